This is an optimization exercise on Yosys and OpenROAD, whose aim is small area and a short achievable clock period, not a production implementation.
In this exercise RTL edits were held to simulation tests only and were not proved equivalent to the original.
The runs stand in the order in which they began. Some may have run side by side, so a run need not build on the results above it, and the first need not be the original design.
The series may have gaps, and a smaller design here may also do less where the tests do not look.
In runs 9, 11 to 13 and 15 to 21 the design's own scripts or RTL, not TritonCTS, make the clock network.
No driver is modelled on the clock port, so clock power and skew are understated where the tree is cut down; a real chip needs a root buffer or a tree.
Power figures rest on the tool's default switching activity, not on a simulated workload.

`design/flow/constraint.sdc`:
```
create_clock -name core_clock -period 3.0 [get_ports {clk}]
set_input_delay 0.6000 -clock core_clock [delete_from_list [all_inputs] [get_ports {clk}]]
set_output_delay 0.6000 -clock core_clock [all_outputs]
set_load 0.01 [all_outputs]
```
`design/flow/design.v`:
```
`timescale 1ns/1ps
module adder_tree_25 (
    input  wire         clk,
    input  wire         rst,
    input  wire         data_v,
    input  wire [399:0] elems,
    output wire [15:0]  sum,
    output wire         sum_valid
);
    reg [2:0] vld;
    always @(posedge clk) begin
        if (!rst) vld <= 3'd0;
        else vld <= {vld[1:0], data_v};
    end
    assign sum_valid = vld[2];
    reg r0_0_0;
    reg r0_0_1;
    reg r0_0_2;
    reg r0_1_0;
    reg r0_1_1;
    reg r0_1_2;
    reg r0_1_3;
    reg r0_1_4;
    reg r0_1_5;
    reg r0_1_6;
    reg r0_1_7;
    reg r0_1_8;
    reg r0_1_9;
    reg r0_2_0;
    reg r0_2_1;
    reg r0_2_2;
    reg r0_2_3;
    reg r0_2_4;
    reg r0_2_5;
    reg r0_2_6;
    reg r0_2_7;
    reg r0_2_8;
    reg r0_2_9;
    reg r0_2_10;
    reg r0_2_11;
    reg r0_3_0;
    reg r0_3_1;
    reg r0_3_2;
    reg r0_3_3;
    reg r0_3_4;
    reg r0_3_5;
    reg r0_3_6;
    reg r0_3_7;
    reg r0_3_8;
    reg r0_3_9;
    reg r0_3_10;
    reg r0_3_11;
    reg r0_4_0;
    reg r0_4_1;
    reg r0_4_2;
    reg r0_4_3;
    reg r0_4_4;
    reg r0_4_5;
    reg r0_4_6;
    reg r0_4_7;
    reg r0_4_8;
    reg r0_4_9;
    reg r0_4_10;
    reg r0_4_11;
    reg r0_5_0;
    reg r0_5_1;
    reg r0_5_2;
    reg r0_5_3;
    reg r0_5_4;
    reg r0_5_5;
    reg r0_5_6;
    reg r0_5_7;
    reg r0_5_8;
    reg r0_5_9;
    reg r0_5_10;
    reg r0_5_11;
    reg r0_6_0;
    reg r0_6_1;
    reg r0_6_2;
    reg r0_6_3;
    reg r0_6_4;
    reg r0_6_5;
    reg r0_6_6;
    reg r0_6_7;
    reg r0_6_8;
    reg r0_6_9;
    reg r0_6_10;
    reg r0_6_11;
    reg r0_7_0;
    reg r0_7_1;
    reg r0_7_2;
    reg r0_7_3;
    reg r0_7_4;
    reg r0_7_5;
    reg r0_7_6;
    reg r0_7_7;
    reg r0_7_8;
    reg r0_7_9;
    reg r0_7_10;
    reg r0_7_11;
    reg r0_8_0;
    reg r0_8_1;
    reg r0_8_2;
    reg r0_8_3;
    reg r0_8_4;
    reg r0_8_5;
    reg r0_8_6;
    reg r0_8_7;
    reg r0_8_8;
    reg r0_8_9;
    reg r0_8_10;
    reg r0_8_11;
    reg r0_9_0;
    reg r0_9_1;
    reg r0_9_2;
    reg r0_9_3;
    reg r0_9_4;
    reg r0_9_5;
    reg r0_9_6;
    reg r0_9_7;
    reg r0_9_8;
    reg r0_9_9;
    reg r0_9_10;
    reg r0_9_11;
    reg r0_10_0;
    reg r0_10_1;
    reg r0_10_2;
    reg r0_10_3;
    reg r0_10_4;
    reg r0_10_5;
    reg r0_10_6;
    reg r0_10_7;
    reg r0_10_8;
    reg r0_10_9;
    reg r0_10_10;
    reg r0_10_11;
    reg r0_11_0;
    reg r0_11_1;
    reg r0_11_2;
    reg r0_11_3;
    reg r0_11_4;
    reg r0_11_5;
    reg r0_11_6;
    reg r0_11_7;
    reg r0_11_8;
    reg r0_11_9;
    reg r0_11_10;
    reg r0_11_11;
    reg r0_12_0;
    reg r0_12_1;
    reg r0_12_2;
    reg r0_12_3;
    reg r0_12_4;
    reg r0_12_5;
    reg r0_12_6;
    reg r0_12_7;
    reg r0_12_8;
    reg r0_12_9;
    reg r0_12_10;
    reg r0_12_11;
    reg r0_13_0;
    reg r0_13_1;
    reg r0_13_2;
    reg r0_13_3;
    reg r0_13_4;
    reg r0_13_5;
    reg r0_13_6;
    reg r0_13_7;
    reg r0_13_8;
    reg r0_13_9;
    reg r0_13_10;
    reg r0_13_11;
    reg r0_14_0;
    reg r0_14_1;
    reg r0_14_2;
    reg r0_14_3;
    reg r0_14_4;
    reg r0_14_5;
    reg r0_14_6;
    reg r0_14_7;
    reg r0_14_8;
    reg r0_14_9;
    reg r0_14_10;
    reg r0_14_11;
    reg r0_15_0;
    reg r0_15_1;
    reg r0_15_2;
    reg r0_15_3;
    reg r0_15_4;
    reg r0_15_5;
    reg r0_15_6;
    reg r0_15_7;
    reg r0_15_8;
    reg r1_0_0;
    reg r1_1_0;
    reg r1_2_0;
    reg r1_2_1;
    reg r1_2_2;
    reg r1_3_0;
    reg r1_3_1;
    reg r1_3_2;
    reg r1_4_0;
    reg r1_4_1;
    reg r1_4_2;
    reg r1_4_3;
    reg r1_5_0;
    reg r1_5_1;
    reg r1_5_2;
    reg r1_5_3;
    reg r1_6_0;
    reg r1_6_1;
    reg r1_6_2;
    reg r1_6_3;
    reg r1_7_0;
    reg r1_7_1;
    reg r1_7_2;
    reg r1_7_3;
    reg r1_8_0;
    reg r1_8_1;
    reg r1_8_2;
    reg r1_8_3;
    reg r1_9_0;
    reg r1_9_1;
    reg r1_9_2;
    reg r1_9_3;
    reg r1_10_0;
    reg r1_10_1;
    reg r1_10_2;
    reg r1_10_3;
    reg r1_11_0;
    reg r1_11_1;
    reg r1_11_2;
    reg r1_11_3;
    reg r1_12_0;
    reg r1_12_1;
    reg r1_12_2;
    reg r1_12_3;
    reg r1_13_0;
    reg r1_13_1;
    reg r1_13_2;
    reg r1_13_3;
    reg r1_14_0;
    reg r1_14_1;
    reg r1_14_2;
    reg r1_14_3;
    reg r1_15_0;
    reg r1_15_1;
    reg r1_15_2;
    reg r2_0_0;
    reg r2_1_0;
    reg r2_2_0;
    reg r2_3_0;
    reg r2_3_1;
    reg r2_4_0;
    reg r2_5_0;
    reg r2_5_1;
    reg r2_6_0;
    reg r2_6_1;
    reg r2_7_0;
    reg r2_7_1;
    reg r2_8_0;
    reg r2_8_1;
    reg r2_9_0;
    reg r2_9_1;
    reg r2_10_0;
    reg r2_10_1;
    reg r2_11_0;
    reg r2_11_1;
    reg r2_12_0;
    reg r2_12_1;
    reg r2_13_0;
    reg r2_13_1;
    reg r2_14_0;
    reg r2_14_1;
    reg r2_15_0;
    reg r2_15_1;
    wire s1;
    wire c2;
    wire s3;
    wire c4;
    wire s5;
    wire c6;
    wire s7;
    wire c8;
    wire s9;
    wire c10;
    wire s11;
    wire c12;
    wire s13;
    wire c14;
    wire s15;
    wire c16;
    wire s17;
    wire c18;
    wire s19;
    wire c20;
    wire s21;
    wire c22;
    wire s23;
    wire c24;
    wire s25;
    wire c26;
    wire s27;
    wire c28;
    wire s29;
    wire c30;
    wire s31;
    wire c32;
    wire s33;
    wire c34;
    wire s35;
    wire c36;
    wire s37;
    wire c38;
    wire s39;
    wire c40;
    wire s41;
    wire c42;
    wire s43;
    wire c44;
    wire s45;
    wire c46;
    wire s47;
    wire c48;
    wire s49;
    wire c50;
    wire s51;
    wire c52;
    wire s53;
    wire c54;
    wire s55;
    wire c56;
    wire s57;
    wire c58;
    wire s59;
    wire c60;
    wire s61;
    wire c62;
    wire s63;
    wire c64;
    wire s65;
    wire c66;
    wire s67;
    wire c68;
    wire s69;
    wire c70;
    wire s71;
    wire c72;
    wire s73;
    wire c74;
    wire s75;
    wire c76;
    wire s77;
    wire c78;
    wire s79;
    wire c80;
    wire s81;
    wire c82;
    wire s83;
    wire c84;
    wire s85;
    wire c86;
    wire s87;
    wire c88;
    wire s89;
    wire c90;
    wire s91;
    wire c92;
    wire s93;
    wire c94;
    wire s95;
    wire c96;
    wire s97;
    wire c98;
    wire s99;
    wire c100;
    wire s101;
    wire c102;
    wire s103;
    wire c104;
    wire s105;
    wire c106;
    wire s107;
    wire c108;
    wire s109;
    wire c110;
    wire s111;
    wire c112;
    wire s113;
    wire c114;
    wire s115;
    wire c116;
    wire s117;
    wire c118;
    wire s119;
    wire c120;
    wire s121;
    wire c122;
    wire s123;
    wire c124;
    wire s125;
    wire c126;
    wire s127;
    wire c128;
    wire s129;
    wire c130;
    wire s131;
    wire c132;
    wire s133;
    wire c134;
    wire s135;
    wire c136;
    wire s137;
    wire c138;
    wire s139;
    wire c140;
    wire s141;
    wire c142;
    wire s143;
    wire c144;
    wire s145;
    wire c146;
    wire s147;
    wire c148;
    wire s149;
    wire c150;
    wire s151;
    wire c152;
    wire s153;
    wire c154;
    wire s155;
    wire c156;
    wire s157;
    wire c158;
    wire s159;
    wire c160;
    wire s161;
    wire c162;
    wire s163;
    wire c164;
    wire s165;
    wire c166;
    wire s167;
    wire c168;
    wire s169;
    wire c170;
    wire s171;
    wire c172;
    wire s173;
    wire c174;
    wire s175;
    wire c176;
    wire s177;
    wire c178;
    wire s179;
    wire c180;
    wire s181;
    wire c182;
    wire s183;
    wire c184;
    wire s185;
    wire c186;
    wire s187;
    wire c188;
    wire s189;
    wire c190;
    wire s191;
    wire c192;
    wire s193;
    wire c194;
    wire s195;
    wire c196;
    wire s197;
    wire c198;
    wire s199;
    wire c200;
    wire s201;
    wire c202;
    wire s203;
    wire c204;
    wire s205;
    wire c206;
    wire s207;
    wire c208;
    wire s209;
    wire c210;
    wire s211;
    wire c212;
    wire s213;
    wire c214;
    wire s215;
    wire c216;
    wire s217;
    wire c218;
    wire s219;
    wire c220;
    wire s221;
    wire c222;
    wire s223;
    wire c224;
    wire s225;
    wire c226;
    wire s227;
    wire c228;
    wire s229;
    wire c230;
    wire s231;
    wire c232;
    wire s233;
    wire c234;
    wire s235;
    wire c236;
    wire s237;
    wire c238;
    wire s239;
    wire c240;
    wire s241;
    wire c242;
    wire s243;
    wire c244;
    wire s245;
    wire c246;
    wire s247;
    wire c248;
    wire s249;
    wire c250;
    wire s251;
    wire c252;
    wire s253;
    wire c254;
    wire s255;
    wire c256;
    wire s257;
    wire c258;
    wire s259;
    wire c260;
    wire s261;
    wire c262;
    wire s263;
    wire c264;
    wire s265;
    wire c266;
    wire s267;
    wire c268;
    wire s269;
    wire c270;
    wire s271;
    wire c272;
    wire s273;
    wire c274;
    wire s275;
    wire c276;
    wire s277;
    wire c278;
    wire s279;
    wire c280;
    wire s281;
    wire c282;
    wire s283;
    wire c284;
    wire s285;
    wire c286;
    wire s287;
    wire c288;
    wire s289;
    wire c290;
    wire s291;
    wire c292;
    wire s293;
    wire c294;
    wire s295;
    wire c296;
    wire s297;
    wire c298;
    wire s299;
    wire c300;
    wire s301;
    wire c302;
    wire s303;
    wire c304;
    wire s305;
    wire c306;
    wire s307;
    wire c308;
    wire s309;
    wire c310;
    wire s311;
    wire c312;
    wire s313;
    wire c314;
    wire s315;
    wire c316;
    wire s317;
    wire c318;
    wire s319;
    wire c320;
    wire s321;
    wire c322;
    wire s323;
    wire c324;
    wire s325;
    wire c326;
    wire s327;
    wire c328;
    wire s329;
    wire c330;
    wire s331;
    wire c332;
    wire s333;
    wire c334;
    wire s335;
    wire c336;
    wire s337;
    wire c338;
    wire s339;
    wire c340;
    wire s341;
    wire c342;
    wire s343;
    wire c344;
    wire s345;
    wire c346;
    wire s347;
    wire c348;
    wire s349;
    wire c350;
    wire s351;
    wire c352;
    wire s353;
    wire c354;
    wire s355;
    wire c356;
    wire s357;
    wire c358;
    wire s359;
    wire c360;
    wire s361;
    wire c362;
    wire s363;
    wire c364;
    wire s365;
    wire c366;
    wire s367;
    wire c368;
    wire s369;
    wire c370;
    wire s371;
    wire c372;
    wire s373;
    wire c374;
    wire s375;
    wire c376;
    wire s377;
    wire c378;
    wire s379;
    wire c380;
    wire s381;
    wire c382;
    wire s383;
    wire c384;
    wire s385;
    wire c386;
    wire x387;
    wire x388;
    wire x389;
    wire x390;
    wire x391;
    wire x392;
    wire x393;
    wire x394;
    wire x395;
    wire x396;
    wire x397;
    wire x398;
    wire x399;
    wire x400;
    wire x401;
    wire x402;
    wire x403;
    wire x404;
    wire x405;
    wire x406;
    wire x407;
    wire x408;
    wire x409;
    wire x410;
    wire x411;
    wire x412;
    wire x413;
    wire x414;
    wire x415;
    wire s416;
    wire c417;
    wire s418;
    wire c419;
    wire s420;
    wire c421;
    wire s422;
    wire c423;
    wire s424;
    wire c425;
    wire s426;
    wire c427;
    wire s428;
    wire c429;
    wire s430;
    wire c431;
    wire s432;
    wire c433;
    wire s434;
    wire c435;
    wire s436;
    wire c437;
    wire s438;
    wire c439;
    wire s440;
    wire c441;
    wire s442;
    wire c443;
    wire s444;
    wire c445;
    wire s446;
    wire c447;
    wire s448;
    wire c449;
    wire s450;
    wire c451;
    wire s452;
    wire c453;
    wire s454;
    wire c455;
    wire s456;
    wire c457;
    wire s458;
    wire c459;
    wire s460;
    wire c461;
    wire s462;
    wire c463;
    wire s464;
    wire c465;
    wire s466;
    wire c467;
    wire s468;
    wire c469;
    wire s470;
    wire c471;
    wire s472;
    wire c473;
    wire s474;
    wire c475;
    wire s476;
    wire c477;
    wire s478;
    wire c479;
    wire s480;
    wire c481;
    wire s482;
    wire c483;
    wire s484;
    wire c485;
    wire s486;
    wire c487;
    wire s488;
    wire c489;
    wire s490;
    wire c491;
    wire s492;
    wire c493;
    wire s494;
    wire c495;
    wire s496;
    wire c497;
    wire s498;
    wire c499;
    wire s500;
    wire c501;
    wire s502;
    wire c503;
    wire s504;
    wire c505;
    wire s506;
    wire c507;
    wire s508;
    wire c509;
    wire s510;
    wire c511;
    wire s512;
    wire c513;
    wire s514;
    wire c515;
    wire s516;
    wire c517;
    wire s518;
    wire c519;
    wire s520;
    wire c521;
    wire s522;
    wire c523;
    wire s524;
    wire c525;
    wire s526;
    wire c527;
    wire s528;
    wire c529;
    wire s530;
    wire c531;
    wire s532;
    wire c533;
    wire s534;
    wire c535;
    wire s536;
    wire c537;
    wire s538;
    wire c539;
    wire s540;
    wire c541;
    wire s542;
    wire c543;
    wire s544;
    wire c545;
    wire s546;
    wire c547;
    wire s548;
    wire c549;
    wire s550;
    wire c551;
    wire s552;
    wire c553;
    wire s554;
    wire c555;
    wire s556;
    wire c557;
    wire s558;
    wire c559;
    wire s560;
    wire c561;
    wire s562;
    wire c563;
    wire s564;
    wire c565;
    wire s566;
    wire c567;
    wire s568;
    wire c569;
    wire s570;
    wire c571;
    wire s572;
    wire c573;
    wire s574;
    wire c575;
    wire s576;
    wire c577;
    wire s578;
    wire c579;
    wire s580;
    wire c581;
    wire s582;
    wire c583;
    wire s584;
    wire c585;
    wire s586;
    wire c587;
    wire s588;
    wire c589;
    wire s590;
    wire c591;
    wire s592;
    wire c593;
    wire s594;
    wire c595;
    wire s596;
    wire c597;
    wire s598;
    wire c599;
    wire s600;
    wire c601;
    wire s602;
    wire c603;
    wire s604;
    wire c605;
    wire s606;
    wire c607;
    wire s608;
    wire c609;
    wire s610;
    wire c611;
    wire s612;
    wire c613;
    wire s614;
    wire c615;
    wire s616;
    wire c617;
    wire s618;
    wire c619;
    wire s620;
    wire c621;
    wire s622;
    wire c623;
    wire s624;
    wire c625;
    wire s626;
    wire c627;
    wire s628;
    wire c629;
    wire s630;
    wire c631;
    wire s632;
    wire c633;
    wire x634;
    wire x635;
    wire x636;
    wire x637;
    wire x638;
    wire x639;
    wire x640;
    wire x641;
    wire x642;
    wire x643;
    wire x644;
    wire x645;
    wire x646;
    wire x647;
    wire s648;
    wire c649;
    wire s650;
    wire c651;
    wire s652;
    wire c653;
    wire s654;
    wire c655;
    wire s656;
    wire c657;
    wire s658;
    wire c659;
    wire s660;
    wire c661;
    wire s662;
    wire c663;
    wire s664;
    wire c665;
    wire s666;
    wire c667;
    wire s668;
    wire c669;
    wire s670;
    wire c671;
    wire s672;
    wire c673;
    wire s674;
    wire c675;
    wire s676;
    wire c677;
    wire s678;
    wire c679;
    wire s680;
    wire c681;
    wire s682;
    wire c683;
    wire s684;
    wire c685;
    wire s686;
    wire c687;
    wire s688;
    wire c689;
    wire s690;
    wire c691;
    wire s692;
    wire c693;
    wire s694;
    wire c695;
    wire x696;
    wire x697;
    wire x698;
    wire [15:0] cpa_a, cpa_b;
    assign s1 = elems[0] ^ elems[112] ^ elems[128];
    assign c2 = (elems[0] & elems[112]) | (elems[0] & elems[128]) | (elems[112] & elems[128]);
    assign s3 = elems[144] ^ elems[160] ^ elems[16];
    assign c4 = (elems[144] & elems[160]) | (elems[144] & elems[16]) | (elems[160] & elems[16]);
    assign s5 = elems[176] ^ elems[192] ^ elems[208];
    assign c6 = (elems[176] & elems[192]) | (elems[176] & elems[208]) | (elems[192] & elems[208]);
    assign s7 = elems[224] ^ elems[240] ^ elems[256];
    assign c8 = (elems[224] & elems[240]) | (elems[224] & elems[256]) | (elems[240] & elems[256]);
    assign s9 = elems[272] ^ elems[288] ^ elems[304];
    assign c10 = (elems[272] & elems[288]) | (elems[272] & elems[304]) | (elems[288] & elems[304]);
    assign s11 = elems[320] ^ elems[32] ^ elems[336];
    assign c12 = (elems[320] & elems[32]) | (elems[320] & elems[336]) | (elems[32] & elems[336]);
    assign s13 = elems[352] ^ elems[368] ^ elems[384];
    assign c14 = (elems[352] & elems[368]) | (elems[352] & elems[384]) | (elems[368] & elems[384]);
    assign s15 = elems[48] ^ elems[64] ^ elems[80];
    assign c16 = (elems[48] & elems[64]) | (elems[48] & elems[80]) | (elems[64] & elems[80]);
    assign s17 = elems[96] ^ s1 ^ s11;
    assign c18 = (elems[96] & s1) | (elems[96] & s11) | (s1 & s11);
    assign s19 = s13 ^ s15 ^ s3;
    assign c20 = (s13 & s15) | (s13 & s3) | (s15 & s3);
    assign s21 = s5 ^ s7 ^ s9;
    assign c22 = (s5 & s7) | (s5 & s9) | (s7 & s9);
    assign s23 = elems[113] ^ elems[129] ^ elems[145];
    assign c24 = (elems[113] & elems[129]) | (elems[113] & elems[145]) | (elems[129] & elems[145]);
    assign s25 = elems[161] ^ elems[177] ^ elems[17];
    assign c26 = (elems[161] & elems[177]) | (elems[161] & elems[17]) | (elems[177] & elems[17]);
    assign s27 = elems[193] ^ elems[1] ^ elems[209];
    assign c28 = (elems[193] & elems[1]) | (elems[193] & elems[209]) | (elems[1] & elems[209]);
    assign s29 = elems[225] ^ elems[241] ^ elems[257];
    assign c30 = (elems[225] & elems[241]) | (elems[225] & elems[257]) | (elems[241] & elems[257]);
    assign s31 = elems[273] ^ elems[289] ^ elems[305];
    assign c32 = (elems[273] & elems[289]) | (elems[273] & elems[305]) | (elems[289] & elems[305]);
    assign s33 = elems[321] ^ elems[337] ^ elems[33];
    assign c34 = (elems[321] & elems[337]) | (elems[321] & elems[33]) | (elems[337] & elems[33]);
    assign s35 = elems[353] ^ elems[369] ^ elems[385];
    assign c36 = (elems[353] & elems[369]) | (elems[353] & elems[385]) | (elems[369] & elems[385]);
    assign s37 = elems[49] ^ elems[65] ^ elems[81];
    assign c38 = (elems[49] & elems[65]) | (elems[49] & elems[81]) | (elems[65] & elems[81]);
    assign s39 = elems[97] ^ c10 ^ c12;
    assign c40 = (elems[97] & c10) | (elems[97] & c12) | (c10 & c12);
    assign s41 = c14 ^ c16 ^ c2;
    assign c42 = (c14 & c16) | (c14 & c2) | (c16 & c2);
    assign s43 = c4 ^ c6 ^ c8;
    assign c44 = (c4 & c6) | (c4 & c8) | (c6 & c8);
    assign s45 = s23 ^ s25 ^ s27;
    assign c46 = (s23 & s25) | (s23 & s27) | (s25 & s27);
    assign s47 = s29 ^ s31 ^ s33;
    assign c48 = (s29 & s31) | (s29 & s33) | (s31 & s33);
    assign s49 = elems[114] ^ elems[130] ^ elems[146];
    assign c50 = (elems[114] & elems[130]) | (elems[114] & elems[146]) | (elems[130] & elems[146]);
    assign s51 = elems[162] ^ elems[178] ^ elems[18];
    assign c52 = (elems[162] & elems[178]) | (elems[162] & elems[18]) | (elems[178] & elems[18]);
    assign s53 = elems[194] ^ elems[210] ^ elems[226];
    assign c54 = (elems[194] & elems[210]) | (elems[194] & elems[226]) | (elems[210] & elems[226]);
    assign s55 = elems[242] ^ elems[258] ^ elems[274];
    assign c56 = (elems[242] & elems[258]) | (elems[242] & elems[274]) | (elems[258] & elems[274]);
    assign s57 = elems[290] ^ elems[2] ^ elems[306];
    assign c58 = (elems[290] & elems[2]) | (elems[290] & elems[306]) | (elems[2] & elems[306]);
    assign s59 = elems[322] ^ elems[338] ^ elems[34];
    assign c60 = (elems[322] & elems[338]) | (elems[322] & elems[34]) | (elems[338] & elems[34]);
    assign s61 = elems[354] ^ elems[370] ^ elems[386];
    assign c62 = (elems[354] & elems[370]) | (elems[354] & elems[386]) | (elems[370] & elems[386]);
    assign s63 = elems[50] ^ elems[66] ^ elems[82];
    assign c64 = (elems[50] & elems[66]) | (elems[50] & elems[82]) | (elems[66] & elems[82]);
    assign s65 = elems[98] ^ c24 ^ c26;
    assign c66 = (elems[98] & c24) | (elems[98] & c26) | (c24 & c26);
    assign s67 = c28 ^ c30 ^ c32;
    assign c68 = (c28 & c30) | (c28 & c32) | (c30 & c32);
    assign s69 = c34 ^ c36 ^ c38;
    assign c70 = (c34 & c36) | (c34 & c38) | (c36 & c38);
    assign s71 = s49 ^ s51 ^ s53;
    assign c72 = (s49 & s51) | (s49 & s53) | (s51 & s53);
    assign s73 = s55 ^ s57 ^ s59;
    assign c74 = (s55 & s57) | (s55 & s59) | (s57 & s59);
    assign s75 = elems[115] ^ elems[131] ^ elems[147];
    assign c76 = (elems[115] & elems[131]) | (elems[115] & elems[147]) | (elems[131] & elems[147]);
    assign s77 = elems[163] ^ elems[179] ^ elems[195];
    assign c78 = (elems[163] & elems[179]) | (elems[163] & elems[195]) | (elems[179] & elems[195]);
    assign s79 = elems[19] ^ elems[211] ^ elems[227];
    assign c80 = (elems[19] & elems[211]) | (elems[19] & elems[227]) | (elems[211] & elems[227]);
    assign s81 = elems[243] ^ elems[259] ^ elems[275];
    assign c82 = (elems[243] & elems[259]) | (elems[243] & elems[275]) | (elems[259] & elems[275]);
    assign s83 = elems[291] ^ elems[307] ^ elems[323];
    assign c84 = (elems[291] & elems[307]) | (elems[291] & elems[323]) | (elems[307] & elems[323]);
    assign s85 = elems[339] ^ elems[355] ^ elems[35];
    assign c86 = (elems[339] & elems[355]) | (elems[339] & elems[35]) | (elems[355] & elems[35]);
    assign s87 = elems[371] ^ elems[387] ^ elems[3];
    assign c88 = (elems[371] & elems[387]) | (elems[371] & elems[3]) | (elems[387] & elems[3]);
    assign s89 = elems[51] ^ elems[67] ^ elems[83];
    assign c90 = (elems[51] & elems[67]) | (elems[51] & elems[83]) | (elems[67] & elems[83]);
    assign s91 = elems[99] ^ c50 ^ c52;
    assign c92 = (elems[99] & c50) | (elems[99] & c52) | (c50 & c52);
    assign s93 = c54 ^ c56 ^ c58;
    assign c94 = (c54 & c56) | (c54 & c58) | (c56 & c58);
    assign s95 = c60 ^ c62 ^ c64;
    assign c96 = (c60 & c62) | (c60 & c64) | (c62 & c64);
    assign s97 = s75 ^ s77 ^ s79;
    assign c98 = (s75 & s77) | (s75 & s79) | (s77 & s79);
    assign s99 = s81 ^ s83 ^ s85;
    assign c100 = (s81 & s83) | (s81 & s85) | (s83 & s85);
    assign s101 = elems[100] ^ elems[116] ^ elems[132];
    assign c102 = (elems[100] & elems[116]) | (elems[100] & elems[132]) | (elems[116] & elems[132]);
    assign s103 = elems[148] ^ elems[164] ^ elems[180];
    assign c104 = (elems[148] & elems[164]) | (elems[148] & elems[180]) | (elems[164] & elems[180]);
    assign s105 = elems[196] ^ elems[20] ^ elems[212];
    assign c106 = (elems[196] & elems[20]) | (elems[196] & elems[212]) | (elems[20] & elems[212]);
    assign s107 = elems[228] ^ elems[244] ^ elems[260];
    assign c108 = (elems[228] & elems[244]) | (elems[228] & elems[260]) | (elems[244] & elems[260]);
    assign s109 = elems[276] ^ elems[292] ^ elems[308];
    assign c110 = (elems[276] & elems[292]) | (elems[276] & elems[308]) | (elems[292] & elems[308]);
    assign s111 = elems[324] ^ elems[340] ^ elems[356];
    assign c112 = (elems[324] & elems[340]) | (elems[324] & elems[356]) | (elems[340] & elems[356]);
    assign s113 = elems[36] ^ elems[372] ^ elems[388];
    assign c114 = (elems[36] & elems[372]) | (elems[36] & elems[388]) | (elems[372] & elems[388]);
    assign s115 = elems[4] ^ elems[52] ^ elems[68];
    assign c116 = (elems[4] & elems[52]) | (elems[4] & elems[68]) | (elems[52] & elems[68]);
    assign s117 = elems[84] ^ c76 ^ c78;
    assign c118 = (elems[84] & c76) | (elems[84] & c78) | (c76 & c78);
    assign s119 = c80 ^ c82 ^ c84;
    assign c120 = (c80 & c82) | (c80 & c84) | (c82 & c84);
    assign s121 = c86 ^ c88 ^ c90;
    assign c122 = (c86 & c88) | (c86 & c90) | (c88 & c90);
    assign s123 = s101 ^ s103 ^ s105;
    assign c124 = (s101 & s103) | (s101 & s105) | (s103 & s105);
    assign s125 = s107 ^ s109 ^ s111;
    assign c126 = (s107 & s109) | (s107 & s111) | (s109 & s111);
    assign s127 = elems[101] ^ elems[117] ^ elems[133];
    assign c128 = (elems[101] & elems[117]) | (elems[101] & elems[133]) | (elems[117] & elems[133]);
    assign s129 = elems[149] ^ elems[165] ^ elems[181];
    assign c130 = (elems[149] & elems[165]) | (elems[149] & elems[181]) | (elems[165] & elems[181]);
    assign s131 = elems[197] ^ elems[213] ^ elems[21];
    assign c132 = (elems[197] & elems[213]) | (elems[197] & elems[21]) | (elems[213] & elems[21]);
    assign s133 = elems[229] ^ elems[245] ^ elems[261];
    assign c134 = (elems[229] & elems[245]) | (elems[229] & elems[261]) | (elems[245] & elems[261]);
    assign s135 = elems[277] ^ elems[293] ^ elems[309];
    assign c136 = (elems[277] & elems[293]) | (elems[277] & elems[309]) | (elems[293] & elems[309]);
    assign s137 = elems[325] ^ elems[341] ^ elems[357];
    assign c138 = (elems[325] & elems[341]) | (elems[325] & elems[357]) | (elems[341] & elems[357]);
    assign s139 = elems[373] ^ elems[37] ^ elems[389];
    assign c140 = (elems[373] & elems[37]) | (elems[373] & elems[389]) | (elems[37] & elems[389]);
    assign s141 = elems[53] ^ elems[5] ^ elems[69];
    assign c142 = (elems[53] & elems[5]) | (elems[53] & elems[69]) | (elems[5] & elems[69]);
    assign s143 = elems[85] ^ c102 ^ c104;
    assign c144 = (elems[85] & c102) | (elems[85] & c104) | (c102 & c104);
    assign s145 = c106 ^ c108 ^ c110;
    assign c146 = (c106 & c108) | (c106 & c110) | (c108 & c110);
    assign s147 = c112 ^ c114 ^ c116;
    assign c148 = (c112 & c114) | (c112 & c116) | (c114 & c116);
    assign s149 = s127 ^ s129 ^ s131;
    assign c150 = (s127 & s129) | (s127 & s131) | (s129 & s131);
    assign s151 = s133 ^ s135 ^ s137;
    assign c152 = (s133 & s135) | (s133 & s137) | (s135 & s137);
    assign s153 = elems[102] ^ elems[118] ^ elems[134];
    assign c154 = (elems[102] & elems[118]) | (elems[102] & elems[134]) | (elems[118] & elems[134]);
    assign s155 = elems[150] ^ elems[166] ^ elems[182];
    assign c156 = (elems[150] & elems[166]) | (elems[150] & elems[182]) | (elems[166] & elems[182]);
    assign s157 = elems[198] ^ elems[214] ^ elems[22];
    assign c158 = (elems[198] & elems[214]) | (elems[198] & elems[22]) | (elems[214] & elems[22]);
    assign s159 = elems[230] ^ elems[246] ^ elems[262];
    assign c160 = (elems[230] & elems[246]) | (elems[230] & elems[262]) | (elems[246] & elems[262]);
    assign s161 = elems[278] ^ elems[294] ^ elems[310];
    assign c162 = (elems[278] & elems[294]) | (elems[278] & elems[310]) | (elems[294] & elems[310]);
    assign s163 = elems[326] ^ elems[342] ^ elems[358];
    assign c164 = (elems[326] & elems[342]) | (elems[326] & elems[358]) | (elems[342] & elems[358]);
    assign s165 = elems[374] ^ elems[38] ^ elems[390];
    assign c166 = (elems[374] & elems[38]) | (elems[374] & elems[390]) | (elems[38] & elems[390]);
    assign s167 = elems[54] ^ elems[6] ^ elems[70];
    assign c168 = (elems[54] & elems[6]) | (elems[54] & elems[70]) | (elems[6] & elems[70]);
    assign s169 = elems[86] ^ c128 ^ c130;
    assign c170 = (elems[86] & c128) | (elems[86] & c130) | (c128 & c130);
    assign s171 = c132 ^ c134 ^ c136;
    assign c172 = (c132 & c134) | (c132 & c136) | (c134 & c136);
    assign s173 = c138 ^ c140 ^ c142;
    assign c174 = (c138 & c140) | (c138 & c142) | (c140 & c142);
    assign s175 = s153 ^ s155 ^ s157;
    assign c176 = (s153 & s155) | (s153 & s157) | (s155 & s157);
    assign s177 = s159 ^ s161 ^ s163;
    assign c178 = (s159 & s161) | (s159 & s163) | (s161 & s163);
    assign s179 = elems[103] ^ elems[119] ^ elems[135];
    assign c180 = (elems[103] & elems[119]) | (elems[103] & elems[135]) | (elems[119] & elems[135]);
    assign s181 = elems[151] ^ elems[167] ^ elems[183];
    assign c182 = (elems[151] & elems[167]) | (elems[151] & elems[183]) | (elems[167] & elems[183]);
    assign s183 = elems[199] ^ elems[215] ^ elems[231];
    assign c184 = (elems[199] & elems[215]) | (elems[199] & elems[231]) | (elems[215] & elems[231]);
    assign s185 = elems[23] ^ elems[247] ^ elems[263];
    assign c186 = (elems[23] & elems[247]) | (elems[23] & elems[263]) | (elems[247] & elems[263]);
    assign s187 = elems[279] ^ elems[295] ^ elems[311];
    assign c188 = (elems[279] & elems[295]) | (elems[279] & elems[311]) | (elems[295] & elems[311]);
    assign s189 = elems[327] ^ elems[343] ^ elems[359];
    assign c190 = (elems[327] & elems[343]) | (elems[327] & elems[359]) | (elems[343] & elems[359]);
    assign s191 = elems[375] ^ elems[391] ^ elems[39];
    assign c192 = (elems[375] & elems[391]) | (elems[375] & elems[39]) | (elems[391] & elems[39]);
    assign s193 = elems[55] ^ elems[71] ^ elems[7];
    assign c194 = (elems[55] & elems[71]) | (elems[55] & elems[7]) | (elems[71] & elems[7]);
    assign s195 = elems[87] ^ c154 ^ c156;
    assign c196 = (elems[87] & c154) | (elems[87] & c156) | (c154 & c156);
    assign s197 = c158 ^ c160 ^ c162;
    assign c198 = (c158 & c160) | (c158 & c162) | (c160 & c162);
    assign s199 = c164 ^ c166 ^ c168;
    assign c200 = (c164 & c166) | (c164 & c168) | (c166 & c168);
    assign s201 = s179 ^ s181 ^ s183;
    assign c202 = (s179 & s181) | (s179 & s183) | (s181 & s183);
    assign s203 = s185 ^ s187 ^ s189;
    assign c204 = (s185 & s187) | (s185 & s189) | (s187 & s189);
    assign s205 = elems[104] ^ elems[120] ^ elems[136];
    assign c206 = (elems[104] & elems[120]) | (elems[104] & elems[136]) | (elems[120] & elems[136]);
    assign s207 = elems[152] ^ elems[168] ^ elems[184];
    assign c208 = (elems[152] & elems[168]) | (elems[152] & elems[184]) | (elems[168] & elems[184]);
    assign s209 = elems[200] ^ elems[216] ^ elems[232];
    assign c210 = (elems[200] & elems[216]) | (elems[200] & elems[232]) | (elems[216] & elems[232]);
    assign s211 = elems[248] ^ elems[24] ^ elems[264];
    assign c212 = (elems[248] & elems[24]) | (elems[248] & elems[264]) | (elems[24] & elems[264]);
    assign s213 = elems[280] ^ elems[296] ^ elems[312];
    assign c214 = (elems[280] & elems[296]) | (elems[280] & elems[312]) | (elems[296] & elems[312]);
    assign s215 = elems[328] ^ elems[344] ^ elems[360];
    assign c216 = (elems[328] & elems[344]) | (elems[328] & elems[360]) | (elems[344] & elems[360]);
    assign s217 = elems[376] ^ elems[392] ^ elems[40];
    assign c218 = (elems[376] & elems[392]) | (elems[376] & elems[40]) | (elems[392] & elems[40]);
    assign s219 = elems[56] ^ elems[72] ^ elems[88];
    assign c220 = (elems[56] & elems[72]) | (elems[56] & elems[88]) | (elems[72] & elems[88]);
    assign s221 = elems[8] ^ c180 ^ c182;
    assign c222 = (elems[8] & c180) | (elems[8] & c182) | (c180 & c182);
    assign s223 = c184 ^ c186 ^ c188;
    assign c224 = (c184 & c186) | (c184 & c188) | (c186 & c188);
    assign s225 = c190 ^ c192 ^ c194;
    assign c226 = (c190 & c192) | (c190 & c194) | (c192 & c194);
    assign s227 = s205 ^ s207 ^ s209;
    assign c228 = (s205 & s207) | (s205 & s209) | (s207 & s209);
    assign s229 = s211 ^ s213 ^ s215;
    assign c230 = (s211 & s213) | (s211 & s215) | (s213 & s215);
    assign s231 = elems[105] ^ elems[121] ^ elems[137];
    assign c232 = (elems[105] & elems[121]) | (elems[105] & elems[137]) | (elems[121] & elems[137]);
    assign s233 = elems[153] ^ elems[169] ^ elems[185];
    assign c234 = (elems[153] & elems[169]) | (elems[153] & elems[185]) | (elems[169] & elems[185]);
    assign s235 = elems[201] ^ elems[217] ^ elems[233];
    assign c236 = (elems[201] & elems[217]) | (elems[201] & elems[233]) | (elems[217] & elems[233]);
    assign s237 = elems[249] ^ elems[25] ^ elems[265];
    assign c238 = (elems[249] & elems[25]) | (elems[249] & elems[265]) | (elems[25] & elems[265]);
    assign s239 = elems[281] ^ elems[297] ^ elems[313];
    assign c240 = (elems[281] & elems[297]) | (elems[281] & elems[313]) | (elems[297] & elems[313]);
    assign s241 = elems[329] ^ elems[345] ^ elems[361];
    assign c242 = (elems[329] & elems[345]) | (elems[329] & elems[361]) | (elems[345] & elems[361]);
    assign s243 = elems[377] ^ elems[393] ^ elems[41];
    assign c244 = (elems[377] & elems[393]) | (elems[377] & elems[41]) | (elems[393] & elems[41]);
    assign s245 = elems[57] ^ elems[73] ^ elems[89];
    assign c246 = (elems[57] & elems[73]) | (elems[57] & elems[89]) | (elems[73] & elems[89]);
    assign s247 = elems[9] ^ c206 ^ c208;
    assign c248 = (elems[9] & c206) | (elems[9] & c208) | (c206 & c208);
    assign s249 = c210 ^ c212 ^ c214;
    assign c250 = (c210 & c212) | (c210 & c214) | (c212 & c214);
    assign s251 = c216 ^ c218 ^ c220;
    assign c252 = (c216 & c218) | (c216 & c220) | (c218 & c220);
    assign s253 = s231 ^ s233 ^ s235;
    assign c254 = (s231 & s233) | (s231 & s235) | (s233 & s235);
    assign s255 = s237 ^ s239 ^ s241;
    assign c256 = (s237 & s239) | (s237 & s241) | (s239 & s241);
    assign s257 = elems[106] ^ elems[10] ^ elems[122];
    assign c258 = (elems[106] & elems[10]) | (elems[106] & elems[122]) | (elems[10] & elems[122]);
    assign s259 = elems[138] ^ elems[154] ^ elems[170];
    assign c260 = (elems[138] & elems[154]) | (elems[138] & elems[170]) | (elems[154] & elems[170]);
    assign s261 = elems[186] ^ elems[202] ^ elems[218];
    assign c262 = (elems[186] & elems[202]) | (elems[186] & elems[218]) | (elems[202] & elems[218]);
    assign s263 = elems[234] ^ elems[250] ^ elems[266];
    assign c264 = (elems[234] & elems[250]) | (elems[234] & elems[266]) | (elems[250] & elems[266]);
    assign s265 = elems[26] ^ elems[282] ^ elems[298];
    assign c266 = (elems[26] & elems[282]) | (elems[26] & elems[298]) | (elems[282] & elems[298]);
    assign s267 = elems[314] ^ elems[330] ^ elems[346];
    assign c268 = (elems[314] & elems[330]) | (elems[314] & elems[346]) | (elems[330] & elems[346]);
    assign s269 = elems[362] ^ elems[378] ^ elems[394];
    assign c270 = (elems[362] & elems[378]) | (elems[362] & elems[394]) | (elems[378] & elems[394]);
    assign s271 = elems[42] ^ elems[58] ^ elems[74];
    assign c272 = (elems[42] & elems[58]) | (elems[42] & elems[74]) | (elems[58] & elems[74]);
    assign s273 = elems[90] ^ c232 ^ c234;
    assign c274 = (elems[90] & c232) | (elems[90] & c234) | (c232 & c234);
    assign s275 = c236 ^ c238 ^ c240;
    assign c276 = (c236 & c238) | (c236 & c240) | (c238 & c240);
    assign s277 = c242 ^ c244 ^ c246;
    assign c278 = (c242 & c244) | (c242 & c246) | (c244 & c246);
    assign s279 = s257 ^ s259 ^ s261;
    assign c280 = (s257 & s259) | (s257 & s261) | (s259 & s261);
    assign s281 = s263 ^ s265 ^ s267;
    assign c282 = (s263 & s265) | (s263 & s267) | (s265 & s267);
    assign s283 = elems[107] ^ elems[11] ^ elems[123];
    assign c284 = (elems[107] & elems[11]) | (elems[107] & elems[123]) | (elems[11] & elems[123]);
    assign s285 = elems[139] ^ elems[155] ^ elems[171];
    assign c286 = (elems[139] & elems[155]) | (elems[139] & elems[171]) | (elems[155] & elems[171]);
    assign s287 = elems[187] ^ elems[203] ^ elems[219];
    assign c288 = (elems[187] & elems[203]) | (elems[187] & elems[219]) | (elems[203] & elems[219]);
    assign s289 = elems[235] ^ elems[251] ^ elems[267];
    assign c290 = (elems[235] & elems[251]) | (elems[235] & elems[267]) | (elems[251] & elems[267]);
    assign s291 = elems[27] ^ elems[283] ^ elems[299];
    assign c292 = (elems[27] & elems[283]) | (elems[27] & elems[299]) | (elems[283] & elems[299]);
    assign s293 = elems[315] ^ elems[331] ^ elems[347];
    assign c294 = (elems[315] & elems[331]) | (elems[315] & elems[347]) | (elems[331] & elems[347]);
    assign s295 = elems[363] ^ elems[379] ^ elems[395];
    assign c296 = (elems[363] & elems[379]) | (elems[363] & elems[395]) | (elems[379] & elems[395]);
    assign s297 = elems[43] ^ elems[59] ^ elems[75];
    assign c298 = (elems[43] & elems[59]) | (elems[43] & elems[75]) | (elems[59] & elems[75]);
    assign s299 = elems[91] ^ c258 ^ c260;
    assign c300 = (elems[91] & c258) | (elems[91] & c260) | (c258 & c260);
    assign s301 = c262 ^ c264 ^ c266;
    assign c302 = (c262 & c264) | (c262 & c266) | (c264 & c266);
    assign s303 = c268 ^ c270 ^ c272;
    assign c304 = (c268 & c270) | (c268 & c272) | (c270 & c272);
    assign s305 = s283 ^ s285 ^ s287;
    assign c306 = (s283 & s285) | (s283 & s287) | (s285 & s287);
    assign s307 = s289 ^ s291 ^ s293;
    assign c308 = (s289 & s291) | (s289 & s293) | (s291 & s293);
    assign s309 = elems[108] ^ elems[124] ^ elems[12];
    assign c310 = (elems[108] & elems[124]) | (elems[108] & elems[12]) | (elems[124] & elems[12]);
    assign s311 = elems[140] ^ elems[156] ^ elems[172];
    assign c312 = (elems[140] & elems[156]) | (elems[140] & elems[172]) | (elems[156] & elems[172]);
    assign s313 = elems[188] ^ elems[204] ^ elems[220];
    assign c314 = (elems[188] & elems[204]) | (elems[188] & elems[220]) | (elems[204] & elems[220]);
    assign s315 = elems[236] ^ elems[252] ^ elems[268];
    assign c316 = (elems[236] & elems[252]) | (elems[236] & elems[268]) | (elems[252] & elems[268]);
    assign s317 = elems[284] ^ elems[28] ^ elems[300];
    assign c318 = (elems[284] & elems[28]) | (elems[284] & elems[300]) | (elems[28] & elems[300]);
    assign s319 = elems[316] ^ elems[332] ^ elems[348];
    assign c320 = (elems[316] & elems[332]) | (elems[316] & elems[348]) | (elems[332] & elems[348]);
    assign s321 = elems[364] ^ elems[380] ^ elems[396];
    assign c322 = (elems[364] & elems[380]) | (elems[364] & elems[396]) | (elems[380] & elems[396]);
    assign s323 = elems[44] ^ elems[60] ^ elems[76];
    assign c324 = (elems[44] & elems[60]) | (elems[44] & elems[76]) | (elems[60] & elems[76]);
    assign s325 = elems[92] ^ c284 ^ c286;
    assign c326 = (elems[92] & c284) | (elems[92] & c286) | (c284 & c286);
    assign s327 = c288 ^ c290 ^ c292;
    assign c328 = (c288 & c290) | (c288 & c292) | (c290 & c292);
    assign s329 = c294 ^ c296 ^ c298;
    assign c330 = (c294 & c296) | (c294 & c298) | (c296 & c298);
    assign s331 = s309 ^ s311 ^ s313;
    assign c332 = (s309 & s311) | (s309 & s313) | (s311 & s313);
    assign s333 = s315 ^ s317 ^ s319;
    assign c334 = (s315 & s317) | (s315 & s319) | (s317 & s319);
    assign s335 = elems[109] ^ elems[125] ^ elems[13];
    assign c336 = (elems[109] & elems[125]) | (elems[109] & elems[13]) | (elems[125] & elems[13]);
    assign s337 = elems[141] ^ elems[157] ^ elems[173];
    assign c338 = (elems[141] & elems[157]) | (elems[141] & elems[173]) | (elems[157] & elems[173]);
    assign s339 = elems[189] ^ elems[205] ^ elems[221];
    assign c340 = (elems[189] & elems[205]) | (elems[189] & elems[221]) | (elems[205] & elems[221]);
    assign s341 = elems[237] ^ elems[253] ^ elems[269];
    assign c342 = (elems[237] & elems[253]) | (elems[237] & elems[269]) | (elems[253] & elems[269]);
    assign s343 = elems[285] ^ elems[29] ^ elems[301];
    assign c344 = (elems[285] & elems[29]) | (elems[285] & elems[301]) | (elems[29] & elems[301]);
    assign s345 = elems[317] ^ elems[333] ^ elems[349];
    assign c346 = (elems[317] & elems[333]) | (elems[317] & elems[349]) | (elems[333] & elems[349]);
    assign s347 = elems[365] ^ elems[381] ^ elems[397];
    assign c348 = (elems[365] & elems[381]) | (elems[365] & elems[397]) | (elems[381] & elems[397]);
    assign s349 = elems[45] ^ elems[61] ^ elems[77];
    assign c350 = (elems[45] & elems[61]) | (elems[45] & elems[77]) | (elems[61] & elems[77]);
    assign s351 = elems[93] ^ c310 ^ c312;
    assign c352 = (elems[93] & c310) | (elems[93] & c312) | (c310 & c312);
    assign s353 = c314 ^ c316 ^ c318;
    assign c354 = (c314 & c316) | (c314 & c318) | (c316 & c318);
    assign s355 = c320 ^ c322 ^ c324;
    assign c356 = (c320 & c322) | (c320 & c324) | (c322 & c324);
    assign s357 = s335 ^ s337 ^ s339;
    assign c358 = (s335 & s337) | (s335 & s339) | (s337 & s339);
    assign s359 = s341 ^ s343 ^ s345;
    assign c360 = (s341 & s343) | (s341 & s345) | (s343 & s345);
    assign s361 = elems[110] ^ elems[126] ^ elems[142];
    assign c362 = (elems[110] & elems[126]) | (elems[110] & elems[142]) | (elems[126] & elems[142]);
    assign s363 = elems[14] ^ elems[158] ^ elems[174];
    assign c364 = (elems[14] & elems[158]) | (elems[14] & elems[174]) | (elems[158] & elems[174]);
    assign s365 = elems[190] ^ elems[206] ^ elems[222];
    assign c366 = (elems[190] & elems[206]) | (elems[190] & elems[222]) | (elems[206] & elems[222]);
    assign s367 = elems[238] ^ elems[254] ^ elems[270];
    assign c368 = (elems[238] & elems[254]) | (elems[238] & elems[270]) | (elems[254] & elems[270]);
    assign s369 = elems[286] ^ elems[302] ^ elems[30];
    assign c370 = (elems[286] & elems[302]) | (elems[286] & elems[30]) | (elems[302] & elems[30]);
    assign s371 = elems[318] ^ elems[334] ^ elems[350];
    assign c372 = (elems[318] & elems[334]) | (elems[318] & elems[350]) | (elems[334] & elems[350]);
    assign s373 = elems[366] ^ elems[382] ^ elems[398];
    assign c374 = (elems[366] & elems[382]) | (elems[366] & elems[398]) | (elems[382] & elems[398]);
    assign s375 = elems[46] ^ elems[62] ^ elems[78];
    assign c376 = (elems[46] & elems[62]) | (elems[46] & elems[78]) | (elems[62] & elems[78]);
    assign s377 = elems[94] ^ c336 ^ c338;
    assign c378 = (elems[94] & c336) | (elems[94] & c338) | (c336 & c338);
    assign s379 = c340 ^ c342 ^ c344;
    assign c380 = (c340 & c342) | (c340 & c344) | (c342 & c344);
    assign s381 = c346 ^ c348 ^ c350;
    assign c382 = (c346 & c348) | (c346 & c350) | (c348 & c350);
    assign s383 = s361 ^ s363 ^ s365;
    assign c384 = (s361 & s363) | (s361 & s365) | (s363 & s365);
    assign s385 = s367 ^ s369 ^ s371;
    assign c386 = (s367 & s369) | (s367 & s371) | (s369 & s371);
    assign x387 = elems[111] ^ elems[127];
    assign x388 = elems[143] ^ elems[159];
    assign x389 = elems[15] ^ elems[175];
    assign x390 = elems[191] ^ elems[207];
    assign x391 = elems[223] ^ elems[239];
    assign x392 = elems[255] ^ elems[271];
    assign x393 = elems[287] ^ elems[303];
    assign x394 = elems[319] ^ elems[31];
    assign x395 = elems[335] ^ elems[351];
    assign x396 = elems[367] ^ elems[383];
    assign x397 = elems[399] ^ elems[47];
    assign x398 = elems[63] ^ elems[79];
    assign x399 = elems[95] ^ x387;
    assign x400 = x388 ^ x389;
    assign x401 = x390 ^ x391;
    assign x402 = x392 ^ x393;
    assign x403 = x394 ^ x395;
    assign x404 = x396 ^ x397;
    assign x405 = x398 ^ c362;
    assign x406 = c364 ^ c366;
    assign x407 = c368 ^ c370;
    assign x408 = c372 ^ c374;
    assign x409 = c376 ^ x399;
    assign x410 = x400 ^ x401;
    assign x411 = x402 ^ x403;
    assign x412 = x404 ^ x405;
    assign x413 = x406 ^ x407;
    assign x414 = x408 ^ x409;
    assign x415 = x410 ^ x411;
    assign s416 = r0_0_0 ^ r0_0_1 ^ r0_0_2;
    assign c417 = (r0_0_0 & r0_0_1) | (r0_0_0 & r0_0_2) | (r0_0_1 & r0_0_2);
    assign s418 = r0_1_0 ^ r0_1_1 ^ r0_1_2;
    assign c419 = (r0_1_0 & r0_1_1) | (r0_1_0 & r0_1_2) | (r0_1_1 & r0_1_2);
    assign s420 = r0_1_3 ^ r0_1_4 ^ r0_1_5;
    assign c421 = (r0_1_3 & r0_1_4) | (r0_1_3 & r0_1_5) | (r0_1_4 & r0_1_5);
    assign s422 = r0_1_6 ^ r0_1_7 ^ r0_1_8;
    assign c423 = (r0_1_6 & r0_1_7) | (r0_1_6 & r0_1_8) | (r0_1_7 & r0_1_8);
    assign s424 = r0_1_9 ^ c417 ^ s418;
    assign c425 = (r0_1_9 & c417) | (r0_1_9 & s418) | (c417 & s418);
    assign s426 = s420 ^ s422 ^ s424;
    assign c427 = (s420 & s422) | (s420 & s424) | (s422 & s424);
    assign s428 = r0_2_0 ^ r0_2_1 ^ r0_2_10;
    assign c429 = (r0_2_0 & r0_2_1) | (r0_2_0 & r0_2_10) | (r0_2_1 & r0_2_10);
    assign s430 = r0_2_11 ^ r0_2_2 ^ r0_2_3;
    assign c431 = (r0_2_11 & r0_2_2) | (r0_2_11 & r0_2_3) | (r0_2_2 & r0_2_3);
    assign s432 = r0_2_4 ^ r0_2_5 ^ r0_2_6;
    assign c433 = (r0_2_4 & r0_2_5) | (r0_2_4 & r0_2_6) | (r0_2_5 & r0_2_6);
    assign s434 = r0_2_7 ^ r0_2_8 ^ r0_2_9;
    assign c435 = (r0_2_7 & r0_2_8) | (r0_2_7 & r0_2_9) | (r0_2_8 & r0_2_9);
    assign s436 = c419 ^ c421 ^ c423;
    assign c437 = (c419 & c421) | (c419 & c423) | (c421 & c423);
    assign s438 = s428 ^ s430 ^ s432;
    assign c439 = (s428 & s430) | (s428 & s432) | (s430 & s432);
    assign s440 = s434 ^ c425 ^ s436;
    assign c441 = (s434 & c425) | (s434 & s436) | (c425 & s436);
    assign s442 = r0_3_0 ^ r0_3_1 ^ r0_3_10;
    assign c443 = (r0_3_0 & r0_3_1) | (r0_3_0 & r0_3_10) | (r0_3_1 & r0_3_10);
    assign s444 = r0_3_11 ^ r0_3_2 ^ r0_3_3;
    assign c445 = (r0_3_11 & r0_3_2) | (r0_3_11 & r0_3_3) | (r0_3_2 & r0_3_3);
    assign s446 = r0_3_4 ^ r0_3_5 ^ r0_3_6;
    assign c447 = (r0_3_4 & r0_3_5) | (r0_3_4 & r0_3_6) | (r0_3_5 & r0_3_6);
    assign s448 = r0_3_7 ^ r0_3_8 ^ r0_3_9;
    assign c449 = (r0_3_7 & r0_3_8) | (r0_3_7 & r0_3_9) | (r0_3_8 & r0_3_9);
    assign s450 = c429 ^ c431 ^ c433;
    assign c451 = (c429 & c431) | (c429 & c433) | (c431 & c433);
    assign s452 = c435 ^ s442 ^ s444;
    assign c453 = (c435 & s442) | (c435 & s444) | (s442 & s444);
    assign s454 = s446 ^ s448 ^ c437;
    assign c455 = (s446 & s448) | (s446 & c437) | (s448 & c437);
    assign s456 = c439 ^ s450 ^ s452;
    assign c457 = (c439 & s450) | (c439 & s452) | (s450 & s452);
    assign s458 = r0_4_0 ^ r0_4_1 ^ r0_4_10;
    assign c459 = (r0_4_0 & r0_4_1) | (r0_4_0 & r0_4_10) | (r0_4_1 & r0_4_10);
    assign s460 = r0_4_11 ^ r0_4_2 ^ r0_4_3;
    assign c461 = (r0_4_11 & r0_4_2) | (r0_4_11 & r0_4_3) | (r0_4_2 & r0_4_3);
    assign s462 = r0_4_4 ^ r0_4_5 ^ r0_4_6;
    assign c463 = (r0_4_4 & r0_4_5) | (r0_4_4 & r0_4_6) | (r0_4_5 & r0_4_6);
    assign s464 = r0_4_7 ^ r0_4_8 ^ r0_4_9;
    assign c465 = (r0_4_7 & r0_4_8) | (r0_4_7 & r0_4_9) | (r0_4_8 & r0_4_9);
    assign s466 = c443 ^ c445 ^ c447;
    assign c467 = (c443 & c445) | (c443 & c447) | (c445 & c447);
    assign s468 = c449 ^ s458 ^ s460;
    assign c469 = (c449 & s458) | (c449 & s460) | (s458 & s460);
    assign s470 = s462 ^ s464 ^ c451;
    assign c471 = (s462 & s464) | (s462 & c451) | (s464 & c451);
    assign s472 = c453 ^ s466 ^ s468;
    assign c473 = (c453 & s466) | (c453 & s468) | (s466 & s468);
    assign s474 = r0_5_0 ^ r0_5_1 ^ r0_5_10;
    assign c475 = (r0_5_0 & r0_5_1) | (r0_5_0 & r0_5_10) | (r0_5_1 & r0_5_10);
    assign s476 = r0_5_11 ^ r0_5_2 ^ r0_5_3;
    assign c477 = (r0_5_11 & r0_5_2) | (r0_5_11 & r0_5_3) | (r0_5_2 & r0_5_3);
    assign s478 = r0_5_4 ^ r0_5_5 ^ r0_5_6;
    assign c479 = (r0_5_4 & r0_5_5) | (r0_5_4 & r0_5_6) | (r0_5_5 & r0_5_6);
    assign s480 = r0_5_7 ^ r0_5_8 ^ r0_5_9;
    assign c481 = (r0_5_7 & r0_5_8) | (r0_5_7 & r0_5_9) | (r0_5_8 & r0_5_9);
    assign s482 = c459 ^ c461 ^ c463;
    assign c483 = (c459 & c461) | (c459 & c463) | (c461 & c463);
    assign s484 = c465 ^ s474 ^ s476;
    assign c485 = (c465 & s474) | (c465 & s476) | (s474 & s476);
    assign s486 = s478 ^ s480 ^ c467;
    assign c487 = (s478 & s480) | (s478 & c467) | (s480 & c467);
    assign s488 = c469 ^ s482 ^ s484;
    assign c489 = (c469 & s482) | (c469 & s484) | (s482 & s484);
    assign s490 = r0_6_0 ^ r0_6_1 ^ r0_6_10;
    assign c491 = (r0_6_0 & r0_6_1) | (r0_6_0 & r0_6_10) | (r0_6_1 & r0_6_10);
    assign s492 = r0_6_11 ^ r0_6_2 ^ r0_6_3;
    assign c493 = (r0_6_11 & r0_6_2) | (r0_6_11 & r0_6_3) | (r0_6_2 & r0_6_3);
    assign s494 = r0_6_4 ^ r0_6_5 ^ r0_6_6;
    assign c495 = (r0_6_4 & r0_6_5) | (r0_6_4 & r0_6_6) | (r0_6_5 & r0_6_6);
    assign s496 = r0_6_7 ^ r0_6_8 ^ r0_6_9;
    assign c497 = (r0_6_7 & r0_6_8) | (r0_6_7 & r0_6_9) | (r0_6_8 & r0_6_9);
    assign s498 = c475 ^ c477 ^ c479;
    assign c499 = (c475 & c477) | (c475 & c479) | (c477 & c479);
    assign s500 = c481 ^ s490 ^ s492;
    assign c501 = (c481 & s490) | (c481 & s492) | (s490 & s492);
    assign s502 = s494 ^ s496 ^ c483;
    assign c503 = (s494 & s496) | (s494 & c483) | (s496 & c483);
    assign s504 = c485 ^ s498 ^ s500;
    assign c505 = (c485 & s498) | (c485 & s500) | (s498 & s500);
    assign s506 = r0_7_0 ^ r0_7_1 ^ r0_7_10;
    assign c507 = (r0_7_0 & r0_7_1) | (r0_7_0 & r0_7_10) | (r0_7_1 & r0_7_10);
    assign s508 = r0_7_11 ^ r0_7_2 ^ r0_7_3;
    assign c509 = (r0_7_11 & r0_7_2) | (r0_7_11 & r0_7_3) | (r0_7_2 & r0_7_3);
    assign s510 = r0_7_4 ^ r0_7_5 ^ r0_7_6;
    assign c511 = (r0_7_4 & r0_7_5) | (r0_7_4 & r0_7_6) | (r0_7_5 & r0_7_6);
    assign s512 = r0_7_7 ^ r0_7_8 ^ r0_7_9;
    assign c513 = (r0_7_7 & r0_7_8) | (r0_7_7 & r0_7_9) | (r0_7_8 & r0_7_9);
    assign s514 = c491 ^ c493 ^ c495;
    assign c515 = (c491 & c493) | (c491 & c495) | (c493 & c495);
    assign s516 = c497 ^ s506 ^ s508;
    assign c517 = (c497 & s506) | (c497 & s508) | (s506 & s508);
    assign s518 = s510 ^ s512 ^ c499;
    assign c519 = (s510 & s512) | (s510 & c499) | (s512 & c499);
    assign s520 = c501 ^ s514 ^ s516;
    assign c521 = (c501 & s514) | (c501 & s516) | (s514 & s516);
    assign s522 = r0_8_0 ^ r0_8_1 ^ r0_8_10;
    assign c523 = (r0_8_0 & r0_8_1) | (r0_8_0 & r0_8_10) | (r0_8_1 & r0_8_10);
    assign s524 = r0_8_11 ^ r0_8_2 ^ r0_8_3;
    assign c525 = (r0_8_11 & r0_8_2) | (r0_8_11 & r0_8_3) | (r0_8_2 & r0_8_3);
    assign s526 = r0_8_4 ^ r0_8_5 ^ r0_8_6;
    assign c527 = (r0_8_4 & r0_8_5) | (r0_8_4 & r0_8_6) | (r0_8_5 & r0_8_6);
    assign s528 = r0_8_7 ^ r0_8_8 ^ r0_8_9;
    assign c529 = (r0_8_7 & r0_8_8) | (r0_8_7 & r0_8_9) | (r0_8_8 & r0_8_9);
    assign s530 = c507 ^ c509 ^ c511;
    assign c531 = (c507 & c509) | (c507 & c511) | (c509 & c511);
    assign s532 = c513 ^ s522 ^ s524;
    assign c533 = (c513 & s522) | (c513 & s524) | (s522 & s524);
    assign s534 = s526 ^ s528 ^ c515;
    assign c535 = (s526 & s528) | (s526 & c515) | (s528 & c515);
    assign s536 = c517 ^ s530 ^ s532;
    assign c537 = (c517 & s530) | (c517 & s532) | (s530 & s532);
    assign s538 = r0_9_0 ^ r0_9_1 ^ r0_9_10;
    assign c539 = (r0_9_0 & r0_9_1) | (r0_9_0 & r0_9_10) | (r0_9_1 & r0_9_10);
    assign s540 = r0_9_11 ^ r0_9_2 ^ r0_9_3;
    assign c541 = (r0_9_11 & r0_9_2) | (r0_9_11 & r0_9_3) | (r0_9_2 & r0_9_3);
    assign s542 = r0_9_4 ^ r0_9_5 ^ r0_9_6;
    assign c543 = (r0_9_4 & r0_9_5) | (r0_9_4 & r0_9_6) | (r0_9_5 & r0_9_6);
    assign s544 = r0_9_7 ^ r0_9_8 ^ r0_9_9;
    assign c545 = (r0_9_7 & r0_9_8) | (r0_9_7 & r0_9_9) | (r0_9_8 & r0_9_9);
    assign s546 = c523 ^ c525 ^ c527;
    assign c547 = (c523 & c525) | (c523 & c527) | (c525 & c527);
    assign s548 = c529 ^ s538 ^ s540;
    assign c549 = (c529 & s538) | (c529 & s540) | (s538 & s540);
    assign s550 = s542 ^ s544 ^ c531;
    assign c551 = (s542 & s544) | (s542 & c531) | (s544 & c531);
    assign s552 = c533 ^ s546 ^ s548;
    assign c553 = (c533 & s546) | (c533 & s548) | (s546 & s548);
    assign s554 = r0_10_0 ^ r0_10_1 ^ r0_10_10;
    assign c555 = (r0_10_0 & r0_10_1) | (r0_10_0 & r0_10_10) | (r0_10_1 & r0_10_10);
    assign s556 = r0_10_11 ^ r0_10_2 ^ r0_10_3;
    assign c557 = (r0_10_11 & r0_10_2) | (r0_10_11 & r0_10_3) | (r0_10_2 & r0_10_3);
    assign s558 = r0_10_4 ^ r0_10_5 ^ r0_10_6;
    assign c559 = (r0_10_4 & r0_10_5) | (r0_10_4 & r0_10_6) | (r0_10_5 & r0_10_6);
    assign s560 = r0_10_7 ^ r0_10_8 ^ r0_10_9;
    assign c561 = (r0_10_7 & r0_10_8) | (r0_10_7 & r0_10_9) | (r0_10_8 & r0_10_9);
    assign s562 = c539 ^ c541 ^ c543;
    assign c563 = (c539 & c541) | (c539 & c543) | (c541 & c543);
    assign s564 = c545 ^ s554 ^ s556;
    assign c565 = (c545 & s554) | (c545 & s556) | (s554 & s556);
    assign s566 = s558 ^ s560 ^ c547;
    assign c567 = (s558 & s560) | (s558 & c547) | (s560 & c547);
    assign s568 = c549 ^ s562 ^ s564;
    assign c569 = (c549 & s562) | (c549 & s564) | (s562 & s564);
    assign s570 = r0_11_0 ^ r0_11_1 ^ r0_11_10;
    assign c571 = (r0_11_0 & r0_11_1) | (r0_11_0 & r0_11_10) | (r0_11_1 & r0_11_10);
    assign s572 = r0_11_11 ^ r0_11_2 ^ r0_11_3;
    assign c573 = (r0_11_11 & r0_11_2) | (r0_11_11 & r0_11_3) | (r0_11_2 & r0_11_3);
    assign s574 = r0_11_4 ^ r0_11_5 ^ r0_11_6;
    assign c575 = (r0_11_4 & r0_11_5) | (r0_11_4 & r0_11_6) | (r0_11_5 & r0_11_6);
    assign s576 = r0_11_7 ^ r0_11_8 ^ r0_11_9;
    assign c577 = (r0_11_7 & r0_11_8) | (r0_11_7 & r0_11_9) | (r0_11_8 & r0_11_9);
    assign s578 = c555 ^ c557 ^ c559;
    assign c579 = (c555 & c557) | (c555 & c559) | (c557 & c559);
    assign s580 = c561 ^ s570 ^ s572;
    assign c581 = (c561 & s570) | (c561 & s572) | (s570 & s572);
    assign s582 = s574 ^ s576 ^ c563;
    assign c583 = (s574 & s576) | (s574 & c563) | (s576 & c563);
    assign s584 = c565 ^ s578 ^ s580;
    assign c585 = (c565 & s578) | (c565 & s580) | (s578 & s580);
    assign s586 = r0_12_0 ^ r0_12_1 ^ r0_12_10;
    assign c587 = (r0_12_0 & r0_12_1) | (r0_12_0 & r0_12_10) | (r0_12_1 & r0_12_10);
    assign s588 = r0_12_11 ^ r0_12_2 ^ r0_12_3;
    assign c589 = (r0_12_11 & r0_12_2) | (r0_12_11 & r0_12_3) | (r0_12_2 & r0_12_3);
    assign s590 = r0_12_4 ^ r0_12_5 ^ r0_12_6;
    assign c591 = (r0_12_4 & r0_12_5) | (r0_12_4 & r0_12_6) | (r0_12_5 & r0_12_6);
    assign s592 = r0_12_7 ^ r0_12_8 ^ r0_12_9;
    assign c593 = (r0_12_7 & r0_12_8) | (r0_12_7 & r0_12_9) | (r0_12_8 & r0_12_9);
    assign s594 = c571 ^ c573 ^ c575;
    assign c595 = (c571 & c573) | (c571 & c575) | (c573 & c575);
    assign s596 = c577 ^ s586 ^ s588;
    assign c597 = (c577 & s586) | (c577 & s588) | (s586 & s588);
    assign s598 = s590 ^ s592 ^ c579;
    assign c599 = (s590 & s592) | (s590 & c579) | (s592 & c579);
    assign s600 = c581 ^ s594 ^ s596;
    assign c601 = (c581 & s594) | (c581 & s596) | (s594 & s596);
    assign s602 = r0_13_0 ^ r0_13_1 ^ r0_13_10;
    assign c603 = (r0_13_0 & r0_13_1) | (r0_13_0 & r0_13_10) | (r0_13_1 & r0_13_10);
    assign s604 = r0_13_11 ^ r0_13_2 ^ r0_13_3;
    assign c605 = (r0_13_11 & r0_13_2) | (r0_13_11 & r0_13_3) | (r0_13_2 & r0_13_3);
    assign s606 = r0_13_4 ^ r0_13_5 ^ r0_13_6;
    assign c607 = (r0_13_4 & r0_13_5) | (r0_13_4 & r0_13_6) | (r0_13_5 & r0_13_6);
    assign s608 = r0_13_7 ^ r0_13_8 ^ r0_13_9;
    assign c609 = (r0_13_7 & r0_13_8) | (r0_13_7 & r0_13_9) | (r0_13_8 & r0_13_9);
    assign s610 = c587 ^ c589 ^ c591;
    assign c611 = (c587 & c589) | (c587 & c591) | (c589 & c591);
    assign s612 = c593 ^ s602 ^ s604;
    assign c613 = (c593 & s602) | (c593 & s604) | (s602 & s604);
    assign s614 = s606 ^ s608 ^ c595;
    assign c615 = (s606 & s608) | (s606 & c595) | (s608 & c595);
    assign s616 = c597 ^ s610 ^ s612;
    assign c617 = (c597 & s610) | (c597 & s612) | (s610 & s612);
    assign s618 = r0_14_0 ^ r0_14_1 ^ r0_14_10;
    assign c619 = (r0_14_0 & r0_14_1) | (r0_14_0 & r0_14_10) | (r0_14_1 & r0_14_10);
    assign s620 = r0_14_11 ^ r0_14_2 ^ r0_14_3;
    assign c621 = (r0_14_11 & r0_14_2) | (r0_14_11 & r0_14_3) | (r0_14_2 & r0_14_3);
    assign s622 = r0_14_4 ^ r0_14_5 ^ r0_14_6;
    assign c623 = (r0_14_4 & r0_14_5) | (r0_14_4 & r0_14_6) | (r0_14_5 & r0_14_6);
    assign s624 = r0_14_7 ^ r0_14_8 ^ r0_14_9;
    assign c625 = (r0_14_7 & r0_14_8) | (r0_14_7 & r0_14_9) | (r0_14_8 & r0_14_9);
    assign s626 = c603 ^ c605 ^ c607;
    assign c627 = (c603 & c605) | (c603 & c607) | (c605 & c607);
    assign s628 = c609 ^ s618 ^ s620;
    assign c629 = (c609 & s618) | (c609 & s620) | (s618 & s620);
    assign s630 = s622 ^ s624 ^ c611;
    assign c631 = (s622 & s624) | (s622 & c611) | (s624 & c611);
    assign s632 = c613 ^ s626 ^ s628;
    assign c633 = (c613 & s626) | (c613 & s628) | (s626 & s628);
    assign x634 = r0_15_0 ^ r0_15_1;
    assign x635 = r0_15_2 ^ r0_15_3;
    assign x636 = r0_15_4 ^ r0_15_5;
    assign x637 = r0_15_6 ^ r0_15_7;
    assign x638 = r0_15_8 ^ x634;
    assign x639 = x635 ^ x636;
    assign x640 = x637 ^ c619;
    assign x641 = c621 ^ c623;
    assign x642 = c625 ^ x638;
    assign x643 = x639 ^ x640;
    assign x644 = x641 ^ x642;
    assign x645 = c627 ^ c629;
    assign x646 = x643 ^ x644;
    assign x647 = x645 ^ x646;
    assign s648 = r1_2_0 ^ r1_2_1 ^ r1_2_2;
    assign c649 = (r1_2_0 & r1_2_1) | (r1_2_0 & r1_2_2) | (r1_2_1 & r1_2_2);
    assign s650 = r1_3_0 ^ r1_3_1 ^ r1_3_2;
    assign c651 = (r1_3_0 & r1_3_1) | (r1_3_0 & r1_3_2) | (r1_3_1 & r1_3_2);
    assign s652 = r1_4_0 ^ r1_4_1 ^ r1_4_2;
    assign c653 = (r1_4_0 & r1_4_1) | (r1_4_0 & r1_4_2) | (r1_4_1 & r1_4_2);
    assign s654 = r1_4_3 ^ c651 ^ s652;
    assign c655 = (r1_4_3 & c651) | (r1_4_3 & s652) | (c651 & s652);
    assign s656 = r1_5_0 ^ r1_5_1 ^ r1_5_2;
    assign c657 = (r1_5_0 & r1_5_1) | (r1_5_0 & r1_5_2) | (r1_5_1 & r1_5_2);
    assign s658 = r1_5_3 ^ c653 ^ s656;
    assign c659 = (r1_5_3 & c653) | (r1_5_3 & s656) | (c653 & s656);
    assign s660 = r1_6_0 ^ r1_6_1 ^ r1_6_2;
    assign c661 = (r1_6_0 & r1_6_1) | (r1_6_0 & r1_6_2) | (r1_6_1 & r1_6_2);
    assign s662 = r1_6_3 ^ c657 ^ s660;
    assign c663 = (r1_6_3 & c657) | (r1_6_3 & s660) | (c657 & s660);
    assign s664 = r1_7_0 ^ r1_7_1 ^ r1_7_2;
    assign c665 = (r1_7_0 & r1_7_1) | (r1_7_0 & r1_7_2) | (r1_7_1 & r1_7_2);
    assign s666 = r1_7_3 ^ c661 ^ s664;
    assign c667 = (r1_7_3 & c661) | (r1_7_3 & s664) | (c661 & s664);
    assign s668 = r1_8_0 ^ r1_8_1 ^ r1_8_2;
    assign c669 = (r1_8_0 & r1_8_1) | (r1_8_0 & r1_8_2) | (r1_8_1 & r1_8_2);
    assign s670 = r1_8_3 ^ c665 ^ s668;
    assign c671 = (r1_8_3 & c665) | (r1_8_3 & s668) | (c665 & s668);
    assign s672 = r1_9_0 ^ r1_9_1 ^ r1_9_2;
    assign c673 = (r1_9_0 & r1_9_1) | (r1_9_0 & r1_9_2) | (r1_9_1 & r1_9_2);
    assign s674 = r1_9_3 ^ c669 ^ s672;
    assign c675 = (r1_9_3 & c669) | (r1_9_3 & s672) | (c669 & s672);
    assign s676 = r1_10_0 ^ r1_10_1 ^ r1_10_2;
    assign c677 = (r1_10_0 & r1_10_1) | (r1_10_0 & r1_10_2) | (r1_10_1 & r1_10_2);
    assign s678 = r1_10_3 ^ c673 ^ s676;
    assign c679 = (r1_10_3 & c673) | (r1_10_3 & s676) | (c673 & s676);
    assign s680 = r1_11_0 ^ r1_11_1 ^ r1_11_2;
    assign c681 = (r1_11_0 & r1_11_1) | (r1_11_0 & r1_11_2) | (r1_11_1 & r1_11_2);
    assign s682 = r1_11_3 ^ c677 ^ s680;
    assign c683 = (r1_11_3 & c677) | (r1_11_3 & s680) | (c677 & s680);
    assign s684 = r1_12_0 ^ r1_12_1 ^ r1_12_2;
    assign c685 = (r1_12_0 & r1_12_1) | (r1_12_0 & r1_12_2) | (r1_12_1 & r1_12_2);
    assign s686 = r1_12_3 ^ c681 ^ s684;
    assign c687 = (r1_12_3 & c681) | (r1_12_3 & s684) | (c681 & s684);
    assign s688 = r1_13_0 ^ r1_13_1 ^ r1_13_2;
    assign c689 = (r1_13_0 & r1_13_1) | (r1_13_0 & r1_13_2) | (r1_13_1 & r1_13_2);
    assign s690 = r1_13_3 ^ c685 ^ s688;
    assign c691 = (r1_13_3 & c685) | (r1_13_3 & s688) | (c685 & s688);
    assign s692 = r1_14_0 ^ r1_14_1 ^ r1_14_2;
    assign c693 = (r1_14_0 & r1_14_1) | (r1_14_0 & r1_14_2) | (r1_14_1 & r1_14_2);
    assign s694 = r1_14_3 ^ c689 ^ s692;
    assign c695 = (r1_14_3 & c689) | (r1_14_3 & s692) | (c689 & s692);
    assign x696 = r1_15_0 ^ r1_15_1;
    assign x697 = r1_15_2 ^ x696;
    assign x698 = c693 ^ x697;
    assign cpa_a = {r2_15_0, r2_14_0, r2_13_0, r2_12_0, r2_11_0, r2_10_0, r2_9_0, r2_8_0, r2_7_0, r2_6_0, r2_5_0, r2_4_0, r2_3_0, r2_2_0, r2_1_0, r2_0_0};
    assign cpa_b = {r2_15_1, r2_14_1, r2_13_1, r2_12_1, r2_11_1, r2_10_1, r2_9_1, r2_8_1, r2_7_1, r2_6_1, r2_5_1, 1'b0, r2_3_1, 1'b0, 1'b0, 1'b0};
    always @(posedge clk) begin
        r0_0_0 <= s17;
        r0_0_1 <= s19;
        r0_0_2 <= s21;
        r0_1_0 <= s35;
        r0_1_1 <= s37;
        r0_1_2 <= c18;
        r0_1_3 <= c20;
        r0_1_4 <= c22;
        r0_1_5 <= s39;
        r0_1_6 <= s41;
        r0_1_7 <= s43;
        r0_1_8 <= s45;
        r0_1_9 <= s47;
        r0_2_0 <= s61;
        r0_2_1 <= s63;
        r0_2_2 <= c40;
        r0_2_3 <= c42;
        r0_2_4 <= c44;
        r0_2_5 <= c46;
        r0_2_6 <= c48;
        r0_2_7 <= s65;
        r0_2_8 <= s67;
        r0_2_9 <= s69;
        r0_2_10 <= s71;
        r0_2_11 <= s73;
        r0_3_0 <= s87;
        r0_3_1 <= s89;
        r0_3_2 <= c66;
        r0_3_3 <= c68;
        r0_3_4 <= c70;
        r0_3_5 <= c72;
        r0_3_6 <= c74;
        r0_3_7 <= s91;
        r0_3_8 <= s93;
        r0_3_9 <= s95;
        r0_3_10 <= s97;
        r0_3_11 <= s99;
        r0_4_0 <= s113;
        r0_4_1 <= s115;
        r0_4_2 <= c92;
        r0_4_3 <= c94;
        r0_4_4 <= c96;
        r0_4_5 <= c100;
        r0_4_6 <= c98;
        r0_4_7 <= s117;
        r0_4_8 <= s119;
        r0_4_9 <= s121;
        r0_4_10 <= s123;
        r0_4_11 <= s125;
        r0_5_0 <= s139;
        r0_5_1 <= s141;
        r0_5_2 <= c118;
        r0_5_3 <= c120;
        r0_5_4 <= c122;
        r0_5_5 <= c124;
        r0_5_6 <= c126;
        r0_5_7 <= s143;
        r0_5_8 <= s145;
        r0_5_9 <= s147;
        r0_5_10 <= s149;
        r0_5_11 <= s151;
        r0_6_0 <= s165;
        r0_6_1 <= s167;
        r0_6_2 <= c144;
        r0_6_3 <= c146;
        r0_6_4 <= c148;
        r0_6_5 <= c150;
        r0_6_6 <= c152;
        r0_6_7 <= s169;
        r0_6_8 <= s171;
        r0_6_9 <= s173;
        r0_6_10 <= s175;
        r0_6_11 <= s177;
        r0_7_0 <= s191;
        r0_7_1 <= s193;
        r0_7_2 <= c170;
        r0_7_3 <= c172;
        r0_7_4 <= c174;
        r0_7_5 <= c176;
        r0_7_6 <= c178;
        r0_7_7 <= s195;
        r0_7_8 <= s197;
        r0_7_9 <= s199;
        r0_7_10 <= s201;
        r0_7_11 <= s203;
        r0_8_0 <= s217;
        r0_8_1 <= s219;
        r0_8_2 <= c196;
        r0_8_3 <= c198;
        r0_8_4 <= c200;
        r0_8_5 <= c202;
        r0_8_6 <= c204;
        r0_8_7 <= s221;
        r0_8_8 <= s223;
        r0_8_9 <= s225;
        r0_8_10 <= s227;
        r0_8_11 <= s229;
        r0_9_0 <= s243;
        r0_9_1 <= s245;
        r0_9_2 <= c222;
        r0_9_3 <= c224;
        r0_9_4 <= c226;
        r0_9_5 <= c228;
        r0_9_6 <= c230;
        r0_9_7 <= s247;
        r0_9_8 <= s249;
        r0_9_9 <= s251;
        r0_9_10 <= s253;
        r0_9_11 <= s255;
        r0_10_0 <= s269;
        r0_10_1 <= s271;
        r0_10_2 <= c248;
        r0_10_3 <= c250;
        r0_10_4 <= c252;
        r0_10_5 <= c254;
        r0_10_6 <= c256;
        r0_10_7 <= s273;
        r0_10_8 <= s275;
        r0_10_9 <= s277;
        r0_10_10 <= s279;
        r0_10_11 <= s281;
        r0_11_0 <= s295;
        r0_11_1 <= s297;
        r0_11_2 <= c274;
        r0_11_3 <= c276;
        r0_11_4 <= c278;
        r0_11_5 <= c280;
        r0_11_6 <= c282;
        r0_11_7 <= s299;
        r0_11_8 <= s301;
        r0_11_9 <= s303;
        r0_11_10 <= s305;
        r0_11_11 <= s307;
        r0_12_0 <= s321;
        r0_12_1 <= s323;
        r0_12_2 <= c300;
        r0_12_3 <= c302;
        r0_12_4 <= c304;
        r0_12_5 <= c306;
        r0_12_6 <= c308;
        r0_12_7 <= s325;
        r0_12_8 <= s327;
        r0_12_9 <= s329;
        r0_12_10 <= s331;
        r0_12_11 <= s333;
        r0_13_0 <= s347;
        r0_13_1 <= s349;
        r0_13_2 <= c326;
        r0_13_3 <= c328;
        r0_13_4 <= c330;
        r0_13_5 <= c332;
        r0_13_6 <= c334;
        r0_13_7 <= s351;
        r0_13_8 <= s353;
        r0_13_9 <= s355;
        r0_13_10 <= s357;
        r0_13_11 <= s359;
        r0_14_0 <= s373;
        r0_14_1 <= s375;
        r0_14_2 <= c352;
        r0_14_3 <= c354;
        r0_14_4 <= c356;
        r0_14_5 <= c358;
        r0_14_6 <= c360;
        r0_14_7 <= s377;
        r0_14_8 <= s379;
        r0_14_9 <= s381;
        r0_14_10 <= s383;
        r0_14_11 <= s385;
        r0_15_0 <= c378;
        r0_15_1 <= c380;
        r0_15_2 <= c382;
        r0_15_3 <= c384;
        r0_15_4 <= c386;
        r0_15_5 <= x412;
        r0_15_6 <= x413;
        r0_15_7 <= x414;
        r0_15_8 <= x415;
        r1_0_0 <= s416;
        r1_1_0 <= s426;
        r1_2_0 <= s438;
        r1_2_1 <= c427;
        r1_2_2 <= s440;
        r1_3_0 <= c441;
        r1_3_1 <= s454;
        r1_3_2 <= s456;
        r1_4_0 <= c455;
        r1_4_1 <= s470;
        r1_4_2 <= c457;
        r1_4_3 <= s472;
        r1_5_0 <= c471;
        r1_5_1 <= s486;
        r1_5_2 <= c473;
        r1_5_3 <= s488;
        r1_6_0 <= c487;
        r1_6_1 <= s502;
        r1_6_2 <= c489;
        r1_6_3 <= s504;
        r1_7_0 <= c503;
        r1_7_1 <= s518;
        r1_7_2 <= c505;
        r1_7_3 <= s520;
        r1_8_0 <= c519;
        r1_8_1 <= s534;
        r1_8_2 <= c521;
        r1_8_3 <= s536;
        r1_9_0 <= c535;
        r1_9_1 <= s550;
        r1_9_2 <= c537;
        r1_9_3 <= s552;
        r1_10_0 <= c551;
        r1_10_1 <= s566;
        r1_10_2 <= c553;
        r1_10_3 <= s568;
        r1_11_0 <= c567;
        r1_11_1 <= s582;
        r1_11_2 <= c569;
        r1_11_3 <= s584;
        r1_12_0 <= c583;
        r1_12_1 <= s598;
        r1_12_2 <= c585;
        r1_12_3 <= s600;
        r1_13_0 <= c599;
        r1_13_1 <= s614;
        r1_13_2 <= c601;
        r1_13_3 <= s616;
        r1_14_0 <= c615;
        r1_14_1 <= s630;
        r1_14_2 <= c617;
        r1_14_3 <= s632;
        r1_15_0 <= c631;
        r1_15_1 <= c633;
        r1_15_2 <= x647;
        r2_0_0 <= r1_0_0;
        r2_1_0 <= r1_1_0;
        r2_2_0 <= s648;
        r2_3_0 <= c649;
        r2_3_1 <= s650;
        r2_4_0 <= s654;
        r2_5_0 <= c655;
        r2_5_1 <= s658;
        r2_6_0 <= c659;
        r2_6_1 <= s662;
        r2_7_0 <= c663;
        r2_7_1 <= s666;
        r2_8_0 <= c667;
        r2_8_1 <= s670;
        r2_9_0 <= c671;
        r2_9_1 <= s674;
        r2_10_0 <= c675;
        r2_10_1 <= s678;
        r2_11_0 <= c679;
        r2_11_1 <= s682;
        r2_12_0 <= c683;
        r2_12_1 <= s686;
        r2_13_0 <= c687;
        r2_13_1 <= s690;
        r2_14_0 <= c691;
        r2_14_1 <= s694;
        r2_15_0 <= c695;
        r2_15_1 <= x698;
    end
    assign sum = cpa_a + cpa_b;
endmodule
```
`design/flow/run.sh`:
```
#!/bin/bash
# synth_recipe.tcl (not shown) runs the flow's synth.tcl, then flattens the netlist and writes it again
# the make line also repeats each setting of config.mk as NAME=value (left out here)
make -C /OpenROAD-flow-scripts/flow DESIGN_CONFIG=/design/flow/config.mk WORK_HOME=/design/flow/orfs CLKGATE_MAP_FILE= SYNTH_SCRIPT=/design/flow/synth_recipe.tcl finish
```
`design/flow/config.mk`:
```
export PLATFORM = sky130hd
export DESIGN_NAME = adder_tree_25
export DESIGN_NICKNAME = adder_tree_25
export VERILOG_FILES = /design/flow/design.v
export SDC_FILE = /design/flow/constraint.sdc
export NUM_CORES = 4
export LEC_CHECK = 0
export CAP_MARGIN = 20
export CORE_MARGIN = 2
export CORE_UTILIZATION = 40
export SLEW_MARGIN = 20
```
==> metrics.cfg, run 1 <==
[status]
outcome=finished clean

[cells_and_area]
synthToLayoutAreaGrowth_pct=39.0
drive_above_1_share_pct=4.48
multi_input_area_um2=7570
num-fill-cells=3309
num_antenna_cells=0
largest_reg_flops=3
finalInstanceArea_um2=21000
layout.nets=2529
stdcell_count=2321
largest_register=vld
seq_area_um2=5290

[sta]
final-setup-viol-count=0
fin_crit_ps=2950
drv_slew=0
holdWs_ps=325
hold_violations=0
fmax_mhz=338
slew-limit-headroom_pct=77.4
worst_slack_ps=45.4
tightest_slew_ps=338
finalCritPeriodShare_pct=98.5
final.setup.tns_ps=0
finClkSkew_ps=14.8
rsz0062_at_grt=yes

[critical_path]
reg2reg_setup_slack_ps=900
path_class=reg -> out
startpoint_type=flip-flop
critPathMaxFanout=3
path_delay_family=compound AO/OA/AOI/OAI gates
cpMaxStageDelayCell=dfxtp_2
rr_endpoint=r1_14_3
path_cells=ha_4 > ha_4 > a211oi_4 > o211ai_1 > nand2_2 > o221ai_2 > a2111oi_2 > buf_2
cp-startpoint=r2_3_1
cp.arrival_ps=2350
r2r-start=r0_14_2
cpMostUsedCell=ha_4
max_stage_delay_ps=330
end_kind=output pin
crit_buf_inv=1
r2r_cells=5
crit_required_ps=2400
endpoint=sum[15]
cp.depth=8

[yosys]
synth_area_um2=15100
syn_nets=2073
ys_async_sr_fraction_pct=0
ys_top_cells_by_count=inv_1 (624), fa_1 (326), dfxtp_1 (264)
syn_area_per_cell_um2=11.4
yosysMostFrequentCell=inv_1
yosysTopAreaCellShare_pct=43.1
synthCells=1332
synth_cell_types=29
ys_seq_area_share_pct=34.9
ys_ff_latch=264
yosys_most_used_dff=dfxtp_1
ys_warn_count=1
yosysTopAreaCell=fa_1
synthTopCellsByArea=fa_1 (43%), dfxtp_1 (35%), inv_1 (15%), xnor2_1 (2.8%), ha_1 (0.99%)
synth_edf_count=0

[power_and_ir_drop]
pwr-share-clk_pct=20.3
pwr-share-seq_pct=31.6
vdd.ir_drop.worst_mv=0.690
p_sw_share_pct=35.8
power_density_nw_per_um2=813
leakage_nw=10.4
internal-power_mw=11.0
pwr-share-comb_pct=48.1
p_sw_mw=6.12

[floorplan]
rows=71
core_um2=37500
die_w_um=199
io_pins=420
start_util_pct=40.4
die_h_um=199
die-area_um2=39400

[global_route]
grt_pass1_vias=10500
grt_overflow=0
antenna_found_initial=0
grt_max_degree=16
grt_pass1_wl_um=50000
grt_use_total_pct=16.2

[routing]
num_vias=9060
ant_nets=0
drt_iter0_drc=153
drt_pass1_iterations=4
wl_per_cell_um=13.1
wirelength_um=30300
viasPerCell=3.90
drc_errors=0

[clock_network]
cts_made_buffers=29
cts.sinks=264
cts_max_path_buffers=3
cts-root-buf=clkbuf_16
clk_pin_slew_ps=60
tritoncts=done
clk_latency_ps=550
htree_levels=1

[worst_hold_path]
hold_depth=0
holdCritPathClass=reg -> reg

[place]
io_buffers=419
place_inst=2265
place_ws_ps=-19.3
place_area_um2=20000
hpwl_um=27400
gp_congestion=0.794

[job]
drv_cap=0

[how the worst min path moves through the flow]
stage	startpoint	end	slack, ps
2_1_floorplan	r1_0_0	r2_0_0	310
3_3_place_gp	r1_0_0	r2_0_0	310
3_5_place_dp	r1_1_0	r2_1_0	310
4_1_cts	r1_1_0	r2_1_0	330
5_1_grt	r1_0_0	r2_0_0	330
6_report	r1_1_0	r2_1_0	320
[layout by cell type (no fill, tap or decap), types with 3 or more instances in the layout]
cell type / synthesis / final
inv_1: 624 / 624
clkdlybuf4s50_1: 0 / 410
fa_1: 326 / 326
dfxtp_1: 264 / 263
xnor2_1: 49 / 49
clkbuf_16: 0 / 29
buf_4: 3 / 11
xor2_1: 7 / 7
a21oi_1: 8 / 7
ha_1: 12 / 7
clkbuf_1: 0 / 7
nand2_1: 6 / 6
clkbuf_8: 0 / 5
clkinv_2: 0 / 5
nor2_1: 4 / 4
and2_1: 3 / 3
ha_4: 0 / 3
[kinds of logic (layout without fill, tap and decap cells)]
kind of cell             count (synthesis)  after routing  synth area share, %
AO/OA/AOI/OAI                           25             25                 1.31
XOR/XNOR                                57             57                 3.35
adder cells (fa/ha/maj)                338            338                 44.1
buffers and inverters                  627           1105                 15.6
flip-flops                             264            264                 34.9
AND/OR/NAND/NOR                         21             21                0.678
[metal layers]
layer  global-route usage [%]  routed length, µm  vias up
met3                     3.49               2060       34
li1                         -                  -     4368
met5                        0                  0        -
met4                     3.23                582        0
met1                     19.1              12000     4384
met2                     30.4              15700      274
[stage by stage]
step	power, mW	util, %
6_report	17.1	56.1
5_1_grt	18.9	56.1
4_1_cts	17.4	55.9
3_5_place_dp	13.9	53.3
3_3_place_gp	13.8	53.3
2_1_floorplan	10.3	-
[final cells by class]
class / count / area share [%]
Multi-Input combinational cell: 441 / 36.0
Clock buffer: 41 / 3.90
Timing Repair Buffer: 428 / 20.1
Tap cell: 511 / 3.04
Sequential cell: 264 / 25.1
Clock inverter: 12 / 0.654
Inverter: 624 / 11.1
[worst register-to-register path, delay by kind of cell, from the launching register on]
| family | cells | cell delay [ps] |
|---|---|---|
| buf+inv | 2 | 120 |
| fa+ha+maj | 3 | 1540 |
| flops | 1 | 320 |
[what timing repair did]
item | in CTS | in global routing
pin swaps | 4 | 9
setup endpoints to repair | 9 | 8
setup buffers | 1 | 2
hold buffers | 0 | 0
resized for setup | 28 | 20
[power by group through the flow]
stage / clock network [mW] / logic, mW / registers [mW]
2_1_floorplan: 0 / 4.97 / 5.34
3_5_place_dp: 0 / 8.41 / 5.48
6_report: 3.48 / 8.23 / 5.40
3_3_place_gp: 0 / 8.36 / 5.45
5_1_grt: 3.74 / 9.61 / 5.55
4_1_cts: 3.58 / 8.39 / 5.42
==> run 2: changes to the inputs <==
==> design/flow/design.v (replaced) <==
`timescale 1ns/1ps
module adder_tree_25 (
    input  wire         clk,
    input  wire         rst,
    input  wire         data_v,
    input  wire [399:0] elems,
    output wire [15:0]  sum,
    output wire         sum_valid
);
    reg [1:0] vld;
    always @(posedge clk) begin
        if (!rst) vld <= 2'd0;
        else vld <= {vld[0:0], data_v};
    end
    assign sum_valid = vld[1];
    reg r0_0_0;
    reg r0_1_0;
    reg r0_1_1;
    reg r0_1_2;
    reg r0_1_3;
    reg r0_1_4;
    reg r0_2_0;
    reg r0_2_1;
    reg r0_2_2;
    reg r0_2_3;
    reg r0_2_4;
    reg r0_2_5;
    reg r0_2_6;
    reg r0_3_0;
    reg r0_3_1;
    reg r0_3_2;
    reg r0_3_3;
    reg r0_3_4;
    reg r0_3_5;
    reg r0_3_6;
    reg r0_3_7;
    reg r0_4_0;
    reg r0_4_1;
    reg r0_4_2;
    reg r0_4_3;
    reg r0_4_4;
    reg r0_4_5;
    reg r0_4_6;
    reg r0_4_7;
    reg r0_5_0;
    reg r0_5_1;
    reg r0_5_2;
    reg r0_5_3;
    reg r0_5_4;
    reg r0_5_5;
    reg r0_5_6;
    reg r0_5_7;
    reg r0_6_0;
    reg r0_6_1;
    reg r0_6_2;
    reg r0_6_3;
    reg r0_6_4;
    reg r0_6_5;
    reg r0_6_6;
    reg r0_6_7;
    reg r0_7_0;
    reg r0_7_1;
    reg r0_7_2;
    reg r0_7_3;
    reg r0_7_4;
    reg r0_7_5;
    reg r0_7_6;
    reg r0_7_7;
    reg r0_8_0;
    reg r0_8_1;
    reg r0_8_2;
    reg r0_8_3;
    reg r0_8_4;
    reg r0_8_5;
    reg r0_8_6;
    reg r0_8_7;
    reg r0_9_0;
    reg r0_9_1;
    reg r0_9_2;
    reg r0_9_3;
    reg r0_9_4;
    reg r0_9_5;
    reg r0_9_6;
    reg r0_9_7;
    reg r0_10_0;
    reg r0_10_1;
    reg r0_10_2;
    reg r0_10_3;
    reg r0_10_4;
    reg r0_10_5;
    reg r0_10_6;
    reg r0_10_7;
    reg r0_11_0;
    reg r0_11_1;
    reg r0_11_2;
    reg r0_11_3;
    reg r0_11_4;
    reg r0_11_5;
    reg r0_11_6;
    reg r0_11_7;
    reg r0_12_0;
    reg r0_12_1;
    reg r0_12_2;
    reg r0_12_3;
    reg r0_12_4;
    reg r0_12_5;
    reg r0_12_6;
    reg r0_12_7;
    reg r0_13_0;
    reg r0_13_1;
    reg r0_13_2;
    reg r0_13_3;
    reg r0_13_4;
    reg r0_13_5;
    reg r0_13_6;
    reg r0_13_7;
    reg r0_14_0;
    reg r0_14_1;
    reg r0_14_2;
    reg r0_14_3;
    reg r0_14_4;
    reg r0_14_5;
    reg r0_14_6;
    reg r0_14_7;
    reg r0_15_0;
    reg r0_15_1;
    reg r0_15_2;
    reg r0_15_3;
    reg r0_15_4;
    reg r0_15_5;
    reg r0_15_6;
    reg r1_0_0;
    reg r1_1_0;
    reg r1_2_0;
    reg r1_3_0;
    reg r1_3_1;
    reg r1_4_0;
    reg r1_5_0;
    reg r1_5_1;
    reg r1_6_0;
    reg r1_6_1;
    reg r1_7_0;
    reg r1_7_1;
    reg r1_8_0;
    reg r1_8_1;
    reg r1_9_0;
    reg r1_9_1;
    reg r1_10_0;
    reg r1_10_1;
    reg r1_11_0;
    reg r1_11_1;
    reg r1_12_0;
    reg r1_12_1;
    reg r1_13_0;
    reg r1_13_1;
    reg r1_14_0;
    reg r1_14_1;
    reg r1_15_0;
    reg r1_15_1;
    wire s1;
    wire c2;
    wire s3;
    wire c4;
    wire s5;
    wire c6;
    wire s7;
    wire c8;
    wire s9;
    wire c10;
    wire s11;
    wire c12;
    wire s13;
    wire c14;
    wire s15;
    wire c16;
    wire s17;
    wire c18;
    wire s19;
    wire c20;
    wire s21;
    wire c22;
    wire s23;
    wire c24;
    wire s25;
    wire c26;
    wire s27;
    wire c28;
    wire s29;
    wire c30;
    wire s31;
    wire c32;
    wire s33;
    wire c34;
    wire s35;
    wire c36;
    wire s37;
    wire c38;
    wire s39;
    wire c40;
    wire s41;
    wire c42;
    wire s43;
    wire c44;
    wire s45;
    wire c46;
    wire s47;
    wire c48;
    wire s49;
    wire c50;
    wire s51;
    wire c52;
    wire s53;
    wire c54;
    wire s55;
    wire c56;
    wire s57;
    wire c58;
    wire s59;
    wire c60;
    wire s61;
    wire c62;
    wire s63;
    wire c64;
    wire s65;
    wire c66;
    wire s67;
    wire c68;
    wire s69;
    wire c70;
    wire s71;
    wire c72;
    wire s73;
    wire c74;
    wire s75;
    wire c76;
    wire s77;
    wire c78;
    wire s79;
    wire c80;
    wire s81;
    wire c82;
    wire s83;
    wire c84;
    wire s85;
    wire c86;
    wire s87;
    wire c88;
    wire s89;
    wire c90;
    wire s91;
    wire c92;
    wire s93;
    wire c94;
    wire s95;
    wire c96;
    wire s97;
    wire c98;
    wire s99;
    wire c100;
    wire s101;
    wire c102;
    wire s103;
    wire c104;
    wire s105;
    wire c106;
    wire s107;
    wire c108;
    wire s109;
    wire c110;
    wire s111;
    wire c112;
    wire s113;
    wire c114;
    wire s115;
    wire c116;
    wire s117;
    wire c118;
    wire s119;
    wire c120;
    wire s121;
    wire c122;
    wire s123;
    wire c124;
    wire s125;
    wire c126;
    wire s127;
    wire c128;
    wire s129;
    wire c130;
    wire s131;
    wire c132;
    wire s133;
    wire c134;
    wire s135;
    wire c136;
    wire s137;
    wire c138;
    wire s139;
    wire c140;
    wire s141;
    wire c142;
    wire s143;
    wire c144;
    wire s145;
    wire c146;
    wire s147;
    wire c148;
    wire s149;
    wire c150;
    wire s151;
    wire c152;
    wire s153;
    wire c154;
    wire s155;
    wire c156;
    wire s157;
    wire c158;
    wire s159;
    wire c160;
    wire s161;
    wire c162;
    wire s163;
    wire c164;
    wire s165;
    wire c166;
    wire s167;
    wire c168;
    wire s169;
    wire c170;
    wire s171;
    wire c172;
    wire s173;
    wire c174;
    wire s175;
    wire c176;
    wire s177;
    wire c178;
    wire s179;
    wire c180;
    wire s181;
    wire c182;
    wire s183;
    wire c184;
    wire s185;
    wire c186;
    wire s187;
    wire c188;
    wire s189;
    wire c190;
    wire s191;
    wire c192;
    wire s193;
    wire c194;
    wire s195;
    wire c196;
    wire s197;
    wire c198;
    wire s199;
    wire c200;
    wire s201;
    wire c202;
    wire s203;
    wire c204;
    wire s205;
    wire c206;
    wire s207;
    wire c208;
    wire s209;
    wire c210;
    wire s211;
    wire c212;
    wire s213;
    wire c214;
    wire s215;
    wire c216;
    wire s217;
    wire c218;
    wire s219;
    wire c220;
    wire s221;
    wire c222;
    wire s223;
    wire c224;
    wire s225;
    wire c226;
    wire s227;
    wire c228;
    wire s229;
    wire c230;
    wire s231;
    wire c232;
    wire s233;
    wire c234;
    wire s235;
    wire c236;
    wire s237;
    wire c238;
    wire s239;
    wire c240;
    wire s241;
    wire c242;
    wire s243;
    wire c244;
    wire s245;
    wire c246;
    wire s247;
    wire c248;
    wire s249;
    wire c250;
    wire s251;
    wire c252;
    wire s253;
    wire c254;
    wire s255;
    wire c256;
    wire s257;
    wire c258;
    wire s259;
    wire c260;
    wire s261;
    wire c262;
    wire s263;
    wire c264;
    wire s265;
    wire c266;
    wire s267;
    wire c268;
    wire s269;
    wire c270;
    wire s271;
    wire c272;
    wire s273;
    wire c274;
    wire s275;
    wire c276;
    wire s277;
    wire c278;
    wire s279;
    wire c280;
    wire s281;
    wire c282;
    wire s283;
    wire c284;
    wire s285;
    wire c286;
    wire s287;
    wire c288;
    wire s289;
    wire c290;
    wire s291;
    wire c292;
    wire s293;
    wire c294;
    wire s295;
    wire c296;
    wire s297;
    wire c298;
    wire s299;
    wire c300;
    wire s301;
    wire c302;
    wire s303;
    wire c304;
    wire s305;
    wire c306;
    wire s307;
    wire c308;
    wire s309;
    wire c310;
    wire s311;
    wire c312;
    wire s313;
    wire c314;
    wire s315;
    wire c316;
    wire s317;
    wire c318;
    wire s319;
    wire c320;
    wire s321;
    wire c322;
    wire s323;
    wire c324;
    wire s325;
    wire c326;
    wire s327;
    wire c328;
    wire s329;
    wire c330;
    wire s331;
    wire c332;
    wire s333;
    wire c334;
    wire s335;
    wire c336;
    wire s337;
    wire c338;
    wire s339;
    wire c340;
    wire s341;
    wire c342;
    wire s343;
    wire c344;
    wire s345;
    wire c346;
    wire s347;
    wire c348;
    wire s349;
    wire c350;
    wire s351;
    wire c352;
    wire s353;
    wire c354;
    wire s355;
    wire c356;
    wire s357;
    wire c358;
    wire s359;
    wire c360;
    wire s361;
    wire c362;
    wire s363;
    wire c364;
    wire s365;
    wire c366;
    wire s367;
    wire c368;
    wire s369;
    wire c370;
    wire s371;
    wire c372;
    wire s373;
    wire c374;
    wire s375;
    wire c376;
    wire s377;
    wire c378;
    wire s379;
    wire c380;
    wire s381;
    wire c382;
    wire s383;
    wire c384;
    wire s385;
    wire c386;
    wire s387;
    wire c388;
    wire s389;
    wire c390;
    wire s391;
    wire c392;
    wire s393;
    wire c394;
    wire s395;
    wire c396;
    wire s397;
    wire c398;
    wire s399;
    wire c400;
    wire s401;
    wire c402;
    wire s403;
    wire c404;
    wire s405;
    wire c406;
    wire s407;
    wire c408;
    wire s409;
    wire c410;
    wire s411;
    wire c412;
    wire s413;
    wire c414;
    wire s415;
    wire c416;
    wire s417;
    wire c418;
    wire s419;
    wire c420;
    wire s421;
    wire c422;
    wire s423;
    wire c424;
    wire s425;
    wire c426;
    wire s427;
    wire c428;
    wire s429;
    wire c430;
    wire s431;
    wire c432;
    wire s433;
    wire c434;
    wire s435;
    wire c436;
    wire s437;
    wire c438;
    wire s439;
    wire c440;
    wire s441;
    wire c442;
    wire s443;
    wire c444;
    wire s445;
    wire c446;
    wire s447;
    wire c448;
    wire s449;
    wire c450;
    wire s451;
    wire c452;
    wire s453;
    wire c454;
    wire s455;
    wire c456;
    wire s457;
    wire c458;
    wire s459;
    wire c460;
    wire s461;
    wire c462;
    wire s463;
    wire c464;
    wire s465;
    wire c466;
    wire s467;
    wire c468;
    wire s469;
    wire c470;
    wire s471;
    wire c472;
    wire s473;
    wire c474;
    wire s475;
    wire c476;
    wire s477;
    wire c478;
    wire s479;
    wire c480;
    wire s481;
    wire c482;
    wire s483;
    wire c484;
    wire s485;
    wire c486;
    wire s487;
    wire c488;
    wire s489;
    wire c490;
    wire s491;
    wire c492;
    wire s493;
    wire c494;
    wire s495;
    wire c496;
    wire s497;
    wire c498;
    wire x499;
    wire x500;
    wire x501;
    wire x502;
    wire x503;
    wire x504;
    wire x505;
    wire x506;
    wire x507;
    wire x508;
    wire x509;
    wire x510;
    wire x511;
    wire x512;
    wire x513;
    wire x514;
    wire x515;
    wire x516;
    wire x517;
    wire x518;
    wire x519;
    wire x520;
    wire x521;
    wire x522;
    wire x523;
    wire x524;
    wire x525;
    wire x526;
    wire x527;
    wire x528;
    wire x529;
    wire x530;
    wire x531;
    wire x532;
    wire x533;
    wire s534;
    wire c535;
    wire s536;
    wire c537;
    wire s538;
    wire c539;
    wire s540;
    wire c541;
    wire s542;
    wire c543;
    wire s544;
    wire c545;
    wire s546;
    wire c547;
    wire s548;
    wire c549;
    wire s550;
    wire c551;
    wire s552;
    wire c553;
    wire s554;
    wire c555;
    wire s556;
    wire c557;
    wire s558;
    wire c559;
    wire s560;
    wire c561;
    wire s562;
    wire c563;
    wire s564;
    wire c565;
    wire s566;
    wire c567;
    wire s568;
    wire c569;
    wire s570;
    wire c571;
    wire s572;
    wire c573;
    wire s574;
    wire c575;
    wire s576;
    wire c577;
    wire s578;
    wire c579;
    wire s580;
    wire c581;
    wire s582;
    wire c583;
    wire s584;
    wire c585;
    wire s586;
    wire c587;
    wire s588;
    wire c589;
    wire s590;
    wire c591;
    wire s592;
    wire c593;
    wire s594;
    wire c595;
    wire s596;
    wire c597;
    wire s598;
    wire c599;
    wire s600;
    wire c601;
    wire s602;
    wire c603;
    wire s604;
    wire c605;
    wire s606;
    wire c607;
    wire s608;
    wire c609;
    wire s610;
    wire c611;
    wire s612;
    wire c613;
    wire s614;
    wire c615;
    wire s616;
    wire c617;
    wire s618;
    wire c619;
    wire s620;
    wire c621;
    wire s622;
    wire c623;
    wire s624;
    wire c625;
    wire s626;
    wire c627;
    wire s628;
    wire c629;
    wire s630;
    wire c631;
    wire s632;
    wire c633;
    wire s634;
    wire c635;
    wire s636;
    wire c637;
    wire s638;
    wire c639;
    wire s640;
    wire c641;
    wire s642;
    wire c643;
    wire s644;
    wire c645;
    wire s646;
    wire c647;
    wire s648;
    wire c649;
    wire s650;
    wire c651;
    wire s652;
    wire c653;
    wire s654;
    wire c655;
    wire s656;
    wire c657;
    wire s658;
    wire c659;
    wire s660;
    wire c661;
    wire s662;
    wire c663;
    wire s664;
    wire c665;
    wire s666;
    wire c667;
    wire s668;
    wire c669;
    wire s670;
    wire c671;
    wire s672;
    wire c673;
    wire s674;
    wire c675;
    wire s676;
    wire c677;
    wire s678;
    wire c679;
    wire s680;
    wire c681;
    wire s682;
    wire c683;
    wire s684;
    wire c685;
    wire s686;
    wire c687;
    wire x688;
    wire x689;
    wire x690;
    wire x691;
    wire x692;
    wire x693;
    wire x694;
    wire x695;
    wire x696;
    wire x697;
    wire x698;
    wire [15:0] cpa_a, cpa_b;
    assign s1 = elems[0] ^ elems[112] ^ elems[128];
    assign c2 = (elems[0] & elems[112]) | (elems[0] & elems[128]) | (elems[112] & elems[128]);
    assign s3 = elems[144] ^ elems[160] ^ elems[16];
    assign c4 = (elems[144] & elems[160]) | (elems[144] & elems[16]) | (elems[160] & elems[16]);
    assign s5 = elems[176] ^ elems[192] ^ elems[208];
    assign c6 = (elems[176] & elems[192]) | (elems[176] & elems[208]) | (elems[192] & elems[208]);
    assign s7 = elems[224] ^ elems[240] ^ elems[256];
    assign c8 = (elems[224] & elems[240]) | (elems[224] & elems[256]) | (elems[240] & elems[256]);
    assign s9 = elems[272] ^ elems[288] ^ elems[304];
    assign c10 = (elems[272] & elems[288]) | (elems[272] & elems[304]) | (elems[288] & elems[304]);
    assign s11 = elems[320] ^ elems[32] ^ elems[336];
    assign c12 = (elems[320] & elems[32]) | (elems[320] & elems[336]) | (elems[32] & elems[336]);
    assign s13 = elems[352] ^ elems[368] ^ elems[384];
    assign c14 = (elems[352] & elems[368]) | (elems[352] & elems[384]) | (elems[368] & elems[384]);
    assign s15 = elems[48] ^ elems[64] ^ elems[80];
    assign c16 = (elems[48] & elems[64]) | (elems[48] & elems[80]) | (elems[64] & elems[80]);
    assign s17 = elems[96] ^ s1 ^ s11;
    assign c18 = (elems[96] & s1) | (elems[96] & s11) | (s1 & s11);
    assign s19 = s13 ^ s15 ^ s3;
    assign c20 = (s13 & s15) | (s13 & s3) | (s15 & s3);
    assign s21 = s5 ^ s7 ^ s9;
    assign c22 = (s5 & s7) | (s5 & s9) | (s7 & s9);
    assign s23 = s17 ^ s19 ^ s21;
    assign c24 = (s17 & s19) | (s17 & s21) | (s19 & s21);
    assign s25 = elems[113] ^ elems[129] ^ elems[145];
    assign c26 = (elems[113] & elems[129]) | (elems[113] & elems[145]) | (elems[129] & elems[145]);
    assign s27 = elems[161] ^ elems[177] ^ elems[17];
    assign c28 = (elems[161] & elems[177]) | (elems[161] & elems[17]) | (elems[177] & elems[17]);
    assign s29 = elems[193] ^ elems[1] ^ elems[209];
    assign c30 = (elems[193] & elems[1]) | (elems[193] & elems[209]) | (elems[1] & elems[209]);
    assign s31 = elems[225] ^ elems[241] ^ elems[257];
    assign c32 = (elems[225] & elems[241]) | (elems[225] & elems[257]) | (elems[241] & elems[257]);
    assign s33 = elems[273] ^ elems[289] ^ elems[305];
    assign c34 = (elems[273] & elems[289]) | (elems[273] & elems[305]) | (elems[289] & elems[305]);
    assign s35 = elems[321] ^ elems[337] ^ elems[33];
    assign c36 = (elems[321] & elems[337]) | (elems[321] & elems[33]) | (elems[337] & elems[33]);
    assign s37 = elems[353] ^ elems[369] ^ elems[385];
    assign c38 = (elems[353] & elems[369]) | (elems[353] & elems[385]) | (elems[369] & elems[385]);
    assign s39 = elems[49] ^ elems[65] ^ elems[81];
    assign c40 = (elems[49] & elems[65]) | (elems[49] & elems[81]) | (elems[65] & elems[81]);
    assign s41 = elems[97] ^ c10 ^ c12;
    assign c42 = (elems[97] & c10) | (elems[97] & c12) | (c10 & c12);
    assign s43 = c14 ^ c16 ^ c2;
    assign c44 = (c14 & c16) | (c14 & c2) | (c16 & c2);
    assign s45 = c4 ^ c6 ^ c8;
    assign c46 = (c4 & c6) | (c4 & c8) | (c6 & c8);
    assign s47 = s25 ^ s27 ^ s29;
    assign c48 = (s25 & s27) | (s25 & s29) | (s27 & s29);
    assign s49 = s31 ^ s33 ^ s35;
    assign c50 = (s31 & s33) | (s31 & s35) | (s33 & s35);
    assign s51 = s37 ^ s39 ^ c18;
    assign c52 = (s37 & s39) | (s37 & c18) | (s39 & c18);
    assign s53 = c20 ^ c22 ^ s41;
    assign c54 = (c20 & c22) | (c20 & s41) | (c22 & s41);
    assign s55 = s43 ^ s45 ^ s47;
    assign c56 = (s43 & s45) | (s43 & s47) | (s45 & s47);
    assign s57 = elems[114] ^ elems[130] ^ elems[146];
    assign c58 = (elems[114] & elems[130]) | (elems[114] & elems[146]) | (elems[130] & elems[146]);
    assign s59 = elems[162] ^ elems[178] ^ elems[18];
    assign c60 = (elems[162] & elems[178]) | (elems[162] & elems[18]) | (elems[178] & elems[18]);
    assign s61 = elems[194] ^ elems[210] ^ elems[226];
    assign c62 = (elems[194] & elems[210]) | (elems[194] & elems[226]) | (elems[210] & elems[226]);
    assign s63 = elems[242] ^ elems[258] ^ elems[274];
    assign c64 = (elems[242] & elems[258]) | (elems[242] & elems[274]) | (elems[258] & elems[274]);
    assign s65 = elems[290] ^ elems[2] ^ elems[306];
    assign c66 = (elems[290] & elems[2]) | (elems[290] & elems[306]) | (elems[2] & elems[306]);
    assign s67 = elems[322] ^ elems[338] ^ elems[34];
    assign c68 = (elems[322] & elems[338]) | (elems[322] & elems[34]) | (elems[338] & elems[34]);
    assign s69 = elems[354] ^ elems[370] ^ elems[386];
    assign c70 = (elems[354] & elems[370]) | (elems[354] & elems[386]) | (elems[370] & elems[386]);
    assign s71 = elems[50] ^ elems[66] ^ elems[82];
    assign c72 = (elems[50] & elems[66]) | (elems[50] & elems[82]) | (elems[66] & elems[82]);
    assign s73 = elems[98] ^ c26 ^ c28;
    assign c74 = (elems[98] & c26) | (elems[98] & c28) | (c26 & c28);
    assign s75 = c30 ^ c32 ^ c34;
    assign c76 = (c30 & c32) | (c30 & c34) | (c32 & c34);
    assign s77 = c36 ^ c38 ^ c40;
    assign c78 = (c36 & c38) | (c36 & c40) | (c38 & c40);
    assign s79 = s57 ^ s59 ^ s61;
    assign c80 = (s57 & s59) | (s57 & s61) | (s59 & s61);
    assign s81 = s63 ^ s65 ^ s67;
    assign c82 = (s63 & s65) | (s63 & s67) | (s65 & s67);
    assign s83 = s69 ^ s71 ^ c42;
    assign c84 = (s69 & s71) | (s69 & c42) | (s71 & c42);
    assign s85 = c44 ^ c46 ^ c48;
    assign c86 = (c44 & c46) | (c44 & c48) | (c46 & c48);
    assign s87 = c50 ^ s73 ^ s75;
    assign c88 = (c50 & s73) | (c50 & s75) | (s73 & s75);
    assign s89 = s77 ^ s79 ^ s81;
    assign c90 = (s77 & s79) | (s77 & s81) | (s79 & s81);
    assign s91 = elems[115] ^ elems[131] ^ elems[147];
    assign c92 = (elems[115] & elems[131]) | (elems[115] & elems[147]) | (elems[131] & elems[147]);
    assign s93 = elems[163] ^ elems[179] ^ elems[195];
    assign c94 = (elems[163] & elems[179]) | (elems[163] & elems[195]) | (elems[179] & elems[195]);
    assign s95 = elems[19] ^ elems[211] ^ elems[227];
    assign c96 = (elems[19] & elems[211]) | (elems[19] & elems[227]) | (elems[211] & elems[227]);
    assign s97 = elems[243] ^ elems[259] ^ elems[275];
    assign c98 = (elems[243] & elems[259]) | (elems[243] & elems[275]) | (elems[259] & elems[275]);
    assign s99 = elems[291] ^ elems[307] ^ elems[323];
    assign c100 = (elems[291] & elems[307]) | (elems[291] & elems[323]) | (elems[307] & elems[323]);
    assign s101 = elems[339] ^ elems[355] ^ elems[35];
    assign c102 = (elems[339] & elems[355]) | (elems[339] & elems[35]) | (elems[355] & elems[35]);
    assign s103 = elems[371] ^ elems[387] ^ elems[3];
    assign c104 = (elems[371] & elems[387]) | (elems[371] & elems[3]) | (elems[387] & elems[3]);
    assign s105 = elems[51] ^ elems[67] ^ elems[83];
    assign c106 = (elems[51] & elems[67]) | (elems[51] & elems[83]) | (elems[67] & elems[83]);
    assign s107 = elems[99] ^ c58 ^ c60;
    assign c108 = (elems[99] & c58) | (elems[99] & c60) | (c58 & c60);
    assign s109 = c62 ^ c64 ^ c66;
    assign c110 = (c62 & c64) | (c62 & c66) | (c64 & c66);
    assign s111 = c68 ^ c70 ^ c72;
    assign c112 = (c68 & c70) | (c68 & c72) | (c70 & c72);
    assign s113 = s101 ^ s103 ^ s105;
    assign c114 = (s101 & s103) | (s101 & s105) | (s103 & s105);
    assign s115 = s91 ^ s93 ^ s95;
    assign c116 = (s91 & s93) | (s91 & s95) | (s93 & s95);
    assign s117 = s97 ^ s99 ^ c74;
    assign c118 = (s97 & s99) | (s97 & c74) | (s99 & c74);
    assign s119 = c76 ^ c78 ^ c80;
    assign c120 = (c76 & c78) | (c76 & c80) | (c78 & c80);
    assign s121 = c82 ^ s107 ^ s109;
    assign c122 = (c82 & s107) | (c82 & s109) | (s107 & s109);
    assign s123 = s111 ^ s113 ^ s115;
    assign c124 = (s111 & s113) | (s111 & s115) | (s113 & s115);
    assign s125 = elems[100] ^ elems[116] ^ elems[132];
    assign c126 = (elems[100] & elems[116]) | (elems[100] & elems[132]) | (elems[116] & elems[132]);
    assign s127 = elems[148] ^ elems[164] ^ elems[180];
    assign c128 = (elems[148] & elems[164]) | (elems[148] & elems[180]) | (elems[164] & elems[180]);
    assign s129 = elems[196] ^ elems[20] ^ elems[212];
    assign c130 = (elems[196] & elems[20]) | (elems[196] & elems[212]) | (elems[20] & elems[212]);
    assign s131 = elems[228] ^ elems[244] ^ elems[260];
    assign c132 = (elems[228] & elems[244]) | (elems[228] & elems[260]) | (elems[244] & elems[260]);
    assign s133 = elems[276] ^ elems[292] ^ elems[308];
    assign c134 = (elems[276] & elems[292]) | (elems[276] & elems[308]) | (elems[292] & elems[308]);
    assign s135 = elems[324] ^ elems[340] ^ elems[356];
    assign c136 = (elems[324] & elems[340]) | (elems[324] & elems[356]) | (elems[340] & elems[356]);
    assign s137 = elems[36] ^ elems[372] ^ elems[388];
    assign c138 = (elems[36] & elems[372]) | (elems[36] & elems[388]) | (elems[372] & elems[388]);
    assign s139 = elems[4] ^ elems[52] ^ elems[68];
    assign c140 = (elems[4] & elems[52]) | (elems[4] & elems[68]) | (elems[52] & elems[68]);
    assign s141 = elems[84] ^ c100 ^ c102;
    assign c142 = (elems[84] & c100) | (elems[84] & c102) | (c100 & c102);
    assign s143 = c104 ^ c106 ^ c92;
    assign c144 = (c104 & c106) | (c104 & c92) | (c106 & c92);
    assign s145 = c94 ^ c96 ^ c98;
    assign c146 = (c94 & c96) | (c94 & c98) | (c96 & c98);
    assign s147 = s125 ^ s127 ^ s129;
    assign c148 = (s125 & s127) | (s125 & s129) | (s127 & s129);
    assign s149 = s131 ^ s133 ^ s135;
    assign c150 = (s131 & s133) | (s131 & s135) | (s133 & s135);
    assign s151 = s137 ^ s139 ^ c108;
    assign c152 = (s137 & s139) | (s137 & c108) | (s139 & c108);
    assign s153 = c110 ^ c112 ^ c114;
    assign c154 = (c110 & c112) | (c110 & c114) | (c112 & c114);
    assign s155 = c116 ^ s141 ^ s143;
    assign c156 = (c116 & s141) | (c116 & s143) | (s141 & s143);
    assign s157 = s145 ^ s147 ^ s149;
    assign c158 = (s145 & s147) | (s145 & s149) | (s147 & s149);
    assign s159 = elems[101] ^ elems[117] ^ elems[133];
    assign c160 = (elems[101] & elems[117]) | (elems[101] & elems[133]) | (elems[117] & elems[133]);
    assign s161 = elems[149] ^ elems[165] ^ elems[181];
    assign c162 = (elems[149] & elems[165]) | (elems[149] & elems[181]) | (elems[165] & elems[181]);
    assign s163 = elems[197] ^ elems[213] ^ elems[21];
    assign c164 = (elems[197] & elems[213]) | (elems[197] & elems[21]) | (elems[213] & elems[21]);
    assign s165 = elems[229] ^ elems[245] ^ elems[261];
    assign c166 = (elems[229] & elems[245]) | (elems[229] & elems[261]) | (elems[245] & elems[261]);
    assign s167 = elems[277] ^ elems[293] ^ elems[309];
    assign c168 = (elems[277] & elems[293]) | (elems[277] & elems[309]) | (elems[293] & elems[309]);
    assign s169 = elems[325] ^ elems[341] ^ elems[357];
    assign c170 = (elems[325] & elems[341]) | (elems[325] & elems[357]) | (elems[341] & elems[357]);
    assign s171 = elems[373] ^ elems[37] ^ elems[389];
    assign c172 = (elems[373] & elems[37]) | (elems[373] & elems[389]) | (elems[37] & elems[389]);
    assign s173 = elems[53] ^ elems[5] ^ elems[69];
    assign c174 = (elems[53] & elems[5]) | (elems[53] & elems[69]) | (elems[5] & elems[69]);
    assign s175 = elems[85] ^ c126 ^ c128;
    assign c176 = (elems[85] & c126) | (elems[85] & c128) | (c126 & c128);
    assign s177 = c130 ^ c132 ^ c134;
    assign c178 = (c130 & c132) | (c130 & c134) | (c132 & c134);
    assign s179 = c136 ^ c138 ^ c140;
    assign c180 = (c136 & c138) | (c136 & c140) | (c138 & c140);
    assign s181 = s159 ^ s161 ^ s163;
    assign c182 = (s159 & s161) | (s159 & s163) | (s161 & s163);
    assign s183 = s165 ^ s167 ^ s169;
    assign c184 = (s165 & s167) | (s165 & s169) | (s167 & s169);
    assign s185 = s171 ^ s173 ^ c142;
    assign c186 = (s171 & s173) | (s171 & c142) | (s173 & c142);
    assign s187 = c144 ^ c146 ^ c148;
    assign c188 = (c144 & c146) | (c144 & c148) | (c146 & c148);
    assign s189 = c150 ^ s175 ^ s177;
    assign c190 = (c150 & s175) | (c150 & s177) | (s175 & s177);
    assign s191 = s179 ^ s181 ^ s183;
    assign c192 = (s179 & s181) | (s179 & s183) | (s181 & s183);
    assign s193 = elems[102] ^ elems[118] ^ elems[134];
    assign c194 = (elems[102] & elems[118]) | (elems[102] & elems[134]) | (elems[118] & elems[134]);
    assign s195 = elems[150] ^ elems[166] ^ elems[182];
    assign c196 = (elems[150] & elems[166]) | (elems[150] & elems[182]) | (elems[166] & elems[182]);
    assign s197 = elems[198] ^ elems[214] ^ elems[22];
    assign c198 = (elems[198] & elems[214]) | (elems[198] & elems[22]) | (elems[214] & elems[22]);
    assign s199 = elems[230] ^ elems[246] ^ elems[262];
    assign c200 = (elems[230] & elems[246]) | (elems[230] & elems[262]) | (elems[246] & elems[262]);
    assign s201 = elems[278] ^ elems[294] ^ elems[310];
    assign c202 = (elems[278] & elems[294]) | (elems[278] & elems[310]) | (elems[294] & elems[310]);
    assign s203 = elems[326] ^ elems[342] ^ elems[358];
    assign c204 = (elems[326] & elems[342]) | (elems[326] & elems[358]) | (elems[342] & elems[358]);
    assign s205 = elems[374] ^ elems[38] ^ elems[390];
    assign c206 = (elems[374] & elems[38]) | (elems[374] & elems[390]) | (elems[38] & elems[390]);
    assign s207 = elems[54] ^ elems[6] ^ elems[70];
    assign c208 = (elems[54] & elems[6]) | (elems[54] & elems[70]) | (elems[6] & elems[70]);
    assign s209 = elems[86] ^ c160 ^ c162;
    assign c210 = (elems[86] & c160) | (elems[86] & c162) | (c160 & c162);
    assign s211 = c164 ^ c166 ^ c168;
    assign c212 = (c164 & c166) | (c164 & c168) | (c166 & c168);
    assign s213 = c170 ^ c172 ^ c174;
    assign c214 = (c170 & c172) | (c170 & c174) | (c172 & c174);
    assign s215 = s193 ^ s195 ^ s197;
    assign c216 = (s193 & s195) | (s193 & s197) | (s195 & s197);
    assign s217 = s199 ^ s201 ^ s203;
    assign c218 = (s199 & s201) | (s199 & s203) | (s201 & s203);
    assign s219 = s205 ^ s207 ^ c176;
    assign c220 = (s205 & s207) | (s205 & c176) | (s207 & c176);
    assign s221 = c178 ^ c180 ^ c182;
    assign c222 = (c178 & c180) | (c178 & c182) | (c180 & c182);
    assign s223 = c184 ^ s209 ^ s211;
    assign c224 = (c184 & s209) | (c184 & s211) | (s209 & s211);
    assign s225 = s213 ^ s215 ^ s217;
    assign c226 = (s213 & s215) | (s213 & s217) | (s215 & s217);
    assign s227 = elems[103] ^ elems[119] ^ elems[135];
    assign c228 = (elems[103] & elems[119]) | (elems[103] & elems[135]) | (elems[119] & elems[135]);
    assign s229 = elems[151] ^ elems[167] ^ elems[183];
    assign c230 = (elems[151] & elems[167]) | (elems[151] & elems[183]) | (elems[167] & elems[183]);
    assign s231 = elems[199] ^ elems[215] ^ elems[231];
    assign c232 = (elems[199] & elems[215]) | (elems[199] & elems[231]) | (elems[215] & elems[231]);
    assign s233 = elems[23] ^ elems[247] ^ elems[263];
    assign c234 = (elems[23] & elems[247]) | (elems[23] & elems[263]) | (elems[247] & elems[263]);
    assign s235 = elems[279] ^ elems[295] ^ elems[311];
    assign c236 = (elems[279] & elems[295]) | (elems[279] & elems[311]) | (elems[295] & elems[311]);
    assign s237 = elems[327] ^ elems[343] ^ elems[359];
    assign c238 = (elems[327] & elems[343]) | (elems[327] & elems[359]) | (elems[343] & elems[359]);
    assign s239 = elems[375] ^ elems[391] ^ elems[39];
    assign c240 = (elems[375] & elems[391]) | (elems[375] & elems[39]) | (elems[391] & elems[39]);
    assign s241 = elems[55] ^ elems[71] ^ elems[7];
    assign c242 = (elems[55] & elems[71]) | (elems[55] & elems[7]) | (elems[71] & elems[7]);
    assign s243 = elems[87] ^ c194 ^ c196;
    assign c244 = (elems[87] & c194) | (elems[87] & c196) | (c194 & c196);
    assign s245 = c198 ^ c200 ^ c202;
    assign c246 = (c198 & c200) | (c198 & c202) | (c200 & c202);
    assign s247 = c204 ^ c206 ^ c208;
    assign c248 = (c204 & c206) | (c204 & c208) | (c206 & c208);
    assign s249 = s227 ^ s229 ^ s231;
    assign c250 = (s227 & s229) | (s227 & s231) | (s229 & s231);
    assign s251 = s233 ^ s235 ^ s237;
    assign c252 = (s233 & s235) | (s233 & s237) | (s235 & s237);
    assign s253 = s239 ^ s241 ^ c210;
    assign c254 = (s239 & s241) | (s239 & c210) | (s241 & c210);
    assign s255 = c212 ^ c214 ^ c216;
    assign c256 = (c212 & c214) | (c212 & c216) | (c214 & c216);
    assign s257 = c218 ^ s243 ^ s245;
    assign c258 = (c218 & s243) | (c218 & s245) | (s243 & s245);
    assign s259 = s247 ^ s249 ^ s251;
    assign c260 = (s247 & s249) | (s247 & s251) | (s249 & s251);
    assign s261 = elems[104] ^ elems[120] ^ elems[136];
    assign c262 = (elems[104] & elems[120]) | (elems[104] & elems[136]) | (elems[120] & elems[136]);
    assign s263 = elems[152] ^ elems[168] ^ elems[184];
    assign c264 = (elems[152] & elems[168]) | (elems[152] & elems[184]) | (elems[168] & elems[184]);
    assign s265 = elems[200] ^ elems[216] ^ elems[232];
    assign c266 = (elems[200] & elems[216]) | (elems[200] & elems[232]) | (elems[216] & elems[232]);
    assign s267 = elems[248] ^ elems[24] ^ elems[264];
    assign c268 = (elems[248] & elems[24]) | (elems[248] & elems[264]) | (elems[24] & elems[264]);
    assign s269 = elems[280] ^ elems[296] ^ elems[312];
    assign c270 = (elems[280] & elems[296]) | (elems[280] & elems[312]) | (elems[296] & elems[312]);
    assign s271 = elems[328] ^ elems[344] ^ elems[360];
    assign c272 = (elems[328] & elems[344]) | (elems[328] & elems[360]) | (elems[344] & elems[360]);
    assign s273 = elems[376] ^ elems[392] ^ elems[40];
    assign c274 = (elems[376] & elems[392]) | (elems[376] & elems[40]) | (elems[392] & elems[40]);
    assign s275 = elems[56] ^ elems[72] ^ elems[88];
    assign c276 = (elems[56] & elems[72]) | (elems[56] & elems[88]) | (elems[72] & elems[88]);
    assign s277 = elems[8] ^ c228 ^ c230;
    assign c278 = (elems[8] & c228) | (elems[8] & c230) | (c228 & c230);
    assign s279 = c232 ^ c234 ^ c236;
    assign c280 = (c232 & c234) | (c232 & c236) | (c234 & c236);
    assign s281 = c238 ^ c240 ^ c242;
    assign c282 = (c238 & c240) | (c238 & c242) | (c240 & c242);
    assign s283 = s261 ^ s263 ^ s265;
    assign c284 = (s261 & s263) | (s261 & s265) | (s263 & s265);
    assign s285 = s267 ^ s269 ^ s271;
    assign c286 = (s267 & s269) | (s267 & s271) | (s269 & s271);
    assign s287 = s273 ^ s275 ^ c244;
    assign c288 = (s273 & s275) | (s273 & c244) | (s275 & c244);
    assign s289 = c246 ^ c248 ^ c250;
    assign c290 = (c246 & c248) | (c246 & c250) | (c248 & c250);
    assign s291 = c252 ^ s277 ^ s279;
    assign c292 = (c252 & s277) | (c252 & s279) | (s277 & s279);
    assign s293 = s281 ^ s283 ^ s285;
    assign c294 = (s281 & s283) | (s281 & s285) | (s283 & s285);
    assign s295 = elems[105] ^ elems[121] ^ elems[137];
    assign c296 = (elems[105] & elems[121]) | (elems[105] & elems[137]) | (elems[121] & elems[137]);
    assign s297 = elems[153] ^ elems[169] ^ elems[185];
    assign c298 = (elems[153] & elems[169]) | (elems[153] & elems[185]) | (elems[169] & elems[185]);
    assign s299 = elems[201] ^ elems[217] ^ elems[233];
    assign c300 = (elems[201] & elems[217]) | (elems[201] & elems[233]) | (elems[217] & elems[233]);
    assign s301 = elems[249] ^ elems[25] ^ elems[265];
    assign c302 = (elems[249] & elems[25]) | (elems[249] & elems[265]) | (elems[25] & elems[265]);
    assign s303 = elems[281] ^ elems[297] ^ elems[313];
    assign c304 = (elems[281] & elems[297]) | (elems[281] & elems[313]) | (elems[297] & elems[313]);
    assign s305 = elems[329] ^ elems[345] ^ elems[361];
    assign c306 = (elems[329] & elems[345]) | (elems[329] & elems[361]) | (elems[345] & elems[361]);
    assign s307 = elems[377] ^ elems[393] ^ elems[41];
    assign c308 = (elems[377] & elems[393]) | (elems[377] & elems[41]) | (elems[393] & elems[41]);
    assign s309 = elems[57] ^ elems[73] ^ elems[89];
    assign c310 = (elems[57] & elems[73]) | (elems[57] & elems[89]) | (elems[73] & elems[89]);
    assign s311 = elems[9] ^ c262 ^ c264;
    assign c312 = (elems[9] & c262) | (elems[9] & c264) | (c262 & c264);
    assign s313 = c266 ^ c268 ^ c270;
    assign c314 = (c266 & c268) | (c266 & c270) | (c268 & c270);
    assign s315 = c272 ^ c274 ^ c276;
    assign c316 = (c272 & c274) | (c272 & c276) | (c274 & c276);
    assign s317 = s295 ^ s297 ^ s299;
    assign c318 = (s295 & s297) | (s295 & s299) | (s297 & s299);
    assign s319 = s301 ^ s303 ^ s305;
    assign c320 = (s301 & s303) | (s301 & s305) | (s303 & s305);
    assign s321 = s307 ^ s309 ^ c278;
    assign c322 = (s307 & s309) | (s307 & c278) | (s309 & c278);
    assign s323 = c280 ^ c282 ^ c284;
    assign c324 = (c280 & c282) | (c280 & c284) | (c282 & c284);
    assign s325 = c286 ^ s311 ^ s313;
    assign c326 = (c286 & s311) | (c286 & s313) | (s311 & s313);
    assign s327 = s315 ^ s317 ^ s319;
    assign c328 = (s315 & s317) | (s315 & s319) | (s317 & s319);
    assign s329 = elems[106] ^ elems[10] ^ elems[122];
    assign c330 = (elems[106] & elems[10]) | (elems[106] & elems[122]) | (elems[10] & elems[122]);
    assign s331 = elems[138] ^ elems[154] ^ elems[170];
    assign c332 = (elems[138] & elems[154]) | (elems[138] & elems[170]) | (elems[154] & elems[170]);
    assign s333 = elems[186] ^ elems[202] ^ elems[218];
    assign c334 = (elems[186] & elems[202]) | (elems[186] & elems[218]) | (elems[202] & elems[218]);
    assign s335 = elems[234] ^ elems[250] ^ elems[266];
    assign c336 = (elems[234] & elems[250]) | (elems[234] & elems[266]) | (elems[250] & elems[266]);
    assign s337 = elems[26] ^ elems[282] ^ elems[298];
    assign c338 = (elems[26] & elems[282]) | (elems[26] & elems[298]) | (elems[282] & elems[298]);
    assign s339 = elems[314] ^ elems[330] ^ elems[346];
    assign c340 = (elems[314] & elems[330]) | (elems[314] & elems[346]) | (elems[330] & elems[346]);
    assign s341 = elems[362] ^ elems[378] ^ elems[394];
    assign c342 = (elems[362] & elems[378]) | (elems[362] & elems[394]) | (elems[378] & elems[394]);
    assign s343 = elems[42] ^ elems[58] ^ elems[74];
    assign c344 = (elems[42] & elems[58]) | (elems[42] & elems[74]) | (elems[58] & elems[74]);
    assign s345 = elems[90] ^ c296 ^ c298;
    assign c346 = (elems[90] & c296) | (elems[90] & c298) | (c296 & c298);
    assign s347 = c300 ^ c302 ^ c304;
    assign c348 = (c300 & c302) | (c300 & c304) | (c302 & c304);
    assign s349 = c306 ^ c308 ^ c310;
    assign c350 = (c306 & c308) | (c306 & c310) | (c308 & c310);
    assign s351 = s329 ^ s331 ^ s333;
    assign c352 = (s329 & s331) | (s329 & s333) | (s331 & s333);
    assign s353 = s335 ^ s337 ^ s339;
    assign c354 = (s335 & s337) | (s335 & s339) | (s337 & s339);
    assign s355 = s341 ^ s343 ^ c312;
    assign c356 = (s341 & s343) | (s341 & c312) | (s343 & c312);
    assign s357 = c314 ^ c316 ^ c318;
    assign c358 = (c314 & c316) | (c314 & c318) | (c316 & c318);
    assign s359 = c320 ^ s345 ^ s347;
    assign c360 = (c320 & s345) | (c320 & s347) | (s345 & s347);
    assign s361 = s349 ^ s351 ^ s353;
    assign c362 = (s349 & s351) | (s349 & s353) | (s351 & s353);
    assign s363 = elems[107] ^ elems[11] ^ elems[123];
    assign c364 = (elems[107] & elems[11]) | (elems[107] & elems[123]) | (elems[11] & elems[123]);
    assign s365 = elems[139] ^ elems[155] ^ elems[171];
    assign c366 = (elems[139] & elems[155]) | (elems[139] & elems[171]) | (elems[155] & elems[171]);
    assign s367 = elems[187] ^ elems[203] ^ elems[219];
    assign c368 = (elems[187] & elems[203]) | (elems[187] & elems[219]) | (elems[203] & elems[219]);
    assign s369 = elems[235] ^ elems[251] ^ elems[267];
    assign c370 = (elems[235] & elems[251]) | (elems[235] & elems[267]) | (elems[251] & elems[267]);
    assign s371 = elems[27] ^ elems[283] ^ elems[299];
    assign c372 = (elems[27] & elems[283]) | (elems[27] & elems[299]) | (elems[283] & elems[299]);
    assign s373 = elems[315] ^ elems[331] ^ elems[347];
    assign c374 = (elems[315] & elems[331]) | (elems[315] & elems[347]) | (elems[331] & elems[347]);
    assign s375 = elems[363] ^ elems[379] ^ elems[395];
    assign c376 = (elems[363] & elems[379]) | (elems[363] & elems[395]) | (elems[379] & elems[395]);
    assign s377 = elems[43] ^ elems[59] ^ elems[75];
    assign c378 = (elems[43] & elems[59]) | (elems[43] & elems[75]) | (elems[59] & elems[75]);
    assign s379 = elems[91] ^ c330 ^ c332;
    assign c380 = (elems[91] & c330) | (elems[91] & c332) | (c330 & c332);
    assign s381 = c334 ^ c336 ^ c338;
    assign c382 = (c334 & c336) | (c334 & c338) | (c336 & c338);
    assign s383 = c340 ^ c342 ^ c344;
    assign c384 = (c340 & c342) | (c340 & c344) | (c342 & c344);
    assign s385 = s363 ^ s365 ^ s367;
    assign c386 = (s363 & s365) | (s363 & s367) | (s365 & s367);
    assign s387 = s369 ^ s371 ^ s373;
    assign c388 = (s369 & s371) | (s369 & s373) | (s371 & s373);
    assign s389 = s375 ^ s377 ^ c346;
    assign c390 = (s375 & s377) | (s375 & c346) | (s377 & c346);
    assign s391 = c348 ^ c350 ^ c352;
    assign c392 = (c348 & c350) | (c348 & c352) | (c350 & c352);
    assign s393 = c354 ^ s379 ^ s381;
    assign c394 = (c354 & s379) | (c354 & s381) | (s379 & s381);
    assign s395 = s383 ^ s385 ^ s387;
    assign c396 = (s383 & s385) | (s383 & s387) | (s385 & s387);
    assign s397 = elems[108] ^ elems[124] ^ elems[12];
    assign c398 = (elems[108] & elems[124]) | (elems[108] & elems[12]) | (elems[124] & elems[12]);
    assign s399 = elems[140] ^ elems[156] ^ elems[172];
    assign c400 = (elems[140] & elems[156]) | (elems[140] & elems[172]) | (elems[156] & elems[172]);
    assign s401 = elems[188] ^ elems[204] ^ elems[220];
    assign c402 = (elems[188] & elems[204]) | (elems[188] & elems[220]) | (elems[204] & elems[220]);
    assign s403 = elems[236] ^ elems[252] ^ elems[268];
    assign c404 = (elems[236] & elems[252]) | (elems[236] & elems[268]) | (elems[252] & elems[268]);
    assign s405 = elems[284] ^ elems[28] ^ elems[300];
    assign c406 = (elems[284] & elems[28]) | (elems[284] & elems[300]) | (elems[28] & elems[300]);
    assign s407 = elems[316] ^ elems[332] ^ elems[348];
    assign c408 = (elems[316] & elems[332]) | (elems[316] & elems[348]) | (elems[332] & elems[348]);
    assign s409 = elems[364] ^ elems[380] ^ elems[396];
    assign c410 = (elems[364] & elems[380]) | (elems[364] & elems[396]) | (elems[380] & elems[396]);
    assign s411 = elems[44] ^ elems[60] ^ elems[76];
    assign c412 = (elems[44] & elems[60]) | (elems[44] & elems[76]) | (elems[60] & elems[76]);
    assign s413 = elems[92] ^ c364 ^ c366;
    assign c414 = (elems[92] & c364) | (elems[92] & c366) | (c364 & c366);
    assign s415 = c368 ^ c370 ^ c372;
    assign c416 = (c368 & c370) | (c368 & c372) | (c370 & c372);
    assign s417 = c374 ^ c376 ^ c378;
    assign c418 = (c374 & c376) | (c374 & c378) | (c376 & c378);
    assign s419 = s397 ^ s399 ^ s401;
    assign c420 = (s397 & s399) | (s397 & s401) | (s399 & s401);
    assign s421 = s403 ^ s405 ^ s407;
    assign c422 = (s403 & s405) | (s403 & s407) | (s405 & s407);
    assign s423 = s409 ^ s411 ^ c380;
    assign c424 = (s409 & s411) | (s409 & c380) | (s411 & c380);
    assign s425 = c382 ^ c384 ^ c386;
    assign c426 = (c382 & c384) | (c382 & c386) | (c384 & c386);
    assign s427 = c388 ^ s413 ^ s415;
    assign c428 = (c388 & s413) | (c388 & s415) | (s413 & s415);
    assign s429 = s417 ^ s419 ^ s421;
    assign c430 = (s417 & s419) | (s417 & s421) | (s419 & s421);
    assign s431 = elems[109] ^ elems[125] ^ elems[13];
    assign c432 = (elems[109] & elems[125]) | (elems[109] & elems[13]) | (elems[125] & elems[13]);
    assign s433 = elems[141] ^ elems[157] ^ elems[173];
    assign c434 = (elems[141] & elems[157]) | (elems[141] & elems[173]) | (elems[157] & elems[173]);
    assign s435 = elems[189] ^ elems[205] ^ elems[221];
    assign c436 = (elems[189] & elems[205]) | (elems[189] & elems[221]) | (elems[205] & elems[221]);
    assign s437 = elems[237] ^ elems[253] ^ elems[269];
    assign c438 = (elems[237] & elems[253]) | (elems[237] & elems[269]) | (elems[253] & elems[269]);
    assign s439 = elems[285] ^ elems[29] ^ elems[301];
    assign c440 = (elems[285] & elems[29]) | (elems[285] & elems[301]) | (elems[29] & elems[301]);
    assign s441 = elems[317] ^ elems[333] ^ elems[349];
    assign c442 = (elems[317] & elems[333]) | (elems[317] & elems[349]) | (elems[333] & elems[349]);
    assign s443 = elems[365] ^ elems[381] ^ elems[397];
    assign c444 = (elems[365] & elems[381]) | (elems[365] & elems[397]) | (elems[381] & elems[397]);
    assign s445 = elems[45] ^ elems[61] ^ elems[77];
    assign c446 = (elems[45] & elems[61]) | (elems[45] & elems[77]) | (elems[61] & elems[77]);
    assign s447 = elems[93] ^ c398 ^ c400;
    assign c448 = (elems[93] & c398) | (elems[93] & c400) | (c398 & c400);
    assign s449 = c402 ^ c404 ^ c406;
    assign c450 = (c402 & c404) | (c402 & c406) | (c404 & c406);
    assign s451 = c408 ^ c410 ^ c412;
    assign c452 = (c408 & c410) | (c408 & c412) | (c410 & c412);
    assign s453 = s431 ^ s433 ^ s435;
    assign c454 = (s431 & s433) | (s431 & s435) | (s433 & s435);
    assign s455 = s437 ^ s439 ^ s441;
    assign c456 = (s437 & s439) | (s437 & s441) | (s439 & s441);
    assign s457 = s443 ^ s445 ^ c414;
    assign c458 = (s443 & s445) | (s443 & c414) | (s445 & c414);
    assign s459 = c416 ^ c418 ^ c420;
    assign c460 = (c416 & c418) | (c416 & c420) | (c418 & c420);
    assign s461 = c422 ^ s447 ^ s449;
    assign c462 = (c422 & s447) | (c422 & s449) | (s447 & s449);
    assign s463 = s451 ^ s453 ^ s455;
    assign c464 = (s451 & s453) | (s451 & s455) | (s453 & s455);
    assign s465 = elems[110] ^ elems[126] ^ elems[142];
    assign c466 = (elems[110] & elems[126]) | (elems[110] & elems[142]) | (elems[126] & elems[142]);
    assign s467 = elems[14] ^ elems[158] ^ elems[174];
    assign c468 = (elems[14] & elems[158]) | (elems[14] & elems[174]) | (elems[158] & elems[174]);
    assign s469 = elems[190] ^ elems[206] ^ elems[222];
    assign c470 = (elems[190] & elems[206]) | (elems[190] & elems[222]) | (elems[206] & elems[222]);
    assign s471 = elems[238] ^ elems[254] ^ elems[270];
    assign c472 = (elems[238] & elems[254]) | (elems[238] & elems[270]) | (elems[254] & elems[270]);
    assign s473 = elems[286] ^ elems[302] ^ elems[30];
    assign c474 = (elems[286] & elems[302]) | (elems[286] & elems[30]) | (elems[302] & elems[30]);
    assign s475 = elems[318] ^ elems[334] ^ elems[350];
    assign c476 = (elems[318] & elems[334]) | (elems[318] & elems[350]) | (elems[334] & elems[350]);
    assign s477 = elems[366] ^ elems[382] ^ elems[398];
    assign c478 = (elems[366] & elems[382]) | (elems[366] & elems[398]) | (elems[382] & elems[398]);
    assign s479 = elems[46] ^ elems[62] ^ elems[78];
    assign c480 = (elems[46] & elems[62]) | (elems[46] & elems[78]) | (elems[62] & elems[78]);
    assign s481 = elems[94] ^ c432 ^ c434;
    assign c482 = (elems[94] & c432) | (elems[94] & c434) | (c432 & c434);
    assign s483 = c436 ^ c438 ^ c440;
    assign c484 = (c436 & c438) | (c436 & c440) | (c438 & c440);
    assign s485 = c442 ^ c444 ^ c446;
    assign c486 = (c442 & c444) | (c442 & c446) | (c444 & c446);
    assign s487 = s465 ^ s467 ^ s469;
    assign c488 = (s465 & s467) | (s465 & s469) | (s467 & s469);
    assign s489 = s471 ^ s473 ^ s475;
    assign c490 = (s471 & s473) | (s471 & s475) | (s473 & s475);
    assign s491 = s477 ^ s479 ^ c448;
    assign c492 = (s477 & s479) | (s477 & c448) | (s479 & c448);
    assign s493 = c450 ^ c452 ^ c454;
    assign c494 = (c450 & c452) | (c450 & c454) | (c452 & c454);
    assign s495 = c456 ^ s481 ^ s483;
    assign c496 = (c456 & s481) | (c456 & s483) | (s481 & s483);
    assign s497 = s485 ^ s487 ^ s489;
    assign c498 = (s485 & s487) | (s485 & s489) | (s487 & s489);
    assign x499 = elems[111] ^ elems[127];
    assign x500 = elems[143] ^ elems[159];
    assign x501 = elems[15] ^ elems[175];
    assign x502 = elems[191] ^ elems[207];
    assign x503 = elems[223] ^ elems[239];
    assign x504 = elems[255] ^ elems[271];
    assign x505 = elems[287] ^ elems[303];
    assign x506 = elems[319] ^ elems[31];
    assign x507 = elems[335] ^ elems[351];
    assign x508 = elems[367] ^ elems[383];
    assign x509 = elems[399] ^ elems[47];
    assign x510 = elems[63] ^ elems[79];
    assign x511 = elems[95] ^ x499;
    assign x512 = x500 ^ x501;
    assign x513 = x502 ^ x503;
    assign x514 = x504 ^ x505;
    assign x515 = x506 ^ x507;
    assign x516 = x508 ^ x509;
    assign x517 = x510 ^ c466;
    assign x518 = c468 ^ c470;
    assign x519 = c472 ^ c474;
    assign x520 = c476 ^ c478;
    assign x521 = c480 ^ x511;
    assign x522 = x512 ^ x513;
    assign x523 = x514 ^ x515;
    assign x524 = x516 ^ x517;
    assign x525 = x518 ^ x519;
    assign x526 = x520 ^ x521;
    assign x527 = x522 ^ x523;
    assign x528 = c482 ^ c484;
    assign x529 = c486 ^ c488;
    assign x530 = c490 ^ x524;
    assign x531 = x525 ^ x526;
    assign x532 = x527 ^ x528;
    assign x533 = x529 ^ x530;
    assign s534 = r0_1_0 ^ r0_1_1 ^ r0_1_2;
    assign c535 = (r0_1_0 & r0_1_1) | (r0_1_0 & r0_1_2) | (r0_1_1 & r0_1_2);
    assign s536 = r0_1_3 ^ r0_1_4 ^ s534;
    assign c537 = (r0_1_3 & r0_1_4) | (r0_1_3 & s534) | (r0_1_4 & s534);
    assign s538 = r0_2_0 ^ r0_2_1 ^ r0_2_2;
    assign c539 = (r0_2_0 & r0_2_1) | (r0_2_0 & r0_2_2) | (r0_2_1 & r0_2_2);
    assign s540 = r0_2_3 ^ r0_2_4 ^ r0_2_5;
    assign c541 = (r0_2_3 & r0_2_4) | (r0_2_3 & r0_2_5) | (r0_2_4 & r0_2_5);
    assign s542 = r0_2_6 ^ c535 ^ s538;
    assign c543 = (r0_2_6 & c535) | (r0_2_6 & s538) | (c535 & s538);
    assign s544 = s540 ^ c537 ^ s542;
    assign c545 = (s540 & c537) | (s540 & s542) | (c537 & s542);
    assign s546 = r0_3_0 ^ r0_3_1 ^ r0_3_2;
    assign c547 = (r0_3_0 & r0_3_1) | (r0_3_0 & r0_3_2) | (r0_3_1 & r0_3_2);
    assign s548 = r0_3_3 ^ r0_3_4 ^ r0_3_5;
    assign c549 = (r0_3_3 & r0_3_4) | (r0_3_3 & r0_3_5) | (r0_3_4 & r0_3_5);
    assign s550 = r0_3_6 ^ r0_3_7 ^ c539;
    assign c551 = (r0_3_6 & r0_3_7) | (r0_3_6 & c539) | (r0_3_7 & c539);
    assign s552 = c541 ^ s546 ^ s548;
    assign c553 = (c541 & s546) | (c541 & s548) | (s546 & s548);
    assign s554 = c543 ^ s550 ^ s552;
    assign c555 = (c543 & s550) | (c543 & s552) | (s550 & s552);
    assign s556 = r0_4_0 ^ r0_4_1 ^ r0_4_2;
    assign c557 = (r0_4_0 & r0_4_1) | (r0_4_0 & r0_4_2) | (r0_4_1 & r0_4_2);
    assign s558 = r0_4_3 ^ r0_4_4 ^ r0_4_5;
    assign c559 = (r0_4_3 & r0_4_4) | (r0_4_3 & r0_4_5) | (r0_4_4 & r0_4_5);
    assign s560 = r0_4_6 ^ r0_4_7 ^ c547;
    assign c561 = (r0_4_6 & r0_4_7) | (r0_4_6 & c547) | (r0_4_7 & c547);
    assign s562 = c549 ^ s556 ^ s558;
    assign c563 = (c549 & s556) | (c549 & s558) | (s556 & s558);
    assign s564 = c551 ^ c553 ^ s560;
    assign c565 = (c551 & c553) | (c551 & s560) | (c553 & s560);
    assign s566 = s562 ^ c555 ^ s564;
    assign c567 = (s562 & c555) | (s562 & s564) | (c555 & s564);
    assign s568 = r0_5_0 ^ r0_5_1 ^ r0_5_2;
    assign c569 = (r0_5_0 & r0_5_1) | (r0_5_0 & r0_5_2) | (r0_5_1 & r0_5_2);
    assign s570 = r0_5_3 ^ r0_5_4 ^ r0_5_5;
    assign c571 = (r0_5_3 & r0_5_4) | (r0_5_3 & r0_5_5) | (r0_5_4 & r0_5_5);
    assign s572 = r0_5_6 ^ r0_5_7 ^ c557;
    assign c573 = (r0_5_6 & r0_5_7) | (r0_5_6 & c557) | (r0_5_7 & c557);
    assign s574 = c559 ^ s568 ^ s570;
    assign c575 = (c559 & s568) | (c559 & s570) | (s568 & s570);
    assign s576 = c561 ^ c563 ^ s572;
    assign c577 = (c561 & c563) | (c561 & s572) | (c563 & s572);
    assign s578 = s574 ^ c565 ^ s576;
    assign c579 = (s574 & c565) | (s574 & s576) | (c565 & s576);
    assign s580 = r0_6_0 ^ r0_6_1 ^ r0_6_2;
    assign c581 = (r0_6_0 & r0_6_1) | (r0_6_0 & r0_6_2) | (r0_6_1 & r0_6_2);
    assign s582 = r0_6_3 ^ r0_6_4 ^ r0_6_5;
    assign c583 = (r0_6_3 & r0_6_4) | (r0_6_3 & r0_6_5) | (r0_6_4 & r0_6_5);
    assign s584 = r0_6_6 ^ r0_6_7 ^ c569;
    assign c585 = (r0_6_6 & r0_6_7) | (r0_6_6 & c569) | (r0_6_7 & c569);
    assign s586 = c571 ^ s580 ^ s582;
    assign c587 = (c571 & s580) | (c571 & s582) | (s580 & s582);
    assign s588 = c573 ^ c575 ^ s584;
    assign c589 = (c573 & c575) | (c573 & s584) | (c575 & s584);
    assign s590 = s586 ^ c577 ^ s588;
    assign c591 = (s586 & c577) | (s586 & s588) | (c577 & s588);
    assign s592 = r0_7_0 ^ r0_7_1 ^ r0_7_2;
    assign c593 = (r0_7_0 & r0_7_1) | (r0_7_0 & r0_7_2) | (r0_7_1 & r0_7_2);
    assign s594 = r0_7_3 ^ r0_7_4 ^ r0_7_5;
    assign c595 = (r0_7_3 & r0_7_4) | (r0_7_3 & r0_7_5) | (r0_7_4 & r0_7_5);
    assign s596 = r0_7_6 ^ r0_7_7 ^ c581;
    assign c597 = (r0_7_6 & r0_7_7) | (r0_7_6 & c581) | (r0_7_7 & c581);
    assign s598 = c583 ^ s592 ^ s594;
    assign c599 = (c583 & s592) | (c583 & s594) | (s592 & s594);
    assign s600 = c585 ^ c587 ^ s596;
    assign c601 = (c585 & c587) | (c585 & s596) | (c587 & s596);
    assign s602 = s598 ^ c589 ^ s600;
    assign c603 = (s598 & c589) | (s598 & s600) | (c589 & s600);
    assign s604 = r0_8_0 ^ r0_8_1 ^ r0_8_2;
    assign c605 = (r0_8_0 & r0_8_1) | (r0_8_0 & r0_8_2) | (r0_8_1 & r0_8_2);
    assign s606 = r0_8_3 ^ r0_8_4 ^ r0_8_5;
    assign c607 = (r0_8_3 & r0_8_4) | (r0_8_3 & r0_8_5) | (r0_8_4 & r0_8_5);
    assign s608 = r0_8_6 ^ r0_8_7 ^ c593;
    assign c609 = (r0_8_6 & r0_8_7) | (r0_8_6 & c593) | (r0_8_7 & c593);
    assign s610 = c595 ^ s604 ^ s606;
    assign c611 = (c595 & s604) | (c595 & s606) | (s604 & s606);
    assign s612 = c597 ^ c599 ^ s608;
    assign c613 = (c597 & c599) | (c597 & s608) | (c599 & s608);
    assign s614 = s610 ^ c601 ^ s612;
    assign c615 = (s610 & c601) | (s610 & s612) | (c601 & s612);
    assign s616 = r0_9_0 ^ r0_9_1 ^ r0_9_2;
    assign c617 = (r0_9_0 & r0_9_1) | (r0_9_0 & r0_9_2) | (r0_9_1 & r0_9_2);
    assign s618 = r0_9_3 ^ r0_9_4 ^ r0_9_5;
    assign c619 = (r0_9_3 & r0_9_4) | (r0_9_3 & r0_9_5) | (r0_9_4 & r0_9_5);
    assign s620 = r0_9_6 ^ r0_9_7 ^ c605;
    assign c621 = (r0_9_6 & r0_9_7) | (r0_9_6 & c605) | (r0_9_7 & c605);
    assign s622 = c607 ^ s616 ^ s618;
    assign c623 = (c607 & s616) | (c607 & s618) | (s616 & s618);
    assign s624 = c609 ^ c611 ^ s620;
    assign c625 = (c609 & c611) | (c609 & s620) | (c611 & s620);
    assign s626 = s622 ^ c613 ^ s624;
    assign c627 = (s622 & c613) | (s622 & s624) | (c613 & s624);
    assign s628 = r0_10_0 ^ r0_10_1 ^ r0_10_2;
    assign c629 = (r0_10_0 & r0_10_1) | (r0_10_0 & r0_10_2) | (r0_10_1 & r0_10_2);
    assign s630 = r0_10_3 ^ r0_10_4 ^ r0_10_5;
    assign c631 = (r0_10_3 & r0_10_4) | (r0_10_3 & r0_10_5) | (r0_10_4 & r0_10_5);
    assign s632 = r0_10_6 ^ r0_10_7 ^ c617;
    assign c633 = (r0_10_6 & r0_10_7) | (r0_10_6 & c617) | (r0_10_7 & c617);
    assign s634 = c619 ^ s628 ^ s630;
    assign c635 = (c619 & s628) | (c619 & s630) | (s628 & s630);
    assign s636 = c621 ^ c623 ^ s632;
    assign c637 = (c621 & c623) | (c621 & s632) | (c623 & s632);
    assign s638 = s634 ^ c625 ^ s636;
    assign c639 = (s634 & c625) | (s634 & s636) | (c625 & s636);
    assign s640 = r0_11_0 ^ r0_11_1 ^ r0_11_2;
    assign c641 = (r0_11_0 & r0_11_1) | (r0_11_0 & r0_11_2) | (r0_11_1 & r0_11_2);
    assign s642 = r0_11_3 ^ r0_11_4 ^ r0_11_5;
    assign c643 = (r0_11_3 & r0_11_4) | (r0_11_3 & r0_11_5) | (r0_11_4 & r0_11_5);
    assign s644 = r0_11_6 ^ r0_11_7 ^ c629;
    assign c645 = (r0_11_6 & r0_11_7) | (r0_11_6 & c629) | (r0_11_7 & c629);
    assign s646 = c631 ^ s640 ^ s642;
    assign c647 = (c631 & s640) | (c631 & s642) | (s640 & s642);
    assign s648 = c633 ^ c635 ^ s644;
    assign c649 = (c633 & c635) | (c633 & s644) | (c635 & s644);
    assign s650 = s646 ^ c637 ^ s648;
    assign c651 = (s646 & c637) | (s646 & s648) | (c637 & s648);
    assign s652 = r0_12_0 ^ r0_12_1 ^ r0_12_2;
    assign c653 = (r0_12_0 & r0_12_1) | (r0_12_0 & r0_12_2) | (r0_12_1 & r0_12_2);
    assign s654 = r0_12_3 ^ r0_12_4 ^ r0_12_5;
    assign c655 = (r0_12_3 & r0_12_4) | (r0_12_3 & r0_12_5) | (r0_12_4 & r0_12_5);
    assign s656 = r0_12_6 ^ r0_12_7 ^ c641;
    assign c657 = (r0_12_6 & r0_12_7) | (r0_12_6 & c641) | (r0_12_7 & c641);
    assign s658 = c643 ^ s652 ^ s654;
    assign c659 = (c643 & s652) | (c643 & s654) | (s652 & s654);
    assign s660 = c645 ^ c647 ^ s656;
    assign c661 = (c645 & c647) | (c645 & s656) | (c647 & s656);
    assign s662 = s658 ^ c649 ^ s660;
    assign c663 = (s658 & c649) | (s658 & s660) | (c649 & s660);
    assign s664 = r0_13_0 ^ r0_13_1 ^ r0_13_2;
    assign c665 = (r0_13_0 & r0_13_1) | (r0_13_0 & r0_13_2) | (r0_13_1 & r0_13_2);
    assign s666 = r0_13_3 ^ r0_13_4 ^ r0_13_5;
    assign c667 = (r0_13_3 & r0_13_4) | (r0_13_3 & r0_13_5) | (r0_13_4 & r0_13_5);
    assign s668 = r0_13_6 ^ r0_13_7 ^ c653;
    assign c669 = (r0_13_6 & r0_13_7) | (r0_13_6 & c653) | (r0_13_7 & c653);
    assign s670 = c655 ^ s664 ^ s666;
    assign c671 = (c655 & s664) | (c655 & s666) | (s664 & s666);
    assign s672 = c657 ^ c659 ^ s668;
    assign c673 = (c657 & c659) | (c657 & s668) | (c659 & s668);
    assign s674 = s670 ^ c661 ^ s672;
    assign c675 = (s670 & c661) | (s670 & s672) | (c661 & s672);
    assign s676 = r0_14_0 ^ r0_14_1 ^ r0_14_2;
    assign c677 = (r0_14_0 & r0_14_1) | (r0_14_0 & r0_14_2) | (r0_14_1 & r0_14_2);
    assign s678 = r0_14_3 ^ r0_14_4 ^ r0_14_5;
    assign c679 = (r0_14_3 & r0_14_4) | (r0_14_3 & r0_14_5) | (r0_14_4 & r0_14_5);
    assign s680 = r0_14_6 ^ r0_14_7 ^ c665;
    assign c681 = (r0_14_6 & r0_14_7) | (r0_14_6 & c665) | (r0_14_7 & c665);
    assign s682 = c667 ^ s676 ^ s678;
    assign c683 = (c667 & s676) | (c667 & s678) | (s676 & s678);
    assign s684 = c669 ^ c671 ^ s680;
    assign c685 = (c669 & c671) | (c669 & s680) | (c671 & s680);
    assign s686 = s682 ^ c673 ^ s684;
    assign c687 = (s682 & c673) | (s682 & s684) | (c673 & s684);
    assign x688 = r0_15_0 ^ r0_15_1;
    assign x689 = r0_15_2 ^ r0_15_3;
    assign x690 = r0_15_4 ^ r0_15_5;
    assign x691 = r0_15_6 ^ x688;
    assign x692 = x689 ^ x690;
    assign x693 = c677 ^ c679;
    assign x694 = x691 ^ x692;
    assign x695 = x693 ^ x694;
    assign x696 = c681 ^ c683;
    assign x697 = x695 ^ x696;
    assign x698 = c685 ^ x697;
    assign cpa_a = {r1_15_0, r1_14_0, r1_13_0, r1_12_0, r1_11_0, r1_10_0, r1_9_0, r1_8_0, r1_7_0, r1_6_0, r1_5_0, r1_4_0, r1_3_0, r1_2_0, r1_1_0, r1_0_0};
    assign cpa_b = {r1_15_1, r1_14_1, r1_13_1, r1_12_1, r1_11_1, r1_10_1, r1_9_1, r1_8_1, r1_7_1, r1_6_1, r1_5_1, 1'b0, r1_3_1, 1'b0, 1'b0, 1'b0};
    always @(posedge clk) begin
        r0_0_0 <= s23;
        r0_1_0 <= s49;
        r0_1_1 <= c24;
        r0_1_2 <= s51;
        r0_1_3 <= s53;
        r0_1_4 <= s55;
        r0_2_0 <= c52;
        r0_2_1 <= c54;
        r0_2_2 <= s83;
        r0_2_3 <= c56;
        r0_2_4 <= s85;
        r0_2_5 <= s87;
        r0_2_6 <= s89;
        r0_3_0 <= c84;
        r0_3_1 <= c86;
        r0_3_2 <= c88;
        r0_3_3 <= s117;
        r0_3_4 <= c90;
        r0_3_5 <= s119;
        r0_3_6 <= s121;
        r0_3_7 <= s123;
        r0_4_0 <= c118;
        r0_4_1 <= c120;
        r0_4_2 <= c122;
        r0_4_3 <= s151;
        r0_4_4 <= c124;
        r0_4_5 <= s153;
        r0_4_6 <= s155;
        r0_4_7 <= s157;
        r0_5_0 <= c152;
        r0_5_1 <= c154;
        r0_5_2 <= c156;
        r0_5_3 <= s185;
        r0_5_4 <= c158;
        r0_5_5 <= s187;
        r0_5_6 <= s189;
        r0_5_7 <= s191;
        r0_6_0 <= c186;
        r0_6_1 <= c188;
        r0_6_2 <= c190;
        r0_6_3 <= s219;
        r0_6_4 <= c192;
        r0_6_5 <= s221;
        r0_6_6 <= s223;
        r0_6_7 <= s225;
        r0_7_0 <= c220;
        r0_7_1 <= c222;
        r0_7_2 <= c224;
        r0_7_3 <= s253;
        r0_7_4 <= c226;
        r0_7_5 <= s255;
        r0_7_6 <= s257;
        r0_7_7 <= s259;
        r0_8_0 <= c254;
        r0_8_1 <= c256;
        r0_8_2 <= c258;
        r0_8_3 <= s287;
        r0_8_4 <= c260;
        r0_8_5 <= s289;
        r0_8_6 <= s291;
        r0_8_7 <= s293;
        r0_9_0 <= c288;
        r0_9_1 <= c290;
        r0_9_2 <= c292;
        r0_9_3 <= s321;
        r0_9_4 <= c294;
        r0_9_5 <= s323;
        r0_9_6 <= s325;
        r0_9_7 <= s327;
        r0_10_0 <= c322;
        r0_10_1 <= c324;
        r0_10_2 <= c326;
        r0_10_3 <= s355;
        r0_10_4 <= c328;
        r0_10_5 <= s357;
        r0_10_6 <= s359;
        r0_10_7 <= s361;
        r0_11_0 <= c356;
        r0_11_1 <= c358;
        r0_11_2 <= c360;
        r0_11_3 <= s389;
        r0_11_4 <= c362;
        r0_11_5 <= s391;
        r0_11_6 <= s393;
        r0_11_7 <= s395;
        r0_12_0 <= c390;
        r0_12_1 <= c392;
        r0_12_2 <= c394;
        r0_12_3 <= s423;
        r0_12_4 <= c396;
        r0_12_5 <= s425;
        r0_12_6 <= s427;
        r0_12_7 <= s429;
        r0_13_0 <= c424;
        r0_13_1 <= c426;
        r0_13_2 <= c428;
        r0_13_3 <= s457;
        r0_13_4 <= c430;
        r0_13_5 <= s459;
        r0_13_6 <= s461;
        r0_13_7 <= s463;
        r0_14_0 <= c458;
        r0_14_1 <= c460;
        r0_14_2 <= c462;
        r0_14_3 <= s491;
        r0_14_4 <= c464;
        r0_14_5 <= s493;
        r0_14_6 <= s495;
        r0_14_7 <= s497;
        r0_15_0 <= x531;
        r0_15_1 <= c492;
        r0_15_2 <= c494;
        r0_15_3 <= c496;
        r0_15_4 <= x532;
        r0_15_5 <= c498;
        r0_15_6 <= x533;
        r1_0_0 <= r0_0_0;
        r1_1_0 <= s536;
        r1_2_0 <= s544;
        r1_3_0 <= c545;
        r1_3_1 <= s554;
        r1_4_0 <= s566;
        r1_5_0 <= c567;
        r1_5_1 <= s578;
        r1_6_0 <= c579;
        r1_6_1 <= s590;
        r1_7_0 <= c591;
        r1_7_1 <= s602;
        r1_8_0 <= c603;
        r1_8_1 <= s614;
        r1_9_0 <= c615;
        r1_9_1 <= s626;
        r1_10_0 <= c627;
        r1_10_1 <= s638;
        r1_11_0 <= c639;
        r1_11_1 <= s650;
        r1_12_0 <= c651;
        r1_12_1 <= s662;
        r1_13_0 <= c663;
        r1_13_1 <= s674;
        r1_14_0 <= c675;
        r1_14_1 <= s686;
        r1_15_0 <= c687;
        r1_15_1 <= x698;
    end
    assign sum = cpa_a + cpa_b;
endmodule
==> run 2 against run 1 <==
Effect of this change:
- still clean
- cell count shrank 15%
- critical path depth is the same
- synthesized cell count decreased by 17%
- combinational power grew 23%
- register-to-register slack got worse by 440 ps
- die area fell by 18%
- area after synthesis shrank 18%
- first-iteration DRC count increased by 3.9%
- setup slack worse by 17 ps
- critical path type unchanged
- largest power group unchanged
- highest routed layer unchanged
==> metrics.cfg, run 2 <==
[status]
outcome=finished clean  ; unchanged

[global_route]
grt_pass1_vias=9875  ; was 10500
grt_max_degree=17  ; was 16
grt_pass1_wl_um=48200  ; was 50000 µm
grt_overflow=0  ; unchanged
grt_use_total_pct=19.2  ; was 16.2%
antenna_found_initial=0  ; unchanged

[floorplan]
die_w_um=180  ; was 199 µm
io_pins=420  ; unchanged
start_util_pct=40.6  ; was 40.4%
die_h_um=180  ; was 199 µm
rows=64  ; was 71
core_um2=30500  ; was 37500 µm²
die-area_um2=32400  ; was 39400 µm²

[sta]
drv_slew=0  ; unchanged
rsz0062_at_grt=yes  ; unchanged
hold_violations=0  ; unchanged
fmax_mhz=337  ; was 338 MHz
finClkSkew_ps=11.2  ; was 14.8 ps
finalCritPeriodShare_pct=99.0  ; was 98.5%
final-setup-viol-count=0  ; unchanged
slew-limit-headroom_pct=73.1  ; was 77.4%
fin_crit_ps=2970  ; was 2950 ps
final.setup.tns_ps=0  ; unchanged
tightest_slew_ps=398  ; was 338 ps

[routing]
drt_iter0_drc=159  ; was 153
wirelength_um=28400  ; was 30300 µm
drt_pass1_iterations=4  ; unchanged
routed.top_layer=met4  ; unchanged
viasPerCell=4.06  ; was 3.90
ant_nets=0  ; unchanged
num_vias=7989  ; was 9060
wl_met1_um=10400  ; was 12000 µm
wl_met2_um=15800  ; was 15700 µm
dr_wl_met3_um=1790  ; was 2060 µm
drc_errors=0  ; unchanged
wl_per_cell_um=14.4  ; was 13.1 µm

[clock_network]
postCtsHoldBufs=0  ; unchanged
tritoncts=done  ; unchanged
cts.sinks=146  ; was 264
cts_made_buffers=17  ; was 29
htree_levels=4  ; was 1
clk_pin_slew_ps=60  ; about the same
cts_max_path_buffers=2  ; was 3
cts-root-buf=clkbuf_16  ; unchanged
clk_latency_ps=420  ; was 550 ps

[yosys]
synthTopCellsByArea=fa_1 (53%), dfxtp_1 (24%), inv_1 (16%), xnor2_1 (3.5%), ha_1 (1.2%)  ; was fa_1 (43%), dfxtp_1 (35%), inv_1 (15%), xnor2_1 (2.8%), ha_1 (0.99%)
ys_async_sr_fraction_pct=0  ; unchanged
syn_nets=1853  ; was 2073
synth_compound_area_share_pct=1.77  ; was 1.31%
synth_area_um2=12400  ; was 15100 µm²
ys_warn_count=1  ; unchanged
ys_top_cells_by_count=inv_1 (520), fa_1 (326), dfxtp_1 (146)  ; was inv_1 (624), fa_1 (326), dfxtp_1 (264)
synth_fa_ha_area_share_pct=53.9  ; was 44.1%
syn_area_per_cell_um2=11.1  ; was 11.4 µm²
synth_xor_area_share_pct=3.82  ; was 3.35%
ys_ff_latch=146  ; was 264
synth_edf_count=0  ; unchanged
yosysTopAreaCellShare_pct=52.7  ; was 43.1%
synth_comb_area_leader=adder cells  ; unchanged
ys_seq_area_share_pct=23.6  ; was 34.9%
yosys_most_used_dff=dfxtp_1  ; unchanged
synth_cell_types=36  ; was 29
yosysMostFrequentCell=inv_1  ; unchanged
synth.area.mux_share_pct=0  ; unchanged
yosysTopAreaCell=fa_1  ; unchanged
synthCells=1112  ; was 1332
yosys.area_share.simple_pct=0.970  ; was 0.678%

[power_and_ir_drop]
pwr-share-clk_pct=14.2  ; was 20.3%
pwr-share-comb_pct=64.4  ; was 48.1%
p_sw_share_pct=41.3  ; was 35.8%
total_power_mw=15.6  ; was 17.1 mW
leakage_nw=8.77  ; was 10.4 nW
internal-power_mw=9.17  ; was 11.0 mW
power_density_nw_per_um2=875  ; was 813 nW/µm²
p_sw_mw=6.45  ; was 6.12 mW
vdd.ir_drop.worst_mv=0.529  ; was 0.690 mV
pwr-share-seq_pct=21.4  ; was 31.6%

[critical_path]
critPathMaxFanout=3  ; unchanged
rr_endpoint=r1_11_1  ; was r1_14_3
crit_required_ps=2400  ; about the same
startpoint_type=flip-flop  ; unchanged
cp.arrival_ps=2370  ; was 2350 ps
end_kind=output pin  ; unchanged
r2r_cells=6  ; was 5
path_class=reg -> out  ; unchanged
reg2reg_setup_slack_ps=460  ; was 900 ps
r2r-start=r0_10_0  ; was r0_14_2
cp-startpoint=r1_10_1  ; was r2_3_1

[place]
hpwl_um=26700  ; was 27400 µm
io_buffers=419  ; unchanged
gp_congestion=0.820  ; was 0.794

[worst_hold_path]
hp-start=r0_0_0  ; was r1_1_0
holdCritPathClass=reg -> reg  ; unchanged
hold_end=r1_0_0  ; was r2_1_0
hold_depth=0  ; unchanged

[cells_and_area]
largest_reg_flops=2  ; was 3
num-fill-cells=2621  ; was 3309
fin_util_pct=58.5  ; was 56.1%
final_common_cell=inv_1  ; unchanged
layout.nets=2301  ; was 2529
synthToLayoutAreaGrowth_pct=44.1  ; was 39.0%
largest_register=vld  ; unchanged
num_antenna_cells=0  ; unchanged
layout_common_cells=inv_1 (519), clkdlybuf4s50_1 (410), fa_1 (326), dfxtp_1 (146), xnor2_1 (48)  ; was inv_1 (624), clkdlybuf4s50_1 (410), fa_1 (326), dfxtp_1 (263), xnor2_1 (49)
drive_above_1_share_pct=4.39  ; was 4.48%

[job]
drv_cap=0  ; unchanged

run 2: changes by cell type after synthesis, sizes merged, moves of 3 or more:
cell / delta
a21o: +3
a21oi: -3
dfxtp: -118
inv: -104
nand2: -3
o311ai: +3
xor2: -3
run 2: how the worst max path moves through the flow:
stage                     endpoint  cells after the start
after floorplan             r1_4_0                      6
after global placement     sum[15]                      8
after detailed placement   sum[15]                      8
after CTS                  sum[13]                      8
after global routing       sum[14]                      8
final                      sum[14]                      8
run 2: kinds of logic (layout without fill, tap and decap cells):
family	count (synthesis)	in the layout
buffers and inverters	523	984
and+or+nand+nor	22	22
adders and majority gates	338	338
DFF	146	146
AOI/OAI and AO/OA	29	29
xor gates and xnor gates	54	54
run 2: repair_timing:
| action | 4_1_cts | 5_1_grt |
|---|---|---|
| hold endpoints to repair | 0 | 0 |
| resized for setup | 32 | 11 |
| setup endpoints to repair | 8 | 7 |
| setup buffers | 1 | 1 |
| pin swaps | 7 | 2 |
run 2: area by class of cell:
| type | instances | area (µm²) | area share, % |
|---|---|---|---|
| inverter | 520 | 1950 | 10.9 |
| timing repair buffer | 432 | 4270 | 23.9 |
| multi-input combinational | 443 | 7590 | 42.5 |
| clock inverter | 13 | 171 | 0.960 |
| clock buffer | 19 | 453 | 2.54 |
| sequential | 146 | 2920 | 16.4 |
| tap | 396 | 495 | 2.78 |
run 2: through the flow:
stage | instances | hold WS, ps | setup WS (ps) | instance area [µm²]
3_5_place_dp | 1935 | 332 | 85.5 | 17100
3_3_place_gp | 1935 | 338 | 85.0 | 17100
2_1_floorplan | 1112 | 310 | 596 | 12400
4_1_cts | 1968 | 347 | -14.6 | 17800
6_report | 1969 | 341 | 28.7 | 17900
5_1_grt | 1969 | 353 | -79.5 | 17900
run 2: power by group through the flow:
| stage | sequential [mW] | clock [mW] | combinational (mW) |
|---|---|---|---|
| after floorplan | 3.28 | 0 | 6.35 |
| after global placement | 3.40 | 0 | 10.2 |
| after detailed placement | 3.39 | 0 | 10.3 |
| after CTS | 3.36 | 2.27 | 10.5 |
| after global routing | 3.44 | 2.35 | 12.0 |
| final | 3.35 | 2.22 | 10.1 |
run 2: critical path, stage by stage, from the launching register on:
cell and delay, ps:
dfxtp_1 300, ha_1 300, buf_4 130, and3_4 170, a211o_1 300, a31o_4 230
o311ai_2 260, buf_4 160, buf_4 110
run 2: metal layers:
metal	vias to the layer above	GRT usage [%]
met2	271	36.8
met4	0	4.36
met1	3890	21.5
met5	-	0
li1	3799	-
met3	29	4.50
==> run 3: changes to the inputs <==
==> design/flow/design.v (replaced) <==
`timescale 1ns/1ps
module csa_fa (
    input  wire a,
    input  wire b,
    input  wire c,
    output wire s,
    output wire co
);
    assign s  = a ^ b ^ c;
    assign co = (a & b) | (a & c) | (b & c);
endmodule
`timescale 1ns/1ps
module adder_tree_25 (
    input  wire         clk,
    input  wire         rst,
    input  wire         data_v,
    input  wire [399:0] elems,
    output wire [15:0]  sum,
    output wire         sum_valid
);
    reg [2:0] vld;
    always @(posedge clk) begin
        if (!rst) vld <= 3'd0;
        else vld <= {vld[1:0], data_v};
    end
    assign sum_valid = vld[2];
    reg r0_0_0;
    reg r0_1_0;
    reg r0_1_1;
    reg r0_1_2;
    reg r0_1_3;
    reg r0_1_4;
    reg r0_2_0;
    reg r0_2_1;
    reg r0_2_2;
    reg r0_2_3;
    reg r0_2_4;
    reg r0_2_5;
    reg r0_2_6;
    reg r0_3_0;
    reg r0_3_1;
    reg r0_3_2;
    reg r0_3_3;
    reg r0_3_4;
    reg r0_3_5;
    reg r0_3_6;
    reg r0_3_7;
    reg r0_4_0;
    reg r0_4_1;
    reg r0_4_2;
    reg r0_4_3;
    reg r0_4_4;
    reg r0_4_5;
    reg r0_4_6;
    reg r0_4_7;
    reg r0_5_0;
    reg r0_5_1;
    reg r0_5_2;
    reg r0_5_3;
    reg r0_5_4;
    reg r0_5_5;
    reg r0_5_6;
    reg r0_5_7;
    reg r0_6_0;
    reg r0_6_1;
    reg r0_6_2;
    reg r0_6_3;
    reg r0_6_4;
    reg r0_6_5;
    reg r0_6_6;
    reg r0_6_7;
    reg r0_7_0;
    reg r0_7_1;
    reg r0_7_2;
    reg r0_7_3;
    reg r0_7_4;
    reg r0_7_5;
    reg r0_7_6;
    reg r0_7_7;
    reg r0_8_0;
    reg r0_8_1;
    reg r0_8_2;
    reg r0_8_3;
    reg r0_8_4;
    reg r0_8_5;
    reg r0_8_6;
    reg r0_8_7;
    reg r0_9_0;
    reg r0_9_1;
    reg r0_9_2;
    reg r0_9_3;
    reg r0_9_4;
    reg r0_9_5;
    reg r0_9_6;
    reg r0_9_7;
    reg r0_10_0;
    reg r0_10_1;
    reg r0_10_2;
    reg r0_10_3;
    reg r0_10_4;
    reg r0_10_5;
    reg r0_10_6;
    reg r0_10_7;
    reg r0_11_0;
    reg r0_11_1;
    reg r0_11_2;
    reg r0_11_3;
    reg r0_11_4;
    reg r0_11_5;
    reg r0_11_6;
    reg r0_11_7;
    reg r0_12_0;
    reg r0_12_1;
    reg r0_12_2;
    reg r0_12_3;
    reg r0_12_4;
    reg r0_12_5;
    reg r0_12_6;
    reg r0_12_7;
    reg r0_13_0;
    reg r0_13_1;
    reg r0_13_2;
    reg r0_13_3;
    reg r0_13_4;
    reg r0_13_5;
    reg r0_13_6;
    reg r0_13_7;
    reg r0_14_0;
    reg r0_14_1;
    reg r0_14_2;
    reg r0_14_3;
    reg r0_14_4;
    reg r0_14_5;
    reg r0_14_6;
    reg r0_14_7;
    reg r0_15_0;
    reg r0_15_1;
    reg r0_15_2;
    reg r0_15_3;
    reg r0_15_4;
    reg r0_15_5;
    reg r1_0_0;
    reg r1_1_0;
    reg r1_2_0;
    reg r1_3_0;
    reg r1_3_1;
    reg r1_4_0;
    reg r1_4_1;
    reg r1_4_2;
    reg r1_5_0;
    reg r1_5_1;
    reg r1_5_2;
    reg r1_6_0;
    reg r1_6_1;
    reg r1_6_2;
    reg r1_7_0;
    reg r1_7_1;
    reg r1_7_2;
    reg r1_8_0;
    reg r1_8_1;
    reg r1_8_2;
    reg r1_9_0;
    reg r1_9_1;
    reg r1_9_2;
    reg r1_10_0;
    reg r1_10_1;
    reg r1_10_2;
    reg r1_11_0;
    reg r1_11_1;
    reg r1_11_2;
    reg r1_12_0;
    reg r1_12_1;
    reg r1_12_2;
    reg r1_13_0;
    reg r1_13_1;
    reg r1_13_2;
    reg r1_14_0;
    reg r1_14_1;
    reg r1_14_2;
    reg r1_15_0;
    reg r1_15_1;
    wire s1;
    wire c2;
    wire s3;
    wire c4;
    wire s5;
    wire c6;
    wire s7;
    wire c8;
    wire s9;
    wire c10;
    wire s11;
    wire c12;
    wire s13;
    wire c14;
    wire s15;
    wire c16;
    wire s17;
    wire c18;
    wire s19;
    wire c20;
    wire s21;
    wire c22;
    wire s23;
    wire c24;
    wire s25;
    wire c26;
    wire s27;
    wire c28;
    wire s29;
    wire c30;
    wire s31;
    wire c32;
    wire s33;
    wire c34;
    wire s35;
    wire c36;
    wire s37;
    wire c38;
    wire s39;
    wire c40;
    wire s41;
    wire c42;
    wire s43;
    wire c44;
    wire s45;
    wire c46;
    wire s47;
    wire c48;
    wire s49;
    wire c50;
    wire s51;
    wire c52;
    wire s53;
    wire c54;
    wire s55;
    wire c56;
    wire s57;
    wire c58;
    wire s59;
    wire c60;
    wire s61;
    wire c62;
    wire s63;
    wire c64;
    wire s65;
    wire c66;
    wire s67;
    wire c68;
    wire s69;
    wire c70;
    wire s71;
    wire c72;
    wire s73;
    wire c74;
    wire s75;
    wire c76;
    wire s77;
    wire c78;
    wire s79;
    wire c80;
    wire s81;
    wire c82;
    wire s83;
    wire c84;
    wire s85;
    wire c86;
    wire s87;
    wire c88;
    wire s89;
    wire c90;
    wire s91;
    wire c92;
    wire s93;
    wire c94;
    wire s95;
    wire c96;
    wire s97;
    wire c98;
    wire s99;
    wire c100;
    wire s101;
    wire c102;
    wire s103;
    wire c104;
    wire s105;
    wire c106;
    wire s107;
    wire c108;
    wire s109;
    wire c110;
    wire s111;
    wire c112;
    wire s113;
    wire c114;
    wire s115;
    wire c116;
    wire s117;
    wire c118;
    wire s119;
    wire c120;
    wire s121;
    wire c122;
    wire s123;
    wire c124;
    wire s125;
    wire c126;
    wire s127;
    wire c128;
    wire s129;
    wire c130;
    wire s131;
    wire c132;
    wire s133;
    wire c134;
    wire s135;
    wire c136;
    wire s137;
    wire c138;
    wire s139;
    wire c140;
    wire s141;
    wire c142;
    wire s143;
    wire c144;
    wire s145;
    wire c146;
    wire s147;
    wire c148;
    wire s149;
    wire c150;
    wire s151;
    wire c152;
    wire s153;
    wire c154;
    wire s155;
    wire c156;
    wire s157;
    wire c158;
    wire s159;
    wire c160;
    wire s161;
    wire c162;
    wire s163;
    wire c164;
    wire s165;
    wire c166;
    wire s167;
    wire c168;
    wire s169;
    wire c170;
    wire s171;
    wire c172;
    wire s173;
    wire c174;
    wire s175;
    wire c176;
    wire s177;
    wire c178;
    wire s179;
    wire c180;
    wire s181;
    wire c182;
    wire s183;
    wire c184;
    wire s185;
    wire c186;
    wire s187;
    wire c188;
    wire s189;
    wire c190;
    wire s191;
    wire c192;
    wire s193;
    wire c194;
    wire s195;
    wire c196;
    wire s197;
    wire c198;
    wire s199;
    wire c200;
    wire s201;
    wire c202;
    wire s203;
    wire c204;
    wire s205;
    wire c206;
    wire s207;
    wire c208;
    wire s209;
    wire c210;
    wire s211;
    wire c212;
    wire s213;
    wire c214;
    wire s215;
    wire c216;
    wire s217;
    wire c218;
    wire s219;
    wire c220;
    wire s221;
    wire c222;
    wire s223;
    wire c224;
    wire s225;
    wire c226;
    wire s227;
    wire c228;
    wire s229;
    wire c230;
    wire s231;
    wire c232;
    wire s233;
    wire c234;
    wire s235;
    wire c236;
    wire s237;
    wire c238;
    wire s239;
    wire c240;
    wire s241;
    wire c242;
    wire s243;
    wire c244;
    wire s245;
    wire c246;
    wire s247;
    wire c248;
    wire s249;
    wire c250;
    wire s251;
    wire c252;
    wire s253;
    wire c254;
    wire s255;
    wire c256;
    wire s257;
    wire c258;
    wire s259;
    wire c260;
    wire s261;
    wire c262;
    wire s263;
    wire c264;
    wire s265;
    wire c266;
    wire s267;
    wire c268;
    wire s269;
    wire c270;
    wire s271;
    wire c272;
    wire s273;
    wire c274;
    wire s275;
    wire c276;
    wire s277;
    wire c278;
    wire s279;
    wire c280;
    wire s281;
    wire c282;
    wire s283;
    wire c284;
    wire s285;
    wire c286;
    wire s287;
    wire c288;
    wire s289;
    wire c290;
    wire s291;
    wire c292;
    wire s293;
    wire c294;
    wire s295;
    wire c296;
    wire s297;
    wire c298;
    wire s299;
    wire c300;
    wire s301;
    wire c302;
    wire s303;
    wire c304;
    wire s305;
    wire c306;
    wire s307;
    wire c308;
    wire s309;
    wire c310;
    wire s311;
    wire c312;
    wire s313;
    wire c314;
    wire s315;
    wire c316;
    wire s317;
    wire c318;
    wire s319;
    wire c320;
    wire s321;
    wire c322;
    wire s323;
    wire c324;
    wire s325;
    wire c326;
    wire s327;
    wire c328;
    wire s329;
    wire c330;
    wire s331;
    wire c332;
    wire s333;
    wire c334;
    wire s335;
    wire c336;
    wire s337;
    wire c338;
    wire s339;
    wire c340;
    wire s341;
    wire c342;
    wire s343;
    wire c344;
    wire s345;
    wire c346;
    wire s347;
    wire c348;
    wire s349;
    wire c350;
    wire s351;
    wire c352;
    wire s353;
    wire c354;
    wire s355;
    wire c356;
    wire s357;
    wire c358;
    wire s359;
    wire c360;
    wire s361;
    wire c362;
    wire s363;
    wire c364;
    wire s365;
    wire c366;
    wire s367;
    wire c368;
    wire s369;
    wire c370;
    wire s371;
    wire c372;
    wire s373;
    wire c374;
    wire s375;
    wire c376;
    wire s377;
    wire c378;
    wire s379;
    wire c380;
    wire s381;
    wire c382;
    wire s383;
    wire c384;
    wire s385;
    wire c386;
    wire s387;
    wire c388;
    wire s389;
    wire c390;
    wire s391;
    wire c392;
    wire s393;
    wire c394;
    wire s395;
    wire c396;
    wire s397;
    wire c398;
    wire s399;
    wire c400;
    wire s401;
    wire c402;
    wire s403;
    wire c404;
    wire s405;
    wire c406;
    wire s407;
    wire c408;
    wire s409;
    wire c410;
    wire s411;
    wire c412;
    wire s413;
    wire c414;
    wire s415;
    wire c416;
    wire s417;
    wire c418;
    wire s419;
    wire c420;
    wire s421;
    wire c422;
    wire s423;
    wire c424;
    wire s425;
    wire c426;
    wire s427;
    wire c428;
    wire s429;
    wire c430;
    wire s431;
    wire c432;
    wire s433;
    wire c434;
    wire s435;
    wire c436;
    wire s437;
    wire c438;
    wire s439;
    wire c440;
    wire s441;
    wire c442;
    wire s443;
    wire c444;
    wire s445;
    wire c446;
    wire s447;
    wire c448;
    wire s449;
    wire c450;
    wire s451;
    wire c452;
    wire s453;
    wire c454;
    wire s455;
    wire c456;
    wire s457;
    wire c458;
    wire s459;
    wire c460;
    wire s461;
    wire c462;
    wire s463;
    wire c464;
    wire s465;
    wire c466;
    wire s467;
    wire c468;
    wire s469;
    wire c470;
    wire s471;
    wire c472;
    wire s473;
    wire c474;
    wire s475;
    wire c476;
    wire s477;
    wire c478;
    wire s479;
    wire c480;
    wire s481;
    wire c482;
    wire s483;
    wire c484;
    wire s485;
    wire c486;
    wire s487;
    wire c488;
    wire s489;
    wire c490;
    wire s491;
    wire c492;
    wire s493;
    wire c494;
    wire s495;
    wire c496;
    wire s497;
    wire c498;
    wire x499;
    wire x500;
    wire x501;
    wire x502;
    wire x503;
    wire x504;
    wire x505;
    wire x506;
    wire x507;
    wire x508;
    wire x509;
    wire x510;
    wire x511;
    wire x512;
    wire x513;
    wire x514;
    wire x515;
    wire x516;
    wire x517;
    wire x518;
    wire x519;
    wire x520;
    wire x521;
    wire x522;
    wire x523;
    wire x524;
    wire x525;
    wire x526;
    wire x527;
    wire x528;
    wire x529;
    wire x530;
    wire x531;
    wire x532;
    wire x533;
    wire x534;
    wire s535;
    wire c536;
    wire s537;
    wire c538;
    wire s539;
    wire c540;
    wire s541;
    wire c542;
    wire s543;
    wire c544;
    wire s545;
    wire c546;
    wire s547;
    wire c548;
    wire s549;
    wire c550;
    wire s551;
    wire c552;
    wire s553;
    wire c554;
    wire s555;
    wire c556;
    wire s557;
    wire c558;
    wire s559;
    wire c560;
    wire s561;
    wire c562;
    wire s563;
    wire c564;
    wire s565;
    wire c566;
    wire s567;
    wire c568;
    wire s569;
    wire c570;
    wire s571;
    wire c572;
    wire s573;
    wire c574;
    wire s575;
    wire c576;
    wire s577;
    wire c578;
    wire s579;
    wire c580;
    wire s581;
    wire c582;
    wire s583;
    wire c584;
    wire s585;
    wire c586;
    wire s587;
    wire c588;
    wire s589;
    wire c590;
    wire s591;
    wire c592;
    wire s593;
    wire c594;
    wire s595;
    wire c596;
    wire s597;
    wire c598;
    wire s599;
    wire c600;
    wire s601;
    wire c602;
    wire s603;
    wire c604;
    wire s605;
    wire c606;
    wire s607;
    wire c608;
    wire s609;
    wire c610;
    wire s611;
    wire c612;
    wire s613;
    wire c614;
    wire s615;
    wire c616;
    wire s617;
    wire c618;
    wire s619;
    wire c620;
    wire s621;
    wire c622;
    wire s623;
    wire c624;
    wire s625;
    wire c626;
    wire s627;
    wire c628;
    wire s629;
    wire c630;
    wire s631;
    wire c632;
    wire s633;
    wire c634;
    wire s635;
    wire c636;
    wire s637;
    wire c638;
    wire s639;
    wire c640;
    wire s641;
    wire c642;
    wire s643;
    wire c644;
    wire s645;
    wire c646;
    wire s647;
    wire c648;
    wire s649;
    wire c650;
    wire s651;
    wire c652;
    wire s653;
    wire c654;
    wire s655;
    wire c656;
    wire s657;
    wire c658;
    wire s659;
    wire c660;
    wire s661;
    wire c662;
    wire s663;
    wire c664;
    wire s665;
    wire c666;
    wire x667;
    wire x668;
    wire x669;
    wire x670;
    wire x671;
    wire x672;
    wire x673;
    wire x674;
    wire x675;
    wire s676;
    wire c677;
    wire s678;
    wire c679;
    wire s680;
    wire c681;
    wire s682;
    wire c683;
    wire s684;
    wire c685;
    wire s686;
    wire c687;
    wire s688;
    wire c689;
    wire s690;
    wire c691;
    wire s692;
    wire c693;
    wire s694;
    wire c695;
    wire s696;
    wire c697;
    wire x698;
    wire [15:0] cpa_a, cpa_b;
    csa_fa u_s1 (.a(elems[0]), .b(elems[112]), .c(elems[128]), .s(s1), .co(c2));
    csa_fa u_s3 (.a(elems[144]), .b(elems[160]), .c(elems[16]), .s(s3), .co(c4));
    csa_fa u_s5 (.a(elems[176]), .b(elems[192]), .c(elems[208]), .s(s5), .co(c6));
    csa_fa u_s7 (.a(elems[224]), .b(elems[240]), .c(elems[256]), .s(s7), .co(c8));
    csa_fa u_s9 (.a(elems[272]), .b(elems[288]), .c(elems[304]), .s(s9), .co(c10));
    csa_fa u_s11 (.a(elems[320]), .b(elems[32]), .c(elems[336]), .s(s11), .co(c12));
    csa_fa u_s13 (.a(elems[352]), .b(elems[368]), .c(elems[384]), .s(s13), .co(c14));
    csa_fa u_s15 (.a(elems[48]), .b(elems[64]), .c(elems[80]), .s(s15), .co(c16));
    csa_fa u_s17 (.a(elems[96]), .b(s1), .c(s11), .s(s17), .co(c18));
    csa_fa u_s19 (.a(s13), .b(s15), .c(s3), .s(s19), .co(c20));
    csa_fa u_s21 (.a(s5), .b(s7), .c(s9), .s(s21), .co(c22));
    csa_fa u_s23 (.a(s17), .b(s19), .c(s21), .s(s23), .co(c24));
    csa_fa u_s25 (.a(elems[113]), .b(elems[129]), .c(elems[145]), .s(s25), .co(c26));
    csa_fa u_s27 (.a(elems[161]), .b(elems[177]), .c(elems[17]), .s(s27), .co(c28));
    csa_fa u_s29 (.a(elems[193]), .b(elems[1]), .c(elems[209]), .s(s29), .co(c30));
    csa_fa u_s31 (.a(elems[225]), .b(elems[241]), .c(elems[257]), .s(s31), .co(c32));
    csa_fa u_s33 (.a(elems[273]), .b(elems[289]), .c(elems[305]), .s(s33), .co(c34));
    csa_fa u_s35 (.a(elems[321]), .b(elems[337]), .c(elems[33]), .s(s35), .co(c36));
    csa_fa u_s37 (.a(elems[353]), .b(elems[369]), .c(elems[385]), .s(s37), .co(c38));
    csa_fa u_s39 (.a(elems[49]), .b(elems[65]), .c(elems[81]), .s(s39), .co(c40));
    csa_fa u_s41 (.a(elems[97]), .b(c10), .c(c12), .s(s41), .co(c42));
    csa_fa u_s43 (.a(c14), .b(c16), .c(c2), .s(s43), .co(c44));
    csa_fa u_s45 (.a(c4), .b(c6), .c(c8), .s(s45), .co(c46));
    csa_fa u_s47 (.a(s25), .b(s27), .c(s29), .s(s47), .co(c48));
    csa_fa u_s49 (.a(s31), .b(s33), .c(s35), .s(s49), .co(c50));
    csa_fa u_s51 (.a(s37), .b(s39), .c(c18), .s(s51), .co(c52));
    csa_fa u_s53 (.a(c20), .b(c22), .c(s41), .s(s53), .co(c54));
    csa_fa u_s55 (.a(s43), .b(s45), .c(s47), .s(s55), .co(c56));
    csa_fa u_s57 (.a(elems[114]), .b(elems[130]), .c(elems[146]), .s(s57), .co(c58));
    csa_fa u_s59 (.a(elems[162]), .b(elems[178]), .c(elems[18]), .s(s59), .co(c60));
    csa_fa u_s61 (.a(elems[194]), .b(elems[210]), .c(elems[226]), .s(s61), .co(c62));
    csa_fa u_s63 (.a(elems[242]), .b(elems[258]), .c(elems[274]), .s(s63), .co(c64));
    csa_fa u_s65 (.a(elems[290]), .b(elems[2]), .c(elems[306]), .s(s65), .co(c66));
    csa_fa u_s67 (.a(elems[322]), .b(elems[338]), .c(elems[34]), .s(s67), .co(c68));
    csa_fa u_s69 (.a(elems[354]), .b(elems[370]), .c(elems[386]), .s(s69), .co(c70));
    csa_fa u_s71 (.a(elems[50]), .b(elems[66]), .c(elems[82]), .s(s71), .co(c72));
    csa_fa u_s73 (.a(elems[98]), .b(c26), .c(c28), .s(s73), .co(c74));
    csa_fa u_s75 (.a(c30), .b(c32), .c(c34), .s(s75), .co(c76));
    csa_fa u_s77 (.a(c36), .b(c38), .c(c40), .s(s77), .co(c78));
    csa_fa u_s79 (.a(s57), .b(s59), .c(s61), .s(s79), .co(c80));
    csa_fa u_s81 (.a(s63), .b(s65), .c(s67), .s(s81), .co(c82));
    csa_fa u_s83 (.a(s69), .b(s71), .c(c42), .s(s83), .co(c84));
    csa_fa u_s85 (.a(c44), .b(c46), .c(c48), .s(s85), .co(c86));
    csa_fa u_s87 (.a(c50), .b(s73), .c(s75), .s(s87), .co(c88));
    csa_fa u_s89 (.a(s77), .b(s79), .c(s81), .s(s89), .co(c90));
    csa_fa u_s91 (.a(elems[115]), .b(elems[131]), .c(elems[147]), .s(s91), .co(c92));
    csa_fa u_s93 (.a(elems[163]), .b(elems[179]), .c(elems[195]), .s(s93), .co(c94));
    csa_fa u_s95 (.a(elems[19]), .b(elems[211]), .c(elems[227]), .s(s95), .co(c96));
    csa_fa u_s97 (.a(elems[243]), .b(elems[259]), .c(elems[275]), .s(s97), .co(c98));
    csa_fa u_s99 (.a(elems[291]), .b(elems[307]), .c(elems[323]), .s(s99), .co(c100));
    csa_fa u_s101 (.a(elems[339]), .b(elems[355]), .c(elems[35]), .s(s101), .co(c102));
    csa_fa u_s103 (.a(elems[371]), .b(elems[387]), .c(elems[3]), .s(s103), .co(c104));
    csa_fa u_s105 (.a(elems[51]), .b(elems[67]), .c(elems[83]), .s(s105), .co(c106));
    csa_fa u_s107 (.a(elems[99]), .b(c58), .c(c60), .s(s107), .co(c108));
    csa_fa u_s109 (.a(c62), .b(c64), .c(c66), .s(s109), .co(c110));
    csa_fa u_s111 (.a(c68), .b(c70), .c(c72), .s(s111), .co(c112));
    csa_fa u_s113 (.a(s101), .b(s103), .c(s105), .s(s113), .co(c114));
    csa_fa u_s115 (.a(s91), .b(s93), .c(s95), .s(s115), .co(c116));
    csa_fa u_s117 (.a(s97), .b(s99), .c(c74), .s(s117), .co(c118));
    csa_fa u_s119 (.a(c76), .b(c78), .c(c80), .s(s119), .co(c120));
    csa_fa u_s121 (.a(c82), .b(s107), .c(s109), .s(s121), .co(c122));
    csa_fa u_s123 (.a(s111), .b(s113), .c(s115), .s(s123), .co(c124));
    csa_fa u_s125 (.a(elems[100]), .b(elems[116]), .c(elems[132]), .s(s125), .co(c126));
    csa_fa u_s127 (.a(elems[148]), .b(elems[164]), .c(elems[180]), .s(s127), .co(c128));
    csa_fa u_s129 (.a(elems[196]), .b(elems[20]), .c(elems[212]), .s(s129), .co(c130));
    csa_fa u_s131 (.a(elems[228]), .b(elems[244]), .c(elems[260]), .s(s131), .co(c132));
    csa_fa u_s133 (.a(elems[276]), .b(elems[292]), .c(elems[308]), .s(s133), .co(c134));
    csa_fa u_s135 (.a(elems[324]), .b(elems[340]), .c(elems[356]), .s(s135), .co(c136));
    csa_fa u_s137 (.a(elems[36]), .b(elems[372]), .c(elems[388]), .s(s137), .co(c138));
    csa_fa u_s139 (.a(elems[4]), .b(elems[52]), .c(elems[68]), .s(s139), .co(c140));
    csa_fa u_s141 (.a(elems[84]), .b(c100), .c(c102), .s(s141), .co(c142));
    csa_fa u_s143 (.a(c104), .b(c106), .c(c92), .s(s143), .co(c144));
    csa_fa u_s145 (.a(c94), .b(c96), .c(c98), .s(s145), .co(c146));
    csa_fa u_s147 (.a(s125), .b(s127), .c(s129), .s(s147), .co(c148));
    csa_fa u_s149 (.a(s131), .b(s133), .c(s135), .s(s149), .co(c150));
    csa_fa u_s151 (.a(s137), .b(s139), .c(c108), .s(s151), .co(c152));
    csa_fa u_s153 (.a(c110), .b(c112), .c(c114), .s(s153), .co(c154));
    csa_fa u_s155 (.a(c116), .b(s141), .c(s143), .s(s155), .co(c156));
    csa_fa u_s157 (.a(s145), .b(s147), .c(s149), .s(s157), .co(c158));
    csa_fa u_s159 (.a(elems[101]), .b(elems[117]), .c(elems[133]), .s(s159), .co(c160));
    csa_fa u_s161 (.a(elems[149]), .b(elems[165]), .c(elems[181]), .s(s161), .co(c162));
    csa_fa u_s163 (.a(elems[197]), .b(elems[213]), .c(elems[21]), .s(s163), .co(c164));
    csa_fa u_s165 (.a(elems[229]), .b(elems[245]), .c(elems[261]), .s(s165), .co(c166));
    csa_fa u_s167 (.a(elems[277]), .b(elems[293]), .c(elems[309]), .s(s167), .co(c168));
    csa_fa u_s169 (.a(elems[325]), .b(elems[341]), .c(elems[357]), .s(s169), .co(c170));
    csa_fa u_s171 (.a(elems[373]), .b(elems[37]), .c(elems[389]), .s(s171), .co(c172));
    csa_fa u_s173 (.a(elems[53]), .b(elems[5]), .c(elems[69]), .s(s173), .co(c174));
    csa_fa u_s175 (.a(elems[85]), .b(c126), .c(c128), .s(s175), .co(c176));
    csa_fa u_s177 (.a(c130), .b(c132), .c(c134), .s(s177), .co(c178));
    csa_fa u_s179 (.a(c136), .b(c138), .c(c140), .s(s179), .co(c180));
    csa_fa u_s181 (.a(s159), .b(s161), .c(s163), .s(s181), .co(c182));
    csa_fa u_s183 (.a(s165), .b(s167), .c(s169), .s(s183), .co(c184));
    csa_fa u_s185 (.a(s171), .b(s173), .c(c142), .s(s185), .co(c186));
    csa_fa u_s187 (.a(c144), .b(c146), .c(c148), .s(s187), .co(c188));
    csa_fa u_s189 (.a(c150), .b(s175), .c(s177), .s(s189), .co(c190));
    csa_fa u_s191 (.a(s179), .b(s181), .c(s183), .s(s191), .co(c192));
    csa_fa u_s193 (.a(elems[102]), .b(elems[118]), .c(elems[134]), .s(s193), .co(c194));
    csa_fa u_s195 (.a(elems[150]), .b(elems[166]), .c(elems[182]), .s(s195), .co(c196));
    csa_fa u_s197 (.a(elems[198]), .b(elems[214]), .c(elems[22]), .s(s197), .co(c198));
    csa_fa u_s199 (.a(elems[230]), .b(elems[246]), .c(elems[262]), .s(s199), .co(c200));
    csa_fa u_s201 (.a(elems[278]), .b(elems[294]), .c(elems[310]), .s(s201), .co(c202));
    csa_fa u_s203 (.a(elems[326]), .b(elems[342]), .c(elems[358]), .s(s203), .co(c204));
    csa_fa u_s205 (.a(elems[374]), .b(elems[38]), .c(elems[390]), .s(s205), .co(c206));
    csa_fa u_s207 (.a(elems[54]), .b(elems[6]), .c(elems[70]), .s(s207), .co(c208));
    csa_fa u_s209 (.a(elems[86]), .b(c160), .c(c162), .s(s209), .co(c210));
    csa_fa u_s211 (.a(c164), .b(c166), .c(c168), .s(s211), .co(c212));
    csa_fa u_s213 (.a(c170), .b(c172), .c(c174), .s(s213), .co(c214));
    csa_fa u_s215 (.a(s193), .b(s195), .c(s197), .s(s215), .co(c216));
    csa_fa u_s217 (.a(s199), .b(s201), .c(s203), .s(s217), .co(c218));
    csa_fa u_s219 (.a(s205), .b(s207), .c(c176), .s(s219), .co(c220));
    csa_fa u_s221 (.a(c178), .b(c180), .c(c182), .s(s221), .co(c222));
    csa_fa u_s223 (.a(c184), .b(s209), .c(s211), .s(s223), .co(c224));
    csa_fa u_s225 (.a(s213), .b(s215), .c(s217), .s(s225), .co(c226));
    csa_fa u_s227 (.a(elems[103]), .b(elems[119]), .c(elems[135]), .s(s227), .co(c228));
    csa_fa u_s229 (.a(elems[151]), .b(elems[167]), .c(elems[183]), .s(s229), .co(c230));
    csa_fa u_s231 (.a(elems[199]), .b(elems[215]), .c(elems[231]), .s(s231), .co(c232));
    csa_fa u_s233 (.a(elems[23]), .b(elems[247]), .c(elems[263]), .s(s233), .co(c234));
    csa_fa u_s235 (.a(elems[279]), .b(elems[295]), .c(elems[311]), .s(s235), .co(c236));
    csa_fa u_s237 (.a(elems[327]), .b(elems[343]), .c(elems[359]), .s(s237), .co(c238));
    csa_fa u_s239 (.a(elems[375]), .b(elems[391]), .c(elems[39]), .s(s239), .co(c240));
    csa_fa u_s241 (.a(elems[55]), .b(elems[71]), .c(elems[7]), .s(s241), .co(c242));
    csa_fa u_s243 (.a(elems[87]), .b(c194), .c(c196), .s(s243), .co(c244));
    csa_fa u_s245 (.a(c198), .b(c200), .c(c202), .s(s245), .co(c246));
    csa_fa u_s247 (.a(c204), .b(c206), .c(c208), .s(s247), .co(c248));
    csa_fa u_s249 (.a(s227), .b(s229), .c(s231), .s(s249), .co(c250));
    csa_fa u_s251 (.a(s233), .b(s235), .c(s237), .s(s251), .co(c252));
    csa_fa u_s253 (.a(s239), .b(s241), .c(c210), .s(s253), .co(c254));
    csa_fa u_s255 (.a(c212), .b(c214), .c(c216), .s(s255), .co(c256));
    csa_fa u_s257 (.a(c218), .b(s243), .c(s245), .s(s257), .co(c258));
    csa_fa u_s259 (.a(s247), .b(s249), .c(s251), .s(s259), .co(c260));
    csa_fa u_s261 (.a(elems[104]), .b(elems[120]), .c(elems[136]), .s(s261), .co(c262));
    csa_fa u_s263 (.a(elems[152]), .b(elems[168]), .c(elems[184]), .s(s263), .co(c264));
    csa_fa u_s265 (.a(elems[200]), .b(elems[216]), .c(elems[232]), .s(s265), .co(c266));
    csa_fa u_s267 (.a(elems[248]), .b(elems[24]), .c(elems[264]), .s(s267), .co(c268));
    csa_fa u_s269 (.a(elems[280]), .b(elems[296]), .c(elems[312]), .s(s269), .co(c270));
    csa_fa u_s271 (.a(elems[328]), .b(elems[344]), .c(elems[360]), .s(s271), .co(c272));
    csa_fa u_s273 (.a(elems[376]), .b(elems[392]), .c(elems[40]), .s(s273), .co(c274));
    csa_fa u_s275 (.a(elems[56]), .b(elems[72]), .c(elems[88]), .s(s275), .co(c276));
    csa_fa u_s277 (.a(elems[8]), .b(c228), .c(c230), .s(s277), .co(c278));
    csa_fa u_s279 (.a(c232), .b(c234), .c(c236), .s(s279), .co(c280));
    csa_fa u_s281 (.a(c238), .b(c240), .c(c242), .s(s281), .co(c282));
    csa_fa u_s283 (.a(s261), .b(s263), .c(s265), .s(s283), .co(c284));
    csa_fa u_s285 (.a(s267), .b(s269), .c(s271), .s(s285), .co(c286));
    csa_fa u_s287 (.a(s273), .b(s275), .c(c244), .s(s287), .co(c288));
    csa_fa u_s289 (.a(c246), .b(c248), .c(c250), .s(s289), .co(c290));
    csa_fa u_s291 (.a(c252), .b(s277), .c(s279), .s(s291), .co(c292));
    csa_fa u_s293 (.a(s281), .b(s283), .c(s285), .s(s293), .co(c294));
    csa_fa u_s295 (.a(elems[105]), .b(elems[121]), .c(elems[137]), .s(s295), .co(c296));
    csa_fa u_s297 (.a(elems[153]), .b(elems[169]), .c(elems[185]), .s(s297), .co(c298));
    csa_fa u_s299 (.a(elems[201]), .b(elems[217]), .c(elems[233]), .s(s299), .co(c300));
    csa_fa u_s301 (.a(elems[249]), .b(elems[25]), .c(elems[265]), .s(s301), .co(c302));
    csa_fa u_s303 (.a(elems[281]), .b(elems[297]), .c(elems[313]), .s(s303), .co(c304));
    csa_fa u_s305 (.a(elems[329]), .b(elems[345]), .c(elems[361]), .s(s305), .co(c306));
    csa_fa u_s307 (.a(elems[377]), .b(elems[393]), .c(elems[41]), .s(s307), .co(c308));
    csa_fa u_s309 (.a(elems[57]), .b(elems[73]), .c(elems[89]), .s(s309), .co(c310));
    csa_fa u_s311 (.a(elems[9]), .b(c262), .c(c264), .s(s311), .co(c312));
    csa_fa u_s313 (.a(c266), .b(c268), .c(c270), .s(s313), .co(c314));
    csa_fa u_s315 (.a(c272), .b(c274), .c(c276), .s(s315), .co(c316));
    csa_fa u_s317 (.a(s295), .b(s297), .c(s299), .s(s317), .co(c318));
    csa_fa u_s319 (.a(s301), .b(s303), .c(s305), .s(s319), .co(c320));
    csa_fa u_s321 (.a(s307), .b(s309), .c(c278), .s(s321), .co(c322));
    csa_fa u_s323 (.a(c280), .b(c282), .c(c284), .s(s323), .co(c324));
    csa_fa u_s325 (.a(c286), .b(s311), .c(s313), .s(s325), .co(c326));
    csa_fa u_s327 (.a(s315), .b(s317), .c(s319), .s(s327), .co(c328));
    csa_fa u_s329 (.a(elems[106]), .b(elems[10]), .c(elems[122]), .s(s329), .co(c330));
    csa_fa u_s331 (.a(elems[138]), .b(elems[154]), .c(elems[170]), .s(s331), .co(c332));
    csa_fa u_s333 (.a(elems[186]), .b(elems[202]), .c(elems[218]), .s(s333), .co(c334));
    csa_fa u_s335 (.a(elems[234]), .b(elems[250]), .c(elems[266]), .s(s335), .co(c336));
    csa_fa u_s337 (.a(elems[26]), .b(elems[282]), .c(elems[298]), .s(s337), .co(c338));
    csa_fa u_s339 (.a(elems[314]), .b(elems[330]), .c(elems[346]), .s(s339), .co(c340));
    csa_fa u_s341 (.a(elems[362]), .b(elems[378]), .c(elems[394]), .s(s341), .co(c342));
    csa_fa u_s343 (.a(elems[42]), .b(elems[58]), .c(elems[74]), .s(s343), .co(c344));
    csa_fa u_s345 (.a(elems[90]), .b(c296), .c(c298), .s(s345), .co(c346));
    csa_fa u_s347 (.a(c300), .b(c302), .c(c304), .s(s347), .co(c348));
    csa_fa u_s349 (.a(c306), .b(c308), .c(c310), .s(s349), .co(c350));
    csa_fa u_s351 (.a(s329), .b(s331), .c(s333), .s(s351), .co(c352));
    csa_fa u_s353 (.a(s335), .b(s337), .c(s339), .s(s353), .co(c354));
    csa_fa u_s355 (.a(s341), .b(s343), .c(c312), .s(s355), .co(c356));
    csa_fa u_s357 (.a(c314), .b(c316), .c(c318), .s(s357), .co(c358));
    csa_fa u_s359 (.a(c320), .b(s345), .c(s347), .s(s359), .co(c360));
    csa_fa u_s361 (.a(s349), .b(s351), .c(s353), .s(s361), .co(c362));
    csa_fa u_s363 (.a(elems[107]), .b(elems[11]), .c(elems[123]), .s(s363), .co(c364));
    csa_fa u_s365 (.a(elems[139]), .b(elems[155]), .c(elems[171]), .s(s365), .co(c366));
    csa_fa u_s367 (.a(elems[187]), .b(elems[203]), .c(elems[219]), .s(s367), .co(c368));
    csa_fa u_s369 (.a(elems[235]), .b(elems[251]), .c(elems[267]), .s(s369), .co(c370));
    csa_fa u_s371 (.a(elems[27]), .b(elems[283]), .c(elems[299]), .s(s371), .co(c372));
    csa_fa u_s373 (.a(elems[315]), .b(elems[331]), .c(elems[347]), .s(s373), .co(c374));
    csa_fa u_s375 (.a(elems[363]), .b(elems[379]), .c(elems[395]), .s(s375), .co(c376));
    csa_fa u_s377 (.a(elems[43]), .b(elems[59]), .c(elems[75]), .s(s377), .co(c378));
    csa_fa u_s379 (.a(elems[91]), .b(c330), .c(c332), .s(s379), .co(c380));
    csa_fa u_s381 (.a(c334), .b(c336), .c(c338), .s(s381), .co(c382));
    csa_fa u_s383 (.a(c340), .b(c342), .c(c344), .s(s383), .co(c384));
    csa_fa u_s385 (.a(s363), .b(s365), .c(s367), .s(s385), .co(c386));
    csa_fa u_s387 (.a(s369), .b(s371), .c(s373), .s(s387), .co(c388));
    csa_fa u_s389 (.a(s375), .b(s377), .c(c346), .s(s389), .co(c390));
    csa_fa u_s391 (.a(c348), .b(c350), .c(c352), .s(s391), .co(c392));
    csa_fa u_s393 (.a(c354), .b(s379), .c(s381), .s(s393), .co(c394));
    csa_fa u_s395 (.a(s383), .b(s385), .c(s387), .s(s395), .co(c396));
    csa_fa u_s397 (.a(elems[108]), .b(elems[124]), .c(elems[12]), .s(s397), .co(c398));
    csa_fa u_s399 (.a(elems[140]), .b(elems[156]), .c(elems[172]), .s(s399), .co(c400));
    csa_fa u_s401 (.a(elems[188]), .b(elems[204]), .c(elems[220]), .s(s401), .co(c402));
    csa_fa u_s403 (.a(elems[236]), .b(elems[252]), .c(elems[268]), .s(s403), .co(c404));
    csa_fa u_s405 (.a(elems[284]), .b(elems[28]), .c(elems[300]), .s(s405), .co(c406));
    csa_fa u_s407 (.a(elems[316]), .b(elems[332]), .c(elems[348]), .s(s407), .co(c408));
    csa_fa u_s409 (.a(elems[364]), .b(elems[380]), .c(elems[396]), .s(s409), .co(c410));
    csa_fa u_s411 (.a(elems[44]), .b(elems[60]), .c(elems[76]), .s(s411), .co(c412));
    csa_fa u_s413 (.a(elems[92]), .b(c364), .c(c366), .s(s413), .co(c414));
    csa_fa u_s415 (.a(c368), .b(c370), .c(c372), .s(s415), .co(c416));
    csa_fa u_s417 (.a(c374), .b(c376), .c(c378), .s(s417), .co(c418));
    csa_fa u_s419 (.a(s397), .b(s399), .c(s401), .s(s419), .co(c420));
    csa_fa u_s421 (.a(s403), .b(s405), .c(s407), .s(s421), .co(c422));
    csa_fa u_s423 (.a(s409), .b(s411), .c(c380), .s(s423), .co(c424));
    csa_fa u_s425 (.a(c382), .b(c384), .c(c386), .s(s425), .co(c426));
    csa_fa u_s427 (.a(c388), .b(s413), .c(s415), .s(s427), .co(c428));
    csa_fa u_s429 (.a(s417), .b(s419), .c(s421), .s(s429), .co(c430));
    csa_fa u_s431 (.a(elems[109]), .b(elems[125]), .c(elems[13]), .s(s431), .co(c432));
    csa_fa u_s433 (.a(elems[141]), .b(elems[157]), .c(elems[173]), .s(s433), .co(c434));
    csa_fa u_s435 (.a(elems[189]), .b(elems[205]), .c(elems[221]), .s(s435), .co(c436));
    csa_fa u_s437 (.a(elems[237]), .b(elems[253]), .c(elems[269]), .s(s437), .co(c438));
    csa_fa u_s439 (.a(elems[285]), .b(elems[29]), .c(elems[301]), .s(s439), .co(c440));
    csa_fa u_s441 (.a(elems[317]), .b(elems[333]), .c(elems[349]), .s(s441), .co(c442));
    csa_fa u_s443 (.a(elems[365]), .b(elems[381]), .c(elems[397]), .s(s443), .co(c444));
    csa_fa u_s445 (.a(elems[45]), .b(elems[61]), .c(elems[77]), .s(s445), .co(c446));
    csa_fa u_s447 (.a(elems[93]), .b(c398), .c(c400), .s(s447), .co(c448));
    csa_fa u_s449 (.a(c402), .b(c404), .c(c406), .s(s449), .co(c450));
    csa_fa u_s451 (.a(c408), .b(c410), .c(c412), .s(s451), .co(c452));
    csa_fa u_s453 (.a(s431), .b(s433), .c(s435), .s(s453), .co(c454));
    csa_fa u_s455 (.a(s437), .b(s439), .c(s441), .s(s455), .co(c456));
    csa_fa u_s457 (.a(s443), .b(s445), .c(c414), .s(s457), .co(c458));
    csa_fa u_s459 (.a(c416), .b(c418), .c(c420), .s(s459), .co(c460));
    csa_fa u_s461 (.a(c422), .b(s447), .c(s449), .s(s461), .co(c462));
    csa_fa u_s463 (.a(s451), .b(s453), .c(s455), .s(s463), .co(c464));
    csa_fa u_s465 (.a(elems[110]), .b(elems[126]), .c(elems[142]), .s(s465), .co(c466));
    csa_fa u_s467 (.a(elems[14]), .b(elems[158]), .c(elems[174]), .s(s467), .co(c468));
    csa_fa u_s469 (.a(elems[190]), .b(elems[206]), .c(elems[222]), .s(s469), .co(c470));
    csa_fa u_s471 (.a(elems[238]), .b(elems[254]), .c(elems[270]), .s(s471), .co(c472));
    csa_fa u_s473 (.a(elems[286]), .b(elems[302]), .c(elems[30]), .s(s473), .co(c474));
    csa_fa u_s475 (.a(elems[318]), .b(elems[334]), .c(elems[350]), .s(s475), .co(c476));
    csa_fa u_s477 (.a(elems[366]), .b(elems[382]), .c(elems[398]), .s(s477), .co(c478));
    csa_fa u_s479 (.a(elems[46]), .b(elems[62]), .c(elems[78]), .s(s479), .co(c480));
    csa_fa u_s481 (.a(elems[94]), .b(c432), .c(c434), .s(s481), .co(c482));
    csa_fa u_s483 (.a(c436), .b(c438), .c(c440), .s(s483), .co(c484));
    csa_fa u_s485 (.a(c442), .b(c444), .c(c446), .s(s485), .co(c486));
    csa_fa u_s487 (.a(s465), .b(s467), .c(s469), .s(s487), .co(c488));
    csa_fa u_s489 (.a(s471), .b(s473), .c(s475), .s(s489), .co(c490));
    csa_fa u_s491 (.a(s477), .b(s479), .c(c448), .s(s491), .co(c492));
    csa_fa u_s493 (.a(c450), .b(c452), .c(c454), .s(s493), .co(c494));
    csa_fa u_s495 (.a(c456), .b(s481), .c(s483), .s(s495), .co(c496));
    csa_fa u_s497 (.a(s485), .b(s487), .c(s489), .s(s497), .co(c498));
    assign x499 = elems[111] ^ elems[127];
    assign x500 = elems[143] ^ elems[159];
    assign x501 = elems[15] ^ elems[175];
    assign x502 = elems[191] ^ elems[207];
    assign x503 = elems[223] ^ elems[239];
    assign x504 = elems[255] ^ elems[271];
    assign x505 = elems[287] ^ elems[303];
    assign x506 = elems[319] ^ elems[31];
    assign x507 = elems[335] ^ elems[351];
    assign x508 = elems[367] ^ elems[383];
    assign x509 = elems[399] ^ elems[47];
    assign x510 = elems[63] ^ elems[79];
    assign x511 = elems[95] ^ x499;
    assign x512 = x500 ^ x501;
    assign x513 = x502 ^ x503;
    assign x514 = x504 ^ x505;
    assign x515 = x506 ^ x507;
    assign x516 = x508 ^ x509;
    assign x517 = x510 ^ c466;
    assign x518 = c468 ^ c470;
    assign x519 = c472 ^ c474;
    assign x520 = c476 ^ c478;
    assign x521 = c480 ^ x511;
    assign x522 = x512 ^ x513;
    assign x523 = x514 ^ x515;
    assign x524 = x516 ^ x517;
    assign x525 = x518 ^ x519;
    assign x526 = x520 ^ x521;
    assign x527 = x522 ^ x523;
    assign x528 = c482 ^ c484;
    assign x529 = c486 ^ c488;
    assign x530 = c490 ^ x524;
    assign x531 = x525 ^ x526;
    assign x532 = x527 ^ x528;
    assign x533 = x529 ^ x530;
    assign x534 = x531 ^ c492;
    csa_fa u_s535 (.a(r0_1_0), .b(r0_1_1), .c(r0_1_2), .s(s535), .co(c536));
    csa_fa u_s537 (.a(r0_1_3), .b(r0_1_4), .c(s535), .s(s537), .co(c538));
    csa_fa u_s539 (.a(r0_2_0), .b(r0_2_1), .c(r0_2_2), .s(s539), .co(c540));
    csa_fa u_s541 (.a(r0_2_3), .b(r0_2_4), .c(r0_2_5), .s(s541), .co(c542));
    csa_fa u_s543 (.a(r0_2_6), .b(c536), .c(s539), .s(s543), .co(c544));
    csa_fa u_s545 (.a(s541), .b(c538), .c(s543), .s(s545), .co(c546));
    csa_fa u_s547 (.a(r0_3_0), .b(r0_3_1), .c(r0_3_2), .s(s547), .co(c548));
    csa_fa u_s549 (.a(r0_3_3), .b(r0_3_4), .c(r0_3_5), .s(s549), .co(c550));
    csa_fa u_s551 (.a(r0_3_6), .b(r0_3_7), .c(c540), .s(s551), .co(c552));
    csa_fa u_s553 (.a(c542), .b(s547), .c(s549), .s(s553), .co(c554));
    csa_fa u_s555 (.a(c544), .b(s551), .c(s553), .s(s555), .co(c556));
    csa_fa u_s557 (.a(r0_4_0), .b(r0_4_1), .c(r0_4_2), .s(s557), .co(c558));
    csa_fa u_s559 (.a(r0_4_3), .b(r0_4_4), .c(r0_4_5), .s(s559), .co(c560));
    csa_fa u_s561 (.a(r0_4_6), .b(r0_4_7), .c(c548), .s(s561), .co(c562));
    csa_fa u_s563 (.a(c550), .b(s557), .c(s559), .s(s563), .co(c564));
    csa_fa u_s565 (.a(c552), .b(c554), .c(s561), .s(s565), .co(c566));
    csa_fa u_s567 (.a(r0_5_0), .b(r0_5_1), .c(r0_5_2), .s(s567), .co(c568));
    csa_fa u_s569 (.a(r0_5_3), .b(r0_5_4), .c(r0_5_5), .s(s569), .co(c570));
    csa_fa u_s571 (.a(r0_5_6), .b(r0_5_7), .c(c558), .s(s571), .co(c572));
    csa_fa u_s573 (.a(c560), .b(s567), .c(s569), .s(s573), .co(c574));
    csa_fa u_s575 (.a(c562), .b(c564), .c(s571), .s(s575), .co(c576));
    csa_fa u_s577 (.a(r0_6_0), .b(r0_6_1), .c(r0_6_2), .s(s577), .co(c578));
    csa_fa u_s579 (.a(r0_6_3), .b(r0_6_4), .c(r0_6_5), .s(s579), .co(c580));
    csa_fa u_s581 (.a(r0_6_6), .b(r0_6_7), .c(c568), .s(s581), .co(c582));
    csa_fa u_s583 (.a(c570), .b(s577), .c(s579), .s(s583), .co(c584));
    csa_fa u_s585 (.a(c572), .b(c574), .c(s581), .s(s585), .co(c586));
    csa_fa u_s587 (.a(r0_7_0), .b(r0_7_1), .c(r0_7_2), .s(s587), .co(c588));
    csa_fa u_s589 (.a(r0_7_3), .b(r0_7_4), .c(r0_7_5), .s(s589), .co(c590));
    csa_fa u_s591 (.a(r0_7_6), .b(r0_7_7), .c(c578), .s(s591), .co(c592));
    csa_fa u_s593 (.a(c580), .b(s587), .c(s589), .s(s593), .co(c594));
    csa_fa u_s595 (.a(c582), .b(c584), .c(s591), .s(s595), .co(c596));
    csa_fa u_s597 (.a(r0_8_0), .b(r0_8_1), .c(r0_8_2), .s(s597), .co(c598));
    csa_fa u_s599 (.a(r0_8_3), .b(r0_8_4), .c(r0_8_5), .s(s599), .co(c600));
    csa_fa u_s601 (.a(r0_8_6), .b(r0_8_7), .c(c588), .s(s601), .co(c602));
    csa_fa u_s603 (.a(c590), .b(s597), .c(s599), .s(s603), .co(c604));
    csa_fa u_s605 (.a(c592), .b(c594), .c(s601), .s(s605), .co(c606));
    csa_fa u_s607 (.a(r0_9_0), .b(r0_9_1), .c(r0_9_2), .s(s607), .co(c608));
    csa_fa u_s609 (.a(r0_9_3), .b(r0_9_4), .c(r0_9_5), .s(s609), .co(c610));
    csa_fa u_s611 (.a(r0_9_6), .b(r0_9_7), .c(c598), .s(s611), .co(c612));
    csa_fa u_s613 (.a(c600), .b(s607), .c(s609), .s(s613), .co(c614));
    csa_fa u_s615 (.a(c602), .b(c604), .c(s611), .s(s615), .co(c616));
    csa_fa u_s617 (.a(r0_10_0), .b(r0_10_1), .c(r0_10_2), .s(s617), .co(c618));
    csa_fa u_s619 (.a(r0_10_3), .b(r0_10_4), .c(r0_10_5), .s(s619), .co(c620));
    csa_fa u_s621 (.a(r0_10_6), .b(r0_10_7), .c(c608), .s(s621), .co(c622));
    csa_fa u_s623 (.a(c610), .b(s617), .c(s619), .s(s623), .co(c624));
    csa_fa u_s625 (.a(c612), .b(c614), .c(s621), .s(s625), .co(c626));
    csa_fa u_s627 (.a(r0_11_0), .b(r0_11_1), .c(r0_11_2), .s(s627), .co(c628));
    csa_fa u_s629 (.a(r0_11_3), .b(r0_11_4), .c(r0_11_5), .s(s629), .co(c630));
    csa_fa u_s631 (.a(r0_11_6), .b(r0_11_7), .c(c618), .s(s631), .co(c632));
    csa_fa u_s633 (.a(c620), .b(s627), .c(s629), .s(s633), .co(c634));
    csa_fa u_s635 (.a(c622), .b(c624), .c(s631), .s(s635), .co(c636));
    csa_fa u_s637 (.a(r0_12_0), .b(r0_12_1), .c(r0_12_2), .s(s637), .co(c638));
    csa_fa u_s639 (.a(r0_12_3), .b(r0_12_4), .c(r0_12_5), .s(s639), .co(c640));
    csa_fa u_s641 (.a(r0_12_6), .b(r0_12_7), .c(c628), .s(s641), .co(c642));
    csa_fa u_s643 (.a(c630), .b(s637), .c(s639), .s(s643), .co(c644));
    csa_fa u_s645 (.a(c632), .b(c634), .c(s641), .s(s645), .co(c646));
    csa_fa u_s647 (.a(r0_13_0), .b(r0_13_1), .c(r0_13_2), .s(s647), .co(c648));
    csa_fa u_s649 (.a(r0_13_3), .b(r0_13_4), .c(r0_13_5), .s(s649), .co(c650));
    csa_fa u_s651 (.a(r0_13_6), .b(r0_13_7), .c(c638), .s(s651), .co(c652));
    csa_fa u_s653 (.a(c640), .b(s647), .c(s649), .s(s653), .co(c654));
    csa_fa u_s655 (.a(c642), .b(c644), .c(s651), .s(s655), .co(c656));
    csa_fa u_s657 (.a(r0_14_0), .b(r0_14_1), .c(r0_14_2), .s(s657), .co(c658));
    csa_fa u_s659 (.a(r0_14_3), .b(r0_14_4), .c(r0_14_5), .s(s659), .co(c660));
    csa_fa u_s661 (.a(r0_14_6), .b(r0_14_7), .c(c648), .s(s661), .co(c662));
    csa_fa u_s663 (.a(c650), .b(s657), .c(s659), .s(s663), .co(c664));
    csa_fa u_s665 (.a(c652), .b(c654), .c(s661), .s(s665), .co(c666));
    assign x667 = r0_15_0 ^ r0_15_1;
    assign x668 = r0_15_2 ^ r0_15_3;
    assign x669 = r0_15_4 ^ r0_15_5;
    assign x670 = x667 ^ x668;
    assign x671 = x669 ^ c658;
    assign x672 = c660 ^ x670;
    assign x673 = x671 ^ x672;
    assign x674 = c662 ^ c664;
    assign x675 = x673 ^ x674;
    csa_fa u_s676 (.a(r1_4_0), .b(r1_4_1), .c(r1_4_2), .s(s676), .co(c677));
    csa_fa u_s678 (.a(r1_5_0), .b(r1_5_1), .c(r1_5_2), .s(s678), .co(c679));
    csa_fa u_s680 (.a(r1_6_0), .b(r1_6_1), .c(r1_6_2), .s(s680), .co(c681));
    csa_fa u_s682 (.a(r1_7_0), .b(r1_7_1), .c(r1_7_2), .s(s682), .co(c683));
    csa_fa u_s684 (.a(r1_8_0), .b(r1_8_1), .c(r1_8_2), .s(s684), .co(c685));
    csa_fa u_s686 (.a(r1_9_0), .b(r1_9_1), .c(r1_9_2), .s(s686), .co(c687));
    csa_fa u_s688 (.a(r1_10_0), .b(r1_10_1), .c(r1_10_2), .s(s688), .co(c689));
    csa_fa u_s690 (.a(r1_11_0), .b(r1_11_1), .c(r1_11_2), .s(s690), .co(c691));
    csa_fa u_s692 (.a(r1_12_0), .b(r1_12_1), .c(r1_12_2), .s(s692), .co(c693));
    csa_fa u_s694 (.a(r1_13_0), .b(r1_13_1), .c(r1_13_2), .s(s694), .co(c695));
    csa_fa u_s696 (.a(r1_14_0), .b(r1_14_1), .c(r1_14_2), .s(s696), .co(c697));
    assign x698 = r1_15_0 ^ r1_15_1;
    assign cpa_a = {c697, c695, c693, c691, c689, c687, c685, c683, c681, c679, c677, s676, r1_3_0, r1_2_0, r1_1_0, r1_0_0};
    assign cpa_b = {x698, s696, s694, s692, s690, s688, s686, s684, s682, s680, s678, 1'b0, r1_3_1, 1'b0, 1'b0, 1'b0};
    always @(posedge clk) begin
        r0_0_0 <= s23;
        r0_1_0 <= s49;
        r0_1_1 <= c24;
        r0_1_2 <= s51;
        r0_1_3 <= s53;
        r0_1_4 <= s55;
        r0_2_0 <= c52;
        r0_2_1 <= c54;
        r0_2_2 <= s83;
        r0_2_3 <= c56;
        r0_2_4 <= s85;
        r0_2_5 <= s87;
        r0_2_6 <= s89;
        r0_3_0 <= c84;
        r0_3_1 <= c86;
        r0_3_2 <= c88;
        r0_3_3 <= s117;
        r0_3_4 <= c90;
        r0_3_5 <= s119;
        r0_3_6 <= s121;
        r0_3_7 <= s123;
        r0_4_0 <= c118;
        r0_4_1 <= c120;
        r0_4_2 <= c122;
        r0_4_3 <= s151;
        r0_4_4 <= c124;
        r0_4_5 <= s153;
        r0_4_6 <= s155;
        r0_4_7 <= s157;
        r0_5_0 <= c152;
        r0_5_1 <= c154;
        r0_5_2 <= c156;
        r0_5_3 <= s185;
        r0_5_4 <= c158;
        r0_5_5 <= s187;
        r0_5_6 <= s189;
        r0_5_7 <= s191;
        r0_6_0 <= c186;
        r0_6_1 <= c188;
        r0_6_2 <= c190;
        r0_6_3 <= s219;
        r0_6_4 <= c192;
        r0_6_5 <= s221;
        r0_6_6 <= s223;
        r0_6_7 <= s225;
        r0_7_0 <= c220;
        r0_7_1 <= c222;
        r0_7_2 <= c224;
        r0_7_3 <= s253;
        r0_7_4 <= c226;
        r0_7_5 <= s255;
        r0_7_6 <= s257;
        r0_7_7 <= s259;
        r0_8_0 <= c254;
        r0_8_1 <= c256;
        r0_8_2 <= c258;
        r0_8_3 <= s287;
        r0_8_4 <= c260;
        r0_8_5 <= s289;
        r0_8_6 <= s291;
        r0_8_7 <= s293;
        r0_9_0 <= c288;
        r0_9_1 <= c290;
        r0_9_2 <= c292;
        r0_9_3 <= s321;
        r0_9_4 <= c294;
        r0_9_5 <= s323;
        r0_9_6 <= s325;
        r0_9_7 <= s327;
        r0_10_0 <= c322;
        r0_10_1 <= c324;
        r0_10_2 <= c326;
        r0_10_3 <= s355;
        r0_10_4 <= c328;
        r0_10_5 <= s357;
        r0_10_6 <= s359;
        r0_10_7 <= s361;
        r0_11_0 <= c356;
        r0_11_1 <= c358;
        r0_11_2 <= c360;
        r0_11_3 <= s389;
        r0_11_4 <= c362;
        r0_11_5 <= s391;
        r0_11_6 <= s393;
        r0_11_7 <= s395;
        r0_12_0 <= c390;
        r0_12_1 <= c392;
        r0_12_2 <= c394;
        r0_12_3 <= s423;
        r0_12_4 <= c396;
        r0_12_5 <= s425;
        r0_12_6 <= s427;
        r0_12_7 <= s429;
        r0_13_0 <= c424;
        r0_13_1 <= c426;
        r0_13_2 <= c428;
        r0_13_3 <= s457;
        r0_13_4 <= c430;
        r0_13_5 <= s459;
        r0_13_6 <= s461;
        r0_13_7 <= s463;
        r0_14_0 <= c458;
        r0_14_1 <= c460;
        r0_14_2 <= c462;
        r0_14_3 <= s491;
        r0_14_4 <= c464;
        r0_14_5 <= s493;
        r0_14_6 <= s495;
        r0_14_7 <= s497;
        r0_15_0 <= c494;
        r0_15_1 <= c496;
        r0_15_2 <= x532;
        r0_15_3 <= c498;
        r0_15_4 <= x533;
        r0_15_5 <= x534;
        r1_0_0 <= r0_0_0;
        r1_1_0 <= s537;
        r1_2_0 <= s545;
        r1_3_0 <= c546;
        r1_3_1 <= s555;
        r1_4_0 <= s563;
        r1_4_1 <= c556;
        r1_4_2 <= s565;
        r1_5_0 <= s573;
        r1_5_1 <= c566;
        r1_5_2 <= s575;
        r1_6_0 <= s583;
        r1_6_1 <= c576;
        r1_6_2 <= s585;
        r1_7_0 <= s593;
        r1_7_1 <= c586;
        r1_7_2 <= s595;
        r1_8_0 <= s603;
        r1_8_1 <= c596;
        r1_8_2 <= s605;
        r1_9_0 <= s613;
        r1_9_1 <= c606;
        r1_9_2 <= s615;
        r1_10_0 <= s623;
        r1_10_1 <= c616;
        r1_10_2 <= s625;
        r1_11_0 <= s633;
        r1_11_1 <= c626;
        r1_11_2 <= s635;
        r1_12_0 <= s643;
        r1_12_1 <= c636;
        r1_12_2 <= s645;
        r1_13_0 <= s653;
        r1_13_1 <= c646;
        r1_13_2 <= s655;
        r1_14_0 <= s663;
        r1_14_1 <= c656;
        r1_14_2 <= s665;
        r1_15_0 <= c666;
        r1_15_1 <= x675;
    end
    reg [15:0] sum_q;
    always @(posedge clk) sum_q <= cpa_a + cpa_b;
    assign sum = sum_q;
endmodule
==> design/flow/flow/run.sh (new file) <==
#!/bin/bash
# The standard layout, with buf_1 as the port buffer cell instead of the
# cell buffer_ports picks by itself (clkdlybuf4s50_1, 2.7x the area)
set -euo pipefail
export BUFFER_PORTS_ARGS="-buffer_cell sky130_fd_sc_hd__buf_1"
bash standard.sh > standard_flow.log 2>&1
==> design/flow/standard.sh (new file) <==
#!/bin/bash
# synth_recipe.tcl (not shown) runs the flow's synth.tcl, then flattens the netlist and writes it again
# the make line also repeats each setting of config.mk as NAME=value (left out here)
make -C /OpenROAD-flow-scripts/flow DESIGN_CONFIG=/design/flow/config.mk WORK_HOME=/design/flow/orfs CLKGATE_MAP_FILE= SYNTH_SCRIPT=/design/flow/synth_recipe.tcl "${@:-finish}"
--- a/design/flow/config.mk
+++ b/design/flow/config.mk
@@ -9,3 +9,5 @@
 export CORE_MARGIN = 2
 export CORE_UTILIZATION = 40
+export SETUP_SLACK_MARGIN = 0.9
 export SLEW_MARGIN = 20
+export SYNTH_HIERARCHICAL = 1
removed: design/flow/run.sh
==> run 3 against run 2 <==
Effect of this change:
- still clean on timing, DRC and antenna
- critical path depth fell by 1
- design area fell by 21%
- global-route usage fell by 2.5 points
- first-iteration DRC count fell by 27%
- flip-flop and latch count rose by 28
- setup slack improved by 810 ps
- combinational power fell by 9%
- sequential power rose by 24%
- non-clock buffer count did not move
- clock skew fell by 2.6 ps
- synthesized cell count fell by 44%
- cell count fell by 28%
- critical endpoint is now sum_q[13]
- largest cell class unchanged
==> metrics.cfg, run 3 <==
[clock_network]
postCtsHoldBufs=0  ; unchanged
htree_levels=4  ; unchanged
cts-root-buf=clkbuf_16  ; unchanged
cts_made_buffers=17  ; unchanged
clk_pin_slew_ps=70  ; was 60 ps
tritoncts=done  ; unchanged
cts.sinks=174  ; was 146
cts_max_path_buffers=2  ; unchanged
clk_latency_ps=420  ; about the same

[routing]
wirelength_um=22300  ; was 28400 µm
wl_per_cell_um=15.6  ; was 14.4 µm
drt_pass1_iterations=4  ; unchanged
drt_iter0_drc=116  ; was 159
viasPerCell=4.37  ; was 4.06
ant_nets=0  ; unchanged
num_vias=6236  ; was 7989
drc_errors=0  ; unchanged

[yosys]
syn_area_per_cell_um2=17.7  ; was 11.1 µm²
yosys_most_used_dff=dfxtp_1  ; unchanged
synth_area_um2=11000  ; was 12400 µm²
yosysTopAreaCell=fa_1  ; unchanged
yosysMostFrequentCell=fa_1  ; was inv_1
ys_seq_area_share_pct=31.6  ; was 23.6%
ys_top_cells_by_count=fa_1 (326), dfxtp_1 (174), xnor2_1 (44)  ; was inv_1 (520), fa_1 (326), dfxtp_1 (146)
synthTopCellsByArea=fa_1 (59%), dfxtp_1 (32%), xnor2_1 (3.5%), ha_1 (1.4%), xor2_1 (0.79%)  ; was fa_1 (53%), dfxtp_1 (24%), inv_1 (16%), xnor2_1 (3.5%), ha_1 (1.2%)
yosysTopAreaCellShare_pct=59.2  ; was 52.7%
synth_cell_types=35  ; was 36
synth_edf_count=0  ; unchanged
syn_nets=1363  ; was 1853
ys_ff_latch=174  ; was 146
ys_warn_count=7  ; was 1
ys_async_sr_fraction_pct=0  ; unchanged
synthCells=622  ; was 1112

[place]
io_buffers=419  ; unchanged
gp_congestion=0.799  ; was 0.820
place_ws_ps=429  ; was 85.5 ps
hpwl_um=20500  ; was 26700 µm
place_inst=1382  ; was 1935

[status]
outcome=finished clean  ; unchanged

[cells_and_area]
drive_above_1_share_pct=11.8  ; was 4.39%
layout.nets=1814  ; was 2301
largest_reg_flops=16  ; was 2
top_regs=sum_q x16, vld x3
synthToLayoutAreaGrowth_pct=27.3  ; was 44.1%
largest_register=sum_q  ; was vld
final_common_cell=buf_1  ; was inv_1
stdcell_count=1427  ; was 1969
num_antenna_cells=0  ; unchanged
layout_common_cells=buf_1 (417), fa_1 (278), dfxtp_1 (167), fa_2 (48), xnor2_1 (42)  ; was inv_1 (519), clkdlybuf4s50_1 (410), fa_1 (326), dfxtp_1 (146), xnor2_1 (48)

[sta]
finClkSkew_ps=8.58  ; was 11.2 ps
rsz0062_at_grt=yes  ; unchanged
finalCritPeriodShare_pct=72.1  ; was 99.0%
slew-limit-headroom_pct=60.2  ; was 73.1%
fmax_mhz=462  ; was 337 MHz
tightest_slew_ps=593  ; was 398 ps
holdWs_ps=328  ; was 341 ps
final.setup.tns_ps=0  ; unchanged
fin_crit_ps=2160  ; was 2970 ps
hold_violations=0  ; unchanged
drv_slew=0  ; unchanged
final-setup-viol-count=0  ; unchanged
worst_slack_ps=837  ; was 28.7 ps

[critical_path]
crit_required_ps=3300  ; was 2400 ps
path_class=reg -> reg  ; was reg -> out
critPathMaxFanout=4  ; was 3
cp.arrival_ps=2460  ; was 2370 ps
startpoint_type=flip-flop  ; unchanged
end_kind=flip-flop  ; was output pin

[global_route]
grt_pass1_vias=7641  ; was 9875
grt_use_total_pct=16.7  ; was 19.2%
grt_max_degree=19  ; was 17
antenna_found_initial=0  ; unchanged
grt_pass1_wl_um=36600  ; was 48200 µm
grt_overflow=0  ; unchanged

[floorplan]
io_pins=420  ; unchanged
die-area_um2=28900  ; was 32400 µm²
start_util_pct=40.8  ; was 40.6%
die_w_um=170  ; was 180 µm
die_h_um=170  ; was 180 µm
rows=60  ; was 64
core_um2=27000  ; was 30500 µm²

[power_and_ir_drop]
total_power_mw=15.5  ; was 15.6 mW
leakage_nw=5.08  ; was 8.77 nW
vdd.ir_drop.worst_mv=0.857  ; was 0.529 mV
power_density_nw_per_um2=1100  ; was 875 nW/µm²

[job]
drv_cap=0  ; unchanged

[worst_hold_path]
holdCritPathClass=reg -> reg  ; unchanged

-- run 3: cell types whose count changed after synthesis, sizes merged, moves of 3 or more --
cell / delta
dfxtp: +28
nor2: -4
xor2: +5
xnor2: -5
buf: -3
inv: -517
-- run 3: final cells by class --
cell class | count | area [µm²]
multi-input cells | 445 | 7840
repair buffers | 432 | 1680
flip-flops and latches | 174 | 3490
fillers | 2319 | 13000
well taps | 341 | 427
inverters | 3 | 15.0
clock buffers | 18 | 429
clock inverters | 14 | 150
-- run 3: kinds of logic after synthesis --
logic type,after synthesis,share of synthesized area (%)
fa+ha+maj,338,60.6
flops,174,31.6
xor+xnor,54,4.29
compound gates,29,2.05
simple gates,24,1.37
buf+inv,3,0.102
-- run 3: stage by stage --
step           instance area, µm²  utilization [%]
2_1_floorplan               11200                -
3_3_place_gp                13200             48.8
3_5_place_dp                13200             48.8
4_1_cts                     13900             51.3
5_1_grt                     14000             51.9
6_report                    14000             51.9
-- run 3: timing repair --
action                     4_1_cts  5_1_grt
gates cloned                     0        0
setup buffers                    4        9
pin swaps                       15       31
setup endpoints to repair        8        8
resized for setup                9       28
-- run 3: worst paths after layout --
check / startpoint / end / slack (ps) / cells past startpoint
max: r1_5_2 / sum_q[13] / 840 / 7
min: r1_1_0 / sum_q[1] / 330 / 0
max reg2reg: r1_5_2 / sum_q[13] / 840 / 7
min reg2reg: r1_1_0 / sum_q[1] / 330 / 0
-- run 3: worst max-delay path, stage by stage, from the launching register on --
cell      delay, ps
dfxtp_2         330
fa_1            570
ha_4            220
a21o_1          200
a21oi_4         160
nand3b_1        180
a21oi_1          80
o31a_1          290
-- run 3: power by group --
part           switching (mW)  total [mW]  internal [mW]
Clock                    1.00        2.11           1.11
Sequential              0.533        4.16           3.63
Combinational            4.43        9.22           4.79
-- run 3: per-layer routing --
metal / share of wire, % / global-route usage [%] / up-vias
met3: 6.1 / 3.05 / 13
met5: 0 / 0 / -
met4: 0.92 / 4.09 / 0
met1: 36 / 19.0 / 3114
met2: 57 / 32.2 / 250
li1: - / - / 2859
-- run 3: per-module statistics from Yosys (local to each module, per instance) --
| module | times used | cells |
|---|---|---|
| adder_tree_25 | 1 | 296 |
| csa_fa | 326 | 1 |
==> run 4: changes to the inputs <==
==> design/flow/design.v (replaced) <==
`timescale 1ns/1ps
module csa_fa (
    input  wire a,
    input  wire b,
    input  wire c,
    output wire s,
    output wire co
);
    assign s  = a ^ b ^ c;
    assign co = (a & b) | (a & c) | (b & c);
endmodule
`timescale 1ns/1ps
module adder_tree_25 (
    input  wire         clk,
    input  wire         rst,
    input  wire         data_v,
    input  wire [399:0] elems,
    output wire [15:0]  sum,
    output wire         sum_valid
);
    reg [4:0] vld;
    always @(posedge clk) begin
        if (!rst) vld <= 5'd0;
        else vld <= {vld[3:0], data_v};
    end
    assign sum_valid = vld[4];
    reg r0_0_0;
    reg r0_0_1;
    reg r0_0_2;
    reg r0_1_0;
    reg r0_1_1;
    reg r0_1_2;
    reg r0_1_3;
    reg r0_1_4;
    reg r0_1_5;
    reg r0_1_6;
    reg r0_1_7;
    reg r0_1_8;
    reg r0_1_9;
    reg r0_2_0;
    reg r0_2_1;
    reg r0_2_2;
    reg r0_2_3;
    reg r0_2_4;
    reg r0_2_5;
    reg r0_2_6;
    reg r0_2_7;
    reg r0_2_8;
    reg r0_2_9;
    reg r0_2_10;
    reg r0_2_11;
    reg r0_3_0;
    reg r0_3_1;
    reg r0_3_2;
    reg r0_3_3;
    reg r0_3_4;
    reg r0_3_5;
    reg r0_3_6;
    reg r0_3_7;
    reg r0_3_8;
    reg r0_3_9;
    reg r0_3_10;
    reg r0_3_11;
    reg r0_4_0;
    reg r0_4_1;
    reg r0_4_2;
    reg r0_4_3;
    reg r0_4_4;
    reg r0_4_5;
    reg r0_4_6;
    reg r0_4_7;
    reg r0_4_8;
    reg r0_4_9;
    reg r0_4_10;
    reg r0_4_11;
    reg r0_5_0;
    reg r0_5_1;
    reg r0_5_2;
    reg r0_5_3;
    reg r0_5_4;
    reg r0_5_5;
    reg r0_5_6;
    reg r0_5_7;
    reg r0_5_8;
    reg r0_5_9;
    reg r0_5_10;
    reg r0_5_11;
    reg r0_6_0;
    reg r0_6_1;
    reg r0_6_2;
    reg r0_6_3;
    reg r0_6_4;
    reg r0_6_5;
    reg r0_6_6;
    reg r0_6_7;
    reg r0_6_8;
    reg r0_6_9;
    reg r0_6_10;
    reg r0_6_11;
    reg r0_7_0;
    reg r0_7_1;
    reg r0_7_2;
    reg r0_7_3;
    reg r0_7_4;
    reg r0_7_5;
    reg r0_7_6;
    reg r0_7_7;
    reg r0_7_8;
    reg r0_7_9;
    reg r0_7_10;
    reg r0_7_11;
    reg r0_8_0;
    reg r0_8_1;
    reg r0_8_2;
    reg r0_8_3;
    reg r0_8_4;
    reg r0_8_5;
    reg r0_8_6;
    reg r0_8_7;
    reg r0_8_8;
    reg r0_8_9;
    reg r0_8_10;
    reg r0_8_11;
    reg r0_9_0;
    reg r0_9_1;
    reg r0_9_2;
    reg r0_9_3;
    reg r0_9_4;
    reg r0_9_5;
    reg r0_9_6;
    reg r0_9_7;
    reg r0_9_8;
    reg r0_9_9;
    reg r0_9_10;
    reg r0_9_11;
    reg r0_10_0;
    reg r0_10_1;
    reg r0_10_2;
    reg r0_10_3;
    reg r0_10_4;
    reg r0_10_5;
    reg r0_10_6;
    reg r0_10_7;
    reg r0_10_8;
    reg r0_10_9;
    reg r0_10_10;
    reg r0_10_11;
    reg r0_11_0;
    reg r0_11_1;
    reg r0_11_2;
    reg r0_11_3;
    reg r0_11_4;
    reg r0_11_5;
    reg r0_11_6;
    reg r0_11_7;
    reg r0_11_8;
    reg r0_11_9;
    reg r0_11_10;
    reg r0_11_11;
    reg r0_12_0;
    reg r0_12_1;
    reg r0_12_2;
    reg r0_12_3;
    reg r0_12_4;
    reg r0_12_5;
    reg r0_12_6;
    reg r0_12_7;
    reg r0_12_8;
    reg r0_12_9;
    reg r0_12_10;
    reg r0_12_11;
    reg r0_13_0;
    reg r0_13_1;
    reg r0_13_2;
    reg r0_13_3;
    reg r0_13_4;
    reg r0_13_5;
    reg r0_13_6;
    reg r0_13_7;
    reg r0_13_8;
    reg r0_13_9;
    reg r0_13_10;
    reg r0_13_11;
    reg r0_14_0;
    reg r0_14_1;
    reg r0_14_2;
    reg r0_14_3;
    reg r0_14_4;
    reg r0_14_5;
    reg r0_14_6;
    reg r0_14_7;
    reg r0_14_8;
    reg r0_14_9;
    reg r0_14_10;
    reg r0_14_11;
    reg r0_15_0;
    reg r0_15_1;
    reg r0_15_2;
    reg r0_15_3;
    reg r0_15_4;
    reg r0_15_5;
    reg r0_15_6;
    reg r0_15_7;
    reg r0_15_8;
    reg r1_0_0;
    reg r1_1_0;
    reg r1_1_1;
    reg r1_1_2;
    reg r1_2_0;
    reg r1_2_1;
    reg r1_2_2;
    reg r1_2_3;
    reg r1_3_0;
    reg r1_3_1;
    reg r1_3_2;
    reg r1_3_3;
    reg r1_3_4;
    reg r1_3_5;
    reg r1_4_0;
    reg r1_4_1;
    reg r1_4_2;
    reg r1_4_3;
    reg r1_4_4;
    reg r1_4_5;
    reg r1_5_0;
    reg r1_5_1;
    reg r1_5_2;
    reg r1_5_3;
    reg r1_5_4;
    reg r1_5_5;
    reg r1_6_0;
    reg r1_6_1;
    reg r1_6_2;
    reg r1_6_3;
    reg r1_6_4;
    reg r1_6_5;
    reg r1_7_0;
    reg r1_7_1;
    reg r1_7_2;
    reg r1_7_3;
    reg r1_7_4;
    reg r1_7_5;
    reg r1_8_0;
    reg r1_8_1;
    reg r1_8_2;
    reg r1_8_3;
    reg r1_8_4;
    reg r1_8_5;
    reg r1_9_0;
    reg r1_9_1;
    reg r1_9_2;
    reg r1_9_3;
    reg r1_9_4;
    reg r1_9_5;
    reg r1_10_0;
    reg r1_10_1;
    reg r1_10_2;
    reg r1_10_3;
    reg r1_10_4;
    reg r1_10_5;
    reg r1_11_0;
    reg r1_11_1;
    reg r1_11_2;
    reg r1_11_3;
    reg r1_11_4;
    reg r1_11_5;
    reg r1_12_0;
    reg r1_12_1;
    reg r1_12_2;
    reg r1_12_3;
    reg r1_12_4;
    reg r1_12_5;
    reg r1_13_0;
    reg r1_13_1;
    reg r1_13_2;
    reg r1_13_3;
    reg r1_13_4;
    reg r1_13_5;
    reg r1_14_0;
    reg r1_14_1;
    reg r1_14_2;
    reg r1_14_3;
    reg r1_14_4;
    reg r1_14_5;
    reg r1_15_0;
    reg r1_15_1;
    reg r1_15_2;
    reg r1_15_3;
    reg r2_0_0;
    reg r2_1_0;
    reg r2_2_0;
    reg r2_3_0;
    reg r2_3_1;
    reg r2_4_0;
    reg r2_4_1;
    reg r2_4_2;
    reg r2_5_0;
    reg r2_5_1;
    reg r2_5_2;
    reg r2_6_0;
    reg r2_6_1;
    reg r2_6_2;
    reg r2_7_0;
    reg r2_7_1;
    reg r2_7_2;
    reg r2_8_0;
    reg r2_8_1;
    reg r2_8_2;
    reg r2_9_0;
    reg r2_9_1;
    reg r2_9_2;
    reg r2_10_0;
    reg r2_10_1;
    reg r2_10_2;
    reg r2_11_0;
    reg r2_11_1;
    reg r2_11_2;
    reg r2_12_0;
    reg r2_12_1;
    reg r2_12_2;
    reg r2_13_0;
    reg r2_13_1;
    reg r2_13_2;
    reg r2_14_0;
    reg r2_14_1;
    reg r2_14_2;
    reg r2_15_0;
    reg r2_15_1;
    reg r3_0_0;
    reg r3_1_0;
    reg r3_2_0;
    reg r3_3_0;
    reg r3_3_1;
    reg r3_4_0;
    reg r3_5_0;
    reg r3_5_1;
    reg r3_6_0;
    reg r3_6_1;
    reg r3_7_0;
    reg r3_7_1;
    reg r3_8_0;
    reg r3_8_1;
    reg r3_9_0;
    reg r3_9_1;
    reg r3_10_0;
    reg r3_10_1;
    reg r3_11_0;
    reg r3_11_1;
    reg r3_12_0;
    reg r3_12_1;
    reg r3_13_0;
    reg r3_13_1;
    reg r3_14_0;
    reg r3_14_1;
    reg r3_15_0;
    reg r3_15_1;
    wire s1;
    wire c2;
    wire s3;
    wire c4;
    wire s5;
    wire c6;
    wire s7;
    wire c8;
    wire s9;
    wire c10;
    wire s11;
    wire c12;
    wire s13;
    wire c14;
    wire s15;
    wire c16;
    wire s17;
    wire c18;
    wire s19;
    wire c20;
    wire s21;
    wire c22;
    wire s23;
    wire c24;
    wire s25;
    wire c26;
    wire s27;
    wire c28;
    wire s29;
    wire c30;
    wire s31;
    wire c32;
    wire s33;
    wire c34;
    wire s35;
    wire c36;
    wire s37;
    wire c38;
    wire s39;
    wire c40;
    wire s41;
    wire c42;
    wire s43;
    wire c44;
    wire s45;
    wire c46;
    wire s47;
    wire c48;
    wire s49;
    wire c50;
    wire s51;
    wire c52;
    wire s53;
    wire c54;
    wire s55;
    wire c56;
    wire s57;
    wire c58;
    wire s59;
    wire c60;
    wire s61;
    wire c62;
    wire s63;
    wire c64;
    wire s65;
    wire c66;
    wire s67;
    wire c68;
    wire s69;
    wire c70;
    wire s71;
    wire c72;
    wire s73;
    wire c74;
    wire s75;
    wire c76;
    wire s77;
    wire c78;
    wire s79;
    wire c80;
    wire s81;
    wire c82;
    wire s83;
    wire c84;
    wire s85;
    wire c86;
    wire s87;
    wire c88;
    wire s89;
    wire c90;
    wire s91;
    wire c92;
    wire s93;
    wire c94;
    wire s95;
    wire c96;
    wire s97;
    wire c98;
    wire s99;
    wire c100;
    wire s101;
    wire c102;
    wire s103;
    wire c104;
    wire s105;
    wire c106;
    wire s107;
    wire c108;
    wire s109;
    wire c110;
    wire s111;
    wire c112;
    wire s113;
    wire c114;
    wire s115;
    wire c116;
    wire s117;
    wire c118;
    wire s119;
    wire c120;
    wire s121;
    wire c122;
    wire s123;
    wire c124;
    wire s125;
    wire c126;
    wire s127;
    wire c128;
    wire s129;
    wire c130;
    wire s131;
    wire c132;
    wire s133;
    wire c134;
    wire s135;
    wire c136;
    wire s137;
    wire c138;
    wire s139;
    wire c140;
    wire s141;
    wire c142;
    wire s143;
    wire c144;
    wire s145;
    wire c146;
    wire s147;
    wire c148;
    wire s149;
    wire c150;
    wire s151;
    wire c152;
    wire s153;
    wire c154;
    wire s155;
    wire c156;
    wire s157;
    wire c158;
    wire s159;
    wire c160;
    wire s161;
    wire c162;
    wire s163;
    wire c164;
    wire s165;
    wire c166;
    wire s167;
    wire c168;
    wire s169;
    wire c170;
    wire s171;
    wire c172;
    wire s173;
    wire c174;
    wire s175;
    wire c176;
    wire s177;
    wire c178;
    wire s179;
    wire c180;
    wire s181;
    wire c182;
    wire s183;
    wire c184;
    wire s185;
    wire c186;
    wire s187;
    wire c188;
    wire s189;
    wire c190;
    wire s191;
    wire c192;
    wire s193;
    wire c194;
    wire s195;
    wire c196;
    wire s197;
    wire c198;
    wire s199;
    wire c200;
    wire s201;
    wire c202;
    wire s203;
    wire c204;
    wire s205;
    wire c206;
    wire s207;
    wire c208;
    wire s209;
    wire c210;
    wire s211;
    wire c212;
    wire s213;
    wire c214;
    wire s215;
    wire c216;
    wire s217;
    wire c218;
    wire s219;
    wire c220;
    wire s221;
    wire c222;
    wire s223;
    wire c224;
    wire s225;
    wire c226;
    wire s227;
    wire c228;
    wire s229;
    wire c230;
    wire s231;
    wire c232;
    wire s233;
    wire c234;
    wire s235;
    wire c236;
    wire s237;
    wire c238;
    wire s239;
    wire c240;
    wire s241;
    wire c242;
    wire s243;
    wire c244;
    wire s245;
    wire c246;
    wire s247;
    wire c248;
    wire s249;
    wire c250;
    wire s251;
    wire c252;
    wire s253;
    wire c254;
    wire s255;
    wire c256;
    wire s257;
    wire c258;
    wire s259;
    wire c260;
    wire s261;
    wire c262;
    wire s263;
    wire c264;
    wire s265;
    wire c266;
    wire s267;
    wire c268;
    wire s269;
    wire c270;
    wire s271;
    wire c272;
    wire s273;
    wire c274;
    wire s275;
    wire c276;
    wire s277;
    wire c278;
    wire s279;
    wire c280;
    wire s281;
    wire c282;
    wire s283;
    wire c284;
    wire s285;
    wire c286;
    wire s287;
    wire c288;
    wire s289;
    wire c290;
    wire s291;
    wire c292;
    wire s293;
    wire c294;
    wire s295;
    wire c296;
    wire s297;
    wire c298;
    wire s299;
    wire c300;
    wire s301;
    wire c302;
    wire s303;
    wire c304;
    wire s305;
    wire c306;
    wire s307;
    wire c308;
    wire s309;
    wire c310;
    wire s311;
    wire c312;
    wire s313;
    wire c314;
    wire s315;
    wire c316;
    wire s317;
    wire c318;
    wire s319;
    wire c320;
    wire s321;
    wire c322;
    wire s323;
    wire c324;
    wire s325;
    wire c326;
    wire s327;
    wire c328;
    wire s329;
    wire c330;
    wire s331;
    wire c332;
    wire s333;
    wire c334;
    wire s335;
    wire c336;
    wire s337;
    wire c338;
    wire s339;
    wire c340;
    wire s341;
    wire c342;
    wire s343;
    wire c344;
    wire s345;
    wire c346;
    wire s347;
    wire c348;
    wire s349;
    wire c350;
    wire s351;
    wire c352;
    wire s353;
    wire c354;
    wire s355;
    wire c356;
    wire s357;
    wire c358;
    wire s359;
    wire c360;
    wire s361;
    wire c362;
    wire s363;
    wire c364;
    wire s365;
    wire c366;
    wire s367;
    wire c368;
    wire s369;
    wire c370;
    wire s371;
    wire c372;
    wire s373;
    wire c374;
    wire s375;
    wire c376;
    wire s377;
    wire c378;
    wire s379;
    wire c380;
    wire s381;
    wire c382;
    wire s383;
    wire c384;
    wire s385;
    wire c386;
    wire x387;
    wire x388;
    wire x389;
    wire x390;
    wire x391;
    wire x392;
    wire x393;
    wire x394;
    wire x395;
    wire x396;
    wire x397;
    wire x398;
    wire x399;
    wire x400;
    wire x401;
    wire x402;
    wire x403;
    wire x404;
    wire x405;
    wire x406;
    wire x407;
    wire x408;
    wire x409;
    wire x410;
    wire x411;
    wire x412;
    wire x413;
    wire x414;
    wire x415;
    wire s416;
    wire c417;
    wire s418;
    wire c419;
    wire s420;
    wire c421;
    wire s422;
    wire c423;
    wire s424;
    wire c425;
    wire s426;
    wire c427;
    wire s428;
    wire c429;
    wire s430;
    wire c431;
    wire s432;
    wire c433;
    wire s434;
    wire c435;
    wire s436;
    wire c437;
    wire s438;
    wire c439;
    wire s440;
    wire c441;
    wire s442;
    wire c443;
    wire s444;
    wire c445;
    wire s446;
    wire c447;
    wire s448;
    wire c449;
    wire s450;
    wire c451;
    wire s452;
    wire c453;
    wire s454;
    wire c455;
    wire s456;
    wire c457;
    wire s458;
    wire c459;
    wire s460;
    wire c461;
    wire s462;
    wire c463;
    wire s464;
    wire c465;
    wire s466;
    wire c467;
    wire s468;
    wire c469;
    wire s470;
    wire c471;
    wire s472;
    wire c473;
    wire s474;
    wire c475;
    wire s476;
    wire c477;
    wire s478;
    wire c479;
    wire s480;
    wire c481;
    wire s482;
    wire c483;
    wire s484;
    wire c485;
    wire s486;
    wire c487;
    wire s488;
    wire c489;
    wire s490;
    wire c491;
    wire s492;
    wire c493;
    wire s494;
    wire c495;
    wire s496;
    wire c497;
    wire s498;
    wire c499;
    wire s500;
    wire c501;
    wire s502;
    wire c503;
    wire s504;
    wire c505;
    wire s506;
    wire c507;
    wire s508;
    wire c509;
    wire s510;
    wire c511;
    wire s512;
    wire c513;
    wire s514;
    wire c515;
    wire s516;
    wire c517;
    wire s518;
    wire c519;
    wire s520;
    wire c521;
    wire s522;
    wire c523;
    wire s524;
    wire c525;
    wire s526;
    wire c527;
    wire s528;
    wire c529;
    wire s530;
    wire c531;
    wire s532;
    wire c533;
    wire s534;
    wire c535;
    wire s536;
    wire c537;
    wire s538;
    wire c539;
    wire s540;
    wire c541;
    wire s542;
    wire c543;
    wire s544;
    wire c545;
    wire s546;
    wire c547;
    wire s548;
    wire c549;
    wire s550;
    wire c551;
    wire s552;
    wire c553;
    wire s554;
    wire c555;
    wire s556;
    wire c557;
    wire s558;
    wire c559;
    wire s560;
    wire c561;
    wire s562;
    wire c563;
    wire s564;
    wire c565;
    wire s566;
    wire c567;
    wire s568;
    wire c569;
    wire s570;
    wire c571;
    wire s572;
    wire c573;
    wire s574;
    wire c575;
    wire s576;
    wire c577;
    wire s578;
    wire c579;
    wire s580;
    wire c581;
    wire x582;
    wire x583;
    wire x584;
    wire x585;
    wire x586;
    wire x587;
    wire x588;
    wire x589;
    wire x590;
    wire x591;
    wire x592;
    wire s593;
    wire c594;
    wire s595;
    wire c596;
    wire s597;
    wire c598;
    wire s599;
    wire c600;
    wire s601;
    wire c602;
    wire s603;
    wire c604;
    wire s605;
    wire c606;
    wire s607;
    wire c608;
    wire s609;
    wire c610;
    wire s611;
    wire c612;
    wire s613;
    wire c614;
    wire s615;
    wire c616;
    wire s617;
    wire c618;
    wire s619;
    wire c620;
    wire s621;
    wire c622;
    wire s623;
    wire c624;
    wire s625;
    wire c626;
    wire s627;
    wire c628;
    wire s629;
    wire c630;
    wire s631;
    wire c632;
    wire s633;
    wire c634;
    wire s635;
    wire c636;
    wire s637;
    wire c638;
    wire s639;
    wire c640;
    wire s641;
    wire c642;
    wire s643;
    wire c644;
    wire s645;
    wire c646;
    wire s647;
    wire c648;
    wire s649;
    wire c650;
    wire s651;
    wire c652;
    wire s653;
    wire c654;
    wire s655;
    wire c656;
    wire s657;
    wire c658;
    wire s659;
    wire c660;
    wire s661;
    wire c662;
    wire s663;
    wire c664;
    wire s665;
    wire c666;
    wire s667;
    wire c668;
    wire s669;
    wire c670;
    wire x671;
    wire x672;
    wire x673;
    wire x674;
    wire x675;
    wire s676;
    wire c677;
    wire s678;
    wire c679;
    wire s680;
    wire c681;
    wire s682;
    wire c683;
    wire s684;
    wire c685;
    wire s686;
    wire c687;
    wire s688;
    wire c689;
    wire s690;
    wire c691;
    wire s692;
    wire c693;
    wire s694;
    wire c695;
    wire s696;
    wire c697;
    wire x698;
    wire [15:0] cpa_a, cpa_b;
    csa_fa u_s1 (.a(elems[0]), .b(elems[112]), .c(elems[128]), .s(s1), .co(c2));
    csa_fa u_s3 (.a(elems[144]), .b(elems[160]), .c(elems[16]), .s(s3), .co(c4));
    csa_fa u_s5 (.a(elems[176]), .b(elems[192]), .c(elems[208]), .s(s5), .co(c6));
    csa_fa u_s7 (.a(elems[224]), .b(elems[240]), .c(elems[256]), .s(s7), .co(c8));
    csa_fa u_s9 (.a(elems[272]), .b(elems[288]), .c(elems[304]), .s(s9), .co(c10));
    csa_fa u_s11 (.a(elems[320]), .b(elems[32]), .c(elems[336]), .s(s11), .co(c12));
    csa_fa u_s13 (.a(elems[352]), .b(elems[368]), .c(elems[384]), .s(s13), .co(c14));
    csa_fa u_s15 (.a(elems[48]), .b(elems[64]), .c(elems[80]), .s(s15), .co(c16));
    csa_fa u_s17 (.a(elems[96]), .b(s1), .c(s11), .s(s17), .co(c18));
    csa_fa u_s19 (.a(s13), .b(s15), .c(s3), .s(s19), .co(c20));
    csa_fa u_s21 (.a(s5), .b(s7), .c(s9), .s(s21), .co(c22));
    csa_fa u_s23 (.a(elems[113]), .b(elems[129]), .c(elems[145]), .s(s23), .co(c24));
    csa_fa u_s25 (.a(elems[161]), .b(elems[177]), .c(elems[17]), .s(s25), .co(c26));
    csa_fa u_s27 (.a(elems[193]), .b(elems[1]), .c(elems[209]), .s(s27), .co(c28));
    csa_fa u_s29 (.a(elems[225]), .b(elems[241]), .c(elems[257]), .s(s29), .co(c30));
    csa_fa u_s31 (.a(elems[273]), .b(elems[289]), .c(elems[305]), .s(s31), .co(c32));
    csa_fa u_s33 (.a(elems[321]), .b(elems[337]), .c(elems[33]), .s(s33), .co(c34));
    csa_fa u_s35 (.a(elems[353]), .b(elems[369]), .c(elems[385]), .s(s35), .co(c36));
    csa_fa u_s37 (.a(elems[49]), .b(elems[65]), .c(elems[81]), .s(s37), .co(c38));
    csa_fa u_s39 (.a(elems[97]), .b(c10), .c(c12), .s(s39), .co(c40));
    csa_fa u_s41 (.a(c14), .b(c16), .c(c2), .s(s41), .co(c42));
    csa_fa u_s43 (.a(c4), .b(c6), .c(c8), .s(s43), .co(c44));
    csa_fa u_s45 (.a(s23), .b(s25), .c(s27), .s(s45), .co(c46));
    csa_fa u_s47 (.a(s29), .b(s31), .c(s33), .s(s47), .co(c48));
    csa_fa u_s49 (.a(elems[114]), .b(elems[130]), .c(elems[146]), .s(s49), .co(c50));
    csa_fa u_s51 (.a(elems[162]), .b(elems[178]), .c(elems[18]), .s(s51), .co(c52));
    csa_fa u_s53 (.a(elems[194]), .b(elems[210]), .c(elems[226]), .s(s53), .co(c54));
    csa_fa u_s55 (.a(elems[242]), .b(elems[258]), .c(elems[274]), .s(s55), .co(c56));
    csa_fa u_s57 (.a(elems[290]), .b(elems[2]), .c(elems[306]), .s(s57), .co(c58));
    csa_fa u_s59 (.a(elems[322]), .b(elems[338]), .c(elems[34]), .s(s59), .co(c60));
    csa_fa u_s61 (.a(elems[354]), .b(elems[370]), .c(elems[386]), .s(s61), .co(c62));
    csa_fa u_s63 (.a(elems[50]), .b(elems[66]), .c(elems[82]), .s(s63), .co(c64));
    csa_fa u_s65 (.a(elems[98]), .b(c24), .c(c26), .s(s65), .co(c66));
    csa_fa u_s67 (.a(c28), .b(c30), .c(c32), .s(s67), .co(c68));
    csa_fa u_s69 (.a(c34), .b(c36), .c(c38), .s(s69), .co(c70));
    csa_fa u_s71 (.a(s49), .b(s51), .c(s53), .s(s71), .co(c72));
    csa_fa u_s73 (.a(s55), .b(s57), .c(s59), .s(s73), .co(c74));
    csa_fa u_s75 (.a(elems[115]), .b(elems[131]), .c(elems[147]), .s(s75), .co(c76));
    csa_fa u_s77 (.a(elems[163]), .b(elems[179]), .c(elems[195]), .s(s77), .co(c78));
    csa_fa u_s79 (.a(elems[19]), .b(elems[211]), .c(elems[227]), .s(s79), .co(c80));
    csa_fa u_s81 (.a(elems[243]), .b(elems[259]), .c(elems[275]), .s(s81), .co(c82));
    csa_fa u_s83 (.a(elems[291]), .b(elems[307]), .c(elems[323]), .s(s83), .co(c84));
    csa_fa u_s85 (.a(elems[339]), .b(elems[355]), .c(elems[35]), .s(s85), .co(c86));
    csa_fa u_s87 (.a(elems[371]), .b(elems[387]), .c(elems[3]), .s(s87), .co(c88));
    csa_fa u_s89 (.a(elems[51]), .b(elems[67]), .c(elems[83]), .s(s89), .co(c90));
    csa_fa u_s91 (.a(elems[99]), .b(c50), .c(c52), .s(s91), .co(c92));
    csa_fa u_s93 (.a(c54), .b(c56), .c(c58), .s(s93), .co(c94));
    csa_fa u_s95 (.a(c60), .b(c62), .c(c64), .s(s95), .co(c96));
    csa_fa u_s97 (.a(s75), .b(s77), .c(s79), .s(s97), .co(c98));
    csa_fa u_s99 (.a(s81), .b(s83), .c(s85), .s(s99), .co(c100));
    csa_fa u_s101 (.a(elems[100]), .b(elems[116]), .c(elems[132]), .s(s101), .co(c102));
    csa_fa u_s103 (.a(elems[148]), .b(elems[164]), .c(elems[180]), .s(s103), .co(c104));
    csa_fa u_s105 (.a(elems[196]), .b(elems[20]), .c(elems[212]), .s(s105), .co(c106));
    csa_fa u_s107 (.a(elems[228]), .b(elems[244]), .c(elems[260]), .s(s107), .co(c108));
    csa_fa u_s109 (.a(elems[276]), .b(elems[292]), .c(elems[308]), .s(s109), .co(c110));
    csa_fa u_s111 (.a(elems[324]), .b(elems[340]), .c(elems[356]), .s(s111), .co(c112));
    csa_fa u_s113 (.a(elems[36]), .b(elems[372]), .c(elems[388]), .s(s113), .co(c114));
    csa_fa u_s115 (.a(elems[4]), .b(elems[52]), .c(elems[68]), .s(s115), .co(c116));
    csa_fa u_s117 (.a(elems[84]), .b(c76), .c(c78), .s(s117), .co(c118));
    csa_fa u_s119 (.a(c80), .b(c82), .c(c84), .s(s119), .co(c120));
    csa_fa u_s121 (.a(c86), .b(c88), .c(c90), .s(s121), .co(c122));
    csa_fa u_s123 (.a(s101), .b(s103), .c(s105), .s(s123), .co(c124));
    csa_fa u_s125 (.a(s107), .b(s109), .c(s111), .s(s125), .co(c126));
    csa_fa u_s127 (.a(elems[101]), .b(elems[117]), .c(elems[133]), .s(s127), .co(c128));
    csa_fa u_s129 (.a(elems[149]), .b(elems[165]), .c(elems[181]), .s(s129), .co(c130));
    csa_fa u_s131 (.a(elems[197]), .b(elems[213]), .c(elems[21]), .s(s131), .co(c132));
    csa_fa u_s133 (.a(elems[229]), .b(elems[245]), .c(elems[261]), .s(s133), .co(c134));
    csa_fa u_s135 (.a(elems[277]), .b(elems[293]), .c(elems[309]), .s(s135), .co(c136));
    csa_fa u_s137 (.a(elems[325]), .b(elems[341]), .c(elems[357]), .s(s137), .co(c138));
    csa_fa u_s139 (.a(elems[373]), .b(elems[37]), .c(elems[389]), .s(s139), .co(c140));
    csa_fa u_s141 (.a(elems[53]), .b(elems[5]), .c(elems[69]), .s(s141), .co(c142));
    csa_fa u_s143 (.a(elems[85]), .b(c102), .c(c104), .s(s143), .co(c144));
    csa_fa u_s145 (.a(c106), .b(c108), .c(c110), .s(s145), .co(c146));
    csa_fa u_s147 (.a(c112), .b(c114), .c(c116), .s(s147), .co(c148));
    csa_fa u_s149 (.a(s127), .b(s129), .c(s131), .s(s149), .co(c150));
    csa_fa u_s151 (.a(s133), .b(s135), .c(s137), .s(s151), .co(c152));
    csa_fa u_s153 (.a(elems[102]), .b(elems[118]), .c(elems[134]), .s(s153), .co(c154));
    csa_fa u_s155 (.a(elems[150]), .b(elems[166]), .c(elems[182]), .s(s155), .co(c156));
    csa_fa u_s157 (.a(elems[198]), .b(elems[214]), .c(elems[22]), .s(s157), .co(c158));
    csa_fa u_s159 (.a(elems[230]), .b(elems[246]), .c(elems[262]), .s(s159), .co(c160));
    csa_fa u_s161 (.a(elems[278]), .b(elems[294]), .c(elems[310]), .s(s161), .co(c162));
    csa_fa u_s163 (.a(elems[326]), .b(elems[342]), .c(elems[358]), .s(s163), .co(c164));
    csa_fa u_s165 (.a(elems[374]), .b(elems[38]), .c(elems[390]), .s(s165), .co(c166));
    csa_fa u_s167 (.a(elems[54]), .b(elems[6]), .c(elems[70]), .s(s167), .co(c168));
    csa_fa u_s169 (.a(elems[86]), .b(c128), .c(c130), .s(s169), .co(c170));
    csa_fa u_s171 (.a(c132), .b(c134), .c(c136), .s(s171), .co(c172));
    csa_fa u_s173 (.a(c138), .b(c140), .c(c142), .s(s173), .co(c174));
    csa_fa u_s175 (.a(s153), .b(s155), .c(s157), .s(s175), .co(c176));
    csa_fa u_s177 (.a(s159), .b(s161), .c(s163), .s(s177), .co(c178));
    csa_fa u_s179 (.a(elems[103]), .b(elems[119]), .c(elems[135]), .s(s179), .co(c180));
    csa_fa u_s181 (.a(elems[151]), .b(elems[167]), .c(elems[183]), .s(s181), .co(c182));
    csa_fa u_s183 (.a(elems[199]), .b(elems[215]), .c(elems[231]), .s(s183), .co(c184));
    csa_fa u_s185 (.a(elems[23]), .b(elems[247]), .c(elems[263]), .s(s185), .co(c186));
    csa_fa u_s187 (.a(elems[279]), .b(elems[295]), .c(elems[311]), .s(s187), .co(c188));
    csa_fa u_s189 (.a(elems[327]), .b(elems[343]), .c(elems[359]), .s(s189), .co(c190));
    csa_fa u_s191 (.a(elems[375]), .b(elems[391]), .c(elems[39]), .s(s191), .co(c192));
    csa_fa u_s193 (.a(elems[55]), .b(elems[71]), .c(elems[7]), .s(s193), .co(c194));
    csa_fa u_s195 (.a(elems[87]), .b(c154), .c(c156), .s(s195), .co(c196));
    csa_fa u_s197 (.a(c158), .b(c160), .c(c162), .s(s197), .co(c198));
    csa_fa u_s199 (.a(c164), .b(c166), .c(c168), .s(s199), .co(c200));
    csa_fa u_s201 (.a(s179), .b(s181), .c(s183), .s(s201), .co(c202));
    csa_fa u_s203 (.a(s185), .b(s187), .c(s189), .s(s203), .co(c204));
    csa_fa u_s205 (.a(elems[104]), .b(elems[120]), .c(elems[136]), .s(s205), .co(c206));
    csa_fa u_s207 (.a(elems[152]), .b(elems[168]), .c(elems[184]), .s(s207), .co(c208));
    csa_fa u_s209 (.a(elems[200]), .b(elems[216]), .c(elems[232]), .s(s209), .co(c210));
    csa_fa u_s211 (.a(elems[248]), .b(elems[24]), .c(elems[264]), .s(s211), .co(c212));
    csa_fa u_s213 (.a(elems[280]), .b(elems[296]), .c(elems[312]), .s(s213), .co(c214));
    csa_fa u_s215 (.a(elems[328]), .b(elems[344]), .c(elems[360]), .s(s215), .co(c216));
    csa_fa u_s217 (.a(elems[376]), .b(elems[392]), .c(elems[40]), .s(s217), .co(c218));
    csa_fa u_s219 (.a(elems[56]), .b(elems[72]), .c(elems[88]), .s(s219), .co(c220));
    csa_fa u_s221 (.a(elems[8]), .b(c180), .c(c182), .s(s221), .co(c222));
    csa_fa u_s223 (.a(c184), .b(c186), .c(c188), .s(s223), .co(c224));
    csa_fa u_s225 (.a(c190), .b(c192), .c(c194), .s(s225), .co(c226));
    csa_fa u_s227 (.a(s205), .b(s207), .c(s209), .s(s227), .co(c228));
    csa_fa u_s229 (.a(s211), .b(s213), .c(s215), .s(s229), .co(c230));
    csa_fa u_s231 (.a(elems[105]), .b(elems[121]), .c(elems[137]), .s(s231), .co(c232));
    csa_fa u_s233 (.a(elems[153]), .b(elems[169]), .c(elems[185]), .s(s233), .co(c234));
    csa_fa u_s235 (.a(elems[201]), .b(elems[217]), .c(elems[233]), .s(s235), .co(c236));
    csa_fa u_s237 (.a(elems[249]), .b(elems[25]), .c(elems[265]), .s(s237), .co(c238));
    csa_fa u_s239 (.a(elems[281]), .b(elems[297]), .c(elems[313]), .s(s239), .co(c240));
    csa_fa u_s241 (.a(elems[329]), .b(elems[345]), .c(elems[361]), .s(s241), .co(c242));
    csa_fa u_s243 (.a(elems[377]), .b(elems[393]), .c(elems[41]), .s(s243), .co(c244));
    csa_fa u_s245 (.a(elems[57]), .b(elems[73]), .c(elems[89]), .s(s245), .co(c246));
    csa_fa u_s247 (.a(elems[9]), .b(c206), .c(c208), .s(s247), .co(c248));
    csa_fa u_s249 (.a(c210), .b(c212), .c(c214), .s(s249), .co(c250));
    csa_fa u_s251 (.a(c216), .b(c218), .c(c220), .s(s251), .co(c252));
    csa_fa u_s253 (.a(s231), .b(s233), .c(s235), .s(s253), .co(c254));
    csa_fa u_s255 (.a(s237), .b(s239), .c(s241), .s(s255), .co(c256));
    csa_fa u_s257 (.a(elems[106]), .b(elems[10]), .c(elems[122]), .s(s257), .co(c258));
    csa_fa u_s259 (.a(elems[138]), .b(elems[154]), .c(elems[170]), .s(s259), .co(c260));
    csa_fa u_s261 (.a(elems[186]), .b(elems[202]), .c(elems[218]), .s(s261), .co(c262));
    csa_fa u_s263 (.a(elems[234]), .b(elems[250]), .c(elems[266]), .s(s263), .co(c264));
    csa_fa u_s265 (.a(elems[26]), .b(elems[282]), .c(elems[298]), .s(s265), .co(c266));
    csa_fa u_s267 (.a(elems[314]), .b(elems[330]), .c(elems[346]), .s(s267), .co(c268));
    csa_fa u_s269 (.a(elems[362]), .b(elems[378]), .c(elems[394]), .s(s269), .co(c270));
    csa_fa u_s271 (.a(elems[42]), .b(elems[58]), .c(elems[74]), .s(s271), .co(c272));
    csa_fa u_s273 (.a(elems[90]), .b(c232), .c(c234), .s(s273), .co(c274));
    csa_fa u_s275 (.a(c236), .b(c238), .c(c240), .s(s275), .co(c276));
    csa_fa u_s277 (.a(c242), .b(c244), .c(c246), .s(s277), .co(c278));
    csa_fa u_s279 (.a(s257), .b(s259), .c(s261), .s(s279), .co(c280));
    csa_fa u_s281 (.a(s263), .b(s265), .c(s267), .s(s281), .co(c282));
    csa_fa u_s283 (.a(elems[107]), .b(elems[11]), .c(elems[123]), .s(s283), .co(c284));
    csa_fa u_s285 (.a(elems[139]), .b(elems[155]), .c(elems[171]), .s(s285), .co(c286));
    csa_fa u_s287 (.a(elems[187]), .b(elems[203]), .c(elems[219]), .s(s287), .co(c288));
    csa_fa u_s289 (.a(elems[235]), .b(elems[251]), .c(elems[267]), .s(s289), .co(c290));
    csa_fa u_s291 (.a(elems[27]), .b(elems[283]), .c(elems[299]), .s(s291), .co(c292));
    csa_fa u_s293 (.a(elems[315]), .b(elems[331]), .c(elems[347]), .s(s293), .co(c294));
    csa_fa u_s295 (.a(elems[363]), .b(elems[379]), .c(elems[395]), .s(s295), .co(c296));
    csa_fa u_s297 (.a(elems[43]), .b(elems[59]), .c(elems[75]), .s(s297), .co(c298));
    csa_fa u_s299 (.a(elems[91]), .b(c258), .c(c260), .s(s299), .co(c300));
    csa_fa u_s301 (.a(c262), .b(c264), .c(c266), .s(s301), .co(c302));
    csa_fa u_s303 (.a(c268), .b(c270), .c(c272), .s(s303), .co(c304));
    csa_fa u_s305 (.a(s283), .b(s285), .c(s287), .s(s305), .co(c306));
    csa_fa u_s307 (.a(s289), .b(s291), .c(s293), .s(s307), .co(c308));
    csa_fa u_s309 (.a(elems[108]), .b(elems[124]), .c(elems[12]), .s(s309), .co(c310));
    csa_fa u_s311 (.a(elems[140]), .b(elems[156]), .c(elems[172]), .s(s311), .co(c312));
    csa_fa u_s313 (.a(elems[188]), .b(elems[204]), .c(elems[220]), .s(s313), .co(c314));
    csa_fa u_s315 (.a(elems[236]), .b(elems[252]), .c(elems[268]), .s(s315), .co(c316));
    csa_fa u_s317 (.a(elems[284]), .b(elems[28]), .c(elems[300]), .s(s317), .co(c318));
    csa_fa u_s319 (.a(elems[316]), .b(elems[332]), .c(elems[348]), .s(s319), .co(c320));
    csa_fa u_s321 (.a(elems[364]), .b(elems[380]), .c(elems[396]), .s(s321), .co(c322));
    csa_fa u_s323 (.a(elems[44]), .b(elems[60]), .c(elems[76]), .s(s323), .co(c324));
    csa_fa u_s325 (.a(elems[92]), .b(c284), .c(c286), .s(s325), .co(c326));
    csa_fa u_s327 (.a(c288), .b(c290), .c(c292), .s(s327), .co(c328));
    csa_fa u_s329 (.a(c294), .b(c296), .c(c298), .s(s329), .co(c330));
    csa_fa u_s331 (.a(s309), .b(s311), .c(s313), .s(s331), .co(c332));
    csa_fa u_s333 (.a(s315), .b(s317), .c(s319), .s(s333), .co(c334));
    csa_fa u_s335 (.a(elems[109]), .b(elems[125]), .c(elems[13]), .s(s335), .co(c336));
    csa_fa u_s337 (.a(elems[141]), .b(elems[157]), .c(elems[173]), .s(s337), .co(c338));
    csa_fa u_s339 (.a(elems[189]), .b(elems[205]), .c(elems[221]), .s(s339), .co(c340));
    csa_fa u_s341 (.a(elems[237]), .b(elems[253]), .c(elems[269]), .s(s341), .co(c342));
    csa_fa u_s343 (.a(elems[285]), .b(elems[29]), .c(elems[301]), .s(s343), .co(c344));
    csa_fa u_s345 (.a(elems[317]), .b(elems[333]), .c(elems[349]), .s(s345), .co(c346));
    csa_fa u_s347 (.a(elems[365]), .b(elems[381]), .c(elems[397]), .s(s347), .co(c348));
    csa_fa u_s349 (.a(elems[45]), .b(elems[61]), .c(elems[77]), .s(s349), .co(c350));
    csa_fa u_s351 (.a(elems[93]), .b(c310), .c(c312), .s(s351), .co(c352));
    csa_fa u_s353 (.a(c314), .b(c316), .c(c318), .s(s353), .co(c354));
    csa_fa u_s355 (.a(c320), .b(c322), .c(c324), .s(s355), .co(c356));
    csa_fa u_s357 (.a(s335), .b(s337), .c(s339), .s(s357), .co(c358));
    csa_fa u_s359 (.a(s341), .b(s343), .c(s345), .s(s359), .co(c360));
    csa_fa u_s361 (.a(elems[110]), .b(elems[126]), .c(elems[142]), .s(s361), .co(c362));
    csa_fa u_s363 (.a(elems[14]), .b(elems[158]), .c(elems[174]), .s(s363), .co(c364));
    csa_fa u_s365 (.a(elems[190]), .b(elems[206]), .c(elems[222]), .s(s365), .co(c366));
    csa_fa u_s367 (.a(elems[238]), .b(elems[254]), .c(elems[270]), .s(s367), .co(c368));
    csa_fa u_s369 (.a(elems[286]), .b(elems[302]), .c(elems[30]), .s(s369), .co(c370));
    csa_fa u_s371 (.a(elems[318]), .b(elems[334]), .c(elems[350]), .s(s371), .co(c372));
    csa_fa u_s373 (.a(elems[366]), .b(elems[382]), .c(elems[398]), .s(s373), .co(c374));
    csa_fa u_s375 (.a(elems[46]), .b(elems[62]), .c(elems[78]), .s(s375), .co(c376));
    csa_fa u_s377 (.a(elems[94]), .b(c336), .c(c338), .s(s377), .co(c378));
    csa_fa u_s379 (.a(c340), .b(c342), .c(c344), .s(s379), .co(c380));
    csa_fa u_s381 (.a(c346), .b(c348), .c(c350), .s(s381), .co(c382));
    csa_fa u_s383 (.a(s361), .b(s363), .c(s365), .s(s383), .co(c384));
    csa_fa u_s385 (.a(s367), .b(s369), .c(s371), .s(s385), .co(c386));
    assign x387 = elems[111] ^ elems[127];
    assign x388 = elems[143] ^ elems[159];
    assign x389 = elems[15] ^ elems[175];
    assign x390 = elems[191] ^ elems[207];
    assign x391 = elems[223] ^ elems[239];
    assign x392 = elems[255] ^ elems[271];
    assign x393 = elems[287] ^ elems[303];
    assign x394 = elems[319] ^ elems[31];
    assign x395 = elems[335] ^ elems[351];
    assign x396 = elems[367] ^ elems[383];
    assign x397 = elems[399] ^ elems[47];
    assign x398 = elems[63] ^ elems[79];
    assign x399 = elems[95] ^ x387;
    assign x400 = x388 ^ x389;
    assign x401 = x390 ^ x391;
    assign x402 = x392 ^ x393;
    assign x403 = x394 ^ x395;
    assign x404 = x396 ^ x397;
    assign x405 = x398 ^ c362;
    assign x406 = c364 ^ c366;
    assign x407 = c368 ^ c370;
    assign x408 = c372 ^ c374;
    assign x409 = c376 ^ x399;
    assign x410 = x400 ^ x401;
    assign x411 = x402 ^ x403;
    assign x412 = x404 ^ x405;
    assign x413 = x406 ^ x407;
    assign x414 = x408 ^ x409;
    assign x415 = x410 ^ x411;
    csa_fa u_s416 (.a(r0_0_0), .b(r0_0_1), .c(r0_0_2), .s(s416), .co(c417));
    csa_fa u_s418 (.a(r0_1_0), .b(r0_1_1), .c(r0_1_2), .s(s418), .co(c419));
    csa_fa u_s420 (.a(r0_1_3), .b(r0_1_4), .c(r0_1_5), .s(s420), .co(c421));
    csa_fa u_s422 (.a(r0_1_6), .b(r0_1_7), .c(r0_1_8), .s(s422), .co(c423));
    csa_fa u_s424 (.a(r0_1_9), .b(c417), .c(s418), .s(s424), .co(c425));
    csa_fa u_s426 (.a(r0_2_0), .b(r0_2_1), .c(r0_2_10), .s(s426), .co(c427));
    csa_fa u_s428 (.a(r0_2_11), .b(r0_2_2), .c(r0_2_3), .s(s428), .co(c429));
    csa_fa u_s430 (.a(r0_2_4), .b(r0_2_5), .c(r0_2_6), .s(s430), .co(c431));
    csa_fa u_s432 (.a(r0_2_7), .b(r0_2_8), .c(r0_2_9), .s(s432), .co(c433));
    csa_fa u_s434 (.a(c419), .b(c421), .c(c423), .s(s434), .co(c435));
    csa_fa u_s436 (.a(s426), .b(s428), .c(s430), .s(s436), .co(c437));
    csa_fa u_s438 (.a(r0_3_0), .b(r0_3_1), .c(r0_3_10), .s(s438), .co(c439));
    csa_fa u_s440 (.a(r0_3_11), .b(r0_3_2), .c(r0_3_3), .s(s440), .co(c441));
    csa_fa u_s442 (.a(r0_3_4), .b(r0_3_5), .c(r0_3_6), .s(s442), .co(c443));
    csa_fa u_s444 (.a(r0_3_7), .b(r0_3_8), .c(r0_3_9), .s(s444), .co(c445));
    csa_fa u_s446 (.a(c427), .b(c429), .c(c431), .s(s446), .co(c447));
    csa_fa u_s448 (.a(c433), .b(s438), .c(s440), .s(s448), .co(c449));
    csa_fa u_s450 (.a(r0_4_0), .b(r0_4_1), .c(r0_4_10), .s(s450), .co(c451));
    csa_fa u_s452 (.a(r0_4_11), .b(r0_4_2), .c(r0_4_3), .s(s452), .co(c453));
    csa_fa u_s454 (.a(r0_4_4), .b(r0_4_5), .c(r0_4_6), .s(s454), .co(c455));
    csa_fa u_s456 (.a(r0_4_7), .b(r0_4_8), .c(r0_4_9), .s(s456), .co(c457));
    csa_fa u_s458 (.a(c439), .b(c441), .c(c443), .s(s458), .co(c459));
    csa_fa u_s460 (.a(c445), .b(s450), .c(s452), .s(s460), .co(c461));
    csa_fa u_s462 (.a(r0_5_0), .b(r0_5_1), .c(r0_5_10), .s(s462), .co(c463));
    csa_fa u_s464 (.a(r0_5_11), .b(r0_5_2), .c(r0_5_3), .s(s464), .co(c465));
    csa_fa u_s466 (.a(r0_5_4), .b(r0_5_5), .c(r0_5_6), .s(s466), .co(c467));
    csa_fa u_s468 (.a(r0_5_7), .b(r0_5_8), .c(r0_5_9), .s(s468), .co(c469));
    csa_fa u_s470 (.a(c451), .b(c453), .c(c455), .s(s470), .co(c471));
    csa_fa u_s472 (.a(c457), .b(s462), .c(s464), .s(s472), .co(c473));
    csa_fa u_s474 (.a(r0_6_0), .b(r0_6_1), .c(r0_6_10), .s(s474), .co(c475));
    csa_fa u_s476 (.a(r0_6_11), .b(r0_6_2), .c(r0_6_3), .s(s476), .co(c477));
    csa_fa u_s478 (.a(r0_6_4), .b(r0_6_5), .c(r0_6_6), .s(s478), .co(c479));
    csa_fa u_s480 (.a(r0_6_7), .b(r0_6_8), .c(r0_6_9), .s(s480), .co(c481));
    csa_fa u_s482 (.a(c463), .b(c465), .c(c467), .s(s482), .co(c483));
    csa_fa u_s484 (.a(c469), .b(s474), .c(s476), .s(s484), .co(c485));
    csa_fa u_s486 (.a(r0_7_0), .b(r0_7_1), .c(r0_7_10), .s(s486), .co(c487));
    csa_fa u_s488 (.a(r0_7_11), .b(r0_7_2), .c(r0_7_3), .s(s488), .co(c489));
    csa_fa u_s490 (.a(r0_7_4), .b(r0_7_5), .c(r0_7_6), .s(s490), .co(c491));
    csa_fa u_s492 (.a(r0_7_7), .b(r0_7_8), .c(r0_7_9), .s(s492), .co(c493));
    csa_fa u_s494 (.a(c475), .b(c477), .c(c479), .s(s494), .co(c495));
    csa_fa u_s496 (.a(c481), .b(s486), .c(s488), .s(s496), .co(c497));
    csa_fa u_s498 (.a(r0_8_0), .b(r0_8_1), .c(r0_8_10), .s(s498), .co(c499));
    csa_fa u_s500 (.a(r0_8_11), .b(r0_8_2), .c(r0_8_3), .s(s500), .co(c501));
    csa_fa u_s502 (.a(r0_8_4), .b(r0_8_5), .c(r0_8_6), .s(s502), .co(c503));
    csa_fa u_s504 (.a(r0_8_7), .b(r0_8_8), .c(r0_8_9), .s(s504), .co(c505));
    csa_fa u_s506 (.a(c487), .b(c489), .c(c491), .s(s506), .co(c507));
    csa_fa u_s508 (.a(c493), .b(s498), .c(s500), .s(s508), .co(c509));
    csa_fa u_s510 (.a(r0_9_0), .b(r0_9_1), .c(r0_9_10), .s(s510), .co(c511));
    csa_fa u_s512 (.a(r0_9_11), .b(r0_9_2), .c(r0_9_3), .s(s512), .co(c513));
    csa_fa u_s514 (.a(r0_9_4), .b(r0_9_5), .c(r0_9_6), .s(s514), .co(c515));
    csa_fa u_s516 (.a(r0_9_7), .b(r0_9_8), .c(r0_9_9), .s(s516), .co(c517));
    csa_fa u_s518 (.a(c499), .b(c501), .c(c503), .s(s518), .co(c519));
    csa_fa u_s520 (.a(c505), .b(s510), .c(s512), .s(s520), .co(c521));
    csa_fa u_s522 (.a(r0_10_0), .b(r0_10_1), .c(r0_10_10), .s(s522), .co(c523));
    csa_fa u_s524 (.a(r0_10_11), .b(r0_10_2), .c(r0_10_3), .s(s524), .co(c525));
    csa_fa u_s526 (.a(r0_10_4), .b(r0_10_5), .c(r0_10_6), .s(s526), .co(c527));
    csa_fa u_s528 (.a(r0_10_7), .b(r0_10_8), .c(r0_10_9), .s(s528), .co(c529));
    csa_fa u_s530 (.a(c511), .b(c513), .c(c515), .s(s530), .co(c531));
    csa_fa u_s532 (.a(c517), .b(s522), .c(s524), .s(s532), .co(c533));
    csa_fa u_s534 (.a(r0_11_0), .b(r0_11_1), .c(r0_11_10), .s(s534), .co(c535));
    csa_fa u_s536 (.a(r0_11_11), .b(r0_11_2), .c(r0_11_3), .s(s536), .co(c537));
    csa_fa u_s538 (.a(r0_11_4), .b(r0_11_5), .c(r0_11_6), .s(s538), .co(c539));
    csa_fa u_s540 (.a(r0_11_7), .b(r0_11_8), .c(r0_11_9), .s(s540), .co(c541));
    csa_fa u_s542 (.a(c523), .b(c525), .c(c527), .s(s542), .co(c543));
    csa_fa u_s544 (.a(c529), .b(s534), .c(s536), .s(s544), .co(c545));
    csa_fa u_s546 (.a(r0_12_0), .b(r0_12_1), .c(r0_12_10), .s(s546), .co(c547));
    csa_fa u_s548 (.a(r0_12_11), .b(r0_12_2), .c(r0_12_3), .s(s548), .co(c549));
    csa_fa u_s550 (.a(r0_12_4), .b(r0_12_5), .c(r0_12_6), .s(s550), .co(c551));
    csa_fa u_s552 (.a(r0_12_7), .b(r0_12_8), .c(r0_12_9), .s(s552), .co(c553));
    csa_fa u_s554 (.a(c535), .b(c537), .c(c539), .s(s554), .co(c555));
    csa_fa u_s556 (.a(c541), .b(s546), .c(s548), .s(s556), .co(c557));
    csa_fa u_s558 (.a(r0_13_0), .b(r0_13_1), .c(r0_13_10), .s(s558), .co(c559));
    csa_fa u_s560 (.a(r0_13_11), .b(r0_13_2), .c(r0_13_3), .s(s560), .co(c561));
    csa_fa u_s562 (.a(r0_13_4), .b(r0_13_5), .c(r0_13_6), .s(s562), .co(c563));
    csa_fa u_s564 (.a(r0_13_7), .b(r0_13_8), .c(r0_13_9), .s(s564), .co(c565));
    csa_fa u_s566 (.a(c547), .b(c549), .c(c551), .s(s566), .co(c567));
    csa_fa u_s568 (.a(c553), .b(s558), .c(s560), .s(s568), .co(c569));
    csa_fa u_s570 (.a(r0_14_0), .b(r0_14_1), .c(r0_14_10), .s(s570), .co(c571));
    csa_fa u_s572 (.a(r0_14_11), .b(r0_14_2), .c(r0_14_3), .s(s572), .co(c573));
    csa_fa u_s574 (.a(r0_14_4), .b(r0_14_5), .c(r0_14_6), .s(s574), .co(c575));
    csa_fa u_s576 (.a(r0_14_7), .b(r0_14_8), .c(r0_14_9), .s(s576), .co(c577));
    csa_fa u_s578 (.a(c559), .b(c561), .c(c563), .s(s578), .co(c579));
    csa_fa u_s580 (.a(c565), .b(s570), .c(s572), .s(s580), .co(c581));
    assign x582 = r0_15_0 ^ r0_15_1;
    assign x583 = r0_15_2 ^ r0_15_3;
    assign x584 = r0_15_4 ^ r0_15_5;
    assign x585 = r0_15_6 ^ r0_15_7;
    assign x586 = r0_15_8 ^ x582;
    assign x587 = x583 ^ x584;
    assign x588 = x585 ^ c571;
    assign x589 = c573 ^ c575;
    assign x590 = c577 ^ x586;
    assign x591 = x587 ^ x588;
    assign x592 = x589 ^ x590;
    csa_fa u_s593 (.a(r1_1_0), .b(r1_1_1), .c(r1_1_2), .s(s593), .co(c594));
    csa_fa u_s595 (.a(r1_2_0), .b(r1_2_1), .c(r1_2_2), .s(s595), .co(c596));
    csa_fa u_s597 (.a(r1_2_3), .b(c594), .c(s595), .s(s597), .co(c598));
    csa_fa u_s599 (.a(r1_3_0), .b(r1_3_1), .c(r1_3_2), .s(s599), .co(c600));
    csa_fa u_s601 (.a(r1_3_3), .b(r1_3_4), .c(r1_3_5), .s(s601), .co(c602));
    csa_fa u_s603 (.a(c596), .b(s599), .c(s601), .s(s603), .co(c604));
    csa_fa u_s605 (.a(r1_4_0), .b(r1_4_1), .c(r1_4_2), .s(s605), .co(c606));
    csa_fa u_s607 (.a(r1_4_3), .b(r1_4_4), .c(r1_4_5), .s(s607), .co(c608));
    csa_fa u_s609 (.a(c600), .b(c602), .c(s605), .s(s609), .co(c610));
    csa_fa u_s611 (.a(r1_5_0), .b(r1_5_1), .c(r1_5_2), .s(s611), .co(c612));
    csa_fa u_s613 (.a(r1_5_3), .b(r1_5_4), .c(r1_5_5), .s(s613), .co(c614));
    csa_fa u_s615 (.a(c606), .b(c608), .c(s611), .s(s615), .co(c616));
    csa_fa u_s617 (.a(r1_6_0), .b(r1_6_1), .c(r1_6_2), .s(s617), .co(c618));
    csa_fa u_s619 (.a(r1_6_3), .b(r1_6_4), .c(r1_6_5), .s(s619), .co(c620));
    csa_fa u_s621 (.a(c612), .b(c614), .c(s617), .s(s621), .co(c622));
    csa_fa u_s623 (.a(r1_7_0), .b(r1_7_1), .c(r1_7_2), .s(s623), .co(c624));
    csa_fa u_s625 (.a(r1_7_3), .b(r1_7_4), .c(r1_7_5), .s(s625), .co(c626));
    csa_fa u_s627 (.a(c618), .b(c620), .c(s623), .s(s627), .co(c628));
    csa_fa u_s629 (.a(r1_8_0), .b(r1_8_1), .c(r1_8_2), .s(s629), .co(c630));
    csa_fa u_s631 (.a(r1_8_3), .b(r1_8_4), .c(r1_8_5), .s(s631), .co(c632));
    csa_fa u_s633 (.a(c624), .b(c626), .c(s629), .s(s633), .co(c634));
    csa_fa u_s635 (.a(r1_9_0), .b(r1_9_1), .c(r1_9_2), .s(s635), .co(c636));
    csa_fa u_s637 (.a(r1_9_3), .b(r1_9_4), .c(r1_9_5), .s(s637), .co(c638));
    csa_fa u_s639 (.a(c630), .b(c632), .c(s635), .s(s639), .co(c640));
    csa_fa u_s641 (.a(r1_10_0), .b(r1_10_1), .c(r1_10_2), .s(s641), .co(c642));
    csa_fa u_s643 (.a(r1_10_3), .b(r1_10_4), .c(r1_10_5), .s(s643), .co(c644));
    csa_fa u_s645 (.a(c636), .b(c638), .c(s641), .s(s645), .co(c646));
    csa_fa u_s647 (.a(r1_11_0), .b(r1_11_1), .c(r1_11_2), .s(s647), .co(c648));
    csa_fa u_s649 (.a(r1_11_3), .b(r1_11_4), .c(r1_11_5), .s(s649), .co(c650));
    csa_fa u_s651 (.a(c642), .b(c644), .c(s647), .s(s651), .co(c652));
    csa_fa u_s653 (.a(r1_12_0), .b(r1_12_1), .c(r1_12_2), .s(s653), .co(c654));
    csa_fa u_s655 (.a(r1_12_3), .b(r1_12_4), .c(r1_12_5), .s(s655), .co(c656));
    csa_fa u_s657 (.a(c648), .b(c650), .c(s653), .s(s657), .co(c658));
    csa_fa u_s659 (.a(r1_13_0), .b(r1_13_1), .c(r1_13_2), .s(s659), .co(c660));
    csa_fa u_s661 (.a(r1_13_3), .b(r1_13_4), .c(r1_13_5), .s(s661), .co(c662));
    csa_fa u_s663 (.a(c654), .b(c656), .c(s659), .s(s663), .co(c664));
    csa_fa u_s665 (.a(r1_14_0), .b(r1_14_1), .c(r1_14_2), .s(s665), .co(c666));
    csa_fa u_s667 (.a(r1_14_3), .b(r1_14_4), .c(r1_14_5), .s(s667), .co(c668));
    csa_fa u_s669 (.a(c660), .b(c662), .c(s665), .s(s669), .co(c670));
    assign x671 = r1_15_0 ^ r1_15_1;
    assign x672 = r1_15_2 ^ r1_15_3;
    assign x673 = x671 ^ x672;
    assign x674 = c666 ^ c668;
    assign x675 = x673 ^ x674;
    csa_fa u_s676 (.a(r2_4_0), .b(r2_4_1), .c(r2_4_2), .s(s676), .co(c677));
    csa_fa u_s678 (.a(r2_5_0), .b(r2_5_1), .c(r2_5_2), .s(s678), .co(c679));
    csa_fa u_s680 (.a(r2_6_0), .b(r2_6_1), .c(r2_6_2), .s(s680), .co(c681));
    csa_fa u_s682 (.a(r2_7_0), .b(r2_7_1), .c(r2_7_2), .s(s682), .co(c683));
    csa_fa u_s684 (.a(r2_8_0), .b(r2_8_1), .c(r2_8_2), .s(s684), .co(c685));
    csa_fa u_s686 (.a(r2_9_0), .b(r2_9_1), .c(r2_9_2), .s(s686), .co(c687));
    csa_fa u_s688 (.a(r2_10_0), .b(r2_10_1), .c(r2_10_2), .s(s688), .co(c689));
    csa_fa u_s690 (.a(r2_11_0), .b(r2_11_1), .c(r2_11_2), .s(s690), .co(c691));
    csa_fa u_s692 (.a(r2_12_0), .b(r2_12_1), .c(r2_12_2), .s(s692), .co(c693));
    csa_fa u_s694 (.a(r2_13_0), .b(r2_13_1), .c(r2_13_2), .s(s694), .co(c695));
    csa_fa u_s696 (.a(r2_14_0), .b(r2_14_1), .c(r2_14_2), .s(s696), .co(c697));
    assign x698 = r2_15_0 ^ r2_15_1;
    assign cpa_a = {r3_15_0, r3_14_0, r3_13_0, r3_12_0, r3_11_0, r3_10_0, r3_9_0, r3_8_0, r3_7_0, r3_6_0, r3_5_0, r3_4_0, r3_3_0, r3_2_0, r3_1_0, r3_0_0};
    assign cpa_b = {r3_15_1, r3_14_1, r3_13_1, r3_12_1, r3_11_1, r3_10_1, r3_9_1, r3_8_1, r3_7_1, r3_6_1, r3_5_1, 1'b0, r3_3_1, 1'b0, 1'b0, 1'b0};
    always @(posedge clk) begin
        r0_0_0 <= s17;
        r0_0_1 <= s19;
        r0_0_2 <= s21;
        r0_1_0 <= s35;
        r0_1_1 <= s37;
        r0_1_2 <= c18;
        r0_1_3 <= c20;
        r0_1_4 <= c22;
        r0_1_5 <= s39;
        r0_1_6 <= s41;
        r0_1_7 <= s43;
        r0_1_8 <= s45;
        r0_1_9 <= s47;
        r0_2_0 <= s61;
        r0_2_1 <= s63;
        r0_2_2 <= c40;
        r0_2_3 <= c42;
        r0_2_4 <= c44;
        r0_2_5 <= c46;
        r0_2_6 <= c48;
        r0_2_7 <= s65;
        r0_2_8 <= s67;
        r0_2_9 <= s69;
        r0_2_10 <= s71;
        r0_2_11 <= s73;
        r0_3_0 <= s87;
        r0_3_1 <= s89;
        r0_3_2 <= c66;
        r0_3_3 <= c68;
        r0_3_4 <= c70;
        r0_3_5 <= c72;
        r0_3_6 <= c74;
        r0_3_7 <= s91;
        r0_3_8 <= s93;
        r0_3_9 <= s95;
        r0_3_10 <= s97;
        r0_3_11 <= s99;
        r0_4_0 <= s113;
        r0_4_1 <= s115;
        r0_4_2 <= c92;
        r0_4_3 <= c94;
        r0_4_4 <= c96;
        r0_4_5 <= c100;
        r0_4_6 <= c98;
        r0_4_7 <= s117;
        r0_4_8 <= s119;
        r0_4_9 <= s121;
        r0_4_10 <= s123;
        r0_4_11 <= s125;
        r0_5_0 <= s139;
        r0_5_1 <= s141;
        r0_5_2 <= c118;
        r0_5_3 <= c120;
        r0_5_4 <= c122;
        r0_5_5 <= c124;
        r0_5_6 <= c126;
        r0_5_7 <= s143;
        r0_5_8 <= s145;
        r0_5_9 <= s147;
        r0_5_10 <= s149;
        r0_5_11 <= s151;
        r0_6_0 <= s165;
        r0_6_1 <= s167;
        r0_6_2 <= c144;
        r0_6_3 <= c146;
        r0_6_4 <= c148;
        r0_6_5 <= c150;
        r0_6_6 <= c152;
        r0_6_7 <= s169;
        r0_6_8 <= s171;
        r0_6_9 <= s173;
        r0_6_10 <= s175;
        r0_6_11 <= s177;
        r0_7_0 <= s191;
        r0_7_1 <= s193;
        r0_7_2 <= c170;
        r0_7_3 <= c172;
        r0_7_4 <= c174;
        r0_7_5 <= c176;
        r0_7_6 <= c178;
        r0_7_7 <= s195;
        r0_7_8 <= s197;
        r0_7_9 <= s199;
        r0_7_10 <= s201;
        r0_7_11 <= s203;
        r0_8_0 <= s217;
        r0_8_1 <= s219;
        r0_8_2 <= c196;
        r0_8_3 <= c198;
        r0_8_4 <= c200;
        r0_8_5 <= c202;
        r0_8_6 <= c204;
        r0_8_7 <= s221;
        r0_8_8 <= s223;
        r0_8_9 <= s225;
        r0_8_10 <= s227;
        r0_8_11 <= s229;
        r0_9_0 <= s243;
        r0_9_1 <= s245;
        r0_9_2 <= c222;
        r0_9_3 <= c224;
        r0_9_4 <= c226;
        r0_9_5 <= c228;
        r0_9_6 <= c230;
        r0_9_7 <= s247;
        r0_9_8 <= s249;
        r0_9_9 <= s251;
        r0_9_10 <= s253;
        r0_9_11 <= s255;
        r0_10_0 <= s269;
        r0_10_1 <= s271;
        r0_10_2 <= c248;
        r0_10_3 <= c250;
        r0_10_4 <= c252;
        r0_10_5 <= c254;
        r0_10_6 <= c256;
        r0_10_7 <= s273;
        r0_10_8 <= s275;
        r0_10_9 <= s277;
        r0_10_10 <= s279;
        r0_10_11 <= s281;
        r0_11_0 <= s295;
        r0_11_1 <= s297;
        r0_11_2 <= c274;
        r0_11_3 <= c276;
        r0_11_4 <= c278;
        r0_11_5 <= c280;
        r0_11_6 <= c282;
        r0_11_7 <= s299;
        r0_11_8 <= s301;
        r0_11_9 <= s303;
        r0_11_10 <= s305;
        r0_11_11 <= s307;
        r0_12_0 <= s321;
        r0_12_1 <= s323;
        r0_12_2 <= c300;
        r0_12_3 <= c302;
        r0_12_4 <= c304;
        r0_12_5 <= c306;
        r0_12_6 <= c308;
        r0_12_7 <= s325;
        r0_12_8 <= s327;
        r0_12_9 <= s329;
        r0_12_10 <= s331;
        r0_12_11 <= s333;
        r0_13_0 <= s347;
        r0_13_1 <= s349;
        r0_13_2 <= c326;
        r0_13_3 <= c328;
        r0_13_4 <= c330;
        r0_13_5 <= c332;
        r0_13_6 <= c334;
        r0_13_7 <= s351;
        r0_13_8 <= s353;
        r0_13_9 <= s355;
        r0_13_10 <= s357;
        r0_13_11 <= s359;
        r0_14_0 <= s373;
        r0_14_1 <= s375;
        r0_14_2 <= c352;
        r0_14_3 <= c354;
        r0_14_4 <= c356;
        r0_14_5 <= c358;
        r0_14_6 <= c360;
        r0_14_7 <= s377;
        r0_14_8 <= s379;
        r0_14_9 <= s381;
        r0_14_10 <= s383;
        r0_14_11 <= s385;
        r0_15_0 <= c378;
        r0_15_1 <= c380;
        r0_15_2 <= c382;
        r0_15_3 <= c384;
        r0_15_4 <= c386;
        r0_15_5 <= x412;
        r0_15_6 <= x413;
        r0_15_7 <= x414;
        r0_15_8 <= x415;
        r1_0_0 <= s416;
        r1_1_0 <= s420;
        r1_1_1 <= s422;
        r1_1_2 <= s424;
        r1_2_0 <= s432;
        r1_2_1 <= c425;
        r1_2_2 <= s434;
        r1_2_3 <= s436;
        r1_3_0 <= s442;
        r1_3_1 <= s444;
        r1_3_2 <= c435;
        r1_3_3 <= c437;
        r1_3_4 <= s446;
        r1_3_5 <= s448;
        r1_4_0 <= s454;
        r1_4_1 <= s456;
        r1_4_2 <= c447;
        r1_4_3 <= c449;
        r1_4_4 <= s458;
        r1_4_5 <= s460;
        r1_5_0 <= s466;
        r1_5_1 <= s468;
        r1_5_2 <= c459;
        r1_5_3 <= c461;
        r1_5_4 <= s470;
        r1_5_5 <= s472;
        r1_6_0 <= s478;
        r1_6_1 <= s480;
        r1_6_2 <= c471;
        r1_6_3 <= c473;
        r1_6_4 <= s482;
        r1_6_5 <= s484;
        r1_7_0 <= s490;
        r1_7_1 <= s492;
        r1_7_2 <= c483;
        r1_7_3 <= c485;
        r1_7_4 <= s494;
        r1_7_5 <= s496;
        r1_8_0 <= s502;
        r1_8_1 <= s504;
        r1_8_2 <= c495;
        r1_8_3 <= c497;
        r1_8_4 <= s506;
        r1_8_5 <= s508;
        r1_9_0 <= s514;
        r1_9_1 <= s516;
        r1_9_2 <= c507;
        r1_9_3 <= c509;
        r1_9_4 <= s518;
        r1_9_5 <= s520;
        r1_10_0 <= s526;
        r1_10_1 <= s528;
        r1_10_2 <= c519;
        r1_10_3 <= c521;
        r1_10_4 <= s530;
        r1_10_5 <= s532;
        r1_11_0 <= s538;
        r1_11_1 <= s540;
        r1_11_2 <= c531;
        r1_11_3 <= c533;
        r1_11_4 <= s542;
        r1_11_5 <= s544;
        r1_12_0 <= s550;
        r1_12_1 <= s552;
        r1_12_2 <= c543;
        r1_12_3 <= c545;
        r1_12_4 <= s554;
        r1_12_5 <= s556;
        r1_13_0 <= s562;
        r1_13_1 <= s564;
        r1_13_2 <= c555;
        r1_13_3 <= c557;
        r1_13_4 <= s566;
        r1_13_5 <= s568;
        r1_14_0 <= s574;
        r1_14_1 <= s576;
        r1_14_2 <= c567;
        r1_14_3 <= c569;
        r1_14_4 <= s578;
        r1_14_5 <= s580;
        r1_15_0 <= c579;
        r1_15_1 <= c581;
        r1_15_2 <= x591;
        r1_15_3 <= x592;
        r2_0_0 <= r1_0_0;
        r2_1_0 <= s593;
        r2_2_0 <= s597;
        r2_3_0 <= c598;
        r2_3_1 <= s603;
        r2_4_0 <= s607;
        r2_4_1 <= c604;
        r2_4_2 <= s609;
        r2_5_0 <= s613;
        r2_5_1 <= c610;
        r2_5_2 <= s615;
        r2_6_0 <= s619;
        r2_6_1 <= c616;
        r2_6_2 <= s621;
        r2_7_0 <= s625;
        r2_7_1 <= c622;
        r2_7_2 <= s627;
        r2_8_0 <= s631;
        r2_8_1 <= c628;
        r2_8_2 <= s633;
        r2_9_0 <= s637;
        r2_9_1 <= c634;
        r2_9_2 <= s639;
        r2_10_0 <= s643;
        r2_10_1 <= c640;
        r2_10_2 <= s645;
        r2_11_0 <= s649;
        r2_11_1 <= c646;
        r2_11_2 <= s651;
        r2_12_0 <= s655;
        r2_12_1 <= c652;
        r2_12_2 <= s657;
        r2_13_0 <= s661;
        r2_13_1 <= c658;
        r2_13_2 <= s663;
        r2_14_0 <= s667;
        r2_14_1 <= c664;
        r2_14_2 <= s669;
        r2_15_0 <= c670;
        r2_15_1 <= x675;
        r3_0_0 <= r2_0_0;
        r3_1_0 <= r2_1_0;
        r3_2_0 <= r2_2_0;
        r3_3_0 <= r2_3_0;
        r3_3_1 <= r2_3_1;
        r3_4_0 <= s676;
        r3_5_0 <= c677;
        r3_5_1 <= s678;
        r3_6_0 <= c679;
        r3_6_1 <= s680;
        r3_7_0 <= c681;
        r3_7_1 <= s682;
        r3_8_0 <= c683;
        r3_8_1 <= s684;
        r3_9_0 <= c685;
        r3_9_1 <= s686;
        r3_10_0 <= c687;
        r3_10_1 <= s688;
        r3_11_0 <= c689;
        r3_11_1 <= s690;
        r3_12_0 <= c691;
        r3_12_1 <= s692;
        r3_13_0 <= c693;
        r3_13_1 <= s694;
        r3_14_0 <= c695;
        r3_14_1 <= s696;
        r3_15_0 <= c697;
        r3_15_1 <= x698;
    end
    reg [15:0] sum_q;
    always @(posedge clk) sum_q <= cpa_a + cpa_b;
    assign sum = sum_q;
endmodule
--- a/design/flow/config.mk
+++ b/design/flow/config.mk
@@ -9,5 +9,5 @@
 export CORE_MARGIN = 2
 export CORE_UTILIZATION = 40
-export SETUP_SLACK_MARGIN = 0.9
+export SETUP_SLACK_MARGIN = 1.3
 export SLEW_MARGIN = 20
 export SYNTH_HIERARCHICAL = 1
==> run 4 against run 3 <==
Effect of this change:
- highest routed layer unchanged
- non-clock buffer count shrank 8
- synthesized cell count rose by 28%
- critical endpoint is now sum_q[15]
- first-iteration DRC count rose by 42%
- largest cell class unchanged
- largest power group is now sequential cells
- power increased by 17%
- combinational power fell by 37%
- still clean on timing, DRC and antenna
- critical path depth stayed put
- register-to-register slack improved by 280 ps
- clock-buffer cell count is 33 higher
- setup slack improved by 280 ps
==> metrics.cfg, run 4 <==
[clock_network]
cts_made_buffers=38  ; was 17
cts_max_path_buffers=3  ; was 2
clk_latency_ps=510  ; was 420 ps
cts.sinks=351  ; was 174
cts-root-buf=clkbuf_16  ; unchanged
htree_levels=2  ; was 4
clk_pin_slew_ps=60  ; was 70 ps
tritoncts=done  ; unchanged

[floorplan]
die_h_um=195  ; was 170 µm
io_pins=420  ; unchanged
rows=69  ; was 60
core_um2=35700  ; was 27000 µm²
start_util_pct=40.8  ; about the same
die_w_um=195  ; was 170 µm
die-area_um2=37900  ; was 28900 µm²

[cells_and_area]
stdcell_count=1751  ; was 1427
fin_util_pct=50.9  ; was 51.9%
largest_reg_flops=16  ; unchanged
layout.nets=2001  ; was 1814
largest_register=sum_q  ; unchanged
layout_common_cells=buf_1 (419), dfxtp_1 (349), fa_1 (326), xnor2_1 (41), clkbuf_16 (38)  ; was buf_1 (417), fa_1 (278), dfxtp_1 (167), fa_2 (48), xnor2_1 (42)
num-fill-cells=3070  ; was 2319
synthToLayoutAreaGrowth_pct=24.8  ; was 27.3%
final_common_cell=buf_1  ; unchanged
drive_above_1_share_pct=6.52  ; was 11.8%
top_regs=sum_q x16, vld x5  ; was sum_q x16, vld x3

[critical_path]
max_stage_delay_ps=370  ; was 570 ps
end_kind=flip-flop  ; unchanged
cp.arrival_ps=2270  ; was 2460 ps
critPathMaxFanout=3  ; was 4
cpMaxStageDelayCell=a2111oi_4  ; was fa_1
startpoint_type=flip-flop  ; unchanged
crit_required_ps=3380  ; was 3300 ps
path_class=reg -> reg  ; unchanged
cpMostUsedCell=ha_4
path_cells=ha_4 > ha_4 > a21o_1 > a2111oi_4 > o41ai_4 > a2111oi_2 > nor3_1  ; was fa_1 > ha_4 > a21o_1 > a21oi_4 > nand3b_1 > a21oi_1 > o31a_1

[sta]
finClkSkew_ps=19.9  ; was 8.58 ps
finalCritPeriodShare_pct=62.9  ; was 72.1%
final-setup-viol-count=0  ; unchanged
drv_slew=0  ; unchanged
tightest_slew_ps=366  ; was 593 ps
rsz0062_at_grt=yes  ; unchanged
slew-limit-headroom_pct=75.5  ; was 60.2%
hold_violations=0  ; unchanged
final.setup.tns_ps=0  ; unchanged
fmax_mhz=530  ; was 462 MHz
fin_crit_ps=1890  ; was 2160 ps
worst_slack_ps=1110  ; was 837 ps

[yosys]
synthTopCellsByArea=dfxtp_1 (48%), fa_1 (45%), xnor2_1 (2.5%), ha_1 (1.0%), xor2_1 (0.78%)  ; was fa_1 (59%), dfxtp_1 (32%), xnor2_1 (3.5%), ha_1 (1.4%), xor2_1 (0.79%)
yosysMostFrequentCell=dfxtp_1  ; was fa_1
yosysTopAreaCell=dfxtp_1  ; was fa_1
ys_top_cells_by_count=dfxtp_1 (351), fa_1 (326), xnor2_1 (42)  ; was fa_1 (326), dfxtp_1 (174), xnor2_1 (44)
syn_nets=1537  ; was 1363
synthCells=796  ; was 622
yosysTopAreaCellShare_pct=48.3  ; was 59.2%
synth_area_um2=14500  ; was 11000 µm²
ys_warn_count=7  ; unchanged
ys_seq_area_share_pct=48.3  ; was 31.6%
synth_cell_types=34  ; was 35
syn_area_per_cell_um2=18.3  ; was 17.7 µm²
synth_edf_count=0  ; unchanged
ys_ff_latch=351  ; was 174
yosys_most_used_dff=dfxtp_1  ; unchanged
ys_async_sr_fraction_pct=0  ; unchanged

[worst_hold_path]
holdCritPathClass=in -> reg  ; was reg -> reg

[global_route]
grt_pass1_wl_um=44400  ; was 36600 µm
grt_use_total_pct=15.3  ; was 16.7%
grt_max_degree=15  ; was 19
antenna_found_initial=2  ; was 0
grt_overflow=0  ; unchanged
grt_pass1_vias=8976  ; was 7641

[power_and_ir_drop]
power_density_nw_per_um2=998  ; was 1100 nW/µm²
vdd.ir_drop.worst_mv=0.377  ; was 0.857 mV
leakage_nw=6.91  ; was 5.08 nW
total_power_mw=18.1  ; was 15.5 mW

[routing]
drt_iter0_drc=165  ; was 116
wirelength_um=27600  ; was 22300 µm
num_vias=7348  ; was 6236
drc_errors=0  ; unchanged
viasPerCell=4.20  ; was 4.37
drt_pass1_iterations=4  ; unchanged
ant_nets=0  ; unchanged
wl_per_cell_um=15.7  ; was 15.6 µm

[place]
place_ws_ps=995  ; was 429 ps
io_buffers=419  ; unchanged
gp_congestion=0.866  ; was 0.799
place_inst=1676  ; was 1382
hpwl_um=24000  ; was 20500 µm

[job]
drv_cap=0  ; unchanged

[status]
outcome=finished clean  ; unchanged

[run 4: cell types whose count changed in the layout (fill, tap and decap cells not counted), moves of 4 or more]
cell       delta
dfxtp_1     +182
fa_1         +48
fa_2         -48
clkbuf_16    +21
buf_4         -9
clkinv_2      +8
clkbuf_1      +7
bufinv_16     +5
clkbuf_8      +5
dfxtp_2       -5
clkinv_4      -4
[run 4: area by class of cell]
type                            instances  area (µm²)  share of cell area [%]
Antenna cell                            2        5.00                  0.0276
Clock buffer                           51        1050                    5.78
Clock inverter                         17         245                    1.35
Inverter                                2        7.51                  0.0414
Multi-Input combinational cell        443        7630                    42.0
Sequential cell                       351        7030                    38.7
Tap cell                              461         577                    3.18
Timing Repair Buffer                  424        1610                    8.89
[run 4: Yosys stat by module, one instance, submodules excluded]
module	flip-flops and latches	area, µm²
adder_tree_25	351	8020
csa_fa	0	20.0
[run 4: kinds of logic after synthesis]
family | after synthesis | synth area share, %
AO/OA/AOI/OAI | 27 | 1.50
buffers and inverters | 2 | 0.0516
adder cells (fa/ha/maj) | 338 | 45.9
XOR/XNOR | 55 | 3.31
flip-flops | 351 | 48.3
multiplexers | 1 | 0.0688
AND/OR/NAND/NOR | 22 | 0.886
[run 4: stage by stage]
stage	cell area, µm²	hold slack, ps
2_1_floorplan	14600	310
3_3_place_gp	16700	311
3_5_place_dp	16700	312
4_1_cts	18100	291
5_1_grt	18200	328
6_report	18200	309
[run 4: timing repair]
item,4_1_cts,5_1_grt
endpoints found under the setup margin,4,6
hold buffers,0,0
pin swaps,3,4
gates resized for setup,5,10
setup buffers,3,2
[run 4: final timing paths]
kind,slack (ps),from,endpoint,cells after the start
worst max-delay path,1110,r3_3_0,sum_q[15],7
worst max register to register,1110,r3_3_0,sum_q[15],7
worst min-delay path,310,data_v,vld[0],2
worst min register to register,330,r2_1_0,r3_1_0,0
[run 4: worst max-delay path: cells and delay by family (launching register included)]
| kind | cells | cell delay (ps) |
|---|---|---|
| adders and majority gates | 2 | 320 |
| and+or+nand+nor | 1 | 80 |
| AOI/OAI and AO/OA | 4 | 1020 |
| DFF | 1 | 320 |
[run 4: metal layers]
layer | up-vias | routed length, µm | global-route usage [%]
li1 | 3425 | - | -
met1 | 3644 | 10600 | 18.3
met2 | 238 | 14900 | 28.3
met3 | 41 | 1410 | 2.78
met4 | 0 | 591 | 4.36
met5 | - | 0 | 0
[run 4: report_power, final]
group | internal, mW | switching, mW | total (mW)
logic | 2.90 | 2.89 | 5.79
clock network | 2.91 | 1.79 | 4.70
registers | 6.68 | 0.943 | 7.63
total | 12.5 | 5.63 | 18.1
==> run 5: changes to the inputs <==
--- a/design/flow/design.v
+++ b/design/flow/design.v
@@ -331,10 +331,9 @@
     reg r3_2_0;
     reg r3_3_0;
-    reg r3_3_1;
     reg r3_4_0;
     reg r3_5_0;
-    reg r3_5_1;
     reg r3_6_0;
     reg r3_6_1;
+    reg r3_6_2;
     reg r3_7_0;
     reg r3_7_1;
@@ -1054,4 +1053,6 @@
     wire x698;
     wire [15:0] cpa_a, cpa_b;
+    wire [6:0] lo_add;
+    wire [10:0] hi_add;
     csa_fa u_s1 (.a(elems[0]), .b(elems[112]), .c(elems[128]), .s(s1), .co(c2));
     csa_fa u_s3 (.a(elems[144]), .b(elems[160]), .c(elems[16]), .s(s3), .co(c4));
@@ -1426,6 +1427,8 @@
     csa_fa u_s696 (.a(r2_14_0), .b(r2_14_1), .c(r2_14_2), .s(s696), .co(c697));
     assign x698 = r2_15_0 ^ r2_15_1;
-    assign cpa_a = {r3_15_0, r3_14_0, r3_13_0, r3_12_0, r3_11_0, r3_10_0, r3_9_0, r3_8_0, r3_7_0, r3_6_0, r3_5_0, r3_4_0, r3_3_0, r3_2_0, r3_1_0, r3_0_0};
-    assign cpa_b = {r3_15_1, r3_14_1, r3_13_1, r3_12_1, r3_11_1, r3_10_1, r3_9_1, r3_8_1, r3_7_1, r3_6_1, r3_5_1, 1'b0, r3_3_1, 1'b0, 1'b0, 1'b0};
+    assign lo_add = {1'b0, c677, s676, r2_3_0, r2_2_0, r2_1_0, r2_0_0} + {1'b0, s678, 1'b0, r2_3_1, 1'b0, 1'b0, 1'b0};
+    assign hi_add = {r3_15_0, r3_14_0, r3_13_0, r3_12_0, r3_11_0, r3_10_0, r3_9_0, r3_8_0, r3_7_0, r3_6_0, 1'b1} + {r3_15_1, r3_14_1, r3_13_1, r3_12_1, r3_11_1, r3_10_1, r3_9_1, r3_8_1, r3_7_1, r3_6_1, r3_6_2};
+    assign cpa_a = {hi_add[10:1], r3_5_0, r3_4_0, r3_3_0, r3_2_0, r3_1_0, r3_0_0};
+    assign cpa_b = 16'd0;
     always @(posedge clk) begin
         r0_0_0 <= s17;
@@ -1731,14 +1734,13 @@
         r2_15_0 <= c670;
         r2_15_1 <= x675;
-        r3_0_0 <= r2_0_0;
-        r3_1_0 <= r2_1_0;
-        r3_2_0 <= r2_2_0;
-        r3_3_0 <= r2_3_0;
-        r3_3_1 <= r2_3_1;
-        r3_4_0 <= s676;
-        r3_5_0 <= c677;
-        r3_5_1 <= s678;
+        r3_0_0 <= lo_add[0];
+        r3_1_0 <= lo_add[1];
+        r3_2_0 <= lo_add[2];
+        r3_3_0 <= lo_add[3];
+        r3_4_0 <= lo_add[4];
+        r3_5_0 <= lo_add[5];
         r3_6_0 <= c679;
         r3_6_1 <= s680;
+        r3_6_2 <= lo_add[6];
         r3_7_0 <= c681;
         r3_7_1 <= s682;
@@ -1761,5 +1763,5 @@
     end
     reg [15:0] sum_q;
-    always @(posedge clk) sum_q <= cpa_a + cpa_b;
+    always @(posedge clk) sum_q <= cpa_a;
     assign sum = sum_q;
 endmodule
--- a/design/flow/config.mk
+++ b/design/flow/config.mk
@@ -9,5 +9,6 @@
 export CORE_MARGIN = 2
 export CORE_UTILIZATION = 40
-export SETUP_SLACK_MARGIN = 1.3
+export CTS_BUF_LIST = sky130_fd_sc_hd__clkbuf_8
+export SETUP_SLACK_MARGIN = 1.35
 export SLEW_MARGIN = 20
 export SYNTH_HIERARCHICAL = 1
==> run 5 against run 4 <==
Effect of this change:
- clock skew increased by 3.4 ps
- critical path type unchanged
- routed wire length increased by 1.6%
- clock power decreased by 16%
- flip-flop and latch count decreased by 1
- first-iteration DRC count decreased by 28%
- still clean
- synthesized cell count decreased by 1.5%
==> metrics.cfg, run 5 <==
[status]
outcome=finished clean  ; unchanged

[place]
gp_congestion=0.947  ; was 0.866
place_inst=1664  ; was 1676
hpwl_um=24400  ; was 24000 µm
io_buffers=419  ; unchanged
place_area_um2=16600  ; was 16700 µm²

[routing]
drt_pass1_iterations=4  ; unchanged
viasPerCell=4.17  ; was 4.20
num_vias=7386  ; was 7348
wirelength_um=28000  ; was 27600 µm
drt_iter0_drc=118  ; was 165
ant_nets=0  ; unchanged
wl_per_cell_um=15.8  ; was 15.7 µm
drc_errors=0  ; unchanged

[sta]
tightest_slew_ps=297  ; was 366 ps
finClkSkew_ps=23.3  ; was 19.9 ps
rsz0062_at_grt=yes  ; unchanged
finalCritPeriodShare_pct=53.3  ; was 62.9%
slew-limit-headroom_pct=80.0  ; was 75.5%
drv_slew=0  ; unchanged
fin_crit_ps=1600  ; was 1890 ps
final-setup-viol-count=0  ; unchanged
hold_violations=0  ; unchanged
fmax_mhz=625  ; was 530 MHz
final.setup.tns_ps=0  ; unchanged

[global_route]
grt_pass1_vias=9076  ; was 8976
grt_pass1_wl_um=45500  ; was 44400 µm
grt_max_degree=16  ; was 15
grt_use_total_pct=15.6  ; was 15.3%
grt_overflow=0  ; unchanged
antenna_found_initial=5  ; was 2

[cells_and_area]
drive_above_1_share_pct=9.20  ; was 6.52%
synthToLayoutAreaGrowth_pct=23.8  ; was 24.8%
finalInstanceArea_um2=17900  ; was 18200 µm²
largest_register=sum_q  ; unchanged
layout.nets=2004  ; was 2001
layout_common_cells=buf_1 (402), dfxtp_1 (338), fa_1 (326), clkbuf_8 (71), xnor2_1 (44)  ; was buf_1 (419), dfxtp_1 (349), fa_1 (326), xnor2_1 (41), clkbuf_16 (38)
num-fill-cells=3078  ; was 3070
final_common_cell=buf_1  ; unchanged
stdcell_count=1771  ; was 1751
largest_reg_flops=16  ; unchanged
top_regs=sum_q x16, vld x5  ; unchanged

[floorplan]
die_h_um=194  ; was 195 µm
die_w_um=194  ; was 195 µm
die-area_um2=37600  ; was 37900 µm²
start_util_pct=40.6  ; was 40.8%
rows=69  ; unchanged
io_pins=420  ; unchanged
core_um2=35600  ; was 35700 µm²

[clock_network]
tritoncts=done  ; unchanged
cts_made_buffers=55  ; was 38
postCtsHoldBufs=0  ; unchanged
cts.sinks=350  ; was 351
clk_latency_ps=570  ; was 510 ps
htree_levels=2  ; unchanged
cts_max_path_buffers=3  ; unchanged
clk_pin_slew_ps=60  ; about the same
cts-root-buf=clkbuf_8  ; was clkbuf_16

[yosys]
synth_area_um2=14400  ; was 14500 µm²
synth_edf_count=0  ; unchanged
yosysTopAreaCellShare_pct=48.5  ; was 48.3%
ys_async_sr_fraction_pct=0  ; unchanged
synthTopCellsByArea=dfxtp_1 (49%), fa_1 (45%), xnor2_1 (2.7%), ha_1 (1.0%), xor2_1 (0.79%)  ; was dfxtp_1 (48%), fa_1 (45%), xnor2_1 (2.5%), ha_1 (1.0%), xor2_1 (0.78%)
synthCells=784  ; was 796
ys_ff_latch=350  ; was 351
ys_warn_count=7  ; unchanged
synth_cell_types=26  ; was 34
yosysMostFrequentCell=dfxtp_1  ; unchanged
ys_top_cells_by_count=dfxtp_1 (350), fa_1 (327), xnor2_1 (44)  ; was dfxtp_1 (351), fa_1 (326), xnor2_1 (42)
syn_nets=1526  ; was 1537
yosys_most_used_dff=dfxtp_1  ; unchanged
syn_area_per_cell_um2=18.4  ; was 18.3 µm²
ys_seq_area_share_pct=48.5  ; was 48.3%
yosysTopAreaCell=dfxtp_1  ; unchanged

[power_and_ir_drop]
total_power_mw=16.9  ; was 18.1 mW
leakage_nw=6.93  ; was 6.91 nW
internal-power_mw=11.7  ; was 12.5 mW
pwr-share-seq_pct=44.9  ; was 42.1%
power_density_nw_per_um2=948  ; was 998 nW/µm²
p_sw_share_pct=31.2  ; was 31.1%
vdd.ir_drop.worst_mv=0.477  ; was 0.377 mV
p_sw_mw=5.29  ; was 5.63 mW
pwr-share-clk_pct=23.3  ; was 25.9%
pwr-share-comb_pct=31.8  ; was 32.0%

[critical_path]
r2r_cells=6  ; was 7
crit_buf_inv=0  ; unchanged
endpoint=sum_q[15]  ; unchanged
path_cells=fa_2 > a21o_1 > nand4_1 > o21ai_2 > o41ai_2 > xnor2_1  ; was ha_4 > ha_4 > a21o_1 > a2111oi_4 > o41ai_4 > a2111oi_2 > nor3_1
cp.depth=6  ; was 7
end_kind=flip-flop  ; unchanged
critPathMaxFanout=2  ; was 3
cpMaxStageDelayCell=fa_2  ; was a2111oi_4
startpoint_type=flip-flop  ; unchanged
max_stage_delay_ps=390  ; was 370 ps
cp-startpoint=r3_6_2  ; was r3_3_0
path_delay_family=compound AO/OA/AOI/OAI gates  ; unchanged
cp.arrival_ps=2050  ; was 2270 ps
path_class=reg -> reg  ; unchanged
rr_endpoint=sum_q[15]  ; unchanged
crit_required_ps=3450  ; was 3380 ps
r2r-start=r3_6_2  ; was r3_3_0
reg2reg_setup_slack_ps=1400  ; was 1110 ps

[worst_hold_path]
holdCritPathClass=in -> reg  ; unchanged

[job]
drv_cap=0  ; unchanged

run 5: cell count changes after synthesis, sizes merged, moves of 2 or more:
cell / previous run / this run
a21oi: 8 / 6
o21a: 2 / 0
a21o: 5 / 2
o21ai: 2 / 4
o31ai: 2 / 0
xnor2: 42 / 44
a2111oi: 2 / 0
run 5: final cells by class:
| cell class | instances | area, µm² | share of cell area (%) |
|---|---|---|---|
| multi-input combinational | 432 | 7460 | 41.7 |
| inverter | 2 | 7.51 | 0.0420 |
| timing repair buffer | 421 | 1670 | 9.35 |
| clock buffer | 71 | 977 | 5.46 |
| antenna | 5 | 12.5 | 0.0700 |
| tap | 461 | 577 | 3.23 |
| clock inverter | 29 | 158 | 0.882 |
| sequential | 350 | 7020 | 39.3 |
run 5: power groups by stage:
stage               clock (mW)  sequential (mW)  combinational [mW]
floorplan                    0             7.52                3.41
global placement             0             7.70                5.31
detailed placement           0             7.72                5.37
CTS                       4.10             7.66                5.56
global route              4.31             7.85                6.46
finish                    3.94             7.61                5.39
run 5: per-module statistics from Yosys (local to each module, per instance):
module | flops+latches | area (µm²) | cells inside
csa_fa | 0 | 20.0 | 1
adder_tree_25 | 350 | 7920 | 458
run 5: worst min path at each step:
stage | from | end | slack (ps) | cells past startpoint
after floorplan | r1_0_0 | r2_0_0 | 310 | 0
after global placement | r2_0_0 | r3_0_0 | 310 | 0
after detailed placement | r1_0_0 | r2_0_0 | 310 | 0
after CTS | data_v | vld[0] | 220 | 2
after global routing | data_v | vld[0] | 240 | 2
final | data_v | vld[0] | 250 | 2
run 5: timing repair:
action | 4_1_cts | 5_1_grt
cloned | 0 | 0
setup buffers | 1 | 1
gates resized for setup | 41 | 13
endpoints found under the setup margin | 16 | 15
pin swaps | 3 | 5
run 5: metal layers:
metal	global-route usage [%]	part of all wire, %	vias up
met5	0	0	-
met4	5.72	3.2	0
met3	3.46	6.7	57
met2	28.9	54	306
met1	17.6	36	3624
li1	-	-	3399
run 5: stage by stage:
stage | hold WS [ps] | utilization [%] | setup WS (ps)
3_5_place_dp | 312 | 46.6 | 1070
4_1_cts | 221 | 50.1 | 1310
6_report | 254 | 50.3 | 1400
2_1_floorplan | 310 | - | 1310
3_3_place_gp | 311 | 46.6 | 1070
5_1_grt | 243 | 50.3 | 1330
run 5: logic make-up (layout without fill, tap and decap cells):
kind of cell             after synthesis  after routing  synth area share [%]
XOR/XNOR                              57             57                  3.46
buffers and inverters                  2            523                0.0520
adder cells (fa/ha/maj)              339            339                  46.4
other                                  0              5                     0
flip-flops                           350            350                  48.5
AO/OA/AOI/OAI                         17             17                 0.884
AND/OR/NAND/NOR                       19             19                 0.728
==> run 6: changes to the inputs <==
--- a/design/flow/config.mk
+++ b/design/flow/config.mk
@@ -8,6 +8,5 @@
 export CAP_MARGIN = 20
 export CORE_MARGIN = 2
-export CORE_UTILIZATION = 40
-export CTS_BUF_LIST = sky130_fd_sc_hd__clkbuf_8
+export CORE_UTILIZATION = 60
 export SETUP_SLACK_MARGIN = 1.35
 export SLEW_MARGIN = 20
==> run 6 against run 5 <==
Effect of this change:
- still clean on timing, DRC and antenna
- area after synthesis unchanged
- routed wire length down 9.0%
- critical path depth down 5
- hold slack better by 53 ps
- largest power group unchanged
==> metrics.cfg, run 6 <==
[status]
outcome=finished clean  ; unchanged

[sta]
finClkSkew_ps=10.6  ; was 23.3 ps
finalCritPeriodShare_pct=53.6  ; was 53.3%
drv_slew=0  ; unchanged
fin_crit_ps=1610  ; was 1600 ps
hold_violations=0  ; unchanged
final.setup.tns_ps=0  ; unchanged
final-setup-viol-count=0  ; unchanged
slew-limit-headroom_pct=79.3  ; was 80.0%
fmax_mhz=622  ; was 625 MHz
tightest_slew_ps=308  ; was 297 ps
rsz0062_at_grt=yes  ; unchanged

[clock_network]
tritoncts=done  ; unchanged
cts_made_buffers=36  ; was 55
htree_levels=2  ; unchanged
cts-root-buf=clkbuf_16  ; was clkbuf_8
cts.sinks=350  ; unchanged
clk_latency_ps=500  ; was 570 ps
cts_max_path_buffers=3  ; unchanged
postCtsHoldBufs=0  ; unchanged
clk_pin_slew_ps=60  ; about the same

[routing]
drt_pass1_iterations=5  ; was 4
num_vias=7269  ; was 7386
wirelength_um=25500  ; was 28000 µm
wl_per_cell_um=16.0  ; was 15.8 µm
drt_iter0_drc=169  ; was 118
drc_errors=0  ; unchanged
ant_nets=0  ; unchanged
viasPerCell=4.57  ; was 4.17

[critical_path]
r2r_cells=6  ; unchanged
startpoint_type=flip-flop  ; unchanged
reg2reg_setup_slack_ps=1420  ; was 1400 ps
r2r-start=r3_6_2  ; unchanged
rr_endpoint=sum_q[15]  ; unchanged
path_class=reg -> out  ; was reg -> reg
crit_required_ps=2400  ; was 3450 ps
critPathMaxFanout=1  ; was 2
max_stage_delay_ps=310  ; was 390 ps
path_delay_family=flip-flops  ; was compound AO/OA/AOI/OAI gates
crit_buf_inv=1  ; was 0
end_kind=output pin  ; was flip-flop
cp.arrival_ps=1010  ; was 2050 ps
cpMaxStageDelayCell=dfxtp_1  ; was fa_2
path_cells=buf_1  ; was fa_2 > a21o_1 > nand4_1 > o21ai_2 > o41ai_2 > xnor2_1

[floorplan]
core_um2=23500  ; was 35600 µm²
start_util_pct=61.3  ; was 40.6%
rows=56  ; was 69
die-area_um2=25300  ; was 37600 µm²
die_h_um=159  ; was 194 µm
io_pins=420  ; unchanged
die_w_um=159  ; was 194 µm

[place]
hpwl_um=21400  ; was 24400 µm
io_buffers=419  ; unchanged
place_area_um2=16400  ; was 16600 µm²
gp_congestion=0.886  ; was 0.947

[yosys]
ys_top_cells_by_count=dfxtp_1 (350), fa_1 (327), xnor2_1 (44)  ; unchanged
synth_edf_count=0  ; unchanged
synthTopCellsByArea=dfxtp_1 (49%), fa_1 (45%), xnor2_1 (2.7%), ha_1 (1.0%), xor2_1 (0.79%)  ; unchanged
yosysMostFrequentCell=dfxtp_1  ; unchanged
ys_warn_count=7  ; unchanged
yosysTopAreaCellShare_pct=48.5  ; unchanged
ys_async_sr_fraction_pct=0  ; unchanged
synth_area_um2=14400  ; unchanged
ys_seq_area_share_pct=48.5  ; unchanged
syn_area_per_cell_um2=18.4  ; unchanged
syn_nets=1526  ; unchanged
yosys_most_used_dff=dfxtp_1  ; unchanged
synth_cell_types=26  ; unchanged
yosysTopAreaCell=dfxtp_1  ; unchanged
synthCells=784  ; unchanged
ys_ff_latch=350  ; unchanged

[cells_and_area]
final_common_cell=buf_1  ; unchanged
num-fill-cells=1530  ; was 3078
largest_register=sum_q  ; unchanged
finalInstanceArea_um2=17700  ; was 17900 µm²
drive_above_1_share_pct=6.28  ; was 9.20%
largest_reg_flops=16  ; unchanged
layout.nets=1989  ; was 2004
layout_common_cells=buf_1 (416), dfxtp_1 (348), fa_1 (326), xnor2_1 (44), clkbuf_16 (37)  ; was buf_1 (402), dfxtp_1 (338), fa_1 (326), clkbuf_8 (71), xnor2_1 (44)
synthToLayoutAreaGrowth_pct=22.7  ; was 23.8%
top_regs=sum_q x16, vld x5  ; unchanged
num_antenna_cells=0  ; was 5

[global_route]
grt_overflow=0  ; unchanged
grt_use_total_pct=21.8  ; was 15.6%
grt_pass1_wl_um=42400  ; was 45500 µm
antenna_found_initial=0  ; was 5
grt_max_degree=15  ; was 16
grt_pass1_vias=8806  ; was 9076

[worst_hold_path]
hold_end=vld[0]  ; unchanged
hold_depth=2  ; unchanged
holdCritPathClass=in -> reg  ; unchanged
hp-start=data_v  ; unchanged

[power_and_ir_drop]
power_density_nw_per_um2=978  ; was 948 nW/µm²
vdd.ir_drop.worst_mv=0.508  ; was 0.477 mV
leakage_nw=6.84  ; was 6.93 nW

[job]
drv_cap=0  ; unchanged

==> run 6: cell counts after synthesis <==
No cell type changed its count.
==> run 6: cells by family after synthesis <==
kind of cell / count (synthesis) / share of synthesized area, %
flops: 350 / 48.5
fa+ha+maj: 339 / 46.4
xor+xnor: 57 / 3.46
simple gates: 19 / 0.728
compound gates: 17 / 0.884
buf+inv: 2 / 0.0520
==> run 6: how the worst max path moves through the flow <==
stage | startpoint | end | depth (start not counted)
floorplan | elems[352] | r0_0_1 | 2
global placement | elems[229] | r0_5_11 | 3
global route | r3_6_0 | sum_q[12] | 6
detailed placement | elems[229] | r0_5_11 | 3
CTS | r3_6_1 | sum_q[12] | 6
finish | sum_q[10] | sum[10] | 1
==> run 6: through the flow <==
step	util [%]	total power [mW]	hold slack (ps)	worst slack, ps	std cells
after floorplan	-	10.9	310	1310	784
after global routing	75.3	18.8	313	1310	1592
final	75.3	17.3	306	1390	1592
after detailed placement	69.7	12.9	314	1130	1522
after CTS	75.1	17.6	279	1340	1587
after global placement	69.7	12.7	313	1130	1522
==> run 6: per-layer routing <==
metal | track usage (%) | wire length (µm)
met1 | 26.9 | 9750
met5 | 0 | 0
met4 | 5.29 | 433
met3 | 3.75 | 1350
met2 | 40.2 | 14000
==> run 6: power by group <==
group | total, mW | internal [mW] | switching, mW
combinational | 5.24 | 2.66 | 2.57
sequential | 7.59 | 6.66 | 0.928
clock | 4.51 | 2.83 | 1.68
total | 17.3 | 12.2 | 5.18
==> run 6: final cells by class <==
type                    instances  area (µm²)  share of cell area, %
repair buffers                425        1620                   9.15
inverters                       2        7.51                 0.0424
clock inverters                 9         120                  0.678
multi-input cells             432        7440                   42.0
well taps                     319         399                   2.25
flip-flops and latches        350        7010                   39.6
clock buffers                  55        1120                   6.34
==> run 6: timing repair <==
action	in CTS	in global routing
setup buffers	1	5
endpoints found under the setup margin	3	4
gates cloned	0	0
gates resized for setup	4	4
pin swaps	3	4
==> run 6: modules after synthesis, one instance, submodules excluded <==
module / flip-flops and latches / cells
csa_fa: 0 / 1
adder_tree_25: 350 / 458
==> run 7: changes to the inputs <==
--- a/design/flow/config.mk
+++ b/design/flow/config.mk
@@ -9,5 +9,8 @@
 export CORE_MARGIN = 2
 export CORE_UTILIZATION = 60
-export SETUP_SLACK_MARGIN = 1.35
+export CTS_BUF_LIST = sky130_fd_sc_hd__clkbuf_16
+export CTS_CLUSTER_DIAMETER = 80
+export CTS_CLUSTER_SIZE = 30
+export SETUP_SLACK_MARGIN = 1.4
 export SLEW_MARGIN = 20
 export SYNTH_HIERARCHICAL = 1
==> run 7 against run 6 <==
Effect of this change:
- maximum frequency up 0.22%
- first-iteration DRC count grew 18%
- cell count down 3.0%
==> metrics.cfg, run 7 <==
[cells_and_area]
drive_above_1_share_pct=9.62  ; was 6.28%
num-fill-cells=1638  ; was 1530
num_antenna_cells=0  ; unchanged
fin_util_pct=72.5  ; was 75.3%
largest_register=sum_q  ; unchanged
seq_area_um2=7010  ; about the same
multi_input_area_um2=7620  ; was 7440 µm²
top_regs=sum_q x16, vld x5  ; unchanged
largest_reg_flops=16  ; unchanged
final_common_cell=buf_1  ; unchanged
layout_common_cells=buf_1 (410), dfxtp_1 (345), fa_1 (256), fa_2 (71), xnor2_1 (44)  ; was buf_1 (416), dfxtp_1 (348), fa_1 (326), xnor2_1 (44), clkbuf_16 (37)
synthToLayoutAreaGrowth_pct=18.2  ; was 22.7%
layout.nets=1967  ; was 1989

[critical_path]
end_kind=output pin  ; unchanged
critPathMaxFanout=1  ; unchanged
path_delay_family=flip-flops  ; unchanged
path_cells=buf_2  ; was buf_1
crit_buf_inv=1  ; unchanged
path_class=reg -> out  ; unchanged
startpoint_type=flip-flop  ; unchanged
cpMaxStageDelayCell=dfxtp_1  ; unchanged
cp.arrival_ps=1000  ; was 1010 ps
max_stage_delay_ps=370  ; was 310 ps
cp-startpoint=sum_q[15]  ; was sum_q[10]
r2r-start=r3_6_0  ; was r3_6_2
crit_required_ps=2400  ; about the same

[worst_hold_path]
hp-start=data_v  ; unchanged
holdCritPathClass=in -> reg  ; unchanged

[global_route]
grt_max_degree=31  ; was 15
grt_overflow=0  ; unchanged
antenna_found_initial=0  ; unchanged
grt_use_total_pct=20.6  ; was 21.8%
grt_pass1_vias=8563  ; was 8806
grt_pass1_wl_um=40900  ; was 42400 µm

[yosys]
ys_warn_count=7  ; unchanged
ys_ff_latch=350  ; unchanged
syn_area_per_cell_um2=18.4  ; unchanged
yosys_most_used_dff=dfxtp_1  ; unchanged
synth_cell_types=26  ; unchanged
ys_top_cells_by_count=dfxtp_1 (350), fa_1 (327), xnor2_1 (44)  ; unchanged
ys_seq_area_share_pct=48.5  ; unchanged
synth_area_um2=14400  ; unchanged
yosysTopAreaCell=dfxtp_1  ; unchanged
syn_nets=1526  ; unchanged
synthCells=784  ; unchanged
synth_edf_count=0  ; unchanged
ys_async_sr_fraction_pct=0  ; unchanged
yosysMostFrequentCell=dfxtp_1  ; unchanged
yosysTopAreaCellShare_pct=48.5  ; unchanged
synthTopCellsByArea=dfxtp_1 (49%), fa_1 (45%), xnor2_1 (2.7%), ha_1 (1.0%), xor2_1 (0.79%)  ; unchanged

[sta]
tightest_slew_ps=300  ; was 308 ps
fmax_mhz=624  ; was 622 MHz
fin_crit_ps=1600  ; was 1610 ps
hold_violations=0  ; unchanged
final-setup-viol-count=0  ; unchanged
rsz0062_at_grt=yes  ; unchanged
finClkSkew_ps=14.6  ; was 10.6 ps
drv_slew=0  ; unchanged
finalCritPeriodShare_pct=53.4  ; was 53.6%
slew-limit-headroom_pct=79.8  ; was 79.3%
final.setup.tns_ps=0  ; unchanged

[clock_network]
cts_max_path_buffers=3  ; unchanged
cts-root-buf=clkbuf_16  ; unchanged
htree_levels=1  ; was 2
clk_latency_ps=480  ; was 500 ps
tritoncts=done  ; unchanged
clk_pin_slew_ps=100  ; was 60 ps
cts.sinks=350  ; unchanged
cts_made_buffers=15  ; was 36

[job]
drv_cap=0  ; unchanged

[place]
hpwl_um=21500  ; was 21400 µm
io_buffers=419  ; unchanged
gp_congestion=0.920  ; was 0.886

[power_and_ir_drop]
vdd.ir_drop.worst_mv=0.552  ; was 0.508 mV
leakage_nw=6.37  ; was 6.84 nW
power_density_nw_per_um2=880  ; was 978 nW/µm²

[floorplan]
start_util_pct=61.3  ; unchanged
die_w_um=159  ; unchanged
core_um2=23500  ; unchanged
rows=56  ; unchanged
die-area_um2=25300  ; unchanged
io_pins=420  ; unchanged
die_h_um=159  ; unchanged

[routing]
num_vias=7112  ; was 7269
wirelength_um=24100  ; was 25500 µm
wl_per_cell_um=15.6  ; was 16.0 µm
viasPerCell=4.60  ; was 4.57
drt_iter0_drc=200  ; was 169
drt_pass1_iterations=4  ; was 5
ant_nets=0  ; unchanged
drc_errors=0  ; unchanged

[status]
outcome=finished clean  ; unchanged

==> run 7: cell count changes in the layout (fill, tap and decap cells not counted), sizes merged <==
cell	before	now
clkinvlp	0	1
clkbuf	57	18
clkinv	6	2
bufinv	3	0
buf	423	421
==> run 7: metrics by stage <==
stage / power [mW] / setup slack (ps) / instances / instance area (µm²) / hold WS, ps
2_1_floorplan: 10.9 / 1310 / 784 / 14600 / 310
3_3_place_gp: 12.8 / 1090 / 1522 / 16600 / 314
3_5_place_dp: 13.0 / 1100 / 1522 / 16600 / 314
4_1_cts: 15.3 / 1310 / 1542 / 17000 / 286
5_1_grt: 16.5 / 1310 / 1545 / 17100 / 313
6_report: 15.0 / 1400 / 1545 / 17100 / 308
==> run 7: final cells by class <==
| class | count | area share (%) |
|---|---|---|
| clock buffer | 15 | 2.20 |
| clock inverter | 3 | 0.0953 |
| inverter | 2 | 0.0440 |
| multi-input combinational | 432 | 44.7 |
| sequential | 350 | 41.1 |
| tap | 319 | 2.34 |
| timing repair buffer | 424 | 9.55 |
==> run 7: Yosys stat by module (local to each module, per instance) <==
module,cells,cell area [µm²],times used
adder_tree_25,458,7920,1
csa_fa,1,20.0,326
==> run 7: kinds of logic (layout without fill, tap and decap cells) <==
| group | count (synthesis) | count (layout) | synth area share [%] |
|---|---|---|---|
| compound gates | 17 | 17 | 0.884 |
| xor+xnor | 57 | 57 | 3.46 |
| fa+ha+maj | 339 | 339 | 46.4 |
| buf+inv | 2 | 444 | 0.0520 |
| flops | 350 | 350 | 48.5 |
| simple gates | 19 | 19 | 0.728 |
==> run 7: layer usage <==
| layer | global-route usage [%] | share of wire (%) | vias to the layer above | routed length [µm] |
|---|---|---|---|---|
| li1 | - | - | 3285 | - |
| met2 | 36.4 | 53 | 248 | 12700 |
| met3 | 3.18 | 5.4 | 39 | 1300 |
| met5 | 0 | 0 | - | 0 |
| met1 | 27.6 | 40 | 3540 | 9600 |
| met4 | 4.34 | 2.0 | 0 | 493 |
==> run 7: path summary, 6_finish.rpt <==
kind	to	slack [ps]	cells past startpoint
setup / recovery	sum[15]	1400	1
hold / removal	vld[0]	310	2
setup reg to reg	sum_q[15]	1430	6
hold reg to reg	r3_2_0	340	0
==> run 7: what timing repair did <==
item                                    4_1_cts  5_1_grt
setup buffers                                 2        3
endpoints found under the setup margin        8       12
gates resized for setup                      11       11
hold buffers                                  0        0
pin swaps                                     4       10
==> run 7: power by group <==
group          switching [mW]  internal (mW)  total [mW]  leakage [nW]
sequential              0.901           6.65        7.55          2.95
clock                    1.29          0.916        2.20         0.190
combinational            2.59           2.67        5.26          3.23
==> run 8: changes to the inputs <==
--- a/design/flow/config.mk
+++ b/design/flow/config.mk
@@ -9,7 +9,7 @@
 export CORE_MARGIN = 2
 export CORE_UTILIZATION = 60
-export CTS_BUF_LIST = sky130_fd_sc_hd__clkbuf_16
-export CTS_CLUSTER_DIAMETER = 80
-export CTS_CLUSTER_SIZE = 30
+export CTS_BUF_LIST = sky130_fd_sc_hd__clkbuf_8
+export CTS_CLUSTER_DIAMETER = 60
+export CTS_CLUSTER_SIZE = 20
 export SETUP_SLACK_MARGIN = 1.4
 export SLEW_MARGIN = 20
==> run 8 against run 7 <==
Effect of this change:
- die area unchanged
- critical path type unchanged
- register-to-register slack lost 20 ps
- flip-flop and latch count unchanged
- area after synthesis unchanged
- critical endpoint unchanged
==> metrics.cfg, run 8 <==
[yosys]
syn_nets=1526  ; unchanged
synth_edf_count=0  ; unchanged
synthTopCellsByArea=dfxtp_1 (49%), fa_1 (45%), xnor2_1 (2.7%), ha_1 (1.0%), xor2_1 (0.79%)  ; unchanged
yosysTopAreaCellShare_pct=48.5  ; unchanged
ys_seq_area_share_pct=48.5  ; unchanged
ys_ff_latch=350  ; unchanged
ys_async_sr_fraction_pct=0  ; unchanged
synth_xor_area_share_pct=3.46  ; unchanged
yosys.area_share.simple_pct=0.728  ; unchanged
ys_top_cells_by_count=dfxtp_1 (350), fa_1 (327), xnor2_1 (44)  ; unchanged
yosysMostFrequentCell=dfxtp_1  ; unchanged
yosys_most_used_dff=dfxtp_1  ; unchanged
synth_fa_ha_area_share_pct=46.4  ; unchanged
syn_area_per_cell_um2=18.4  ; unchanged
ys_warn_count=7  ; unchanged
synth_compound_area_share_pct=0.884  ; unchanged
synth_comb_area_leader=adder cells  ; unchanged
synth_area_um2=14400  ; unchanged
yosysTopAreaCell=dfxtp_1  ; unchanged
synthCells=784  ; unchanged
synth.area.mux_share_pct=0  ; unchanged
synth_cell_types=26  ; unchanged

[routing]
wirelength_um=24500  ; was 24100 µm
viasPerCell=4.58  ; was 4.60
ant_nets=0  ; unchanged
drt_pass1_iterations=4  ; unchanged
drt_iter0_drc=176  ; was 200
drc_errors=0  ; unchanged
wl_per_cell_um=15.7  ; was 15.6 µm
num_vias=7166  ; was 7112

[floorplan]
die-area_um2=25300  ; unchanged
io_pins=420  ; unchanged
rows=56  ; unchanged
die_w_um=159  ; unchanged
start_util_pct=61.3  ; unchanged
die_h_um=159  ; unchanged
core_um2=23500  ; unchanged

[sta]
final-setup-viol-count=0  ; unchanged
rsz0062_at_grt=yes  ; unchanged
finClkSkew_ps=15.8  ; was 14.6 ps
tightest_slew_ps=305  ; was 300 ps
final.setup.tns_ps=0  ; unchanged
slew-limit-headroom_pct=79.4  ; was 79.8%
fmax_mhz=612  ; was 624 MHz
hold_violations=0  ; unchanged
finalCritPeriodShare_pct=54.5  ; was 53.4%
drv_slew=0  ; unchanged
fin_crit_ps=1630  ; was 1600 ps

[power_and_ir_drop]
p_sw_share_pct=32.3  ; was 31.8%
power_density_nw_per_um2=892  ; was 880 nW/µm²
pwr-share-comb_pct=34.9  ; was 35.0%
leakage_nw=6.48  ; was 6.37 nW
pwr-share-clk_pct=15.9  ; was 14.7%
vdd.ir_drop.worst_mv=0.443  ; was 0.552 mV
internal-power_mw=10.4  ; was 10.2 mW
pwr-share-seq_pct=49.2  ; was 50.3%
p_sw_mw=4.97  ; was 4.78 mW

[cells_and_area]
drive_above_1_share_pct=12.3  ; was 9.62%
num_antenna_cells=0  ; unchanged
final_common_cell=buf_1  ; unchanged
largest_reg_flops=16  ; unchanged
layout.nets=1976  ; was 1967
top_regs=sum_q x16, vld x5  ; unchanged
synthToLayoutAreaGrowth_pct=19.4  ; was 18.2%
layout_common_cells=buf_1 (402), dfxtp_1 (337), fa_1 (256), fa_2 (71), xnor2_1 (43)  ; was buf_1 (410), dfxtp_1 (345), fa_1 (256), fa_2 (71), xnor2_1 (44)
fin_util_pct=73.3  ; was 72.5%
largest_register=sum_q  ; unchanged

[clock_network]
cts_made_buffers=24  ; was 15
clk_latency_ps=560  ; was 480 ps
tritoncts=done  ; unchanged
cts-root-buf=clkbuf_8  ; was clkbuf_16
htree_levels=1  ; unchanged
cts_max_path_buffers=3  ; unchanged
cts.sinks=350  ; unchanged
clk_pin_slew_ps=110  ; was 100 ps

[critical_path]
critPathMaxFanout=1  ; unchanged
max_stage_delay_ps=370  ; about the same
crit_buf_inv=1  ; unchanged
crit_required_ps=2400  ; about the same
cp.arrival_ps=1030  ; was 1000 ps
path_delay_family=flip-flops  ; unchanged
end_kind=output pin  ; unchanged
cpMaxStageDelayCell=dfxtp_2  ; was dfxtp_1
path_cells=buf_6  ; was buf_2
path_class=reg -> out  ; unchanged
startpoint_type=flip-flop  ; unchanged

[global_route]
grt_pass1_wl_um=41500  ; was 40900 µm
antenna_found_initial=0  ; unchanged
grt_pass1_vias=8662  ; was 8563
grt_use_total_pct=21.0  ; was 20.6%
grt_overflow=0  ; unchanged
grt_max_degree=21  ; was 31

[place]
gp_congestion=0.920  ; unchanged
hpwl_um=21500  ; unchanged
io_buffers=419  ; unchanged

[status]
outcome=finished clean  ; unchanged

[worst_hold_path]
holdCritPathClass=in -> reg  ; unchanged

[job]
drv_cap=0  ; unchanged

[run 8: cell counts after synthesis]
Identical to the previous run, type by type.
[run 8: through the flow]
step           instances  power, mW  area (µm²)  hold slack (ps)  setup slack, ps
2_1_floorplan        784       10.9       14600              310             1310
6_report            1563       15.4       17200              228             1370
3_5_place_dp        1522       13.0       16600              314             1100
3_3_place_gp        1522       12.8       16600              314             1090
4_1_cts             1560       15.6       17200              193             1300
5_1_grt             1563       16.9       17200              224             1300
[run 8: layer usage]
layer	wire length [µm]	track usage [%]
met1	9700	27.6
met5	0	0
met2	12800	36.9
met4	617	5.25
met3	1360	3.65
[run 8: timing repair]
action	4_1_cts	5_1_grt
hold buffers	0	0
resized for setup	39	12
pin swaps	4	10
setup endpoints to repair	19	23
setup buffers	2	3
[run 8: area by class of cell]
| cell class | count | area (µm²) |
|---|---|---|
| Multi-Input combinational cell | 432 | 7630 |
| Sequential cell | 350 | 7020 |
| Fill cell | 1606 | 6300 |
| Timing Repair Buffer | 424 | 1690 |
| Tap cell | 319 | 399 |
| Clock buffer | 25 | 344 |
| Clock inverter | 11 | 145 |
| Inverter | 2 | 7.51 |
[run 8: worst paths after layout]
check	slack [ps]	cells past startpoint	startpoint	to
worst min register to register	340	0	r2_2_0	r3_2_0
worst min-delay path	230	2	data_v	vld[0]
worst max-delay path	1370	1	sum_q[15]	sum[15]
worst max register to register	1410	6	r3_6_0	sum_q[15]
[run 8: kinds of logic after synthesis]
| group | after synthesis |
|---|---|
| DFF | 350 |
| adders and majority gates | 339 |
| xor gates and xnor gates | 57 |
| and+or+nand+nor | 19 |
| AOI/OAI and AO/OA | 17 |
| buffers and inverters | 2 |
[run 8: modules after synthesis, one instance, submodules excluded]
module         cells  copies in the design
adder_tree_25    458                     1
csa_fa             1                   326
[run 8: power groups by stage]
stage / Sequential (mW) / Combinational, mW / Clock, mW
4_1_cts: 7.62 / 5.44 / 2.53
6_report: 7.58 / 5.37 / 2.44
3_3_place_gp: 7.67 / 5.12 / 0
2_1_floorplan: 7.52 / 3.42 / 0
5_1_grt: 7.79 / 6.40 / 2.69
3_5_place_dp: 7.70 / 5.25 / 0
==> run 9: changes to the inputs <==
==> design/flow/flow/run.sh (replaced) <==
#!/bin/bash
# The standard layout with two changes:
#  - buf_1 as the port buffer cell instead of the cell buffer_ports picks by
#    itself (clkdlybuf4s50_1, 2.7x the area)
#  - a two-level balanced clock tree (flow/clock_tree.tcl, hooked in through
#    PRE_CTS_TCL) in place of the three-level tree of clock_tree_synthesis
set -euo pipefail
export BUFFER_PORTS_ARGS="-buffer_cell sky130_fd_sc_hd__buf_1"
export PRE_CTS_TCL="$PWD/flow/clock_tree.tcl"
bash standard.sh > standard_flow.log 2>&1
==> design/flow/flow/clock_tree.tcl (new file) <==
# Two-level clock tree, sourced by ORFS's cts.tcl through PRE_CTS_TCL.
# It replaces clock_tree_synthesis for this run: the flip-flops are split
# into NX x NY groups of equal size by position (x strips, then y within a
# strip), each group gets one leaf buffer at its centroid, and one root
# buffer at the centroid of the leaves drives all leaves. Every flip-flop
# sits behind exactly two buffers, so the tree is balanced by construction.

proc my_clock_tree { args } {
  set nx [expr { [info exists ::env(FLOW_CTS_NX)] ? $::env(FLOW_CTS_NX) : 3 }]
  set ny [expr { [info exists ::env(FLOW_CTS_NY)] ? $::env(FLOW_CTS_NY) : 4 }]
  set leaf_cell [expr { [info exists ::env(FLOW_CTS_LEAF)] ? $::env(FLOW_CTS_LEAF) : "sky130_fd_sc_hd__clkbuf_16" }]
  set root_cell [expr { [info exists ::env(FLOW_CTS_ROOT)] ? $::env(FLOW_CTS_ROOT) : "sky130_fd_sc_hd__clkbuf_16" }]
  puts "my_clock_tree: $nx x $ny leaves of $leaf_cell, root $root_cell (replaces: clock_tree_synthesis $args)"

  set db [ord::get_db]
  set block [ord::get_db_block]
  set clk_net [$block findNet clk]
  set leaf_master [$db findMaster $leaf_cell]
  set root_master [$db findMaster $root_cell]

  # flip-flop clock pins on the clock net
  set sinks {}
  foreach it [$clk_net getITerms] {
    if { [$it isInputSignal] } {
      set inst [$it getInst]
      set bb [$inst getBBox]
      set x [expr { ([$bb xMin] + [$bb xMax]) / 2 }]
      set y [expr { ([$bb yMin] + [$bb yMax]) / 2 }]
      lappend sinks [list $x $y $it]
    }
  }
  set n [llength $sinks]
  puts "my_clock_tree: $n sinks"

  # equal-size groups: x strips, then y slices within each strip
  set sinks [lsort -integer -index 0 $sinks]
  set groups {}
  for { set i 0 } { $i < $nx } { incr i } {
    set a [expr { $i * $n / $nx }]
    set b [expr { ($i + 1) * $n / $nx - 1 }]
    set strip [lsort -integer -index 1 [lrange $sinks $a $b]]
    set m [llength $strip]
    for { set j 0 } { $j < $ny } { incr j } {
      set c [expr { $j * $m / $ny }]
      set d [expr { ($j + 1) * $m / $ny - 1 }]
      lappend groups [lrange $strip $c $d]
    }
  }

  # root buffer takes the clock port's net as input
  set root [odb::dbInst_create $block $root_master clkbuf_root_clk]
  set root_out [odb::dbNet_create $block clknet_root_clk]
  $root_out setSigType CLOCK
  [$root findITerm A] connect $clk_net
  [$root findITerm X] connect $root_out

  set k 0
  set lx 0
  set ly 0
  foreach g $groups {
    set sx 0
    set sy 0
    foreach s $g {
      set sx [expr { $sx + [lindex $s 0] }]
      set sy [expr { $sy + [lindex $s 1] }]
    }
    set cx [expr { $sx / [llength $g] }]
    set cy [expr { $sy / [llength $g] }]
    set leaf [odb::dbInst_create $block $leaf_master clkbuf_leaf_${k}_clk]
    set net [odb::dbNet_create $block clknet_leaf_${k}_clk]
    $net setSigType CLOCK
    [$leaf findITerm A] connect $root_out
    [$leaf findITerm X] connect $net
    foreach s $g {
      set it [lindex $s 2]
      $it disconnect
      $it connect $net
    }
    $leaf setLocation $cx $cy
    $leaf setPlacementStatus PLACED
    set lx [expr { $lx + $cx }]
    set ly [expr { $ly + $cy }]
    puts "my_clock_tree: leaf $k drives [llength $g] sinks at ($cx, $cy)"
    incr k
  }
  $root setLocation [expr { $lx / $k }] [expr { $ly / $k }]
  $root setPlacementStatus PLACED
  $clk_net setSigType CLOCK
  set_propagated_clock [all_clocks]
}

rename clock_tree_synthesis my_orig_clock_tree_synthesis
proc clock_tree_synthesis { args } { my_clock_tree {*}$args }
--- a/design/flow/config.mk
+++ b/design/flow/config.mk
@@ -9,7 +9,7 @@
 export CORE_MARGIN = 2
 export CORE_UTILIZATION = 60
-export CTS_BUF_LIST = sky130_fd_sc_hd__clkbuf_8
-export CTS_CLUSTER_DIAMETER = 60
-export CTS_CLUSTER_SIZE = 20
+export CTS_BUF_LIST = sky130_fd_sc_hd__clkbuf_16
+export CTS_CLUSTER_DIAMETER = 80
+export CTS_CLUSTER_SIZE = 30
 export SETUP_SLACK_MARGIN = 1.4
 export SLEW_MARGIN = 20
==> run 9 against run 8 <==
Effect of this change:
- still clean
- critical path depth increased by 5
- cell count fell by 1.5%
- clock skew fell by 2.5 ps
- sequential power barely moved
==> metrics.cfg, run 9 <==
[cells_and_area]
num_antenna_cells=0  ; unchanged
largest_register=sum_q  ; unchanged
largest_reg_flops=16  ; unchanged
final_common_cell=buf_1  ; unchanged
top_regs=sum_q x16, vld x5  ; unchanged
layout_common_cells=buf_1 (412), dfxtp_1 (346), fa_1 (256), fa_2 (71), xnor2_1 (44)  ; was buf_1 (402), dfxtp_1 (337), fa_1 (256), fa_2 (71), xnor2_1 (43)
drive_above_1_share_pct=9.09  ; was 12.3%
num-fill-cells=1640  ; was 1606
layout.nets=1965  ; was 1976
synthToLayoutAreaGrowth_pct=17.6  ; was 19.4%

[status]
outcome=finished clean  ; unchanged

[job]
drv_cap=0  ; unchanged

[routing]
wirelength_um=24100  ; was 24500 µm
num_vias=7079  ; was 7166
drc_errors=0  ; unchanged
wl_per_cell_um=15.6  ; was 15.7 µm
ant_nets=0  ; unchanged
drt_pass1_iterations=4  ; unchanged
viasPerCell=4.60  ; was 4.58
drt_iter0_drc=228  ; was 176

[yosys]
yosys_most_used_dff=dfxtp_1  ; unchanged
yosysTopAreaCellShare_pct=48.5  ; unchanged
synth_area_um2=14400  ; unchanged
synthCells=784  ; unchanged
ys_warn_count=7  ; unchanged
synth_cell_types=26  ; unchanged
ys_ff_latch=350  ; unchanged
synth_edf_count=0  ; unchanged
syn_nets=1526  ; unchanged
synthTopCellsByArea=dfxtp_1 (49%), fa_1 (45%), xnor2_1 (2.7%), ha_1 (1.0%), xor2_1 (0.79%)  ; unchanged
ys_async_sr_fraction_pct=0  ; unchanged
yosysTopAreaCell=dfxtp_1  ; unchanged
ys_top_cells_by_count=dfxtp_1 (350), fa_1 (327), xnor2_1 (44)  ; unchanged
yosysMostFrequentCell=dfxtp_1  ; unchanged
syn_area_per_cell_um2=18.4  ; unchanged
ys_seq_area_share_pct=48.5  ; unchanged

[power_and_ir_drop]
power_density_nw_per_um2=873  ; was 892 nW/µm²
vdd.ir_drop.worst_mv=0.544  ; was 0.443 mV
leakage_nw=6.33  ; was 6.48 nW
total_power_mw=14.8  ; was 15.4 mW

[critical_path]
max_stage_delay_ps=400  ; was 370 ps
cp.arrival_ps=1930  ; was 1030 ps
path_cells=fa_2 > a21o_1 > nand4_1 > o21ai_2 > o41ai_2 > xnor2_1  ; was buf_6
startpoint_type=flip-flop  ; unchanged
cpMaxStageDelayCell=fa_2  ; was dfxtp_2
critPathMaxFanout=2  ; was 1
end_kind=flip-flop  ; was output pin
path_class=reg -> reg  ; was reg -> out
crit_required_ps=3330  ; was 2400 ps

[global_route]
grt_max_degree=31  ; was 21
antenna_found_initial=0  ; unchanged
grt_pass1_wl_um=40600  ; was 41500 µm
grt_overflow=0  ; unchanged
grt_pass1_vias=8498  ; was 8662
grt_use_total_pct=20.2  ; was 21.0%

[sta]
fin_crit_ps=1600  ; was 1630 ps
fmax_mhz=626  ; was 612 MHz
drv_slew=0  ; unchanged
holdWs_ps=338  ; was 228 ps
rsz0062_at_grt=yes  ; unchanged
finalCritPeriodShare_pct=53.2  ; was 54.5%
tightest_slew_ps=306  ; was 305 ps
final-setup-viol-count=0  ; unchanged
finClkSkew_ps=13.4  ; was 15.8 ps
hold_violations=0  ; unchanged
worst_slack_ps=1400  ; was 1370 ps
final.setup.tns_ps=0  ; unchanged
slew-limit-headroom_pct=79.4  ; about the same

[clock_network]
clk_pin_slew_ps=110  ; about the same
postCtsHoldBufs=0  ; unchanged
clk_latency_ps=440  ; was 560 ps

[worst_hold_path]
holdCritPathClass=reg -> reg  ; was in -> reg

[place]
io_buffers=419  ; unchanged
gp_congestion=0.920  ; unchanged
place_ws_ps=1100  ; unchanged
hpwl_um=21500  ; unchanged

[floorplan]
die-area_um2=25300  ; unchanged
die_w_um=159  ; unchanged
die_h_um=159  ; unchanged
io_pins=420  ; unchanged
rows=56  ; unchanged
start_util_pct=61.3  ; unchanged
core_um2=23500  ; unchanged

## run 9: cell types whose count changed in the layout (fill, tap and decap cells not counted), moves of 2 or more
cell / change
buf_1: +10
bufinv_16: -2
dfxtp_2: -9
clkbuf_8: -25
clkinv_4: -3
buf_6: -10
buf_2: -3
clkbuf_2: +3
clkbuf_16: +13
inv_8: -2
dfxtp_1: +9
## run 9: logic make-up (layout without fill, tap and decap cells)
group | after synthesis | in the layout | synth area share (%)
xor+xnor | 57 | 57 | 3.46
flops | 350 | 350 | 48.5
buf+inv | 2 | 439 | 0.0520
fa+ha+maj | 339 | 339 | 46.4
compound gates | 17 | 17 | 0.884
simple gates | 19 | 19 | 0.728
## run 9: area by class of cell
cell class                 instances  area (µm²)  share of cell area (%)
multi-input combinational        432        7620                    44.9
timing repair buffer             424        1620                    9.53
buffer                            13         325                    1.92
inverter                           2        7.51                  0.0442
tap                              319         399                    2.35
sequential                       350        7010                    41.3
## run 9: worst max-delay path, delay by kind of cell (launching register included)
kind,cells,cell delay (ps)
simple gates,1,100
compound gates,3,530
fa+ha+maj,1,400
xor+xnor,1,120
flops,1,350
## run 9: worst paths after layout
check	slack, ps	startpoint	end	cells past startpoint
max	1400	r3_6_0	sum_q[15]	6
min	340	r2_2_0	r3_2_0	0
max reg2reg	1400	r3_6_0	sum_q[15]	6
min reg2reg	340	r2_2_0	r3_2_0	0
## run 9: repair_timing
item,CTS,global route
setup buffers,2,3
setup endpoints to repair,6,10
gates resized for setup,8,9
pin swaps,4,10
## run 9: metrics by stage
stage	instances	utilization (%)	instance area, µm²
2_1_floorplan	784	-	14600
3_3_place_gp	1522	70.5	16600
3_5_place_dp	1522	70.5	16600
4_1_cts	1537	72.0	16900
5_1_grt	1540	72.2	17000
6_report	1540	72.2	17000
## run 9: report_power, final
part	switching, mW	internal, mW	leakage, nW
Clock	1.25	0.782	0.160
Sequential	0.902	6.65	2.95
Combinational	2.58	2.66	3.22
## run 9: Yosys stat by module, one instance, submodules excluded
module | flops+latches | times used
adder_tree_25 | 350 | 1
csa_fa | 0 | 326
## run 9: routing by layer
layer / wire length [µm] / GRT usage [%] / vias to the layer above
met5: 0 / 0 / -
met4: 466 / 3.22 / 0
li1: - / - / 3273
met3: 1250 / 2.11 / 37
met2: 12600 / 35.9 / 235
met1: 9720 / 27.8 / 3534
==> run 10: changes to the inputs <==
==> design/flow/flow/run.sh (replaced) <==
#!/bin/bash
# The standard layout, with buf_1 as the port buffer cell instead of the
# cell buffer_ports picks by itself (clkdlybuf4s50_1, 2.7x the area)
set -euo pipefail
export BUFFER_PORTS_ARGS="-buffer_cell sky130_fd_sc_hd__buf_1"
bash standard.sh > standard_flow.log 2>&1
--- a/design/flow/config.mk
+++ b/design/flow/config.mk
@@ -12,5 +12,5 @@
 export CTS_CLUSTER_DIAMETER = 80
 export CTS_CLUSTER_SIZE = 30
-export SETUP_SLACK_MARGIN = 1.4
+export SETUP_SLACK_MARGIN = 1.25
 export SLEW_MARGIN = 20
 export SYNTH_HIERARCHICAL = 1
removed: design/flow/flow/clock_tree.tcl
==> run 10 against run 9 <==
Effect of this change:
- synthesized cell count is the same
- flip-flop and latch count is the same
- clock power grew 8%
- sequential power is essentially flat
- core utilization shrank 0.72 points
- critical path type unchanged
- critical endpoint unchanged
- largest cell class unchanged
- largest power group unchanged
==> metrics.cfg, run 10 <==
[status]
outcome=finished clean  ; unchanged

[cells_and_area]
drive_above_1_share_pct=2.29  ; was 9.09%
largest_reg_flops=16  ; unchanged
top_regs=sum_q x16, vld x5  ; unchanged
num_antenna_cells=0  ; unchanged
layout.nets=1962  ; was 1965
finalInstanceArea_um2=16800  ; was 17000 µm²
synthToLayoutAreaGrowth_pct=16.5  ; was 17.6%
layout_common_cells=buf_1 (419), dfxtp_1 (349), fa_1 (326), xnor2_1 (44), clkbuf_16 (15)  ; was buf_1 (412), dfxtp_1 (346), fa_1 (256), fa_2 (71), xnor2_1 (44)
largest_register=sum_q  ; unchanged
num-fill-cells=1668  ; was 1640
final_common_cell=buf_1  ; unchanged

[global_route]
grt_use_total_pct=20.6  ; was 20.2%
grt_overflow=0  ; unchanged
grt_pass1_vias=8497  ; was 8498
grt_pass1_wl_um=40600  ; about the same
grt_max_degree=31  ; unchanged
antenna_found_initial=0  ; unchanged

[sta]
rsz0062_at_grt=yes  ; unchanged
drv_slew=0  ; unchanged
finClkSkew_ps=9.72  ; was 13.4 ps
final.setup.tns_ps=0  ; unchanged
hold_violations=0  ; unchanged
worst_slack_ps=1310  ; was 1400 ps
tightest_slew_ps=308  ; was 306 ps
slew-limit-headroom_pct=79.3  ; was 79.4%
holdWs_ps=306  ; was 338 ps
finalCritPeriodShare_pct=56.3  ; was 53.2%
final-setup-viol-count=0  ; unchanged
fmax_mhz=592  ; was 626 MHz
fin_crit_ps=1690  ; was 1600 ps

[routing]
wl_per_cell_um=15.7  ; was 15.6 µm
drc_errors=0  ; unchanged
num_vias=7041  ; was 7079
viasPerCell=4.57  ; was 4.60
dr_wl_met3_um=1250  ; about the same
ant_nets=0  ; unchanged
routed.top_layer=met4  ; unchanged
wirelength_um=24200  ; was 24100 µm
drt_iter0_drc=228  ; unchanged
wl_met2_um=13100  ; was 12600 µm
wl_met1_um=9490  ; was 9720 µm
drt_pass1_iterations=4  ; unchanged

[floorplan]
die-area_um2=25300  ; unchanged
rows=56  ; unchanged
io_pins=420  ; unchanged
core_um2=23500  ; unchanged
start_util_pct=61.3  ; unchanged
die_w_um=159  ; unchanged
die_h_um=159  ; unchanged

[critical_path]
rr_endpoint=sum_q[15]  ; unchanged
startpoint_type=flip-flop  ; unchanged
reg2reg_setup_slack_ps=1310  ; was 1400 ps
crit_required_ps=3380  ; was 3330 ps
max_stage_delay_ps=400  ; about the same
path_class=reg -> reg  ; unchanged
r2r_cells=6  ; unchanged
r2r-start=r3_6_0  ; unchanged
critPathMaxFanout=3  ; was 2
end_kind=flip-flop  ; unchanged
cp.arrival_ps=2070  ; was 1930 ps
cpMaxStageDelayCell=fa_2  ; unchanged
path_delay_family=compound AO/OA/AOI/OAI gates  ; unchanged
crit_buf_inv=0  ; unchanged
path_cells=fa_2 > a21o_1 > nand4_1 > o21ai_2 > o41ai_2 > xnor2_1  ; unchanged

[worst_hold_path]
hold_end=vld[0]  ; was r3_2_0
hold_depth=2  ; was 0
holdCritPathClass=in -> reg  ; was reg -> reg
hp-start=data_v  ; was r2_2_0

[job]
drv_cap=0  ; unchanged

[clock_network]
clk_pin_slew_ps=110  ; about the same
cts_max_path_buffers=3
cts-root-buf=clkbuf_16
tritoncts=done
cts.sinks=350
clk_latency_ps=490  ; was 440 ps
postCtsSetupRepairBufs=0  ; was 2
cts_made_buffers=15
htree_levels=1
postCtsHoldBufs=0  ; unchanged
ctsResizeCount=0  ; was 8

[yosys]
yosysTopAreaCell=dfxtp_1  ; unchanged
yosysMostFrequentCell=dfxtp_1  ; unchanged
ys_ff_latch=350  ; unchanged
yosysTopAreaCellShare_pct=48.5  ; unchanged
ys_seq_area_share_pct=48.5  ; unchanged
ys_top_cells_by_count=dfxtp_1 (350), fa_1 (327), xnor2_1 (44)  ; unchanged
synthTopCellsByArea=dfxtp_1 (49%), fa_1 (45%), xnor2_1 (2.7%), ha_1 (1.0%), xor2_1 (0.79%)  ; unchanged
synth_cell_types=26  ; unchanged
synthCells=784  ; unchanged
ys_async_sr_fraction_pct=0  ; unchanged
synth_edf_count=0  ; unchanged
synth_area_um2=14400  ; unchanged
syn_area_per_cell_um2=18.4  ; unchanged
syn_nets=1526  ; unchanged
yosys_most_used_dff=dfxtp_1  ; unchanged
ys_warn_count=7  ; unchanged

[power_and_ir_drop]
vdd.ir_drop.worst_mv=0.455  ; was 0.544 mV
total_power_mw=14.8  ; about the same
leakage_nw=6.38  ; was 6.33 nW
power_density_nw_per_um2=881  ; was 873 nW/µm²

[place]
gp_congestion=0.886  ; was 0.920
place_ws_ps=1130  ; was 1100 ps
hpwl_um=21400  ; was 21500 µm
place_area_um2=16400  ; was 16600 µm²
io_buffers=419  ; unchanged

## run 10: cell counts after synthesis
Identical to the previous run, type by type.
## run 10: cell families (layout without fill, tap and decap cells)
| logic type | Yosys count | in the layout | synth area share, % |
|---|---|---|---|
| buffers and inverters | 2 | 439 | 0.0520 |
| AND/OR/NAND/NOR | 19 | 19 | 0.728 |
| flip-flops | 350 | 350 | 48.5 |
| adder cells (fa/ha/maj) | 339 | 339 | 46.4 |
| AO/OA/AOI/OAI | 17 | 17 | 0.884 |
| XOR/XNOR | 57 | 57 | 3.46 |
## run 10: metrics by stage
step,std cells,util (%)
2_1_floorplan,784,-
3_3_place_gp,1522,69.7
3_5_place_dp,1522,69.7
4_1_cts,1540,71.4
5_1_grt,1540,71.4
6_report,1540,71.4
## run 10: cell type report
| cell class | count | area [µm²] | area share, % |
|---|---|---|---|
| clock buffer | 15 | 375 | 2.23 |
| inverter | 2 | 7.51 | 0.0446 |
| timing repair buffer | 419 | 1570 | 9.35 |
| multi-input combinational | 432 | 7440 | 44.2 |
| sequential | 350 | 7010 | 41.7 |
| tap | 319 | 399 | 2.37 |
| clock inverter | 3 | 17.5 | 0.104 |
## run 10: how the worst max path moves through the flow
stage | start | to | slack [ps] | cells after the start
3_5_place_dp | elems[229] | r0_5_11 | 1130 | 3
5_1_grt | r3_6_0 | sum_q[15] | 1200 | 6
4_1_cts | r3_6_0 | sum_q[15] | 1250 | 6
2_1_floorplan | elems[352] | r0_0_1 | 1310 | 2
3_3_place_gp | elems[229] | r0_5_11 | 1130 | 3
6_report | r3_6_0 | sum_q[15] | 1310 | 6
## run 10: report_power, final
part	total [mW]	switching (mW)	internal [mW]
Combinational	5.05	2.51	2.54
Clock	2.20	1.28	0.918
Sequential	7.56	0.920	6.64
Total	14.8	4.71	10.1
## run 10: routing by layer
layer / vias up / GRT usage [%]
met5: - / 0
met4: 0 / 3.47
met2: 221 / 38.1
met1: 3523 / 26.4
li1: 3272 / -
met3: 25 / 3.02
## run 10: per-module statistics from Yosys (local to each module, per instance)
module         times used  flip-flops and latches  cell area (µm²)  cells inside
csa_fa                326                       0             20.0             1
adder_tree_25           1                     350             7920           458
==> run 11: changes to the inputs <==
==> design/flow/flow/run.sh (replaced) <==
#!/bin/bash
# The standard layout with two changes:
#  - buf_1 as the port buffer cell instead of the cell buffer_ports picks by
#    itself (clkdlybuf4s50_1, 2.7x the area)
#  - a two-level balanced clock tree (flow/clock_tree.tcl, hooked in through
#    PRE_CTS_TCL) in place of the three-level tree of clock_tree_synthesis
set -euo pipefail
export BUFFER_PORTS_ARGS="-buffer_cell sky130_fd_sc_hd__buf_1"
export PRE_CTS_TCL="$PWD/flow/clock_tree.tcl"
bash standard.sh > standard_flow.log 2>&1
==> design/flow/flow/clock_tree.tcl: back to that of run 9 <==
--- a/design/flow/config.mk
+++ b/design/flow/config.mk
@@ -12,5 +12,5 @@
 export CTS_CLUSTER_DIAMETER = 80
 export CTS_CLUSTER_SIZE = 30
-export SETUP_SLACK_MARGIN = 1.25
+export SETUP_SLACK_MARGIN = 1.5
 export SLEW_MARGIN = 20
 export SYNTH_HIERARCHICAL = 1
==> run 11 against run 10 <==
Effect of this change:
- maximum frequency grew 4.7%
- sequential power grew 0.9%
- combinational power increased by 7.5%
- setup slack improved by 75 ps
- flip-flop and latch count unchanged
- area after synthesis did not move
- design area grew 3.0%
- sequential share of layout area shrank 1.1 points
- via count grew 0.28%
- synthesized cell count is the same
- largest power group unchanged
- power is 1.8% higher
==> metrics.cfg, run 11 <==
[status]
outcome=finished clean  ; unchanged

[routing]
viasPerCell=4.59  ; was 4.57
drt_pass1_iterations=4  ; unchanged
dr_wl_met3_um=1130  ; was 1250 µm
wl_met1_um=9530  ; was 9490 µm
wl_per_cell_um=15.6  ; was 15.7 µm
num_vias=7061  ; was 7041
routed.top_layer=met4  ; unchanged
ant_nets=0  ; unchanged
drc_errors=0  ; unchanged
drt_iter0_drc=152  ; was 228
wirelength_um=24100  ; was 24200 µm
wl_met2_um=12900  ; was 13100 µm

[power_and_ir_drop]
leakage_nw=6.32  ; was 6.38 nW
power_density_nw_per_um2=870  ; was 881 nW/µm²
vdd.ir_drop.worst_mv=0.515  ; was 0.455 mV

[cells_and_area]
seq_area_um2=7030  ; was 7010 µm²
num_antenna_cells=0  ; unchanged
largest_register=sum_q  ; unchanged
finalInstanceArea_um2=17300  ; was 16800 µm²
largest_reg_flops=16  ; unchanged
drive_above_1_share_pct=17.5  ; was 2.29%
synthToLayoutAreaGrowth_pct=20.0  ; was 16.5%
layout_common_cells=buf_1 (402), dfxtp_1 (331), fa_1 (182), fa_2 (145), xnor2_1 (44)  ; was buf_1 (419), dfxtp_1 (349), fa_1 (326), xnor2_1 (44), clkbuf_16 (15)
multi_input_area_um2=7870  ; was 7440 µm²
num-fill-cells=1540  ; was 1668
top_regs=sum_q x16, vld x5  ; unchanged
layout.nets=1964  ; was 1962
stdcell_count=1539  ; was 1540
final_common_cell=buf_1  ; unchanged

[yosys]
ys_seq_area_share_pct=48.5  ; unchanged
synth_fa_ha_area_share_pct=46.4  ; unchanged
ys_ff_latch=350  ; unchanged
yosys.area_share.simple_pct=0.728  ; unchanged
yosysTopAreaCell=dfxtp_1  ; unchanged
synth_area_um2=14400  ; unchanged
syn_nets=1526  ; unchanged
synthCells=784  ; unchanged
synth_cell_types=26  ; unchanged
yosys_most_used_dff=dfxtp_1  ; unchanged
ys_top_cells_by_count=dfxtp_1 (350), fa_1 (327), xnor2_1 (44)  ; unchanged
synth_compound_area_share_pct=0.884  ; unchanged
yosysMostFrequentCell=dfxtp_1  ; unchanged
ys_warn_count=7  ; unchanged
synth.area.mux_share_pct=0  ; unchanged
yosysTopAreaCellShare_pct=48.5  ; unchanged
syn_area_per_cell_um2=18.4  ; unchanged
synth_comb_area_leader=adder cells  ; unchanged
ys_async_sr_fraction_pct=0  ; unchanged
synthTopCellsByArea=dfxtp_1 (49%), fa_1 (45%), xnor2_1 (2.7%), ha_1 (1.0%), xor2_1 (0.79%)  ; unchanged
synth_xor_area_share_pct=3.46  ; unchanged
synth_edf_count=0  ; unchanged

[clock_network]
clk_pin_slew_ps=100  ; was 110 ps
clk_latency_ps=440  ; was 490 ps

[global_route]
grt_max_degree=31  ; unchanged
antenna_found_initial=0  ; unchanged
grt_pass1_wl_um=40600  ; about the same
grt_pass1_vias=8479  ; was 8497
grt_overflow=0  ; unchanged
grt_use_total_pct=20.2  ; was 20.6%

[floorplan]
io_pins=420  ; unchanged
start_util_pct=61.3  ; unchanged
die-area_um2=25300  ; unchanged
rows=56  ; unchanged
die_w_um=159  ; unchanged
die_h_um=159  ; unchanged
core_um2=23500  ; unchanged

[critical_path]
r2r-start=r3_6_2  ; was r3_6_0
startpoint_type=flip-flop  ; unchanged
rr_endpoint=sum_q[15]  ; unchanged
r2r_cells=6  ; unchanged
cp.arrival_ps=1930  ; was 2070 ps
path_class=reg -> reg  ; unchanged
end_kind=flip-flop  ; unchanged
critPathMaxFanout=2  ; was 3
crit_required_ps=3320  ; was 3380 ps
reg2reg_setup_slack_ps=1390  ; was 1310 ps

[worst_hold_path]
hold_end=sum_q[5]  ; was vld[0]
hold_depth=0  ; was 2
hp-start=r3_5_0  ; was data_v
holdCritPathClass=reg -> reg  ; was in -> reg

[place]
gp_congestion=0.882  ; was 0.886
hpwl_um=21400  ; about the same
place_inst=1522  ; unchanged
io_buffers=419  ; unchanged
place_area_um2=16800  ; was 16400 µm²

[sta]
hold_violations=0  ; unchanged
slew-limit-headroom_pct=80.3  ; was 79.3%
final.setup.tns_ps=0  ; unchanged
rsz0062_at_grt=yes  ; unchanged
holdWs_ps=336  ; was 306 ps
fmax_mhz=619  ; was 592 MHz
final-setup-viol-count=0  ; unchanged
drv_slew=0  ; unchanged
finalCritPeriodShare_pct=53.8  ; was 56.3%
finClkSkew_ps=11.5  ; was 9.72 ps
tightest_slew_ps=293  ; was 308 ps
fin_crit_ps=1610  ; was 1690 ps

[job]
drv_cap=0  ; unchanged

-- run 11: critical path, stage by stage (launching register included) --
cell and delay, ps:
dfxtp_2 350, fa_2 400, a21o_1 190, nand4_1 110, o21ai_2 80, o41ai_2 250
xnor2_1 120
-- run 11: how the worst max path moves through the flow --
stage | from | end | slack (ps) | cells after the start
2_1_floorplan | elems[238] | r0_14_11 | 1310 | 2
3_3_place_gp | elems[285] | r0_13_11 | 1150 | 3
3_5_place_dp | elems[285] | r0_13_11 | 1130 | 3
4_1_cts | r3_6_2 | sum_q[15] | 1360 | 6
5_1_grt | r3_6_2 | sum_q[15] | 1300 | 6
6_report | r3_6_2 | sum_q[15] | 1390 | 6
-- run 11: cells by family (layout without fill, tap and decap cells) --
logic type,count (synthesis),after routing
XOR/XNOR,57,57
AND/OR/NAND/NOR,19,19
adder cells (fa/ha/maj),339,339
buffers and inverters,2,438
AO/OA/AOI/OAI,17,17
flip-flops,350,350
-- run 11: Yosys stat by module (local to each module, per instance) --
| module | cells inside | copies in the design | area, µm² |
|---|---|---|---|
| csa_fa | 1 | 326 | 20.0 |
| adder_tree_25 | 458 | 1 | 7920 |
-- run 11: layer usage --
metal | vias up | GRT usage, %
li1 | 3273 | -
met1 | 3513 | 27.0
met2 | 240 | 37.1
met3 | 35 | 1.82
met4 | 0 | 3.06
met5 | - | 0
-- run 11: cell type report --
type | instances | area share, %
tap | 319 | 2.30
sequential | 350 | 40.6
multi-input combinational | 432 | 45.4
buffer | 13 | 1.88
timing repair buffer | 423 | 9.77
inverter | 2 | 0.0433
-- run 11: per-stage QoR --
step | worst slack (ps) | util, % | total power [mW]
2_1_floorplan | 1310 | - | 11.0
3_3_place_gp | 1150 | 71.3 | 12.8
3_5_place_dp | 1130 | 71.3 | 13.0
4_1_cts | 1360 | 73.2 | 15.2
5_1_grt | 1300 | 73.6 | 16.5
6_report | 1390 | 73.6 | 15.1
-- run 11: timing repair --
item / 4_1_cts / 5_1_grt
setup buffers: 2 / 2
hold buffers: 0 / 0
pin swaps: 7 / 12
endpoints found under the hold margin: 0 / 0
endpoints found under the setup margin: 23 / 23
gates cloned: 0 / 0
resized for setup: 45 / 20
-- run 11: where the power goes --
group | switching (mW) | internal [mW] | total, mW
clock network | 1.25 | 0.781 | 2.03
registers | 0.957 | 6.67 | 7.63
logic | 2.57 | 2.85 | 5.43
total | 4.77 | 10.3 | 15.1
==> run 12: changes to the inputs <==
--- a/design/flow/design.v
+++ b/design/flow/design.v
@@ -334,10 +334,8 @@
     reg r3_5_0;
     reg r3_6_0;
-    reg r3_6_1;
-    reg r3_6_2;
     reg r3_7_0;
-    reg r3_7_1;
     reg r3_8_0;
     reg r3_8_1;
+    reg r3_8_2;
     reg r3_9_0;
     reg r3_9_1;
@@ -1053,6 +1051,6 @@
     wire x698;
     wire [15:0] cpa_a, cpa_b;
-    wire [6:0] lo_add;
-    wire [10:0] hi_add;
+    wire [8:0] lo_add;
+    wire [8:0] hi_add;
     csa_fa u_s1 (.a(elems[0]), .b(elems[112]), .c(elems[128]), .s(s1), .co(c2));
     csa_fa u_s3 (.a(elems[144]), .b(elems[160]), .c(elems[16]), .s(s3), .co(c4));
@@ -1427,7 +1425,7 @@
     csa_fa u_s696 (.a(r2_14_0), .b(r2_14_1), .c(r2_14_2), .s(s696), .co(c697));
     assign x698 = r2_15_0 ^ r2_15_1;
-    assign lo_add = {1'b0, c677, s676, r2_3_0, r2_2_0, r2_1_0, r2_0_0} + {1'b0, s678, 1'b0, r2_3_1, 1'b0, 1'b0, 1'b0};
-    assign hi_add = {r3_15_0, r3_14_0, r3_13_0, r3_12_0, r3_11_0, r3_10_0, r3_9_0, r3_8_0, r3_7_0, r3_6_0, 1'b1} + {r3_15_1, r3_14_1, r3_13_1, r3_12_1, r3_11_1, r3_10_1, r3_9_1, r3_8_1, r3_7_1, r3_6_1, r3_6_2};
-    assign cpa_a = {hi_add[10:1], r3_5_0, r3_4_0, r3_3_0, r3_2_0, r3_1_0, r3_0_0};
+    assign lo_add = {1'b0, c681, c679, c677, s676, r2_3_0, r2_2_0, r2_1_0, r2_0_0} + {1'b0, s682, s680, s678, 1'b0, r2_3_1, 1'b0, 1'b0, 1'b0};
+    assign hi_add = {r3_15_0, r3_14_0, r3_13_0, r3_12_0, r3_11_0, r3_10_0, r3_9_0, r3_8_0, 1'b1} + {r3_15_1, r3_14_1, r3_13_1, r3_12_1, r3_11_1, r3_10_1, r3_9_1, r3_8_1, r3_8_2};
+    assign cpa_a = {hi_add[8:1], r3_7_0, r3_6_0, r3_5_0, r3_4_0, r3_3_0, r3_2_0, r3_1_0, r3_0_0};
     assign cpa_b = 16'd0;
     always @(posedge clk) begin
@@ -1740,11 +1738,9 @@
         r3_4_0 <= lo_add[4];
         r3_5_0 <= lo_add[5];
-        r3_6_0 <= c679;
-        r3_6_1 <= s680;
-        r3_6_2 <= lo_add[6];
-        r3_7_0 <= c681;
-        r3_7_1 <= s682;
+        r3_6_0 <= lo_add[6];
+        r3_7_0 <= lo_add[7];
         r3_8_0 <= c683;
         r3_8_1 <= s684;
+        r3_8_2 <= lo_add[8];
         r3_9_0 <= c685;
         r3_9_1 <= s686;
==> run 12 against run 11 <==
Effect of this change:
- area after synthesis fell by 0.48%
- sequential power fell by 0.8%
- clock skew fell by 1.4 ps
- maximum frequency fell by 1.1%
- critical endpoint is now r3_8_2
- design area fell by 0.37%
- critical path depth did not move
- clock power barely moved
- combinational power rose by 6.1%
- still clean on timing, DRC and antenna
- highest routed layer unchanged
- first-iteration DRC count rose by 14%
- global-route usage barely moved
==> metrics.cfg, run 12 <==
[status]
outcome=finished clean  ; unchanged

[floorplan]
io_pins=420  ; unchanged
die_h_um=159  ; about the same
rows=56  ; unchanged
start_util_pct=61.2  ; was 61.3%
die-area_um2=25200  ; was 25300 µm²
core_um2=23500  ; about the same
die_w_um=159  ; about the same

[cells_and_area]
num_antenna_cells=0  ; unchanged
final_common_cell=buf_1  ; unchanged
largest_reg_flops=16  ; unchanged
drive_above_1_share_pct=17.3  ; was 17.5%
top_regs=sum_q x16, vld x5  ; unchanged
largest_register=sum_q  ; unchanged
layout.nets=1958  ; was 1964
synthToLayoutAreaGrowth_pct=20.1  ; was 20.0%
layout_common_cells=buf_1 (402), dfxtp_1 (330), fa_1 (184), fa_2 (143), xnor2_1 (43)  ; was buf_1 (402), dfxtp_1 (331), fa_1 (182), fa_2 (145), xnor2_1 (44)

[routing]
drc_errors=0  ; unchanged
num_vias=7028  ; was 7061
wl_per_cell_um=15.5  ; was 15.6 µm
viasPerCell=4.58  ; was 4.59
drt_pass1_iterations=4  ; unchanged
drt_iter0_drc=174  ; was 152
wirelength_um=23800  ; was 24100 µm
ant_nets=0  ; unchanged

[critical_path]
cp-startpoint=r2_5_0  ; was r3_6_2
r2r_cells=6  ; unchanged
startpoint_type=flip-flop  ; unchanged
crit_required_ps=3330  ; was 3320 ps
cp.arrival_ps=1960  ; was 1930 ps
max_stage_delay_ps=570  ; was 400 ps
r2r-start=r2_5_0  ; was r3_6_2
path_class=reg -> reg  ; unchanged
reg2reg_setup_slack_ps=1370  ; was 1390 ps
cpMaxStageDelayCell=fa_1  ; was fa_2
critPathMaxFanout=3  ; was 2
path_cells=fa_1 > ha_4 > a31oi_4 > nor2b_1 > o21ai_1 > nand2b_1  ; was fa_2 > a21o_1 > nand4_1 > o21ai_2 > o41ai_2 > xnor2_1
end_kind=flip-flop  ; unchanged
rr_endpoint=r3_8_2  ; was sum_q[15]

[sta]
finClkSkew_ps=10.0  ; was 11.5 ps
hold_violations=0  ; unchanged
final.setup.tns_ps=0  ; unchanged
slew-limit-headroom_pct=83.5  ; was 80.3%
tightest_slew_ps=245  ; was 293 ps
rsz0062_at_grt=yes  ; unchanged
final-setup-viol-count=0  ; unchanged
fmax_mhz=613  ; was 619 MHz
fin_crit_ps=1630  ; was 1610 ps
drv_slew=0  ; unchanged
finalCritPeriodShare_pct=54.4  ; was 53.8%

[clock_network]
postCtsHoldBufs=0  ; unchanged
clk_pin_slew_ps=100  ; about the same
clk_latency_ps=440  ; about the same

[yosys]
syn_area_per_cell_um2=18.5  ; was 18.4 µm²
ys_async_sr_fraction_pct=0  ; unchanged
synthTopCellsByArea=dfxtp_1 (48%), fa_1 (46%), xnor2_1 (2.6%), ha_1 (1.0%), xor2_1 (0.79%)  ; was dfxtp_1 (49%), fa_1 (45%), xnor2_1 (2.7%), ha_1 (1.0%), xor2_1 (0.79%)
ys_seq_area_share_pct=48.5  ; about the same
ys_top_cells_by_count=dfxtp_1 (348), fa_1 (327), xnor2_1 (43)  ; was dfxtp_1 (350), fa_1 (327), xnor2_1 (44)
yosysMostFrequentCell=dfxtp_1  ; unchanged
synth_cell_types=23  ; was 26
synthCells=779  ; was 784
yosysTopAreaCellShare_pct=48.5  ; about the same
syn_nets=1521  ; was 1526
ys_ff_latch=348  ; was 350
yosysTopAreaCell=dfxtp_1  ; unchanged
synth_area_um2=14400  ; about the same
synth_edf_count=0  ; unchanged
ys_warn_count=7  ; unchanged
yosys_most_used_dff=dfxtp_1  ; unchanged

[power_and_ir_drop]
total_power_mw=15.3  ; was 15.1 mW
leakage_nw=6.29  ; was 6.32 nW
power_density_nw_per_um2=889  ; was 870 nW/µm²
vdd.ir_drop.worst_mv=0.446  ; was 0.515 mV

[place]
gp_congestion=0.854  ; was 0.882
hpwl_um=21000  ; was 21400 µm
io_buffers=419  ; unchanged

[worst_hold_path]
holdCritPathClass=reg -> reg  ; unchanged
hp-start=r3_5_0  ; unchanged
hold_end=sum_q[5]  ; unchanged
hold_depth=0  ; unchanged

[global_route]
grt_use_total_pct=20.2  ; about the same
grt_overflow=0  ; unchanged
grt_pass1_wl_um=40600  ; about the same
antenna_found_initial=0  ; unchanged
grt_pass1_vias=8384  ; was 8479
grt_max_degree=30  ; was 31

[job]
drv_cap=0  ; unchanged

## run 12: cell count changes in the layout (fill, tap and decap cells not counted), sizes merged, moves of 2 or more
cell    delta
nand2      -2
a211oi     +2
dfxtp      -2
nand3      -3
nor2b      +2
inv        +2
a21oi      -2
## run 12: power breakdown
part | leakage [nW] | switching [mW] | internal (mW)
clock | 0.160 | 1.23 | 0.781
sequential | 2.94 | 0.941 | 6.63
combinational | 3.20 | 2.70 | 3.06
total | 6.29 | 4.87 | 10.5
## run 12: layout make-up
cell class	instances	area, µm²
Multi-Input combinational cell	427	7840
Sequential cell	348	6990
Fill cell	1614	6210
Timing Repair Buffer	422	1690
Tap cell	319	399
Buffer	13	325
Inverter	4	15.0
## run 12: what timing repair did
| item | 4_1_cts | 5_1_grt |
|---|---|---|
| setup buffers | 2 | 1 |
| pin swaps | 6 | 9 |
| setup endpoints to repair | 23 | 29 |
| hold endpoints to repair | 0 | 0 |
| resized for setup | 43 | 18 |
## run 12: how the worst max path moves through the flow
stage,to,slack [ps],cells after the start
after global routing,r3_8_2,1310,6
after detailed placement,r0_3_11,1110,3
after CTS,r3_8_2,1370,6
after global placement,r0_4_5,1110,3
after floorplan,r0_14_11,1310,2
final,r3_8_2,1370,6
## run 12: per-module statistics from Yosys (local to each module, per instance)
module | cells inside | times used | cell area (µm²)
csa_fa | 1 | 326 | 20.0
adder_tree_25 | 453 | 1 | 7850
## run 12: routing by layer
| layer | track usage (%) | share of wire (%) | vias to the layer above |
|---|---|---|---|
| met5 | 0 | 0 | - |
| met4 | 2.88 | 1.6 | 0 |
| met2 | 36.8 | 54 | 221 |
| met1 | 27.1 | 40 | 3533 |
| met3 | 2.40 | 5.0 | 29 |
| li1 | - | - | 3245 |
## run 12: kinds of logic (layout without fill, tap and decap cells)
family          count (synthesis)  count (layout)  share of synthesized area, %
compound gates                 18              18                         0.888
xor+xnor                       56              56                          3.41
fa+ha+maj                     339             339                          46.6
buf+inv                         4             439                         0.104
flops                         348             348                          48.5
simple gates                   14              14                         0.540
## run 12: critical path, delay by kind of cell, from the launching register on
family	cells	cell delay (ps)
and+or+nand+nor	2	150
AOI/OAI and AO/OA	2	250
DFF	1	330
adders and majority gates	2	790
## run 12: through the flow
| step | util (%) | instance area [µm²] | cells | hold slack (ps) | setup slack (ps) |
|---|---|---|---|---|---|
| after detailed placement | 71.3 | 16700 | 1517 | 312 | 1110 |
| after global routing | 73.5 | 17300 | 1533 | 336 | 1310 |
| after CTS | 73.2 | 17200 | 1532 | 334 | 1370 |
| after floorplan | - | 14800 | 779 | 310 | 1310 |
| final | 73.5 | 17300 | 1533 | 333 | 1370 |
| after global placement | 71.3 | 16700 | 1517 | 313 | 1110 |
==> run 13: changes to the inputs <==
--- a/design/flow/design.v
+++ b/design/flow/design.v
@@ -19,10 +19,10 @@
     output wire         sum_valid
 );
-    reg [4:0] vld;
+    reg [5:0] vld;
     always @(posedge clk) begin
-        if (!rst) vld <= 5'd0;
-        else vld <= {vld[3:0], data_v};
+        if (!rst) vld <= 6'd0;
+        else vld <= {vld[4:0], data_v};
     end
-    assign sum_valid = vld[4];
+    assign sum_valid = vld[5];
     reg r0_0_0;
     reg r0_0_1;
@@ -334,8 +334,10 @@
     reg r3_5_0;
     reg r3_6_0;
+    reg r3_6_1;
+    reg r3_6_2;
     reg r3_7_0;
+    reg r3_7_1;
     reg r3_8_0;
     reg r3_8_1;
-    reg r3_8_2;
     reg r3_9_0;
     reg r3_9_1;
@@ -352,4 +354,26 @@
     reg r3_15_0;
     reg r3_15_1;
+    reg r4_0_0;
+    reg r4_1_0;
+    reg r4_2_0;
+    reg r4_3_0;
+    reg r4_4_0;
+    reg r4_5_0;
+    reg r4_6_0;
+    reg r4_7_0;
+    reg r4_8_0;
+    reg r4_9_0;
+    reg r4_10_0;
+    reg r4_11_0;
+    reg r4_11_1;
+    reg r4_11_2;
+    reg r4_12_0;
+    reg r4_12_1;
+    reg r4_13_0;
+    reg r4_13_1;
+    reg r4_14_0;
+    reg r4_14_1;
+    reg r4_15_0;
+    reg r4_15_1;
     wire s1;
     wire c2;
@@ -1051,6 +1075,7 @@
     wire x698;
     wire [15:0] cpa_a, cpa_b;
-    wire [8:0] lo_add;
-    wire [8:0] hi_add;
+    wire [6:0] lo_add;
+    wire [6:0] mid_add;
+    wire [5:0] hi_add;
     csa_fa u_s1 (.a(elems[0]), .b(elems[112]), .c(elems[128]), .s(s1), .co(c2));
     csa_fa u_s3 (.a(elems[144]), .b(elems[160]), .c(elems[16]), .s(s3), .co(c4));
@@ -1425,7 +1450,8 @@
     csa_fa u_s696 (.a(r2_14_0), .b(r2_14_1), .c(r2_14_2), .s(s696), .co(c697));
     assign x698 = r2_15_0 ^ r2_15_1;
-    assign lo_add = {1'b0, c681, c679, c677, s676, r2_3_0, r2_2_0, r2_1_0, r2_0_0} + {1'b0, s682, s680, s678, 1'b0, r2_3_1, 1'b0, 1'b0, 1'b0};
-    assign hi_add = {r3_15_0, r3_14_0, r3_13_0, r3_12_0, r3_11_0, r3_10_0, r3_9_0, r3_8_0, 1'b1} + {r3_15_1, r3_14_1, r3_13_1, r3_12_1, r3_11_1, r3_10_1, r3_9_1, r3_8_1, r3_8_2};
-    assign cpa_a = {hi_add[8:1], r3_7_0, r3_6_0, r3_5_0, r3_4_0, r3_3_0, r3_2_0, r3_1_0, r3_0_0};
+    assign lo_add = {1'b0, c677, s676, r2_3_0, r2_2_0, r2_1_0, r2_0_0} + {1'b0, s678, 1'b0, r2_3_1, 1'b0, 1'b0, 1'b0};
+    assign mid_add = {1'b0, r3_10_0, r3_9_0, r3_8_0, r3_7_0, r3_6_0, 1'b1} + {1'b0, r3_10_1, r3_9_1, r3_8_1, r3_7_1, r3_6_1, r3_6_2};
+    assign hi_add = {r4_15_0, r4_14_0, r4_13_0, r4_12_0, r4_11_0, 1'b1} + {r4_15_1, r4_14_1, r4_13_1, r4_12_1, r4_11_1, r4_11_2};
+    assign cpa_a = {hi_add[5:1], r4_10_0, r4_9_0, r4_8_0, r4_7_0, r4_6_0, r4_5_0, r4_4_0, r4_3_0, r4_2_0, r4_1_0, r4_0_0};
     assign cpa_b = 16'd0;
     always @(posedge clk) begin
@@ -1738,9 +1764,11 @@
         r3_4_0 <= lo_add[4];
         r3_5_0 <= lo_add[5];
-        r3_6_0 <= lo_add[6];
-        r3_7_0 <= lo_add[7];
+        r3_6_0 <= c679;
+        r3_6_1 <= s680;
+        r3_6_2 <= lo_add[6];
+        r3_7_0 <= c681;
+        r3_7_1 <= s682;
         r3_8_0 <= c683;
         r3_8_1 <= s684;
-        r3_8_2 <= lo_add[8];
         r3_9_0 <= c685;
         r3_9_1 <= s686;
@@ -1757,4 +1785,26 @@
         r3_15_0 <= c697;
         r3_15_1 <= x698;
+        r4_0_0 <= r3_0_0;
+        r4_1_0 <= r3_1_0;
+        r4_2_0 <= r3_2_0;
+        r4_3_0 <= r3_3_0;
+        r4_4_0 <= r3_4_0;
+        r4_5_0 <= r3_5_0;
+        r4_6_0 <= mid_add[1];
+        r4_7_0 <= mid_add[2];
+        r4_8_0 <= mid_add[3];
+        r4_9_0 <= mid_add[4];
+        r4_10_0 <= mid_add[5];
+        r4_11_0 <= r3_11_0;
+        r4_11_1 <= r3_11_1;
+        r4_11_2 <= mid_add[6];
+        r4_12_0 <= r3_12_0;
+        r4_12_1 <= r3_12_1;
+        r4_13_0 <= r3_13_0;
+        r4_13_1 <= r3_13_1;
+        r4_14_0 <= r3_14_0;
+        r4_14_1 <= r3_14_1;
+        r4_15_0 <= r3_15_0;
+        r4_15_1 <= r3_15_1;
     end
     reg [15:0] sum_q;
--- a/design/flow/config.mk
+++ b/design/flow/config.mk
@@ -12,5 +12,5 @@
 export CTS_CLUSTER_DIAMETER = 80
 export CTS_CLUSTER_SIZE = 30
-export SETUP_SLACK_MARGIN = 1.5
+export SETUP_SLACK_MARGIN = 1.4
 export SLEW_MARGIN = 20
 export SYNTH_HIERARCHICAL = 1
==> run 13 against run 12 <==
Effect of this change:
- design area rose by 0.53%
- still clean
- sequential power increased by 6.1%
- combinational power decreased by 14%
- cell count increased by 1.7%
- routed wire length up 7.6%
- setup slack better by 90 ps
- synthesized cell count rose by 3.0%
- flip-flop and latch count grew 25
- via count is 0.31% lower
- register-to-register slack better by 120 ps
==> metrics.cfg, run 13 <==
[sta]
fin_crit_ps=1540  ; was 1630 ps
fmax_mhz=648  ; was 613 MHz
finalCritPeriodShare_pct=51.4  ; was 54.4%
tightest_slew_ps=264  ; was 245 ps
rsz0062_at_grt=no  ; was yes
drv_slew=0  ; unchanged
hold_violations=0  ; unchanged
final.setup.tns_ps=0  ; unchanged
finClkSkew_ps=10.8  ; was 10.0 ps
slew-limit-headroom_pct=82.3  ; was 83.5%
worst_slack_ps=1460  ; was 1370 ps
final-setup-viol-count=0  ; unchanged

[yosys]
synth_area_um2=14900  ; was 14400 µm²
ys_top_cells_by_count=dfxtp_1 (373), fa_1 (328), xnor2_1 (43)  ; was dfxtp_1 (348), fa_1 (327), xnor2_1 (43)
yosysMostFrequentCell=dfxtp_1  ; unchanged
syn_area_per_cell_um2=18.5  ; about the same
ys_warn_count=7  ; unchanged
ys_async_sr_fraction_pct=0  ; unchanged
yosys_most_used_dff=dfxtp_1  ; unchanged
synth_cell_types=12  ; was 23
synthTopCellsByArea=dfxtp_1 (50%), fa_1 (44%), xnor2_1 (2.5%), ha_1 (1.0%), xor2_1 (0.77%)  ; was dfxtp_1 (48%), fa_1 (46%), xnor2_1 (2.6%), ha_1 (1.0%), xor2_1 (0.79%)
syn_nets=1545  ; was 1521
yosysTopAreaCellShare_pct=50.2  ; was 48.5%
ys_ff_latch=373  ; was 348
synthCells=802  ; was 779
yosysTopAreaCell=dfxtp_1  ; unchanged
ys_seq_area_share_pct=50.2  ; was 48.5%
synth_edf_count=0  ; unchanged

[floorplan]
core_um2=24300  ; was 23500 µm²
rows=57  ; was 56
start_util_pct=61.1  ; was 61.2%
die_w_um=161  ; was 159 µm
die_h_um=161  ; was 159 µm
die-area_um2=26100  ; was 25200 µm²
io_pins=420  ; unchanged

[global_route]
grt_pass1_vias=8344  ; was 8384
grt_pass1_wl_um=40500  ; was 40600 µm
grt_use_total_pct=20.3  ; was 20.2%
antenna_found_initial=1  ; was 0
grt_overflow=0  ; unchanged
grt_max_degree=33  ; was 30

[critical_path]
cp.arrival_ps=940  ; was 1960 ps
crit_buf_inv=1  ; was 0
r2r_cells=2  ; was 6
cp.depth=1  ; was 6
cpMaxStageDelayCell=dfxtp_1  ; was fa_1
end_kind=output pin  ; was flip-flop
path_cells=buf_1  ; was fa_1 > ha_4 > a31oi_4 > nor2b_1 > o21ai_1 > nand2b_1
crit_required_ps=2400  ; was 3330 ps
critPathMaxFanout=1  ; was 3
path_delay_family=flip-flops  ; was adder cells
path_class=reg -> out  ; was reg -> reg
max_stage_delay_ps=340  ; was 570 ps
startpoint_type=flip-flop  ; unchanged

[place]
place_area_um2=17000  ; was 16700 µm²
place_ws_ps=1100  ; was 1110 ps
io_buffers=419  ; unchanged
hpwl_um=22900  ; was 21000 µm
gp_congestion=0.832  ; was 0.854

[cells_and_area]
seq_area_um2=7470  ; was 6990 µm²
synthToLayoutAreaGrowth_pct=16.7  ; was 20.1%
num-fill-cells=1737  ; was 1614
final_common_cell=buf_1  ; unchanged
drive_above_1_share_pct=7.37  ; was 17.3%
largest_reg_flops=16  ; unchanged
layout.nets=1979  ; was 1958
layout_common_cells=buf_1 (415), dfxtp_1 (373), fa_1 (258), fa_2 (70), xnor2_1 (43)  ; was buf_1 (402), dfxtp_1 (330), fa_1 (184), fa_2 (143), xnor2_1 (43)
largest_register=sum_q  ; unchanged
multi_input_area_um2=7530  ; was 7840 µm²
top_regs=sum_q x16, vld x6  ; was sum_q x16, vld x5
finalInstanceArea_um2=17400  ; was 17300 µm²

[power_and_ir_drop]
leakage_nw=6.53  ; was 6.29 nW
power_density_nw_per_um2=869  ; was 889 nW/µm²
vdd.ir_drop.worst_mv=0.456  ; was 0.446 mV

[routing]
num_vias=7006  ; was 7028
drt_iter0_drc=273  ; was 174
wirelength_um=25600  ; was 23800 µm
ant_nets=0  ; unchanged
drt_pass1_iterations=4  ; unchanged
drc_errors=0  ; unchanged
viasPerCell=4.49  ; was 4.58
wl_per_cell_um=16.4  ; was 15.5 µm

[job]
drv_cap=0  ; unchanged

[clock_network]
clk_pin_slew_ps=110  ; was 100 ps
clk_latency_ps=430  ; was 440 ps
postCtsSetupRepairBufs=0  ; was 2

[status]
outcome=finished clean  ; unchanged

[worst_hold_path]
hold_depth=0  ; unchanged
holdCritPathClass=reg -> reg  ; unchanged

==> run 13: worst paths after layout <==
check	from	to	slack (ps)
worst min-delay path	r4_4_0	sum_q[4]	340
worst max-delay path	sum_q[9]	sum[9]	1460
worst min register to register	r4_4_0	sum_q[4]	340
worst max register to register	r0_3_0	r1_3_5	1490
==> run 13: worst reg2reg max path, stage by stage (launching register included) <==
cell,delay [ps]
dfxtp_1,330
fa_1,580
fa_1,470
==> run 13: modules after synthesis, one instance, submodules excluded <==
module / cell area, µm² / cells / copies in the design
adder_tree_25: 8340 / 476 / 1
csa_fa: 20.0 / 1 / 326
==> run 13: where the power goes <==
part           internal, mW  switching [mW]  leakage, nW  total, mW
combinational          2.52            2.44         3.22       4.96
clock                 0.786            1.31        0.160       2.10
sequential             7.10           0.929         3.15       8.03
==> run 13: area by class of cell <==
type	instances	area share [%]
diodes	1	0.0144
repair buffers	419	9.09
flip-flops and latches	373	43.0
well taps	324	2.34
inverters	12	0.260
multi-input cells	417	43.4
plain buffers	13	1.87
==> run 13: through the flow <==
stage | power, mW | utilization, % | std cells | hold WS [ps]
floorplan | 11.2 | - | 802 | 310
global placement | 13.1 | 70.0 | 1545 | 310
detailed placement | 13.3 | 70.0 | 1545 | 312
CTS | 15.4 | 71.3 | 1558 | 334
global route | 16.5 | 71.4 | 1559 | 338
finish | 15.1 | 71.4 | 1559 | 335
==> run 13: layer usage <==
metal / track usage (%) / vias up / part of all wire (%)
li1: - / 3295 / -
met1: 25.8 / 3468 / 39
met2: 38.5 / 221 / 54
met3: 2.26 / 22 / 5.1
met4: 2.88 / 0 / 1.6
met5: 0 / - / 0
==> run 13: timing repair <==
item	4_1_cts	5_1_grt
hold buffers	0	0
gates resized for setup	0	4
hold endpoints to repair	0	0
endpoints found under the setup margin	0	4
==> run 13: cell families after synthesis <==
| kind of cell | count (synthesis) | synth area share [%] |
|---|---|---|
| and+or+nand+nor | 6 | 0.253 |
| AOI/OAI and AO/OA | 15 | 0.741 |
| xor gates and xnor gates | 56 | 3.30 |
| DFF | 373 | 50.2 |
| adders and majority gates | 340 | 45.2 |
| buffers and inverters | 12 | 0.303 |
==> run 14: changes to the inputs <==
==> design/flow/flow/run.sh (replaced) <==
#!/bin/bash
# The standard layout, with buf_1 as the port buffer cell instead of the
# cell buffer_ports picks by itself (clkdlybuf4s50_1, 2.7x the area)
set -euo pipefail
export BUFFER_PORTS_ARGS="-buffer_cell sky130_fd_sc_hd__buf_1"
bash standard.sh > standard_flow.log 2>&1
removed: design/flow/flow/clock_tree.tcl
==> run 14 against run 13 <==
Effect of this change:
- still clean
- routed wire length rose by 0.42%
- core utilization rose by 0.59 points
- design area rose by 0.83%
- synthesized cell count did not move
- critical path depth did not move
- register-to-register slack barely moved
- power rose by 2.3%
- clock power rose by 16%
- critical endpoint is now sum[11]
==> metrics.cfg, run 14 <==
[status]
outcome=finished clean  ; unchanged

[routing]
ant_nets=0  ; unchanged
wirelength_um=25700  ; was 25600 µm
drc_errors=0  ; unchanged
wl_met1_um=9860  ; was 9970 µm
wl_per_cell_um=16.4  ; about the same
viasPerCell=4.51  ; was 4.49
routed.top_layer=met4  ; unchanged
wl_met2_um=14000  ; was 13900 µm
num_vias=7058  ; was 7006
drt_iter0_drc=255  ; was 273
dr_wl_met3_um=1310  ; was 1290 µm
drt_pass1_iterations=4  ; unchanged

[yosys]
yosysTopAreaCell=dfxtp_1  ; unchanged
yosys_most_used_dff=dfxtp_1  ; unchanged
yosysMostFrequentCell=dfxtp_1  ; unchanged
ys_warn_count=7  ; unchanged
ys_ff_latch=373  ; unchanged
syn_nets=1545  ; unchanged
ys_async_sr_fraction_pct=0  ; unchanged
yosysTopAreaCellShare_pct=50.2  ; unchanged
synth_cell_types=12  ; unchanged
ys_top_cells_by_count=dfxtp_1 (373), fa_1 (328), xnor2_1 (43)  ; unchanged
syn_area_per_cell_um2=18.5  ; unchanged
synthCells=802  ; unchanged
synthTopCellsByArea=dfxtp_1 (50%), fa_1 (44%), xnor2_1 (2.5%), ha_1 (1.0%), xor2_1 (0.77%)  ; unchanged
synth_area_um2=14900  ; unchanged
synth_edf_count=0  ; unchanged
ys_seq_area_share_pct=50.2  ; unchanged

[cells_and_area]
layout.nets=1982  ; was 1979
finalInstanceArea_um2=17500  ; was 17400 µm²
drive_above_1_share_pct=9.11  ; was 7.37%
final_common_cell=buf_1  ; unchanged
largest_register=sum_q  ; unchanged
layout_common_cells=buf_1 (403), dfxtp_1 (369), fa_1 (258), fa_2 (70), xnor2_1 (43)  ; was buf_1 (415), dfxtp_1 (373), fa_1 (258), fa_2 (70), xnor2_1 (43)
synthToLayoutAreaGrowth_pct=17.7  ; was 16.7%
largest_reg_flops=16  ; unchanged
stdcell_count=1566  ; was 1559
top_regs=sum_q x16, vld x6  ; unchanged

[floorplan]
io_pins=420  ; unchanged
core_um2=24300  ; unchanged
die_w_um=161  ; unchanged
rows=57  ; unchanged
die_h_um=161  ; unchanged
die-area_um2=26100  ; unchanged
start_util_pct=61.1  ; unchanged

[power_and_ir_drop]
leakage_nw=6.63  ; was 6.53 nW
power_density_nw_per_um2=882  ; was 869 nW/µm²
total_power_mw=15.4  ; was 15.1 mW
pwr-share-clk_pct=15.8  ; was 13.9%
p_sw_share_pct=30.8  ; was 31.0%
internal-power_mw=10.7  ; was 10.4 mW
vdd.ir_drop.worst_mv=0.543  ; was 0.456 mV
pwr-share-comb_pct=32.1  ; was 32.9%
p_sw_mw=4.76  ; was 4.68 mW
pwr-share-seq_pct=52.1  ; was 53.2%

[clock_network]
cts_max_path_buffers=3
tritoncts=done
postCtsSetupRepairBufs=0  ; unchanged
clk_latency_ps=500  ; was 430 ps
htree_levels=1
cts_made_buffers=16
cts.sinks=373
cts-root-buf=clkbuf_16
clk_pin_slew_ps=100  ; was 110 ps
ctsResizeCount=9  ; was 0
postCtsHoldBufs=0  ; unchanged

[critical_path]
crit_required_ps=2400  ; about the same
cp-startpoint=sum_q[11]  ; was sum_q[9]
r2r_cells=2  ; unchanged
cpMaxStageDelayCell=dfxtp_2  ; was dfxtp_1
path_delay_family=flip-flops  ; unchanged
critPathMaxFanout=1  ; unchanged
cp.depth=1  ; unchanged
path_class=reg -> out  ; unchanged
r2r-start=r0_3_0  ; unchanged
end_kind=output pin  ; unchanged
cp.arrival_ps=960  ; was 940 ps
startpoint_type=flip-flop  ; unchanged
max_stage_delay_ps=330  ; was 340 ps
path_cells=buf_2  ; was buf_1
crit_buf_inv=1  ; unchanged

[sta]
fin_crit_ps=1560  ; was 1540 ps
holdWs_ps=297  ; was 335 ps
finalCritPeriodShare_pct=51.9  ; was 51.4%
drv_slew=0  ; unchanged
final-setup-viol-count=0  ; unchanged
final.setup.tns_ps=0  ; unchanged
hold_violations=0  ; unchanged
finClkSkew_ps=14.7  ; was 10.8 ps
tightest_slew_ps=261  ; was 264 ps
fmax_mhz=642  ; was 648 MHz
slew-limit-headroom_pct=82.5  ; was 82.3%
rsz0062_at_grt=no  ; unchanged

[worst_hold_path]
hold_depth=2  ; was 0
holdCritPathClass=in -> reg  ; was reg -> reg
hp-start=data_v  ; was r4_4_0

[job]
drv_cap=0  ; unchanged

[place]
hpwl_um=22900  ; unchanged
io_buffers=419  ; unchanged
gp_congestion=0.832  ; unchanged
place_area_um2=17000  ; unchanged
place_inst=1545  ; unchanged

[global_route]
grt_pass1_vias=8440  ; was 8344
grt_overflow=0  ; unchanged
antenna_found_initial=1  ; unchanged
grt_max_degree=31  ; was 33
grt_use_total_pct=20.8  ; was 20.3%
grt_pass1_wl_um=40900  ; was 40500 µm

[run 14: final timing paths]
path / slack (ps) / to
hold reg to reg: 330 / sum_q[2]
setup / recovery: 1440 / sum[11]
hold / removal: 300 / vld[0]
setup reg to reg: 1490 / r1_3_5
[run 14: metal layers]
metal  vias up  global-route usage [%]
li1       3306                       -
met1      3501                    25.5
met2       220                    39.0
met3        31                    3.36
met4         0                    4.63
met5         -                       0
[run 14: final cells by class]
| cell class | count | area [µm²] |
|---|---|---|
| clock buffers | 17 | 425 |
| multi-input cells | 417 | 7530 |
| flip-flops and latches | 373 | 7470 |
| inverters | 12 | 45.0 |
| diodes | 1 | 2.50 |
| well taps | 324 | 405 |
| repair buffers | 419 | 1590 |
| clock inverters | 3 | 23.8 |
| fillers | 1717 | 6820 |
[run 14: power by group through the flow]
| stage | clock network, mW | registers (mW) | logic (mW) |
|---|---|---|---|
| after floorplan | 0 | 8.01 | 3.24 |
| after global placement | 0 | 8.16 | 4.94 |
| after detailed placement | 0 | 8.19 | 5.10 |
| after CTS | 2.53 | 8.08 | 5.14 |
| after global routing | 2.70 | 8.27 | 5.94 |
| final | 2.44 | 8.04 | 4.95 |
[run 14: per-stage QoR]
| step | setup WS [ps] | utilization (%) |
|---|---|---|
| after floorplan | 1310 | - |
| after global placement | 1110 | 70.0 |
| after detailed placement | 1100 | 70.0 |
| after CTS | 1410 | 71.9 |
| after global routing | 1400 | 71.9 |
| final | 1440 | 71.9 |
[run 14: modules after synthesis, one instance, submodules excluded]
module	cell area, µm²	copies in the design	flip-flops and latches	cells
adder_tree_25	8340	1	373	476
csa_fa	20.0	326	0	1
[run 14: kinds of logic (layout without fill, tap and decap cells)]
family                   Yosys count  after routing  synth area share [%]
flip-flops                       373            373                  50.2
other                              0              1                     0
buffers and inverters             12            451                 0.303
AO/OA/AOI/OAI                     15             15                 0.741
XOR/XNOR                          56             56                  3.30
AND/OR/NAND/NOR                    6              6                 0.253
adder cells (fa/ha/maj)          340            340                  45.2
==> run 15: changes to the inputs <==
==> design/flow/flow/run.sh (replaced) <==
#!/bin/bash
# The standard layout with two changes:
#  - buf_1 as the port buffer cell instead of the cell buffer_ports picks by
#    itself (clkdlybuf4s50_1, 2.7x the area)
#  - a two-level balanced clock tree (flow/clock_tree.tcl, hooked in through
#    PRE_CTS_TCL) in place of the three-level tree of clock_tree_synthesis
set -euo pipefail
export BUFFER_PORTS_ARGS="-buffer_cell sky130_fd_sc_hd__buf_1"
export PRE_CTS_TCL="$PWD/flow/clock_tree.tcl"
bash standard.sh > standard_flow.log 2>&1
==> design/flow/flow/clock_tree.tcl: back to that of run 9 <==
--- a/design/flow/config.mk
+++ b/design/flow/config.mk
@@ -12,5 +12,5 @@
 export CTS_CLUSTER_DIAMETER = 80
 export CTS_CLUSTER_SIZE = 30
-export SETUP_SLACK_MARGIN = 1.4
+export SETUP_SLACK_MARGIN = 1.5
 export SLEW_MARGIN = 20
 export SYNTH_HIERARCHICAL = 1
==> run 15 against run 14 <==
Effect of this change:
- register-to-register slack improved by 20 ps
- first-iteration DRC count fell by 25%
- setup slack improved by 40 ps
- critical path type unchanged
- area after synthesis did not move
- still clean on timing, DRC and antenna
- largest power group unchanged
- global-route usage fell by 0.37 points
- synthesized cell count did not move
- combinational power rose by 3%
- via count rose by 0.52%
- clock power fell by 14%
- critical path depth did not move
- flip-flop and latch count did not move
- die area did not move
==> metrics.cfg, run 15 <==
[critical_path]
cpMaxStageDelayCell=dfxtp_2  ; unchanged
startpoint_type=flip-flop  ; unchanged
path_delay_family=flip-flops  ; unchanged
crit_buf_inv=1  ; unchanged
path_class=reg -> out  ; unchanged
critPathMaxFanout=1  ; unchanged
cp.arrival_ps=920  ; was 960 ps
crit_required_ps=2400  ; about the same
path_cells=buf_6  ; was buf_2
end_kind=output pin  ; unchanged
max_stage_delay_ps=370  ; was 330 ps

[status]
outcome=finished clean  ; unchanged

[cells_and_area]
num-fill-cells=1627  ; was 1717
top_regs=sum_q x16, vld x6  ; unchanged
seq_area_um2=7490  ; was 7470 µm²
multi_input_area_um2=7730  ; was 7530 µm²
fin_util_pct=72.7  ; was 71.9%
drive_above_1_share_pct=16.2  ; was 9.11%
largest_register=sum_q  ; unchanged
final_common_cell=buf_1  ; unchanged
largest_reg_flops=16  ; unchanged
layout_common_cells=buf_1 (402), dfxtp_1 (355), fa_1 (183), fa_2 (145), xnor2_1 (43)  ; was buf_1 (403), dfxtp_1 (369), fa_1 (258), fa_2 (70), xnor2_1 (43)
stdcell_count=1565  ; was 1566
synthToLayoutAreaGrowth_pct=18.9  ; was 17.7%
layout.nets=1981  ; was 1982

[global_route]
grt_pass1_wl_um=41000  ; was 40900 µm
antenna_found_initial=5  ; was 1
grt_use_total_pct=20.5  ; was 20.8%
grt_pass1_vias=8435  ; was 8440
grt_overflow=0  ; unchanged
grt_max_degree=33  ; was 31

[sta]
hold_violations=0  ; unchanged
fmax_mhz=659  ; was 642 MHz
tightest_slew_ps=229  ; was 261 ps
finalCritPeriodShare_pct=50.6  ; was 51.9%
finClkSkew_ps=8.89  ; was 14.7 ps
worst_slack_ps=1480  ; was 1440 ps
final-setup-viol-count=0  ; unchanged
drv_slew=0  ; unchanged
fin_crit_ps=1520  ; was 1560 ps
slew-limit-headroom_pct=84.7  ; was 82.5%
final.setup.tns_ps=0  ; unchanged
rsz0062_at_grt=yes  ; was no

[power_and_ir_drop]
power_density_nw_per_um2=867  ; was 882 nW/µm²
vdd.ir_drop.worst_mv=0.692  ; was 0.543 mV
leakage_nw=6.53  ; was 6.63 nW

[floorplan]
die_h_um=161  ; unchanged
start_util_pct=61.1  ; unchanged
die_w_um=161  ; unchanged
io_pins=420  ; unchanged
rows=57  ; unchanged
core_um2=24300  ; unchanged
die-area_um2=26100  ; unchanged

[yosys]
ys_top_cells_by_count=dfxtp_1 (373), fa_1 (328), xnor2_1 (43)  ; unchanged
synth_cell_types=12  ; unchanged
yosys_most_used_dff=dfxtp_1  ; unchanged
ys_seq_area_share_pct=50.2  ; unchanged
yosysTopAreaCellShare_pct=50.2  ; unchanged
synthTopCellsByArea=dfxtp_1 (50%), fa_1 (44%), xnor2_1 (2.5%), ha_1 (1.0%), xor2_1 (0.77%)  ; unchanged
yosysTopAreaCell=dfxtp_1  ; unchanged
syn_area_per_cell_um2=18.5  ; unchanged
syn_nets=1545  ; unchanged
synthCells=802  ; unchanged
synth_edf_count=0  ; unchanged
synth_area_um2=14900  ; unchanged
yosysMostFrequentCell=dfxtp_1  ; unchanged
ys_ff_latch=373  ; unchanged
ys_async_sr_fraction_pct=0  ; unchanged
ys_warn_count=7  ; unchanged

[job]
drv_cap=0  ; unchanged

[routing]
drc_errors=0  ; unchanged
drt_pass1_iterations=4  ; unchanged
wl_per_cell_um=16.4  ; about the same
viasPerCell=4.53  ; was 4.51
drt_iter0_drc=191  ; was 255
wirelength_um=25600  ; was 25700 µm
ant_nets=0  ; unchanged
num_vias=7095  ; was 7058

[clock_network]
clk_pin_slew_ps=110  ; was 100 ps
clk_latency_ps=450  ; was 500 ps

[place]
place_inst=1545  ; unchanged
gp_congestion=0.851  ; was 0.832
io_buffers=419  ; unchanged
hpwl_um=22700  ; was 22900 µm
place_ws_ps=1120  ; was 1100 ps

[worst_hold_path]
holdCritPathClass=reg -> reg  ; was in -> reg

[run 15: layout make-up]
class | count | share of cell area [%]
well taps | 324 | 2.29
multi-input cells | 417 | 43.7
flip-flops and latches | 373 | 42.4
diodes | 5 | 0.0708
repair buffers | 421 | 9.42
plain buffers | 13 | 1.84
inverters | 12 | 0.255
[run 15: worst paths after layout]
kind                                   to  cells after the start  slack, ps  startpoint
worst max-delay path              sum[10]                      1       1480   sum_q[10]
worst min-delay path            sum_q[10]                      0        330     r4_10_0
worst max register to register     r1_3_5                      2       1510      r0_3_1
worst min register to register  sum_q[10]                      0        330     r4_10_0
[run 15: timing repair]
item                       CTS  global route
pin swaps                    2            10
setup endpoints to repair   19            23
setup buffers                0             2
hold buffers                 0             0
resized for setup           37            13
[run 15: cells by family after synthesis]
| family | Yosys count | share of synthesized area, % |
|---|---|---|
| DFF | 373 | 50.2 |
| adders and majority gates | 340 | 45.2 |
| buffers and inverters | 12 | 0.303 |
| and+or+nand+nor | 6 | 0.253 |
| xor gates and xnor gates | 56 | 3.30 |
| AOI/OAI and AO/OA | 15 | 0.741 |
[run 15: per-module statistics from Yosys, one instance, submodules excluded]
module / cell area, µm² / flops+latches / times used / cells
adder_tree_25: 8340 / 373 / 1 / 476
csa_fa: 20.0 / 0 / 326 / 1
[run 15: metrics by stage]
step / hold WS [ps] / total power, mW / instance area [µm²]
final: 328 / 15.3 / 17700
after detailed placement: 312 / 13.3 / 17200
after global placement: 310 / 13.1 / 17200
after global routing: 333 / 16.8 / 17700
after floorplan: 310 / 11.3 / 15200
after CTS: 325 / 15.6 / 17600
[run 15: where the power goes]
part,switching (mW),internal (mW)
sequential,0.979,7.13
combinational,2.42,2.67
clock,1.33,0.784
total,4.73,10.6
[run 15: per-layer routing]
metal	up-vias	global-route usage (%)	share of wire [%]
li1	3307	-	-
met1	3542	26.4	38
met2	218	38.0	55
met3	28	1.95	4.9
met4	0	4.42	2.0
met5	-	0	0
==> run 16: changes to the inputs <==
--- a/design/flow/config.mk
+++ b/design/flow/config.mk
@@ -12,5 +12,5 @@
 export CTS_CLUSTER_DIAMETER = 80
 export CTS_CLUSTER_SIZE = 30
-export SETUP_SLACK_MARGIN = 1.5
+export SETUP_SLACK_MARGIN = 1.45
 export SLEW_MARGIN = 20
 export SYNTH_HIERARCHICAL = 1
==> run 16 against run 15 <==
Effect of this change:
- via count decreased by 1.0%
- area after synthesis unchanged
- sequential power decreased by 0.5%
- clock power about the same
- die area unchanged
- combinational power about the same
- design area decreased by 0.97%
- register-to-register slack about the same
- clock skew about the same
- largest cell class unchanged
- highest routed layer unchanged
==> metrics.cfg, run 16 <==
[yosys]
syn_nets=1545  ; unchanged
ys_top_cells_by_count=dfxtp_1 (373), fa_1 (328), xnor2_1 (43)  ; unchanged
synthCells=802  ; unchanged
ys_warn_count=7  ; unchanged
yosysMostFrequentCell=dfxtp_1  ; unchanged
synthTopCellsByArea=dfxtp_1 (50%), fa_1 (44%), xnor2_1 (2.5%), ha_1 (1.0%), xor2_1 (0.77%)  ; unchanged
yosysTopAreaCellShare_pct=50.2  ; unchanged
ys_ff_latch=373  ; unchanged
synth_cell_types=12  ; unchanged
syn_area_per_cell_um2=18.5  ; unchanged
ys_seq_area_share_pct=50.2  ; unchanged
yosys_most_used_dff=dfxtp_1  ; unchanged
yosysTopAreaCell=dfxtp_1  ; unchanged
ys_async_sr_fraction_pct=0  ; unchanged
synth_edf_count=0  ; unchanged
synth_area_um2=14900  ; unchanged

[global_route]
grt_use_total_pct=20.9  ; was 20.5%
grt_pass1_wl_um=41700  ; was 41000 µm
grt_max_degree=33  ; unchanged
grt_pass1_vias=8458  ; was 8435
antenna_found_initial=0  ; was 5
grt_overflow=0  ; unchanged

[clock_network]
postCtsHoldBufs=0  ; unchanged
clk_pin_slew_ps=110  ; about the same
postCtsSetupRepairBufs=0  ; unchanged
clk_latency_ps=450  ; about the same

[routing]
drt_iter0_drc=219  ; was 191
wl_per_cell_um=16.5  ; was 16.4 µm
wirelength_um=25800  ; was 25600 µm
viasPerCell=4.51  ; was 4.53
drt_pass1_iterations=4  ; unchanged
drc_errors=0  ; unchanged
num_vias=7022  ; was 7095
ant_nets=0  ; unchanged

[cells_and_area]
layout_common_cells=buf_1 (403), dfxtp_1 (369), fa_1 (213), fa_2 (115), xnor2_1 (43)  ; was buf_1 (402), dfxtp_1 (355), fa_1 (183), fa_2 (145), xnor2_1 (43)
synthToLayoutAreaGrowth_pct=17.7  ; was 18.9%
largest_reg_flops=16  ; unchanged
num_antenna_cells=0  ; was 5
stdcell_count=1558  ; was 1565
top_regs=sum_q x16, vld x6  ; unchanged
drive_above_1_share_pct=12.3  ; was 16.2%
final_common_cell=buf_1  ; unchanged
largest_register=sum_q  ; unchanged
layout.nets=1979  ; was 1981

[critical_path]
crit_buf_inv=1  ; unchanged
crit_required_ps=2400  ; about the same
path_class=reg -> out  ; unchanged
critPathMaxFanout=1  ; unchanged
cp.arrival_ps=900  ; was 920 ps
cpMaxStageDelayCell=dfxtp_2  ; unchanged
path_delay_family=flip-flops  ; unchanged
end_kind=output pin  ; unchanged
max_stage_delay_ps=350  ; was 370 ps
path_cells=buf_6  ; unchanged
startpoint_type=flip-flop  ; unchanged

[floorplan]
die-area_um2=26100  ; unchanged
io_pins=420  ; unchanged
die_w_um=161  ; unchanged
rows=57  ; unchanged
start_util_pct=61.1  ; unchanged
die_h_um=161  ; unchanged
core_um2=24300  ; unchanged

[sta]
finalCritPeriodShare_pct=50.1  ; was 50.6%
fin_crit_ps=1500  ; was 1520 ps
finClkSkew_ps=8.42  ; was 8.89 ps
final-setup-viol-count=0  ; unchanged
hold_violations=0  ; unchanged
rsz0062_at_grt=yes  ; unchanged
tightest_slew_ps=254  ; was 229 ps
final.setup.tns_ps=0  ; unchanged
fmax_mhz=665  ; was 659 MHz
drv_slew=0  ; unchanged
slew-limit-headroom_pct=83.0  ; was 84.7%

[power_and_ir_drop]
vdd.ir_drop.worst_mv=0.529  ; was 0.692 mV
power_density_nw_per_um2=871  ; was 867 nW/µm²
leakage_nw=6.53  ; about the same

[place]
place_inst=1545  ; unchanged
io_buffers=419  ; unchanged
gp_congestion=0.817  ; was 0.851
hpwl_um=22900  ; was 22700 µm

[worst_hold_path]
holdCritPathClass=reg -> reg  ; unchanged

[status]
outcome=finished clean  ; unchanged

[job]
drv_cap=0  ; unchanged

==> run 16: path summary, 6_finish.rpt <==
check | start | to | slack [ps] | depth (start not counted)
worst max-delay path | sum_q[9] | sum[9] | 1500 | 1
worst max register to register | r0_3_10 | r1_3_5 | 1500 | 2
worst min-delay path | r4_9_0 | sum_q[9] | 330 | 0
worst min register to register | r4_9_0 | sum_q[9] | 330 | 0
==> run 16: Yosys stat by module (local to each module, per instance) <==
module,cell area [µm²],cells inside,flip-flops and latches
adder_tree_25,8340,476,373
csa_fa,20.0,1,0
==> run 16: area by class of cell <==
cell class	count	area [µm²]
Multi-Input combinational cell	417	7640
Timing Repair Buffer	419	1610
Fill cell	1691	6820
Buffer	13	325
Inverter	12	45.0
Tap cell	324	405
Sequential cell	373	7470
==> run 16: timing repair <==
item,CTS,global route
gates resized for setup,10,16
setup endpoints to repair,9,15
pin swaps,0,5
==> run 16: report_power, final <==
| group | switching, mW | leakage, nW | internal (mW) |
|---|---|---|---|
| combinational | 2.47 | 3.23 | 2.60 |
| sequential | 0.960 | 3.15 | 7.11 |
| clock | 1.32 | 0.160 | 0.784 |
| total | 4.75 | 6.53 | 10.5 |
==> run 16: layer usage <==
layer	GRT usage, %	wire length, µm	vias to the layer above
li1	-	-	3290
met1	27.7	10000	3496
met2	39.5	14200	214
met3	1.75	1170	22
met4	2.23	367	0
met5	0	0	-
==> run 16: logic make-up (layout without fill, tap and decap cells) <==
| family | after synthesis | count (layout) | synth area share (%) |
|---|---|---|---|
| AO/OA/AOI/OAI | 15 | 15 | 0.741 |
| buffers and inverters | 12 | 444 | 0.303 |
| AND/OR/NAND/NOR | 6 | 6 | 0.253 |
| XOR/XNOR | 56 | 56 | 3.30 |
| adder cells (fa/ha/maj) | 340 | 340 | 45.2 |
| flip-flops | 373 | 373 | 50.2 |
==> run 16: through the flow <==
step / area [µm²] / total power [mW] / setup slack (ps) / utilization (%) / hold slack (ps)
3_3_place_gp: 17100 / 13.1 / 1110 / 70.4 / 310
4_1_cts: 17500 / 15.5 / 1440 / 71.8 / 328
3_5_place_dp: 17100 / 13.4 / 1110 / 70.4 / 312
6_report: 17500 / 15.2 / 1500 / 72.0 / 330
5_1_grt: 17500 / 16.8 / 1450 / 72.0 / 340
2_1_floorplan: 15100 / 11.3 / 1310 / - / 310
==> run 17: changes to the inputs <==
--- a/design/flow/config.mk
+++ b/design/flow/config.mk
@@ -8,8 +8,6 @@
 export CAP_MARGIN = 20
 export CORE_MARGIN = 2
-export CORE_UTILIZATION = 60
-export CTS_BUF_LIST = sky130_fd_sc_hd__clkbuf_16
-export CTS_CLUSTER_DIAMETER = 80
-export CTS_CLUSTER_SIZE = 30
+export CORE_UTILIZATION = 70
+export PLACE_DENSITY = 0.75
 export SETUP_SLACK_MARGIN = 1.45
 export SLEW_MARGIN = 20
==> run 17 against run 16 <==
Effect of this change:
- combinational power is about 10% higher
- critical path depth rose by 5
- largest power group unchanged
- via count grew 4.9%
- cell count shrank 2.9%
- highest routed layer unchanged
- power grew 4.1%
- die area decreased by 14%
- sequential power up 1%
- critical endpoint is now sum_q[14]
- routed wire length increased by 15%
==> metrics.cfg, run 17 <==
[yosys]
syn_nets=1545  ; unchanged
yosysTopAreaCell=dfxtp_1  ; unchanged
synthTopCellsByArea=dfxtp_1 (50%), fa_1 (44%), xnor2_1 (2.5%), ha_1 (1.0%), xor2_1 (0.77%)  ; unchanged
yosysMostFrequentCell=dfxtp_1  ; unchanged
ys_async_sr_fraction_pct=0  ; unchanged
ys_ff_latch=373  ; unchanged
yosys_most_used_dff=dfxtp_1  ; unchanged
syn_area_per_cell_um2=18.5  ; unchanged
ys_top_cells_by_count=dfxtp_1 (373), fa_1 (328), xnor2_1 (43)  ; unchanged
synthCells=802  ; unchanged
synth_area_um2=14900  ; unchanged
yosysTopAreaCellShare_pct=50.2  ; unchanged
synth_cell_types=12  ; unchanged
ys_seq_area_share_pct=50.2  ; unchanged
synth_edf_count=0  ; unchanged
ys_warn_count=7  ; unchanged

[floorplan]
io_pins=420  ; unchanged
core_um2=21000  ; was 24300 µm²
die_w_um=150  ; was 161 µm
rows=53  ; was 57
die_h_um=150  ; was 161 µm
die-area_um2=22400  ; was 26100 µm²
start_util_pct=70.9  ; was 61.1%

[routing]
wl_per_cell_um=19.5  ; was 16.5 µm
num_vias=7368  ; was 7022
drc_errors=0  ; unchanged
ant_nets=0  ; unchanged
viasPerCell=4.87  ; was 4.51
wirelength_um=29500  ; was 25800 µm
drt_pass1_iterations=4  ; unchanged
drt_iter0_drc=231  ; was 219

[place]
io_buffers=419  ; unchanged
place_inst=1496  ; was 1545
hpwl_um=24300  ; was 22900 µm
gp_congestion=0.813  ; was 0.817

[critical_path]
startpoint_type=flip-flop  ; unchanged
cp.arrival_ps=1890  ; was 900 ps
path_class=reg -> reg  ; was reg -> out
end_kind=flip-flop  ; was output pin
critPathMaxFanout=2  ; was 1
crit_required_ps=3340  ; was 2400 ps

[clock_network]
postCtsHoldBufs=0  ; unchanged
clk_pin_slew_ps=110  ; about the same
clk_latency_ps=450  ; about the same

[sta]
fmax_mhz=643  ; was 665 MHz
drv_slew=0  ; unchanged
finalCritPeriodShare_pct=51.8  ; was 50.1%
tightest_slew_ps=300  ; was 254 ps
finClkSkew_ps=8.72  ; was 8.42 ps
final-setup-viol-count=0  ; unchanged
holdWs_ps=333  ; was 330 ps
final.setup.tns_ps=0  ; unchanged
fin_crit_ps=1550  ; was 1500 ps
rsz0062_at_grt=yes  ; unchanged
slew-limit-headroom_pct=79.9  ; was 83.0%
hold_violations=0  ; unchanged

[job]
drv_cap=0  ; unchanged

[global_route]
grt_use_total_pct=27.1  ; was 20.9%
antenna_found_initial=2  ; was 0
grt_max_degree=33  ; unchanged
grt_overflow=0  ; unchanged
grt_pass1_vias=8924  ; was 8458
grt_pass1_wl_um=44600  ; was 41700 µm

[cells_and_area]
top_regs=sum_q x16, vld x6  ; unchanged
final_common_cell=buf_1  ; unchanged
layout_common_cells=buf_1 (404), dfxtp_1 (363), fa_1 (213), fa_2 (115), xnor2_1 (42)  ; was buf_1 (403), dfxtp_1 (369), fa_1 (213), fa_2 (115), xnor2_1 (43)
synthToLayoutAreaGrowth_pct=17.6  ; was 17.7%
layout.nets=1981  ; was 1979
seq_area_um2=7480  ; was 7470 µm²
num-fill-cells=1044  ; was 1691
drive_above_1_share_pct=13.3  ; was 12.3%
largest_register=sum_q  ; unchanged
stdcell_count=1513  ; was 1558
largest_reg_flops=16  ; unchanged
multi_input_area_um2=7670  ; was 7640 µm²

[power_and_ir_drop]
leakage_nw=6.55  ; was 6.53 nW
power_density_nw_per_um2=907  ; was 871 nW/µm²
vdd.ir_drop.worst_mv=0.464  ; was 0.529 mV

[worst_hold_path]
holdCritPathClass=reg -> reg  ; unchanged

[status]
outcome=finished clean  ; unchanged

[run 17: cell counts after synthesis]
Identical to the previous run, type by type.
[run 17: cell families (layout without fill, tap and decap cells)]
kind of cell / count (synthesis) / after routing / synth area share (%)
AO/OA/AOI/OAI: 15 / 15 / 0.741
XOR/XNOR: 56 / 56 / 3.30
adder cells (fa/ha/maj): 340 / 340 / 45.2
buffers and inverters: 12 / 446 / 0.303
flip-flops: 373 / 373 / 50.2
other: 0 / 2 / 0
AND/OR/NAND/NOR: 6 / 6 / 0.253
[run 17: routing by layer]
metal	wire length [µm]	track usage [%]	vias up	part of all wire, %
met3	1600	2.90	51	5.4
met5	0	0	-	0
met2	16700	51.7	288	57
li1	-	-	3300	-
met4	988	7.69	0	3.3
met1	10200	32.6	3729	35
[run 17: stage by stage]
| stage | total power [mW] | area [µm²] | util [%] | setup slack [ps] |
|---|---|---|---|---|
| 6_report | 15.9 | 17500 | 83.5 | 1450 |
| 5_1_grt | 17.1 | 17500 | 83.5 | 1390 |
| 4_1_cts | 15.9 | 17400 | 83.2 | 1410 |
| 3_5_place_dp | 13.6 | 17100 | 81.4 | 1100 |
| 3_3_place_gp | 13.2 | 17100 | 81.4 | 1120 |
| 2_1_floorplan | 11.3 | 15100 | - | 1310 |
[run 17: critical path, stage by stage, from the launching register on]
cell and delay, ps:
dfxtp_1 390, inv_1 100, fa_1 470, inv_1 110, a21o_1 140, a21oi_1 90, xnor2_1 140
[run 17: repair_timing]
item | CTS | global route
endpoints found under the setup margin | 14 | 13
pin swaps | 3 | 6
resized for setup | 19 | 17
setup buffers | 2 | 0
[run 17: layout make-up]
| type | instances | share of cell area (%) |
|---|---|---|
| antenna | 2 | 0.0286 |
| buffer | 13 | 1.86 |
| timing repair buffer | 421 | 9.24 |
| inverter | 12 | 0.258 |
| sequential | 373 | 42.8 |
| tap | 275 | 1.97 |
| multi-input combinational | 417 | 43.9 |
[run 17: path summary, 6_finish.rpt]
path            from         to  slack [ps]  cells past startpoint
max          r4_11_1  sum_q[14]        1450                      6
min           r4_5_0   sum_q[5]         330                      0
min reg2reg   r4_5_0   sum_q[5]         330                      0
max reg2reg  r4_11_1  sum_q[14]        1450                      6
[run 17: power by group]
part	total, mW	internal [mW]	switching, mW
Combinational	5.59	2.78	2.82
Sequential	8.16	7.12	1.04
Clock	2.12	0.784	1.33
Total	15.9	10.7	5.19
[run 17: Yosys stat by module (local to each module, per instance)]
module | area (µm²) | times used | flops+latches
adder_tree_25 | 8340 | 1 | 373
csa_fa | 20.0 | 326 | 0
==> run 18: changes to the inputs <==
--- a/design/flow/config.mk
+++ b/design/flow/config.mk
@@ -8,6 +8,6 @@
 export CAP_MARGIN = 20
 export CORE_MARGIN = 2
-export CORE_UTILIZATION = 70
-export PLACE_DENSITY = 0.75
+export CORE_UTILIZATION = 60
+export PLACE_DENSITY = 0.85
 export SETUP_SLACK_MARGIN = 1.45
 export SLEW_MARGIN = 20
==> run 18 against run 17 <==
Effect of this change:
- combinational power fell by 7.7%
- clock skew rose by 5.0 ps
- still clean on timing, DRC and antenna
- maximum frequency rose by 2.2%
- first-iteration DRC count rose by 48%
- via count fell by 0.46%
- critical path depth fell by 4
- cell count rose by 3.4%
- sequential power fell by 0.5%
- hold slack improved by 5.1 ps
- global-route usage fell by 3.8 points
- clock power barely moved
- routed wire length fell by 2.7%
==> metrics.cfg, run 18 <==
[yosys]
ys_async_sr_fraction_pct=0  ; unchanged
synth_xor_area_share_pct=3.30  ; unchanged
synth_cell_types=12  ; unchanged
yosys.area_share.simple_pct=0.252  ; unchanged
yosys_most_used_dff=dfxtp_1  ; unchanged
synth_compound_area_share_pct=0.741  ; unchanged
synth_comb_area_leader=adder cells  ; unchanged
synth_area_um2=14900  ; unchanged
syn_area_per_cell_um2=18.5  ; unchanged
yosysTopAreaCell=dfxtp_1  ; unchanged
ys_seq_area_share_pct=50.2  ; unchanged
yosysTopAreaCellShare_pct=50.2  ; unchanged
ys_ff_latch=373  ; unchanged
syn_nets=1545  ; unchanged
synthCells=802  ; unchanged
yosysMostFrequentCell=dfxtp_1  ; unchanged
synth.area.mux_share_pct=0  ; unchanged
synth_edf_count=0  ; unchanged
synth_fa_ha_area_share_pct=45.2  ; unchanged
synthTopCellsByArea=dfxtp_1 (50%), fa_1 (44%), xnor2_1 (2.5%), ha_1 (1.0%), xor2_1 (0.77%)  ; unchanged
ys_top_cells_by_count=dfxtp_1 (373), fa_1 (328), xnor2_1 (43)  ; unchanged
ys_warn_count=7  ; unchanged

[routing]
num_vias=7334  ; was 7368
wl_per_cell_um=18.3  ; was 19.5 µm
drt_iter0_drc=343  ; was 231
wirelength_um=28700  ; was 29500 µm
viasPerCell=4.69  ; was 4.87
ant_nets=0  ; unchanged
drt_pass1_iterations=4  ; unchanged
drc_errors=0  ; unchanged

[sta]
final-setup-viol-count=0  ; unchanged
slew-limit-headroom_pct=80.3  ; was 79.9%
hold_violations=0  ; unchanged
finalCritPeriodShare_pct=50.7  ; was 51.8%
final.setup.tns_ps=0  ; unchanged
tightest_slew_ps=295  ; was 300 ps
fin_crit_ps=1520  ; was 1550 ps
drv_slew=0  ; unchanged
rsz0062_at_grt=yes  ; unchanged
fmax_mhz=657  ; was 643 MHz
finClkSkew_ps=13.7  ; was 8.72 ps

[cells_and_area]
largest_register=sum_q  ; unchanged
layout_common_cells=buf_1 (406), dfxtp_1 (368), fa_1 (215), fa_2 (113), xnor2_1 (43)  ; was buf_1 (404), dfxtp_1 (363), fa_1 (213), fa_2 (115), xnor2_1 (42)
final_common_cell=buf_1  ; unchanged
top_regs=sum_q x16, vld x6  ; unchanged
largest_reg_flops=16  ; unchanged
synthToLayoutAreaGrowth_pct=17.6  ; unchanged
drive_above_1_share_pct=12.0  ; was 13.3%
layout.nets=1979  ; was 1981
finalInstanceArea_um2=17500  ; unchanged

[power_and_ir_drop]
power_density_nw_per_um2=882  ; was 907 nW/µm²
leakage_nw=6.52  ; was 6.55 nW
vdd.ir_drop.worst_mv=0.481  ; was 0.464 mV

[global_route]
grt_overflow=0  ; unchanged
grt_use_total_pct=23.2  ; was 27.1%
grt_use_met2_pct=43.9  ; was 51.7%
grt_pass1_vias=9284  ; was 8924
grt_pass1_wl_um=45700  ; was 44600 µm
grt-busiest-layer=met2  ; unchanged
grt_use_met1_pct=27.3  ; was 32.6%
grt_max_degree=33  ; unchanged
antenna_found_initial=6  ; was 2
grt_util_met3_pct=2.21  ; was 2.90%

[place]
place_area_um2=17100  ; about the same
hpwl_um=25300  ; was 24300 µm
io_buffers=419  ; unchanged
gp_congestion=0.922  ; was 0.813

[worst_hold_path]
holdCritPathClass=reg -> reg  ; unchanged

[floorplan]
io_pins=420  ; unchanged
start_util_pct=61.1  ; was 70.9%
die_h_um=161  ; was 150 µm
die-area_um2=26100  ; was 22400 µm²
rows=57  ; was 53
core_um2=24300  ; was 21000 µm²
die_w_um=161  ; was 150 µm

[critical_path]
crit_required_ps=3330  ; was 3340 ps
cp.arrival_ps=1850  ; was 1890 ps
startpoint_type=flip-flop  ; unchanged
end_kind=flip-flop  ; unchanged
path_class=reg -> reg  ; unchanged
critPathMaxFanout=1  ; was 2

[status]
outcome=finished clean  ; unchanged

[clock_network]
postCtsSetupRepairBufs=0  ; was 2
clk_pin_slew_ps=110  ; about the same
postCtsHoldBufs=0  ; unchanged
clk_latency_ps=450  ; about the same

[job]
drv_cap=0  ; unchanged

run 18: cell count changes in the layout (fill, tap and decap cells not counted), sizes merged:
cell    previous run  this run
diode              2         6
clkbuf            19        22
buf              415       410
run 18: logic make-up (layout without fill, tap and decap cells):
| group | after synthesis | in the layout |
|---|---|---|
| adder cells (fa/ha/maj) | 340 | 340 |
| other | 0 | 6 |
| AO/OA/AOI/OAI | 15 | 15 |
| buffers and inverters | 12 | 444 |
| flip-flops | 373 | 373 |
| XOR/XNOR | 56 | 56 |
| AND/OR/NAND/NOR | 6 | 6 |
run 18: power breakdown:
| part | total [mW] | switching, mW | internal (mW) | leakage, nW |
|---|---|---|---|---|
| logic | 5.16 | 2.54 | 2.62 | 3.21 |
| registers | 8.12 | 1.01 | 7.11 | 3.15 |
| clock network | 2.14 | 1.35 | 0.785 | 0.160 |
| total | 15.4 | 4.91 | 10.5 | 6.52 |
run 18: per-layer routing:
layer  share of wire [%]  up-vias
met4                 4.6        0
met3                 4.0       76
met5                   0        -
met2                  56      253
met1                  36     3705
li1                    -     3300
run 18: final cells by class:
class,count,area (µm²)
Antenna cell,6,15.0
Buffer,13,325
Fill cell,1516,6830
Inverter,12,45.0
Multi-Input combinational cell,417,7640
Sequential cell,373,7470
Tap cell,324,405
Timing Repair Buffer,419,1590
run 18: worst paths after layout:
path                              from      to  slack, ps  depth (start not counted)
worst max-delay path            r0_6_0  r1_6_5       1480                          2
worst min-delay path            r2_2_0  r3_2_0        340                          0
worst max register to register  r0_6_0  r1_6_5       1480                          2
worst min register to register  r2_2_0  r3_2_0        340                          0
run 18: Yosys stat by module, one instance, submodules excluded:
module / area, µm² / flops+latches / cells inside / copies in the design
csa_fa: 20.0 / 0 / 1 / 326
adder_tree_25: 8340 / 373 / 476 / 1
run 18: repair_timing:
item,CTS,global route
setup endpoints to repair,4,13
cloned,0,0
gates resized for setup,4,15
pin swaps,0,4
run 18: critical path, cell delays in order, from the launching register on:
cell and delay [ps]:
dfxtp_1 350, fa_1 600, fa_1 450
run 18: stage by stage:
step | hold slack, ps | util (%) | total power [mW] | instances | setup slack, ps
after floorplan | 310 | - | 11.3 | 802 | 1310
after global placement | 311 | 70.4 | 13.0 | 1545 | 1160
after detailed placement | 312 | 70.4 | 13.5 | 1545 | 1100
after CTS | 337 | 71.8 | 15.7 | 1558 | 1450
after global routing | 345 | 71.9 | 16.8 | 1564 | 1450
final | 338 | 71.9 | 15.4 | 1564 | 1480
==> run 19: changes to the inputs <==
--- a/design/flow/flow/run.sh
+++ b/design/flow/flow/run.sh
@@ -4,5 +4,6 @@
 #    itself (clkdlybuf4s50_1, 2.7x the area)
 #  - a two-level balanced clock tree (flow/clock_tree.tcl, hooked in through
-#    PRE_CTS_TCL) in place of the three-level tree of clock_tree_synthesis
+#    PRE_CTS_TCL) (the clock port drives two root buffers) in place of the three-level tree of
+#    clock_tree_synthesis
 set -euo pipefail
 export BUFFER_PORTS_ARGS="-buffer_cell sky130_fd_sc_hd__buf_1"
--- a/design/flow/flow/clock_tree.tcl
+++ b/design/flow/flow/clock_tree.tcl
@@ -2,6 +2,7 @@
 # It replaces clock_tree_synthesis for this run: the flip-flops are split
 # into NX x NY groups of equal size by position (x strips, then y within a
-# strip), each group gets one leaf buffer at its centroid, and one root
-# buffer at the centroid of the leaves drives all leaves. Every flip-flop
+# strip), each group gets one leaf buffer at its centroid, and the leaves
+# are split the same way among RX x RY root buffers (default 2 x 1), each at
+# the centroid of its leaves and driven by the clock port. Every flip-flop
 # sits behind exactly two buffers, so the tree is balanced by construction.
 
@@ -10,4 +11,6 @@
   set ny [expr { [info exists ::env(FLOW_CTS_NY)] ? $::env(FLOW_CTS_NY) : 4 }]
   set leaf_cell [expr { [info exists ::env(FLOW_CTS_LEAF)] ? $::env(FLOW_CTS_LEAF) : "sky130_fd_sc_hd__clkbuf_16" }]
+  set rx [expr { [info exists ::env(FLOW_CTS_RX)] ? $::env(FLOW_CTS_RX) : 2 }]
+  set ry [expr { [info exists ::env(FLOW_CTS_RY)] ? $::env(FLOW_CTS_RY) : 1 }]
   set root_cell [expr { [info exists ::env(FLOW_CTS_ROOT)] ? $::env(FLOW_CTS_ROOT) : "sky130_fd_sc_hd__clkbuf_16" }]
   puts "my_clock_tree: $nx x $ny leaves of $leaf_cell, root $root_cell (replaces: clock_tree_synthesis $args)"
@@ -48,14 +51,7 @@
   }
 
-  # root buffer takes the clock port's net as input
-  set root [odb::dbInst_create $block $root_master clkbuf_root_clk]
-  set root_out [odb::dbNet_create $block clknet_root_clk]
-  $root_out setSigType CLOCK
-  [$root findITerm A] connect $clk_net
-  [$root findITerm X] connect $root_out
-
+  # leaves: one buffer per group, at the group's centroid
+  set leaves {}
   set k 0
-  set lx 0
-  set ly 0
   foreach g $groups {
     set sx 0
@@ -70,5 +66,4 @@
     set net [odb::dbNet_create $block clknet_leaf_${k}_clk]
     $net setSigType CLOCK
-    [$leaf findITerm A] connect $root_out
     [$leaf findITerm X] connect $net
     foreach s $g {
@@ -79,11 +74,41 @@
     $leaf setLocation $cx $cy
     $leaf setPlacementStatus PLACED
-    set lx [expr { $lx + $cx }]
-    set ly [expr { $ly + $cy }]
+    lappend leaves [list $cx $cy $leaf]
     puts "my_clock_tree: leaf $k drives [llength $g] sinks at ($cx, $cy)"
     incr k
   }
-  $root setLocation [expr { $lx / $k }] [expr { $ly / $k }]
-  $root setPlacementStatus PLACED
+
+  # roots: the clock port drives RX x RY root buffers, each drives the
+  # leaves of its part of the core (x strips, then y within a strip)
+  set nl [llength $leaves]
+  set leaves [lsort -integer -index 0 $leaves]
+  set r 0
+  for { set i 0 } { $i < $rx } { incr i } {
+    set a [expr { $i * $nl / $rx }]
+    set b [expr { ($i + 1) * $nl / $rx - 1 }]
+    set strip [lsort -integer -index 1 [lrange $leaves $a $b]]
+    set m [llength $strip]
+    for { set j 0 } { $j < $ry } { incr j } {
+      set c [expr { $j * $m / $ry }]
+      set d [expr { ($j + 1) * $m / $ry - 1 }]
+      set part [lrange $strip $c $d]
+      set root [odb::dbInst_create $block $root_master clkbuf_root_${r}_clk]
+      set root_out [odb::dbNet_create $block clknet_root_${r}_clk]
+      $root_out setSigType CLOCK
+      [$root findITerm A] connect $clk_net
+      [$root findITerm X] connect $root_out
+      set lx 0
+      set ly 0
+      foreach l $part {
+        [[lindex $l 2] findITerm A] connect $root_out
+        set lx [expr { $lx + [lindex $l 0] }]
+        set ly [expr { $ly + [lindex $l 1] }]
+      }
+      $root setLocation [expr { $lx / [llength $part] }] [expr { $ly / [llength $part] }]
+      $root setPlacementStatus PLACED
+      puts "my_clock_tree: root $r drives [llength $part] leaves"
+      incr r
+    }
+  }
   $clk_net setSigType CLOCK
   set_propagated_clock [all_clocks]
--- a/design/flow/config.mk
+++ b/design/flow/config.mk
@@ -9,6 +9,8 @@
 export CORE_MARGIN = 2
 export CORE_UTILIZATION = 60
-export PLACE_DENSITY = 0.85
-export SETUP_SLACK_MARGIN = 1.45
+export CTS_BUF_LIST = sky130_fd_sc_hd__clkbuf_16
+export CTS_CLUSTER_DIAMETER = 80
+export CTS_CLUSTER_SIZE = 30
+export SETUP_SLACK_MARGIN = 1.5
 export SLEW_MARGIN = 20
 export SYNTH_HIERARCHICAL = 1
==> run 19 against run 18 <==
Effect of this change:
- via count is 3.0% lower
- synthesized cell count stayed put
- first-iteration DRC count decreased by 47%
- design area up 0.74%
- sequential power decreased by 0.5%
- die area unchanged
- cell count rose by 0.13%
- clock power is 2% higher
- power is 1.0% lower
- critical path type is now in -> reg
- highest routed layer unchanged
==> metrics.cfg, run 19 <==
[sta]
slew-limit-headroom_pct=84.7  ; was 80.3%
fmax_mhz=671  ; was 657 MHz
fin_crit_ps=1490  ; was 1520 ps
finalCritPeriodShare_pct=49.7  ; was 50.7%
finClkSkew_ps=20.2  ; was 13.7 ps
drv_slew=0  ; unchanged
hold_violations=0  ; unchanged
tightest_slew_ps=229  ; was 295 ps
final.setup.tns_ps=0  ; unchanged
final-setup-viol-count=0  ; unchanged
rsz0062_at_grt=yes  ; unchanged

[yosys]
syn_nets=1545  ; unchanged
yosysTopAreaCellShare_pct=50.2  ; unchanged
ys_top_cells_by_count=dfxtp_1 (373), fa_1 (328), xnor2_1 (43)  ; unchanged
syn_area_per_cell_um2=18.5  ; unchanged
synth_edf_count=0  ; unchanged
ys_async_sr_fraction_pct=0  ; unchanged
ys_seq_area_share_pct=50.2  ; unchanged
yosysTopAreaCell=dfxtp_1  ; unchanged
synth_area_um2=14900  ; unchanged
ys_ff_latch=373  ; unchanged
yosys_most_used_dff=dfxtp_1  ; unchanged
synthCells=802  ; unchanged
yosysMostFrequentCell=dfxtp_1  ; unchanged
ys_warn_count=7  ; unchanged
synth_cell_types=12  ; unchanged
synthTopCellsByArea=dfxtp_1 (50%), fa_1 (44%), xnor2_1 (2.5%), ha_1 (1.0%), xor2_1 (0.77%)  ; unchanged

[cells_and_area]
fin_util_pct=72.5  ; was 71.9%
drive_above_1_share_pct=14.9  ; was 12.0%
final_common_cell=buf_1  ; unchanged
top_regs=sum_q x16, vld x6  ; unchanged
largest_register=sum_q  ; unchanged
num-fill-cells=1633  ; was 1516
synthToLayoutAreaGrowth_pct=18.5  ; was 17.6%
layout.nets=1982  ; was 1979
layout_common_cells=buf_1 (411), dfxtp_1 (363), fa_1 (183), fa_2 (145), xnor2_1 (43)  ; was buf_1 (406), dfxtp_1 (368), fa_1 (215), fa_2 (113), xnor2_1 (43)
largest_reg_flops=16  ; unchanged
finalInstanceArea_um2=17600  ; was 17500 µm²

[power_and_ir_drop]
p_sw_share_pct=30.9  ; was 31.8%
pwr-share-clk_pct=14.2  ; was 13.9%
p_sw_mw=4.72  ; was 4.91 mW
pwr-share-seq_pct=52.9  ; was 52.7%
vdd.ir_drop.worst_mv=0.657  ; was 0.481 mV
internal-power_mw=10.5  ; about the same
power_density_nw_per_um2=866  ; was 882 nW/µm²
pwr-share-comb_pct=32.8  ; was 33.5%
leakage_nw=6.50  ; was 6.52 nW

[global_route]
grt_max_degree=33  ; unchanged
grt_overflow=0  ; unchanged
grt_pass1_wl_um=40900  ; was 45700 µm
grt_use_total_pct=20.5  ; was 23.2%
grt_pass1_vias=8428  ; was 9284
antenna_found_initial=5  ; was 6

[critical_path]
crit_required_ps=3240  ; was 3330 ps
reg2reg_setup_slack_ps=1510  ; was 1480 ps
end_kind=flip-flop  ; unchanged
r2r-start=r0_3_0  ; was r0_6_0
critPathMaxFanout=1  ; unchanged
cp.arrival_ps=1730  ; was 1850 ps
startpoint_type=primary input  ; was flip-flop
path_class=in -> reg  ; was reg -> reg
r2r_cells=2  ; unchanged
rr_endpoint=r1_3_5  ; was r1_6_5

[floorplan]
rows=57  ; unchanged
start_util_pct=61.1  ; unchanged
io_pins=420  ; unchanged
die_h_um=161  ; unchanged
core_um2=24300  ; unchanged
die-area_um2=26100  ; unchanged
die_w_um=161  ; unchanged

[worst_hold_path]
hp-start=r4_10_0  ; was r2_2_0
hold_depth=0  ; unchanged
hold_end=sum_q[10]  ; was r3_2_0
holdCritPathClass=reg -> reg  ; unchanged

[routing]
drt_iter0_drc=183  ; was 343
wl_per_cell_um=16.3  ; was 18.3 µm
drc_errors=0  ; unchanged
wirelength_um=25600  ; was 28700 µm
ant_nets=0  ; unchanged
num_vias=7116  ; was 7334
drt_pass1_iterations=4  ; unchanged
viasPerCell=4.54  ; was 4.69

[clock_network]
postCtsHoldBufs=0  ; unchanged
clk_pin_slew_ps=110  ; about the same
clk_latency_ps=370  ; was 450 ps

[job]
drv_cap=0  ; unchanged

[place]
io_buffers=419  ; unchanged
place_area_um2=17200  ; was 17100 µm²
hpwl_um=22700  ; was 25300 µm
gp_congestion=0.851  ; was 0.922

[status]
outcome=finished clean  ; unchanged

## run 19: routing by layer
layer | global-route usage, % | wire (µm) | vias up | share of wire, %
met1 | 26.4 | 9720 | 3558 | 38
met5 | 0 | 0 | - | 0
met4 | 4.30 | 500 | 0 | 2.0
li1 | - | - | 3310 | -
met2 | 38.0 | 14100 | 219 | 55
met3 | 2.08 | 1270 | 29 | 4.9
## run 19: power by group through the flow
stage,combinational (mW),clock (mW),sequential [mW]
after floorplan,3.26,0,8.01
after global placement,4.92,0,8.18
after detailed placement,5.10,0,8.22
after CTS,5.16,2.25,8.12
after global routing,6.04,2.42,8.32
final,5.01,2.18,8.08
## run 19: per-module statistics from Yosys (local to each module, per instance)
| module | cell area, µm² | flip-flops and latches | cells | copies in the design |
|---|---|---|---|---|
| csa_fa | 20.0 | 0 | 1 | 326 |
| adder_tree_25 | 8340 | 373 | 476 | 1 |
## run 19: final cells by class
cell class                 count  area [µm²]  share of cell area, %
multi-input combinational    417        7730                   43.9
sequential                   373        7480                   42.4
timing repair buffer         421        1600                   9.07
tap                          324         405                   2.30
buffer                        14         350                   1.99
inverter                      12        45.0                  0.256
antenna                        5        12.5                 0.0710
## run 19: worst max-delay path: stages
cell and delay [ps]:
buf_1 110, fa_2 590, fa_1 430
## run 19: kinds of logic (layout without fill, tap and decap cells)
| family | count (synthesis) | after routing | synth area share (%) |
|---|---|---|---|
| flops | 373 | 373 | 50.2 |
| fa+ha+maj | 340 | 340 | 45.2 |
| xor+xnor | 56 | 56 | 3.30 |
| compound gates | 15 | 15 | 0.741 |
| buf+inv | 12 | 447 | 0.303 |
| simple gates | 6 | 6 | 0.253 |
| other cells | 0 | 5 | 0 |
## run 19: metrics by stage
stage / hold WS [ps] / power [mW] / std cells / setup slack [ps]
global placement: 310 / 13.1 / 1545 / 1130
floorplan: 310 / 11.3 / 802 / 1310
detailed placement: 312 / 13.3 / 1545 / 1120
global route: 317 / 16.8 / 1566 / 1470
CTS: 322 / 15.5 / 1559 / 1490
finish: 313 / 15.3 / 1566 / 1510
## run 19: how the worst max path moves through the flow
stage	to	cells after the start	slack, ps	startpoint
2_1_floorplan	r0_14_11	2	1310	elems[238]
3_3_place_gp	r0_11_11	3	1130	elems[27]
3_5_place_dp	r0_11_11	3	1120	elems[27]
4_1_cts	r1_3_5	2	1490	r0_3_1
5_1_grt	r1_11_5	2	1470	r0_11_1
6_report	r0_9_10	3	1510	elems[153]
## run 19: timing repair
item | CTS | global route
pin swaps | 5 | 10
setup buffers | 0 | 2
gates resized for setup | 7 | 15
setup endpoints to repair | 5 | 12
==> run 20: changes to the inputs <==
--- a/design/flow/config.mk
+++ b/design/flow/config.mk
@@ -12,5 +12,5 @@
 export CTS_CLUSTER_DIAMETER = 80
 export CTS_CLUSTER_SIZE = 30
-export SETUP_SLACK_MARGIN = 1.5
+export SETUP_SLACK_MARGIN = 1.6
 export SLEW_MARGIN = 20
 export SYNTH_HIERARCHICAL = 1
==> run 20 against run 19 <==
Effect of this change:
- power up 3.3%
- register-to-register slack about the same
- combinational power up 8.2%
- via count up 0.94%
- critical path type is now reg -> reg
- highest routed layer unchanged
==> metrics.cfg, run 20 <==
[power_and_ir_drop]
power_density_nw_per_um2=857  ; was 866 nW/µm²
leakage_nw=6.87  ; was 6.50 nW
vdd.ir_drop.worst_mv=0.584  ; was 0.657 mV

[sta]
slew-limit-headroom_pct=85.8  ; was 84.7%
final.setup.tns_ps=0  ; unchanged
rsz0062_at_grt=yes  ; unchanged
hold_violations=0  ; unchanged
drv_slew=0  ; unchanged
holdWs_ps=319  ; was 313 ps
fmax_mhz=665  ; was 671 MHz
finClkSkew_ps=13.3  ; was 20.2 ps
finalCritPeriodShare_pct=50.1  ; was 49.7%
tightest_slew_ps=212  ; was 229 ps
fin_crit_ps=1500  ; was 1490 ps
final-setup-viol-count=0  ; unchanged

[floorplan]
die-area_um2=26100  ; unchanged
io_pins=420  ; unchanged
rows=57  ; unchanged
die_h_um=161  ; unchanged
start_util_pct=61.1  ; unchanged
core_um2=24300  ; unchanged
die_w_um=161  ; unchanged

[yosys]
ys_warn_count=7  ; unchanged
yosysMostFrequentCell=dfxtp_1  ; unchanged
syn_area_per_cell_um2=18.5  ; unchanged
syn_nets=1545  ; unchanged
yosysTopAreaCellShare_pct=50.2  ; unchanged
synth_edf_count=0  ; unchanged
yosysTopAreaCell=dfxtp_1  ; unchanged
ys_ff_latch=373  ; unchanged
synthTopCellsByArea=dfxtp_1 (50%), fa_1 (44%), xnor2_1 (2.5%), ha_1 (1.0%), xor2_1 (0.77%)  ; unchanged
ys_top_cells_by_count=dfxtp_1 (373), fa_1 (328), xnor2_1 (43)  ; unchanged
synthCells=802  ; unchanged
synth_area_um2=14900  ; unchanged
synth_cell_types=12  ; unchanged
ys_async_sr_fraction_pct=0  ; unchanged
yosys_most_used_dff=dfxtp_1  ; unchanged
ys_seq_area_share_pct=50.2  ; unchanged

[critical_path]
crit_buf_inv=0  ; was 1
cpMaxStageDelayCell=fa_2  ; unchanged
cp.arrival_ps=1750  ; was 1730 ps
path_class=reg -> reg  ; was in -> reg
end_kind=flip-flop  ; unchanged
max_stage_delay_ps=620  ; was 590 ps
critPathMaxFanout=1  ; unchanged
startpoint_type=flip-flop  ; was primary input
path_cells=fa_2 > fa_1  ; was buf_1 > fa_2 > fa_1
path_delay_family=adder cells  ; unchanged
crit_required_ps=3240  ; about the same

[routing]
ant_nets=0  ; unchanged
drt_pass1_iterations=4  ; unchanged
dr_wl_met3_um=1340  ; was 1270 µm
wl_per_cell_um=17.2  ; was 16.3 µm
routed.top_layer=met4  ; unchanged
wirelength_um=26900  ; was 25600 µm
num_vias=7183  ; was 7116
drc_errors=0  ; unchanged
drt_iter0_drc=211  ; was 183
wl_met2_um=15000  ; was 14100 µm
wl_met1_um=9900  ; was 9720 µm
viasPerCell=4.60  ; was 4.54

[job]
drv_cap=0  ; unchanged

[worst_hold_path]
holdCritPathClass=reg -> reg  ; unchanged

[cells_and_area]
drive_above_1_share_pct=30.1  ; was 14.9%
synthToLayoutAreaGrowth_pct=23.9  ; was 18.5%
fin_util_pct=75.7  ; was 72.5%
largest_register=sum_q  ; unchanged
num_antenna_cells=0  ; was 5
layout_common_cells=buf_1 (326), dfxtp_1 (318), fa_2 (193), fa_1 (135), buf_6 (71)  ; was buf_1 (411), dfxtp_1 (363), fa_1 (183), fa_2 (145), xnor2_1 (43)
largest_reg_flops=16  ; unchanged
top_regs=sum_q x16, vld x6  ; unchanged
final_common_cell=buf_1  ; unchanged
layout.nets=1984  ; was 1982

[place]
gp_congestion=0.831  ; was 0.851
io_buffers=419  ; unchanged
hpwl_um=23000  ; was 22700 µm

[global_route]
grt_overflow=0  ; unchanged
grt_pass1_wl_um=42800  ; was 40900 µm
grt_pass1_vias=8657  ; was 8428
grt_use_total_pct=21.4  ; was 20.5%
grt_max_degree=33  ; unchanged
antenna_found_initial=0  ; was 5

[clock_network]
clk_latency_ps=360  ; was 370 ps
clk_pin_slew_ps=110  ; about the same

[status]
outcome=finished clean  ; unchanged

## run 20: changes by cell type in the layout (fill, tap and decap cells not counted), sizes merged
cell    delta
clkbuf     +5
diode      -5
buf        -3
## run 20: logic make-up after synthesis
logic type / share of synthesized area [%]
xor+xnor: 3.30
compound gates: 0.741
buf+inv: 0.303
fa+ha+maj: 45.2
flops: 50.2
simple gates: 0.253
## run 20: final timing paths
path	startpoint	to	slack (ps)	cells after the start
setup reg to reg	r0_3_1	r1_3_5	1500	2
hold reg to reg	r4_9_0	sum_q[9]	320	0
setup / recovery	r0_3_1	r1_3_5	1500	2
hold / removal	r4_9_0	sum_q[9]	320	0
## run 20: per-layer routing
metal	GRT usage [%]	vias up
met5	0	-
met4	4.06	0
met3	2.34	40
met2	40.8	241
met1	26.6	3601
li1	-	3301
## run 20: cell type report
type,count,area [µm²]
buffer,14,350
fill,1547,5910
inverter,12,45.0
multi-input combinational,417,7900
sequential,373,7540
tap,324,405
timing repair buffer,423,2170
## run 20: per-stage QoR
stage,setup WS (ps),area [µm²],power [mW],instances
floorplan,1320,15300,11.3,802
global placement,1110,17200,13.1,1545
detailed placement,1110,17200,13.3,1545
CTS,1490,18000,15.9,1562
global route,1460,18400,17.3,1563
finish,1500,18400,15.8,1563
## run 20: what timing repair did
item	in CTS	in global routing
gates resized for setup	146	134
setup buffers	3	1
hold buffers	0	0
endpoints found under the hold margin	0	0
setup endpoints to repair	90	105
pin swaps	117	90
## run 20: report_power, final
group | leakage (nW) | switching [mW] | internal, mW
combinational | 3.55 | 2.51 | 2.91
clock | 0.173 | 1.33 | 0.853
sequential | 3.15 | 1.01 | 7.16
total | 6.87 | 4.85 | 10.9
## run 20: per-module statistics from Yosys, one instance, submodules excluded
module / area (µm²) / flops+latches
adder_tree_25: 8340 / 373
csa_fa: 20.0 / 0
==> run 21: changes to the inputs <==
--- a/design/flow/config.mk
+++ b/design/flow/config.mk
@@ -12,5 +12,5 @@
 export CTS_CLUSTER_DIAMETER = 80
 export CTS_CLUSTER_SIZE = 30
-export SETUP_SLACK_MARGIN = 1.6
+export SETUP_SLACK_MARGIN = 1.45
 export SLEW_MARGIN = 20
 export SYNTH_HIERARCHICAL = 1
==> run 21 against run 20 <==
Effect of this change:
- still clean
- maximum frequency shrank 1.1%
- flip-flop and latch count unchanged
- combinational power shrank 7.0%
- clock power about the same
- sequential power decreased by 1%
- global-route usage shrank 0.41 points
- hold slack improved by 17 ps
- critical path depth did not move
- via count fell by 2.3%
- cell count shrank 0.26%
- largest cell class unchanged
==> metrics.cfg, run 21 <==
[yosys]
syn_area_per_cell_um2=18.5  ; unchanged
ys_warn_count=7  ; unchanged
yosysTopAreaCellShare_pct=50.2  ; unchanged
ys_async_sr_fraction_pct=0  ; unchanged
yosysMostFrequentCell=dfxtp_1  ; unchanged
ys_ff_latch=373  ; unchanged
yosysTopAreaCell=dfxtp_1  ; unchanged
synth_cell_types=12  ; unchanged
yosys_most_used_dff=dfxtp_1  ; unchanged
synthTopCellsByArea=dfxtp_1 (50%), fa_1 (44%), xnor2_1 (2.5%), ha_1 (1.0%), xor2_1 (0.77%)  ; unchanged
ys_seq_area_share_pct=50.2  ; unchanged
syn_nets=1545  ; unchanged
ys_top_cells_by_count=dfxtp_1 (373), fa_1 (328), xnor2_1 (43)  ; unchanged
synth_area_um2=14900  ; unchanged
synthCells=802  ; unchanged
synth_edf_count=0  ; unchanged

[cells_and_area]
finalInstanceArea_um2=17500  ; was 18400 µm²
num_antenna_cells=0  ; unchanged
synthToLayoutAreaGrowth_pct=17.6  ; was 23.9%
top_regs=sum_q x16, vld x6  ; unchanged
largest_reg_flops=16  ; unchanged
drive_above_1_share_pct=10.9  ; was 30.1%
stdcell_count=1559  ; was 1563
layout.nets=1980  ; was 1984
layout_common_cells=buf_1 (419), dfxtp_1 (371), fa_1 (213), fa_2 (115), xnor2_1 (43)  ; was buf_1 (326), dfxtp_1 (318), fa_2 (193), fa_1 (135), buf_6 (71)
largest_register=sum_q  ; unchanged
final_common_cell=buf_1  ; unchanged

[routing]
wirelength_um=25900  ; was 26900 µm
wl_per_cell_um=16.6  ; was 17.2 µm
viasPerCell=4.50  ; was 4.60
drt_iter0_drc=206  ; was 211
drc_errors=0  ; unchanged
num_vias=7017  ; was 7183
drt_pass1_iterations=4  ; unchanged
ant_nets=0  ; unchanged

[sta]
fin_crit_ps=1520  ; was 1500 ps
rsz0062_at_grt=yes  ; unchanged
tightest_slew_ps=254  ; was 212 ps
fmax_mhz=658  ; was 665 MHz
hold_violations=0  ; unchanged
drv_slew=0  ; unchanged
final.setup.tns_ps=0  ; unchanged
finClkSkew_ps=11.8  ; was 13.3 ps
slew-limit-headroom_pct=83.0  ; was 85.8%
finalCritPeriodShare_pct=50.7  ; was 50.1%
worst_slack_ps=1480  ; was 1500 ps
final-setup-viol-count=0  ; unchanged

[floorplan]
rows=57  ; unchanged
die-area_um2=26100  ; unchanged
core_um2=24300  ; unchanged
die_w_um=161  ; unchanged
io_pins=420  ; unchanged
die_h_um=161  ; unchanged
start_util_pct=61.1  ; unchanged

[global_route]
grt_pass1_vias=8471  ; was 8657
grt_overflow=0  ; unchanged
grt_use_total_pct=21.0  ; was 21.4%
antenna_found_initial=0  ; unchanged
grt_max_degree=33  ; unchanged
grt_pass1_wl_um=41700  ; was 42800 µm

[power_and_ir_drop]
power_density_nw_per_um2=874  ; was 857 nW/µm²
vdd.ir_drop.worst_mv=0.518  ; was 0.584 mV
leakage_nw=6.49  ; was 6.87 nW

[critical_path]
crit_required_ps=3240  ; about the same
startpoint_type=flip-flop  ; unchanged
path_class=reg -> reg  ; unchanged
cp.arrival_ps=1760  ; was 1750 ps
end_kind=flip-flop  ; unchanged
critPathMaxFanout=1  ; unchanged

[worst_hold_path]
holdCritPathClass=reg -> reg  ; unchanged

[clock_network]
postCtsHoldBufs=0  ; unchanged
clk_pin_slew_ps=110  ; about the same
postCtsSetupRepairBufs=0  ; was 3
clk_latency_ps=370  ; was 360 ps

[place]
place_inst=1545  ; unchanged
place_area_um2=17100  ; was 17200 µm²
place_ws_ps=1110  ; about the same
io_buffers=419  ; unchanged
gp_congestion=0.817  ; was 0.831
hpwl_um=22900  ; was 23000 µm

[status]
outcome=finished clean  ; unchanged

[job]
drv_cap=0  ; unchanged

## run 21: cell types whose count changed in the layout (fill, tap and decap cells not counted), sizes merged
cell / before / now
clkbuf: 25 / 14
buf: 412 / 419
## run 21: final timing paths
kind / startpoint / end / slack, ps / cells past startpoint
setup / recovery: r0_3_10 / r1_3_5 / 1480 / 2
hold / removal: r3_15_0 / r4_15_0 / 340 / 0
setup reg to reg: r0_3_10 / r1_3_5 / 1480 / 2
hold reg to reg: r3_15_0 / r4_15_0 / 340 / 0
## run 21: layout make-up
| class | instances | area, µm² |
|---|---|---|
| multi-input cells | 417 | 7640 |
| flip-flops and latches | 373 | 7470 |
| inverters | 12 | 45.0 |
| repair buffers | 419 | 1570 |
| fillers | 1702 | 6830 |
| plain buffers | 14 | 350 |
| well taps | 324 | 405 |
## run 21: kinds of logic after synthesis
group | synth area share (%)
adder cells (fa/ha/maj) | 45.2
XOR/XNOR | 3.30
buffers and inverters | 0.303
AND/OR/NAND/NOR | 0.253
AO/OA/AOI/OAI | 0.741
flip-flops | 50.2
## run 21: per-module statistics from Yosys (local to each module, per instance)
module	area (µm²)	cells inside	copies in the design	flip-flops and latches
csa_fa	20.0	1	326	0
adder_tree_25	8340	476	1	373
## run 21: power breakdown
group | internal, mW | switching [mW] | total (mW)
Sequential | 7.10 | 0.955 | 8.06
Combinational | 2.56 | 2.48 | 5.04
Clock | 0.852 | 1.32 | 2.18
## run 21: timing repair
| item | CTS | global route |
|---|---|---|
| gates resized for setup | 1 | 4 |
| pin swaps | 0 | 5 |
| setup endpoints to repair | 1 | 4 |
## run 21: stage by stage
| stage | utilization [%] | hold WS (ps) | power (mW) |
|---|---|---|---|
| 5_1_grt | 71.9 | 343 | 16.8 |
| 4_1_cts | 71.9 | 338 | 15.6 |
| 3_5_place_dp | 70.4 | 312 | 13.4 |
| 6_report | 71.9 | 336 | 15.3 |
| 3_3_place_gp | 70.4 | 310 | 13.1 |
| 2_1_floorplan | - | 310 | 11.3 |
## run 21: critical path: stages, from the launching register on
cell and delay (ps):
dfxtp_2 340, fa_2 610, fa_1 450
## run 21: metal layers
layer  up-vias  share of wire (%)  track usage, %
met5         -                  0               0
li1       3294                  -               -
met3        19                4.5            1.72
met2       219                 55            39.6
met4         0                1.5            2.44
met1      3485                 39            27.6

## re-timing with driven ports
In the flow no input, the clock included, has a driving cell. The finished layouts below were timed again as built, in two steps.
Step 1: set_driving_cell puts a clkbuf_16 on clk and a buf_2 on each other input, an assumption about the parent block.
Step 2, shift: input delay + t, output delay - t, t = (earliest + latest rising clock arrival at the registers) / 2. This alone moves slack from input paths to output paths.
Three values: ideal ports, drivers, drivers and shift; two values: the first two.
| run | shift t [ns] | setup WS [ns] | cell pins on the clock port's net |
|---|---|---|---|
| run 1 | 0.592 | 0.045 / -0.004 / 0.588 | 1 |
| run 2 | 0.462 | 0.029 / -0.020 / 0.106 | 1 |
| run 3 | 0.460 | 0.837 / 0.837 / 0.440 | 1 |
| run 4 | 0.554 | 1.113 / 1.113 / 1.094 | 1 |
| run 5 | 0.605 | 1.400 / 1.353 / 1.091 | 1 |
| run 6 | 0.542 | 1.393 / 1.344 / 1.125 | 1 |
| run 7 | 0.526 | 1.397 / 1.348 / 1.083 | 1 |
| run 8 | 0.593 | 1.365 / 1.323 / 1.102 | 1 |
| run 9 | 0.479 | 1.403 / 1.399 / 1.088 | 1 |
| run 10 | 0.533 | 1.310 / 1.310 / 1.141 | 1 |
| run 11 | 0.478 | 1.385 / 1.385 / 1.153 | 1 |
| run 12 | 0.484 | 1.368 / 1.368 / 1.083 | 1 |
| run 13 | 0.477 | 1.458 / 1.407 / 1.124 | 1 |
| run 14 | 0.546 | 1.442 / 1.392 / 1.104 | 1 |
| run 15 | 0.495 | 1.482 / 1.431 / 1.132 | 1 |
| run 16 | 0.490 | 1.496 / 1.446 / 1.127 | 1 |
| run 17 | 0.491 | 1.446 / 1.407 / 1.118 | 1 |
| run 18 | 0.490 | 1.479 / 1.446 / 1.109 | 1 |
| run 19 | 0.421 | 1.510 / 1.487 / 1.127 | 2 |
| run 20 | 0.425 | 1.496 / 1.496 / 1.109 | 2 |
| run 21 | 0.425 | 1.480 / 1.450 / 1.129 | 2 |
After both steps setup and hold are still met in every run listed. For run 3, which loses most, drivers alone change the setup slack by 0.000 ns; drivers and shift together by -0.397 ns.
